Background: an optimization exercise with open tools, aiming at small area, a short achievable clock period and few clock cycles per item. Do not read the settings as production practice.
At most, simulation tests tie the RTL to the original design; equivalence was not proved.
Runs are listed by start time; runs that overlapped did not see each other's results, and the first one shown may already differ from the original design.
Some runs may be left out. An edit can pass the tests and still lose a function that they never use.
Only the layout flow was run in runs 2 to 9, 11, 14, 15, 17, 27 to 29, 32 and 35; the RTL was not checked for function there.

===== config.mk =====
export PLATFORM = sky130hd
export DESIGN_NAME = ex_stage_muldiv
export DESIGN_NICKNAME = ex_stage_muldiv
export VERILOG_FILES = /design/flow/design.v
export SDC_FILE = /design/flow/constraint.sdc
export NUM_CORES = 4
export LEC_CHECK = 0
export CAP_MARGIN = 20
export CORE_MARGIN = 2
export CORE_UTILIZATION = 40
export SLEW_MARGIN = 20

===== constraint.sdc =====
create_clock -name core_clock -period 16.0 [get_ports {clk}]
set_input_delay 3.2000 -clock core_clock [delete_from_list [all_inputs] [get_ports {clk}]]
set_output_delay 3.2000 -clock core_clock [all_outputs]
set_load 0.01 [all_outputs]

===== design.v =====
module muldiv_unit
#(
  parameter int unsigned XLEN    = 32,
  parameter int unsigned MUL_LAT = 2
) (
  input  logic            clk,
  input  logic            rst_n,
  input  logic            md_valid,
  input  logic [2:0]      md_op,
  input  logic            flush,
  input  logic [XLEN-1:0] op_a,
  input  logic [XLEN-1:0] op_b,
  output logic            stall,
  output logic            busy,
  output logic            done,
  output logic [XLEN-1:0] result
);
  localparam int unsigned CW = $clog2(XLEN);
  localparam logic [2:0] MD_MUL    = 3'd0;
  localparam logic [2:0] MD_MULH   = 3'd1;
  localparam logic [2:0] MD_MULHSU = 3'd2;
  localparam logic [2:0] MD_MULHU  = 3'd3;
  localparam logic [2:0] MD_DIV    = 3'd4;
  localparam logic [2:0] MD_DIVU   = 3'd5;
  localparam logic [2:0] MD_REM    = 3'd6;
  localparam logic [2:0] MD_REMU   = 3'd7;
  localparam logic [1:0] S_IDLE = 2'd0;
  localparam logic [1:0] S_MUL  = 2'd1;
  localparam logic [1:0] S_DIV  = 2'd2;
  localparam logic [1:0] S_DONE = 2'd3;
  localparam logic [XLEN-1:0] MIN_NEG = {1'b1, {(XLEN-1){1'b0}}};
  logic [1:0]      state;
  logic [CW-1:0]   cnt;
  logic [2:0]      op_q;
  logic [XLEN-1:0] a_q, b_q, dvs_q, rem_q, quo_q, result_q;
  logic [2:0]      cur_op;
  logic [XLEN-1:0] cur_a, cur_b, mag_a, mag_b;
  logic            cur_sa, cur_sb;
  logic [2*XLEN-1:0] product;
  logic [XLEN-1:0] mul_res;
  logic [XLEN:0]   rem_sh;
  logic [XLEN-1:0] diff, q_nxt, r_nxt, quo_fin, rem_fin, div_res;
  logic            a_signed, b_signed;
  logic            sub_ok, div_zero, div_ovf, early_out;
  always_comb begin
    cur_op  = (state == S_IDLE) ? md_op : op_q;
    cur_a   = (state == S_IDLE) ? op_a : a_q;
    cur_b   = (state == S_IDLE) ? op_b : b_q;
    a_signed = (cur_op == MD_MULH) || (cur_op == MD_MULHSU) || (cur_op == MD_DIV) || (cur_op == MD_REM);
    b_signed = (cur_op == MD_MULH) || (cur_op == MD_DIV) || (cur_op == MD_REM);
    cur_sa  = a_signed & cur_a[XLEN-1];
    cur_sb  = b_signed & cur_b[XLEN-1];
    mag_a   = cur_sa ? -cur_a : cur_a;
    mag_b   = cur_sb ? -cur_b : cur_b;
    product = {{XLEN{cur_sa}}, cur_a} * {{XLEN{cur_sb}}, cur_b};
    mul_res = (cur_op == MD_MUL) ? product[XLEN-1:0] : product[2*XLEN-1:XLEN];
    rem_sh  = {rem_q, quo_q[XLEN-1]};
    sub_ok  = rem_sh >= {1'b0, dvs_q};
    diff    = rem_sh[XLEN-1:0] - dvs_q;
    q_nxt   = {quo_q[XLEN-2:0], sub_ok};
    r_nxt   = sub_ok ? diff : rem_sh[XLEN-1:0];
    div_zero = (cur_b == '0);
    div_ovf  = b_signed && (cur_a == MIN_NEG) && (cur_b == '1);
    quo_fin  = (cur_sa ^ cur_sb) ? -q_nxt : q_nxt;
    rem_fin  = cur_sa ? -r_nxt : r_nxt;
    if (div_zero) begin
      quo_fin = '1;
      rem_fin = cur_a;
    end else if (div_ovf) begin
      quo_fin = cur_a;
      rem_fin = '0;
    end
    div_res = ((cur_op == MD_REM) || (cur_op == MD_REMU)) ? rem_fin : quo_fin;
  end
  assign early_out = 1'b0;
  always_ff @(posedge clk or negedge rst_n) begin
    if (!rst_n) begin
      state    <= S_IDLE;
      cnt      <= '0;
      op_q     <= MD_MUL;
      a_q      <= '0;
      b_q      <= '0;
      dvs_q    <= '0;
      rem_q    <= '0;
      quo_q    <= '0;
      result_q <= '0;
    end else if (flush) begin
      state <= S_IDLE;
    end else begin
      case (state)
        S_IDLE: begin
          if (md_valid) begin
            op_q  <= cur_op;
            a_q   <= op_a;
            b_q   <= op_b;
            quo_q <= mag_a;
            dvs_q <= mag_b;
            rem_q <= '0;
            if (md_op[2]) begin
              if (early_out) begin
                state    <= S_DONE;
                result_q <= div_res;
              end else begin
                state <= S_DIV;
                cnt   <= CW'(XLEN - 1);
              end
            end else if (MUL_LAT == 0) begin
              state    <= S_DONE;
              result_q <= mul_res;
            end else begin
              state <= S_MUL;
              cnt   <= CW'(MUL_LAT - 1);
            end
          end
        end
        S_MUL: begin
          if (cnt == '0) begin
            state    <= S_DONE;
            result_q <= mul_res;
          end else begin
            cnt <= cnt - 1'b1;
          end
        end
        S_DIV: begin
          rem_q <= r_nxt;
          quo_q <= q_nxt;
          if (cnt == '0) begin
            state    <= S_DONE;
            result_q <= div_res;
          end else begin
            cnt <= cnt - 1'b1;
          end
        end
        S_DONE:  state <= S_IDLE;
        default: state <= S_IDLE;
      endcase
    end
  end
  assign stall  = rst_n && !flush &&
                  ((state == S_IDLE && md_valid) || state == S_MUL || state == S_DIV);
  assign busy   = (state == S_MUL) || (state == S_DIV);
  assign done   = (state == S_DONE);
  assign result = result_q;
endmodule
module ex_stage_muldiv
#(
  parameter int unsigned XLEN    = 32,
  parameter int unsigned MUL_LAT = 2
) (
  input  logic            clk,
  input  logic            rst_n,
  input  logic [3:0]      ALUCode_ex,
  input  logic            ALUSrcA_ex,
  input  logic [1:0]      ALUSrcB_ex,
  input  logic [XLEN-1:0] Imm_ex,
  input  logic [XLEN-1:0] PC_ex,
  input  logic [4:0]      rs1Addr_ex,
  input  logic [4:0]      rs2Addr_ex,
  input  logic [XLEN-1:0] rs1Data_ex,
  input  logic [XLEN-1:0] rs2Data_ex,
  input  logic [XLEN-1:0] ALUResult_mem,
  input  logic [4:0]      rdAddr_mem,
  input  logic            RegWrite_mem,
  input  logic [XLEN-1:0] RegWriteData_wb,
  input  logic [4:0]      rdAddr_wb,
  input  logic            RegWrite_wb,
  input  logic            MdValid_ex,
  input  logic [2:0]      MdOp_ex,
  input  logic            Flush_ex,
  output logic [XLEN-1:0] ALUResult_ex,
  output logic [XLEN-1:0] MemWriteData_ex,
  output logic [XLEN-1:0] ALU_A,
  output logic [XLEN-1:0] ALU_B,
  output logic            Stall_ex,
  output logic            MdBusy
);
  localparam int unsigned SW = $clog2(XLEN);
  localparam logic [3:0] ALU_ADD  = 4'd0;
  localparam logic [3:0] ALU_SUB  = 4'd1;
  localparam logic [3:0] ALU_SLL  = 4'd2;
  localparam logic [3:0] ALU_SLT  = 4'd3;
  localparam logic [3:0] ALU_SLTU = 4'd4;
  localparam logic [3:0] ALU_XOR  = 4'd5;
  localparam logic [3:0] ALU_SRL  = 4'd6;
  localparam logic [3:0] ALU_SRA  = 4'd7;
  localparam logic [3:0] ALU_OR   = 4'd8;
  localparam logic [3:0] ALU_AND  = 4'd9;
  localparam logic [3:0] ALU_LUI  = 4'd10;
  localparam logic [1:0] FWD_REG = 2'd0;
  localparam logic [1:0] FWD_WB  = 2'd1;
  localparam logic [1:0] FWD_MEM = 2'd2;
  logic [1:0]      fwd_a, fwd_b;
  logic [XLEN-1:0] fwd_a_data, fwd_b_data, alu_result, md_result;
  logic [SW-1:0]   shamt;
  logic            md_done;
  assign fwd_a = (RegWrite_mem && rdAddr_mem != 5'd0 && rdAddr_mem == rs1Addr_ex) ? FWD_MEM :
                 (RegWrite_wb  && rdAddr_wb  != 5'd0 && rdAddr_wb  == rs1Addr_ex) ? FWD_WB  : FWD_REG;
  assign fwd_b = (RegWrite_mem && rdAddr_mem != 5'd0 && rdAddr_mem == rs2Addr_ex) ? FWD_MEM :
                 (RegWrite_wb  && rdAddr_wb  != 5'd0 && rdAddr_wb  == rs2Addr_ex) ? FWD_WB  : FWD_REG;
  always_comb begin
    case (fwd_a)
      FWD_MEM: fwd_a_data = ALUResult_mem;
      FWD_WB:  fwd_a_data = RegWriteData_wb;
      default: fwd_a_data = rs1Data_ex;
    endcase
    case (fwd_b)
      FWD_MEM: fwd_b_data = ALUResult_mem;
      FWD_WB:  fwd_b_data = RegWriteData_wb;
      default: fwd_b_data = rs2Data_ex;
    endcase
  end
  assign MemWriteData_ex = fwd_b_data;
  assign ALU_A           = ALUSrcA_ex ? PC_ex : fwd_a_data;
  always_comb begin
    case (ALUSrcB_ex)
      2'd0:    ALU_B = fwd_b_data;
      2'd1:    ALU_B = Imm_ex;
      2'd2:    ALU_B = XLEN'(4);
      default: ALU_B = '0;
    endcase
  end
  assign shamt = ALU_B[SW-1:0];
  always_comb begin
    case (ALUCode_ex)
      ALU_ADD:  alu_result = ALU_A + ALU_B;
      ALU_SUB:  alu_result = ALU_A - ALU_B;
      ALU_SLL:  alu_result = ALU_A << shamt;
      ALU_SLT:  alu_result = {{(XLEN-1){1'b0}}, $signed(ALU_A) < $signed(ALU_B)};
      ALU_SLTU: alu_result = {{(XLEN-1){1'b0}}, ALU_A < ALU_B};
      ALU_XOR:  alu_result = ALU_A ^ ALU_B;
      ALU_SRL:  alu_result = ALU_A >> shamt;
      ALU_SRA:  alu_result = $signed(ALU_A) >>> shamt;
      ALU_OR:   alu_result = ALU_A | ALU_B;
      ALU_AND:  alu_result = ALU_A & ALU_B;
      ALU_LUI:  alu_result = ALU_B;
      default:  alu_result = '0;
    endcase
  end
  muldiv_unit #(
    .XLEN    (XLEN),
    .MUL_LAT (MUL_LAT)
  ) u_muldiv (
    .clk      (clk),
    .rst_n    (rst_n),
    .md_valid (MdValid_ex),
    .md_op    (MdOp_ex),
    .flush    (Flush_ex),
    .op_a     (fwd_a_data),
    .op_b     (fwd_b_data),
    .stall    (Stall_ex),
    .busy     (MdBusy),
    .done     (md_done),
    .result   (md_result)
  );
  assign ALUResult_ex = md_done ? md_result : alu_result;
endmodule

===== run.sh =====
#!/bin/bash
# synth_recipe.tcl (not shown) runs the flow's synth.tcl, then flattens the netlist and writes it again
# the make line also repeats each setting of config.mk as NAME=value (left out here)
make -C /OpenROAD-flow-scripts/flow DESIGN_CONFIG=/design/flow/config.mk WORK_HOME=/design/flow/orfs CLKGATE_MAP_FILE= SYNTH_SCRIPT=/design/flow/synth_recipe.tcl finish

==> results of run 1 <==
layout make-up:
class	instances	area (um2)	share of cell area, %
Sequential cell	202	5050	6.90
Timing Repair Buffer	687	6110	8.34
Antenna cell	13	32.5	0.0444
Inverter	1305	4900	6.69
Multi-Input combinational cell	6036	53600	73.1
Clock buffer	29	649	0.886
Tap cell	2160	2700	3.69
Clock inverter	15	254	0.347
state kept, by name (all words and copies together) (netlist names):
signal             count
u_muldiv.state         2
u_muldiv.cnt           5
u_muldiv.rem_q        32
u_muldiv.b_q          32
u_muldiv.op_q          3
u_muldiv.a_q          32
u_muldiv.quo_q        32
u_muldiv.result_q     32
u_muldiv.dvs_q        32
worst max-delay path, cell delays in order:
cell and delay (ns):
clkdlybuf4s50_1 0.47, or4_4 0.59, o211ai_4 0.36, or2_2 0.61, buf_4 0.32, nor2_1 0.08
o41ai_2 0.88, inv_1 0.14, ha_1 0.48, inv_1 0.13, a21o_1 0.19, a221o_1 0.35
o311ai_0 0.32, buf_4 0.22, a211oi_1 0.16, buf_4 0.21, o41ai_1 0.57, a31o_2 0.29
a311oi_1 0.18, o22ai_1 0.22, a21oi_1 0.09, or2_2 0.29, a31oi_1 0.42, clkdlybuf4s50_1 1.11
Yosys cell counts, types with 33 or more instances:
library cell	n
o211ai_1	54
a21oi_1	337
inv_1	1292
nor2b_1	41
a31oi_1	63
nand2b_1	36
o21ai_0	344
dfrtp_1	202
nor3_1	155
xnor2_1	169
o31ai_1	63
a211oi_1	52
a22oi_1	33
and3_1	38
fa_1	1128
xor2_1	71
mux2i_1	155
or3_1	65
o41ai_1	38
nand2_1	1150
and2_1	46
a21o_1	77
ha_1	352
o21ai_1	46
o221ai_1	33
buf_1	35
nor2_1	776
o22ai_1	43
nand3_1	89
o21a_1	41
clkbuf_1	376
placed cells by master (no fill, tap or decap), types with 54 or more instances in the layout:
cell type,count
nand2_1,1149
clkdlybuf4s50_1,354
ha_1,349
a31oi_1,61
or3_1,65
buf_4,324
a21oi_1,328
o31ai_1,55
nor3_1,153
a21o_1,72
o21ai_0,340
nor2_1,770
mux2i_1,150
inv_1,1292
dfrtp_1,202
xnor2_1,168
nand3_1,88
o211ai_1,54
xor2_1,71
fa_1,1128
cell families (layout without fill, tap and decap cells):
| kind of cell | Yosys count | after routing | share of synthesized area [%] |
|---|---|---|---|
| AND/OR/NAND/NOR | 2568 | 2568 | 17.3 |
| adder cells (fa/ha/maj) | 1480 | 1480 | 41.7 |
| AO/OA/AOI/OAI | 1558 | 1558 | 16.4 |
| flip-flops | 202 | 202 | 7.80 |
| buffers and inverters | 1772 | 2036 | 10.6 |
| other | 0 | 13 | 0 |
| XOR/XNOR | 241 | 241 | 3.27 |
| multiplexers | 189 | 189 | 3.03 |
layer usage:
metal / track usage (%) / vias to the layer above / wire (um)
met5: 0 / - / 129
met4: 29.8 / 18 / 30700
met3: 11.2 / 1053 / 37000
met2: 64.3 / 4037 / 151000
met1: 52.0 / 32700 / 131000
li1: - / 26500 / -
path summary, 6_finish.rpt:
| kind | startpoint | end | slack (ns) | cells past startpoint |
|---|---|---|---|---|
| worst max register to register | u_muldiv.state[0] | u_muldiv.result_q[30] | 3.87 | 32 |
| worst min-delay path | u_muldiv.a_q[10] | u_muldiv.a_q[10] | 0.48 | 2 |
| worst max-delay path | rdAddr_mem[1] | ALUResult_ex[29] | 0.88 | 24 |
| worst min register to register | u_muldiv.a_q[10] | u_muldiv.a_q[10] | 0.48 | 2 |
| max in group asynchronous | rst_n | u_muldiv.a_q[10] | 12.13 | 2 |
| min in group asynchronous | rst_n | u_muldiv.rem_q[5] | 2.52 | 1 |
stage by stage:
step	area (um2)	cells	setup slack, ns
finish	73300	10400	0.880
global route	73300	10400	0.800
CTS	73200	10400	1.33
detailed placement	72300	10400	0.866
global placement	72300	10400	0.784
floorplan	64800	8010	2.73
==> impl_metrics.env, run 1 <==
export IMPL_status="finished clean"
export IMPL_ant_nets=0
export IMPL_drive_gt1_share_pct=7.58
export IMPL_post_cts_resized=0
export IMPL_pin_count=358
export IMPL_row_count=147
export IMPL_synth_area_per_cell_um2=8.09
export IMPL_die_w_um=406
export IMPL_tns_ns=0
export IMPL_synth_distinct_cells=111
export IMPL_nFillCells=16100
export IMPL_cts_clk_slew_worst_paths_ns=0.06
export IMPL_fmax_ghz=0.0661
export IMPL_via_per_inst=6.16
export IMPL_setup_violations=0
export IMPL_path_class="in2out"
export IMPL_holdBufCountCts=0
export IMPL_cp_data_required_time_ns=12.80
export IMPL_ys_seq_area_share_pct=7.80
export IMPL_final_core_utilization_pct=45.6
export IMPL_syn2layout_area_growth_pct=13.1
export IMPL_clock_latency_ns=0.59
export IMPL_synth_area_leaders="fa_1, dfrtp_1, inv_1"
export IMPL_min_period_over_period_pct=94.5
export IMPL_hold_viol_final=0
export IMPL_crit_path_end_kind="primary output"
export IMPL_post_cts_buffers=0
export IMPL_fin_skew_ns=0.0332
export IMPL_critical_path_max_fanout=24
export IMPL_grt_pass1_vias=64800
export IMPL_drv_slew=0
export IMPL_core_area_um2=161000
export IMPL_cts_tree="done"
export IMPL_grt_pass1_wl_mm=493
export IMPL_dieArea_um2=165000
export IMPL_holdWs_ns=0.479
export IMPL_rsz0062_at_grt="no"
export IMPL_worstSetupStartpointType="primary input"
export IMPL_grt_use_total_pct=42.2
export IMPL_synth_largest_area_cell="fa_1"
export IMPL_worst_pin_slew_ns=1.32
export IMPL_arrival_ns=11.92
export IMPL_drt_pass1_iter_count=8
export IMPL_ys_seq_elements=202
export IMPL_synth_edf_count=0
export IMPL_synth_cells=8010
export IMPL_gp_congestion=1.15
export IMPL_cts_htree_levels=1
export IMPL_maxCapViolCount=0
export IMPL_maxSlewHeadroom_pct=10.9
export IMPL_drt_iter0_markers=7611
export IMPL_syn_nets=9718
export IMPL_post_dp_hpwl_mm=285
export IMPL_start_util_pct=40.3
export IMPL_clock_sinks=202
export IMPL_syn_area_um2=64800
export IMPL_wirelength_mm=351
export IMPL_synth_top_area_share_pct=34.9
export IMPL_grt_antenna_before_repair=25
export IMPL_num_nets_final=9964
export IMPL_grt_start_max_net_pins=92
export IMPL_port_buffers=357
export IMPL_root_buffer="clkbuf_16"
export IMPL_synthArstFlopShare_pct=100
export IMPL_die_y_um=406
export IMPL_wire_per_inst_um=33.6
export IMPL_holdCritPathClass="reg2reg"
export IMPL_cts_made_buffers=24
export IMPL_synth_flop_cell="dfrtp_1"
export IMPL_overflow=0
export IMPL_drc=0
export IMPL_yosys_warnings=2
export IMPL_cts_buffer_depth=3
export IMPL_vias=64300
export IMPL_finalCriticalPeriod_ns=15.12
Testbench counts, summed over its fixed seeds: cycles 96,972, instrs 12,000.
Power of run 1 is left out: the tool's default activity adds up to more than one toggle a clock period on the data nets, which glitch-free logic cannot reach.
==> run 2, diff against run 1 <==
==> design.v (replaced) <==
module muldiv_unit (
  input  logic        clk,
  input  logic        rst_n,
  input  logic        md_valid,
  input  logic [2:0]  md_op,
  input  logic        flush,
  input  logic [31:0] op_a,
  input  logic [31:0] op_b,
  output logic        stall,
  output logic        busy,
  output logic        done,
  output logic [31:0] result,
  output logic        sh_sel,    
  output logic [31:0] sh_in,
  output logic [4:0]  sh_amt,
  input  logic [31:0] sh_res
);
  localparam logic [2:0] MD_MUL    = 3'd0;
  localparam logic [2:0] MD_MULH   = 3'd1;
  localparam logic [2:0] MD_MULHSU = 3'd2;
  localparam logic [2:0] MD_MULHU  = 3'd3;
  localparam logic [1:0] S_IDLE = 2'd0;
  localparam logic [1:0] S_MUL  = 2'd1;   
  localparam logic [1:0] S_DIV  = 2'd2;   
  function automatic [5:0] lzc32(input [31:0] x);
    integer i;
    begin
      lzc32 = 6'd32;
      for (i = 0; i < 32; i = i + 1) if (x[i]) lzc32 = 31 - i;
    end
  endfunction
  logic [1:0]  st;
  logic [31:0] rq, qq, dq;      
  logic        aq_hi;           
  logic [1:0]  bh;              
  logic        bx;              
  logic        mul_hi;          
  logic [5:0]  pos;             
  logic        op_rem, q_neg, r_neg, q_ones;
  logic        idle, start, is_div;
  assign idle   = (st == S_IDLE);
  assign start  = idle && md_valid;
  assign is_div = md_op[2];
  logic        a_sgn, b_sgn;
  logic [32:0] m_a;
  logic [16:0] m_b;
  logic [32:0] m_acc;
  logic        m_x;
  logic [48:0] cs_s, cs_c, m_out;
  logic        m_co;
  assign a_sgn = (md_op == MD_MULH) || (md_op == MD_MULHSU);
  assign b_sgn = (md_op == MD_MULH);
  assign m_a   = idle ? {a_sgn & op_a[31], op_a} : {aq_hi, dq};
  assign m_b   = idle ? {op_b[15:0], 1'b0} : {bh[0], qq[31:17], bh[1]};
  assign m_acc = idle ? 33'd0 : {rq[31], rq, qq[16]};
  assign m_x   = ~idle & bx;
  mul_array u_arr (.m_a(m_a), .m_b(m_b), .m_acc(m_acc), .m_x(m_x), .cs_s(cs_s), .cs_c(cs_c));
  md_add #(49) u_cpa (.a(cs_s), .b(cs_c), .ci(1'b0), .s(m_out), .co(m_co));
  logic        d_sgn, d_sa, d_sb, d_bz;
  logic [31:0] d_ma, d_mb;
  logic [5:0]  d_za, d_zb;
  assign d_sgn = ~md_op[0];
  assign d_sa  = d_sgn & op_a[31];
  assign d_sb  = d_sgn & op_b[31];
  md_cneg u_nega (.x(op_a), .en(d_sa), .y(d_ma));
  md_cneg u_negb (.x(op_b), .en(d_sb), .y(d_mb));
  assign d_bz  = (op_b == 32'd0);
  assign d_za  = lzc32(d_ma);
  assign d_zb  = lzc32(d_mb);
  assign sh_sel = start & is_div;
  assign sh_in  = d_mb;
  assign sh_amt = d_zb[4:0] - d_za[4:0];
  logic [31:0] t1, t2, r1, rn, qn, d2;
  logic        c1, c2, ge1, ge2, two, last, pos_neg;
  logic [5:0]  pos_nx;
  assign pos_neg = pos[5];
  assign two  = ~pos_neg & (pos != 6'd0);
  assign last = pos_neg | (pos[4:1] == 4'd0);
  md_add #(32) u_sub1 (.a(rq), .b(~dq), .ci(1'b1), .s(t1), .co(c1));
  assign ge1  = c1 & ~pos_neg;
  assign r1   = ge1 ? t1 : rq;
  assign d2   = {1'b0, dq[31:1]};
  md_add #(32) u_sub2 (.a(r1), .b(~d2), .ci(1'b1), .s(t2), .co(c2));
  assign ge2  = c2 & two;
  assign rn   = ge2 ? t2 : r1;
  assign qn   = two ? {qq[29:0], ge1, ge2} : {qq[30:0], ge1};
  assign pos_nx = pos - 6'd2;
  logic [31:0] mul_res, div_val, div_res;
  assign mul_res = mul_hi ? m_out[47:16] : {m_out[15:0], qq[15:0]};
  assign div_val = op_rem ? rn : qn;
  md_cneg u_negr (.x(div_val), .en(op_rem ? r_neg : q_neg), .y(div_res));
  assign done   = (st == S_MUL) || (st == S_DIV && last);
  assign result = (st == S_MUL) ? mul_res : (div_res | {32{q_ones}});
  assign stall  = rst_n && !flush && (start || (st == S_DIV && !last));
  assign busy   = (st == S_DIV) && !last;
  always_ff @(posedge clk or negedge rst_n) begin
    if (!rst_n) begin
      st <= S_IDLE;
    end else if (flush) begin
      st <= S_IDLE;
    end else begin
      case (st)
        S_IDLE:  if (md_valid) st <= is_div ? S_DIV : S_MUL;
        S_DIV:   if (last) st <= S_IDLE;
        default: st <= S_IDLE;
      endcase
    end
  end
  always_ff @(posedge clk) begin
    if (start) begin
      if (is_div) begin
        rq     <= d_ma;
        dq     <= sh_res;
        qq     <= 32'd0;
        pos    <= (d_bz || d_za > d_zb) ? 6'h3f : {1'b0, sh_amt};
        op_rem <= md_op[1];
        q_neg  <= d_sa ^ d_sb;
        r_neg  <= d_sa;
        q_ones <= d_bz & ~md_op[1];
      end else begin
        rq     <= m_out[48:17];
        qq     <= {op_b[30:16], m_out[16:0]};
        dq     <= op_a;
        aq_hi  <= a_sgn & op_a[31];
        bh     <= {op_b[15], op_b[31]};
        bx     <= ~b_sgn & op_b[31];
        mul_hi <= (md_op != MD_MUL);
        q_ones <= 1'b0;
      end
    end else if (st == S_DIV) begin
      rq  <= rn;
      qq  <= qn;
      dq  <= {2'b0, dq[31:2]};
      pos <= pos_nx;
    end
  end
endmodule
module md_cneg (
  input  logic [31:0] x,
  input  logic        en,
  output logic [31:0] y
);
  logic [31:0] o [0:5];
  assign o[0] = x;
  for (genvar l = 0; l < 5; l++) begin : lv
    for (genvar i = 0; i < 32; i++) begin : bt
      if ((i >> l) & 1) begin : c
        assign o[l+1][i] = o[l][i] | o[l][((i >> l) << l) - 1];
      end else begin : p
        assign o[l+1][i] = o[l][i];
      end
    end
  end
  assign y = x ^ ({o[5][30:0], 1'b0} & {32{en}});
endmodule
module md_add #(parameter int W = 32) (
  input  logic [W-1:0] a,
  input  logic [W-1:0] b,
  input  logic         ci,
  output logic [W-1:0] s,
  output logic         co
);
  localparam int L = $clog2(W);
  logic [W-1:0] p, g;
  logic [W-1:0] G [0:2*L];
  logic [W-1:0] P [0:2*L];
  assign p = a ^ b;
  assign g = a & b;
  assign G[0] = {g[W-1:1], g[0] | (p[0] & ci)};
  assign P[0] = p;
  for (genvar l = 0; l < L; l++) begin : up
    for (genvar i = 0; i < W; i++) begin : bt
      if ((i % (2 << l)) == (2 << l) - 1) begin : c
        assign G[l+1][i] = G[l][i] | (P[l][i] & G[l][i - (1 << l)]);
        assign P[l+1][i] = P[l][i] & P[l][i - (1 << l)];
      end else begin : p
        assign G[l+1][i] = G[l][i];
        assign P[l+1][i] = P[l][i];
      end
    end
  end
  for (genvar l = L - 2; l >= 0; l--) begin : dn
    for (genvar i = 0; i < W; i++) begin : bt
      if (((i + 1) % (2 << l)) == (1 << l) && i >= (2 << l)) begin : c
        assign G[2*L-1-l][i] = G[2*L-2-l][i] | (P[2*L-2-l][i] & G[2*L-2-l][i - (1 << l)]);
        assign P[2*L-1-l][i] = P[2*L-2-l][i] & P[2*L-2-l][i - (1 << l)];
      end else begin : p
        assign G[2*L-1-l][i] = G[2*L-2-l][i];
        assign P[2*L-1-l][i] = P[2*L-2-l][i];
      end
    end
  end
  assign s  = p ^ {G[2*L-1][W-2:0], ci};
  assign co = G[2*L-1][W-1];
endmodule
module mul_array (
  input  logic [32:0] m_a,     
  input  logic [16:0] m_b,     
  input  logic [32:0] m_acc,   
  input  logic        m_x,     
  output logic [48:0] cs_s,
  output logic [48:0] cs_c
);
  logic [7:0]  neg, one, two;
  logic [33:0] pp0, pp1, pp2, pp3, pp4, pp5, pp6, pp7;
  logic [32:0] xr;
  assign xr = m_a & {33{m_x}};
  always_comb begin
    for (int i = 0; i < 8; i++) begin
      neg[i] = m_b[2*i+2];
      one[i] = m_b[2*i+1] ^ m_b[2*i];
      two[i] = (m_b[2*i+2] & ~m_b[2*i+1] & ~m_b[2*i]) | (~m_b[2*i+2] & m_b[2*i+1] & m_b[2*i]);
    end
  end
  assign pp0 = (({34{one[0]}} & {m_a[32], m_a}) | ({34{two[0]}} & {m_a, 1'b0})) ^ {34{neg[0]}};
  assign pp1 = (({34{one[1]}} & {m_a[32], m_a}) | ({34{two[1]}} & {m_a, 1'b0})) ^ {34{neg[1]}};
  assign pp2 = (({34{one[2]}} & {m_a[32], m_a}) | ({34{two[2]}} & {m_a, 1'b0})) ^ {34{neg[2]}};
  assign pp3 = (({34{one[3]}} & {m_a[32], m_a}) | ({34{two[3]}} & {m_a, 1'b0})) ^ {34{neg[3]}};
  assign pp4 = (({34{one[4]}} & {m_a[32], m_a}) | ({34{two[4]}} & {m_a, 1'b0})) ^ {34{neg[4]}};
  assign pp5 = (({34{one[5]}} & {m_a[32], m_a}) | ({34{two[5]}} & {m_a, 1'b0})) ^ {34{neg[5]}};
  assign pp6 = (({34{one[6]}} & {m_a[32], m_a}) | ({34{two[6]}} & {m_a, 1'b0})) ^ {34{neg[6]}};
  assign pp7 = (({34{one[7]}} & {m_a[32], m_a}) | ({34{two[7]}} & {m_a, 1'b0})) ^ {34{neg[7]}};
  logic s1, c2, s3, c4, s5, c6, s7, c8, s9, c10, s11, c12, s13, c14, s15, c16, s17, c18, s19, c20, s21, c22, s23, c24, s25, c26, s27, c28, s29, c30, s31, c32, s33, c34, s35, c36, s37, c38, s39, c40, s41, c42, s43, c44, s45, c46, s47, c48, s49, c50, s51, c52, s53, c54, s55, c56, s57, c58, s59, c60, s61, c62, s63, c64, s65, c66, s67, c68, s69, c70, s71, c72, s73, c74, s75, c76, s77, c78, s79, c80, s81, c82, s83, c84, s85, c86, s87, c88, s89, c90, s91, c92, s93, c94, s95, c96, s97, c98, s99, c100, s101, c102, s103, c104, s105, c106, s107, c108, s109, c110, s111, c112, s113, c114, s115, c116, s117, c118, s119, c120, s121, c122, s123, c124, s125, c126, s127, c128, s129, c130, s131, c132, s133, c134, s135, c136, s137, c138, s139, c140, s141, c142, s143, c144, s145, c146, s147, c148, s149, c150, s151, c152, s153, c154, s155, c156, s157, c158, s159, c160, s161, c162, s163, c164, s165, c166, s167, c168, s169, c170, s171, c172, s173, c174, s175, c176, s177, c178, s179, c180, s181, c182, s183, c184, s185, c186, s187, c188, s189, c190, s191, c192, s193, c194, s195, c196, s197, c198, s199, c200, s201, c202, s203, c204, s205, c206, s207, c208, s209, c210, s211, c212, s213, c214, s215, c216, s217, c218, s219, c220, s221, c222, s223, c224, s225, c226, s227, c228, s229, c230, s231, c232, s233, c234, s235, c236, s237, c238, s239, c240, s241, c242, s243, c244, s245, c246, s247, c248, s249, c250, s251, c252, s253, c254, s255, c256, s257, c258, s259, c260, s261, c262, s263, c264, s265, c266, s267, c268, s269, c270, s271, c272, s273, c274, s275, c276, s277, c278, s279, c280, s281, c282, s283, c284, s285, c286, s287, c288, s289, c290, s291, c292, s293, c294, s295, c296, s297, c298, s299, c300, s301, c302, s303, c304, s305, c306, s307, c308, s309, c310, s311, c312, s313, c314, s315, c316, s317, c318, s319, c320, s321, c322, s323, c324, s325, c326, s327, c328, s329, c330, s331, c332, s333, c334, s335, c336, s337, c338, s339, c340, s341, c342, s343, c344, s345, c346, s347, c348, s349, c350, s351, c352, s353, c354, s355, c356, s357, c358, s359, c360, s361, c362, s363, c364, s365, c366, s367, c368, s369, c370, s371, c372, s373, c374, s375, c376, s377, c378, s379, c380, s381, c382, s383, c384, s385, c386, s387, c388, s389, c390, s391, c392, s393, c394, s395, c396, s397, c398, s399, c400, s401, c402, s403, c404, s405, c406, s407, c408, s409, c410, s411, c412, s413, c414, s415, c416, s417, c418, s419, c420, s421, c422, s423, c424, s425, c426, s427, c428, s429, c430, s431, c432, s433, c434, s435, c436, s437, c438, s439, c440, s441, c442, s443, c444, s445, c446, s447, c448, s449, c450, s451, c452, s453, c454, s455, c456, s457, c458, s459, c460, s461, c462, s463, c464, s465, c466, s467, c468, s469, c470, s471, c472, s473, c474, s475, c476, s477, c478, s479, c480, s481, c482, s483, c484, s485, c486, s487, c488, s489, c490, s491, c492, s493, c494, s495, c496, s497, c498, s499, c500, s501, c502, s503, c504, s505, c506, s507, c508, s509, c510, s511, c512, s513, c514, s515, c516, s517, c518, s519, c520, s521, c522, s523, c524, s525, c526, s527, c528, s529, c530, s531, c532, s533, c534, s535, c536, s537, c538, s539, c540, s541, c542, s543, c544, s545, c546, s547, c548, s549, c550, s551, c552, s553, c554, s555, c556, s557, c558, s559, c560;
  assign s1 = pp0[14] ^ pp1[12];
  assign c2 = pp0[14] & pp1[12];
  assign s3 = pp0[15] ^ pp1[13];
  assign c4 = pp0[15] & pp1[13];
  assign s5 = pp0[16] ^ pp1[14] ^ pp2[12];
  assign c6 = (pp0[16] & pp1[14]) | (pp0[16] & pp2[12]) | (pp1[14] & pp2[12]);
  assign s7 = pp0[17] ^ pp1[15] ^ pp2[13];
  assign c8 = (pp0[17] & pp1[15]) | (pp0[17] & pp2[13]) | (pp1[15] & pp2[13]);
  assign s9 = pp0[18] ^ pp1[16] ^ pp2[14];
  assign c10 = (pp0[18] & pp1[16]) | (pp0[18] & pp2[14]) | (pp1[16] & pp2[14]);
  assign s11 = pp0[19] ^ pp1[17] ^ pp2[15];
  assign c12 = (pp0[19] & pp1[17]) | (pp0[19] & pp2[15]) | (pp1[17] & pp2[15]);
  assign s13 = pp0[20] ^ pp1[18] ^ pp2[16];
  assign c14 = (pp0[20] & pp1[18]) | (pp0[20] & pp2[16]) | (pp1[18] & pp2[16]);
  assign s15 = pp0[21] ^ pp1[19] ^ pp2[17];
  assign c16 = (pp0[21] & pp1[19]) | (pp0[21] & pp2[17]) | (pp1[19] & pp2[17]);
  assign s17 = pp0[22] ^ pp1[20] ^ pp2[18];
  assign c18 = (pp0[22] & pp1[20]) | (pp0[22] & pp2[18]) | (pp1[20] & pp2[18]);
  assign s19 = pp0[23] ^ pp1[21] ^ pp2[19];
  assign c20 = (pp0[23] & pp1[21]) | (pp0[23] & pp2[19]) | (pp1[21] & pp2[19]);
  assign s21 = pp0[24] ^ pp1[22] ^ pp2[20];
  assign c22 = (pp0[24] & pp1[22]) | (pp0[24] & pp2[20]) | (pp1[22] & pp2[20]);
  assign s23 = pp0[25] ^ pp1[23] ^ pp2[21];
  assign c24 = (pp0[25] & pp1[23]) | (pp0[25] & pp2[21]) | (pp1[23] & pp2[21]);
  assign s25 = pp0[26] ^ pp1[24] ^ pp2[22];
  assign c26 = (pp0[26] & pp1[24]) | (pp0[26] & pp2[22]) | (pp1[24] & pp2[22]);
  assign s27 = pp0[27] ^ pp1[25] ^ pp2[23];
  assign c28 = (pp0[27] & pp1[25]) | (pp0[27] & pp2[23]) | (pp1[25] & pp2[23]);
  assign s29 = pp0[28] ^ pp1[26] ^ pp2[24];
  assign c30 = (pp0[28] & pp1[26]) | (pp0[28] & pp2[24]) | (pp1[26] & pp2[24]);
  assign s31 = pp0[29] ^ pp1[27] ^ pp2[25];
  assign c32 = (pp0[29] & pp1[27]) | (pp0[29] & pp2[25]) | (pp1[27] & pp2[25]);
  assign s33 = pp0[30] ^ pp1[28] ^ pp2[26];
  assign c34 = (pp0[30] & pp1[28]) | (pp0[30] & pp2[26]) | (pp1[28] & pp2[26]);
  assign s35 = pp0[31] ^ pp1[29] ^ pp2[27];
  assign c36 = (pp0[31] & pp1[29]) | (pp0[31] & pp2[27]) | (pp1[29] & pp2[27]);
  assign s37 = pp0[32] ^ pp1[30] ^ pp2[28];
  assign c38 = (pp0[32] & pp1[30]) | (pp0[32] & pp2[28]) | (pp1[30] & pp2[28]);
  assign s39 = pp3[26] ^ pp4[24];
  assign c40 = pp3[26] & pp4[24];
  assign s41 = ~pp0[33] ^ pp1[31] ^ pp2[29];
  assign c42 = (~pp0[33] & pp1[31]) | (~pp0[33] & pp2[29]) | (pp1[31] & pp2[29]);
  assign s43 = pp1[32] ^ pp2[30];
  assign c44 = pp1[32] & pp2[30];
  assign s45 = pp0[8] ^ pp1[6];
  assign c46 = pp0[8] & pp1[6];
  assign s47 = pp0[9] ^ pp1[7];
  assign c48 = pp0[9] & pp1[7];
  assign s49 = pp0[10] ^ pp1[8] ^ pp2[6];
  assign c50 = (pp0[10] & pp1[8]) | (pp0[10] & pp2[6]) | (pp1[8] & pp2[6]);
  assign s51 = pp3[4] ^ pp4[2];
  assign c52 = pp3[4] & pp4[2];
  assign s53 = pp0[11] ^ pp1[9] ^ pp2[7];
  assign c54 = (pp0[11] & pp1[9]) | (pp0[11] & pp2[7]) | (pp1[9] & pp2[7]);
  assign s55 = pp3[5] ^ pp4[3];
  assign c56 = pp3[5] & pp4[3];
  assign s57 = pp0[12] ^ pp1[10] ^ pp2[8];
  assign c58 = (pp0[12] & pp1[10]) | (pp0[12] & pp2[8]) | (pp1[10] & pp2[8]);
  assign s59 = pp3[6] ^ pp4[4] ^ pp5[2];
  assign c60 = (pp3[6] & pp4[4]) | (pp3[6] & pp5[2]) | (pp4[4] & pp5[2]);
  assign s61 = pp6[0] ^ neg[6];
  assign c62 = pp6[0] & neg[6];
  assign s63 = pp0[13] ^ pp1[11] ^ pp2[9];
  assign c64 = (pp0[13] & pp1[11]) | (pp0[13] & pp2[9]) | (pp1[11] & pp2[9]);
  assign s65 = pp3[7] ^ pp4[5] ^ pp5[3];
  assign c66 = (pp3[7] & pp4[5]) | (pp3[7] & pp5[3]) | (pp4[5] & pp5[3]);
  assign s67 = pp6[1] ^ m_acc[13];
  assign c68 = pp6[1] & m_acc[13];
  assign s69 = s1 ^ pp2[10] ^ pp3[8];
  assign c70 = (s1 & pp2[10]) | (s1 & pp3[8]) | (pp2[10] & pp3[8]);
  assign s71 = pp4[6] ^ pp5[4] ^ pp6[2];
  assign c72 = (pp4[6] & pp5[4]) | (pp4[6] & pp6[2]) | (pp5[4] & pp6[2]);
  assign s73 = pp7[0] ^ neg[7] ^ m_acc[14];
  assign c74 = (pp7[0] & neg[7]) | (pp7[0] & m_acc[14]) | (neg[7] & m_acc[14]);
  assign s75 = c2 ^ s3 ^ pp2[11];
  assign c76 = (c2 & s3) | (c2 & pp2[11]) | (s3 & pp2[11]);
  assign s77 = pp3[9] ^ pp4[7] ^ pp5[5];
  assign c78 = (pp3[9] & pp4[7]) | (pp3[9] & pp5[5]) | (pp4[7] & pp5[5]);
  assign s79 = pp6[3] ^ pp7[1] ^ m_acc[15];
  assign c80 = (pp6[3] & pp7[1]) | (pp6[3] & m_acc[15]) | (pp7[1] & m_acc[15]);
  assign s81 = c4 ^ s5 ^ pp3[10];
  assign c82 = (c4 & s5) | (c4 & pp3[10]) | (s5 & pp3[10]);
  assign s83 = pp4[8] ^ pp5[6] ^ pp6[4];
  assign c84 = (pp4[8] & pp5[6]) | (pp4[8] & pp6[4]) | (pp5[6] & pp6[4]);
  assign s85 = pp7[2] ^ m_acc[16] ^ xr[0];
  assign c86 = (pp7[2] & m_acc[16]) | (pp7[2] & xr[0]) | (m_acc[16] & xr[0]);
  assign s87 = c6 ^ s7 ^ pp3[11];
  assign c88 = (c6 & s7) | (c6 & pp3[11]) | (s7 & pp3[11]);
  assign s89 = pp4[9] ^ pp5[7] ^ pp6[5];
  assign c90 = (pp4[9] & pp5[7]) | (pp4[9] & pp6[5]) | (pp5[7] & pp6[5]);
  assign s91 = pp7[3] ^ m_acc[17] ^ xr[1];
  assign c92 = (pp7[3] & m_acc[17]) | (pp7[3] & xr[1]) | (m_acc[17] & xr[1]);
  assign s93 = c8 ^ s9 ^ pp3[12];
  assign c94 = (c8 & s9) | (c8 & pp3[12]) | (s9 & pp3[12]);
  assign s95 = pp4[10] ^ pp5[8] ^ pp6[6];
  assign c96 = (pp4[10] & pp5[8]) | (pp4[10] & pp6[6]) | (pp5[8] & pp6[6]);
  assign s97 = pp7[4] ^ m_acc[18] ^ xr[2];
  assign c98 = (pp7[4] & m_acc[18]) | (pp7[4] & xr[2]) | (m_acc[18] & xr[2]);
  assign s99 = c10 ^ s11 ^ pp3[13];
  assign c100 = (c10 & s11) | (c10 & pp3[13]) | (s11 & pp3[13]);
  assign s101 = pp4[11] ^ pp5[9] ^ pp6[7];
  assign c102 = (pp4[11] & pp5[9]) | (pp4[11] & pp6[7]) | (pp5[9] & pp6[7]);
  assign s103 = pp7[5] ^ m_acc[19] ^ xr[3];
  assign c104 = (pp7[5] & m_acc[19]) | (pp7[5] & xr[3]) | (m_acc[19] & xr[3]);
  assign s105 = c12 ^ s13 ^ pp3[14];
  assign c106 = (c12 & s13) | (c12 & pp3[14]) | (s13 & pp3[14]);
  assign s107 = pp4[12] ^ pp5[10] ^ pp6[8];
  assign c108 = (pp4[12] & pp5[10]) | (pp4[12] & pp6[8]) | (pp5[10] & pp6[8]);
  assign s109 = pp7[6] ^ m_acc[20] ^ xr[4];
  assign c110 = (pp7[6] & m_acc[20]) | (pp7[6] & xr[4]) | (m_acc[20] & xr[4]);
  assign s111 = c14 ^ s15 ^ pp3[15];
  assign c112 = (c14 & s15) | (c14 & pp3[15]) | (s15 & pp3[15]);
  assign s113 = pp4[13] ^ pp5[11] ^ pp6[9];
  assign c114 = (pp4[13] & pp5[11]) | (pp4[13] & pp6[9]) | (pp5[11] & pp6[9]);
  assign s115 = pp7[7] ^ m_acc[21] ^ xr[5];
  assign c116 = (pp7[7] & m_acc[21]) | (pp7[7] & xr[5]) | (m_acc[21] & xr[5]);
  assign s117 = c16 ^ s17 ^ pp3[16];
  assign c118 = (c16 & s17) | (c16 & pp3[16]) | (s17 & pp3[16]);
  assign s119 = pp4[14] ^ pp5[12] ^ pp6[10];
  assign c120 = (pp4[14] & pp5[12]) | (pp4[14] & pp6[10]) | (pp5[12] & pp6[10]);
  assign s121 = pp7[8] ^ m_acc[22] ^ xr[6];
  assign c122 = (pp7[8] & m_acc[22]) | (pp7[8] & xr[6]) | (m_acc[22] & xr[6]);
  assign s123 = c18 ^ s19 ^ pp3[17];
  assign c124 = (c18 & s19) | (c18 & pp3[17]) | (s19 & pp3[17]);
  assign s125 = pp4[15] ^ pp5[13] ^ pp6[11];
  assign c126 = (pp4[15] & pp5[13]) | (pp4[15] & pp6[11]) | (pp5[13] & pp6[11]);
  assign s127 = pp7[9] ^ m_acc[23] ^ xr[7];
  assign c128 = (pp7[9] & m_acc[23]) | (pp7[9] & xr[7]) | (m_acc[23] & xr[7]);
  assign s129 = c20 ^ s21 ^ pp3[18];
  assign c130 = (c20 & s21) | (c20 & pp3[18]) | (s21 & pp3[18]);
  assign s131 = pp4[16] ^ pp5[14] ^ pp6[12];
  assign c132 = (pp4[16] & pp5[14]) | (pp4[16] & pp6[12]) | (pp5[14] & pp6[12]);
  assign s133 = pp7[10] ^ m_acc[24] ^ xr[8];
  assign c134 = (pp7[10] & m_acc[24]) | (pp7[10] & xr[8]) | (m_acc[24] & xr[8]);
  assign s135 = c22 ^ s23 ^ pp3[19];
  assign c136 = (c22 & s23) | (c22 & pp3[19]) | (s23 & pp3[19]);
  assign s137 = pp4[17] ^ pp5[15] ^ pp6[13];
  assign c138 = (pp4[17] & pp5[15]) | (pp4[17] & pp6[13]) | (pp5[15] & pp6[13]);
  assign s139 = pp7[11] ^ m_acc[25] ^ xr[9];
  assign c140 = (pp7[11] & m_acc[25]) | (pp7[11] & xr[9]) | (m_acc[25] & xr[9]);
  assign s141 = c24 ^ s25 ^ pp3[20];
  assign c142 = (c24 & s25) | (c24 & pp3[20]) | (s25 & pp3[20]);
  assign s143 = pp4[18] ^ pp5[16] ^ pp6[14];
  assign c144 = (pp4[18] & pp5[16]) | (pp4[18] & pp6[14]) | (pp5[16] & pp6[14]);
  assign s145 = pp7[12] ^ m_acc[26] ^ xr[10];
  assign c146 = (pp7[12] & m_acc[26]) | (pp7[12] & xr[10]) | (m_acc[26] & xr[10]);
  assign s147 = c26 ^ s27 ^ pp3[21];
  assign c148 = (c26 & s27) | (c26 & pp3[21]) | (s27 & pp3[21]);
  assign s149 = pp4[19] ^ pp5[17] ^ pp6[15];
  assign c150 = (pp4[19] & pp5[17]) | (pp4[19] & pp6[15]) | (pp5[17] & pp6[15]);
  assign s151 = pp7[13] ^ m_acc[27] ^ xr[11];
  assign c152 = (pp7[13] & m_acc[27]) | (pp7[13] & xr[11]) | (m_acc[27] & xr[11]);
  assign s153 = c28 ^ s29 ^ pp3[22];
  assign c154 = (c28 & s29) | (c28 & pp3[22]) | (s29 & pp3[22]);
  assign s155 = pp4[20] ^ pp5[18] ^ pp6[16];
  assign c156 = (pp4[20] & pp5[18]) | (pp4[20] & pp6[16]) | (pp5[18] & pp6[16]);
  assign s157 = pp7[14] ^ m_acc[28] ^ xr[12];
  assign c158 = (pp7[14] & m_acc[28]) | (pp7[14] & xr[12]) | (m_acc[28] & xr[12]);
  assign s159 = c30 ^ s31 ^ pp3[23];
  assign c160 = (c30 & s31) | (c30 & pp3[23]) | (s31 & pp3[23]);
  assign s161 = pp4[21] ^ pp5[19] ^ pp6[17];
  assign c162 = (pp4[21] & pp5[19]) | (pp4[21] & pp6[17]) | (pp5[19] & pp6[17]);
  assign s163 = pp7[15] ^ m_acc[29] ^ xr[13];
  assign c164 = (pp7[15] & m_acc[29]) | (pp7[15] & xr[13]) | (m_acc[29] & xr[13]);
  assign s165 = c32 ^ s33 ^ pp3[24];
  assign c166 = (c32 & s33) | (c32 & pp3[24]) | (s33 & pp3[24]);
  assign s167 = pp4[22] ^ pp5[20] ^ pp6[18];
  assign c168 = (pp4[22] & pp5[20]) | (pp4[22] & pp6[18]) | (pp5[20] & pp6[18]);
  assign s169 = pp7[16] ^ m_acc[30] ^ xr[14];
  assign c170 = (pp7[16] & m_acc[30]) | (pp7[16] & xr[14]) | (m_acc[30] & xr[14]);
  assign s171 = c34 ^ s35 ^ pp3[25];
  assign c172 = (c34 & s35) | (c34 & pp3[25]) | (s35 & pp3[25]);
  assign s173 = pp4[23] ^ pp5[21] ^ pp6[19];
  assign c174 = (pp4[23] & pp5[21]) | (pp4[23] & pp6[19]) | (pp5[21] & pp6[19]);
  assign s175 = pp7[17] ^ m_acc[31] ^ xr[15];
  assign c176 = (pp7[17] & m_acc[31]) | (pp7[17] & xr[15]) | (m_acc[31] & xr[15]);
  assign s177 = c36 ^ s37 ^ s39;
  assign c178 = (c36 & s37) | (c36 & s39) | (s37 & s39);
  assign s179 = pp5[22] ^ pp6[20] ^ pp7[18];
  assign c180 = (pp5[22] & pp6[20]) | (pp5[22] & pp7[18]) | (pp6[20] & pp7[18]);
  assign s181 = ~m_acc[32] ^ xr[16] ^ 1'b1;
  assign c182 = (~m_acc[32] & xr[16]) | (~m_acc[32] & 1'b1) | (xr[16] & 1'b1);
  assign s183 = c38 ^ c40 ^ s41;
  assign c184 = (c38 & c40) | (c38 & s41) | (c40 & s41);
  assign s185 = pp3[27] ^ pp4[25] ^ pp5[23];
  assign c186 = (pp3[27] & pp4[25]) | (pp3[27] & pp5[23]) | (pp4[25] & pp5[23]);
  assign s187 = pp6[21] ^ pp7[19] ^ xr[17];
  assign c188 = (pp6[21] & pp7[19]) | (pp6[21] & xr[17]) | (pp7[19] & xr[17]);
  assign s189 = c42 ^ s43 ^ pp3[28];
  assign c190 = (c42 & s43) | (c42 & pp3[28]) | (s43 & pp3[28]);
  assign s191 = pp4[26] ^ pp5[24] ^ pp6[22];
  assign c192 = (pp4[26] & pp5[24]) | (pp4[26] & pp6[22]) | (pp5[24] & pp6[22]);
  assign s193 = pp7[20] ^ xr[18] ^ 1'b1;
  assign c194 = (pp7[20] & xr[18]) | (pp7[20] & 1'b1) | (xr[18] & 1'b1);
  assign s195 = c44 ^ ~pp1[33] ^ pp2[31];
  assign c196 = (c44 & ~pp1[33]) | (c44 & pp2[31]) | (~pp1[33] & pp2[31]);
  assign s197 = pp3[29] ^ pp4[27] ^ pp5[25];
  assign c198 = (pp3[29] & pp4[27]) | (pp3[29] & pp5[25]) | (pp4[27] & pp5[25]);
  assign s199 = pp6[23] ^ pp7[21] ^ xr[19];
  assign c200 = (pp6[23] & pp7[21]) | (pp6[23] & xr[19]) | (pp7[21] & xr[19]);
  assign s201 = pp2[32] ^ pp3[30] ^ pp4[28];
  assign c202 = (pp2[32] & pp3[30]) | (pp2[32] & pp4[28]) | (pp3[30] & pp4[28]);
  assign s203 = pp5[26] ^ pp6[24] ^ pp7[22];
  assign c204 = (pp5[26] & pp6[24]) | (pp5[26] & pp7[22]) | (pp6[24] & pp7[22]);
  assign s205 = xr[20] ^ 1'b1;
  assign c206 = xr[20] & 1'b1;
  assign s207 = ~pp2[33] ^ pp3[31] ^ pp4[29];
  assign c208 = (~pp2[33] & pp3[31]) | (~pp2[33] & pp4[29]) | (pp3[31] & pp4[29]);
  assign s209 = pp5[27] ^ pp6[25] ^ pp7[23];
  assign c210 = (pp5[27] & pp6[25]) | (pp5[27] & pp7[23]) | (pp6[25] & pp7[23]);
  assign s211 = pp3[32] ^ pp4[30] ^ pp5[28];
  assign c212 = (pp3[32] & pp4[30]) | (pp3[32] & pp5[28]) | (pp4[30] & pp5[28]);
  assign s213 = pp6[26] ^ pp7[24];
  assign c214 = pp6[26] & pp7[24];
  assign s215 = ~pp3[33] ^ pp4[31] ^ pp5[29];
  assign c216 = (~pp3[33] & pp4[31]) | (~pp3[33] & pp5[29]) | (pp4[31] & pp5[29]);
  assign s217 = pp4[32] ^ pp5[30];
  assign c218 = pp4[32] & pp5[30];
  assign s219 = pp0[4] ^ pp1[2];
  assign c220 = pp0[4] & pp1[2];
  assign s221 = pp0[5] ^ pp1[3];
  assign c222 = pp0[5] & pp1[3];
  assign s223 = pp0[6] ^ pp1[4] ^ pp2[2];
  assign c224 = (pp0[6] & pp1[4]) | (pp0[6] & pp2[2]) | (pp1[4] & pp2[2]);
  assign s225 = pp3[0] ^ neg[3];
  assign c226 = pp3[0] & neg[3];
  assign s227 = pp0[7] ^ pp1[5] ^ pp2[3];
  assign c228 = (pp0[7] & pp1[5]) | (pp0[7] & pp2[3]) | (pp1[5] & pp2[3]);
  assign s229 = pp3[1] ^ m_acc[7];
  assign c230 = pp3[1] & m_acc[7];
  assign s231 = s45 ^ pp2[4] ^ pp3[2];
  assign c232 = (s45 & pp2[4]) | (s45 & pp3[2]) | (pp2[4] & pp3[2]);
  assign s233 = pp4[0] ^ neg[4] ^ m_acc[8];
  assign c234 = (pp4[0] & neg[4]) | (pp4[0] & m_acc[8]) | (neg[4] & m_acc[8]);
  assign s235 = c46 ^ s47 ^ pp2[5];
  assign c236 = (c46 & s47) | (c46 & pp2[5]) | (s47 & pp2[5]);
  assign s237 = pp3[3] ^ pp4[1] ^ m_acc[9];
  assign c238 = (pp3[3] & pp4[1]) | (pp3[3] & m_acc[9]) | (pp4[1] & m_acc[9]);
  assign s239 = c48 ^ s49 ^ s51;
  assign c240 = (c48 & s49) | (c48 & s51) | (s49 & s51);
  assign s241 = pp5[0] ^ neg[5] ^ m_acc[10];
  assign c242 = (pp5[0] & neg[5]) | (pp5[0] & m_acc[10]) | (neg[5] & m_acc[10]);
  assign s243 = c50 ^ c52 ^ s53;
  assign c244 = (c50 & c52) | (c50 & s53) | (c52 & s53);
  assign s245 = s55 ^ pp5[1] ^ m_acc[11];
  assign c246 = (s55 & pp5[1]) | (s55 & m_acc[11]) | (pp5[1] & m_acc[11]);
  assign s247 = c54 ^ c56 ^ s57;
  assign c248 = (c54 & c56) | (c54 & s57) | (c56 & s57);
  assign s249 = s59 ^ s61 ^ m_acc[12];
  assign c250 = (s59 & s61) | (s59 & m_acc[12]) | (s61 & m_acc[12]);
  assign s251 = c58 ^ c60 ^ c62;
  assign c252 = (c58 & c60) | (c58 & c62) | (c60 & c62);
  assign s253 = s63 ^ s65 ^ s67;
  assign c254 = (s63 & s65) | (s63 & s67) | (s65 & s67);
  assign s255 = c64 ^ c66 ^ c68;
  assign c256 = (c64 & c66) | (c64 & c68) | (c66 & c68);
  assign s257 = s69 ^ s71 ^ s73;
  assign c258 = (s69 & s71) | (s69 & s73) | (s71 & s73);
  assign s259 = c70 ^ c72 ^ c74;
  assign c260 = (c70 & c72) | (c70 & c74) | (c72 & c74);
  assign s261 = s75 ^ s77 ^ s79;
  assign c262 = (s75 & s77) | (s75 & s79) | (s77 & s79);
  assign s263 = c76 ^ c78 ^ c80;
  assign c264 = (c76 & c78) | (c76 & c80) | (c78 & c80);
  assign s265 = s81 ^ s83 ^ s85;
  assign c266 = (s81 & s83) | (s81 & s85) | (s83 & s85);
  assign s267 = c82 ^ c84 ^ c86;
  assign c268 = (c82 & c84) | (c82 & c86) | (c84 & c86);
  assign s269 = s87 ^ s89 ^ s91;
  assign c270 = (s87 & s89) | (s87 & s91) | (s89 & s91);
  assign s271 = c88 ^ c90 ^ c92;
  assign c272 = (c88 & c90) | (c88 & c92) | (c90 & c92);
  assign s273 = s93 ^ s95 ^ s97;
  assign c274 = (s93 & s95) | (s93 & s97) | (s95 & s97);
  assign s275 = c94 ^ c96 ^ c98;
  assign c276 = (c94 & c96) | (c94 & c98) | (c96 & c98);
  assign s277 = s99 ^ s101 ^ s103;
  assign c278 = (s99 & s101) | (s99 & s103) | (s101 & s103);
  assign s279 = c100 ^ c102 ^ c104;
  assign c280 = (c100 & c102) | (c100 & c104) | (c102 & c104);
  assign s281 = s105 ^ s107 ^ s109;
  assign c282 = (s105 & s107) | (s105 & s109) | (s107 & s109);
  assign s283 = c106 ^ c108 ^ c110;
  assign c284 = (c106 & c108) | (c106 & c110) | (c108 & c110);
  assign s285 = s111 ^ s113 ^ s115;
  assign c286 = (s111 & s113) | (s111 & s115) | (s113 & s115);
  assign s287 = c112 ^ c114 ^ c116;
  assign c288 = (c112 & c114) | (c112 & c116) | (c114 & c116);
  assign s289 = s117 ^ s119 ^ s121;
  assign c290 = (s117 & s119) | (s117 & s121) | (s119 & s121);
  assign s291 = c118 ^ c120 ^ c122;
  assign c292 = (c118 & c120) | (c118 & c122) | (c120 & c122);
  assign s293 = s123 ^ s125 ^ s127;
  assign c294 = (s123 & s125) | (s123 & s127) | (s125 & s127);
  assign s295 = c124 ^ c126 ^ c128;
  assign c296 = (c124 & c126) | (c124 & c128) | (c126 & c128);
  assign s297 = s129 ^ s131 ^ s133;
  assign c298 = (s129 & s131) | (s129 & s133) | (s131 & s133);
  assign s299 = c130 ^ c132 ^ c134;
  assign c300 = (c130 & c132) | (c130 & c134) | (c132 & c134);
  assign s301 = s135 ^ s137 ^ s139;
  assign c302 = (s135 & s137) | (s135 & s139) | (s137 & s139);
  assign s303 = c136 ^ c138 ^ c140;
  assign c304 = (c136 & c138) | (c136 & c140) | (c138 & c140);
  assign s305 = s141 ^ s143 ^ s145;
  assign c306 = (s141 & s143) | (s141 & s145) | (s143 & s145);
  assign s307 = c142 ^ c144 ^ c146;
  assign c308 = (c142 & c144) | (c142 & c146) | (c144 & c146);
  assign s309 = s147 ^ s149 ^ s151;
  assign c310 = (s147 & s149) | (s147 & s151) | (s149 & s151);
  assign s311 = c148 ^ c150 ^ c152;
  assign c312 = (c148 & c150) | (c148 & c152) | (c150 & c152);
  assign s313 = s153 ^ s155 ^ s157;
  assign c314 = (s153 & s155) | (s153 & s157) | (s155 & s157);
  assign s315 = c154 ^ c156 ^ c158;
  assign c316 = (c154 & c156) | (c154 & c158) | (c156 & c158);
  assign s317 = s159 ^ s161 ^ s163;
  assign c318 = (s159 & s161) | (s159 & s163) | (s161 & s163);
  assign s319 = c160 ^ c162 ^ c164;
  assign c320 = (c160 & c162) | (c160 & c164) | (c162 & c164);
  assign s321 = s165 ^ s167 ^ s169;
  assign c322 = (s165 & s167) | (s165 & s169) | (s167 & s169);
  assign s323 = c166 ^ c168 ^ c170;
  assign c324 = (c166 & c168) | (c166 & c170) | (c168 & c170);
  assign s325 = s171 ^ s173 ^ s175;
  assign c326 = (s171 & s173) | (s171 & s175) | (s173 & s175);
  assign s327 = c172 ^ c174 ^ c176;
  assign c328 = (c172 & c174) | (c172 & c176) | (c174 & c176);
  assign s329 = s177 ^ s179 ^ s181;
  assign c330 = (s177 & s179) | (s177 & s181) | (s179 & s181);
  assign s331 = c178 ^ c180 ^ c182;
  assign c332 = (c178 & c180) | (c178 & c182) | (c180 & c182);
  assign s333 = s183 ^ s185 ^ s187;
  assign c334 = (s183 & s185) | (s183 & s187) | (s185 & s187);
  assign s335 = c184 ^ c186 ^ c188;
  assign c336 = (c184 & c186) | (c184 & c188) | (c186 & c188);
  assign s337 = s189 ^ s191 ^ s193;
  assign c338 = (s189 & s191) | (s189 & s193) | (s191 & s193);
  assign s339 = c190 ^ c192 ^ c194;
  assign c340 = (c190 & c192) | (c190 & c194) | (c192 & c194);
  assign s341 = s195 ^ s197 ^ s199;
  assign c342 = (s195 & s197) | (s195 & s199) | (s197 & s199);
  assign s343 = c196 ^ c198 ^ c200;
  assign c344 = (c196 & c198) | (c196 & c200) | (c198 & c200);
  assign s345 = s201 ^ s203 ^ s205;
  assign c346 = (s201 & s203) | (s201 & s205) | (s203 & s205);
  assign s347 = c202 ^ c204 ^ c206;
  assign c348 = (c202 & c204) | (c202 & c206) | (c204 & c206);
  assign s349 = s207 ^ s209 ^ xr[21];
  assign c350 = (s207 & s209) | (s207 & xr[21]) | (s209 & xr[21]);
  assign s351 = c208 ^ c210 ^ s211;
  assign c352 = (c208 & c210) | (c208 & s211) | (c210 & s211);
  assign s353 = s213 ^ xr[22] ^ 1'b1;
  assign c354 = (s213 & xr[22]) | (s213 & 1'b1) | (xr[22] & 1'b1);
  assign s355 = c212 ^ c214 ^ s215;
  assign c356 = (c212 & c214) | (c212 & s215) | (c214 & s215);
  assign s357 = pp6[27] ^ pp7[25] ^ xr[23];
  assign c358 = (pp6[27] & pp7[25]) | (pp6[27] & xr[23]) | (pp7[25] & xr[23]);
  assign s359 = c216 ^ s217 ^ pp6[28];
  assign c360 = (c216 & s217) | (c216 & pp6[28]) | (s217 & pp6[28]);
  assign s361 = pp7[26] ^ xr[24] ^ 1'b1;
  assign c362 = (pp7[26] & xr[24]) | (pp7[26] & 1'b1) | (xr[24] & 1'b1);
  assign s363 = c218 ^ ~pp4[33] ^ pp5[31];
  assign c364 = (c218 & ~pp4[33]) | (c218 & pp5[31]) | (~pp4[33] & pp5[31]);
  assign s365 = pp6[29] ^ pp7[27] ^ xr[25];
  assign c366 = (pp6[29] & pp7[27]) | (pp6[29] & xr[25]) | (pp7[27] & xr[25]);
  assign s367 = pp5[32] ^ pp6[30] ^ pp7[28];
  assign c368 = (pp5[32] & pp6[30]) | (pp5[32] & pp7[28]) | (pp6[30] & pp7[28]);
  assign s369 = xr[26] ^ 1'b1;
  assign c370 = xr[26] & 1'b1;
  assign s371 = ~pp5[33] ^ pp6[31] ^ pp7[29];
  assign c372 = (~pp5[33] & pp6[31]) | (~pp5[33] & pp7[29]) | (pp6[31] & pp7[29]);
  assign s373 = pp6[32] ^ pp7[30];
  assign c374 = pp6[32] & pp7[30];
  assign s375 = pp0[2] ^ pp1[0];
  assign c376 = pp0[2] & pp1[0];
  assign s377 = pp0[3] ^ pp1[1];
  assign c378 = pp0[3] & pp1[1];
  assign s379 = s219 ^ pp2[0] ^ neg[2];
  assign c380 = (s219 & pp2[0]) | (s219 & neg[2]) | (pp2[0] & neg[2]);
  assign s381 = c220 ^ s221 ^ pp2[1];
  assign c382 = (c220 & s221) | (c220 & pp2[1]) | (s221 & pp2[1]);
  assign s383 = c222 ^ s223 ^ s225;
  assign c384 = (c222 & s223) | (c222 & s225) | (s223 & s225);
  assign s385 = c224 ^ c226 ^ s227;
  assign c386 = (c224 & c226) | (c224 & s227) | (c226 & s227);
  assign s387 = c228 ^ c230 ^ s231;
  assign c388 = (c228 & c230) | (c228 & s231) | (c230 & s231);
  assign s389 = c232 ^ c234 ^ s235;
  assign c390 = (c232 & c234) | (c232 & s235) | (c234 & s235);
  assign s391 = c236 ^ c238 ^ s239;
  assign c392 = (c236 & c238) | (c236 & s239) | (c238 & s239);
  assign s393 = c240 ^ c242 ^ s243;
  assign c394 = (c240 & c242) | (c240 & s243) | (c242 & s243);
  assign s395 = c244 ^ c246 ^ s247;
  assign c396 = (c244 & c246) | (c244 & s247) | (c246 & s247);
  assign s397 = c248 ^ c250 ^ s251;
  assign c398 = (c248 & c250) | (c248 & s251) | (c250 & s251);
  assign s399 = c252 ^ c254 ^ s255;
  assign c400 = (c252 & c254) | (c252 & s255) | (c254 & s255);
  assign s401 = c256 ^ c258 ^ s259;
  assign c402 = (c256 & c258) | (c256 & s259) | (c258 & s259);
  assign s403 = c260 ^ c262 ^ s263;
  assign c404 = (c260 & c262) | (c260 & s263) | (c262 & s263);
  assign s405 = c264 ^ c266 ^ s267;
  assign c406 = (c264 & c266) | (c264 & s267) | (c266 & s267);
  assign s407 = c268 ^ c270 ^ s271;
  assign c408 = (c268 & c270) | (c268 & s271) | (c270 & s271);
  assign s409 = c272 ^ c274 ^ s275;
  assign c410 = (c272 & c274) | (c272 & s275) | (c274 & s275);
  assign s411 = c276 ^ c278 ^ s279;
  assign c412 = (c276 & c278) | (c276 & s279) | (c278 & s279);
  assign s413 = c280 ^ c282 ^ s283;
  assign c414 = (c280 & c282) | (c280 & s283) | (c282 & s283);
  assign s415 = c284 ^ c286 ^ s287;
  assign c416 = (c284 & c286) | (c284 & s287) | (c286 & s287);
  assign s417 = c288 ^ c290 ^ s291;
  assign c418 = (c288 & c290) | (c288 & s291) | (c290 & s291);
  assign s419 = c292 ^ c294 ^ s295;
  assign c420 = (c292 & c294) | (c292 & s295) | (c294 & s295);
  assign s421 = c296 ^ c298 ^ s299;
  assign c422 = (c296 & c298) | (c296 & s299) | (c298 & s299);
  assign s423 = c300 ^ c302 ^ s303;
  assign c424 = (c300 & c302) | (c300 & s303) | (c302 & s303);
  assign s425 = c304 ^ c306 ^ s307;
  assign c426 = (c304 & c306) | (c304 & s307) | (c306 & s307);
  assign s427 = c308 ^ c310 ^ s311;
  assign c428 = (c308 & c310) | (c308 & s311) | (c310 & s311);
  assign s429 = c312 ^ c314 ^ s315;
  assign c430 = (c312 & c314) | (c312 & s315) | (c314 & s315);
  assign s431 = c316 ^ c318 ^ s319;
  assign c432 = (c316 & c318) | (c316 & s319) | (c318 & s319);
  assign s433 = c320 ^ c322 ^ s323;
  assign c434 = (c320 & c322) | (c320 & s323) | (c322 & s323);
  assign s435 = c324 ^ c326 ^ s327;
  assign c436 = (c324 & c326) | (c324 & s327) | (c326 & s327);
  assign s437 = c328 ^ c330 ^ s331;
  assign c438 = (c328 & c330) | (c328 & s331) | (c330 & s331);
  assign s439 = c332 ^ c334 ^ s335;
  assign c440 = (c332 & c334) | (c332 & s335) | (c334 & s335);
  assign s441 = c336 ^ c338 ^ s339;
  assign c442 = (c336 & c338) | (c336 & s339) | (c338 & s339);
  assign s443 = c340 ^ c342 ^ s343;
  assign c444 = (c340 & c342) | (c340 & s343) | (c342 & s343);
  assign s445 = c344 ^ c346 ^ s347;
  assign c446 = (c344 & c346) | (c344 & s347) | (c346 & s347);
  assign s447 = c348 ^ c350 ^ s351;
  assign c448 = (c348 & c350) | (c348 & s351) | (c350 & s351);
  assign s449 = c352 ^ c354 ^ s355;
  assign c450 = (c352 & c354) | (c352 & s355) | (c354 & s355);
  assign s451 = c356 ^ c358 ^ s359;
  assign c452 = (c356 & c358) | (c356 & s359) | (c358 & s359);
  assign s453 = c360 ^ c362 ^ s363;
  assign c454 = (c360 & c362) | (c360 & s363) | (c362 & s363);
  assign s455 = c364 ^ c366 ^ s367;
  assign c456 = (c364 & c366) | (c364 & s367) | (c366 & s367);
  assign s457 = c368 ^ c370 ^ s371;
  assign c458 = (c368 & c370) | (c368 & s371) | (c370 & s371);
  assign s459 = c372 ^ s373 ^ xr[28];
  assign c460 = (c372 & s373) | (c372 & xr[28]) | (s373 & xr[28]);
  assign s461 = c374 ^ ~pp6[33] ^ pp7[31];
  assign c462 = (c374 & ~pp6[33]) | (c374 & pp7[31]) | (~pp6[33] & pp7[31]);
  assign s463 = pp7[32] ^ xr[30];
  assign c464 = pp7[32] & xr[30];
  assign s465 = pp0[0] ^ neg[0];
  assign c466 = pp0[0] & neg[0];
  assign s467 = pp0[1] ^ m_acc[1];
  assign c468 = pp0[1] & m_acc[1];
  assign s469 = s375 ^ neg[1] ^ m_acc[2];
  assign c470 = (s375 & neg[1]) | (s375 & m_acc[2]) | (neg[1] & m_acc[2]);
  assign s471 = c376 ^ s377 ^ m_acc[3];
  assign c472 = (c376 & s377) | (c376 & m_acc[3]) | (s377 & m_acc[3]);
  assign s473 = c378 ^ s379 ^ m_acc[4];
  assign c474 = (c378 & s379) | (c378 & m_acc[4]) | (s379 & m_acc[4]);
  assign s475 = c380 ^ s381 ^ m_acc[5];
  assign c476 = (c380 & s381) | (c380 & m_acc[5]) | (s381 & m_acc[5]);
  assign s477 = c382 ^ s383 ^ m_acc[6];
  assign c478 = (c382 & s383) | (c382 & m_acc[6]) | (s383 & m_acc[6]);
  assign s479 = c384 ^ s385 ^ s229;
  assign c480 = (c384 & s385) | (c384 & s229) | (s385 & s229);
  assign s481 = c386 ^ s387 ^ s233;
  assign c482 = (c386 & s387) | (c386 & s233) | (s387 & s233);
  assign s483 = c388 ^ s389 ^ s237;
  assign c484 = (c388 & s389) | (c388 & s237) | (s389 & s237);
  assign s485 = c390 ^ s391 ^ s241;
  assign c486 = (c390 & s391) | (c390 & s241) | (s391 & s241);
  assign s487 = c392 ^ s393 ^ s245;
  assign c488 = (c392 & s393) | (c392 & s245) | (s393 & s245);
  assign s489 = c394 ^ s395 ^ s249;
  assign c490 = (c394 & s395) | (c394 & s249) | (s395 & s249);
  assign s491 = c396 ^ s397 ^ s253;
  assign c492 = (c396 & s397) | (c396 & s253) | (s397 & s253);
  assign s493 = c398 ^ s399 ^ s257;
  assign c494 = (c398 & s399) | (c398 & s257) | (s399 & s257);
  assign s495 = c400 ^ s401 ^ s261;
  assign c496 = (c400 & s401) | (c400 & s261) | (s401 & s261);
  assign s497 = c402 ^ s403 ^ s265;
  assign c498 = (c402 & s403) | (c402 & s265) | (s403 & s265);
  assign s499 = c404 ^ s405 ^ s269;
  assign c500 = (c404 & s405) | (c404 & s269) | (s405 & s269);
  assign s501 = c406 ^ s407 ^ s273;
  assign c502 = (c406 & s407) | (c406 & s273) | (s407 & s273);
  assign s503 = c408 ^ s409 ^ s277;
  assign c504 = (c408 & s409) | (c408 & s277) | (s409 & s277);
  assign s505 = c410 ^ s411 ^ s281;
  assign c506 = (c410 & s411) | (c410 & s281) | (s411 & s281);
  assign s507 = c412 ^ s413 ^ s285;
  assign c508 = (c412 & s413) | (c412 & s285) | (s413 & s285);
  assign s509 = c414 ^ s415 ^ s289;
  assign c510 = (c414 & s415) | (c414 & s289) | (s415 & s289);
  assign s511 = c416 ^ s417 ^ s293;
  assign c512 = (c416 & s417) | (c416 & s293) | (s417 & s293);
  assign s513 = c418 ^ s419 ^ s297;
  assign c514 = (c418 & s419) | (c418 & s297) | (s419 & s297);
  assign s515 = c420 ^ s421 ^ s301;
  assign c516 = (c420 & s421) | (c420 & s301) | (s421 & s301);
  assign s517 = c422 ^ s423 ^ s305;
  assign c518 = (c422 & s423) | (c422 & s305) | (s423 & s305);
  assign s519 = c424 ^ s425 ^ s309;
  assign c520 = (c424 & s425) | (c424 & s309) | (s425 & s309);
  assign s521 = c426 ^ s427 ^ s313;
  assign c522 = (c426 & s427) | (c426 & s313) | (s427 & s313);
  assign s523 = c428 ^ s429 ^ s317;
  assign c524 = (c428 & s429) | (c428 & s317) | (s429 & s317);
  assign s525 = c430 ^ s431 ^ s321;
  assign c526 = (c430 & s431) | (c430 & s321) | (s431 & s321);
  assign s527 = c432 ^ s433 ^ s325;
  assign c528 = (c432 & s433) | (c432 & s325) | (s433 & s325);
  assign s529 = c434 ^ s435 ^ s329;
  assign c530 = (c434 & s435) | (c434 & s329) | (s435 & s329);
  assign s531 = c436 ^ s437 ^ s333;
  assign c532 = (c436 & s437) | (c436 & s333) | (s437 & s333);
  assign s533 = c438 ^ s439 ^ s337;
  assign c534 = (c438 & s439) | (c438 & s337) | (s439 & s337);
  assign s535 = c440 ^ s441 ^ s341;
  assign c536 = (c440 & s441) | (c440 & s341) | (s441 & s341);
  assign s537 = c442 ^ s443 ^ s345;
  assign c538 = (c442 & s443) | (c442 & s345) | (s443 & s345);
  assign s539 = c444 ^ s445 ^ s349;
  assign c540 = (c444 & s445) | (c444 & s349) | (s445 & s349);
  assign s541 = c446 ^ s447 ^ s353;
  assign c542 = (c446 & s447) | (c446 & s353) | (s447 & s353);
  assign s543 = c448 ^ s449 ^ s357;
  assign c544 = (c448 & s449) | (c448 & s357) | (s449 & s357);
  assign s545 = c450 ^ s451 ^ s361;
  assign c546 = (c450 & s451) | (c450 & s361) | (s451 & s361);
  assign s547 = c452 ^ s453 ^ s365;
  assign c548 = (c452 & s453) | (c452 & s365) | (s453 & s365);
  assign s549 = c454 ^ s455 ^ s369;
  assign c550 = (c454 & s455) | (c454 & s369) | (s455 & s369);
  assign s551 = c456 ^ s457 ^ xr[27];
  assign c552 = (c456 & s457) | (c456 & xr[27]) | (s457 & xr[27]);
  assign s553 = c458 ^ s459 ^ 1'b1;
  assign c554 = (c458 & s459) | (c458 & 1'b1) | (s459 & 1'b1);
  assign s555 = c460 ^ s461 ^ xr[29];
  assign c556 = (c460 & s461) | (c460 & xr[29]) | (s461 & xr[29]);
  assign s557 = c462 ^ s463 ^ 1'b1;
  assign c558 = (c462 & s463) | (c462 & 1'b1) | (s463 & 1'b1);
  assign s559 = c464 ^ ~pp7[33] ^ xr[31];
  assign c560 = (c464 & ~pp7[33]) | (c464 & xr[31]) | (~pp7[33] & xr[31]);
  assign cs_s = {c560, c558, c556, c554, c552, c550, c548, c546, c544, c542, c540, c538, c536, c534, c532, c530, c528, c526, c524, c522, c520, c518, c516, c514, c512, c510, c508, c506, c504, c502, c500, c498, c496, c494, c492, c490, c488, c486, c484, c482, c480, c478, c476, c474, c472, c470, c468, c466, s465};
  assign cs_c = {~xr[32], s559, s557, s555, s553, s551, s549, s547, s545, s543, s541, s539, s537, s535, s533, s531, s529, s527, s525, s523, s521, s519, s517, s515, s513, s511, s509, s507, s505, s503, s501, s499, s497, s495, s493, s491, s489, s487, s485, s483, s481, s479, s477, s475, s473, s471, s469, s467, m_acc[0]};
endmodule
module ex_stage_muldiv
#(
  parameter int unsigned XLEN    = 32,
  parameter int unsigned MUL_LAT = 2
) (
  input  logic            clk,
  input  logic            rst_n,
  input  logic [3:0]      ALUCode_ex,
  input  logic            ALUSrcA_ex,
  input  logic [1:0]      ALUSrcB_ex,
  input  logic [XLEN-1:0] Imm_ex,
  input  logic [XLEN-1:0] PC_ex,
  input  logic [4:0]      rs1Addr_ex,
  input  logic [4:0]      rs2Addr_ex,
  input  logic [XLEN-1:0] rs1Data_ex,
  input  logic [XLEN-1:0] rs2Data_ex,
  input  logic [XLEN-1:0] ALUResult_mem,
  input  logic [4:0]      rdAddr_mem,
  input  logic            RegWrite_mem,
  input  logic [XLEN-1:0] RegWriteData_wb,
  input  logic [4:0]      rdAddr_wb,
  input  logic            RegWrite_wb,
  input  logic            MdValid_ex,
  input  logic [2:0]      MdOp_ex,
  input  logic            Flush_ex,
  output logic [XLEN-1:0] ALUResult_ex,
  output logic [XLEN-1:0] MemWriteData_ex,
  output logic [XLEN-1:0] ALU_A,
  output logic [XLEN-1:0] ALU_B,
  output logic            Stall_ex,
  output logic            MdBusy
);
  localparam logic [3:0] ALU_ADD  = 4'd0;
  localparam logic [3:0] ALU_SUB  = 4'd1;
  localparam logic [3:0] ALU_SLL  = 4'd2;
  localparam logic [3:0] ALU_SLT  = 4'd3;
  localparam logic [3:0] ALU_SLTU = 4'd4;
  localparam logic [3:0] ALU_XOR  = 4'd5;
  localparam logic [3:0] ALU_SRL  = 4'd6;
  localparam logic [3:0] ALU_SRA  = 4'd7;
  localparam logic [3:0] ALU_OR   = 4'd8;
  localparam logic [3:0] ALU_AND  = 4'd9;
  localparam logic [3:0] ALU_LUI  = 4'd10;
  logic            mem_a, mem_b, wb_a, wb_b;
  logic [XLEN-1:0] fwd_a_data, fwd_b_data, alu_result, md_result;
  logic            md_done;
  assign mem_a = RegWrite_mem && rdAddr_mem != 5'd0 && rdAddr_mem == rs1Addr_ex;
  assign mem_b = RegWrite_mem && rdAddr_mem != 5'd0 && rdAddr_mem == rs2Addr_ex;
  assign wb_a  = RegWrite_wb  && rdAddr_wb  != 5'd0 && rdAddr_wb  == rs1Addr_ex;
  assign wb_b  = RegWrite_wb  && rdAddr_wb  != 5'd0 && rdAddr_wb  == rs2Addr_ex;
  assign fwd_a_data = mem_a ? ALUResult_mem : wb_a ? RegWriteData_wb : rs1Data_ex;
  assign fwd_b_data = mem_b ? ALUResult_mem : wb_b ? RegWriteData_wb : rs2Data_ex;
  assign MemWriteData_ex = fwd_b_data;
  assign ALU_A           = ALUSrcA_ex ? PC_ex : fwd_a_data;
  always_comb begin
    case (ALUSrcB_ex)
      2'd0:    ALU_B = fwd_b_data;
      2'd1:    ALU_B = Imm_ex;
      2'd2:    ALU_B = XLEN'(4);
      default: ALU_B = '0;
    endcase
  end
  logic            is_sub, is_sll, is_sra, sll_eff, lt_s, lt_u, co;
  logic [XLEN-1:0] bx, sum, sh_src, sh_in, sh_out, sh_res, dv_sh_in;
  logic [4:0]      shamt, dv_sh_amt;
  logic            dv_sh_sel;
  assign is_sub = (ALUCode_ex == ALU_SUB) || (ALUCode_ex == ALU_SLT) || (ALUCode_ex == ALU_SLTU);
  assign bx     = ALU_B ^ {XLEN{is_sub}};
  md_add #(XLEN) u_add (.a(ALU_A), .b(bx), .ci(is_sub), .s(sum), .co(co));
  assign lt_u   = ~co;
  assign lt_s   = (ALU_A[XLEN-1] ^ ALU_B[XLEN-1]) ? ALU_A[XLEN-1] : sum[XLEN-1];
  assign is_sll  = (ALUCode_ex == ALU_SLL);
  assign is_sra  = (ALUCode_ex == ALU_SRA);
  assign sll_eff = is_sll | dv_sh_sel;
  assign shamt   = dv_sh_sel ? dv_sh_amt : ALU_B[4:0];
  assign sh_src  = dv_sh_sel ? dv_sh_in : ALU_A;
  always_comb begin
    for (int i = 0; i < XLEN; i++) sh_in[i] = sll_eff ? sh_src[XLEN-1-i] : sh_src[i];
  end
  assign sh_out = XLEN'($signed({is_sra & ~dv_sh_sel & ALU_A[XLEN-1], sh_in}) >>> shamt);
  always_comb begin
    for (int i = 0; i < XLEN; i++) sh_res[i] = sll_eff ? sh_out[XLEN-1-i] : sh_out[i];
  end
  always_comb begin
    case (ALUCode_ex)
      ALU_ADD, ALU_SUB:          alu_result = sum;
      ALU_SLL, ALU_SRL, ALU_SRA: alu_result = sh_res;
      ALU_SLT:                   alu_result = {{(XLEN-1){1'b0}}, lt_s};
      ALU_SLTU:                  alu_result = {{(XLEN-1){1'b0}}, lt_u};
      ALU_XOR:                   alu_result = ALU_A ^ ALU_B;
      ALU_OR:                    alu_result = ALU_A | ALU_B;
      ALU_AND:                   alu_result = ALU_A & ALU_B;
      ALU_LUI:                   alu_result = ALU_B;
      default:                   alu_result = '0;
    endcase
  end
  muldiv_unit u_muldiv (
    .clk      (clk),
    .rst_n    (rst_n),
    .md_valid (MdValid_ex),
    .md_op    (MdOp_ex),
    .flush    (Flush_ex),
    .op_a     (fwd_a_data),
    .op_b     (fwd_b_data),
    .stall    (Stall_ex),
    .busy     (MdBusy),
    .done     (md_done),
    .result   (md_result),
    .sh_sel   (dv_sh_sel),
    .sh_in    (dv_sh_in),
    .sh_amt   (dv_sh_amt),
    .sh_res   (sh_res)
  );
  assign ALUResult_ex = md_done ? md_result : alu_result;
endmodule
--- a/config.mk
+++ b/config.mk
@@ -5,6 +5,7 @@
 export SDC_FILE = /design/flow/constraint.sdc
 export NUM_CORES = 4
 export LEC_CHECK = 0
+export ABC_AREA = 1
 export CAP_MARGIN = 20
 export CORE_MARGIN = 2
 export CORE_UTILIZATION = 40
==> run 2 against run 1 <==
Count of clock-buffer cells in the layout decreased by 11. Via count fell by 34%. Core utilization rose by 2.8 points. Fmax is 2.8% lower. Synthesized cell count is 33% lower. Register-to-register slack better by 3.0 ns. Critical endpoint is now ALUResult_ex[30]. Highest routed layer unchanged.
==> impl_metrics.env, run 2 <==
export IMPL_status="finished clean"
export IMPL_overflow=0
export IMPL_num_nets_final=6576
export IMPL_syn2layout_area_growth_pct=20.2
export IMPL_final_common_cell="nand2_1"
export IMPL_drive_gt1_share_pct=11.8
export IMPL_synth_area_mux_share_pct=0.190
export IMPL_synth_fa_ha_area_share_pct=25.5
export IMPL_cts_made_buffers=17
export IMPL_synth_compound_area_share_pct=18.6
export IMPL_synth_flop_cell="edfxtp_1"
export IMPL_worstSetupStartpointType="primary input"
export IMPL_rsz0062_at_grt="no"
export IMPL_min_path_cells=3
export IMPL_gp_congestion=1.07
export IMPL_clock_sinks=113
export IMPL_dieArea_um2=94600
export IMPL_synthXorXnorAreaFrac_pct=10.5
export IMPL_drt_iter0_markers=5082
export IMPL_grt_use_total_pct=41.7
export IMPL_post_dp_hpwl_mm=166
export IMPL_port_buffers=357
export IMPL_syn_nets=6135
export IMPL_drt_pass1_iter_count=9
export IMPL_cts_clk_slew_worst_paths_ns=0.06
export IMPL_worst_pin_slew_ns=1.29
export IMPL_crit_path_top_delay_cell="fa_1"
export IMPL_hold_viol_final=0
export IMPL_cts_tree="done"
export IMPL_via_per_inst=6.03
export IMPL_path_class="in2out"
export IMPL_grt_antenna_before_repair=10
export IMPL_synth_edf_count=111
export IMPL_drv_slew=0
export IMPL_multi_input_area_um2=29400
export IMPL_ys_seq_elements=113
export IMPL_synth_comb_area_leader="adder cells"
export IMPL_root_buffer="clkbuf_16"
export IMPL_critical_path_max_fanout=32
export IMPL_setup_violations=0
export IMPL_mostFrequentLayoutCells="nand2_1, inv_1, nand3_1, buf_4, clkdlybuf4s50_1"
export IMPL_top_regs="u_muldiv.dq: 32 flops, u_muldiv.qq: 32 flops, u_muldiv.rq: 32 flops"
export IMPL_row_count=111
export IMPL_yosys_warnings=14
export IMPL_min_period_over_period_pct=97.3
export IMPL_rr_worst_depth=38
export IMPL_finalCriticalPeriod_ns=15.56
export IMPL_yosys_area_share_simple_pct=24.5
export IMPL_grt_pass1_vias=41000
export IMPL_yosysMostFrequentCell="nand2_1"
export IMPL_die_y_um=308
export IMPL_drc=0
export IMPL_ys_seq_area_share_pct=9.18
export IMPL_syn_area_um2=36900
export IMPL_crit_top_cell="nand2_1"
export IMPL_synth_largest_area_cell="fa_1"
export IMPL_grt_start_max_net_pins=74
export IMPL_synth_top_area_share_pct=17.3
export IMPL_clock_latency_ns=0.47
export IMPL_maxCapViolCount=0
export IMPL_nFillCells=9332
export IMPL_synth_cells=5347
export IMPL_vias=42200
export IMPL_cts_buffer_depth=2
export IMPL_pin_count=358
export IMPL_register_area_um2=3380
export IMPL_wire_per_inst_um=28.7
export IMPL_holdCritPathClass="reg2reg"
export IMPL_holdBufCountCts=0
export IMPL_synth_area_leaders="fa_1, nand2_1, edfxtp_1"
export IMPL_synth_distinct_cells=78
export IMPL_fmax_ghz=0.0643
export IMPL_maxSlewHeadroom_pct=13.4
export IMPL_grt_pass1_wl_mm=286
export IMPL_die_w_um=308
export IMPL_wirelength_mm=201
export IMPL_cp_data_required_time_ns=12.80
export IMPL_arrival_ns=12.36
export IMPL_fin_skew_ns=0.0146
export IMPL_start_util_pct=40.3
export IMPL_critPathMaxStageDelay_ns=0.54
export IMPL_crit_path_end_kind="primary output"
export IMPL_synth_common_cells="nand2_1, inv_1, nand3_1"
export IMPL_synth_area_per_cell_um2=6.89
export IMPL_core_area_um2=91500
export IMPL_synthArstFlopShare_pct=1.77
export IMPL_ant_nets=0
export IMPL_cts_htree_levels=4
export IMPL_tns_ns=0
## run 2: path summary, 6_finish.rpt
| path | from | endpoint | slack (ns) |
|---|---|---|---|
| max | rs2Addr_ex[3] | ALUResult_ex[30] | 0.44 |
| min | u_muldiv.st[0] | u_muldiv.st[1] | 0.70 |
| max reg2reg | u_muldiv.st[0] | u_muldiv.rq[19] | 6.89 |
| min reg2reg | u_muldiv.st[0] | u_muldiv.st[1] | 0.70 |
| max in group asynchronous | rst_n | u_muldiv.st[0] | 12.95 |
| min in group asynchronous | rst_n | u_muldiv.st[1] | 2.92 |
## run 2: metrics by stage
stage / instances / hold slack [ns] / utilization [%] / setup slack [ns] / cell area [um2]
final: 6993 / 0.702 / 48.4 / 0.439 / 44300
after global routing: 6991 / 0.747 / 48.4 / 0.0121 / 44300
after CTS: 6976 / 0.698 / 48.2 / 0.0337 / 44100
after detailed placement: 6944 / 0.690 / 47.6 / 0.0748 / 43600
after global placement: 6943 / 0.663 / 47.6 / 0.109 / 43600
after floorplan: 5347 / 0.579 / - / 1.81 / 36900
## run 2: repair_timing
| item | 4_1_cts | 5_1_grt |
|---|---|---|
| setup buffers | 0 | 10 |
| setup endpoints to repair | 0 | 23 |
| gates resized for setup | 0 | 27 |
## run 2: logic make-up after synthesis
kind of cell               after synthesis
AOI/OAI and AO/OA                     1094
DFF                                    113
muxes                                    7
buffers and inverters                 1073
adders and majority gates              560
and+or+nand+nor                       2068
xor gates and xnor gates               432
## run 2: area by class of cell
type | instances | area share, %
clock inverters | 14 | 0.263
flip-flops and latches | 113 | 7.64
multi-input cells | 4162 | 66.4
diodes | 6 | 0.0339
clock buffers | 18 | 0.969
inverters | 754 | 6.40
well taps | 1186 | 3.35
repair buffers | 740 | 14.9
## run 2: critical path: cells and delay by family
kind | cells | cell delay (ns)
adders and majority gates | 6 | 2.67
buffers and inverters | 7 | 1.78
and+or+nand+nor | 19 | 2.49
xor gates and xnor gates | 2 | 0.38
AOI/OAI and AO/OA | 10 | 1.79
## run 2: layer usage
layer / vias up / part of all wire, % / GRT usage, %
met5: - / 0.0065 / 0
met4: 2 / 9.1 / 31.7
met3: 603 / 9.5 / 7.59
met2: 2592 / 44 / 66.0
met1: 20400 / 37 / 50.5
li1: 18600 / - / -
Power of run 2 is left out for the same reason.
==> run 3, diff against run 2 <==
--- a/design.v
+++ b/design.v
@@ -9,18 +9,15 @@
   output logic        stall,
   output logic        busy,
   output logic        done,
-  output logic [31:0] result,
-  output logic        sh_sel,    
-  output logic [31:0] sh_in,
-  output logic [4:0]  sh_amt,
-  input  logic [31:0] sh_res
+  output logic [31:0] result
 );
   localparam logic [2:0] MD_MUL    = 3'd0;
   localparam logic [2:0] MD_MULH   = 3'd1;
   localparam logic [2:0] MD_MULHSU = 3'd2;
   localparam logic [2:0] MD_MULHU  = 3'd3;
   localparam logic [1:0] S_IDLE = 2'd0;
-  localparam logic [1:0] S_MUL  = 2'd1;   
+  localparam logic [1:0] S_M1   = 2'd1;   
+  localparam logic [1:0] S_M2   = 2'd3;   
   localparam logic [1:0] S_DIV  = 2'd2;   
   function automatic [5:0] lzc32(input [31:0] x);
     integer i;
@@ -32,7 +29,7 @@
   logic [1:0]  st;
   logic [31:0] rq, qq, dq;      
   logic        aq_hi;           
-  logic [1:0]  bh;              
+  logic        b15, p16;        
   logic        bx;              
   logic        mul_hi;          
   logic [5:0]  pos;             
@@ -50,10 +47,10 @@
   logic        m_co;
   assign a_sgn = (md_op == MD_MULH) || (md_op == MD_MULHSU);
   assign b_sgn = (md_op == MD_MULH);
-  assign m_a   = idle ? {a_sgn & op_a[31], op_a} : {aq_hi, dq};
-  assign m_b   = idle ? {op_b[15:0], 1'b0} : {bh[0], qq[31:17], bh[1]};
-  assign m_acc = idle ? 33'd0 : {rq[31], rq, qq[16]};
-  assign m_x   = ~idle & bx;
+  assign m_a   = {aq_hi, dq};
+  assign m_b   = (st == S_M1) ? {qq[15:0], 1'b0} : {qq[31:16], b15};
+  assign m_acc = (st == S_M1) ? 33'd0 : {rq[31], rq, p16};
+  assign m_x   = (st == S_M2) & bx;
   mul_array u_arr (.m_a(m_a), .m_b(m_b), .m_acc(m_acc), .m_x(m_x), .cs_s(cs_s), .cs_c(cs_c));
   md_add #(49) u_cpa (.a(cs_s), .b(cs_c), .ci(1'b0), .s(m_out), .co(m_co));
   logic        d_sgn, d_sa, d_sb, d_bz;
@@ -67,9 +64,10 @@
   assign d_bz  = (op_b == 32'd0);
   assign d_za  = lzc32(d_ma);
   assign d_zb  = lzc32(d_mb);
-  assign sh_sel = start & is_div;
-  assign sh_in  = d_mb;
+  logic [4:0]  sh_amt;
+  logic [31:0] d_al;
   assign sh_amt = d_zb[4:0] - d_za[4:0];
+  assign d_al   = d_mb << sh_amt;
   logic [31:0] t1, t2, r1, rn, qn, d2;
   logic        c1, c2, ge1, ge2, two, last, pos_neg;
   logic [5:0]  pos_nx;
@@ -89,10 +87,10 @@
   assign mul_res = mul_hi ? m_out[47:16] : {m_out[15:0], qq[15:0]};
   assign div_val = op_rem ? rn : qn;
   md_cneg u_negr (.x(div_val), .en(op_rem ? r_neg : q_neg), .y(div_res));
-  assign done   = (st == S_MUL) || (st == S_DIV && last);
-  assign result = (st == S_MUL) ? mul_res : (div_res | {32{q_ones}});
-  assign stall  = rst_n && !flush && (start || (st == S_DIV && !last));
-  assign busy   = (st == S_DIV) && !last;
+  assign done   = (st == S_M2) || (st == S_DIV && last);
+  assign result = (st == S_M2) ? mul_res : (div_res | {32{q_ones}});
+  assign stall  = rst_n && !flush && (start || (st == S_M1) || (st == S_DIV && !last));
+  assign busy   = (st == S_M1) || (st == S_DIV && !last);
   always_ff @(posedge clk or negedge rst_n) begin
     if (!rst_n) begin
       st <= S_IDLE;
@@ -100,7 +98,8 @@
       st <= S_IDLE;
     end else begin
       case (st)
-        S_IDLE:  if (md_valid) st <= is_div ? S_DIV : S_MUL;
+        S_IDLE:  if (md_valid) st <= is_div ? S_DIV : S_M1;
+        S_M1:    st <= S_M2;
         S_DIV:   if (last) st <= S_IDLE;
         default: st <= S_IDLE;
       endcase
@@ -110,7 +109,7 @@
     if (start) begin
       if (is_div) begin
         rq     <= d_ma;
-        dq     <= sh_res;
+        dq     <= d_al;
         qq     <= 32'd0;
         pos    <= (d_bz || d_za > d_zb) ? 6'h3f : {1'b0, sh_amt};
         op_rem <= md_op[1];
@@ -118,15 +117,18 @@
         r_neg  <= d_sa;
         q_ones <= d_bz & ~md_op[1];
       end else begin
-        rq     <= m_out[48:17];
-        qq     <= {op_b[30:16], m_out[16:0]};
+        qq     <= op_b;
         dq     <= op_a;
         aq_hi  <= a_sgn & op_a[31];
-        bh     <= {op_b[15], op_b[31]};
+        b15    <= op_b[15];
         bx     <= ~b_sgn & op_b[31];
         mul_hi <= (md_op != MD_MUL);
         q_ones <= 1'b0;
       end
+    end else if (st == S_M1) begin
+      rq        <= m_out[48:17];
+      p16       <= m_out[16];
+      qq[15:0]  <= m_out[15:0];
     end else if (st == S_DIV) begin
       rq  <= rn;
       qq  <= qn;
@@ -846,10 +848,9 @@
       default: ALU_B = '0;
     endcase
   end
-  logic            is_sub, is_sll, is_sra, sll_eff, lt_s, lt_u, co;
-  logic [XLEN-1:0] bx, sum, sh_src, sh_in, sh_out, sh_res, dv_sh_in;
-  logic [4:0]      shamt, dv_sh_amt;
-  logic            dv_sh_sel;
+  logic            is_sub, is_sll, is_sra, lt_s, lt_u, co;
+  logic [XLEN-1:0] bx, sum, sh_in, sh_out, sh_res;
+  logic [4:0]      shamt;
   assign is_sub = (ALUCode_ex == ALU_SUB) || (ALUCode_ex == ALU_SLT) || (ALUCode_ex == ALU_SLTU);
   assign bx     = ALU_B ^ {XLEN{is_sub}};
   md_add #(XLEN) u_add (.a(ALU_A), .b(bx), .ci(is_sub), .s(sum), .co(co));
@@ -857,15 +858,13 @@
   assign lt_s   = (ALU_A[XLEN-1] ^ ALU_B[XLEN-1]) ? ALU_A[XLEN-1] : sum[XLEN-1];
   assign is_sll  = (ALUCode_ex == ALU_SLL);
   assign is_sra  = (ALUCode_ex == ALU_SRA);
-  assign sll_eff = is_sll | dv_sh_sel;
-  assign shamt   = dv_sh_sel ? dv_sh_amt : ALU_B[4:0];
-  assign sh_src  = dv_sh_sel ? dv_sh_in : ALU_A;
+  assign shamt   = ALU_B[4:0];
   always_comb begin
-    for (int i = 0; i < XLEN; i++) sh_in[i] = sll_eff ? sh_src[XLEN-1-i] : sh_src[i];
+    for (int i = 0; i < XLEN; i++) sh_in[i] = is_sll ? ALU_A[XLEN-1-i] : ALU_A[i];
   end
-  assign sh_out = XLEN'($signed({is_sra & ~dv_sh_sel & ALU_A[XLEN-1], sh_in}) >>> shamt);
+  assign sh_out = XLEN'($signed({is_sra & ALU_A[XLEN-1], sh_in}) >>> shamt);
   always_comb begin
-    for (int i = 0; i < XLEN; i++) sh_res[i] = sll_eff ? sh_out[XLEN-1-i] : sh_out[i];
+    for (int i = 0; i < XLEN; i++) sh_res[i] = is_sll ? sh_out[XLEN-1-i] : sh_out[i];
   end
   always_comb begin
     case (ALUCode_ex)
@@ -891,11 +890,7 @@
     .stall    (Stall_ex),
     .busy     (MdBusy),
     .done     (md_done),
-    .result   (md_result),
-    .sh_sel   (dv_sh_sel),
-    .sh_in    (dv_sh_in),
-    .sh_amt   (dv_sh_amt),
-    .sh_res   (sh_res)
+    .result   (md_result)
   );
   assign ALUResult_ex = md_done ? md_result : alu_result;
 endmodule
==> run 3 against run 2 <==
Largest cell class unchanged. Die area is 0.88% higher. Flip-flop and latch count stayed put. Non-clock buffer count is 225 lower. Sequential share of layout area is 0.26 points higher. Cell count is 0.77% lower. Synthesized cell count is 2.5% higher. Core utilization is 1.8 points lower. Register-to-register slack worse by 0.93 ns.
==> impl_metrics.env, run 3 <==
export IMPL_clock_latency_ns=0.46
export IMPL_worstSetupStartpointType="register"
export IMPL_crit_top_cell="nand2_1"
export IMPL_ant_nets=0
export IMPL_crit_path_top_delay_cell="xor2_1"
export IMPL_synthArstFlopShare_pct=1.77
export IMPL_cp_data_required_time_ns=12.80
export IMPL_grt_antenna_before_repair=4
export IMPL_drt_iter0_markers=4902
export IMPL_grt_pass1_vias=38200
export IMPL_holdBufCountCts=0
export IMPL_die_w_um=309
export IMPL_synth_largest_area_cell="fa_1"
export IMPL_clock_sinks=113
export IMPL_synth_top_area_share_pct=17.2
export IMPL_synth_flop_cell="edfxtp_1"
export IMPL_synth_edf_count=111
export IMPL_crit_path_end_kind="primary output"
export IMPL_yosysMostFrequentCell="nand2_1"
export IMPL_dieArea_um2=95400
export IMPL_cts_htree_levels=4
export IMPL_row_count=111
export IMPL_drc=0
export IMPL_post_cts_buffers=0
export IMPL_synth_cells=5481
export IMPL_wirelength_mm=180
export IMPL_path_class="reg2out"
export IMPL_fin_skew_ns=0.0140
export IMPL_syn_nets=6273
export IMPL_die_y_um=309
export IMPL_pin_count=358
export IMPL_post_cts_resized=0
export IMPL_syn_area_um2=37200
export IMPL_cts_clk_slew_worst_paths_ns=0.06
export IMPL_mostFrequentLayoutCells="nand2_1, inv_1, o21ai_0, xor2_1, clkdlybuf4s50_1"
export IMPL_worstPathBufferInverterCount=6
export IMPL_ys_seq_elements=113
export IMPL_cts_buffer_depth=2
export IMPL_ys_seq_area_share_pct=9.10
export IMPL_min_period_over_period_pct=89.6
export IMPL_worst_pin_slew_ns=1.20
export IMPL_vias=40700
export IMPL_drv_slew=0
export IMPL_arrival_ns=11.13
export IMPL_finalCriticalPeriod_ns=14.33
export IMPL_core_area_um2=91900
export IMPL_syn2layout_area_growth_pct=15.2
export IMPL_critical_path_max_fanout=39
export IMPL_status="finished clean"
export IMPL_maxSlewHeadroom_pct=18.8
export IMPL_cts_tree="done"
export IMPL_drive_gt1_share_pct=6.22
export IMPL_cp_top_family="adder cells"
export IMPL_wire_per_inst_um=25.9
export IMPL_synth_distinct_cells=72
export IMPL_tns_ns=0
export IMPL_drt_pass1_iter_count=6
export IMPL_final_core_utilization_pct=46.6
export IMPL_grt_start_max_net_pins=69
export IMPL_synth_area_per_cell_um2=6.78
export IMPL_top_regs="u_muldiv.dq: 32 flops, u_muldiv.qq: 32 flops, u_muldiv.rq: 32 flops"
export IMPL_synth_area_leaders="fa_1, nand2_1, edfxtp_1"
export IMPL_grt_pass1_wl_mm=262
export IMPL_final_common_cell="nand2_1"
export IMPL_yosys_warnings=14
export IMPL_hold_viol_final=0
export IMPL_cts_made_buffers=17
export IMPL_gp_congestion=1.05
export IMPL_maxCapViolCount=0
export IMPL_post_dp_hpwl_mm=145
export IMPL_fmax_ghz=0.0698
export IMPL_num_nets_final=6470
export IMPL_overflow=0
export IMPL_start_util_pct=40.4
export IMPL_setup_violations=0
export IMPL_via_per_inst=5.86
export IMPL_critPathMaxStageDelay_ns=0.77
export IMPL_root_buffer="clkbuf_16"
export IMPL_synth_common_cells="nand2_1, inv_1, o21ai_0"
export IMPL_rsz0062_at_grt="no"
export IMPL_grt_use_total_pct=37.2
export IMPL_port_buffers=357
export IMPL_holdCritPathClass="reg2reg"
run 3: changes by cell type in the layout (fill, tap and decap cells not counted), moves of 33 or more:
cell,before,now
buf_4,367,156
clkinv_1,9,45
inv_1,695,746
nand2_1,1256,1302
nand3_1,419,223
o211ai_1,45,101
o21ai_0,221,466
o21ai_1,151,63
o21ai_2,44,11
run 3: worst reg2reg max path, delay by kind of cell (launching register included):
kind | cells | cell delay, ns
compound gates | 8 | 1.82
xor+xnor | 2 | 0.96
fa+ha+maj | 7 | 2.96
buf+inv | 5 | 1.05
flops | 1 | 0.40
simple gates | 18 | 2.64
run 3: per-layer routing:
layer  wire, um  up-vias  share of wire, %  global-route usage (%)
met1      71200    19400                40                    47.6
met3      17100      444               9.5                    7.02
met4      12300        4               6.8                    22.2
met2      79400     2317                44                    58.3
li1           -    18500                 -                       -
met5         29        -             0.016                       0
run 3: area by class of cell:
class                           count  area (um2)
Antenna cell                        5        12.5
Clock buffer                       17         425
Clock inverter                     15         158
Fill cell                        9669       49100
Inverter                          814        3060
Multi-Input combinational cell   4217       29400
Sequential cell                   113        3380
Tap cell                         1243        1560
Timing Repair Buffer              515        4770
run 3: cell families (layout without fill, tap and decap cells):
family	after synthesis	in the layout	synth area share, %
simple gates	1905	1905	21.5
compound gates	1303	1303	21.2
buf+inv	1151	1361	12.2
fa+ha+maj	564	564	25.4
xor+xnor	432	432	10.2
flops	113	113	9.10
mux	13	13	0.350
other cells	0	5	0
run 3: metrics by stage:
stage	area, um2	cells	setup slack, ns	hold WS, ns
detailed placement	42200	6900	1.98	0.632
finish	42800	6939	1.67	0.642
CTS	42800	6932	1.85	0.639
global placement	42200	6900	2.06	0.627
floorplan	37200	5481	4.08	0.565
global route	42800	6934	1.08	0.701
run 3: worst paths after layout:
kind	slack [ns]	cells past startpoint	to	from
min in group asynchronous	2.97	1	u_muldiv.st[1]	rst_n
hold / removal	0.64	1	u_muldiv.pos[1]	u_muldiv.pos[1]
setup reg to reg	5.96	40	u_muldiv.rq[22]	u_muldiv.st[1]
hold reg to reg	0.64	1	u_muldiv.pos[1]	u_muldiv.pos[1]
max in group asynchronous	12.83	1	u_muldiv.st[0]	rst_n
setup / recovery	1.67	44	ALUResult_ex[23]	u_muldiv.st[1]
Power of run 3 is left out for the same reason.
==> run 4, diff against run 3 <==
--- a/config.mk
+++ b/config.mk
@@ -9,4 +9,5 @@
 export CAP_MARGIN = 20
 export CORE_MARGIN = 2
 export CORE_UTILIZATION = 40
+export SETUP_SLACK_MARGIN = 4
 export SLEW_MARGIN = 20
==> run 4 against run 3 <==
Hold slack lost 0.0048 ns. Setup slack gained 2.4 ns. First-iteration DRC count grew 4.9%. Cell area grew 7.6%. Routed wire length grew 5.3%. Core utilization grew 3.6 points. Highest routed layer unchanged. Critical path depth shrank 15. Flip-flop and latch count is the same. Die area is the same. Clock skew grew 0.0013 ns. Non-clock buffer count grew 151. Via count grew 3.7%. Still clean on timing, DRC and antenna.
==> impl_metrics.env, run 4 <==
export IMPL_crit_top_cell="nand2_2"
export IMPL_status="finished clean"
export IMPL_maxCapViolCount=0
export IMPL_die_y_um=309
export IMPL_fin_skew_ns=0.0153
export IMPL_finalCriticalPeriod_ns=11.94
export IMPL_grt_use_total_pct=38.5
export IMPL_top_regs="u_muldiv.dq: 32 flops, u_muldiv.qq: 32 flops, u_muldiv.rq: 32 flops"
export IMPL_cts_buffer_depth=2
export IMPL_row_count=111
export IMPL_syn_nets=6273
export IMPL_ys_seq_elements=113
export IMPL_drc=0
export IMPL_drive_gt1_share_pct=12.8
export IMPL_synth_top_area_share_pct=17.2
export IMPL_mostFrequentLayoutCells="nand2_1, inv_1, o21ai_0, xor2_1, clkdlybuf4s50_1"
export IMPL_grt_pass1_vias=39200
export IMPL_syn_area_um2=37200
export IMPL_final_core_utilization_pct=50.1
export IMPL_core_area_um2=91900
export IMPL_register_area_um2=3380
export IMPL_yosys_warnings=14
export IMPL_worst_pin_slew_ns=1.21
export IMPL_synth_flop_cell="edfxtp_1"
export IMPL_grt_pass1_wl_mm=270
export IMPL_r2r_start="u_muldiv.st[1]"
export IMPL_fmax_ghz=0.0838
export IMPL_critPathMaxStageDelay_ns=0.72
export IMPL_overflow=0
export IMPL_yosysMostFrequentCell="nand2_1"
export IMPL_hp_start="u_muldiv.pos[1]"
export IMPL_worstSetupStartpointType="primary input"
export IMPL_dp_cells=6900
export IMPL_cp_top_family="compound AO/OA/AOI/OAI gates"
export IMPL_num_nets_final=6629
export IMPL_rsz0062_at_grt="yes"
export IMPL_drt_pass1_iter_count=7
export IMPL_die_w_um=309
export IMPL_final_common_cell="nand2_1"
export IMPL_synth_cells=5481
export IMPL_synth_distinct_cells=72
export IMPL_dieArea_um2=95400
export IMPL_synthArstFlopShare_pct=1.77
export IMPL_ant_nets=0
export IMPL_ys_seq_area_share_pct=9.10
export IMPL_cts_tree="done"
export IMPL_synth_largest_area_cell="fa_1"
export IMPL_worstPathBufferInverterCount=8
export IMPL_setup_violations=0
export IMPL_final_cells=7098
export IMPL_post_dp_hpwl_mm=145
export IMPL_nFillCells=9387
export IMPL_port_buffers=357
export IMPL_synth_area_leaders="fa_1, nand2_1, edfxtp_1"
export IMPL_cp_data_required_time_ns=12.80
export IMPL_holdBufCountCts=0
export IMPL_clock_sinks=113
export IMPL_vias=42200
export IMPL_wire_per_inst_um=26.7
export IMPL_min_period_over_period_pct=74.6
export IMPL_holdWs_ns=0.637
export IMPL_cts_htree_levels=4
export IMPL_crit_path_end_kind="primary output"
export IMPL_critical_path_max_fanout=5
export IMPL_via_per_inst=5.94
export IMPL_path_class="in2out"
export IMPL_cts_made_buffers=17
export IMPL_clock_latency_ns=0.46
export IMPL_cts_clk_slew_worst_paths_ns=0.06
export IMPL_gp_congestion=1.05
export IMPL_synth_area_per_cell_um2=6.78
export IMPL_synth_common_cells="nand2_1, inv_1, o21ai_0"
export IMPL_root_buffer="clkbuf_16"
export IMPL_pin_count=358
export IMPL_synth_edf_count=111
export IMPL_holdCritPathClass="reg2reg"
export IMPL_drt_iter0_markers=5142
export IMPL_grt_antenna_before_repair=6
export IMPL_arrival_ns=8.74
export IMPL_crit_start="RegWrite_mem"
export IMPL_drv_slew=0
export IMPL_crit_path_top_delay_cell="a221oi_1"
export IMPL_hold_viol_final=0
export IMPL_wirelength_mm=189
export IMPL_start_util_pct=40.4
export IMPL_grt_start_max_net_pins=69
export IMPL_multi_input_area_um2=31000
export IMPL_maxSlewHeadroom_pct=18.3
export IMPL_syn2layout_area_growth_pct=24.0
export IMPL_tns_ns=0
[run 4: cell counts after synthesis]
No cell type changed its count.
[run 4: worst paths after layout]
check	end	slack, ns	depth (start not counted)
worst max-delay path	ALUResult_ex[14]	4.06	29
worst min-delay path	u_muldiv.pos[1]	0.64	1
worst max register to register	u_muldiv.rq[25]	7.97	35
worst min register to register	u_muldiv.pos[1]	0.64	1
max in group asynchronous	u_muldiv.st[0]	12.84	1
min in group asynchronous	u_muldiv.st[1]	2.97	1
[run 4: what timing repair did]
item,4_1_cts,5_1_grt
setup buffers,84,57
setup endpoints to repair,32,32
hold endpoints to repair,0,0
gates resized for setup,313,206
gates cloned,12,8
pin swaps,62,79
[run 4: area by class of cell]
class	count	area share [%]
Antenna cell	5	0.0271
Tap cell	1243	3.37
Timing Repair Buffer	666	14.0
Clock buffer	17	0.923
Multi-Input combinational cell	4225	67.2
Inverter	814	6.75
Clock inverter	15	0.342
Sequential cell	113	7.34
[run 4: cell families after synthesis]
kind of cell / share of synthesized area [%]
and+or+nand+nor: 21.5
AOI/OAI and AO/OA: 21.2
buffers and inverters: 12.2
adders and majority gates: 25.4
xor gates and xnor gates: 10.2
DFF: 9.10
muxes: 0.350
[run 4: metrics by stage]
step,setup slack (ns),instance area [um2]
5_1_grt,3.89,46100
2_1_floorplan,4.08,37200
3_3_place_gp,2.06,42200
4_1_cts,3.96,44700
3_5_place_dp,1.98,42200
6_report,4.06,46100
[run 4: per-layer routing]
metal | track usage [%] | share of wire, % | vias up
met3 | 7.60 | 10 | 595
li1 | - | - | 18900
met5 | 0 | 0.018 | -
met2 | 60.3 | 44 | 2609
met1 | 48.7 | 38 | 20100
met4 | 23.9 | 7.7 | 6
Power of run 4 is left out for the same reason.
==> run 5, diff against run 4 <==
--- a/config.mk
+++ b/config.mk
@@ -8,6 +8,6 @@
 export ABC_AREA = 1
 export CAP_MARGIN = 20
 export CORE_MARGIN = 2
-export CORE_UTILIZATION = 40
-export SETUP_SLACK_MARGIN = 4
+export CORE_UTILIZATION = 60
+export SETUP_SLACK_MARGIN = 5
 export SLEW_MARGIN = 20
==> run 5 against run 4 <==
The flow now stops in global routing (5_1_grt). Synthesized cell count unchanged. Area after synthesis unchanged.
==> impl_metrics.env, run 5 <==
export IMPL_gp_congestion=1.07
export IMPL_die_w_um=253
export IMPL_status="did not finish"
export IMPL_pin_count=358
export IMPL_grt_use_total_pct=72.6
export IMPL_pre_cts_ws_ns=2.17
export IMPL_yosysMostFrequentCell="nand2_1"
export IMPL_port_buffers=357
export IMPL_die_y_um=253
export IMPL_ys_seq_elements=113
export IMPL_synth_area_leaders="fa_1, nand2_1, edfxtp_1"
export IMPL_yosys_warnings=14
export IMPL_synth_area_per_cell_um2=6.78
export IMPL_start_util_pct=60.5
export IMPL_cts_buffer_depth=2
export IMPL_row_count=91
export IMPL_cts_made_buffers=17
export IMPL_holdBufCountCts=0
export IMPL_synth_edf_count=111
export IMPL_ys_seq_area_share_pct=9.10
export IMPL_post_dp_hpwl_mm=136
export IMPL_first_error="[ERROR GRT-0232] Routing congestion too high. Check the congestion heatmap in the GUI."
export IMPL_synth_distinct_cells=72
export IMPL_synth_common_cells="nand2_1, inv_1, o21ai_0"
export IMPL_synth_top_area_share_pct=17.2
export IMPL_cts_htree_levels=4
export IMPL_stop_stage="global routing (5_1_grt)"
export IMPL_synth_cells=5481
export IMPL_grt_worst_endpoint="ALUResult_ex[31]"
export IMPL_grt_start_max_net_pins=70
export IMPL_root_buffer="clkbuf_16"
export IMPL_worstEndpointType="top-level output"
export IMPL_syn_nets=6273
export IMPL_synth_flop_cell="edfxtp_1"
export IMPL_clock_sinks=113
export IMPL_synth_largest_area_cell="fa_1"
export IMPL_overflow=6
export IMPL_syn_area_um2=37200
export IMPL_synthArstFlopShare_pct=1.77
## run 5: how the worst min path moves through the flow
stage	depth (start not counted)	start	to	slack, ns
3_5_place_dp	1	u_muldiv.pos[1]	u_muldiv.pos[1]	0.63
2_1_floorplan	2	u_muldiv.st[1]	u_muldiv.st[1]	0.57
3_3_place_gp	1	u_muldiv.pos[1]	u_muldiv.pos[1]	0.61
4_1_cts	1	u_muldiv.pos[1]	u_muldiv.pos[1]	0.64
## run 5: stage by stage
stage	cell area [um2]	cells
detailed placement	41600	6435
global placement	41600	6435
CTS	45900	6636
floorplan	37300	5481
## run 5: kinds of logic after synthesis
logic type | Yosys count | share of synthesized area [%]
AND/OR/NAND/NOR | 1905 | 21.5
AO/OA/AOI/OAI | 1303 | 21.2
buffers and inverters | 1151 | 12.2
adder cells (fa/ha/maj) | 564 | 25.4
XOR/XNOR | 432 | 10.2
flip-flops | 113 | 9.10
multiplexers | 13 | 0.350
## run 5: metal layers
layer / track usage (%) / overflow
met5: 31.0 / 0
met4: 69.1 / 2
met2: 89.0 / 4
met1: 73.6 / 0
met3: 57.4 / 0
## run 5: repair_timing
item | in CTS
cloned | 31
setup buffers | 138
endpoints found under the setup margin | 32
gates resized for setup | 661
pin swaps | 162
==> run 6, diff against run 5 <==
--- a/config.mk
+++ b/config.mk
@@ -8,6 +8,7 @@
 export ABC_AREA = 1
 export CAP_MARGIN = 20
 export CORE_MARGIN = 2
-export CORE_UTILIZATION = 60
+export CORE_UTILIZATION = 70
+export PLACE_DENSITY = 0.8
 export SETUP_SLACK_MARGIN = 5
 export SLEW_MARGIN = 20
==> run 6 against run 5 <==
The flow again stops in global routing (5_1_grt). Area after synthesis did not move. Synthesized cell count stayed put.
==> impl_metrics.env, run 6 <==
export IMPL_synth_flop_cell="edfxtp_1"
export IMPL_synth_edf_count=111
export IMPL_clock_sinks=113
export IMPL_grt_pass1_wl_mm=373
export IMPL_holdBufCountCts=0
export IMPL_root_buffer="clkbuf_16"
export IMPL_cts_made_buffers=17
export IMPL_first_error="[ERROR GRT-0116] Global routing finished with congestion. Check the congestion regions in the DRC Viewer."
export IMPL_syn_area_um2=37200
export IMPL_synth_area_leaders="fa_1, nand2_1, edfxtp_1"
export IMPL_pin_count=358
export IMPL_gp_congestion=1.12
export IMPL_grt_pass1_vias=54500
export IMPL_die_w_um=234
export IMPL_start_util_pct=70.8
export IMPL_ys_seq_area_share_pct=9.10
export IMPL_cts_buffer_depth=2
export IMPL_overflow=923
export IMPL_syn_nets=6273
export IMPL_cts_htree_levels=4
export IMPL_synth_common_cells="nand2_1, inv_1, o21ai_0"
export IMPL_post_dp_hpwl_mm=134
export IMPL_synth_largest_area_cell="fa_1"
export IMPL_synthArstFlopShare_pct=1.77
export IMPL_grt_use_total_pct=90.6
export IMPL_grt_start_max_net_pins=73
export IMPL_stop_stage="global routing (5_1_grt)"
export IMPL_synth_distinct_cells=72
export IMPL_port_buffers=357
export IMPL_synth_area_per_cell_um2=6.78
export IMPL_yosys_warnings=14
export IMPL_die_y_um=234
export IMPL_synth_cells=5481
export IMPL_yosysMostFrequentCell="nand2_1"
export IMPL_row_count=84
export IMPL_ys_seq_elements=113
export IMPL_status="did not finish"
export IMPL_synth_top_area_share_pct=17.2
run 6: worst min path at each step:
| stage | from | endpoint | slack [ns] |
|---|---|---|---|
| after floorplan | u_muldiv.st[1] | u_muldiv.st[1] | 0.57 |
| after global placement | u_muldiv.pos[1] | u_muldiv.pos[1] | 0.62 |
| after detailed placement | u_muldiv.pos[1] | u_muldiv.pos[1] | 0.63 |
| after CTS | u_muldiv.pos[1] | u_muldiv.pos[1] | 0.64 |
run 6: cells by family after synthesis:
| family | synth area share, % |
|---|---|
| and+or+nand+nor | 21.5 |
| AOI/OAI and AO/OA | 21.2 |
| buffers and inverters | 12.2 |
| adders and majority gates | 25.4 |
| xor gates and xnor gates | 10.2 |
| DFF | 9.10 |
| muxes | 0.350 |
run 6: stage by stage:
stage                     worst slack (ns)  hold WS (ns)  cell area (um2)  instances
after global placement                2.15         0.621            41400       6323
after CTS                             4.49         0.636            46000       6548
after detailed placement              2.07         0.627            41400       6323
after floorplan                       4.56         0.565            37300       5481
run 6: routing by layer:
layer | overflow | global-route usage [%]
met2 | 460 | 102
met4 | 265 | 93.2
met1 | 80 | 87.3
met5 | 11 | 64.9
met3 | 107 | 82.6
run 6: timing repair:
action | in CTS
resized for setup | 649
setup buffers | 161
setup endpoints to repair | 32
gates cloned | 32
pin swaps | 188
==> run 7, diff against run 6 <==
--- a/design.v
+++ b/design.v
@@ -155,7 +155,7 @@
   end
   assign y = x ^ ({o[5][30:0], 1'b0} & {32{en}});
 endmodule
-module md_add #(parameter int W = 32) (
+module md_add #(parameter int W = 32, parameter bit FAST = 0) (
   input  logic [W-1:0] a,
   input  logic [W-1:0] b,
   input  logic         ci,
@@ -170,25 +170,43 @@
   assign g = a & b;
   assign G[0] = {g[W-1:1], g[0] | (p[0] & ci)};
   assign P[0] = p;
-  for (genvar l = 0; l < L; l++) begin : up
-    for (genvar i = 0; i < W; i++) begin : bt
-      if ((i % (2 << l)) == (2 << l) - 1) begin : c
-        assign G[l+1][i] = G[l][i] | (P[l][i] & G[l][i - (1 << l)]);
-        assign P[l+1][i] = P[l][i] & P[l][i - (1 << l)];
-      end else begin : p
-        assign G[l+1][i] = G[l][i];
-        assign P[l+1][i] = P[l][i];
+  if (FAST) begin : skl
+    for (genvar l = 0; l < L; l++) begin : lv
+      for (genvar i = 0; i < W; i++) begin : bt
+        if ((i >> l) & 1) begin : c
+          assign G[l+1][i] = G[l][i] | (P[l][i] & G[l][((i >> l) << l) - 1]);
+          assign P[l+1][i] = P[l][i] & P[l][((i >> l) << l) - 1];
+        end else begin : p
+          assign G[l+1][i] = G[l][i];
+          assign P[l+1][i] = P[l][i];
+        end
       end
     end
-  end
-  for (genvar l = L - 2; l >= 0; l--) begin : dn
-    for (genvar i = 0; i < W; i++) begin : bt
-      if (((i + 1) % (2 << l)) == (1 << l) && i >= (2 << l)) begin : c
-        assign G[2*L-1-l][i] = G[2*L-2-l][i] | (P[2*L-2-l][i] & G[2*L-2-l][i - (1 << l)]);
-        assign P[2*L-1-l][i] = P[2*L-2-l][i] & P[2*L-2-l][i - (1 << l)];
-      end else begin : p
-        assign G[2*L-1-l][i] = G[2*L-2-l][i];
-        assign P[2*L-1-l][i] = P[2*L-2-l][i];
+    for (genvar l = L; l < 2*L-1; l++) begin : cp
+      assign G[l+1] = G[l];
+      assign P[l+1] = P[l];
+    end
+  end else begin : bk
+    for (genvar l = 0; l < L; l++) begin : up
+      for (genvar i = 0; i < W; i++) begin : bt
+        if ((i % (2 << l)) == (2 << l) - 1) begin : c
+          assign G[l+1][i] = G[l][i] | (P[l][i] & G[l][i - (1 << l)]);
+          assign P[l+1][i] = P[l][i] & P[l][i - (1 << l)];
+        end else begin : p
+          assign G[l+1][i] = G[l][i];
+          assign P[l+1][i] = P[l][i];
+        end
+      end
+    end
+    for (genvar l = L - 2; l >= 0; l--) begin : dn
+      for (genvar i = 0; i < W; i++) begin : bt
+        if (((i + 1) % (2 << l)) == (1 << l) && i >= (2 << l)) begin : c
+          assign G[2*L-1-l][i] = G[2*L-2-l][i] | (P[2*L-2-l][i] & G[2*L-2-l][i - (1 << l)]);
+          assign P[2*L-1-l][i] = P[2*L-2-l][i] & P[2*L-2-l][i - (1 << l)];
+        end else begin : p
+          assign G[2*L-1-l][i] = G[2*L-2-l][i];
+          assign P[2*L-1-l][i] = P[2*L-2-l][i];
+        end
       end
     end
   end
@@ -853,7 +871,7 @@
   logic [4:0]      shamt;
   assign is_sub = (ALUCode_ex == ALU_SUB) || (ALUCode_ex == ALU_SLT) || (ALUCode_ex == ALU_SLTU);
   assign bx     = ALU_B ^ {XLEN{is_sub}};
-  md_add #(XLEN) u_add (.a(ALU_A), .b(bx), .ci(is_sub), .s(sum), .co(co));
+  md_add #(XLEN, 1) u_add (.a(ALU_A), .b(bx), .ci(is_sub), .s(sum), .co(co));
   assign lt_u   = ~co;
   assign lt_s   = (ALU_A[XLEN-1] ^ ALU_B[XLEN-1]) ? ALU_A[XLEN-1] : sum[XLEN-1];
   assign is_sll  = (ALUCode_ex == ALU_SLL);
@@ -866,19 +884,21 @@
   always_comb begin
     for (int i = 0; i < XLEN; i++) sh_res[i] = is_sll ? sh_out[XLEN-1-i] : sh_out[i];
   end
-  always_comb begin
-    case (ALUCode_ex)
-      ALU_ADD, ALU_SUB:          alu_result = sum;
-      ALU_SLL, ALU_SRL, ALU_SRA: alu_result = sh_res;
-      ALU_SLT:                   alu_result = {{(XLEN-1){1'b0}}, lt_s};
-      ALU_SLTU:                  alu_result = {{(XLEN-1){1'b0}}, lt_u};
-      ALU_XOR:                   alu_result = ALU_A ^ ALU_B;
-      ALU_OR:                    alu_result = ALU_A | ALU_B;
-      ALU_AND:                   alu_result = ALU_A & ALU_B;
-      ALU_LUI:                   alu_result = ALU_B;
-      default:                   alu_result = '0;
-    endcase
-  end
+  logic sel_sum, sel_sh, sel_xor, sel_or, sel_and, sel_b, sel_slt, sel_sltu;
+  logic [XLEN-1:0] res_other;
+  assign sel_sum  = ~md_done & ((ALUCode_ex == ALU_ADD) || (ALUCode_ex == ALU_SUB));
+  assign sel_sh   = ~md_done & ((ALUCode_ex == ALU_SLL) || (ALUCode_ex == ALU_SRL) || (ALUCode_ex == ALU_SRA));
+  assign sel_xor  = ~md_done & (ALUCode_ex == ALU_XOR);
+  assign sel_or   = ~md_done & (ALUCode_ex == ALU_OR);
+  assign sel_and  = ~md_done & (ALUCode_ex == ALU_AND);
+  assign sel_b    = ~md_done & (ALUCode_ex == ALU_LUI);
+  assign sel_slt  = ~md_done & (ALUCode_ex == ALU_SLT);
+  assign sel_sltu = ~md_done & (ALUCode_ex == ALU_SLTU);
+  assign res_other = (sh_res & {XLEN{sel_sh}}) | ((ALU_A ^ ALU_B) & {XLEN{sel_xor}}) |
+                     ((ALU_A | ALU_B) & {XLEN{sel_or}}) | ((ALU_A & ALU_B) & {XLEN{sel_and}}) |
+                     (ALU_B & {XLEN{sel_b}}) | (md_result & {XLEN{md_done}}) |
+                     {{(XLEN-1){1'b0}}, (lt_s & sel_slt) | (lt_u & sel_sltu)};
+  assign alu_result = (sum & {XLEN{sel_sum}}) | res_other;
   muldiv_unit u_muldiv (
     .clk      (clk),
     .rst_n    (rst_n),
@@ -892,5 +912,5 @@
     .done     (md_done),
     .result   (md_result)
   );
-  assign ALUResult_ex = md_done ? md_result : alu_result;
+  assign ALUResult_ex = alu_result;
 endmodule
==> flow/run.sh (new file) <==
#!/bin/bash
# The standard layout (standard.sh), except that the port buffers are plain buf_2 cells
# instead of the delay buffers buffer_ports picks by default. Every port still gets a buffer.
cp standard.sh standard.sh.txt
export BUFFER_PORTS_ARGS="-buffer_cell sky130_fd_sc_hd__buf_2"
bash standard.sh > standard.log 2>&1
==> standard.sh (new file) <==
#!/bin/bash
# synth_recipe.tcl (not shown) runs the flow's synth.tcl, then flattens the netlist and writes it again
# the make line also repeats each setting of config.mk as NAME=value (left out here)
make -C /OpenROAD-flow-scripts/flow DESIGN_CONFIG=/design/flow/config.mk WORK_HOME=/design/flow/orfs CLKGATE_MAP_FILE= SYNTH_SCRIPT=/design/flow/synth_recipe.tcl "${@:-finish}"
--- a/config.mk
+++ b/config.mk
@@ -8,7 +8,6 @@
 export ABC_AREA = 1
 export CAP_MARGIN = 20
 export CORE_MARGIN = 2
-export CORE_UTILIZATION = 70
-export PLACE_DENSITY = 0.8
+export CORE_UTILIZATION = 40
 export SETUP_SLACK_MARGIN = 5
 export SLEW_MARGIN = 20
removed: run.sh
==> run 7 against run 6 <==
Area after synthesis grew 0.57%. The run now finishes clean. Synthesized cell count grew 1.1%.
==> impl_metrics.env, run 7 <==
export IMPL_ys_seq_area_share_pct=9.05
export IMPL_hold_viol_final=0
export IMPL_grt_antenna_before_repair=20
export IMPL_grtUsageMet1_pct=50.9
export IMPL_clock_sinks=113
export IMPL_die_y_um=310
export IMPL_row_count=112
export IMPL_synth_largest_area_cell="fa_1"
export IMPL_wire_per_inst_um=28.2
export IMPL_top_regs="u_muldiv.dq: 32 flops, u_muldiv.qq: 32 flops, u_muldiv.rq: 32 flops"
export IMPL_syn_area_um2=37400
export IMPL_synth_flop_cell="edfxtp_1"
export IMPL_synthArstFlopShare_pct=1.77
export IMPL_crit_path_end_kind="primary output"
export IMPL_synth_edf_count=111
export IMPL_root_buffer="clkbuf_16"
export IMPL_use_met3_pct=11.3
export IMPL_setup_violations=0
export IMPL_final_common_cell="nand2_1"
export IMPL_vias=44400
export IMPL_status="finished clean"
export IMPL_fin_skew_ns=0.0116
export IMPL_cp_data_required_time_ns=12.80
export IMPL_cts_clk_slew_worst_paths_ns=0.06
export IMPL_grt_pass1_vias=41400
export IMPL_wirelength_mm=206
export IMPL_worstSetupStartpointType="primary input"
export IMPL_min_period_over_period_pct=71.0
export IMPL_ant_nets=0
export IMPL_yosysMostFrequentCell="nand2_1"
export IMPL_syn_nets=6325
export IMPL_cts_htree_levels=4
export IMPL_start_util_pct=40.2
export IMPL_crit_path_top_delay_cell="fa_2"
export IMPL_drv_slew=0
export IMPL_pin_count=358
export IMPL_finalCriticalPeriod_ns=11.36
export IMPL_cts_made_buffers=17
export IMPL_grt_start_max_net_pins=73
export IMPL_dieArea_um2=95900
export IMPL_critical_path_max_fanout=10
export IMPL_synth_top_area_share_pct=16.5
export IMPL_maxCapViolCount=0
export IMPL_fmax_ghz=0.0881
export IMPL_path_class="in2out"
export IMPL_pre_cts_ws_ns=2.95
export IMPL_grt_use_total_pct=41.5
export IMPL_drt_iter0_markers=5958
export IMPL_drc=0
export IMPL_drt_pass1_iter_count=8
export IMPL_synth_area_leaders="fa_1, nand2_1, edfxtp_1"
export IMPL_synth_distinct_cells=72
export IMPL_clock_latency_ns=0.47
export IMPL_port_buffers=357
export IMPL_arrival_ns=8.16
export IMPL_top_usage_layer="met2"
export IMPL_yosys_warnings=14
export IMPL_num_nets_final=6798
export IMPL_core_area_um2=93000
export IMPL_cts_tree="done"
export IMPL_crit_top_cell="buf_6"
export IMPL_gp_congestion=1.07
export IMPL_maxSlewHeadroom_pct=25.0
export IMPL_grt_use_met2_pct=61.4
export IMPL_grt_pass1_wl_mm=288
export IMPL_overflow=0
export IMPL_holdBufCountCts=0
export IMPL_synth_cells=5544
export IMPL_post_dp_hpwl_mm=149
export IMPL_tns_ns=0
export IMPL_critPathMaxStageDelay_ns=0.37
export IMPL_holdCritPathClass="reg2reg"
export IMPL_synth_common_cells="nand2_1, inv_1, o21ai_0"
export IMPL_mostFrequentLayoutCells="nand2_1, inv_1, o21ai_0, buf_2, xor2_1"
export IMPL_cts_buffer_depth=2
export IMPL_synth_area_per_cell_um2=6.75
export IMPL_worst_pin_slew_ns=1.12
export IMPL_ys_seq_elements=113
export IMPL_die_w_um=310
export IMPL_postLayoutSetupSlackWorst_ns=4.64
export IMPL_syn2layout_area_growth_pct=25.9
export IMPL_rsz0062_at_grt="yes"
export IMPL_via_per_inst=6.08
export IMPL_drive_gt1_share_pct=23.3
[run 7: stage by stage]
stage | utilization, % | hold WS (ns) | cell area [um2] | instances
floorplan | - | 0.557 | 37400 | 5544
global placement | 43.5 | 0.614 | 40500 | 6985
detailed placement | 43.5 | 0.606 | 40500 | 6985
CTS | 48.6 | 0.615 | 45200 | 7220
global route | 50.6 | 0.654 | 47100 | 7293
finish | 50.6 | 0.622 | 47100 | 7296
[run 7: worst max-delay path, delay by kind of cell]
family	cells	cell delay, ns
buffers and inverters	12	1.45
XOR/XNOR	3	0.49
AND/OR/NAND/NOR	8	0.93
AO/OA/AOI/OAI	6	1.38
adder cells (fa/ha/maj)	2	0.67
[run 7: worst paths after layout]
path	startpoint	end	slack, ns	cells after the start
max	rdAddr_mem[1]	ALUResult_ex[9]	4.64	31
min	u_muldiv.pos[1]	u_muldiv.pos[1]	0.62	1
max reg2reg	u_muldiv.st[1]	u_muldiv.rq[30]	7.64	32
min reg2reg	u_muldiv.pos[1]	u_muldiv.pos[1]	0.62	1
max in group asynchronous	rst_n	u_muldiv.st[0]	13.34	1
min in group asynchronous	rst_n	u_muldiv.st[1]	2.53	1
[run 7: cells by family (layout without fill, tap and decap cells)]
family / Yosys count / in the layout / synth area share (%)
and+or+nand+nor: 1999 / 2009 / 22.9
AOI/OAI and AO/OA: 1302 / 1302 / 20.5
muxes: 14 / 14 / 0.398
other: 0 / 12 / 0
buffers and inverters: 1140 / 1616 / 12.5
adders and majority gates: 553 / 553 / 24.7
DFF: 113 / 113 / 9.05
xor gates and xnor gates: 423 / 423 / 9.95
[run 7: per-layer routing]
| metal | share of wire [%] | vias to the layer above |
|---|---|---|
| met1 | 36 | 20900 |
| li1 | - | 19200 |
| met5 | 0.046 | - |
| met3 | 12 | 934 |
| met4 | 10 | 14 |
| met2 | 41 | 3360 |
[run 7: cell type report]
| type | instances | area (um2) |
|---|---|---|
| Fill cell | 9310 | 46000 |
| Multi-Input combinational cell | 4301 | 31900 |
| Timing Repair Buffer | 767 | 6370 |
| Sequential cell | 113 | 3380 |
| Inverter | 815 | 3160 |
| Tap cell | 1254 | 1570 |
| Clock buffer | 21 | 440 |
| Clock inverter | 11 | 233 |
| Antenna cell | 12 | 30.0 |
| Timing Repair inverter | 2 | 17.5 |
[run 7: repair_timing]
action,CTS,global route
cloned,33,8
resized for setup,433,304
setup endpoints to repair,32,53
pin swaps,151,184
setup buffers,170,56
Power of run 7 is left out for the same reason.
==> run 8, diff against run 7 <==
--- a/design.v
+++ b/design.v
@@ -8,8 +8,9 @@
   input  logic [31:0] op_b,
   output logic        stall,
   output logic        busy,
-  output logic        done,
-  output logic [31:0] result
+  output logic        done,      
+  output logic        owns,      
+  output logic [31:0] result     
 );
   localparam logic [2:0] MD_MUL    = 3'd0;
   localparam logic [2:0] MD_MULH   = 3'd1;
@@ -34,10 +35,11 @@
   logic        mul_hi;          
   logic [5:0]  pos;             
   logic        op_rem, q_neg, r_neg, q_ones;
-  logic        idle, start, is_div;
+  logic        idle, start, is_div, d_q0, fast;
   assign idle   = (st == S_IDLE);
   assign start  = idle && md_valid;
   assign is_div = md_op[2];
+  assign fast   = is_div && d_q0;     
   logic        a_sgn, b_sgn;
   logic [32:0] m_a;
   logic [16:0] m_b;
@@ -64,6 +66,7 @@
   assign d_bz  = (op_b == 32'd0);
   assign d_za  = lzc32(d_ma);
   assign d_zb  = lzc32(d_mb);
+  assign d_q0  = (d_za > d_zb);
   logic [4:0]  sh_amt;
   logic [31:0] d_al;
   assign sh_amt = d_zb[4:0] - d_za[4:0];
@@ -87,9 +90,11 @@
   assign mul_res = mul_hi ? m_out[47:16] : {m_out[15:0], qq[15:0]};
   assign div_val = op_rem ? rn : qn;
   md_cneg u_negr (.x(div_val), .en(op_rem ? r_neg : q_neg), .y(div_res));
-  assign done   = (st == S_M2) || (st == S_DIV && last);
-  assign result = (st == S_M2) ? mul_res : (div_res | {32{q_ones}});
-  assign stall  = rst_n && !flush && (start || (st == S_M1) || (st == S_DIV && !last));
+  assign done   = (start && fast) || (st == S_M2) || (st == S_DIV && last);
+  assign owns   = ~idle | md_valid;
+  assign result = idle ? (op_a & {32{md_valid & fast & md_op[1]}}) :
+                  (st == S_M2) ? mul_res : (div_res | {32{q_ones}});
+  assign stall  = rst_n && !flush && ((start && !fast) || (st == S_M1) || (st == S_DIV && !last));
   assign busy   = (st == S_M1) || (st == S_DIV && !last);
   always_ff @(posedge clk or negedge rst_n) begin
     if (!rst_n) begin
@@ -98,7 +103,7 @@
       st <= S_IDLE;
     end else begin
       case (st)
-        S_IDLE:  if (md_valid) st <= is_div ? S_DIV : S_M1;
+        S_IDLE:  if (md_valid && !fast) st <= is_div ? S_DIV : S_M1;
         S_M1:    st <= S_M2;
         S_DIV:   if (last) st <= S_IDLE;
         default: st <= S_IDLE;
@@ -111,7 +116,7 @@
         rq     <= d_ma;
         dq     <= d_al;
         qq     <= 32'd0;
-        pos    <= (d_bz || d_za > d_zb) ? 6'h3f : {1'b0, sh_amt};
+        pos    <= d_bz ? 6'h3f : {1'b0, sh_amt};
         op_rem <= md_op[1];
         q_neg  <= d_sa ^ d_sb;
         r_neg  <= d_sa;
@@ -849,7 +854,7 @@
   localparam logic [3:0] ALU_LUI  = 4'd10;
   logic            mem_a, mem_b, wb_a, wb_b;
   logic [XLEN-1:0] fwd_a_data, fwd_b_data, alu_result, md_result;
-  logic            md_done;
+  logic            md_done, md_owns;
   assign mem_a = RegWrite_mem && rdAddr_mem != 5'd0 && rdAddr_mem == rs1Addr_ex;
   assign mem_b = RegWrite_mem && rdAddr_mem != 5'd0 && rdAddr_mem == rs2Addr_ex;
   assign wb_a  = RegWrite_wb  && rdAddr_wb  != 5'd0 && rdAddr_wb  == rs1Addr_ex;
@@ -886,17 +891,17 @@
   end
   logic sel_sum, sel_sh, sel_xor, sel_or, sel_and, sel_b, sel_slt, sel_sltu;
   logic [XLEN-1:0] res_other;
-  assign sel_sum  = ~md_done & ((ALUCode_ex == ALU_ADD) || (ALUCode_ex == ALU_SUB));
-  assign sel_sh   = ~md_done & ((ALUCode_ex == ALU_SLL) || (ALUCode_ex == ALU_SRL) || (ALUCode_ex == ALU_SRA));
-  assign sel_xor  = ~md_done & (ALUCode_ex == ALU_XOR);
-  assign sel_or   = ~md_done & (ALUCode_ex == ALU_OR);
-  assign sel_and  = ~md_done & (ALUCode_ex == ALU_AND);
-  assign sel_b    = ~md_done & (ALUCode_ex == ALU_LUI);
-  assign sel_slt  = ~md_done & (ALUCode_ex == ALU_SLT);
-  assign sel_sltu = ~md_done & (ALUCode_ex == ALU_SLTU);
+  assign sel_sum  = ~md_owns & ((ALUCode_ex == ALU_ADD) || (ALUCode_ex == ALU_SUB));
+  assign sel_sh   = ~md_owns & ((ALUCode_ex == ALU_SLL) || (ALUCode_ex == ALU_SRL) || (ALUCode_ex == ALU_SRA));
+  assign sel_xor  = ~md_owns & (ALUCode_ex == ALU_XOR);
+  assign sel_or   = ~md_owns & (ALUCode_ex == ALU_OR);
+  assign sel_and  = ~md_owns & (ALUCode_ex == ALU_AND);
+  assign sel_b    = ~md_owns & (ALUCode_ex == ALU_LUI);
+  assign sel_slt  = ~md_owns & (ALUCode_ex == ALU_SLT);
+  assign sel_sltu = ~md_owns & (ALUCode_ex == ALU_SLTU);
   assign res_other = (sh_res & {XLEN{sel_sh}}) | ((ALU_A ^ ALU_B) & {XLEN{sel_xor}}) |
                      ((ALU_A | ALU_B) & {XLEN{sel_or}}) | ((ALU_A & ALU_B) & {XLEN{sel_and}}) |
-                     (ALU_B & {XLEN{sel_b}}) | (md_result & {XLEN{md_done}}) |
+                     (ALU_B & {XLEN{sel_b}}) | md_result |
                      {{(XLEN-1){1'b0}}, (lt_s & sel_slt) | (lt_u & sel_sltu)};
   assign alu_result = (sum & {XLEN{sel_sum}}) | res_other;
   muldiv_unit u_muldiv (
@@ -910,6 +915,7 @@
     .stall    (Stall_ex),
     .busy     (MdBusy),
     .done     (md_done),
+    .owns     (md_owns),
     .result   (md_result)
   );
   assign ALUResult_ex = alu_result;
==> run 8 against run 7 <==
Still clean. Routed wire length shrank 2.2%. Cell count grew 0.11%. Global-route usage shrank 0.87 points. Die area shrank 0.70%. Register-to-register slack gained 0.30 ns. Flip-flop and latch count is the same. Sequential share of layout area grew 0.20 points. Critical path type unchanged.
==> impl_metrics.env, run 8 <==
export IMPL_crit_top_cell="nand2_1"
export IMPL_port_buffers=357
export IMPL_worstSetupStartpointType="primary input"
export IMPL_overflow=0
export IMPL_worstPathBufferInverterCount=11
export IMPL_setup_violations=0
export IMPL_synth_area_leaders="fa_1, nand2_1, edfxtp_1"
export IMPL_yosysMostFrequentCell="nand2_1"
export IMPL_cts_made_buffers=17
export IMPL_critPathMaxStageDelay_ns=0.35
export IMPL_fin_skew_ns=0.0176
export IMPL_synth_area_per_cell_um2=6.64
export IMPL_grt_pass1_wl_mm=284
export IMPL_top_regs="u_muldiv.dq: 32 flops, u_muldiv.qq: 32 flops, u_muldiv.rq: 32 flops"
export IMPL_rsz0062_at_grt="yes"
export IMPL_die_y_um=309
export IMPL_cts_htree_levels=4
export IMPL_pin_count=358
export IMPL_gp_congestion=1.06
export IMPL_cp_data_required_time_ns=12.80
export IMPL_drt_iter0_markers=6062
export IMPL_wire_per_inst_um=27.5
export IMPL_syn_area_um2=37100
export IMPL_arrival_ns=8.92
export IMPL_final_common_cell="nand2_1"
export IMPL_synth_fa_ha_area_share_pct=24.9
export IMPL_dieArea_um2=95300
export IMPL_register_area_um2=3380
export IMPL_via_per_inst=6.08
export IMPL_drc=0
export IMPL_status="finished clean"
export IMPL_mostFrequentLayoutCells="nand2_1, inv_1, o21ai_0, xor2_1, buf_2"
export IMPL_post_dp_hpwl_mm=152
export IMPL_ant_nets=0
export IMPL_synth_area_mux_share_pct=0.324
export IMPL_vias=44400
export IMPL_cts_clk_slew_worst_paths_ns=0.05
export IMPL_ys_seq_elements=113
export IMPL_synthXorXnorAreaFrac_pct=9.94
export IMPL_clock_sinks=113
export IMPL_cts_tree="done"
export IMPL_num_nets_final=6817
export IMPL_cp_top_family="simple AND/OR/NAND/NOR gates"
export IMPL_grt_antenna_before_repair=22
export IMPL_synth_largest_area_cell="fa_1"
export IMPL_min_period_over_period_pct=75.8
export IMPL_synthArstFlopShare_pct=1.77
export IMPL_nFillCells=9280
export IMPL_drive_gt1_share_pct=19.8
export IMPL_wirelength_mm=201
export IMPL_synth_top_area_share_pct=16.6
export IMPL_start_util_pct=40.4
export IMPL_synth_comb_area_leader="adder cells"
export IMPL_ys_seq_area_share_pct=9.11
export IMPL_grt_pass1_vias=41000
export IMPL_yosys_area_share_simple_pct=23.9
export IMPL_die_w_um=309
export IMPL_synth_distinct_cells=71
export IMPL_worst_pin_slew_ns=1.23
export IMPL_syn2layout_area_growth_pct=23.4
export IMPL_core_area_um2=91800
export IMPL_drv_slew=0
export IMPL_synth_edf_count=111
export IMPL_drt_pass1_iter_count=8
export IMPL_crit_path_top_delay_cell="xor2_1"
export IMPL_yosys_warnings=14
export IMPL_holdCritPathClass="reg2reg"
export IMPL_clock_latency_ns=0.46
export IMPL_synth_common_cells="nand2_1, inv_1, o21ai_0"
export IMPL_fmax_ghz=0.0825
export IMPL_critical_path_max_fanout=7
export IMPL_tns_ns=0
export IMPL_maxSlewHeadroom_pct=17.6
export IMPL_syn_nets=6373
export IMPL_multi_input_area_um2=31500
export IMPL_grt_start_max_net_pins=78
export IMPL_crit_path_end_kind="primary output"
export IMPL_path_class="in2out"
export IMPL_maxCapViolCount=0
export IMPL_synth_compound_area_share_pct=20.5
export IMPL_row_count=111
export IMPL_synth_flop_cell="edfxtp_1"
export IMPL_synth_cells=5592
export IMPL_finalCriticalPeriod_ns=12.12
export IMPL_root_buffer="clkbuf_16"
export IMPL_hold_viol_final=0
export IMPL_cts_buffer_depth=2
export IMPL_grt_use_total_pct=40.6
==> run 8: cell count changes after synthesis, sizes merged, moves of 11 or more <==
cell,delta
buf,+22
clkbuf,-15
inv,-72
nand2,+42
nand3,+75
nor2,+14
o211ai,-47
o21ai,-35
o221ai,+11
xnor2,-42
xor2,+38
==> run 8: final cells by class <==
type	instances	area share [%]
Sequential cell	113	7.38
Timing Repair inverter	4	0.0737
Antenna cell	14	0.0765
Clock buffer	18	0.937
Tap cell	1243	3.39
Clock inverter	12	0.314
Timing Repair Buffer	747	12.5
Inverter	743	6.43
Multi-Input combinational cell	4410	68.9
==> run 8: what timing repair did <==
action / 4_1_cts / 5_1_grt
hold buffers: 0 / 0
setup endpoints to repair: 33 / 33
setup buffers: 105 / 97
pin swaps: 72 / 125
resized for setup: 287 / 281
gates cloned: 16 / 12
==> run 8: worst paths after layout <==
path	startpoint	to	slack, ns	cells past startpoint
setup / recovery	rdAddr_mem[3]	ALUResult_ex[20]	3.88	40
hold / removal	u_muldiv.dq[25]	u_muldiv.dq[23]	0.60	2
setup reg to reg	u_muldiv.st[1]	u_muldiv.rq[30]	7.94	35
hold reg to reg	u_muldiv.dq[25]	u_muldiv.dq[23]	0.60	2
max in group asynchronous	rst_n	u_muldiv.st[1]	13.31	1
min in group asynchronous	rst_n	u_muldiv.st[0]	2.56	1
==> run 8: logic make-up (layout without fill, tap and decap cells) <==
family,Yosys count,count (layout)
multiplexers,12,12
adder cells (fa/ha/maj),553,553
AND/OR/NAND/NOR,2132,2138
buffers and inverters,1075,1524
AO/OA/AOI/OAI,1288,1288
XOR/XNOR,419,419
flip-flops,113,113
other,0,14
==> run 8: worst register-to-register path, delay by kind of cell, from the launching register on <==
family          cells  cell delay (ns)
xor+xnor            2             0.40
flops               1             0.40
buf+inv             8             1.17
compound gates     11             1.89
simple gates        7             1.00
fa+ha+maj           7             2.91
==> run 8: metal layers <==
| layer | routed length (um) | up-vias | GRT usage [%] |
|---|---|---|---|
| li1 | - | 19400 | - |
| met1 | 74300 | 21000 | 51.1 |
| met2 | 84200 | 3204 | 60.7 |
| met3 | 24100 | 805 | 9.60 |
| met4 | 18400 | 18 | 29.7 |
| met5 | 162 | - | 0 |
==> run 8: metrics by stage <==
step	worst slack (ns)	std cells	utilization, %	cell area, um2	hold slack, ns
global placement	2.01	7029	44.2	40600	0.577
CTS	4.08	7180	47.5	43600	0.601
finish	3.88	7304	49.9	45800	0.596
global route	3.80	7292	49.9	45800	0.654
detailed placement	1.94	7029	44.2	40600	0.587
floorplan	5.00	5592	-	37200	0.545
Power of run 8 is left out for the same reason.
==> run 9, diff against run 8 <==
--- a/config.mk
+++ b/config.mk
@@ -11,3 +11,4 @@
 export CORE_UTILIZATION = 40
 export SETUP_SLACK_MARGIN = 5
 export SLEW_MARGIN = 20
+export TNS_END_PERCENT = 0
==> run 9 against run 8 <==
Highest routed layer unchanged. Hold slack better by 0.0090 ns. Critical path type unchanged. Register-to-register slack got worse by 0.05 ns. Core utilization fell by 0.46 points. Via count shrank 0.99%. Sequential share of layout area grew 0.069 points. Non-clock buffer count down 4. Area after synthesis stayed put. Fmax is 1.1% higher. Cell area down 0.93%. Still clean. Global-route usage down 0.80 points. First-iteration DRC count fell by 8.0%.
==> impl_metrics.env, run 9 <==
export IMPL_start_util_pct=40.4
export IMPL_wirelength_mm=195
export IMPL_drc=0
export IMPL_mostFrequentLayoutCells="nand2_1, inv_1, o21ai_0, buf_2, xor2_1"
export IMPL_fmax_ghz=0.0834
export IMPL_dpl_cell_area_um2=40600
export IMPL_hold_viol_final=0
export IMPL_grt_pass1_vias=40600
export IMPL_holdCritPathClass="reg2reg"
export IMPL_min_path_cells=2
export IMPL_post_dp_hpwl_mm=149
export IMPL_rr_worst_depth=34
export IMPL_arrival_ns=8.80
export IMPL_synth_area_per_cell_um2=6.64
export IMPL_cts_buffer_depth=2
export IMPL_die_y_um=309
export IMPL_fin_skew_ns=0.0149
export IMPL_synth_cells=5592
export IMPL_worst_pin_slew_ns=1.22
export IMPL_synth_area_leaders="fa_1, nand2_1, edfxtp_1"
export IMPL_critical_path_max_fanout=8
export IMPL_critPathMaxStageDelay_ns=0.31
export IMPL_synth_edf_count=111
export IMPL_pin_count=358
export IMPL_ys_seq_area_share_pct=9.11
export IMPL_maxCapViolCount=0
export IMPL_drv_slew=0
export IMPL_via_per_inst=6.03
export IMPL_crit_path_top_delay_cell="a221oi_1"
export IMPL_crit_path_end_kind="primary output"
export IMPL_final_common_cell="nand2_1"
export IMPL_worstSetupStartpointType="primary input"
export IMPL_core_area_um2=91800
export IMPL_syn2layout_area_growth_pct=22.2
export IMPL_row_count=111
export IMPL_path_class="in2out"
export IMPL_clock_latency_ns=0.45
export IMPL_wire_per_inst_um=26.7
export IMPL_fin_area_um2=45400
export IMPL_tns_ns=0
export IMPL_syn_nets=6373
export IMPL_gp_congestion=1.08
export IMPL_grt_pass1_wl_mm=279
export IMPL_ys_seq_elements=113
export IMPL_num_nets_final=6815
export IMPL_synth_largest_area_cell="fa_1"
export IMPL_vias=44000
export IMPL_port_buffers=357
export IMPL_r2r_start="u_muldiv.st[1]"
export IMPL_holdBufCountCts=0
export IMPL_cp_data_required_time_ns=12.80
export IMPL_rsz0062_at_grt="yes"
export IMPL_synth_top_area_share_pct=16.6
export IMPL_yosysMostFrequentCell="nand2_1"
export IMPL_setup_violations=0
export IMPL_crit_top_cell="buf_4"
export IMPL_cts_tree="done"
export IMPL_grt_start_max_net_pins=78
export IMPL_regToRegEndpoint="u_muldiv.rq[21]"
export IMPL_drt_iter0_markers=5579
export IMPL_synthArstFlopShare_pct=1.77
export IMPL_hold_end="u_muldiv.dq[23]"
export IMPL_cts_htree_levels=4
export IMPL_drt_pass1_iter_count=8
export IMPL_hp_start="u_muldiv.dq[25]"
export IMPL_min_period_over_period_pct=75.0
export IMPL_maxSlewHeadroom_pct=18.9
export IMPL_synth_distinct_cells=71
export IMPL_syn_area_um2=37100
export IMPL_die_w_um=309
export IMPL_finalCriticalPeriod_ns=12.00
export IMPL_nFillCells=9364
export IMPL_ant_nets=0
export IMPL_r2r_slack_ns=7.89
export IMPL_dieArea_um2=95300
export IMPL_grt_antenna_before_repair=15
export IMPL_grt_use_total_pct=39.8
export IMPL_clock_sinks=113
export IMPL_cts_clk_slew_worst_paths_ns=0.06
export IMPL_synth_common_cells="nand2_1, inv_1, o21ai_0"
export IMPL_synth_flop_cell="edfxtp_1"
export IMPL_top_regs="u_muldiv.dq: 32 flops, u_muldiv.qq: 32 flops, u_muldiv.rq: 32 flops"
export IMPL_crit_start="rdAddr_mem[2]"
export IMPL_yosys_warnings=14
export IMPL_drive_gt1_share_pct=20.0
export IMPL_overflow=0
export IMPL_cts_made_buffers=17
export IMPL_root_buffer="clkbuf_16"
export IMPL_status="finished clean"
## run 9: cell counts after synthesis
Identical to the previous run, type by type.
## run 9: through the flow
| stage | worst slack [ns] | hold slack, ns | util (%) | std cells |
|---|---|---|---|---|
| after floorplan | 4.98 | 0.545 | - | 5592 |
| after global placement | 1.52 | 0.588 | 44.2 | 7030 |
| after detailed placement | 1.87 | 0.591 | 44.2 | 7030 |
| after CTS | 4.20 | 0.607 | 47.7 | 7200 |
| after global routing | 3.84 | 0.627 | 49.4 | 7290 |
| final | 4.00 | 0.605 | 49.4 | 7300 |
## run 9: worst max-delay path, delay by kind of cell
kind,cells,cell delay (ns)
adders and majority gates,1,0.17
buffers and inverters,15,1.82
and+or+nand+nor,18,2.17
xor gates and xnor gates,1,0.15
AOI/OAI and AO/OA,7,1.22
## run 9: worst max path at each step
stage,end,slack (ns)
4_1_cts,ALUResult_ex[11],4.20
3_5_place_dp,ALUResult_ex[6],1.87
2_1_floorplan,ALUResult_ex[29],4.98
6_report,ALUResult_ex[10],4.00
3_3_place_gp,ALUResult_ex[6],1.52
5_1_grt,ALUResult_ex[11],3.84
## run 9: metal layers
metal	track usage (%)	vias up	share of wire, %
met5	0	-	0.045
met4	28.3	14	9.2
met3	8.44	738	12
met2	59.2	3089	41
met1	51.3	20800	38
li1	-	19400	-
## run 9: layout make-up
type | instances | area (um2) | share of cell area (%)
multi-input combinational | 4411 | 31400 | 69.2
antenna | 10 | 25.0 | 0.0551
clock inverter | 15 | 161 | 0.356
timing repair buffer | 743 | 5460 | 12.0
inverter | 743 | 2920 | 6.44
clock buffer | 17 | 425 | 0.937
tap | 1243 | 1560 | 3.43
sequential | 113 | 3380 | 7.45
timing repair inverter | 5 | 33.8 | 0.0744
## run 9: cells by family after synthesis
family                     share of synthesized area [%]
and+or+nand+nor                                     23.9
adders and majority gates                           24.9
muxes                                              0.324
buffers and inverters                               11.3
DFF                                                 9.11
xor gates and xnor gates                            9.94
AOI/OAI and AO/OA                                   20.5
## run 9: repair_timing
item,CTS,global route
endpoints found under the setup margin,33,33
setup buffers,120,85
gates cloned,18,5
resized for setup,337,205
pin swaps,84,102
Power of run 9 is left out for the same reason.
==> run 10, diff against run 9 <==
--- a/design.v
+++ b/design.v
@@ -66,7 +66,14 @@
   assign d_bz  = (op_b == 32'd0);
   assign d_za  = lzc32(d_ma);
   assign d_zb  = lzc32(d_mb);
-  assign d_q0  = (d_za > d_zb);
+  logic [31:0] d_ua, d_ub, d_ub_hi;
+  assign d_ua = d_sa ? {op_a[30:0] ^ 31'h7fff_ffff, 1'b1} : op_a;
+  assign d_ub = op_b ^ {32{d_sb}};
+  always_comb begin
+    d_ub_hi[31] = 1'b0;                        
+    for (int i = 30; i >= 0; i--) d_ub_hi[i] = d_ub_hi[i+1] | d_ub[i+1];
+  end
+  assign d_q0  = ~|(d_ua & ~d_ub_hi) & (d_ub_hi[0] | d_ub[0] | d_sb);
   logic [4:0]  sh_amt;
   logic [31:0] d_al;
   assign sh_amt = d_zb[4:0] - d_za[4:0];
@@ -116,7 +123,7 @@
         rq     <= d_ma;
         dq     <= d_al;
         qq     <= 32'd0;
-        pos    <= d_bz ? 6'h3f : {1'b0, sh_amt};
+        pos    <= (d_bz || d_za > d_zb) ? 6'h3f : {1'b0, sh_amt};
         op_rem <= md_op[1];
         q_neg  <= d_sa ^ d_sb;
         r_neg  <= d_sa;
--- a/config.mk
+++ b/config.mk
@@ -11,4 +11,3 @@
 export CORE_UTILIZATION = 40
 export SETUP_SLACK_MARGIN = 5
 export SLEW_MARGIN = 20
-export TNS_END_PERCENT = 0
==> run 10 against run 9 <==
Still clean. Sequential share of layout area decreased by 0.31 points. Area after synthesis rose by 2.1%. Routed wire length is 6.8% higher. Hold slack worse by 0.023 ns. Count of clock-buffer cells in the layout unchanged. Cell count increased by 2.3%. Critical path type is now reg2out. Critical endpoint is now ALUResult_ex[13]. Highest routed layer unchanged.
==> impl_metrics.env, run 10 <==
export IMPL_nFillCells=9555
export IMPL_rsz0062_at_grt="yes"
export IMPL_fmax_ghz=0.0881
export IMPL_grt_antenna_before_repair=16
export IMPL_die_y_um=312
export IMPL_start_util_pct=40.5
export IMPL_cp_data_required_time_ns=12.80
export IMPL_cts_clk_slew_worst_paths_ns=0.06
export IMPL_tns_ns=0
export IMPL_dieArea_um2=97300
export IMPL_synth_area_leaders="fa_1, nand2_1, edfxtp_1"
export IMPL_final_core_utilization_pct=50.6
export IMPL_drc=0
export IMPL_cts_tree="done"
export IMPL_wirelength_mm=208
export IMPL_worst_pin_slew_ns=1.13
export IMPL_drv_slew=0
export IMPL_yosysMostFrequentCell="nand2_1"
export IMPL_maxSlewHeadroom_pct=24.5
export IMPL_worstPathBufferInverterCount=9
export IMPL_row_count=112
export IMPL_worstSetupStartpointType="register"
export IMPL_cts_made_buffers=17
export IMPL_cts_htree_levels=4
export IMPL_crit_top_cell="buf_4"
export IMPL_final_cells=7467
export IMPL_path_class="reg2out"
export IMPL_grt_pass1_wl_mm=296
export IMPL_ys_seq_area_share_pct=8.92
export IMPL_via_per_inst=6.08
export IMPL_regToRegEndpoint="u_muldiv.rq[29]"
export IMPL_final_common_cell="nand2_1"
export IMPL_synth_area_per_cell_um2=6.62
export IMPL_synthArstFlopShare_pct=1.77
export IMPL_mostFrequentLayoutCells="nand2_1, inv_1, o21ai_0, buf_2, xor2_1"
export IMPL_hp_start="u_muldiv.pos[1]"
export IMPL_synth_largest_area_cell="fa_1"
export IMPL_pin_count=358
export IMPL_r2r_slack_ns=8.36
export IMPL_gp_congestion=1.03
export IMPL_yosys_warnings=14
export IMPL_dp_cells=7167
export IMPL_vias=45400
export IMPL_core_area_um2=93600
export IMPL_cts_buffer_depth=2
export IMPL_cp_top_family="adder cells"
export IMPL_holdBufCountCts=0
export IMPL_hold_viol_final=0
export IMPL_ys_seq_elements=113
export IMPL_syn2layout_area_growth_pct=24.8
export IMPL_die_w_um=312
export IMPL_finalCriticalPeriod_ns=11.35
export IMPL_port_buffers=357
export IMPL_crit_start="u_muldiv.st[0]"
export IMPL_maxCapViolCount=0
export IMPL_min_path_cells=1
export IMPL_synth_top_area_share_pct=16.3
export IMPL_root_buffer="clkbuf_16"
export IMPL_drt_pass1_iter_count=7
export IMPL_drive_gt1_share_pct=22.2
export IMPL_overflow=0
export IMPL_crit_path_top_delay_cell="fa_1"
export IMPL_clock_latency_ns=0.46
export IMPL_grt_pass1_vias=42800
export IMPL_rr_worst_depth=40
export IMPL_fin_skew_ns=0.0126
export IMPL_synth_cells=5732
export IMPL_setup_violations=0
export IMPL_synth_edf_count=111
export IMPL_critical_path_max_fanout=12
export IMPL_clock_sinks=113
export IMPL_top_regs="u_muldiv.dq: 32 flops, u_muldiv.qq: 32 flops, u_muldiv.rq: 32 flops"
export IMPL_arrival_ns=8.15
export IMPL_syn_area_um2=37900
export IMPL_ant_nets=0
export IMPL_r2r_start="u_muldiv.st[1]"
export IMPL_wire_per_inst_um=27.9
export IMPL_grt_use_total_pct=41.3
export IMPL_holdCritPathClass="reg2reg"
export IMPL_synth_common_cells="nand2_1, inv_1, o21ai_0"
export IMPL_crit_path_end_kind="primary output"
export IMPL_num_nets_final=6969
export IMPL_drt_iter0_markers=6130
export IMPL_synth_flop_cell="edfxtp_1"
export IMPL_min_period_over_period_pct=70.9
export IMPL_status="finished clean"
export IMPL_post_dp_hpwl_mm=156
export IMPL_hold_end="u_muldiv.pos[1]"
export IMPL_syn_nets=6514
export IMPL_critPathMaxStageDelay_ns=0.52
export IMPL_synth_distinct_cells=76
export IMPL_grt_start_max_net_pins=69
-- run 10: changes by cell type after synthesis, moves of 10 or more --
cell | before | now
o21ai_1 | 71 | 116
a21oi_1 | 156 | 193
o211ai_1 | 39 | 66
inv_2 | 22 | 43
o21ai_0 | 490 | 473
nand2_1 | 1391 | 1405
xor2_1 | 370 | 357
nor2_1 | 282 | 270
a31oi_1 | 19 | 9
-- run 10: worst max path at each step --
| stage | endpoint | slack, ns | depth (start not counted) |
|---|---|---|---|
| floorplan | ALUResult_ex[29] | 5.01 | 40 |
| global placement | ALUResult_ex[18] | 2.84 | 40 |
| detailed placement | ALUResult_ex[18] | 2.81 | 40 |
| CTS | ALUResult_ex[31] | 4.69 | 43 |
| global route | ALUResult_ex[14] | 4.44 | 34 |
| finish | ALUResult_ex[13] | 4.65 | 32 |
-- run 10: logic make-up (layout without fill, tap and decap cells) --
| logic type | Yosys count | after routing | share of synthesized area, % |
|---|---|---|---|
| xor gates and xnor gates | 408 | 408 | 9.46 |
| muxes | 17 | 17 | 0.449 |
| adders and majority gates | 554 | 554 | 24.4 |
| buffers and inverters | 1109 | 1572 | 11.4 |
| and+or+nand+nor | 2143 | 2148 | 23.7 |
| other | 0 | 13 | 0 |
| DFF | 113 | 113 | 8.92 |
| AOI/OAI and AO/OA | 1388 | 1388 | 21.7 |
-- run 10: worst reg2reg max path: cells and delay by family, from the launching register on --
family	cells	cell delay (ns)
flip-flops	1	0.39
buffers and inverters	10	1.14
multiplexers	1	0.34
adder cells (fa/ha/maj)	7	3.01
XOR/XNOR	1	0.19
AO/OA/AOI/OAI	6	0.72
AND/OR/NAND/NOR	15	1.58
-- run 10: routing by layer --
| metal | track usage (%) | up-vias | wire [um] |
|---|---|---|---|
| li1 | - | 20000 | - |
| met1 | 50.3 | 21400 | 76000 |
| met2 | 60.8 | 3230 | 86100 |
| met3 | 10.2 | 870 | 23900 |
| met4 | 35.5 | 12 | 22400 |
| met5 | 0 | - | 81 |
-- run 10: metrics by stage --
stage,hold slack (ns),setup WS [ns],cell area [um2]
after floorplan,0.528,5.01,38000
after global placement,0.559,2.84,41300
after detailed placement,0.568,2.81,41300
after CTS,0.590,4.69,45600
after global routing,0.600,4.44,47300
final,0.583,4.65,47300
-- run 10: final cells by class --
| cell class | instances | area (um2) | area share [%] |
|---|---|---|---|
| Multi-Input combinational cell | 4515 | 32600 | 68.9 |
| Timing Repair Buffer | 764 | 6050 | 12.8 |
| Sequential cell | 113 | 3380 | 7.15 |
| Inverter | 771 | 3060 | 6.47 |
| Tap cell | 1254 | 1570 | 3.31 |
| Clock buffer | 17 | 425 | 0.899 |
| Clock inverter | 15 | 143 | 0.301 |
| Timing Repair inverter | 5 | 42.5 | 0.0899 |
| Antenna cell | 13 | 32.5 | 0.0687 |
-- run 10: timing repair --
item                                    CTS  global route
gates resized for setup                 449           276
gates cloned                             26             9
endpoints found under the setup margin   58            64
pin swaps                               122           153
setup buffers                           149            70
Testbench counts for the RTL of run 10, summed over its fixed seeds: cycles 25,297, instrs 12,000.
Power of run 10 is left out for the same reason.
==> run 11, diff against run 10 <==
--- a/design.v
+++ b/design.v
@@ -66,14 +66,7 @@
   assign d_bz  = (op_b == 32'd0);
   assign d_za  = lzc32(d_ma);
   assign d_zb  = lzc32(d_mb);
-  logic [31:0] d_ua, d_ub, d_ub_hi;
-  assign d_ua = d_sa ? {op_a[30:0] ^ 31'h7fff_ffff, 1'b1} : op_a;
-  assign d_ub = op_b ^ {32{d_sb}};
-  always_comb begin
-    d_ub_hi[31] = 1'b0;                        
-    for (int i = 30; i >= 0; i--) d_ub_hi[i] = d_ub_hi[i+1] | d_ub[i+1];
-  end
-  assign d_q0  = ~|(d_ua & ~d_ub_hi) & (d_ub_hi[0] | d_ub[0] | d_sb);
+  assign d_q0  = (d_za > d_zb);
   logic [4:0]  sh_amt;
   logic [31:0] d_al;
   assign sh_amt = d_zb[4:0] - d_za[4:0];
@@ -123,7 +116,7 @@
         rq     <= d_ma;
         dq     <= d_al;
         qq     <= 32'd0;
-        pos    <= (d_bz || d_za > d_zb) ? 6'h3f : {1'b0, sh_amt};
+        pos    <= d_bz ? 6'h3f : {1'b0, sh_amt};
         op_rem <= md_op[1];
         q_neg  <= d_sa ^ d_sb;
         r_neg  <= d_sa;
==> run.sh (new file) <==
#!/bin/bash
# synth_recipe.tcl (not shown) runs the flow's synth.tcl, then flattens the netlist and writes it again
# the make line also repeats each setting of config.mk as NAME=value (left out here)
make -C /OpenROAD-flow-scripts/flow DESIGN_CONFIG=/design/flow/config.mk WORK_HOME=/design/flow/orfs CLKGATE_MAP_FILE= SYNTH_SCRIPT=/design/flow/synth_recipe.tcl finish
--- a/config.mk
+++ b/config.mk
@@ -11,3 +11,4 @@
 export CORE_UTILIZATION = 40
 export SETUP_SLACK_MARGIN = 5
 export SLEW_MARGIN = 20
+export TNS_END_PERCENT = 0
removed: flow/run.sh
removed: standard.sh
==> run 11 against run 10 <==
Via count is 2.2% lower. First-iteration DRC count is 4.6% lower. Cell area is 1.4% higher.
==> impl_metrics.env, run 11 <==
export IMPL_status="finished clean"
export IMPL_synthArstFlopShare_pct=1.77
export IMPL_synth_top_area_share_pct=16.6
export IMPL_worst_pin_slew_ns=1.16
export IMPL_mostFrequentLayoutCells="nand2_1, inv_1, o21ai_0, buf_4, xor2_1"
export IMPL_synth_area_per_cell_um2=6.64
export IMPL_die_y_um=309
export IMPL_clock_sinks=113
export IMPL_rr_worst_depth=28
export IMPL_crit_path_top_delay_cell="ha_1"
export IMPL_ant_nets=0
export IMPL_hold_end="u_muldiv.dq[23]"
export IMPL_grt_antenna_before_repair=22
export IMPL_setup_violations=0
export IMPL_yosysMostFrequentCell="nand2_1"
export IMPL_regToRegEndpoint="u_muldiv.rq[10]"
export IMPL_dieArea_um2=95300
export IMPL_min_period_over_period_pct=75.2
export IMPL_hp_start="u_muldiv.dq[25]"
export IMPL_synth_area_leaders="fa_1, nand2_1, edfxtp_1"
export IMPL_grt_pass1_vias=41700
export IMPL_overflow=0
export IMPL_clock_latency_ns=0.45
export IMPL_ys_seq_elements=113
export IMPL_core_area_um2=91800
export IMPL_critical_path_max_fanout=7
export IMPL_holdWs_ns=0.614
export IMPL_final_common_cell="nand2_1"
export IMPL_r2r_slack_ns=7.45
export IMPL_wire_per_inst_um=28.4
export IMPL_die_w_um=309
export IMPL_finalCriticalPeriod_ns=12.02
export IMPL_r2r_start="u_muldiv.st[1]"
export IMPL_worstSetupStartpointType="primary input"
export IMPL_synth_distinct_cells=71
export IMPL_pre_cts_ws_ns=1.60
export IMPL_via_per_inst=6.05
export IMPL_drt_pass1_iter_count=6
export IMPL_start_util_pct=40.4
export IMPL_ys_seq_area_share_pct=9.11
export IMPL_row_count=111
export IMPL_grt_start_max_net_pins=78
export IMPL_grt_pass1_wl_mm=293
export IMPL_syn2layout_area_growth_pct=29.3
export IMPL_cts_htree_levels=4
export IMPL_grt_use_total_pct=42.3
export IMPL_path_class="in2out"
export IMPL_crit_path_end_kind="primary output"
export IMPL_hold_viol_final=0
export IMPL_drt_iter0_markers=5849
export IMPL_post_dp_hpwl_mm=159
export IMPL_worstPathBufferInverterCount=10
export IMPL_pin_count=358
export IMPL_gp_congestion=1.08
export IMPL_drive_gt1_share_pct=16.0
export IMPL_cts_made_buffers=17
export IMPL_cp_data_required_time_ns=12.80
export IMPL_cp_top_family="simple AND/OR/NAND/NOR gates"
export IMPL_fin_skew_ns=0.0130
export IMPL_top_regs="u_muldiv.dq: 32 flops, u_muldiv.qq: 32 flops, u_muldiv.rq: 32 flops"
export IMPL_vias=44400
export IMPL_multi_input_area_um2=31800
export IMPL_maxSlewHeadroom_pct=22.5
export IMPL_root_buffer="clkbuf_16"
export IMPL_cts_tree="done"
export IMPL_maxCapViolCount=0
export IMPL_syn_nets=6373
export IMPL_holdCritPathClass="reg2reg"
export IMPL_synth_common_cells="nand2_1, inv_1, o21ai_0"
export IMPL_drv_slew=0
export IMPL_nFillCells=9203
export IMPL_tns_ns=0
export IMPL_postLayoutSetupSlackWorst_ns=3.98
export IMPL_port_buffers=357
export IMPL_cts_buffer_depth=2
export IMPL_drc=0
export IMPL_min_path_cells=2
export IMPL_path_depth=38
export IMPL_num_nets_final=6857
export IMPL_critPathMaxStageDelay_ns=0.35
export IMPL_wirelength_mm=209
export IMPL_synth_largest_area_cell="fa_1"
export IMPL_crit_top_cell="nor2_4"
export IMPL_synth_flop_cell="edfxtp_1"
export IMPL_arrival_ns=8.82
export IMPL_fmax_ghz=0.0832
export IMPL_syn_area_um2=37100
export IMPL_rsz0062_at_grt="yes"
export IMPL_cts_clk_slew_worst_paths_ns=0.06
export IMPL_yosys_warnings=14
export IMPL_register_area_um2=3380
export IMPL_synth_cells=5592
export IMPL_synth_edf_count=111
==> run 11: changes by cell type in the layout (fill, tap and decap cells not counted), moves of 21 or more <==
cell,change
o21ai_0,+56
a21oi_1,-23
fa_1,+45
o21ai_1,-80
buf_2,-330
buf_4,+27
inv_2,-28
o22ai_1,+21
o211ai_1,-27
clkdlybuf4s50_1,+303
fa_2,-45
==> run 11: worst max-delay path by stage <==
stage / start / slack, ns / endpoint
finish: rdAddr_wb[2] / 3.98 / ALUResult_ex[2]
global route: rdAddr_wb[4] / 3.64 / ALUResult_ex[2]
CTS: RegWrite_mem / 4.02 / ALUResult_ex[2]
detailed placement: rdAddr_mem[1] / 1.60 / ALUResult_ex[6]
global placement: rdAddr_mem[0] / 1.70 / ALUResult_ex[4]
floorplan: rdAddr_wb[2] / 4.98 / ALUResult_ex[29]
==> run 11: area by class of cell <==
| cell class | instances | share of cell area, % |
|---|---|---|
| multi-input combinational | 4415 | 66.3 |
| timing repair buffer | 785 | 15.8 |
| sequential | 113 | 7.05 |
| inverter | 743 | 6.12 |
| tap | 1243 | 3.24 |
| clock buffer | 17 | 0.886 |
| clock inverter | 15 | 0.485 |
| antenna | 11 | 0.0573 |
| timing repair inverter | 1 | 0.0104 |
==> run 11: tightest hold or removal path, stage by stage (launching register included) <==
cell and delay, ns:
edfxtp_1 0.36, nand2_1 0.06, nand3_1 0.08
==> run 11: kinds of logic after synthesis <==
group | Yosys count | synth area share [%]
compound gates | 1288 | 20.5
fa+ha+maj | 553 | 24.9
mux | 12 | 0.324
buf+inv | 1075 | 11.3
xor+xnor | 419 | 9.94
simple gates | 2132 | 23.9
flops | 113 | 9.11
==> run 11: through the flow <==
stage               utilization (%)  cells  instance area [um2]
floorplan                         -   5592                37200
global placement               46.2   7043                42400
detailed placement             46.2   7043                42400
CTS                            50.1   7214                46000
global route                   52.3   7338                48000
finish                         52.3   7343                48000
==> run 11: what timing repair did <==
| action | CTS | global route |
|---|---|---|
| pin swaps | 93 | 111 |
| gates cloned | 19 | 9 |
| setup buffers | 120 | 109 |
| hold buffers | 0 | 0 |
| gates resized for setup | 470 | 306 |
| hold endpoints to repair | 0 | 0 |
| setup endpoints to repair | 33 | 33 |
==> run 11: routing by layer <==
metal | global-route usage [%] | up-vias | routed length [um]
met4 | 31.8 | 24 | 19700
met2 | 64.2 | 3079 | 88300
met1 | 52.9 | 21000 | 78200
met3 | 8.55 | 787 | 22500
met5 | 0 | - | 151
li1 | - | 19500 | -
Power of run 11 is left out for the same reason.
==> run 12, diff against run 11 <==
--- a/design.v
+++ b/design.v
@@ -66,7 +66,14 @@
   assign d_bz  = (op_b == 32'd0);
   assign d_za  = lzc32(d_ma);
   assign d_zb  = lzc32(d_mb);
-  assign d_q0  = (d_za > d_zb);
+  logic [31:0] d_ua, d_ub, d_ub_hi;
+  assign d_ua = d_sa ? {op_a[30:0] ^ 31'h7fff_ffff, 1'b1} : op_a;
+  assign d_ub = op_b ^ {32{d_sb}};
+  always_comb begin
+    d_ub_hi[31] = 1'b0;                        
+    for (int i = 30; i >= 0; i--) d_ub_hi[i] = d_ub_hi[i+1] | d_ub[i+1];
+  end
+  assign d_q0  = ~|(d_ua & ~d_ub_hi) & (d_ub_hi[0] | d_ub[0] | d_sb);
   logic [4:0]  sh_amt;
   logic [31:0] d_al;
   assign sh_amt = d_zb[4:0] - d_za[4:0];
@@ -116,7 +123,7 @@
         rq     <= d_ma;
         dq     <= d_al;
         qq     <= 32'd0;
-        pos    <= d_bz ? 6'h3f : {1'b0, sh_amt};
+        pos    <= (d_bz || d_za > d_zb) ? 6'h3f : {1'b0, sh_amt};
         op_rem <= md_op[1];
         q_neg  <= d_sa ^ d_sb;
         r_neg  <= d_sa;
==> flow/run.sh (new file) <==
#!/bin/bash
# The standard layout (standard.sh), except that the port buffers are plain buf_2 cells
# instead of the delay buffers buffer_ports picks by default. Every port still gets a buffer.
cp standard.sh standard.sh.txt
export BUFFER_PORTS_ARGS="-buffer_cell sky130_fd_sc_hd__buf_2"
bash standard.sh > standard.log 2>&1
==> standard.sh (new file) <==
#!/bin/bash
# synth_recipe.tcl (not shown) runs the flow's synth.tcl, then flattens the netlist and writes it again
# the make line also repeats each setting of config.mk as NAME=value (left out here)
make -C /OpenROAD-flow-scripts/flow DESIGN_CONFIG=/design/flow/config.mk WORK_HOME=/design/flow/orfs CLKGATE_MAP_FILE= SYNTH_SCRIPT=/design/flow/synth_recipe.tcl "${@:-finish}"
removed: run.sh
==> run 12 against run 11 <==
Core utilization down 3.5 points. Die area is 2.1% higher. Synthesized cell count is 2.5% higher. Fmax up 4.8%. Critical path type unchanged. Via count grew 1.2%. Sequential share of layout area is 0.36 points higher. First-iteration DRC count rose by 3.4%. Count of clock-buffer cells in the layout stayed put.
==> impl_metrics.env, run 12 <==
export IMPL_wirelength_mm=205
export IMPL_synth_area_leaders="fa_1, nand2_1, edfxtp_1"
export IMPL_syn_area_um2=37900
export IMPL_drc=0
export IMPL_ant_nets=0
export IMPL_grt_pass1_vias=42000
export IMPL_synth_area_per_cell_um2=6.62
export IMPL_syn2layout_area_growth_pct=20.5
export IMPL_die_y_um=312
export IMPL_mostFrequentLayoutCells="nand2_1, inv_1, o21ai_0, buf_2, xor2_1"
export IMPL_synth_top_area_share_pct=16.3
export IMPL_drive_gt1_share_pct=18.8
export IMPL_synth_common_cells="nand2_1, inv_1, o21ai_0"
export IMPL_start_util_pct=40.5
export IMPL_fin_skew_ns=0.0133
export IMPL_yosys_warnings=14
export IMPL_cts_tree="done"
export IMPL_cts_clk_slew_worst_paths_ns=0.05
export IMPL_root_buffer="clkbuf_16"
export IMPL_synth_largest_area_cell="fa_1"
export IMPL_pin_count=358
export IMPL_synth_distinct_cells=76
export IMPL_gp_congestion=1.03
export IMPL_finalCriticalPeriod_ns=11.48
export IMPL_status="finished clean"
export IMPL_clock_latency_ns=0.47
export IMPL_drv_slew=0
export IMPL_ys_seq_area_share_pct=8.92
export IMPL_final_common_cell="nand2_1"
export IMPL_die_w_um=312
export IMPL_min_path_cells=1
export IMPL_arrival_ns=8.28
export IMPL_row_count=112
export IMPL_fmax_ghz=0.0871
export IMPL_num_nets_final=6882
export IMPL_synth_flop_cell="edfxtp_1"
export IMPL_grt_use_total_pct=40.6
export IMPL_maxSlewHeadroom_pct=23.5
export IMPL_port_buffers=357
export IMPL_path_class="in2out"
export IMPL_grt_pass1_wl_mm=292
export IMPL_rr_worst_depth=33
export IMPL_top_regs="u_muldiv.dq: 32 flops, u_muldiv.qq: 32 flops, u_muldiv.rq: 32 flops"
export IMPL_cts_made_buffers=17
export IMPL_drt_iter0_markers=6047
export IMPL_syn_nets=6514
export IMPL_grt_start_max_net_pins=69
export IMPL_via_per_inst=6.08
export IMPL_worst_pin_slew_ns=1.14
export IMPL_yosysMostFrequentCell="nand2_1"
export IMPL_synth_edf_count=111
export IMPL_worstSetupStartpointType="primary input"
export IMPL_crit_start="rs1Addr_ex[0]"
export IMPL_synthArstFlopShare_pct=1.77
export IMPL_setup_violations=0
export IMPL_post_dp_hpwl_mm=156
export IMPL_crit_path_end_kind="primary output"
export IMPL_maxCapViolCount=0
export IMPL_holdCritPathClass="reg2reg"
export IMPL_clock_sinks=113
export IMPL_ys_seq_elements=113
export IMPL_synth_cells=5732
export IMPL_rsz0062_at_grt="yes"
export IMPL_cts_buffer_depth=2
export IMPL_tns_ns=0
export IMPL_nFillCells=9765
export IMPL_hp_start="u_muldiv.pos[1]"
export IMPL_r2r_start="u_muldiv.st[1]"
export IMPL_min_period_over_period_pct=71.7
export IMPL_cts_htree_levels=4
export IMPL_hold_viol_final=0
export IMPL_wire_per_inst_um=27.8
export IMPL_critical_path_max_fanout=31
export IMPL_dieArea_um2=97300
export IMPL_core_area_um2=93600
export IMPL_grt_antenna_before_repair=21
export IMPL_drt_pass1_iter_count=10
export IMPL_cp_data_required_time_ns=12.80
export IMPL_vias=44900
export IMPL_overflow=0
## run 12: cell types whose count changed after synthesis, moves of 8 or more
| cell | delta |
|---|---|
| a31oi_1 | -10 |
| clkbuf_1 | +8 |
| inv_2 | +21 |
| nor2_1 | -12 |
| nand2_1 | +14 |
| o21ai_1 | +45 |
| o211ai_1 | +27 |
| o21ai_0 | -17 |
| or2_2 | -8 |
| xor2_1 | -13 |
| a21oi_1 | +37 |
| inv_1 | +8 |
## run 12: area by class of cell
| class | count | area, um2 | share of cell area, % |
|---|---|---|---|
| Sequential cell | 113 | 3380 | 7.40 |
| Inverter | 771 | 3030 | 6.62 |
| Timing Repair Buffer | 678 | 5230 | 11.4 |
| Antenna cell | 20 | 50.0 | 0.110 |
| Multi-Input combinational cell | 4515 | 31800 | 69.7 |
| Clock buffer | 17 | 425 | 0.931 |
| Clock inverter | 15 | 143 | 0.312 |
| Tap cell | 1254 | 1570 | 3.43 |
| Timing Repair inverter | 4 | 30.0 | 0.0657 |
## run 12: critical path, stage by stage
cell       delay (ns)
buf_2            0.13
xnor2_2          0.14
nand2_1          0.10
nor2_2           0.17
nand3_4          0.12
buf_4            0.18
buf_4            0.14
bufbuf_16        0.30
o21ai_1          0.89
nand2_1          0.09
o21ai_1          0.31
o21ai_0          0.23
nand2_1          0.10
o21ai_1          0.08
o21ai_0          0.27
o21ai_1          0.14
o21ai_0          0.39
o22ai_1          0.15
nand2_1          0.09
nand3_1          0.10
o2111ai_1        0.36
nor2_1           0.15
o21ai_0          0.20
buf_2            0.23
## run 12: per-layer routing
metal | wire (um) | part of all wire (%) | track usage (%)
met1 | 75200 | 37 | 49.8
met2 | 84700 | 41 | 59.8
met3 | 23500 | 11 | 10.3
met4 | 22000 | 11 | 34.0
met5 | 99 | 0.048 | 0
## run 12: final timing paths
check / slack, ns / to
setup / recovery: 4.52 / ALUResult_ex[1]
hold / removal: 0.59 / u_muldiv.pos[1]
setup reg to reg: 8.33 / u_muldiv.rq[26]
hold reg to reg: 0.59 / u_muldiv.pos[1]
max in group asynchronous: 13.25 / u_muldiv.st[0]
min in group asynchronous: 2.58 / u_muldiv.st[1]
## run 12: cells by family after synthesis
group	share of synthesized area [%]
AO/OA/AOI/OAI	21.7
XOR/XNOR	9.46
adder cells (fa/ha/maj)	24.4
buffers and inverters	11.4
flip-flops	8.92
multiplexers	0.449
AND/OR/NAND/NOR	23.7
## run 12: metrics by stage
stage	util [%]	area, um2	worst slack, ns	hold WS [ns]	cells
final	48.8	45700	4.52	0.593	7387
after global routing	48.8	45700	4.45	0.600	7376
after CTS	47.3	44300	4.66	0.590	7313
after detailed placement	44.1	41300	2.81	0.568	7167
after global placement	44.1	41300	2.84	0.559	7167
after floorplan	-	38000	5.01	0.528	5732
## run 12: repair_timing
item,in CTS,in global routing
setup buffers,93,41
cloned,21,13
pin swaps,71,127
hold buffers,0,0
setup endpoints to repair,58,71
resized for setup,259,213
Testbench counts for the RTL of run 12, summed over its fixed seeds: cycles 25,297, instrs 12,000.
Power of run 12 is left out for the same reason.
==> run 13, diff against run 12 <==
--- a/design.v
+++ b/design.v
@@ -50,9 +50,9 @@
   assign a_sgn = (md_op == MD_MULH) || (md_op == MD_MULHSU);
   assign b_sgn = (md_op == MD_MULH);
   assign m_a   = {aq_hi, dq};
-  assign m_b   = (st == S_M1) ? {qq[15:0], 1'b0} : {qq[31:16], b15};
-  assign m_acc = (st == S_M1) ? 33'd0 : {rq[31], rq, p16};
-  assign m_x   = (st == S_M2) & bx;
+  assign m_b   = {qq[15:0], b15 & st[1]};
+  assign m_acc = st[1] ? {rq[31], rq, p16} : 33'd0;
+  assign m_x   = st[1] & bx;
   mul_array u_arr (.m_a(m_a), .m_b(m_b), .m_acc(m_acc), .m_x(m_x), .cs_s(cs_s), .cs_c(cs_c));
   md_add #(49) u_cpa (.a(cs_s), .b(cs_c), .ci(1'b0), .s(m_out), .co(m_co));
   logic        d_sgn, d_sa, d_sb, d_bz;
@@ -94,13 +94,13 @@
   assign qn   = two ? {qq[29:0], ge1, ge2} : {qq[30:0], ge1};
   assign pos_nx = pos - 6'd2;
   logic [31:0] mul_res, div_val, div_res;
-  assign mul_res = mul_hi ? m_out[47:16] : {m_out[15:0], qq[15:0]};
+  assign mul_res = mul_hi ? m_out[47:16] : {m_out[15:0], qq[31:16]};
   assign div_val = op_rem ? rn : qn;
   md_cneg u_negr (.x(div_val), .en(op_rem ? r_neg : q_neg), .y(div_res));
   assign done   = (start && fast) || (st == S_M2) || (st == S_DIV && last);
   assign owns   = ~idle | md_valid;
   assign result = idle ? (op_a & {32{md_valid & fast & md_op[1]}}) :
-                  (st == S_M2) ? mul_res : (div_res | {32{q_ones}});
+                  st[0] ? mul_res : (div_res | {32{q_ones}});       
   assign stall  = rst_n && !flush && ((start && !fast) || (st == S_M1) || (st == S_DIV && !last));
   assign busy   = (st == S_M1) || (st == S_DIV && !last);
   always_ff @(posedge clk or negedge rst_n) begin
@@ -140,7 +140,7 @@
     end else if (st == S_M1) begin
       rq        <= m_out[48:17];
       p16       <= m_out[16];
-      qq[15:0]  <= m_out[15:0];
+      qq        <= {m_out[15:0], qq[31:16]};
     end else if (st == S_DIV) begin
       rq  <= rn;
       qq  <= qn;
==> flow/run.sh (replaced) <==
#!/bin/bash
# The standard layout (standard.sh), except that the port buffers are plain buf_2 cells
# instead of the delay buffers buffer_ports picks by default. Every port still gets a buffer.
# make's full output goes to standard.log; ORFS's per-step logs stay under orfs/logs.
export BUFFER_PORTS_ARGS="-buffer_cell sky130_fd_sc_hd__buf_2"
bash standard.sh > standard.log 2>&1
==> run 13 against run 12 <==
Critical path depth grew 1. Critical endpoint is now ALUResult_ex[2]. Via count barely moved. Global-route usage rose by 0.83 points. Flip-flop and latch count is the same.
==> impl_metrics.env, run 13 <==
export IMPL_status="finished clean"
export IMPL_syn2layout_area_growth_pct=16.3
export IMPL_vias=45000
export IMPL_r2r_slack_ns=8.29
export IMPL_drt_iter0_markers=6208
export IMPL_synth_top_area_share_pct=16.1
export IMPL_top_usage_layer="met2"
export IMPL_rr_worst_depth=32
export IMPL_synthArstFlopShare_pct=1.77
export IMPL_final_common_cell="nand2_1"
export IMPL_rsz0062_at_grt="yes"
export IMPL_mostFrequentLayoutCells="nand2_1, inv_1, o21ai_0, buf_2, nand3_1"
export IMPL_ys_seq_elements=113
export IMPL_ant_nets=0
export IMPL_cts_made_buffers=17
export IMPL_crit_path_end_kind="primary output"
export IMPL_grtUsageMet1_pct=52.5
export IMPL_synth_distinct_cells=77
export IMPL_clock_sinks=113
export IMPL_synth_flop_cell="edfxtp_1"
export IMPL_cts_tree="done"
export IMPL_synth_common_cells="nand2_1, inv_1, o21ai_0"
export IMPL_cts_clk_slew_worst_paths_ns=0.05
export IMPL_via_per_inst=6.08
export IMPL_tns_ns=0
export IMPL_die_w_um=313
export IMPL_grt_start_max_net_pins=70
export IMPL_ys_seq_area_share_pct=8.84
export IMPL_finalCriticalPeriod_ns=11.56
export IMPL_drt_pass1_iter_count=8
export IMPL_grt_use_total_pct=41.5
export IMPL_grt_pass1_vias=42200
export IMPL_grt_antenna_before_repair=19
export IMPL_dp_cells=7240
export IMPL_dieArea_um2=98200
export IMPL_pin_count=358
export IMPL_hold_viol_final=0
export IMPL_overflow=0
export IMPL_die_y_um=313
export IMPL_r2r_start="u_muldiv.qq[13]"
export IMPL_nFillCells=9939
export IMPL_use_met3_pct=8.34
export IMPL_clock_latency_ns=0.45
export IMPL_synth_area_per_cell_um2=6.58
export IMPL_drc=0
export IMPL_final_cells=7391
export IMPL_crit_path_top_delay_cell="o21ai_0"
export IMPL_cp_data_required_time_ns=12.80
export IMPL_wirelength_mm=209
export IMPL_drive_gt1_share_pct=15.9
export IMPL_maxSlewHeadroom_pct=14.4
export IMPL_fin_skew_ns=0.0158
export IMPL_core_area_um2=94900
export IMPL_post_dp_hpwl_mm=158
export IMPL_synth_area_leaders="fa_1, nand2_1, edfxtp_1"
export IMPL_start_util_pct=40.3
export IMPL_row_count=113
export IMPL_maxCapViolCount=0
export IMPL_path_class="in2out"
export IMPL_hold_end="u_muldiv.pos[1]"
export IMPL_grt_use_met2_pct=62.4
export IMPL_register_area_um2=3380
export IMPL_synth_cells=5814
export IMPL_yosys_warnings=14
export IMPL_synth_edf_count=111
export IMPL_syn_nets=6595
export IMPL_multi_input_area_um2=31500
export IMPL_regToRegEndpoint="u_muldiv.rq[30]"
export IMPL_min_period_over_period_pct=72.3
export IMPL_top_regs="u_muldiv.dq: 32 flops, u_muldiv.qq: 32 flops, u_muldiv.rq: 32 flops"
export IMPL_critical_path_max_fanout=20
export IMPL_min_path_cells=1
export IMPL_cts_buffer_depth=2
export IMPL_cts_htree_levels=4
export IMPL_critPathMaxStageDelay_ns=0.80
export IMPL_worstSetupStartpointType="primary input"
export IMPL_syn_area_um2=38300
export IMPL_wire_per_inst_um=28.3
export IMPL_num_nets_final=6880
export IMPL_arrival_ns=8.36
export IMPL_gp_congestion=1.05
export IMPL_port_buffers=357
export IMPL_yosysMostFrequentCell="nand2_1"
export IMPL_root_buffer="clkbuf_16"
export IMPL_hp_start="u_muldiv.pos[1]"
export IMPL_fmax_ghz=0.0865
export IMPL_holdCritPathClass="reg2reg"
export IMPL_worst_pin_slew_ns=1.27
export IMPL_grt_pass1_wl_mm=298
export IMPL_synth_largest_area_cell="fa_1"
export IMPL_drv_slew=0
export IMPL_setup_violations=0
[run 13: cell families after synthesis]
group	synth area share [%]
mux	0.497
fa+ha+maj	24.1
flops	8.84
xor+xnor	9.22
buf+inv	11.7
compound gates	20.8
simple gates	24.8
[run 13: layout make-up]
class | instances | area share [%]
antenna | 14 | 0.0787
clock buffer | 17 | 0.956
clock inverter | 15 | 0.576
inverter | 803 | 6.91
multi-input combinational | 4563 | 70.9
sequential | 113 | 7.60
tap | 1265 | 3.56
timing repair buffer | 601 | 9.44
[run 13: timing repair]
item,4_1_cts,5_1_grt
pin swaps,50,37
endpoints found under the setup margin,33,33
cloned,18,4
hold buffers,0,0
gates resized for setup,216,72
setup buffers,68,14
[run 13: worst max-delay path by stage]
stage                       start          endpoint  cells after the start
finish              rs1Addr_ex[2]   ALUResult_ex[2]                     25
global route        rdAddr_mem[1]  ALUResult_ex[16]                     37
CTS                 rdAddr_mem[0]  ALUResult_ex[16]                     37
detailed placement  rs1Addr_ex[2]  ALUResult_ex[16]                     36
global placement    rs1Addr_ex[2]  ALUResult_ex[16]                     36
floorplan            rdAddr_wb[2]  ALUResult_ex[17]                     40
[run 13: per-layer routing]
metal / vias up / share of wire (%)
met5: - / 0.023
met4: 8 / 9.5
met3: 770 / 11
met2: 3126 / 42
met1: 21200 / 37
li1: 19900 / -
[run 13: critical path: cells and delay by family]
kind	cells	cell delay [ns]
and+or+nand+nor	9	1.05
buffers and inverters	4	0.83
xor gates and xnor gates	1	0.18
AOI/OAI and AO/OA	11	3.07
[run 13: stage by stage]
stage                     util (%)  hold WS [ns]  worst slack [ns]  area, um2
after floorplan                  -         0.569              4.82      38400
after global placement        43.7         0.619              3.04      41500
after detailed placement      43.7         0.625              3.01      41500
after CTS                     46.4         0.635              4.67      44000
after global routing          46.9         0.673              4.33      44500
final                         46.9         0.643              4.44      44500
Testbench counts for the RTL of run 13, summed over its fixed seeds: cycles 25,297, instrs 12,000.
Power of run 13 is left out for the same reason.
==> run 14, diff against run 13 <==
--- a/design.v
+++ b/design.v
@@ -883,7 +883,8 @@
   logic [4:0]      shamt;
   assign is_sub = (ALUCode_ex == ALU_SUB) || (ALUCode_ex == ALU_SLT) || (ALUCode_ex == ALU_SLTU);
   assign bx     = ALU_B ^ {XLEN{is_sub}};
-  md_add #(XLEN, 1) u_add (.a(ALU_A), .b(bx), .ci(is_sub), .s(sum), .co(co));
+  logic            sum_lsb;
+  assign {co, sum, sum_lsb} = {1'b0, ALU_A, 1'b1} + {1'b0, bx, is_sub};
   assign lt_u   = ~co;
   assign lt_s   = (ALU_A[XLEN-1] ^ ALU_B[XLEN-1]) ? ALU_A[XLEN-1] : sum[XLEN-1];
   assign is_sll  = (ALUCode_ex == ALU_SLL);
==> run 14 against run 13 <==
Routed wire length rose by 5.1%. Flip-flop and latch count did not move. Global-route usage rose by 1.5 points. First-iteration DRC count fell by 5.0%. Via count rose by 4.1%. Register-to-register slack improved by 0.18 ns. Critical path depth rose by 3. Largest cell class unchanged.
==> impl_metrics.env, run 14 <==
export IMPL_grt_pass1_vias=43400
export IMPL_register_area_um2=3390
export IMPL_cts_buffer_depth=2
export IMPL_grt_use_total_pct=42.9
export IMPL_synth_top_area_share_pct=15.7
export IMPL_crit_path_top_delay_cell="o21ai_0"
export IMPL_path_class="reg2out"
export IMPL_maxCapViolCount=0
export IMPL_cts_made_buffers=17
export IMPL_ys_seq_area_share_pct=8.77
export IMPL_nFillCells=9803
export IMPL_cts_clk_slew_worst_paths_ns=0.06
export IMPL_root_buffer="clkbuf_16"
export IMPL_synth_distinct_cells=71
export IMPL_vias=46800
export IMPL_hold_viol_final=0
export IMPL_syn_area_um2=38600
export IMPL_final_common_cell="nand2_1"
export IMPL_core_area_um2=95300
export IMPL_post_dp_hpwl_mm=162
export IMPL_finalCriticalPeriod_ns=11.17
export IMPL_drt_pass1_iter_count=9
export IMPL_grt_antenna_before_repair=25
export IMPL_drive_gt1_share_pct=19.6
export IMPL_synth_cells=5852
export IMPL_arrival_ns=7.97
export IMPL_die_w_um=315
export IMPL_pin_count=358
export IMPL_dieArea_um2=99000
export IMPL_holdCritPathClass="reg2reg"
export IMPL_gp_congestion=1.10
export IMPL_clock_latency_ns=0.46
export IMPL_crit_path_end_kind="primary output"
export IMPL_mostFrequentLayoutCells="nand2_1, inv_1, o21ai_0, buf_2, xor2_1"
export IMPL_worstPathBufferInverterCount=6
export IMPL_setup_violations=0
export IMPL_synth_area_leaders="fa_1, nand2_1, edfxtp_1"
export IMPL_top_regs="u_muldiv.dq: 32 flops, u_muldiv.qq: 32 flops, u_muldiv.rq: 32 flops"
export IMPL_status="finished clean"
export IMPL_fin_skew_ns=0.0132
export IMPL_synth_largest_area_cell="fa_1"
export IMPL_row_count=113
export IMPL_port_buffers=357
export IMPL_crit_top_cell="fa_1"
export IMPL_die_y_um=315
export IMPL_ant_nets=0
export IMPL_cp_data_required_time_ns=12.80
export IMPL_cts_htree_levels=4
export IMPL_worst_pin_slew_ns=1.12
export IMPL_yosysMostFrequentCell="nand2_1"
export IMPL_grt_pass1_wl_mm=308
export IMPL_synthArstFlopShare_pct=1.77
export IMPL_fmax_ghz=0.0895
export IMPL_ys_seq_elements=113
export IMPL_start_util_pct=40.5
export IMPL_synth_area_per_cell_um2=6.59
export IMPL_tns_ns=0
export IMPL_yosys_warnings=11
export IMPL_syn2layout_area_growth_pct=21.6
export IMPL_num_nets_final=7043
export IMPL_drv_slew=0
export IMPL_cts_tree="done"
export IMPL_via_per_inst=6.19
export IMPL_synth_flop_cell="edfxtp_1"
export IMPL_grt_start_max_net_pins=69
export IMPL_drt_iter0_markers=5900
export IMPL_synth_edf_count=111
export IMPL_critical_path_max_fanout=12
export IMPL_rsz0062_at_grt="yes"
export IMPL_cp_top_family="adder cells"
export IMPL_clock_sinks=113
export IMPL_overflow=0
export IMPL_min_period_over_period_pct=69.8
export IMPL_multi_input_area_um2=32700
export IMPL_wire_per_inst_um=29.1
export IMPL_critPathMaxStageDelay_ns=0.78
export IMPL_drc=0
export IMPL_wirelength_mm=220
export IMPL_synth_common_cells="nand2_1, inv_1, o21ai_0"
export IMPL_syn_nets=6630
export IMPL_worstSetupStartpointType="register"
export IMPL_maxSlewHeadroom_pct=24.7
==> run 14: routing by layer <==
| metal | share of wire, % | GRT usage (%) | up-vias |
|---|---|---|---|
| met5 | 0.049 | 0 | - |
| met4 | 11 | 36.2 | 18 |
| met3 | 13 | 10.9 | 946 |
| met2 | 42 | 63.5 | 3508 |
| met1 | 35 | 52.2 | 22000 |
| li1 | - | - | 20300 |
==> run 14: worst paths after layout <==
path | from | end | slack [ns] | depth (start not counted)
max | u_muldiv.qq[1] | ALUResult_ex[31] | 4.83 | 28
min | u_muldiv.pos[1] | u_muldiv.pos[1] | 0.63 | 1
max reg2reg | u_muldiv.qq[1] | u_muldiv.rq[30] | 8.47 | 26
min reg2reg | u_muldiv.pos[1] | u_muldiv.pos[1] | 0.63 | 1
max in group asynchronous | rst_n | u_muldiv.st[1] | 13.31 | 1
min in group asynchronous | rst_n | u_muldiv.st[1] | 2.55 | 1
==> run 14: what timing repair did <==
action / in CTS / in global routing
cloned: 31 / 6
hold buffers: 0 / 0
setup endpoints to repair: 42 / 33
setup buffers: 110 / 72
endpoints found under the hold margin: 0 / 0
pin swaps: 59 / 135
gates resized for setup: 284 / 246
==> run 14: layout make-up <==
| cell class | count | share of cell area (%) |
|---|---|---|
| clock buffer | 19 | 0.922 |
| timing repair inverter | 5 | 0.0906 |
| inverter | 814 | 6.70 |
| tap | 1265 | 3.37 |
| antenna | 19 | 0.101 |
| multi-input combinational | 4588 | 69.6 |
| sequential | 113 | 7.22 |
| clock inverter | 9 | 0.203 |
| timing repair buffer | 726 | 11.8 |
==> run 14: cells by family (layout without fill, tap and decap cells) <==
| kind of cell | after synthesis | after routing | synth area share [%] |
|---|---|---|---|
| AND/OR/NAND/NOR | 2177 | 2189 | 24.1 |
| AO/OA/AOI/OAI | 1413 | 1414 | 21.7 |
| buffers and inverters | 1164 | 1573 | 11.7 |
| adder cells (fa/ha/maj) | 550 | 550 | 23.7 |
| XOR/XNOR | 417 | 417 | 9.47 |
| flip-flops | 113 | 113 | 8.77 |
| multiplexers | 18 | 18 | 0.467 |
| other | 0 | 19 | 0 |
==> run 14: stage by stage <==
| stage | cells | util [%] | setup slack, ns | cell area, um2 | hold slack, ns |
|---|---|---|---|---|---|
| floorplan | 5852 | - | 5.23 | 38600 | 0.569 |
| global placement | 7291 | 43.9 | 3.10 | 41900 | 0.621 |
| detailed placement | 7291 | 43.9 | 3.26 | 41900 | 0.623 |
| CTS | 7460 | 47.5 | 4.93 | 45200 | 0.631 |
| global route | 7550 | 49.2 | 4.73 | 46900 | 0.638 |
| finish | 7558 | 49.3 | 4.83 | 46900 | 0.631 |
Power of run 14 is left out for the same reason.
==> run 15, diff against run 14 <==
--- a/design.v
+++ b/design.v
@@ -118,18 +118,20 @@
     end
   end
   always_ff @(posedge clk) begin
+    rq  <= st[1] ? rn : (st[0] ? m_out[48:17] : d_ma);
+    qq  <= st[1] ? qn : (st[0] ? {m_out[15:0], qq[31:16]} : (op_b & {32{~is_div}}));
+    p16 <= m_out[16];
+    pos <= idle ? ((d_bz || d_za > d_zb) ? 6'h3f : {1'b0, sh_amt}) : pos_nx;
+  end
+  always_ff @(posedge clk) begin
     if (start) begin
       if (is_div) begin
-        rq     <= d_ma;
         dq     <= d_al;
-        qq     <= 32'd0;
-        pos    <= (d_bz || d_za > d_zb) ? 6'h3f : {1'b0, sh_amt};
         op_rem <= md_op[1];
         q_neg  <= d_sa ^ d_sb;
         r_neg  <= d_sa;
         q_ones <= d_bz & ~md_op[1];
       end else begin
-        qq     <= op_b;
         dq     <= op_a;
         aq_hi  <= a_sgn & op_a[31];
         b15    <= op_b[15];
@@ -137,15 +139,8 @@
         mul_hi <= (md_op != MD_MUL);
         q_ones <= 1'b0;
       end
-    end else if (st == S_M1) begin
-      rq        <= m_out[48:17];
-      p16       <= m_out[16];
-      qq        <= {m_out[15:0], qq[31:16]};
     end else if (st == S_DIV) begin
-      rq  <= rn;
-      qq  <= qn;
       dq  <= {2'b0, dq[31:2]};
-      pos <= pos_nx;
     end
   end
 endmodule
@@ -883,8 +878,7 @@
   logic [4:0]      shamt;
   assign is_sub = (ALUCode_ex == ALU_SUB) || (ALUCode_ex == ALU_SLT) || (ALUCode_ex == ALU_SLTU);
   assign bx     = ALU_B ^ {XLEN{is_sub}};
-  logic            sum_lsb;
-  assign {co, sum, sum_lsb} = {1'b0, ALU_A, 1'b1} + {1'b0, bx, is_sub};
+  md_add #(XLEN, 1) u_add (.a(ALU_A), .b(bx), .ci(is_sub), .s(sum), .co(co));
   assign lt_u   = ~co;
   assign lt_s   = (ALU_A[XLEN-1] ^ ALU_B[XLEN-1]) ? ALU_A[XLEN-1] : sum[XLEN-1];
   assign is_sll  = (ALUCode_ex == ALU_SLL);
==> run 15 against run 14 <==
Critical path depth shrank 6. Hold slack lost 0.093 ns. Clock skew shrank 0.0023 ns. Still clean. Cell area shrank 4.0%. Sequential share of layout area shrank 1.2 points. Cell count shrank 3.3%. Count of clock-buffer cells in the layout grew 2. Highest routed layer unchanged. Flip-flop and latch count is the same.
==> impl_metrics.env, run 15 <==
export IMPL_status="finished clean"
export IMPL_grt_start_max_net_pins=70
export IMPL_worst_pin_slew_ns=1.24
export IMPL_critPathMaxStageDelay_ns=0.76
export IMPL_min_period_over_period_pct=71.8
export IMPL_path_class="in2out"
export IMPL_cp_top_family="compound AO/OA/AOI/OAI gates"
export IMPL_fin_skew_ns=0.0109
export IMPL_cts_tree="done"
export IMPL_cts_htree_levels=4
export IMPL_drv_slew=0
export IMPL_rsz0062_at_grt="yes"
export IMPL_synth_distinct_cells=69
export IMPL_ant_nets=0
export IMPL_synth_largest_area_cell="fa_1"
export IMPL_die_w_um=308
export IMPL_finalCriticalPeriod_ns=11.49
export IMPL_num_nets_final=6863
export IMPL_nFillCells=9519
export IMPL_synth_flop_cell="dfxtp_1"
export IMPL_syn_nets=6451
export IMPL_maxSlewHeadroom_pct=16.6
export IMPL_cts_made_buffers=17
export IMPL_hold_viol_final=0
export IMPL_multi_input_area_um2=31400
export IMPL_synth_area_leaders="fa_1, nand2_1, xor2_1"
export IMPL_ys_seq_elements=113
export IMPL_ys_seq_area_share_pct=7.25
export IMPL_yosysMostFrequentCell="nand2_1"
export IMPL_synth_cells=5673
export IMPL_final_common_cell="nand2_1"
export IMPL_drt_iter0_markers=5968
export IMPL_yosys_warnings=14
export IMPL_post_dp_hpwl_mm=157
export IMPL_clock_sinks=113
export IMPL_crit_path_end_kind="primary output"
export IMPL_gp_congestion=1.08
export IMPL_cts_clk_slew_worst_paths_ns=0.06
export IMPL_cts_buffer_depth=2
export IMPL_overflow=0
export IMPL_synth_area_per_cell_um2=6.52
export IMPL_cp_data_required_time_ns=12.80
export IMPL_vias=44300
export IMPL_synth_edf_count=41
export IMPL_setup_violations=0
export IMPL_drc=0
export IMPL_syn2layout_area_growth_pct=21.8
export IMPL_drive_gt1_share_pct=19.3
export IMPL_clock_latency_ns=0.45
export IMPL_wire_per_inst_um=28.0
export IMPL_start_util_pct=40.4
export IMPL_top_regs="u_muldiv.dq: 32 flops, u_muldiv.qq: 32 flops, u_muldiv.rq: 32 flops"
export IMPL_synthArstFlopShare_pct=1.77
export IMPL_row_count=111
export IMPL_grt_pass1_vias=40900
export IMPL_register_area_um2=2690
export IMPL_grt_use_total_pct=41.9
export IMPL_synth_top_area_share_pct=16.7
export IMPL_root_buffer="clkbuf_16"
export IMPL_path_cells="buf_2, xnor2_1, nand2_1, nor2_4, buf_4, nand3_2, o21ai_1, nand2_1, o21ai_0, inv_1, o21ai_0, inv_1, o21ai_0, nand2_1, nand2_1, o21ai_0, o21ai_0, nand2_1, a31oi_1, a211oi_1, o21ai_2, buf_2"
export IMPL_syn_area_um2=37000
export IMPL_pin_count=358
export IMPL_drt_pass1_iter_count=7
export IMPL_synth_common_cells="nand2_1, inv_1, o21ai_0"
export IMPL_critical_path_max_fanout=12
export IMPL_holdCritPathClass="reg2reg"
export IMPL_maxCapViolCount=0
export IMPL_arrival_ns=8.29
export IMPL_die_y_um=308
export IMPL_tns_ns=0
export IMPL_mostFrequentLayoutCells="nand2_1, inv_1, o21ai_0, buf_2, xor2_1"
export IMPL_grt_antenna_before_repair=29
export IMPL_dieArea_um2=94900
export IMPL_worstSetupStartpointType="primary input"
export IMPL_port_buffers=357
export IMPL_grt_pass1_wl_mm=288
export IMPL_wirelength_mm=205
export IMPL_crit_path_top_delay_cell="o21ai_1"
export IMPL_worstPathBufferInverterCount=5
export IMPL_fmax_ghz=0.0870
export IMPL_via_per_inst=6.06
export IMPL_core_area_um2=91700
-- run 15: cells by family (layout without fill, tap and decap cells) --
| kind of cell | Yosys count | after routing | share of synthesized area, % |
|---|---|---|---|
| simple gates | 2038 | 2049 | 23.4 |
| compound gates | 1357 | 1357 | 22.0 |
| buf+inv | 1199 | 1613 | 12.6 |
| fa+ha+maj | 550 | 550 | 24.9 |
| xor+xnor | 405 | 405 | 9.61 |
| flops | 113 | 113 | 7.25 |
| mux | 11 | 11 | 0.298 |
| other cells | 0 | 22 | 0 |
-- run 15: path summary, 6_finish.rpt --
check                      depth (start not counted)             from  slack (ns)         endpoint
setup / recovery                                  22    rs1Addr_ex[0]        4.51  ALUResult_ex[1]
hold / removal                                     2  u_muldiv.qq[31]        0.54  u_muldiv.qq[15]
setup reg to reg                                  31  u_muldiv.qq[15]        8.94  u_muldiv.rq[27]
hold reg to reg                                    2  u_muldiv.qq[31]        0.54  u_muldiv.qq[15]
max in group asynchronous                          1            rst_n       13.25   u_muldiv.st[1]
min in group asynchronous                          1            rst_n        2.58   u_muldiv.st[0]
-- run 15: routing by layer --
| layer | vias to the layer above | GRT usage, % | part of all wire, % |
|---|---|---|---|
| li1 | 19600 | - | - |
| met1 | 20800 | 51.4 | 37 |
| met2 | 3113 | 62.2 | 41 |
| met3 | 777 | 9.55 | 12 |
| met4 | 14 | 35.2 | 10 |
| met5 | - | 0 | 0.047 |
-- run 15: area by class of cell --
cell class / instances / area share (%)
Antenna cell: 22 / 0.122
Clock buffer: 21 / 1.09
Clock inverter: 11 / 0.211
Inverter: 861 / 7.39
Multi-Input combinational cell: 4372 / 69.8
Sequential cell: 113 / 5.98
Tap cell: 1186 / 3.29
Timing Repair Buffer: 717 / 12.1
Timing Repair inverter: 3 / 0.0555
-- run 15: tightest hold or removal path, delay by kind of cell (launching register included) --
family	cells	cell delay (ns)
flip-flops	1	0.30
buffers and inverters	1	0.07
AO/OA/AOI/OAI	1	0.11
-- run 15: through the flow --
stage | util (%) | cell area (um2) | worst slack [ns] | hold slack [ns] | instances
global placement | 44.0 | 40300 | 3.17 | 0.505 | 7057
global route | 49.1 | 45000 | 4.43 | 0.571 | 7302
floorplan | - | 37000 | 4.99 | 0.459 | 5673
detailed placement | 44.0 | 40300 | 3.01 | 0.517 | 7057
finish | 49.1 | 45100 | 4.51 | 0.538 | 7306
CTS | 47.6 | 43600 | 4.72 | 0.526 | 7226
-- run 15: timing repair --
action                     in CTS  in global routing
cloned                         27                  7
hold buffers                    0                  0
resized for setup             286                211
pin swaps                      92                123
setup endpoints to repair      65                 62
setup buffers                 110                 49
Power of run 15 is left out for the same reason.
==> run 16, diff against run 15 <==
--- a/design.v
+++ b/design.v
@@ -878,7 +878,8 @@
   logic [4:0]      shamt;
   assign is_sub = (ALUCode_ex == ALU_SUB) || (ALUCode_ex == ALU_SLT) || (ALUCode_ex == ALU_SLTU);
   assign bx     = ALU_B ^ {XLEN{is_sub}};
-  md_add #(XLEN, 1) u_add (.a(ALU_A), .b(bx), .ci(is_sub), .s(sum), .co(co));
+  logic            sum_lsb;
+  assign {co, sum, sum_lsb} = {1'b0, ALU_A, 1'b1} + {1'b0, bx, is_sub};
   assign lt_u   = ~co;
   assign lt_s   = (ALU_A[XLEN-1] ^ ALU_B[XLEN-1]) ? ALU_A[XLEN-1] : sum[XLEN-1];
   assign is_sll  = (ALUCode_ex == ALU_SLL);
==> run 16 against run 15 <==
Core utilization fell by 1.3 points. Critical path depth grew 4. First-iteration DRC count up 9.8%. Critical path type unchanged.
==> impl_metrics.env, run 16 <==
export IMPL_overflow=0
export IMPL_yosysMostFrequentCell="nand2_1"
export IMPL_grt_start_max_net_pins=66
export IMPL_dieArea_um2=95800
export IMPL_drive_gt1_share_pct=17.9
export IMPL_fmax_ghz=0.0877
export IMPL_via_per_inst=6.11
export IMPL_post_dp_hpwl_mm=163
export IMPL_grt_antenna_before_repair=26
export IMPL_maxCapViolCount=0
export IMPL_critical_path_max_fanout=31
export IMPL_maxSlewHeadroom_pct=20.9
export IMPL_drv_slew=0
export IMPL_synth_cells=5729
export IMPL_tns_ns=0
export IMPL_holdCritPathClass="reg2reg"
export IMPL_ant_nets=0
export IMPL_clock_sinks=113
export IMPL_wirelength_mm=211
export IMPL_cp_data_required_time_ns=12.80
export IMPL_cts_clk_slew_worst_paths_ns=0.06
export IMPL_path_class="in2out"
export IMPL_holdWs_ns=0.521
export IMPL_top_regs="u_muldiv.dq: 32 flops, u_muldiv.qq: 32 flops, u_muldiv.rq: 32 flops"
export IMPL_status="finished clean"
export IMPL_wire_per_inst_um=28.6
export IMPL_drt_iter0_markers=6551
export IMPL_clock_latency_ns=0.45
export IMPL_synth_area_leaders="fa_1, nand2_1, xor2_1"
export IMPL_min_path_cells=1
export IMPL_die_w_um=310
export IMPL_num_nets_final=6861
export IMPL_synth_fa_ha_area_share_pct=24.4
export IMPL_crit_top_cell="nand2_1"
export IMPL_rr_worst_depth=30
export IMPL_finalCriticalPeriod_ns=11.40
export IMPL_syn2layout_area_growth_pct=19.1
export IMPL_synth_compound_area_share_pct=22.2
export IMPL_yosys_warnings=11
export IMPL_setup_violations=0
export IMPL_cts_buffer_depth=2
export IMPL_synth_area_mux_share_pct=0.295
export IMPL_drc=0
export IMPL_crit_path_end_kind="primary output"
export IMPL_hold_viol_final=0
export IMPL_critPathMaxStageDelay_ns=0.51
export IMPL_min_period_over_period_pct=71.3
export IMPL_grt_pass1_wl_mm=296
export IMPL_synth_edf_count=41
export IMPL_final_common_cell="nand2_1"
export IMPL_cts_made_buffers=17
export IMPL_arrival_ns=8.20
export IMPL_row_count=112
export IMPL_rsz0062_at_grt="yes"
export IMPL_syn_area_um2=37300
export IMPL_gp_congestion=1.11
export IMPL_worst_pin_slew_ns=1.18
export IMPL_ys_seq_elements=113
export IMPL_core_area_um2=92900
export IMPL_synthXorXnorAreaFrac_pct=9.58
export IMPL_cts_htree_levels=4
export IMPL_synth_top_area_share_pct=16.2
export IMPL_synth_comb_area_leader="adder cells"
export IMPL_grt_pass1_vias=41900
export IMPL_pin_count=358
export IMPL_port_buffers=357
export IMPL_synth_common_cells="nand2_1, inv_1, o21ai_0"
export IMPL_final_core_utilization_pct=47.9
export IMPL_drt_pass1_iter_count=10
export IMPL_worstSetupStartpointType="primary input"
export IMPL_die_y_um=310
export IMPL_mostFrequentLayoutCells="nand2_1, inv_1, o21ai_0, xor2_1, buf_2"
export IMPL_synth_distinct_cells=76
export IMPL_synth_flop_cell="dfxtp_1"
export IMPL_vias=45000
export IMPL_start_util_pct=40.2
export IMPL_ys_seq_area_share_pct=7.19
export IMPL_syn_nets=6504
export IMPL_crit_path_top_delay_cell="o21ai_0"
export IMPL_fin_skew_ns=0.0142
export IMPL_yosys_area_share_simple_pct=24.2
export IMPL_cts_tree="done"
export IMPL_synth_area_per_cell_um2=6.52
export IMPL_synth_largest_area_cell="fa_1"
export IMPL_root_buffer="clkbuf_16"
export IMPL_synthArstFlopShare_pct=1.77
export IMPL_grt_use_total_pct=42.7
==> run 16: cell types whose count changed after synthesis, moves of 8 or more <==
| cell | previous run | this run |
|---|---|---|
| nand3_1 | 256 | 310 |
| inv_1 | 781 | 758 |
| nand4_1 | 54 | 32 |
| a21oi_1 | 204 | 224 |
| o211ai_1 | 84 | 98 |
| o21a_1 | 4 | 15 |
| o22ai_1 | 308 | 297 |
| nor2_1 | 249 | 258 |
| clkinv_1 | 47 | 39 |
==> run 16: through the flow <==
step	cell area, um2	worst slack (ns)	cells
after floorplan	37300	5.09	5729
after global placement	40700	3.23	7171
after detailed placement	40700	3.17	7171
after CTS	43500	4.83	7304
after global routing	44500	4.46	7366
final	44500	4.60	7373
==> run 16: per-layer routing <==
layer / GRT usage [%] / vias to the layer above / part of all wire [%]
li1: - / 19700 / -
met5: 0 / - / 0.032
met3: 10.4 / 845 / 12
met1: 52.3 / 21200 / 36
met2: 62.9 / 3286 / 41
met4: 36.4 / 10 / 11
==> run 16: cells by family after synthesis <==
group	Yosys count
xor gates and xnor gates	406
and+or+nand+nor	2106
buffers and inverters	1166
adders and majority gates	547
muxes	11
DFF	113
AOI/OAI and AO/OA	1380
==> run 16: final timing paths <==
check / start / to / slack (ns)
setup / recovery: rs1Addr_ex[1] / ALUResult_ex[5] / 4.60
max in group asynchronous: rst_n / u_muldiv.st[1] / 13.24
hold reg to reg: u_muldiv.pos[1] / u_muldiv.pos[1] / 0.52
setup reg to reg: u_muldiv.st[1] / u_muldiv.rq[29] / 8.96
hold / removal: u_muldiv.pos[1] / u_muldiv.pos[1] / 0.52
min in group asynchronous: rst_n / u_muldiv.st[0] / 2.58
==> run 16: critical path, delay by kind of cell <==
kind / cells / cell delay [ns]
AOI/OAI and AO/OA: 11 / 2.78
xor gates and xnor gates: 1 / 0.15
buffers and inverters: 5 / 0.75
and+or+nand+nor: 9 / 1.31
==> run 16: cell type report <==
| type | count | area, um2 |
|---|---|---|
| diodes | 20 | 50.0 |
| clock buffers | 18 | 450 |
| clock inverters | 14 | 151 |
| fillers | 9745 | 48400 |
| inverters | 834 | 3260 |
| multi-input cells | 4460 | 31500 |
| flip-flops and latches | 113 | 2700 |
| well taps | 1254 | 1570 |
| repair buffers | 656 | 4720 |
| repair inverters | 4 | 40.0 |
==> run 16: timing repair <==
item,in CTS,in global routing
gates resized for setup,313,102
setup endpoints to repair,33,35
gates cloned,19,8
endpoints found under the hold margin,0,0
hold buffers,0,0
pin swaps,84,73
setup buffers,82,39
Testbench counts for the RTL of run 16, summed over its fixed seeds: cycles 25,297, instrs 12,000.
Power of run 16 is left out for the same reason.
==> run 17, diff against run 16 <==
--- a/design.v
+++ b/design.v
@@ -32,6 +32,7 @@
   logic        aq_hi;           
   logic        b15, p16;        
   logic        bx;              
+  logic        b15n, bxn;       
   logic        mul_hi;          
   logic [5:0]  pos;             
   logic        op_rem, q_neg, r_neg, q_ones;
@@ -50,9 +51,9 @@
   assign a_sgn = (md_op == MD_MULH) || (md_op == MD_MULHSU);
   assign b_sgn = (md_op == MD_MULH);
   assign m_a   = {aq_hi, dq};
-  assign m_b   = {qq[15:0], b15 & st[1]};
-  assign m_acc = st[1] ? {rq[31], rq, p16} : 33'd0;
-  assign m_x   = st[1] & bx;
+  assign m_b   = {qq[15:0], b15};
+  assign m_acc = {rq[31], rq, p16};
+  assign m_x   = bx;
   mul_array u_arr (.m_a(m_a), .m_b(m_b), .m_acc(m_acc), .m_x(m_x), .cs_s(cs_s), .cs_c(cs_c));
   md_add #(49) u_cpa (.a(cs_s), .b(cs_c), .ci(1'b0), .s(m_out), .co(m_co));
   logic        d_sgn, d_sa, d_sb, d_bz;
@@ -118,9 +119,9 @@
     end
   end
   always_ff @(posedge clk) begin
-    rq  <= st[1] ? rn : (st[0] ? m_out[48:17] : d_ma);
+    rq  <= st[1] ? rn : (st[0] ? m_out[48:17] : (d_ma & {32{is_div}}));
     qq  <= st[1] ? qn : (st[0] ? {m_out[15:0], qq[31:16]} : (op_b & {32{~is_div}}));
-    p16 <= m_out[16];
+    p16 <= st[0] & m_out[16];
     pos <= idle ? ((d_bz || d_za > d_zb) ? 6'h3f : {1'b0, sh_amt}) : pos_nx;
   end
   always_ff @(posedge clk) begin
@@ -134,13 +135,18 @@
       end else begin
         dq     <= op_a;
         aq_hi  <= a_sgn & op_a[31];
-        b15    <= op_b[15];
-        bx     <= ~b_sgn & op_b[31];
+        b15n   <= op_b[15];
+        bxn    <= ~b_sgn & op_b[31];
+        b15    <= 1'b0;
+        bx     <= 1'b0;
         mul_hi <= (md_op != MD_MUL);
         q_ones <= 1'b0;
       end
     end else if (st == S_DIV) begin
       dq  <= {2'b0, dq[31:2]};
+    end else if (st == S_M1) begin
+      b15 <= b15n;
+      bx  <= bxn;
     end
   end
 endmodule
==> run 17 against run 16 <==
Die area is 0.68% lower. Register-to-register slack better by 0.04 ns. Via count is 0.19% lower. Synthesized cell count is 1.9% lower. Clock skew is 0.0059 ns higher. Area after synthesis is 0.69% lower. Cell area is 3.6% higher. Largest cell class unchanged. Flip-flop and latch count is 2 higher. Critical endpoint is now ALUResult_ex[9]. Still clean. Cell count is 0.56% lower. Sequential share of layout area is 0.076 points lower.
==> impl_metrics.env, run 17 <==
export IMPL_status="finished clean"
export IMPL_drt_iter0_markers=6326
export IMPL_synth_cells=5622
export IMPL_rr_worst_depth=33
export IMPL_wirelength_mm=214
export IMPL_r2r_slack_ns=9.00
export IMPL_port_buffers=357
export IMPL_grt_antenna_before_repair=22
export IMPL_clock_sinks=115
export IMPL_vias=45000
export IMPL_syn_area_um2=37100
export IMPL_hold_end="u_muldiv.qq[15]"
export IMPL_min_period_over_period_pct=70.7
export IMPL_fmax_ghz=0.0883
export IMPL_cts_clk_slew_worst_paths_ns=0.07
export IMPL_finalCriticalPeriod_ns=11.32
export IMPL_setup_violations=0
export IMPL_synth_flop_cell="dfxtp_1"
export IMPL_yosysMostFrequentCell="nand2_1"
export IMPL_critPathMaxStageDelay_ns=0.77
export IMPL_num_nets_final=6835
export IMPL_core_area_um2=91800
export IMPL_die_w_um=308
export IMPL_hp_start="u_muldiv.qq[31]"
export IMPL_hold_viol_final=0
export IMPL_r2r_start="u_muldiv.qq[15]"
export IMPL_drive_gt1_share_pct=21.3
export IMPL_maxSlewHeadroom_pct=24.5
export IMPL_ys_seq_elements=115
export IMPL_tns_ns=0
export IMPL_min_path_cells=2
export IMPL_overflow=0
export IMPL_synth_common_cells="nand2_1, inv_1, o21ai_0"
export IMPL_synthArstFlopShare_pct=1.74
export IMPL_final_common_cell="nand2_1"
export IMPL_holdCritPathClass="reg2reg"
export IMPL_path_class="reg2out"
export IMPL_gp_congestion=1.09
export IMPL_clock_latency_ns=0.46
export IMPL_grt_use_total_pct=43.4
export IMPL_synth_largest_area_cell="fa_1"
export IMPL_drt_pass1_iter_count=6
export IMPL_nFillCells=9327
export IMPL_crit_path_top_delay_cell="o21ai_0"
export IMPL_holdBufCountCts=0
export IMPL_worst_pin_slew_ns=1.13
export IMPL_ant_nets=0
export IMPL_top_regs="u_muldiv.dq: 32 flops, u_muldiv.qq: 32 flops, u_muldiv.rq: 32 flops"
export IMPL_dieArea_um2=95100
export IMPL_via_per_inst=6.13
export IMPL_crit_top_cell="fa_1"
export IMPL_maxCapViolCount=0
export IMPL_synth_top_area_share_pct=16.4
export IMPL_crit_path_end_kind="primary output"
export IMPL_yosys_warnings=11
export IMPL_worstPathBufferInverterCount=6
export IMPL_cp_data_required_time_ns=12.80
export IMPL_cts_buffer_depth=2
export IMPL_worstSetupStartpointType="register"
export IMPL_ys_seq_area_share_pct=7.40
export IMPL_synth_distinct_cells=79
export IMPL_die_y_um=308
export IMPL_cts_tree="done"
export IMPL_syn_nets=6397
export IMPL_synth_edf_count=43
export IMPL_drc=0
export IMPL_final_core_utilization_pct=50.2
export IMPL_start_util_pct=40.4
export IMPL_grt_pass1_wl_mm=297
export IMPL_wire_per_inst_um=29.2
export IMPL_pin_count=358
export IMPL_arrival_ns=8.12
export IMPL_syn2layout_area_growth_pct=24.2
export IMPL_grt_start_max_net_pins=70
export IMPL_fin_skew_ns=0.0201
export IMPL_cts_made_buffers=17
export IMPL_root_buffer="clkbuf_16"
export IMPL_synth_area_leaders="fa_1, nand2_1, xor2_1"
export IMPL_row_count=111
export IMPL_drv_slew=0
export IMPL_cts_htree_levels=4
export IMPL_rsz0062_at_grt="yes"
export IMPL_post_dp_hpwl_mm=163
export IMPL_regToRegEndpoint="u_muldiv.rq[29]"
export IMPL_cp_top_family="adder cells"
export IMPL_grt_pass1_vias=41200
export IMPL_critical_path_max_fanout=32
export IMPL_synth_area_per_cell_um2=6.59
export IMPL_mostFrequentLayoutCells="nand2_1, inv_1, o21ai_0, xor2_1, buf_2"
[run 17: kinds of logic after synthesis]
family | Yosys count | share of synthesized area [%]
xor+xnor | 405 | 9.63
fa+ha+maj | 547 | 24.6
simple gates | 1965 | 22.8
mux | 19 | 0.516
buf+inv | 1145 | 12.0
flops | 115 | 7.40
compound gates | 1426 | 23.0
[run 17: what timing repair did]
action                                  4_1_cts  5_1_grt
resized for setup                           456      222
setup buffers                               134       62
pin swaps                                   137      138
endpoints found under the setup margin       63       65
gates cloned                                 31        5
[run 17: worst register-to-register path: cells and delay by family, from the launching register on]
| family | cells | cell delay, ns |
|---|---|---|
| AOI/OAI and AO/OA | 10 | 1.76 |
| and+or+nand+nor | 8 | 0.62 |
| buffers and inverters | 8 | 1.28 |
| DFF | 1 | 0.31 |
| adders and majority gates | 6 | 2.73 |
| xor gates and xnor gates | 1 | 0.18 |
[run 17: worst max path at each step]
stage / from / endpoint / cells after the start
after floorplan: rs2Addr_ex[2] / ALUResult_ex[22] / 34
after global placement: u_muldiv.qq[3] / ALUResult_ex[26] / 37
after detailed placement: u_muldiv.qq[3] / ALUResult_ex[31] / 36
after CTS: u_muldiv.b15 / ALUResult_ex[31] / 47
after global routing: rs2Addr_ex[0] / ALUResult_ex[29] / 28
final: u_muldiv.qq[15] / ALUResult_ex[9] / 30
[run 17: stage by stage]
stage | instance area (um2) | hold WS [ns] | instances | worst slack [ns]
after floorplan | 37100 | 0.469 | 5622 | 5.11
after global placement | 40300 | 0.524 | 7052 | 2.99
after detailed placement | 40300 | 0.539 | 7052 | 2.89
after CTS | 44600 | 0.549 | 7249 | 4.88
after global routing | 46000 | 0.576 | 7326 | 4.55
final | 46100 | 0.551 | 7332 | 4.68
[run 17: final cells by class]
type | count | area, um2 | area share (%)
Antenna cell | 16 | 40.0 | 0.0869
Inverter | 819 | 3230 | 7.00
Timing Repair Buffer | 729 | 5700 | 12.4
Timing Repair inverter | 4 | 33.8 | 0.0734
Clock inverter | 14 | 141 | 0.307
Clock buffer | 18 | 450 | 0.978
Tap cell | 1243 | 1560 | 3.38
Sequential cell | 115 | 2770 | 6.00
Multi-Input combinational cell | 4374 | 32100 | 69.8
[run 17: layer usage]
layer | vias to the layer above | track usage (%) | wire [um]
met5 | - | 0 | 84
met3 | 757 | 8.43 | 24900
met1 | 21300 | 56.9 | 81600
met2 | 3323 | 64.0 | 88200
met4 | 14 | 30.0 | 19500
li1 | 19600 | - | -
Power of run 17 is left out for the same reason.
==> run 18, diff against run 17 <==
--- a/design.v
+++ b/design.v
@@ -32,7 +32,6 @@
   logic        aq_hi;           
   logic        b15, p16;        
   logic        bx;              
-  logic        b15n, bxn;       
   logic        mul_hi;          
   logic [5:0]  pos;             
   logic        op_rem, q_neg, r_neg, q_ones;
@@ -51,9 +50,9 @@
   assign a_sgn = (md_op == MD_MULH) || (md_op == MD_MULHSU);
   assign b_sgn = (md_op == MD_MULH);
   assign m_a   = {aq_hi, dq};
-  assign m_b   = {qq[15:0], b15};
-  assign m_acc = {rq[31], rq, p16};
-  assign m_x   = bx;
+  assign m_b   = {qq[15:0], b15 & st[1]};
+  assign m_acc = st[1] ? {rq[31], rq, p16} : 33'd0;
+  assign m_x   = st[1] & bx;
   mul_array u_arr (.m_a(m_a), .m_b(m_b), .m_acc(m_acc), .m_x(m_x), .cs_s(cs_s), .cs_c(cs_c));
   md_add #(49) u_cpa (.a(cs_s), .b(cs_c), .ci(1'b0), .s(m_out), .co(m_co));
   logic        d_sgn, d_sa, d_sb, d_bz;
@@ -119,9 +118,9 @@
     end
   end
   always_ff @(posedge clk) begin
-    rq  <= st[1] ? rn : (st[0] ? m_out[48:17] : (d_ma & {32{is_div}}));
+    rq  <= st[1] ? rn : (st[0] ? m_out[48:17] : d_ma);
     qq  <= st[1] ? qn : (st[0] ? {m_out[15:0], qq[31:16]} : (op_b & {32{~is_div}}));
-    p16 <= st[0] & m_out[16];
+    p16 <= m_out[16];
     pos <= idle ? ((d_bz || d_za > d_zb) ? 6'h3f : {1'b0, sh_amt}) : pos_nx;
   end
   always_ff @(posedge clk) begin
@@ -135,18 +134,13 @@
       end else begin
         dq     <= op_a;
         aq_hi  <= a_sgn & op_a[31];
-        b15n   <= op_b[15];
-        bxn    <= ~b_sgn & op_b[31];
-        b15    <= 1'b0;
-        bx     <= 1'b0;
+        b15    <= op_b[15];
+        bx     <= ~b_sgn & op_b[31];
         mul_hi <= (md_op != MD_MUL);
         q_ones <= 1'b0;
       end
     end else if (st == S_DIV) begin
       dq  <= {2'b0, dq[31:2]};
-    end else if (st == S_M1) begin
-      b15 <= b15n;
-      bx  <= bxn;
     end
   end
 endmodule
==> flow/run.sh (replaced) <==
#!/bin/bash
# The standard layout (standard.sh), except that the port buffers are plain buf_2 cells
# instead of the delay buffers buffer_ports picks by default (every port still gets a buffer),
# and that timing is not repaired again after global routing.
# make's full output goes to standard.log; ORFS's per-step logs stay under orfs/logs.
export BUFFER_PORTS_ARGS="-buffer_cell sky130_fd_sc_hd__buf_2"
export SKIP_INCREMENTAL_REPAIR=1
bash standard.sh > standard.log 2>&1
==> run 18 against run 17 <==
Global-route usage is 0.65 points lower. Critical endpoint is now ALUResult_ex[5]. Synthesized cell count increased by 1.9%. Register-to-register slack lost 0.16 ns. Still clean on timing, DRC and antenna. Core utilization decreased by 3.3 points. Area after synthesis up 0.70%. Via count down 1.1%.
==> impl_metrics.env, run 18 <==
export IMPL_synth_largest_area_cell="fa_1"
export IMPL_tns_ns=0
export IMPL_grt_use_met2_pct=62.9
export IMPL_grt_pass1_vias=41900
export IMPL_min_period_over_period_pct=72.0
export IMPL_crit_start="rdAddr_wb[0]"
export IMPL_pre_cts_ws_ns=3.17
export IMPL_row_count=112
export IMPL_start_util_pct=40.2
export IMPL_synth_edf_count=41
export IMPL_critPathMaxStageDelay_ns=0.43
export IMPL_ys_seq_elements=113
export IMPL_setup_violations=0
export IMPL_synth_distinct_cells=76
export IMPL_clock_sinks=113
export IMPL_path_class="in2out"
export IMPL_grt_antenna_before_repair=26
export IMPL_worst_pin_slew_ns=1.31
export IMPL_die_w_um=310
export IMPL_post_cts_resized=313
export IMPL_grt_start_max_net_pins=66
export IMPL_post_dp_hpwl_mm=163
export IMPL_hp_start="u_muldiv.pos[1]"
export IMPL_holdCritPathClass="reg2reg"
export IMPL_mostFrequentLayoutCells="nand2_1, inv_1, o21ai_0, xor2_1, buf_2"
export IMPL_overflow=0
export IMPL_port_buffers=357
export IMPL_wire_per_inst_um=28.5
export IMPL_root_buffer="clkbuf_16"
export IMPL_synth_flop_cell="dfxtp_1"
export IMPL_grt_use_total_pct=42.7
export IMPL_via_per_inst=6.07
export IMPL_num_nets_final=6812
export IMPL_synth_area_mux_share_pct=0.295
export IMPL_maxCapViolCount=0
export IMPL_drt_iter0_markers=6411
export IMPL_yosysMostFrequentCell="nand2_1"
export IMPL_vias=44500
export IMPL_wirelength_mm=209
export IMPL_grt_pass1_wl_mm=296
export IMPL_synth_top_area_share_pct=16.2
export IMPL_post_cts_buffers=82
export IMPL_use_met3_pct=10.4
export IMPL_arrival_ns=8.32
export IMPL_drc=0
export IMPL_cts_tree="done"
export IMPL_multi_input_area_um2=31100
export IMPL_hold_viol_final=0
export IMPL_holdBufCountCts=0
export IMPL_synth_fa_ha_area_share_pct=24.4
export IMPL_worstSetupStartpointType="primary input"
export IMPL_nFillCells=9849
export IMPL_cts_htree_levels=4
export IMPL_syn_nets=6504
export IMPL_gp_congestion=1.11
export IMPL_synthArstFlopShare_pct=1.77
export IMPL_cts_made_buffers=17
export IMPL_cts_buffer_depth=2
export IMPL_yosys_area_share_simple_pct=24.2
export IMPL_drive_gt1_share_pct=16.2
export IMPL_finalCriticalPeriod_ns=11.52
export IMPL_postLayoutSetupSlackWorst_ns=4.48
export IMPL_status="finished clean"
export IMPL_syn_area_um2=37300
export IMPL_synth_common_cells="nand2_1, inv_1, o21ai_0"
export IMPL_die_y_um=310
export IMPL_final_common_cell="nand2_1"
export IMPL_ant_nets=0
export IMPL_pin_count=358
export IMPL_crit_path_end_kind="primary output"
export IMPL_synth_compound_area_share_pct=22.2
export IMPL_top_usage_layer="met2"
export IMPL_maxSlewHeadroom_pct=12.3
export IMPL_register_area_um2=2700
export IMPL_top_regs="u_muldiv.dq: 32 flops, u_muldiv.qq: 32 flops, u_muldiv.rq: 32 flops"
export IMPL_yosys_warnings=11
export IMPL_ys_seq_area_share_pct=7.19
export IMPL_synth_area_leaders="fa_1, nand2_1, xor2_1"
export IMPL_synth_cells=5729
export IMPL_core_area_um2=92900
export IMPL_dieArea_um2=95800
export IMPL_drv_slew=0
export IMPL_cp_data_required_time_ns=12.80
export IMPL_drt_pass1_iter_count=8
export IMPL_fmax_ghz=0.0868
export IMPL_crit_path_top_delay_cell="o21ai_0"
export IMPL_grtUsageMet1_pct=52.3
export IMPL_cts_clk_slew_worst_paths_ns=0.06
export IMPL_critical_path_max_fanout=20
export IMPL_fin_skew_ns=0.0148
export IMPL_synth_area_per_cell_um2=6.52
export IMPL_synthXorXnorAreaFrac_pct=9.58
export IMPL_syn2layout_area_growth_pct=16.7
export IMPL_r2r_start="u_muldiv.st[1]"
export IMPL_clock_latency_ns=0.45
export IMPL_synth_comb_area_leader="adder cells"
## run 18: changes by cell type in the layout (fill, tap and decap cells not counted), sizes merged, moves of 14 or more
cell	change
o21ai	-59
nand4	-14
buf	-107
inv	+21
nand3	+59
nand2	+70
## run 18: worst paths after layout
| path | end | slack, ns | depth (start not counted) |
|---|---|---|---|
| hold reg to reg | u_muldiv.pos[1] | 0.52 | 1 |
| min in group asynchronous | u_muldiv.st[0] | 2.58 | 1 |
| hold / removal | u_muldiv.pos[1] | 0.52 | 1 |
| setup / recovery | ALUResult_ex[5] | 4.48 | 29 |
| setup reg to reg | u_muldiv.rq[25] | 8.84 | 28 |
| max in group asynchronous | u_muldiv.st[1] | 13.24 | 1 |
## run 18: routing by layer
metal / vias up / routed length, um
li1: 19600 / -
met5: - / 138
met3: 813 / 24000
met4: 14 / 22200
met1: 20900 / 76700
met2: 3126 / 85700
## run 18: cell families (layout without fill, tap and decap cells)
kind of cell | Yosys count | after routing
flops | 113 | 113
mux | 11 | 11
fa+ha+maj | 547 | 547
compound gates | 1380 | 1380
xor+xnor | 406 | 406
buf+inv | 1166 | 1479
other cells | 0 | 20
simple gates | 2106 | 2114
## run 18: through the flow
stage	instances	util, %	hold WS, ns	area, um2
2_1_floorplan	5729	-	0.450	37300
3_3_place_gp	7171	43.8	0.476	40700
3_5_place_dp	7171	43.8	0.512	40700
4_1_cts	7304	46.8	0.523	43500
5_1_grt	7317	46.9	0.562	43600
6_report	7324	46.9	0.520	43600
## run 18: layout make-up
cell class                      instances  share of cell area, %
Tap cell                             1254                   3.60
Sequential cell                       113                   6.20
Timing Repair Buffer                  612                   9.85
Antenna cell                           20                  0.115
Clock inverter                         14                  0.347
Clock buffer                           18                   1.03
Inverter                              834                   7.43
Multi-Input combinational cell       4458                   71.4
Timing Repair inverter                  1                 0.0201
## run 18: worst max-delay path, delay by kind of cell
family          cells  cell delay (ns)
compound gates     11             2.44
buf+inv             7             1.19
simple gates       11             1.47
Testbench counts for the RTL of run 18, summed over its fixed seeds: cycles 25,297, instrs 12,000.
Power of run 18 is left out for the same reason.
==> run 19, diff against run 18 <==
==> flow/run.sh (replaced) <==
#!/bin/bash
# The standard layout (standard.sh), except that the port buffers are plain buf_2 cells
# instead of the delay buffers buffer_ports picks by default. Every port still gets a buffer.
# make's full output goes to standard.log; ORFS's per-step logs stay under orfs/logs.
export BUFFER_PORTS_ARGS="-buffer_cell sky130_fd_sc_hd__buf_2"
bash standard.sh > standard.log 2>&1
--- a/config.mk
+++ b/config.mk
@@ -9,6 +9,6 @@
 export CAP_MARGIN = 20
 export CORE_MARGIN = 2
 export CORE_UTILIZATION = 40
-export SETUP_SLACK_MARGIN = 5
+export SETUP_SLACK_MARGIN = 4
 export SLEW_MARGIN = 20
 export TNS_END_PERCENT = 0
==> run 19 against run 18 <==
Hold slack improved by 0.00063 ns. Area after synthesis did not move. Die area did not move. Core utilization fell by 1.7 points. Cell area fell by 3.5%. Register-to-register slack got worse by 0.36 ns. Fmax fell by 3.6%. Synthesized cell count did not move. Sequential share of layout area rose by 0.22 points. Critical path depth fell by 3. Non-clock buffer count fell by 72. Largest cell class unchanged.
==> impl_metrics.env, run 19 <==
export IMPL_die_w_um=310
export IMPL_hold_viol_final=0
export IMPL_row_count=112
export IMPL_synth_area_leaders="fa_1, nand2_1, xor2_1"
export IMPL_synthArstFlopShare_pct=1.77
export IMPL_crit_top_cell="o21ai_0"
export IMPL_die_y_um=310
export IMPL_synth_distinct_cells=76
export IMPL_drt_pass1_iter_count=7
export IMPL_nFillCells=9967
export IMPL_vias=43900
export IMPL_worstPathBufferInverterCount=5
export IMPL_dpl_cell_area_um2=40700
export IMPL_port_buffers=357
export IMPL_path_class="in2out"
export IMPL_maxSlewHeadroom_pct=21.5
export IMPL_ant_nets=0
export IMPL_syn_area_um2=37300
export IMPL_finalCriticalPeriod_ns=11.94
export IMPL_grt_use_total_pct=41.7
export IMPL_ys_seq_elements=113
export IMPL_grt_pass1_wl_mm=289
export IMPL_status="finished clean"
export IMPL_synth_largest_area_cell="fa_1"
export IMPL_setup_violations=0
export IMPL_yosys_warnings=11
export IMPL_worstSetupStartpointType="primary input"
export IMPL_cts_htree_levels=4
export IMPL_yosysMostFrequentCell="nand2_1"
export IMPL_top_regs="u_muldiv.dq: 32 flops, u_muldiv.qq: 32 flops, u_muldiv.rq: 32 flops"
export IMPL_final_cells=7245
export IMPL_fmax_ghz=0.0837
export IMPL_critical_path_max_fanout=41
export IMPL_pre_cts_ws_ns=3.17
export IMPL_drive_gt1_share_pct=13.7
export IMPL_dp_cells=7171
export IMPL_critPathMaxStageDelay_ns=0.49
export IMPL_clock_latency_ns=0.45
export IMPL_grt_antenna_before_repair=23
export IMPL_cts_made_buffers=17
export IMPL_syn_nets=6504
export IMPL_start_util_pct=40.2
export IMPL_drv_slew=0
export IMPL_overflow=0
export IMPL_cp_top_family="compound AO/OA/AOI/OAI gates"
export IMPL_gp_congestion=1.11
export IMPL_pin_count=358
export IMPL_grt_start_max_net_pins=66
export IMPL_num_nets_final=6735
export IMPL_syn2layout_area_growth_pct=12.6
export IMPL_holdCritPathClass="reg2reg"
export IMPL_via_per_inst=6.06
export IMPL_core_area_um2=92900
export IMPL_wirelength_mm=205
export IMPL_holdBufCountCts=0
export IMPL_fin_area_um2=42000
export IMPL_final_common_cell="nand2_1"
export IMPL_ys_seq_area_share_pct=7.19
export IMPL_maxCapViolCount=0
export IMPL_cts_tree="done"
export IMPL_cts_buffer_depth=2
export IMPL_clock_sinks=113
export IMPL_crit_path_end_kind="primary output"
export IMPL_arrival_ns=8.74
export IMPL_crit_path_top_delay_cell="o21ai_0"
export IMPL_grt_pass1_vias=40700
export IMPL_synth_area_per_cell_um2=6.52
export IMPL_drt_iter0_markers=5820
export IMPL_post_dp_hpwl_mm=163
export IMPL_cp_data_required_time_ns=12.80
export IMPL_drc=0
export IMPL_synth_top_area_share_pct=16.2
export IMPL_cts_clk_slew_worst_paths_ns=0.06
export IMPL_root_buffer="clkbuf_16"
export IMPL_mostFrequentLayoutCells="nand2_1, inv_1, o21ai_0, xor2_1, buf_2"
export IMPL_postLayoutSetupSlackWorst_ns=4.06
export IMPL_min_period_over_period_pct=74.7
export IMPL_worst_pin_slew_ns=1.17
export IMPL_fin_skew_ns=0.0141
export IMPL_rsz0062_at_grt="yes"
export IMPL_synth_edf_count=41
export IMPL_wire_per_inst_um=28.2
export IMPL_synth_common_cells="nand2_1, inv_1, o21ai_0"
export IMPL_dieArea_um2=95800
export IMPL_synth_cells=5729
export IMPL_tns_ns=0
export IMPL_synth_flop_cell="dfxtp_1"
-- run 19: final timing paths --
check,depth (start not counted),startpoint,end,slack [ns]
hold reg to reg,1,u_muldiv.pos[1],u_muldiv.pos[1],0.52
min in group asynchronous,1,rst_n,u_muldiv.st[0],2.58
hold / removal,1,u_muldiv.pos[1],u_muldiv.pos[1],0.52
setup reg to reg,32,u_muldiv.qq[15],u_muldiv.rq[25],8.48
max in group asynchronous,1,rst_n,u_muldiv.st[1],13.25
setup / recovery,26,rdAddr_wb[0],ALUResult_ex[13],4.06
-- run 19: stage by stage --
| stage | utilization, % | hold WS (ns) |
|---|---|---|
| after CTS | 44.7 | 0.523 |
| after floorplan | - | 0.450 |
| after global routing | 45.2 | 0.562 |
| final | 45.2 | 0.521 |
| after global placement | 43.8 | 0.476 |
| after detailed placement | 43.8 | 0.512 |
-- run 19: worst reg2reg max path, delay by kind of cell (launching register included) --
| family | cells | cell delay, ns |
|---|---|---|
| adders and majority gates | 6 | 2.82 |
| xor gates and xnor gates | 1 | 0.21 |
| buffers and inverters | 4 | 0.88 |
| AOI/OAI and AO/OA | 10 | 2.05 |
| DFF | 1 | 0.30 |
| and+or+nand+nor | 11 | 1.06 |
-- run 19: cells by family after synthesis --
logic type                 synth area share [%]
and+or+nand+nor                            24.2
DFF                                        7.19
xor gates and xnor gates                   9.58
muxes                                     0.295
adders and majority gates                  24.4
AOI/OAI and AO/OA                          22.2
buffers and inverters                      12.1
-- run 19: what timing repair did --
item                                    4_1_cts  5_1_grt
cloned                                        2        3
setup buffers                                 6       12
resized for setup                            63       83
endpoints found under the setup margin       32       32
pin swaps                                     6       11
-- run 19: cell type report --
| type | count | area, um2 | area share [%] |
|---|---|---|---|
| Multi-Input combinational cell | 4454 | 30600 | 72.8 |
| Timing Repair Buffer | 540 | 3340 | 7.94 |
| Inverter | 834 | 3190 | 7.60 |
| Sequential cell | 113 | 2700 | 6.41 |
| Tap cell | 1254 | 1570 | 3.73 |
| Clock buffer | 18 | 450 | 1.07 |
| Clock inverter | 14 | 151 | 0.360 |
| Antenna cell | 18 | 45.0 | 0.107 |
-- run 19: metal layers --
layer	global-route usage, %	share of wire [%]
met5	0	0.043
met1	51.9	37
met4	33.4	9.9
met2	61.5	41
met3	9.78	11
Power of run 19 is left out for the same reason.
==> run 20, diff against run 19 <==
==> flow/run.sh (replaced) <==
#!/bin/bash
# The standard layout (standard.sh), except that the port buffers are plain buf_2 cells
# instead of the delay buffers buffer_ports picks by default (every port still gets a buffer),
# and that timing is not repaired again after global routing.
# make's full output goes to standard.log; ORFS's per-step logs stay under orfs/logs.
export BUFFER_PORTS_ARGS="-buffer_cell sky130_fd_sc_hd__buf_2"
export SKIP_INCREMENTAL_REPAIR=1
bash standard.sh > standard.log 2>&1
--- a/config.mk
+++ b/config.mk
@@ -6,9 +6,9 @@
 export NUM_CORES = 4
 export LEC_CHECK = 0
 export ABC_AREA = 1
-export CAP_MARGIN = 20
+export CAP_MARGIN = 10
 export CORE_MARGIN = 2
 export CORE_UTILIZATION = 40
 export SETUP_SLACK_MARGIN = 4
-export SLEW_MARGIN = 20
+export SLEW_MARGIN = 10
 export TNS_END_PERCENT = 0
==> run 20 against run 19 <==
The layout now fails its checks (capacitance limit). Highest routed layer unchanged. Register-to-register slack got worse by 0.23 ns. Area after synthesis did not move. First-iteration DRC count rose by 5.7%. Setup slack got worse by 0.33 ns. Hold slack got worse by 0.0026 ns. Synthesized cell count did not move. Core utilization fell by 0.53 points. Cell count barely moved. Routed wire length fell by 0.26%. Non-clock buffer count fell by 14. Die area did not move. Largest cell class unchanged. Global-route usage barely moved.
==> impl_metrics.env, run 20 <==
export IMPL_holdBufCountCts=0
export IMPL_cts_buffer_depth=2
export IMPL_cts_tree="done"
export IMPL_synth_common_cells="nand2_1, inv_1, o21ai_0"
export IMPL_critical_path_max_fanout=25
export IMPL_via_per_inst=6.06
export IMPL_overflow=0
export IMPL_ys_seq_elements=113
export IMPL_cts_htree_levels=4
export IMPL_syn_nets=6504
export IMPL_clock_latency_ns=0.44
export IMPL_wire_per_inst_um=28.2
export IMPL_ant_nets=0
export IMPL_root_buffer="clkbuf_16"
export IMPL_synth_top_area_share_pct=16.2
export IMPL_die_w_um=310
export IMPL_fin_area_um2=41500
export IMPL_drt_iter0_markers=6149
export IMPL_cts_made_buffers=17
export IMPL_drc=0
export IMPL_finalCriticalPeriod_ns=12.28
export IMPL_crit_path_top_delay_cell="inv_2"
export IMPL_start_util_pct=40.2
export IMPL_clock_sinks=113
export IMPL_tns_ns=0
export IMPL_die_y_um=310
export IMPL_syn2layout_area_growth_pct=11.3
export IMPL_port_buffers=357
export IMPL_synth_distinct_cells=76
export IMPL_cts_clk_slew_worst_paths_ns=0.06
export IMPL_yosysMostFrequentCell="nand2_1"
export IMPL_drt_pass1_iter_count=6
export IMPL_grt_pass1_wl_mm=290
export IMPL_crit_path_end_kind="primary output"
export IMPL_dieArea_um2=95800
export IMPL_crit_top_cell="nand2_1"
export IMPL_critPathMaxStageDelay_ns=0.61
export IMPL_drv_slew=6
export IMPL_maxSlewHeadroom_pct=-4.43
export IMPL_grt_antenna_before_repair=26
export IMPL_post_cts_resized=64
export IMPL_dpl_cell_area_um2=40700
export IMPL_min_period_over_period_pct=76.7
export IMPL_gp_congestion=1.11
export IMPL_r2r_slack_ns=8.25
export IMPL_top_regs="u_muldiv.dq: 32 flops, u_muldiv.qq: 32 flops, u_muldiv.rq: 32 flops"
export IMPL_mostFrequentLayoutCells="nand2_1, inv_1, o21ai_0, xor2_1, buf_2"
export IMPL_status="finished with violations"
export IMPL_maxCapViolCount=1
export IMPL_synth_flop_cell="dfxtp_1"
export IMPL_cp_data_required_time_ns=12.80
export IMPL_synth_area_leaders="fa_1, nand2_1, xor2_1"
export IMPL_wirelength_mm=204
export IMPL_synthArstFlopShare_pct=1.77
export IMPL_post_dp_hpwl_mm=163
export IMPL_pin_count=358
export IMPL_worstSetupStartpointType="register"
export IMPL_fin_skew_ns=0.0145
export IMPL_synth_area_per_cell_um2=6.52
export IMPL_yosys_warnings=11
export IMPL_grt_use_total_pct=41.7
export IMPL_core_area_um2=92900
export IMPL_grt_start_max_net_pins=66
export IMPL_worst_pin_slew_ns=1.56
export IMPL_setup_violations=0
export IMPL_synth_largest_area_cell="fa_1"
export IMPL_synth_cells=5729
export IMPL_num_nets_final=6719
export IMPL_final_common_cell="nand2_1"
export IMPL_syn_area_um2=37300
export IMPL_drive_gt1_share_pct=13.0
export IMPL_fmax_ghz=0.0815
export IMPL_ys_seq_area_share_pct=7.19
export IMPL_row_count=112
export IMPL_post_cts_buffers=6
export IMPL_holdCritPathClass="reg2reg"
export IMPL_synth_edf_count=41
export IMPL_arrival_ns=9.08
export IMPL_violations="capacitance limit"
export IMPL_grt_pass1_vias=40700
export IMPL_hold_viol_final=0
export IMPL_vias=43900
export IMPL_path_class="reg2out"
## run 20: cell count changes in the layout (fill, tap and decap cells not counted), sizes merged
cell / change
buf: -13
nand2: -2
clkinv: +2
diode: +9
inv: -2
bufinv: -1
## run 20: worst paths after layout
check,startpoint,to,depth (start not counted)
max,u_muldiv.st[1],ALUResult_ex[31],36
min,u_muldiv.pos[1],u_muldiv.pos[1],1
max reg2reg,u_muldiv.st[1],u_muldiv.rq[25],29
min reg2reg,u_muldiv.pos[1],u_muldiv.pos[1],1
max in group asynchronous,rst_n,u_muldiv.st[1],1
min in group asynchronous,rst_n,u_muldiv.st[0],1
## run 20: cell families after synthesis
group,after synthesis,synth area share (%)
compound gates,1380,22.2
xor+xnor,406,9.58
fa+ha+maj,547,24.4
buf+inv,1166,12.1
flops,113,7.19
mux,11,0.295
simple gates,2106,24.2
## run 20: critical path: cells and delay by family, from the launching register on
kind / cells / cell delay (ns)
buf+inv: 4 / 1.23
flops: 1 / 0.46
compound gates: 10 / 1.81
simple gates: 15 / 2.10
fa+ha+maj: 6 / 2.68
xor+xnor: 1 / 0.29
## run 20: metal layers
layer / vias to the layer above / part of all wire (%) / global-route usage (%)
met5: - / 0.031 / 0
met4: 10 / 9.6 / 33.6
met3: 678 / 12 / 9.50
met2: 3087 / 41 / 61.3
met1: 20700 / 37 / 52.2
li1: 19400 / - / -
## run 20: stage by stage
step / cells / util (%) / setup slack, ns / hold WS (ns)
3_5_place_dp: 7171 / 43.8 / 3.17 / 0.506
2_1_floorplan: 5729 / - / 5.09 / 0.450
3_3_place_gp: 7171 / 43.8 / 3.23 / 0.476
5_1_grt: 7225 / 44.7 / 3.12 / 0.571
6_report: 7238 / 44.7 / 3.72 / 0.518
4_1_cts: 7211 / 44.6 / 3.98 / 0.515
## run 20: final cells by class
type,instances,area [um2]
Multi-Input combinational cell,4452,30400
Sequential cell,113,2690
Fill cell,10000,51400
Clock inverter,13,114
Clock buffer,19,433
Antenna cell,27,67.6
Tap cell,1254,1570
Timing Repair Buffer,526,3120
Inverter,834,3170
Power of run 20 is left out for the same reason.
==> run 21, diff against run 20 <==
--- a/design.v
+++ b/design.v
@@ -33,6 +33,7 @@
   logic        b15, p16;        
   logic        bx;              
   logic        mul_hi;          
+  logic        m_short;         
   logic [5:0]  pos;             
   logic        op_rem, q_neg, r_neg, q_ones;
   logic        idle, start, is_div, d_q0, fast;
@@ -47,8 +48,17 @@
   logic        m_x;
   logic [48:0] cs_s, cs_c, m_out;
   logic        m_co;
-  assign a_sgn = (md_op == MD_MULH) || (md_op == MD_MULHSU);
-  assign b_sgn = (md_op == MD_MULH);
+  assign a_sgn = (md_op != MD_MULHU);
+  assign b_sgn = ~md_op[1];
+  logic [32:0] a_ext, b_ext, mc_ext, mp_ext;
+  logic        a_fit, b_fit, swap;
+  assign a_ext  = {a_sgn & op_a[31], op_a};
+  assign b_ext  = {b_sgn & op_b[31], op_b};
+  assign a_fit  = (&a_ext[32:15]) | ~(|a_ext[32:15]);
+  assign b_fit  = (&b_ext[32:15]) | ~(|b_ext[32:15]);
+  assign swap   = a_fit & ~b_fit;
+  assign mc_ext = swap ? b_ext : a_ext;      
+  assign mp_ext = swap ? a_ext : b_ext;      
   assign m_a   = {aq_hi, dq};
   assign m_b   = {qq[15:0], b15 & st[1]};
   assign m_acc = st[1] ? {rq[31], rq, p16} : 33'd0;
@@ -94,15 +104,23 @@
   assign qn   = two ? {qq[29:0], ge1, ge2} : {qq[30:0], ge1};
   assign pos_nx = pos - 6'd2;
   logic [31:0] mul_res, div_val, div_res;
-  assign mul_res = mul_hi ? m_out[47:16] : {m_out[15:0], qq[31:16]};
+  always_comb begin
+    case ({st[1], mul_hi})
+      2'b00:   mul_res = m_out[31:0];                           
+      2'b01:   mul_res = {{15{m_out[48]}}, m_out[48:32]};       
+      2'b10:   mul_res = {m_out[15:0], qq[31:16]};              
+      default: mul_res = m_out[47:16];                          
+    endcase
+  end
   assign div_val = op_rem ? rn : qn;
   md_cneg u_negr (.x(div_val), .en(op_rem ? r_neg : q_neg), .y(div_res));
-  assign done   = (start && fast) || (st == S_M2) || (st == S_DIV && last);
+  assign done   = (start && fast) || (st == S_M1 && m_short) || (st == S_M2) || (st == S_DIV && last);
   assign owns   = ~idle | md_valid;
   assign result = idle ? (op_a & {32{md_valid & fast & md_op[1]}}) :
                   st[0] ? mul_res : (div_res | {32{q_ones}});       
-  assign stall  = rst_n && !flush && ((start && !fast) || (st == S_M1) || (st == S_DIV && !last));
-  assign busy   = (st == S_M1) || (st == S_DIV && !last);
+  assign stall  = rst_n && !flush && ((start && !fast) || (st == S_M1 && !m_short) ||
+                                      (st == S_DIV && !last));
+  assign busy   = (st == S_M1 && !m_short) || (st == S_DIV && !last);
   always_ff @(posedge clk or negedge rst_n) begin
     if (!rst_n) begin
       st <= S_IDLE;
@@ -111,7 +129,7 @@
     end else begin
       case (st)
         S_IDLE:  if (md_valid && !fast) st <= is_div ? S_DIV : S_M1;
-        S_M1:    st <= S_M2;
+        S_M1:    st <= m_short ? S_IDLE : S_M2;
         S_DIV:   if (last) st <= S_IDLE;
         default: st <= S_IDLE;
       endcase
@@ -119,7 +137,7 @@
   end
   always_ff @(posedge clk) begin
     rq  <= st[1] ? rn : (st[0] ? m_out[48:17] : d_ma);
-    qq  <= st[1] ? qn : (st[0] ? {m_out[15:0], qq[31:16]} : (op_b & {32{~is_div}}));
+    qq  <= st[1] ? qn : (st[0] ? {m_out[15:0], qq[31:16]} : (mp_ext[31:0] & {32{~is_div}}));
     p16 <= m_out[16];
     pos <= idle ? ((d_bz || d_za > d_zb) ? 6'h3f : {1'b0, sh_amt}) : pos_nx;
   end
@@ -132,11 +150,12 @@
         r_neg  <= d_sa;
         q_ones <= d_bz & ~md_op[1];
       end else begin
-        dq     <= op_a;
-        aq_hi  <= a_sgn & op_a[31];
-        b15    <= op_b[15];
-        bx     <= ~b_sgn & op_b[31];
+        dq     <= mc_ext[31:0];
+        aq_hi  <= mc_ext[32];
+        b15    <= mp_ext[15];
+        bx     <= ~mp_ext[32] & mp_ext[31];
         mul_hi <= (md_op != MD_MUL);
+        m_short <= a_fit | b_fit;
         q_ones <= 1'b0;
       end
     end else if (st == S_DIV) begin
--- a/config.mk
+++ b/config.mk
@@ -6,9 +6,9 @@
 export NUM_CORES = 4
 export LEC_CHECK = 0
 export ABC_AREA = 1
-export CAP_MARGIN = 10
+export CAP_MARGIN = 20
 export CORE_MARGIN = 2
 export CORE_UTILIZATION = 40
 export SETUP_SLACK_MARGIN = 4
-export SLEW_MARGIN = 10
+export SLEW_MARGIN = 20
 export TNS_END_PERCENT = 0
==> run 21 against run 20 <==
Non-clock buffer count is the same. Now clean on timing, DRC and antenna. Core utilization is essentially flat. Routed wire length grew 4.0%. First-iteration DRC count shrank 0.55%. Cell area rose by 2.5%. Flip-flop and latch count rose by 1.
==> impl_metrics.env, run 21 <==
export IMPL_clock_latency_ns=0.45
export IMPL_post_cts_resized=37
export IMPL_dp_cells=7281
export IMPL_syn_area_um2=38500
export IMPL_drc=0
export IMPL_critPathMaxStageDelay_ns=0.92
export IMPL_post_dp_hpwl_mm=169
export IMPL_num_nets_final=6823
export IMPL_cts_clk_slew_worst_paths_ns=0.06
export IMPL_crit_top_cell="nand2_1"
export IMPL_synth_common_cells="nand2_1, inv_1, o21ai_0"
export IMPL_finalCriticalPeriod_ns=12.45
export IMPL_via_per_inst=6.14
export IMPL_synth_flop_cell="dfxtp_1"
export IMPL_min_period_over_period_pct=77.8
export IMPL_drt_iter0_markers=6115
export IMPL_top_layer="met5"
export IMPL_arrival_ns=9.25
export IMPL_ys_seq_elements=114
export IMPL_grt_pass1_vias=42200
export IMPL_nFillCells=10200
export IMPL_root_buffer="clkbuf_16"
export IMPL_holdBufCountCts=0
export IMPL_crit_path_top_delay_cell="o21ai_2"
export IMPL_final_cells=7346
export IMPL_wirelength_mm=212
export IMPL_vias=45100
export IMPL_r2r_slack_ns=8.39
export IMPL_syn2layout_area_growth_pct=10.7
export IMPL_synthXorXnorAreaFrac_pct=9.47
export IMPL_worst_pin_slew_ns=1.40
export IMPL_port_buffers=357
export IMPL_status="finished clean"
export IMPL_synth_cells=5841
export IMPL_die_y_um=314
export IMPL_multi_input_area_um2=31400
export IMPL_synth_comb_area_leader="compound AO/OA/AOI/OAI gates"
export IMPL_cts_buffer_depth=2
export IMPL_grt_start_max_net_pins=85
export IMPL_synth_compound_area_share_pct=24.2
export IMPL_synth_area_leaders="fa_1, nand2_1, xor2_1"
export IMPL_critical_path_max_fanout=63
export IMPL_wire_per_inst_um=28.9
export IMPL_clock_sinks=114
export IMPL_cts_htree_levels=4
export IMPL_maxCapViolCount=0
export IMPL_ys_seq_area_share_pct=7.05
export IMPL_gp_congestion=1.08
export IMPL_cp_data_required_time_ns=12.80
export IMPL_yosys_warnings=11
export IMPL_die_w_um=314
export IMPL_synth_area_mux_share_pct=0.338
export IMPL_ant_nets=0
export IMPL_pin_count=358
export IMPL_synthArstFlopShare_pct=1.75
export IMPL_synth_edf_count=42
export IMPL_synth_area_per_cell_um2=6.58
export IMPL_drv_slew=0
export IMPL_path_class="in2out"
export IMPL_grt_pass1_wl_mm=303
export IMPL_syn_nets=6616
export IMPL_start_util_pct=40.4
export IMPL_synth_fa_ha_area_share_pct=23.7
export IMPL_post_cts_buffers=9
export IMPL_met2_length_mm=88.5
export IMPL_synth_top_area_share_pct=15.8
export IMPL_synth_distinct_cells=84
export IMPL_register_area_um2=2720
export IMPL_setup_violations=0
export IMPL_drt_pass1_iter_count=7
export IMPL_crit_path_end_kind="primary output"
export IMPL_hold_viol_final=0
export IMPL_wl_met1_mm=82.5
export IMPL_fin_skew_ns=0.0139
export IMPL_worstSetupStartpointType="primary input"
export IMPL_dieArea_um2=98600
export IMPL_yosys_area_share_simple_pct=23.2
export IMPL_fmax_ghz=0.0803
export IMPL_mostFrequentLayoutCells="nand2_1, inv_1, o21ai_0, xor2_1, buf_2"
export IMPL_drive_gt1_share_pct=13.6
export IMPL_tns_ns=0
export IMPL_maxSlewHeadroom_pct=5.51
export IMPL_core_area_um2=95200
export IMPL_grt_use_total_pct=42.0
export IMPL_final_common_cell="nand2_1"
export IMPL_overflow=0
export IMPL_row_count=113
export IMPL_top_regs="u_muldiv.dq: 32 flops, u_muldiv.qq: 32 flops, u_muldiv.rq: 32 flops"
export IMPL_wl_met3_mm=23.3
export IMPL_grt_antenna_before_repair=26
export IMPL_yosysMostFrequentCell="nand2_1"
export IMPL_cts_tree="done"
export IMPL_cts_made_buffers=17
export IMPL_holdCritPathClass="reg2reg"
export IMPL_synth_largest_area_cell="fa_1"
==> run 21: layout make-up <==
type,count,share of cell area (%)
Clock inverter,14,0.306
Multi-Input combinational cell,4545,73.7
Clock buffer,18,1.06
Timing Repair Buffer,526,7.20
Sequential cell,114,6.40
Tap cell,1265,3.72
Timing Repair inverter,1,0.0118
Inverter,843,7.52
Antenna cell,20,0.118
==> run 21: logic make-up after synthesis <==
family	Yosys count
AND/OR/NAND/NOR	2044
AO/OA/AOI/OAI	1529
buffers and inverters	1185
adder cells (fa/ha/maj)	547
multiplexers	13
XOR/XNOR	409
flip-flops	114
==> run 21: through the flow <==
step / util, % / setup WS (ns) / hold WS (ns) / area (um2)
after detailed placement: 43.8 / 2.83 / 0.475 / 41700
after CTS: 44.7 / 3.86 / 0.483 / 42500
final: 44.7 / 3.55 / 0.495 / 42600
after global routing: 44.7 / 3.12 / 0.495 / 42500
after global placement: 43.8 / 2.98 / 0.473 / 41700
after floorplan: - / 5.40 / 0.449 / 38500
==> run 21: path summary, 6_finish.rpt <==
check                           cells after the start               end            start
min in group asynchronous                           1    u_muldiv.st[0]            rst_n
worst max register to register                     29   u_muldiv.rq[22]   u_muldiv.qq[1]
worst min-delay path                                1   u_muldiv.pos[1]  u_muldiv.pos[1]
max in group asynchronous                           1    u_muldiv.st[1]            rst_n
worst max-delay path                               28  ALUResult_ex[30]    rs2Addr_ex[0]
worst min register to register                      1   u_muldiv.pos[1]  u_muldiv.pos[1]
==> run 21: critical path: cells and delay by family <==
kind | cells | cell delay (ns)
XOR/XNOR | 2 | 0.46
AND/OR/NAND/NOR | 15 | 2.15
adder cells (fa/ha/maj) | 1 | 0.37
buffers and inverters | 4 | 0.70
AO/OA/AOI/OAI | 6 | 2.34
==> run 21: metal layers <==
| metal | global-route usage (%) | vias up |
|---|---|---|
| met5 | 0 | - |
| met4 | 30.5 | 17 |
| met3 | 9.34 | 662 |
| met2 | 62.1 | 3064 |
| met1 | 53.9 | 21400 |
| li1 | - | 20000 |
Testbench counts for the RTL of run 21, summed over its fixed seeds: cycles 23,621, instrs 12,000.
Power of run 21 is left out for the same reason.
==> run 22, diff against run 21 <==
==> flow/run.sh (replaced) <==
#!/bin/bash
# The standard layout (standard.sh), except that the port buffers are plain buf_2 cells
# instead of the delay buffers buffer_ports picks by default. Every port still gets a buffer.
# make's full output goes to standard.log; ORFS's per-step logs stay under orfs/logs.
export BUFFER_PORTS_ARGS="-buffer_cell sky130_fd_sc_hd__buf_2"
bash standard.sh > standard.log 2>&1
--- a/config.mk
+++ b/config.mk
@@ -9,6 +9,6 @@
 export CAP_MARGIN = 20
 export CORE_MARGIN = 2
 export CORE_UTILIZATION = 40
-export SETUP_SLACK_MARGIN = 4
+export SETUP_SLACK_MARGIN = 5
 export SLEW_MARGIN = 20
 export TNS_END_PERCENT = 0
==> run 22 against run 21 <==
Flip-flop and latch count stayed put. Cell area grew 11%. Critical path depth rose by 1. Fmax up 11%. Via count increased by 4.0%. Synthesized cell count unchanged. Setup slack improved by 1.2 ns. Global-route usage increased by 2.0 points. First-iteration DRC count increased by 5.9%. Sequential share of layout area down 0.60 points. Clock skew decreased by 0.0023 ns. Routed wire length is 6.1% higher. Critical path type is now reg2out.
==> impl_metrics.env, run 22 <==
export IMPL_synth_flop_cell="dfxtp_1"
export IMPL_status="finished clean"
export IMPL_die_w_um=314
export IMPL_synth_area_mux_share_pct=0.338
export IMPL_cts_clk_slew_worst_paths_ns=0.07
export IMPL_worst_pin_slew_ns=1.21
export IMPL_arrival_ns=8.02
export IMPL_synth_edf_count=42
export IMPL_wire_per_inst_um=29.7
export IMPL_pre_cts_ws_ns=2.83
export IMPL_vias=46900
export IMPL_worstSetupStartpointType="register"
export IMPL_multi_input_area_um2=33400
export IMPL_holdWs_ns=0.493
export IMPL_top_regs="u_muldiv.dq: 32 flops, u_muldiv.qq: 32 flops, u_muldiv.rq: 32 flops"
export IMPL_grt_start_max_net_pins=85
export IMPL_via_per_inst=6.20
export IMPL_fmax_ghz=0.0891
export IMPL_ys_seq_elements=114
export IMPL_syn_nets=6616
export IMPL_drive_gt1_share_pct=21.6
export IMPL_crit_top_cell="fa_1"
export IMPL_cts_htree_levels=4
export IMPL_yosys_warnings=11
export IMPL_wirelength_mm=225
export IMPL_ys_seq_area_share_pct=7.05
export IMPL_port_buffers=357
export IMPL_yosysMostFrequentCell="nand2_1"
export IMPL_drt_pass1_iter_count=9
export IMPL_dpl_cell_area_um2=41700
export IMPL_overflow=0
export IMPL_mostFrequentLayoutCells="nand2_1, inv_1, o21ai_0, buf_2, xor2_1"
export IMPL_register_area_um2=2730
export IMPL_grt_use_total_pct=44.1
export IMPL_crit_path_end_kind="primary output"
export IMPL_yosys_area_share_simple_pct=23.2
export IMPL_synthArstFlopShare_pct=1.75
export IMPL_cts_tree="done"
export IMPL_maxSlewHeadroom_pct=19.2
export IMPL_synth_fa_ha_area_share_pct=23.7
export IMPL_num_nets_final=7044
export IMPL_syn2layout_area_growth_pct=22.6
export IMPL_clock_latency_ns=0.45
export IMPL_synth_comb_area_leader="compound AO/OA/AOI/OAI gates"
export IMPL_core_area_um2=95200
export IMPL_start_util_pct=40.4
export IMPL_postLayoutSetupSlackWorst_ns=4.78
export IMPL_syn_area_um2=38500
export IMPL_tns_ns=0
export IMPL_crit_path_top_delay_cell="fa_1"
export IMPL_r2r_slack_ns=9.17
export IMPL_fin_area_um2=47100
export IMPL_grt_pass1_vias=44100
export IMPL_grt_antenna_before_repair=27
export IMPL_post_dp_hpwl_mm=169
export IMPL_nFillCells=9736
export IMPL_clock_sinks=114
export IMPL_hold_viol_final=0
export IMPL_synth_top_area_share_pct=15.8
export IMPL_synth_compound_area_share_pct=24.2
export IMPL_grt_pass1_wl_mm=316
export IMPL_synth_area_leaders="fa_1, nand2_1, xor2_1"
export IMPL_min_period_over_period_pct=70.1
export IMPL_fin_skew_ns=0.0116
export IMPL_synthXorXnorAreaFrac_pct=9.47
export IMPL_dieArea_um2=98600
export IMPL_path_class="reg2out"
export IMPL_synth_cells=5841
export IMPL_holdCritPathClass="reg2reg"
export IMPL_setup_violations=0
export IMPL_drc=0
export IMPL_row_count=113
export IMPL_critical_path_max_fanout=7
export IMPL_synth_largest_area_cell="fa_1"
export IMPL_critPathMaxStageDelay_ns=0.60
export IMPL_pin_count=358
export IMPL_synth_distinct_cells=84
export IMPL_drv_slew=0
export IMPL_rsz0062_at_grt="yes"
export IMPL_synth_area_per_cell_um2=6.58
export IMPL_cts_made_buffers=17
export IMPL_cp_data_required_time_ns=12.80
export IMPL_synth_common_cells="nand2_1, inv_1, o21ai_0"
export IMPL_drt_iter0_markers=6473
export IMPL_cts_buffer_depth=2
export IMPL_die_y_um=314
export IMPL_final_common_cell="nand2_1"
export IMPL_finalCriticalPeriod_ns=11.22
export IMPL_maxCapViolCount=0
export IMPL_gp_congestion=1.08
export IMPL_root_buffer="clkbuf_16"
export IMPL_ant_nets=0
==> run 22: changes by cell type in the layout (fill, tap and decap cells not counted), sizes merged, moves of 3 or more <==
cell,change
buf,+192
bufbuf,+9
nand2,+7
clkbuf,+5
clkinvlp,+5
diode,-3
nand3,+3
==> run 22: timing repair <==
action / 4_1_cts / 5_1_grt
setup buffers: 145 / 56
setup endpoints to repair: 33 / 43
cloned: 28 / 5
pin swaps: 121 / 120
hold buffers: 0 / 0
gates resized for setup: 352 / 238
==> run 22: final timing paths <==
check,to,cells after the start,startpoint
worst max-delay path,ALUResult_ex[1],29,u_muldiv.st[1]
worst min-delay path,u_muldiv.pos[1],1,u_muldiv.pos[1]
worst max register to register,u_muldiv.rq[22],27,u_muldiv.st[1]
worst min register to register,u_muldiv.pos[1],1,u_muldiv.pos[1]
max in group asynchronous,u_muldiv.st[1],1,rst_n
min in group asynchronous,u_muldiv.st[0],1,rst_n
==> run 22: cells by family after synthesis <==
family / count (synthesis)
simple gates: 2044
buf+inv: 1185
xor+xnor: 409
fa+ha+maj: 547
flops: 114
compound gates: 1529
mux: 13
==> run 22: cell type report <==
| cell class | instances | share of cell area [%] |
|---|---|---|
| multi-input combinational | 4555 | 70.8 |
| timing repair buffer | 732 | 11.7 |
| inverter | 843 | 6.97 |
| sequential | 114 | 5.80 |
| tap | 1265 | 3.36 |
| clock buffer | 18 | 0.955 |
| clock inverter | 14 | 0.276 |
| timing repair inverter | 6 | 0.119 |
| antenna | 17 | 0.0902 |
==> run 22: worst max-delay path, delay by kind of cell, from the launching register on <==
family	cells	cell delay [ns]
AOI/OAI and AO/OA	9	1.83
xor gates and xnor gates	2	0.47
adders and majority gates	7	3.20
buffers and inverters	4	0.51
DFF	1	0.43
and+or+nand+nor	7	1.08
==> run 22: metal layers <==
metal	share of wire (%)	vias up	wire length [um]	track usage (%)
li1	-	20400	-	-
met1	36	21900	82100	54.5
met2	41	3579	92700	64.8
met3	12	924	27700	11.3
met4	9.9	20	22300	35.3
met5	0.069	-	156	0
==> run 22: through the flow <==
step,utilization (%),std cells
finish,49.5,7564
global route,49.5,7554
CTS,47.9,7486
detailed placement,43.8,7281
global placement,43.8,7281
floorplan,-,5841
Power of run 22 is left out for the same reason.
==> run 23, diff against run 22 <==
--- a/config.mk
+++ b/config.mk
@@ -9,6 +9,6 @@
 export CAP_MARGIN = 20
 export CORE_MARGIN = 2
 export CORE_UTILIZATION = 40
-export SETUP_SLACK_MARGIN = 5
+export SETUP_SLACK_MARGIN = 4
 export SLEW_MARGIN = 20
 export TNS_END_PERCENT = 0
==> run 23 against run 22 <==
Still clean on timing, DRC and antenna. Area after synthesis unchanged. First-iteration DRC count down 4.1%. Flip-flop and latch count unchanged. Die area unchanged. Clock skew up 0.0023 ns. Count of clock-buffer cells in the layout unchanged. Fmax down 6.0%. Cell count down 2.4%. Global-route usage down 2.0 points. Core utilization down 4.1 points. Critical path type unchanged. Largest cell class unchanged. Highest routed layer unchanged.
==> impl_metrics.env, run 23 <==
export IMPL_clock_sinks=114
export IMPL_vias=45300
export IMPL_synth_area_leaders="fa_1, nand2_1, xor2_1"
export IMPL_cts_tree="done"
export IMPL_wirelength_mm=213
export IMPL_ys_seq_area_share_pct=7.05
export IMPL_grtUsageMet1_pct=53.9
export IMPL_start_util_pct=40.4
export IMPL_top_regs="u_muldiv.dq: 32 flops, u_muldiv.qq: 32 flops, u_muldiv.rq: 32 flops"
export IMPL_synth_area_per_cell_um2=6.58
export IMPL_critPathMaxStageDelay_ns=0.51
export IMPL_root_buffer="clkbuf_16"
export IMPL_grt_pass1_vias=42200
export IMPL_synth_top_area_share_pct=15.8
export IMPL_grt_antenna_before_repair=26
export IMPL_hold_viol_final=0
export IMPL_crit_top_cell="fa_1"
export IMPL_post_dp_hpwl_mm=169
export IMPL_worst_pin_slew_ns=1.26
export IMPL_die_w_um=314
export IMPL_gp_congestion=1.08
export IMPL_grt_pass1_wl_mm=303
export IMPL_drive_gt1_share_pct=14.8
export IMPL_tns_ns=0
export IMPL_row_count=113
export IMPL_ant_nets=0
export IMPL_cp_data_required_time_ns=12.80
export IMPL_port_buffers=357
export IMPL_maxSlewHeadroom_pct=16.0
export IMPL_yosys_warnings=11
export IMPL_via_per_inst=6.13
export IMPL_synth_common_cells="nand2_1, inv_1, o21ai_0"
export IMPL_status="finished clean"
export IMPL_drt_iter0_markers=6207
export IMPL_finalCriticalPeriod_ns=11.94
export IMPL_core_area_um2=95200
export IMPL_clock_latency_ns=0.46
export IMPL_ys_seq_elements=114
export IMPL_critical_path_max_fanout=19
export IMPL_grt_start_max_net_pins=85
export IMPL_min_period_over_period_pct=74.6
export IMPL_drc=0
export IMPL_dieArea_um2=98600
export IMPL_die_y_um=314
export IMPL_synth_cells=5841
export IMPL_syn_area_um2=38500
export IMPL_cts_buffer_depth=2
export IMPL_mostFrequentLayoutCells="nand2_1, inv_1, o21ai_0, xor2_1, buf_2"
export IMPL_path_class="reg2out"
export IMPL_holdCritPathClass="reg2reg"
export IMPL_cts_clk_slew_worst_paths_ns=0.06
export IMPL_top_usage_layer="met2"
export IMPL_worstSetupStartpointType="register"
export IMPL_grt_use_met2_pct=62.1
export IMPL_final_common_cell="nand2_1"
export IMPL_arrival_ns=8.74
export IMPL_synthArstFlopShare_pct=1.75
export IMPL_drt_pass1_iter_count=6
export IMPL_cp_top_family="adder cells"
export IMPL_maxCapViolCount=0
export IMPL_fin_skew_ns=0.0139
export IMPL_crit_path_top_delay_cell="fa_1"
export IMPL_yosysMostFrequentCell="nand2_1"
export IMPL_overflow=0
export IMPL_synth_flop_cell="dfxtp_1"
export IMPL_num_nets_final=6863
export IMPL_grt_use_total_pct=42.0
export IMPL_crit_path_end_kind="primary output"
export IMPL_synth_edf_count=42
export IMPL_wire_per_inst_um=28.9
export IMPL_worstPathBufferInverterCount=7
export IMPL_rsz0062_at_grt="yes"
export IMPL_pin_count=358
export IMPL_drv_slew=0
export IMPL_synth_largest_area_cell="fa_1"
export IMPL_use_met3_pct=9.34
export IMPL_synth_distinct_cells=84
export IMPL_holdWs_ns=0.487
export IMPL_syn_nets=6616
export IMPL_fmax_ghz=0.0837
export IMPL_setup_violations=0
export IMPL_syn2layout_area_growth_pct=12.5
export IMPL_cts_made_buffers=17
export IMPL_cts_htree_levels=4
[run 23: path summary, 6_finish.rpt]
check / slack (ns) / endpoint / start / cells past startpoint
hold / removal: 0.49 / u_muldiv.pos[1] / u_muldiv.pos[1] / 1
setup / recovery: 4.06 / ALUResult_ex[18] / u_muldiv.dq[12] / 28
setup reg to reg: 8.77 / u_muldiv.rq[29] / u_muldiv.dq[12] / 28
hold reg to reg: 0.49 / u_muldiv.pos[1] / u_muldiv.pos[1] / 1
min in group asynchronous: 2.60 / u_muldiv.st[0] / rst_n / 1
max in group asynchronous: 13.19 / u_muldiv.st[1] / rst_n / 1
[run 23: logic make-up after synthesis]
| logic type | Yosys count | synth area share, % |
|---|---|---|
| DFF | 114 | 7.05 |
| buffers and inverters | 1185 | 12.0 |
| muxes | 13 | 0.338 |
| adders and majority gates | 547 | 23.7 |
| and+or+nand+nor | 2044 | 23.2 |
| AOI/OAI and AO/OA | 1529 | 24.2 |
| xor gates and xnor gates | 409 | 9.47 |
[run 23: stage by stage]
stage | setup slack, ns | utilization (%) | cell area, um2 | std cells
final | 4.06 | 45.5 | 43300 | 7384
after global routing | 3.85 | 45.4 | 43200 | 7375
after CTS | 3.86 | 44.7 | 42500 | 7326
after detailed placement | 2.83 | 43.8 | 41700 | 7281
after global placement | 2.98 | 43.8 | 41700 | 7281
after floorplan | 5.40 | - | 38500 | 5841
[run 23: layout make-up]
class / count / area (um2)
Tap cell: 1265 / 1580
Clock buffer: 18 / 450
Timing Repair inverter: 1 / 5.00
Fill cell: 10100 / 51900
Multi-Input combinational cell: 4547 / 31600
Antenna cell: 18 / 45.0
Sequential cell: 114 / 2730
Clock inverter: 14 / 130
Timing Repair Buffer: 564 / 3450
Inverter: 843 / 3220
[run 23: metal layers]
metal | part of all wire (%) | routed length, um
met1 | 38 | 81800
met2 | 42 | 88600
met3 | 11 | 23900
met4 | 8.8 | 18700
met5 | 0.061 | 130
[run 23: worst register-to-register path, delay by kind of cell, from the launching register on]
kind	cells	cell delay (ns)
buffers and inverters	7	0.98
and+or+nand+nor	4	0.42
AOI/OAI and AO/OA	9	1.85
adders and majority gates	7	3.18
DFF	1	0.47
xor gates and xnor gates	1	0.24
[run 23: timing repair]
item | 4_1_cts | 5_1_grt
gates resized for setup | 37 | 87
pin swaps | 4 | 11
endpoints found under the setup margin | 32 | 34
setup buffers | 9 | 38
hold buffers | 0 | 0
cloned | 4 | 2
Power of run 23 is left out for the same reason.
==> run 24, diff against run 23 <==
--- a/config.mk
+++ b/config.mk
@@ -9,6 +9,6 @@
 export CAP_MARGIN = 20
 export CORE_MARGIN = 2
 export CORE_UTILIZATION = 40
-export SETUP_SLACK_MARGIN = 4
+export SETUP_SLACK_MARGIN = 3.5
 export SLEW_MARGIN = 20
 export TNS_END_PERCENT = 0
==> run 24 against run 23 <==
Global-route usage shrank 0.17 points. Core utilization shrank 0.58 points. Largest cell class unchanged. Critical path type is now in2out. Sequential share of layout area grew 0.076 points.
==> impl_metrics.env, run 24 <==
export IMPL_status="finished clean"
export IMPL_yosys_warnings=11
export IMPL_clock_sinks=114
export IMPL_synth_area_per_cell_um2=6.58
export IMPL_drc=0
export IMPL_synth_largest_area_cell="fa_1"
export IMPL_yosysMostFrequentCell="nand2_1"
export IMPL_synth_flop_cell="dfxtp_1"
export IMPL_fin_area_um2=42700
export IMPL_rsz0062_at_grt="yes"
export IMPL_cp_data_required_time_ns=12.80
export IMPL_die_y_um=314
export IMPL_row_count=113
export IMPL_post_dp_hpwl_mm=169
export IMPL_holdCritPathClass="reg2reg"
export IMPL_mostFrequentLayoutCells="nand2_1, inv_1, o21ai_0, xor2_1, buf_2"
export IMPL_die_w_um=314
export IMPL_fin_skew_ns=0.0134
export IMPL_synth_edf_count=42
export IMPL_grt_pass1_vias=42100
export IMPL_syn_area_um2=38500
export IMPL_r2r_start="u_muldiv.qq[5]"
export IMPL_pre_cts_ws_ns=2.83
export IMPL_dpl_cell_area_um2=41700
export IMPL_maxCapViolCount=0
export IMPL_drive_gt1_share_pct=13.8
export IMPL_vias=45200
export IMPL_syn2layout_area_growth_pct=11.0
export IMPL_tns_ns=0
export IMPL_cts_tree="done"
export IMPL_pin_count=358
export IMPL_holdWs_ns=0.496
export IMPL_via_per_inst=6.15
export IMPL_worst_pin_slew_ns=1.21
export IMPL_finalCriticalPeriod_ns=12.27
export IMPL_endpoint="ALUResult_ex[30]"
export IMPL_fmax_ghz=0.0815
export IMPL_crit_top_cell="nand2_1"
export IMPL_wire_per_inst_um=28.9
export IMPL_setup_violations=0
export IMPL_min_period_over_period_pct=76.7
export IMPL_critical_path_max_fanout=44
export IMPL_synth_area_leaders="fa_1, nand2_1, xor2_1"
export IMPL_worstSetupStartpointType="primary input"
export IMPL_path_class="in2out"
export IMPL_regToRegEndpoint="u_muldiv.rq[29]"
export IMPL_critPathMaxStageDelay_ns=0.46
export IMPL_top_regs="u_muldiv.dq: 32 flops, u_muldiv.qq: 32 flops, u_muldiv.rq: 32 flops"
export IMPL_drt_pass1_iter_count=6
export IMPL_grt_start_max_net_pins=85
export IMPL_syn_nets=6616
export IMPL_crit_path_end_kind="primary output"
export IMPL_num_nets_final=6831
export IMPL_drv_slew=0
export IMPL_synthArstFlopShare_pct=1.75
export IMPL_grt_antenna_before_repair=26
export IMPL_clock_latency_ns=0.45
export IMPL_ant_nets=0
export IMPL_hold_viol_final=0
export IMPL_synth_distinct_cells=84
export IMPL_holdBufCountCts=0
export IMPL_r2r_slack_ns=8.52
export IMPL_synth_common_cells="nand2_1, inv_1, o21ai_0"
export IMPL_arrival_ns=9.07
export IMPL_cts_made_buffers=17
export IMPL_dieArea_um2=98600
export IMPL_drt_iter0_markers=6219
export IMPL_root_buffer="clkbuf_16"
export IMPL_gp_congestion=1.08
export IMPL_cts_clk_slew_worst_paths_ns=0.06
export IMPL_core_area_um2=95200
export IMPL_port_buffers=357
export IMPL_start_util_pct=40.4
export IMPL_ys_seq_elements=114
export IMPL_crit_path_top_delay_cell="ha_1"
export IMPL_synth_top_area_share_pct=15.8
export IMPL_grt_pass1_wl_mm=302
export IMPL_synth_cells=5841
export IMPL_grt_use_total_pct=41.9
export IMPL_overflow=0
export IMPL_cts_buffer_depth=2
export IMPL_cts_htree_levels=4
export IMPL_final_common_cell="nand2_1"
export IMPL_crit_start="rdAddr_wb[3]"
export IMPL_rr_worst_depth=29
export IMPL_wirelength_mm=213
export IMPL_maxSlewHeadroom_pct=19.2
export IMPL_nFillCells=10200
export IMPL_postLayoutSetupSlackWorst_ns=3.73
export IMPL_ys_seq_area_share_pct=7.05
## run 24: area by class of cell
class / count / area, um2 / share of cell area (%)
diodes: 15 / 37.5 / 0.0879
multi-input cells: 4545 / 31400 / 73.5
repair buffers: 534 / 3170 / 7.43
flip-flops and latches: 114 / 2720 / 6.38
clock inverters: 14 / 130 / 0.305
repair inverters: 1 / 5.00 / 0.0117
clock buffers: 18 / 450 / 1.05
inverters: 843 / 3210 / 7.51
well taps: 1265 / 1580 / 3.71
## run 24: what timing repair did
action | in CTS | in global routing
pin swaps | 0 | 6
resized for setup | 17 | 40
cloned | 1 | 3
setup endpoints to repair | 32 | 32
endpoints found under the hold margin | 0 | 0
setup buffers | 2 | 15
## run 24: logic make-up (layout without fill, tap and decap cells)
group,after synthesis,after routing,share of synthesized area (%)
mux,13,13,0.338
buf+inv,1185,1410,12.0
simple gates,2044,2047,23.2
fa+ha+maj,547,547,23.7
flops,114,114,7.05
other cells,0,15,0
compound gates,1529,1529,24.2
xor+xnor,409,409,9.47
## run 24: per-layer routing
layer  up-vias  part of all wire, %  global-route usage, %
met5         -                0.060                      0
met4        16                  8.4                   29.5
met3       671                   11                   8.72
met2      3165                   42                   62.1
met1     21300                   38                   54.2
li1      20000                    -                      -
## run 24: worst min path at each step
stage	start	to	slack [ns]	cells past startpoint
floorplan	u_muldiv.pos[1]	u_muldiv.pos[1]	0.45	1
global placement	u_muldiv.pos[1]	u_muldiv.pos[1]	0.47	1
detailed placement	u_muldiv.pos[1]	u_muldiv.pos[1]	0.48	1
CTS	u_muldiv.pos[1]	u_muldiv.pos[1]	0.48	1
global route	u_muldiv.pos[1]	u_muldiv.pos[1]	0.50	1
finish	u_muldiv.pos[1]	u_muldiv.pos[1]	0.50	1
## run 24: worst max-delay path, delay by kind of cell
family	cells	cell delay, ns
simple gates	17	2.72
compound gates	5	1.32
buf+inv	5	1.14
fa+ha+maj	1	0.46
xor+xnor	1	0.17
## run 24: metrics by stage
step                util, %  std cells
floorplan                 -       5841
global placement       43.8       7281
detailed placement     43.8       7281
CTS                    44.5       7316
global route           44.9       7341
finish                 44.9       7349
Power of run 24 is left out for the same reason.
==> run 25, diff against run 24 <==
--- a/config.mk
+++ b/config.mk
@@ -9,6 +9,7 @@
 export CAP_MARGIN = 20
 export CORE_MARGIN = 2
 export CORE_UTILIZATION = 40
-export SETUP_SLACK_MARGIN = 3.5
+export PLACE_DENSITY = 0.7
+export SETUP_SLACK_MARGIN = 4
 export SLEW_MARGIN = 20
 export TNS_END_PERCENT = 0
==> run 25 against run 24 <==
Clock skew rose by 0.0013 ns. Cell count grew 0.34%. Setup slack better by 0.24 ns. Cell area is 1.7% higher. Hold slack improved by 0.0043 ns. Flip-flop and latch count is the same. Via count grew 2.4%. Critical path type unchanged. Largest cell class unchanged. Highest routed layer unchanged.
==> impl_metrics.env, run 25 <==
export IMPL_crit_path_end_kind="primary output"
export IMPL_worstSetupStartpointType="primary input"
export IMPL_holdWs_ns=0.500
export IMPL_pin_count=358
export IMPL_yosys_warnings=11
export IMPL_critPathMaxStageDelay_ns=0.80
export IMPL_via_per_inst=6.27
export IMPL_tns_ns=0
export IMPL_register_area_um2=2730
export IMPL_synth_flop_cell="dfxtp_1"
export IMPL_multi_input_area_um2=31700
export IMPL_pre_cts_ws_ns=2.79
export IMPL_cts_made_buffers=17
export IMPL_fmax_ghz=0.0831
export IMPL_rsz0062_at_grt="yes"
export IMPL_yosysMostFrequentCell="nand2_1"
export IMPL_maxSlewHeadroom_pct=22.1
export IMPL_die_y_um=314
export IMPL_arrival_ns=8.83
export IMPL_synth_largest_area_cell="fa_1"
export IMPL_cts_htree_levels=4
export IMPL_final_common_cell="nand2_1"
export IMPL_drt_iter0_markers=7524
export IMPL_holdBufCountCts=0
export IMPL_fin_skew_ns=0.0146
export IMPL_postLayoutSetupSlackWorst_ns=3.97
export IMPL_cts_buffer_depth=2
export IMPL_path_class="in2out"
export IMPL_post_dp_hpwl_mm=164
export IMPL_grt_use_total_pct=41.0
export IMPL_clock_latency_ns=0.44
export IMPL_crit_path_top_delay_cell="o21ai_2"
export IMPL_crit_top_cell="nand2_1"
export IMPL_nFillCells=9983
export IMPL_status="finished clean"
export IMPL_wirelength_mm=211
export IMPL_synth_area_leaders="fa_1, nand2_1, xor2_1"
export IMPL_synth_area_per_cell_um2=6.58
export IMPL_gp_congestion=1.11
export IMPL_cp_data_required_time_ns=12.80
export IMPL_grt_pass1_wl_mm=297
export IMPL_cp_top_family="simple AND/OR/NAND/NOR gates"
export IMPL_top_regs="u_muldiv.dq: 32 flops, u_muldiv.qq: 32 flops, u_muldiv.rq: 32 flops"
export IMPL_holdCritPathClass="reg2reg"
export IMPL_worstPathBufferInverterCount=3
export IMPL_synth_distinct_cells=84
export IMPL_port_buffers=357
export IMPL_drv_slew=0
export IMPL_root_buffer="clkbuf_16"
export IMPL_row_count=113
export IMPL_synth_top_area_share_pct=15.8
export IMPL_cts_clk_slew_worst_paths_ns=0.06
export IMPL_synth_common_cells="nand2_1, inv_1, o21ai_0"
export IMPL_syn2layout_area_growth_pct=12.9
export IMPL_maxCapViolCount=0
export IMPL_ys_seq_area_share_pct=7.05
export IMPL_die_w_um=314
export IMPL_overflow=0
export IMPL_setup_violations=0
export IMPL_drt_pass1_iter_count=6
export IMPL_wire_per_inst_um=28.6
export IMPL_syn_area_um2=38500
export IMPL_start_util_pct=40.4
export IMPL_mostFrequentLayoutCells="nand2_1, inv_1, o21ai_0, xor2_1, buf_2"
export IMPL_dieArea_um2=98600
export IMPL_clock_sinks=114
export IMPL_drc=0
export IMPL_grt_pass1_vias=42000
export IMPL_num_nets_final=6856
export IMPL_synthArstFlopShare_pct=1.75
export IMPL_worst_pin_slew_ns=1.17
export IMPL_critical_path_max_fanout=32
export IMPL_drive_gt1_share_pct=14.6
export IMPL_synth_edf_count=42
export IMPL_cts_tree="done"
export IMPL_grt_antenna_before_repair=22
export IMPL_min_period_over_period_pct=75.2
export IMPL_hold_viol_final=0
export IMPL_finalCriticalPeriod_ns=12.03
export IMPL_vias=46300
export IMPL_syn_nets=6616
export IMPL_ant_nets=0
export IMPL_grt_start_max_net_pins=74
export IMPL_core_area_um2=95200
export IMPL_ys_seq_elements=114
export IMPL_synth_cells=5841
## run 25: worst paths after layout
path | from | end | slack (ns) | cells past startpoint
setup / recovery | rs2Addr_ex[1] | ALUResult_ex[31] | 3.97 | 26
hold / removal | u_muldiv.pos[1] | u_muldiv.pos[1] | 0.50 | 1
setup reg to reg | u_muldiv.st[1] | u_muldiv.rq[29] | 8.63 | 31
hold reg to reg | u_muldiv.pos[1] | u_muldiv.pos[1] | 0.50 | 1
max in group asynchronous | rst_n | u_muldiv.st[1] | 13.23 | 1
min in group asynchronous | rst_n | u_muldiv.st[0] | 2.59 | 1
## run 25: timing repair
item	CTS	global route
gates cloned	4	9
pin swaps	4	14
resized for setup	44	98
setup buffers	4	32
hold endpoints to repair	0	0
endpoints found under the setup margin	32	36
## run 25: routing by layer
layer	part of all wire [%]	routed length [um]	GRT usage, %
met5	0.039	82	0
met1	36	76400	52.7
met3	14	29400	10.8
met4	9.4	19800	30.0
met2	40	85000	58.8
## run 25: logic make-up after synthesis
group                    synth area share [%]
AND/OR/NAND/NOR                          23.2
multiplexers                            0.338
XOR/XNOR                                 9.47
flip-flops                               7.05
AO/OA/AOI/OAI                            24.2
adder cells (fa/ha/maj)                  23.7
buffers and inverters                    12.0
## run 25: layout make-up
class | instances | area share, %
timing repair inverter | 3 | 0.0432
sequential | 114 | 6.28
multi-input combinational | 4548 | 73.0
tap | 1265 | 3.65
clock inverter | 12 | 0.326
antenna | 15 | 0.0865
timing repair buffer | 554 | 8.05
inverter | 843 | 7.44
clock buffer | 20 | 1.13
## run 25: stage by stage
step,cells,util (%),instance area [um2]
detailed placement,7275,43.8,41600
global placement,7275,43.8,41600
floorplan,5841,-,38500
CTS,7315,44.7,42500
global route,7365,45.6,43400
finish,7374,45.6,43400
Power of run 25 is left out for the same reason.
==> run 26, diff against run 25 <==
--- a/config.mk
+++ b/config.mk
@@ -9,7 +9,6 @@
 export CAP_MARGIN = 20
 export CORE_MARGIN = 2
 export CORE_UTILIZATION = 40
-export PLACE_DENSITY = 0.7
-export SETUP_SLACK_MARGIN = 4
+export SETUP_SLACK_MARGIN = 4.5
 export SLEW_MARGIN = 20
 export TNS_END_PERCENT = 0
==> run 26 against run 25 <==
Highest routed layer unchanged. Setup slack better by 0.48 ns. Critical path type is now reg2out. Core utilization increased by 1.4 points. Clock skew fell by 0.0042 ns.
==> impl_metrics.env, run 26 <==
export IMPL_drv_slew=0
export IMPL_synth_common_cells="nand2_1, inv_1, o21ai_0"
export IMPL_grt_pass1_wl_mm=305
export IMPL_critical_path_max_fanout=20
export IMPL_drc=0
export IMPL_cts_made_buffers=17
export IMPL_hold_end="u_muldiv.pos[1]"
export IMPL_die_y_um=314
export IMPL_synth_flop_cell="dfxtp_1"
export IMPL_core_area_um2=95200
export IMPL_synth_area_per_cell_um2=6.58
export IMPL_start_util_pct=40.4
export IMPL_worstSetupStartpointType="register"
export IMPL_regToRegEndpoint="u_muldiv.rq[22]"
export IMPL_maxSlewHeadroom_pct=14.4
export IMPL_hold_viol_final=0
export IMPL_grt_pass1_vias=42500
export IMPL_dieArea_um2=98600
export IMPL_synth_largest_area_cell="fa_1"
export IMPL_crit_path_end_kind="primary output"
export IMPL_min_period_over_period_pct=72.2
export IMPL_synth_cells=5841
export IMPL_status="finished clean"
export IMPL_row_count=113
export IMPL_critPathMaxStageDelay_ns=0.54
export IMPL_final_common_cell="nand2_1"
export IMPL_gp_congestion=1.08
export IMPL_drive_gt1_share_pct=17.4
export IMPL_ys_seq_elements=114
export IMPL_vias=46200
export IMPL_cts_buffer_depth=2
export IMPL_cp_top_family="adder cells"
export IMPL_holdCritPathClass="reg2reg"
export IMPL_crit_top_cell="fa_1"
export IMPL_cts_htree_levels=4
export IMPL_synth_edf_count=42
export IMPL_worst_pin_slew_ns=1.27
export IMPL_rr_worst_depth=29
export IMPL_clock_sinks=114
export IMPL_finalCriticalPeriod_ns=11.55
export IMPL_synth_area_leaders="fa_1, nand2_1, xor2_1"
export IMPL_synthArstFlopShare_pct=1.75
export IMPL_r2r_slack_ns=8.97
export IMPL_pin_count=358
export IMPL_wire_per_inst_um=29.3
export IMPL_drt_pass1_iter_count=6
export IMPL_drt_iter0_markers=6460
export IMPL_mostFrequentLayoutCells="nand2_1, inv_1, o21ai_0, xor2_1, buf_2"
export IMPL_path_class="reg2out"
export IMPL_tns_ns=0
export IMPL_grt_antenna_before_repair=25
export IMPL_grt_use_total_pct=42.4
export IMPL_overflow=0
export IMPL_r2r_start="u_muldiv.qq[3]"
export IMPL_die_w_um=314
export IMPL_num_nets_final=6924
export IMPL_maxCapViolCount=0
export IMPL_path_depth=30
export IMPL_yosysMostFrequentCell="nand2_1"
export IMPL_ant_nets=0
export IMPL_cp_data_required_time_ns=12.80
export IMPL_root_buffer="clkbuf_16"
export IMPL_arrival_ns=8.35
export IMPL_yosys_warnings=11
export IMPL_syn2layout_area_growth_pct=16.3
export IMPL_fin_area_um2=44700
export IMPL_wirelength_mm=218
export IMPL_crit_path_top_delay_cell="fa_1"
export IMPL_syn_nets=6616
export IMPL_synth_top_area_share_pct=15.8
export IMPL_grt_start_max_net_pins=85
export IMPL_clock_latency_ns=0.45
export IMPL_dpl_cell_area_um2=41700
export IMPL_setup_violations=0
export IMPL_holdBufCountCts=0
export IMPL_top_regs="u_muldiv.dq: 32 flops, u_muldiv.qq: 32 flops, u_muldiv.rq: 32 flops"
export IMPL_syn_area_um2=38500
export IMPL_ys_seq_area_share_pct=7.05
export IMPL_synth_distinct_cells=84
export IMPL_worstPathBufferInverterCount=5
export IMPL_min_path_cells=1
export IMPL_post_dp_hpwl_mm=169
export IMPL_fmax_ghz=0.0866
export IMPL_fin_skew_ns=0.0105
export IMPL_via_per_inst=6.20
export IMPL_port_buffers=357
export IMPL_cts_clk_slew_worst_paths_ns=0.07
export IMPL_hp_start="u_muldiv.pos[1]"
export IMPL_cts_tree="done"
export IMPL_rsz0062_at_grt="yes"
-- run 26: changes by cell type in the layout (fill, tap and decap cells not counted), moves of 10 or more --
cell / delta
a21oi_1: -10
nand2_4: +10
buf_4: +40
nand2_1: -18
buf_6: +17
inv_1: -15
inv_2: +19
-- run 26: worst max-delay path by stage --
stage,startpoint,to,slack [ns]
floorplan,rs2Addr_ex[3],ALUResult_ex[30],5.40
global placement,u_muldiv.qq[1],ALUResult_ex[2],2.98
detailed placement,u_muldiv.qq[1],ALUResult_ex[15],2.83
CTS,u_muldiv.qq[3],ALUResult_ex[1],4.43
global route,u_muldiv.qq[3],ALUResult_ex[4],4.38
finish,u_muldiv.qq[3],ALUResult_ex[1],4.45
-- run 26: area by class of cell --
class                           count  area, um2
Clock buffer                       18        450
Inverter                          843       3260
Timing Repair inverter              4       36.3
Clock inverter                     14        130
Fill cell                       10000      50400
Sequential cell                   114       2730
Tap cell                         1265       1580
Multi-Input combinational cell   4551      32300
Antenna cell                       21       52.6
Timing Repair Buffer              618       4170
-- run 26: what timing repair did --
| item | in CTS | in global routing |
|---|---|---|
| cloned | 7 | 13 |
| endpoints found under the setup margin | 33 | 34 |
| resized for setup | 129 | 184 |
| pin swaps | 14 | 59 |
| setup buffers | 30 | 64 |
-- run 26: cells by family (layout without fill, tap and decap cells) --
kind of cell / after synthesis / count (layout) / share of synthesized area (%)
and+or+nand+nor: 2044 / 2053 / 23.2
AOI/OAI and AO/OA: 1529 / 1529 / 24.2
xor gates and xnor gates: 409 / 409 / 9.47
other: 0 / 21 / 0
muxes: 13 / 13 / 0.338
DFF: 114 / 114 / 7.05
adders and majority gates: 547 / 547 / 23.7
buffers and inverters: 1185 / 1497 / 12.0
-- run 26: per-stage QoR --
step                cells  hold WS [ns]  worst slack (ns)  utilization, %
finish               7448         0.496              4.45            47.0
global route         7434         0.495              4.38            47.0
CTS                  7350         0.483              4.43            45.3
detailed placement   7281         0.475              2.83            43.8
global placement     7281         0.473              2.98            43.8
floorplan            5841         0.449              5.40               -
-- run 26: layer usage --
metal | routed length (um) | global-route usage [%]
met1 | 82300 | 54.4
met2 | 91100 | 62.9
met3 | 25200 | 8.96
met4 | 19400 | 30.7
met5 | 71 | 0
Power of run 26 is left out for the same reason.
==> run 27, diff against run 26 <==
--- a/design.v
+++ b/design.v
@@ -32,6 +32,7 @@
   logic        aq_hi;           
   logic        b15, p16;        
   logic        bx;              
+  logic        bx1;             
   logic        mul_hi;          
   logic        m_short;         
   logic [5:0]  pos;             
@@ -54,15 +55,15 @@
   logic        a_fit, b_fit, swap;
   assign a_ext  = {a_sgn & op_a[31], op_a};
   assign b_ext  = {b_sgn & op_b[31], op_b};
-  assign a_fit  = (&a_ext[32:15]) | ~(|a_ext[32:15]);
-  assign b_fit  = (&b_ext[32:15]) | ~(|b_ext[32:15]);
+  assign a_fit  = (&a_ext[32:15]) | ~(|a_ext[32:16]);
+  assign b_fit  = (&b_ext[32:15]) | ~(|b_ext[32:16]);
   assign swap   = a_fit & ~b_fit;
   assign mc_ext = swap ? b_ext : a_ext;      
   assign mp_ext = swap ? a_ext : b_ext;      
   assign m_a   = {aq_hi, dq};
   assign m_b   = {qq[15:0], b15 & st[1]};
-  assign m_acc = st[1] ? {rq[31], rq, p16} : 33'd0;
-  assign m_x   = st[1] & bx;
+  assign m_acc = st[1] ? {rq, p16} : 33'd0;
+  assign m_x   = st[1] ? bx : bx1;
   mul_array u_arr (.m_a(m_a), .m_b(m_b), .m_acc(m_acc), .m_x(m_x), .cs_s(cs_s), .cs_c(cs_c));
   md_add #(49) u_cpa (.a(cs_s), .b(cs_c), .ci(1'b0), .s(m_out), .co(m_co));
   logic        d_sgn, d_sa, d_sb, d_bz;
@@ -154,6 +155,7 @@
         aq_hi  <= mc_ext[32];
         b15    <= mp_ext[15];
         bx     <= ~mp_ext[32] & mp_ext[31];
+        bx1    <= ~(|mp_ext[32:16]) & mp_ext[15];    
         mul_hi <= (md_op != MD_MUL);
         m_short <= a_fit | b_fit;
         q_ones <= 1'b0;
--- a/config.mk
+++ b/config.mk
@@ -9,6 +9,6 @@
 export CAP_MARGIN = 20
 export CORE_MARGIN = 2
 export CORE_UTILIZATION = 40
-export SETUP_SLACK_MARGIN = 4.5
+export SETUP_SLACK_MARGIN = 4
 export SLEW_MARGIN = 20
 export TNS_END_PERCENT = 0
==> run 27 against run 26 <==
Cell area is 3.3% lower. Hold slack better by 0.11 ns. Setup slack worse by 0.46 ns. Highest routed layer unchanged. Via count is 0.14% higher. Fmax is 3.8% lower. Register-to-register slack worse by 0.33 ns. Largest cell class unchanged.
==> impl_metrics.env, run 27 <==
export IMPL_arrival_ns=8.81
export IMPL_holdBufCountCts=0
export IMPL_critPathMaxStageDelay_ns=0.78
export IMPL_via_per_inst=6.21
export IMPL_cts_htree_levels=4
export IMPL_synth_common_cells="nand2_1, inv_1, o21ai_0"
export IMPL_drive_gt1_share_pct=13.6
export IMPL_core_area_um2=94900
export IMPL_die_y_um=313
export IMPL_setup_violations=0
export IMPL_drt_pass1_iter_count=7
export IMPL_path_class="reg2out"
export IMPL_synth_top_area_share_pct=15.9
export IMPL_synth_cells=5906
export IMPL_r2r_start="u_muldiv.st[1]"
export IMPL_overflow=0
export IMPL_top_regs="u_muldiv.dq: 32 flops, u_muldiv.qq: 32 flops, u_muldiv.rq: 32 flops"
export IMPL_synth_area_per_cell_um2=6.47
export IMPL_crit_start="u_muldiv.aq_hi"
export IMPL_critical_path_max_fanout=16
export IMPL_grt_start_max_net_pins=97
export IMPL_final_core_utilization_pct=45.6
export IMPL_min_path_cells=2
export IMPL_synth_distinct_cells=73
export IMPL_cts_buffer_depth=2
export IMPL_maxCapViolCount=0
export IMPL_min_period_over_period_pct=75.1
export IMPL_post_dp_hpwl_mm=171
export IMPL_grt_pass1_vias=42800
export IMPL_root_buffer="clkbuf_16"
export IMPL_fmax_ghz=0.0833
export IMPL_hp_start="u_muldiv.qq[31]"
export IMPL_regToRegEndpoint="u_muldiv.rq[18]"
export IMPL_clock_sinks=115
export IMPL_synth_area_leaders="fa_1, nand2_1, xor2_1"
export IMPL_final_common_cell="nand2_1"
export IMPL_ys_seq_area_share_pct=7.17
export IMPL_worst_pin_slew_ns=1.19
export IMPL_syn_area_um2=38200
export IMPL_vias=46200
export IMPL_die_w_um=313
export IMPL_synth_edf_count=43
export IMPL_yosys_warnings=11
export IMPL_row_count=113
export IMPL_synth_largest_area_cell="fa_1"
export IMPL_status="finished clean"
export IMPL_grt_antenna_before_repair=18
export IMPL_yosysMostFrequentCell="nand2_1"
export IMPL_fin_skew_ns=0.0171
export IMPL_dpl_cell_area_um2=41600
export IMPL_grt_use_total_pct=42.4
export IMPL_gp_congestion=1.09
export IMPL_syn_nets=6681
export IMPL_synthArstFlopShare_pct=1.74
export IMPL_drc=0
export IMPL_cts_clk_slew_worst_paths_ns=0.07
export IMPL_r2r_slack_ns=8.64
export IMPL_grt_pass1_wl_mm=305
export IMPL_drt_iter0_markers=7046
export IMPL_wirelength_mm=216
export IMPL_finalCriticalPeriod_ns=12.01
export IMPL_rsz0062_at_grt="yes"
export IMPL_ys_seq_elements=115
export IMPL_num_nets_final=6933
export IMPL_ant_nets=0
export IMPL_drv_slew=0
export IMPL_clock_latency_ns=0.45
export IMPL_dieArea_um2=98100
export IMPL_crit_top_cell="fa_1"
export IMPL_crit_path_end_kind="primary output"
export IMPL_worstPathBufferInverterCount=4
export IMPL_cts_made_buffers=17
export IMPL_worstSetupStartpointType="register"
export IMPL_fin_area_um2=43300
export IMPL_port_buffers=357
export IMPL_wire_per_inst_um=29.0
export IMPL_holdCritPathClass="reg2reg"
export IMPL_synth_flop_cell="dfxtp_1"
export IMPL_tns_ns=0
export IMPL_cp_data_required_time_ns=12.80
export IMPL_cts_tree="done"
export IMPL_mostFrequentLayoutCells="nand2_1, inv_1, o21ai_0, buf_2, xor2_1"
export IMPL_rr_worst_depth=27
export IMPL_maxSlewHeadroom_pct=20.3
export IMPL_crit_path_top_delay_cell="edfxtp_1"
export IMPL_hold_viol_final=0
export IMPL_hold_end="u_muldiv.qq[15]"
export IMPL_pin_count=358
export IMPL_syn2layout_area_growth_pct=13.1
export IMPL_cp_top_family="adder cells"
export IMPL_start_util_pct=40.3
run 27: logic make-up after synthesis:
group,after synthesis,synth area share [%]
XOR/XNOR,410,9.43
buffers and inverters,1211,12.3
multiplexers,16,0.419
AND/OR/NAND/NOR,2069,23.0
AO/OA/AOI/OAI,1538,23.9
flip-flops,115,7.17
adder cells (fa/ha/maj),547,23.9
run 27: how the worst max path moves through the flow:
stage	endpoint	cells after the start	slack (ns)
6_report	ALUResult_ex[14]	26	3.99
3_3_place_gp	ALUResult_ex[22]	36	2.20
5_1_grt	ALUResult_ex[10]	34	3.90
3_5_place_dp	ALUResult_ex[22]	36	2.24
4_1_cts	ALUResult_ex[17]	46	3.60
2_1_floorplan	ALUResult_ex[22]	37	4.95
run 27: layer usage:
metal / wire length, um / track usage (%)
met1: 80300 / 54.7
met2: 89300 / 62.7
met3: 25500 / 7.56
met4: 20500 / 32.4
met5: 110 / 0
run 27: final cells by class:
type / count / area [um2]
Inverter: 859 / 3300
Clock inverter: 13 / 97.6
Antenna cell: 6 / 15.0
Multi-Input combinational cell: 4584 / 31300
Tap cell: 1265 / 1580
Fill cell: 10100 / 51600
Timing Repair Buffer: 579 / 3710
Timing Repair inverter: 2 / 10.0
Sequential cell: 115 / 2760
Clock buffer: 19 / 458
run 27: repair_timing:
item,CTS,global route
gates resized for setup,57,107
setup endpoints to repair,33,33
setup buffers,6,34
cloned,3,9
pin swaps,1,19
run 27: per-stage QoR:
step	worst slack (ns)	instances	hold slack, ns
CTS	3.60	7393	0.566
global placement	2.20	7351	0.566
detailed placement	2.24	7352	0.551
global route	3.90	7442	0.606
finish	3.99	7442	0.602
floorplan	4.95	5906	0.481
run 27: worst register-to-register path: cells and delay by family (launching register included):
| family | cells | cell delay (ns) |
|---|---|---|
| XOR/XNOR | 1 | 0.60 |
| AO/OA/AOI/OAI | 6 | 1.16 |
| AND/OR/NAND/NOR | 6 | 1.02 |
| flip-flops | 1 | 0.52 |
| adder cells (fa/ha/maj) | 6 | 2.62 |
| buffers and inverters | 8 | 1.32 |
Power of run 27 is left out for the same reason.
==> run 28, diff against run 27 <==
--- a/config.mk
+++ b/config.mk
@@ -9,6 +9,5 @@
 export CAP_MARGIN = 20
 export CORE_MARGIN = 2
 export CORE_UTILIZATION = 40
-export SETUP_SLACK_MARGIN = 4
+export SETUP_SLACK_MARGIN = 4.5
 export SLEW_MARGIN = 20
-export TNS_END_PERCENT = 0
==> run 28 against run 27 <==
Clock skew barely moved. Cell area up 4.6%. Sequential share of layout area is 0.27 points lower. Via count up 2.1%. Register-to-register slack improved by 0.31 ns.
==> impl_metrics.env, run 28 <==
export IMPL_drive_gt1_share_pct=17.3
export IMPL_clock_sinks=115
export IMPL_rsz0062_at_grt="yes"
export IMPL_cts_htree_levels=4
export IMPL_num_nets_final=7034
export IMPL_regToRegEndpoint="u_muldiv.rq[18]"
export IMPL_hold_end="u_muldiv.qq[15]"
export IMPL_cp_top_family="simple AND/OR/NAND/NOR gates"
export IMPL_cts_buffer_depth=2
export IMPL_yosys_warnings=11
export IMPL_pre_cts_ws_ns=2.24
export IMPL_synth_flop_cell="dfxtp_1"
export IMPL_core_area_um2=94900
export IMPL_grt_antenna_before_repair=21
export IMPL_post_dp_hpwl_mm=171
export IMPL_critical_path_max_fanout=19
export IMPL_worst_pin_slew_ns=1.24
export IMPL_register_area_um2=2770
export IMPL_nFillCells=9936
export IMPL_grt_pass1_wl_mm=310
export IMPL_row_count=113
export IMPL_crit_path_end_kind="primary output"
export IMPL_crit_path_top_delay_cell="o21ai_2"
export IMPL_synth_area_per_cell_um2=6.47
export IMPL_tns_ns=0
export IMPL_drt_pass1_iter_count=6
export IMPL_cts_tree="done"
export IMPL_syn_area_um2=38200
export IMPL_mostFrequentLayoutCells="nand2_1, inv_1, o21ai_0, buf_2, xor2_1"
export IMPL_syn_nets=6681
export IMPL_fmax_ghz=0.0867
export IMPL_arrival_ns=8.33
export IMPL_finalCriticalPeriod_ns=11.53
export IMPL_grt_pass1_vias=43800
export IMPL_worstSetupStartpointType="primary input"
export IMPL_die_w_um=313
export IMPL_vias=47200
export IMPL_setup_violations=0
export IMPL_drt_iter0_markers=6799
export IMPL_synth_cells=5906
export IMPL_final_cells=7552
export IMPL_final_common_cell="nand2_1"
export IMPL_cts_made_buffers=17
export IMPL_ys_seq_elements=115
export IMPL_via_per_inst=6.25
export IMPL_holdBufCountCts=0
export IMPL_postLayoutSetupSlackWorst_ns=4.47
export IMPL_top_regs="u_muldiv.dq: 32 flops, u_muldiv.qq: 32 flops, u_muldiv.rq: 32 flops"
export IMPL_min_period_over_period_pct=72.1
export IMPL_min_path_cells=2
export IMPL_synthArstFlopShare_pct=1.74
export IMPL_synth_area_leaders="fa_1, nand2_1, xor2_1"
export IMPL_grt_use_total_pct=43.2
export IMPL_synth_largest_area_cell="fa_1"
export IMPL_final_core_utilization_pct=47.7
export IMPL_start_util_pct=40.3
export IMPL_fin_skew_ns=0.0169
export IMPL_hp_start="u_muldiv.qq[31]"
export IMPL_wire_per_inst_um=29.2
export IMPL_critPathMaxStageDelay_ns=0.43
export IMPL_dieArea_um2=98100
export IMPL_yosysMostFrequentCell="nand2_1"
export IMPL_grt_start_max_net_pins=97
export IMPL_cp_data_required_time_ns=12.80
export IMPL_rr_worst_depth=26
export IMPL_r2r_start="u_muldiv.st[1]"
export IMPL_drv_slew=0
export IMPL_die_y_um=313
export IMPL_ys_seq_area_share_pct=7.17
export IMPL_pin_count=358
export IMPL_synth_distinct_cells=73
export IMPL_port_buffers=357
export IMPL_root_buffer="clkbuf_16"
export IMPL_maxCapViolCount=0
export IMPL_holdCritPathClass="reg2reg"
export IMPL_dp_cells=7352
export IMPL_hold_viol_final=0
export IMPL_path_depth=26
export IMPL_synth_edf_count=43
export IMPL_cts_clk_slew_worst_paths_ns=0.06
export IMPL_gp_congestion=1.09
export IMPL_r2r_slack_ns=8.95
export IMPL_multi_input_area_um2=32100
export IMPL_ant_nets=0
export IMPL_wirelength_mm=221
export IMPL_drc=0
export IMPL_clock_latency_ns=0.46
export IMPL_maxSlewHeadroom_pct=17.3
export IMPL_worstPathBufferInverterCount=7
export IMPL_overflow=0
export IMPL_syn2layout_area_growth_pct=18.4
export IMPL_status="finished clean"
export IMPL_synth_top_area_share_pct=15.9
export IMPL_path_class="in2out"
export IMPL_synth_common_cells="nand2_1, inv_1, o21ai_0"
[run 28: cell counts after synthesis]
No cell type changed its count.
[run 28: worst max path at each step]
stage / start / to / slack, ns
2_1_floorplan: rs2Addr_ex[0] / ALUResult_ex[22] / 4.95
3_3_place_gp: rdAddr_wb[3] / ALUResult_ex[22] / 2.20
3_5_place_dp: rs2Addr_ex[3] / ALUResult_ex[22] / 2.24
4_1_cts: u_muldiv.st[1] / ALUResult_ex[6] / 4.48
5_1_grt: u_muldiv.st[1] / ALUResult_ex[10] / 4.34
6_report: rs2Addr_ex[0] / ALUResult_ex[17] / 4.47
[run 28: worst register-to-register path, cell delays in order, from the launching register on]
cell and delay, ns:
dfrtp_4 0.58, nand3_4 0.18, nand2_4 0.09, buf_16 0.16, o22ai_2 0.15, xor2_1 0.24, fa_1 0.48, inv_2 0.08
fa_2 0.44, fa_2 0.40, fa_1 0.50, inv_1 0.05, fa_1 0.52, ha_4 0.23, a21oi_4 0.16, nor2_1 0.07
a211oi_2 0.21, o221a_2 0.26, nand2_4 0.08, a21oi_4 0.20, o21ai_4 0.12, inv_1 0.12, o31ai_2 0.08, fa_1 0.40
xor2_1 0.62, inv_1 0.25, o221ai_1 0.29
[run 28: layout make-up]
type	count	area share [%]
Timing Repair Buffer	674	10.6
Sequential cell	115	6.11
Timing Repair inverter	5	0.0747
Multi-Input combinational cell	4587	71.0
Inverter	859	7.42
Clock buffer	19	1.01
Clock inverter	13	0.216
Tap cell	1265	3.50
Antenna cell	15	0.0830
[run 28: layer usage]
metal / part of all wire [%] / global-route usage [%]
met5: 0.042 / 0
met4: 10 / 34.7
met3: 12 / 9.04
met2: 41 / 64.0
met1: 37 / 54.4
[run 28: timing repair]
action,in CTS,in global routing
pin swaps,42,92
resized for setup,208,199
setup endpoints to repair,37,33
setup buffers,57,71
gates cloned,15,10
[run 28: cell families (layout without fill, tap and decap cells)]
family          count (synthesis)  in the layout  share of synthesized area (%)
buf+inv                      1211           1570                           12.3
fa+ha+maj                     547            547                           23.9
mux                            16             16                          0.419
compound gates               1538           1538                           23.9
other cells                     0             15                              0
flops                         115            115                           7.17
simple gates                 2069           2076                           23.0
xor+xnor                      410            410                           9.43
[run 28: per-stage QoR]
stage               cell area [um2]  hold WS [ns]
finish                        45300         0.599
CTS                           43600         0.566
global placement              41600         0.566
global route                  45200         0.606
floorplan                     38200         0.481
detailed placement            41600         0.551
Power of run 28 is left out for the same reason.
==> run 29, diff against run 28 <==
--- a/config.mk
+++ b/config.mk
@@ -9,5 +9,5 @@
 export CAP_MARGIN = 20
 export CORE_MARGIN = 2
 export CORE_UTILIZATION = 40
-export SETUP_SLACK_MARGIN = 4.5
+export SETUP_SLACK_MARGIN = 4
 export SLEW_MARGIN = 20
==> run 29 against run 28 <==
Highest routed layer unchanged. Die area unchanged. Clock skew about the same. Routed wire length fell by 2.2%. Count of clock-buffer cells in the layout stayed put. Non-clock buffer count shrank 92. Synthesized cell count did not move. Area after synthesis is the same. Cell count is 1.3% lower.
==> impl_metrics.env, run 29 <==
export IMPL_status="finished clean"
export IMPL_pin_count=358
export IMPL_hold_viol_final=0
export IMPL_synth_cells=5906
export IMPL_fin_skew_ns=0.0173
export IMPL_grt_antenna_before_repair=13
export IMPL_holdCritPathClass="reg2reg"
export IMPL_yosysMostFrequentCell="nand2_1"
export IMPL_syn_nets=6681
export IMPL_dieArea_um2=98100
export IMPL_post_dp_hpwl_mm=171
export IMPL_num_nets_final=6937
export IMPL_top_regs="u_muldiv.dq: 32 flops, u_muldiv.qq: 32 flops, u_muldiv.rq: 32 flops"
export IMPL_grt_start_max_net_pins=97
export IMPL_row_count=113
export IMPL_core_area_um2=94900
export IMPL_via_per_inst=6.20
export IMPL_syn2layout_area_growth_pct=13.5
export IMPL_grt_use_total_pct=42.5
export IMPL_worstSetupStartpointType="register"
export IMPL_drv_slew=0
export IMPL_synth_distinct_cells=73
export IMPL_root_buffer="clkbuf_16"
export IMPL_synth_area_leaders="fa_1, nand2_1, xor2_1"
export IMPL_mostFrequentLayoutCells="nand2_1, inv_1, o21ai_0, xor2_1, buf_2"
export IMPL_holdBufCountCts=0
export IMPL_drc=0
export IMPL_gp_congestion=1.09
export IMPL_ys_seq_elements=115
export IMPL_synthArstFlopShare_pct=1.74
export IMPL_crit_start="u_muldiv.st[1]"
export IMPL_die_y_um=313
export IMPL_cts_tree="done"
export IMPL_tns_ns=0
export IMPL_fmax_ghz=0.0837
export IMPL_ys_seq_area_share_pct=7.17
export IMPL_drt_iter0_markers=6604
export IMPL_maxCapViolCount=0
export IMPL_wirelength_mm=216
export IMPL_crit_path_end_kind="primary output"
export IMPL_drive_gt1_share_pct=13.8
export IMPL_dpl_cell_area_um2=41600
export IMPL_finalCriticalPeriod_ns=11.94
export IMPL_syn_area_um2=38200
export IMPL_rsz0062_at_grt="yes"
export IMPL_port_buffers=357
export IMPL_synth_edf_count=43
export IMPL_synth_top_area_share_pct=15.9
export IMPL_synth_flop_cell="dfxtp_1"
export IMPL_start_util_pct=40.3
export IMPL_holdWs_ns=0.597
export IMPL_final_common_cell="nand2_1"
export IMPL_ant_nets=0
export IMPL_worst_pin_slew_ns=1.19
export IMPL_fin_area_um2=43400
export IMPL_setup_violations=0
export IMPL_die_w_um=313
export IMPL_hp_start="u_muldiv.qq[31]"
export IMPL_critical_path_max_fanout=32
export IMPL_min_period_over_period_pct=74.6
export IMPL_critPathMaxStageDelay_ns=0.62
export IMPL_synth_area_per_cell_um2=6.47
export IMPL_overflow=0
export IMPL_path_class="reg2out"
export IMPL_cts_htree_levels=4
export IMPL_drt_pass1_iter_count=7
export IMPL_clock_sinks=115
export IMPL_grt_pass1_vias=43100
export IMPL_nFillCells=10100
export IMPL_r2r_start="u_muldiv.st[1]"
export IMPL_grt_pass1_wl_mm=306
export IMPL_maxSlewHeadroom_pct=20.4
export IMPL_yosys_warnings=11
export IMPL_cts_made_buffers=17
export IMPL_synth_common_cells="nand2_1, inv_1, o21ai_0"
export IMPL_crit_path_top_delay_cell="fa_2"
export IMPL_clock_latency_ns=0.46
export IMPL_cp_data_required_time_ns=12.80
export IMPL_cts_clk_slew_worst_paths_ns=0.06
export IMPL_wire_per_inst_um=28.9
export IMPL_arrival_ns=8.74
export IMPL_vias=46200
export IMPL_synth_largest_area_cell="fa_1"
export IMPL_cts_buffer_depth=2
[run 29: cell counts after synthesis]
Identical to the previous run, type by type.
[run 29: routing by layer]
metal  routed length (um)  track usage [%]  vias to the layer above
li1                     -                -                    20200
met1                80500             54.5                    21700
met2                88900             63.2                     3473
met3                25200             8.04                      803
met4                21100             32.4                        2
met5                   13                0                        -
[run 29: worst paths after layout]
kind                               endpoint  slack [ns]  cells past startpoint
max                        ALUResult_ex[14]        4.06                     32
min in group asynchronous    u_muldiv.st[0]        2.58                      1
min reg2reg                 u_muldiv.qq[15]        0.60                      2
min                         u_muldiv.qq[15]        0.60                      2
max reg2reg                 u_muldiv.rq[22]        8.48                     29
max in group asynchronous    u_muldiv.st[1]       13.20                      1
[run 29: logic make-up after synthesis]
| logic type | synth area share (%) |
|---|---|
| AND/OR/NAND/NOR | 23.0 |
| AO/OA/AOI/OAI | 23.9 |
| buffers and inverters | 12.3 |
| adder cells (fa/ha/maj) | 23.9 |
| XOR/XNOR | 9.43 |
| flip-flops | 7.17 |
| multiplexers | 0.419 |
[run 29: layout make-up]
type	count	area, um2	share of cell area [%]
inverters	859	3330	7.67
repair inverters	3	15.0	0.0346
repair buffers	582	3720	8.57
flip-flops and latches	115	2760	6.37
clock buffers	19	458	1.06
well taps	1265	1580	3.65
multi-input cells	4584	31400	72.4
clock inverters	13	97.6	0.225
diodes	13	32.5	0.0750
[run 29: repair_timing]
action / in CTS / in global routing
pin swaps: 7 / 18
endpoints found under the setup margin: 33 / 33
endpoints found under the hold margin: 0 / 0
cloned: 6 / 6
setup buffers: 16 / 28
resized for setup: 95 / 92
[run 29: per-stage QoR]
stage / std cells / util [%] / setup WS [ns]
floorplan: 5906 / - / 4.95
global placement: 7351 / 43.8 / 2.20
detailed placement: 7352 / 43.8 / 2.24
CTS: 7406 / 45.0 / 3.98
global route: 7447 / 45.7 / 3.91
finish: 7453 / 45.7 / 4.06
[run 29: critical path, delay by kind of cell (launching register included)]
family | cells | cell delay, ns
adders and majority gates | 6 | 2.84
AOI/OAI and AO/OA | 11 | 2.37
buffers and inverters | 9 | 1.39
and+or+nand+nor | 6 | 1.08
DFF | 1 | 0.53
Power of run 29 is left out for the same reason.
==> run 30, diff against run 29 <==
--- a/design.v
+++ b/design.v
@@ -32,7 +32,6 @@
   logic        aq_hi;           
   logic        b15, p16;        
   logic        bx;              
-  logic        bx1;             
   logic        mul_hi;          
   logic        m_short;         
   logic [5:0]  pos;             
@@ -55,15 +54,15 @@
   logic        a_fit, b_fit, swap;
   assign a_ext  = {a_sgn & op_a[31], op_a};
   assign b_ext  = {b_sgn & op_b[31], op_b};
-  assign a_fit  = (&a_ext[32:15]) | ~(|a_ext[32:16]);
-  assign b_fit  = (&b_ext[32:15]) | ~(|b_ext[32:16]);
+  assign a_fit  = (&a_ext[32:15]) | ~(|a_ext[32:15]);
+  assign b_fit  = (&b_ext[32:15]) | ~(|b_ext[32:15]);
   assign swap   = a_fit & ~b_fit;
   assign mc_ext = swap ? b_ext : a_ext;      
   assign mp_ext = swap ? a_ext : b_ext;      
   assign m_a   = {aq_hi, dq};
   assign m_b   = {qq[15:0], b15 & st[1]};
-  assign m_acc = st[1] ? {rq, p16} : 33'd0;
-  assign m_x   = st[1] ? bx : bx1;
+  assign m_acc = st[1] ? {rq[31], rq, p16} : 33'd0;
+  assign m_x   = st[1] & bx;
   mul_array u_arr (.m_a(m_a), .m_b(m_b), .m_acc(m_acc), .m_x(m_x), .cs_s(cs_s), .cs_c(cs_c));
   md_add #(49) u_cpa (.a(cs_s), .b(cs_c), .ci(1'b0), .s(m_out), .co(m_co));
   logic        d_sgn, d_sa, d_sb, d_bz;
@@ -155,7 +154,6 @@
         aq_hi  <= mc_ext[32];
         b15    <= mp_ext[15];
         bx     <= ~mp_ext[32] & mp_ext[31];
-        bx1    <= ~(|mp_ext[32:16]) & mp_ext[15];    
         mul_hi <= (md_op != MD_MUL);
         m_short <= a_fit | b_fit;
         q_ones <= 1'b0;
==> run 30 against run 29 <==
Still clean on timing, DRC and antenna. Die area rose by 0.59%. Non-clock buffer count fell by 17. Register-to-register slack better by 0.43 ns. Cell area down 0.10%. Critical path depth fell by 2. Count of clock-buffer cells in the layout shrank 1.
==> impl_metrics.env, run 30 <==
export IMPL_via_per_inst=6.15
export IMPL_synthArstFlopShare_pct=1.75
export IMPL_die_w_um=314
export IMPL_overflow=0
export IMPL_synth_area_leaders="fa_1, nand2_1, xor2_1"
export IMPL_synth_edf_count=42
export IMPL_drt_iter0_markers=6197
export IMPL_cts_buffer_depth=2
export IMPL_hold_viol_final=0
export IMPL_worst_pin_slew_ns=1.23
export IMPL_syn_area_um2=38500
export IMPL_wirelength_mm=214
export IMPL_clock_latency_ns=0.45
export IMPL_worstSetupStartpointType="primary input"
export IMPL_syn2layout_area_growth_pct=12.7
export IMPL_yosys_area_share_simple_pct=23.2
export IMPL_critPathMaxStageDelay_ns=0.43
export IMPL_vias=45400
export IMPL_setup_violations=0
export IMPL_synth_area_per_cell_um2=6.58
export IMPL_synth_flop_cell="dfxtp_1"
export IMPL_yosysMostFrequentCell="nand2_1"
export IMPL_pin_count=358
export IMPL_yosys_warnings=11
export IMPL_hp_start="u_muldiv.pos[1]"
export IMPL_grt_pass1_wl_mm=303
export IMPL_core_area_um2=95200
export IMPL_gp_congestion=1.08
export IMPL_synth_largest_area_cell="fa_1"
export IMPL_crit_path_end_kind="primary output"
export IMPL_r2r_slack_ns=8.91
export IMPL_grt_pass1_vias=42300
export IMPL_cts_made_buffers=17
export IMPL_grt_start_max_net_pins=85
export IMPL_ys_seq_area_share_pct=7.05
export IMPL_ys_seq_elements=114
export IMPL_synth_cells=5841
export IMPL_port_buffers=357
export IMPL_root_buffer="clkbuf_16"
export IMPL_tns_ns=0
export IMPL_holdBufCountCts=0
export IMPL_synth_compound_area_share_pct=24.2
export IMPL_start_util_pct=40.4
export IMPL_mostFrequentLayoutCells="nand2_1, inv_1, o21ai_0, xor2_1, buf_2"
export IMPL_maxSlewHeadroom_pct=15.8
export IMPL_cp_data_required_time_ns=12.80
export IMPL_grt_antenna_before_repair=24
export IMPL_drv_slew=0
export IMPL_finalCriticalPeriod_ns=11.83
export IMPL_synthXorXnorAreaFrac_pct=9.47
export IMPL_num_nets_final=6867
export IMPL_grt_use_total_pct=42.0
export IMPL_drive_gt1_share_pct=15.0
export IMPL_drt_pass1_iter_count=6
export IMPL_dieArea_um2=98600
export IMPL_synth_area_mux_share_pct=0.338
export IMPL_synth_top_area_share_pct=15.8
export IMPL_holdWs_ns=0.496
export IMPL_cts_tree="done"
export IMPL_min_period_over_period_pct=73.9
export IMPL_r2r_start="u_muldiv.dq[12]"
export IMPL_synth_fa_ha_area_share_pct=23.7
export IMPL_crit_path_top_delay_cell="ha_1"
export IMPL_top_regs="u_muldiv.dq: 32 flops, u_muldiv.qq: 32 flops, u_muldiv.rq: 32 flops"
export IMPL_syn_nets=6616
export IMPL_final_common_cell="nand2_1"
export IMPL_path_class="in2out"
export IMPL_synth_distinct_cells=84
export IMPL_holdCritPathClass="reg2reg"
export IMPL_maxCapViolCount=0
export IMPL_fin_skew_ns=0.0149
export IMPL_row_count=113
export IMPL_post_dp_hpwl_mm=169
export IMPL_rsz0062_at_grt="yes"
export IMPL_synth_common_cells="nand2_1, inv_1, o21ai_0"
export IMPL_wire_per_inst_um=28.9
export IMPL_crit_top_cell="nand2_1"
export IMPL_crit_start="rdAddr_wb[2]"
export IMPL_arrival_ns=8.63
export IMPL_synth_comb_area_leader="compound AO/OA/AOI/OAI gates"
export IMPL_clock_sinks=114
export IMPL_critical_path_max_fanout=22
export IMPL_cts_clk_slew_worst_paths_ns=0.06
export IMPL_die_y_um=314
export IMPL_status="finished clean"
export IMPL_cts_htree_levels=4
export IMPL_fmax_ghz=0.0845
export IMPL_drc=0
export IMPL_ant_nets=0
[run 30: cell count changes after synthesis, moves of 42 or more]
cell	before	now
o21ai_1	40	147
o21ai_0	560	441
inv_1	794	752
nor2_1	309	235
[run 30: repair_timing]
item,in CTS,in global routing
setup buffers,9,39
endpoints found under the setup margin,32,33
pin swaps,4,14
resized for setup,50,90
cloned,4,5
[run 30: metrics by stage]
| stage | instance area (um2) | utilization, % | setup slack, ns | std cells |
|---|---|---|---|---|
| 2_1_floorplan | 38500 | - | 5.40 | 5841 |
| 3_3_place_gp | 41700 | 43.8 | 2.98 | 7281 |
| 3_5_place_dp | 41700 | 43.8 | 2.83 | 7281 |
| 4_1_cts | 42600 | 44.7 | 3.96 | 7326 |
| 5_1_grt | 43300 | 45.5 | 3.97 | 7379 |
| 6_report | 43400 | 45.6 | 4.17 | 7391 |
[run 30: cells by family after synthesis]
family	Yosys count
compound gates	1529
xor+xnor	409
fa+ha+maj	547
buf+inv	1185
flops	114
mux	13
simple gates	2044
[run 30: critical path, delay by kind of cell]
| family | cells | cell delay [ns] |
|---|---|---|
| AND/OR/NAND/NOR | 15 | 1.99 |
| AO/OA/AOI/OAI | 8 | 1.94 |
| buffers and inverters | 6 | 1.03 |
| adder cells (fa/ha/maj) | 1 | 0.43 |
[run 30: layout make-up]
cell class	instances	area, um2
fillers	10100	51800
flip-flops and latches	114	2730
well taps	1265	1580
repair buffers	565	3460
clock buffers	18	450
inverters	843	3230
clock inverters	14	130
repair inverters	3	22.5
multi-input cells	4548	31700
diodes	21	52.6
[run 30: path summary, 6_finish.rpt]
kind	to	depth (start not counted)
worst max-delay path	ALUResult_ex[30]	30
worst min-delay path	u_muldiv.pos[1]	1
worst max register to register	u_muldiv.rq[26]	27
worst min register to register	u_muldiv.pos[1]	1
max in group asynchronous	u_muldiv.st[1]	1
min in group asynchronous	u_muldiv.st[0]	1
[run 30: layer usage]
| layer | routed length, um | vias up | track usage, % |
|---|---|---|---|
| li1 | - | 20100 | - |
| met1 | 82400 | 21500 | 53.9 |
| met2 | 89200 | 3198 | 62.2 |
| met3 | 23800 | 694 | 9.19 |
| met4 | 18300 | 10 | 30.6 |
| met5 | 76 | - | 0 |
Testbench counts for the RTL of run 30, summed over its fixed seeds: cycles 23,621, instrs 12,000.
Power of run 30 is left out for the same reason.
==> run 31, diff against run 30 <==
==> flow/run.sh (replaced) <==
#!/bin/bash
# The standard layout (standard.sh), except that the port buffers are plain buf_1 cells
# instead of the delay buffers buffer_ports picks by default. Every port still gets a buffer.
# make's full output goes to standard.log; ORFS's per-step logs stay under orfs/logs.
export BUFFER_PORTS_ARGS="-buffer_cell sky130_fd_sc_hd__buf_1"
bash standard.sh > standard.log 2>&1
==> run 31 against run 30 <==
Critical endpoint unchanged. Still clean. Core utilization fell by 0.50 points. Global-route usage fell by 0.075 points. Register-to-register slack got worse by 0.10 ns. Fmax fell by 1.0%. Setup slack got worse by 0.12 ns.
==> impl_metrics.env, run 31 <==
export IMPL_synthXorXnorAreaFrac_pct=9.47
export IMPL_drc=0
export IMPL_maxCapViolCount=0
export IMPL_drv_slew=0
export IMPL_cts_clk_slew_worst_paths_ns=0.06
export IMPL_clock_latency_ns=0.46
export IMPL_final_cells=7356
export IMPL_holdBufCountCts=0
export IMPL_cp_data_required_time_ns=12.80
export IMPL_crit_path_end_kind="primary output"
export IMPL_yosys_area_share_simple_pct=23.2
export IMPL_mostFrequentLayoutCells="nand2_1, inv_1, o21ai_0, xor2_1, buf_1"
export IMPL_synth_edf_count=42
export IMPL_grt_pass1_wl_mm=301
export IMPL_syn_area_um2=38500
export IMPL_grt_pass1_vias=41800
export IMPL_num_nets_final=6840
export IMPL_drt_iter0_markers=6238
export IMPL_synth_distinct_cells=84
export IMPL_overflow=0
export IMPL_regToRegEndpoint="u_muldiv.rq[29]"
export IMPL_via_per_inst=6.15
export IMPL_grt_use_total_pct=42.0
export IMPL_ys_seq_elements=114
export IMPL_status="finished clean"
export IMPL_fmax_ghz=0.0837
export IMPL_synth_fa_ha_area_share_pct=23.7
export IMPL_pin_count=358
export IMPL_drive_gt1_share_pct=9.07
export IMPL_synth_area_mux_share_pct=0.338
export IMPL_dieArea_um2=98600
export IMPL_die_w_um=314
export IMPL_rr_worst_depth=30
export IMPL_row_count=113
export IMPL_vias=45200
export IMPL_crit_start="rdAddr_mem[3]"
export IMPL_holdCritPathClass="reg2reg"
export IMPL_arrival_ns=8.75
export IMPL_rsz0062_at_grt="no"
export IMPL_hp_start="u_muldiv.pos[1]"
export IMPL_hold_viol_final=0
export IMPL_synthArstFlopShare_pct=1.75
export IMPL_worstSetupStartpointType="primary input"
export IMPL_critical_path_max_fanout=15
export IMPL_path_class="in2out"
export IMPL_wirelength_mm=214
export IMPL_synth_comb_area_leader="compound AO/OA/AOI/OAI gates"
export IMPL_post_dp_hpwl_mm=169
export IMPL_fin_skew_ns=0.0161
export IMPL_finalCriticalPeriod_ns=11.95
export IMPL_synth_compound_area_share_pct=24.2
export IMPL_grt_start_max_net_pins=97
export IMPL_start_util_pct=40.4
export IMPL_hold_end="u_muldiv.pos[1]"
export IMPL_port_buffers=357
export IMPL_ys_seq_area_share_pct=7.05
export IMPL_cts_htree_levels=4
export IMPL_min_period_over_period_pct=74.7
export IMPL_cts_tree="done"
export IMPL_grt_antenna_before_repair=22
export IMPL_tns_ns=0
export IMPL_synth_flop_cell="dfxtp_1"
export IMPL_yosys_warnings=11
export IMPL_syn_nets=6616
export IMPL_r2r_start="u_muldiv.b15"
export IMPL_core_area_um2=95200
export IMPL_drt_pass1_iter_count=8
export IMPL_root_buffer="clkbuf_16"
export IMPL_wire_per_inst_um=29.1
export IMPL_maxSlewHeadroom_pct=17.7
export IMPL_dp_cells=7272
export IMPL_cts_buffer_depth=2
export IMPL_die_y_um=314
export IMPL_nFillCells=10300
export IMPL_synth_cells=5841
export IMPL_setup_violations=0
export IMPL_clock_sinks=114
export IMPL_cts_made_buffers=17
export IMPL_top_regs="u_muldiv.dq: 32 flops, u_muldiv.qq: 32 flops, u_muldiv.rq: 32 flops"
export IMPL_synth_top_area_share_pct=15.8
export IMPL_synth_area_leaders="fa_1, nand2_1, xor2_1"
export IMPL_syn2layout_area_growth_pct=11.5
export IMPL_synth_largest_area_cell="fa_1"
export IMPL_r2r_slack_ns=8.81
export IMPL_final_common_cell="nand2_1"
export IMPL_synth_common_cells="nand2_1, inv_1, o21ai_0"
export IMPL_min_path_cells=1
export IMPL_gp_congestion=1.06
export IMPL_worst_pin_slew_ns=1.22
export IMPL_yosysMostFrequentCell="nand2_1"
export IMPL_ant_nets=0
export IMPL_synth_area_per_cell_um2=6.58
## run 31: cell counts after synthesis
No cell type changed its count.
## run 31: area by class of cell
| type | instances | area [um2] | area share [%] |
|---|---|---|---|
| Antenna cell | 13 | 32.5 | 0.0759 |
| Inverter | 843 | 3240 | 7.55 |
| Sequential cell | 114 | 2720 | 6.35 |
| Clock inverter | 14 | 131 | 0.306 |
| Clock buffer | 18 | 450 | 1.05 |
| Multi-Input combinational cell | 4547 | 31800 | 74.1 |
| Timing Repair inverter | 2 | 13.8 | 0.0321 |
| Timing Repair Buffer | 540 | 2940 | 6.85 |
| Tap cell | 1265 | 1580 | 3.69 |
## run 31: kinds of logic (layout without fill, tap and decap cells)
kind of cell,after synthesis,in the layout
simple gates,2044,2049
buf+inv,1185,1417
mux,13,13
flops,114,114
other cells,0,13
compound gates,1529,1529
fa+ha+maj,547,547
xor+xnor,409,409
## run 31: worst max-delay path by stage
stage,end,slack (ns),cells after the start
after CTS,ALUResult_ex[14],4.00,37
after global routing,ALUResult_ex[14],3.98,38
after global placement,ALUResult_ex[30],2.80,38
after floorplan,ALUResult_ex[30],5.40,31
after detailed placement,ALUResult_ex[15],2.72,36
final,ALUResult_ex[30],4.05,19
## run 31: worst max-delay path: stages
cell and delay (ns):
clkbuf_2 0.13, xor2_1 0.18, nor2_2 0.37, nand3_2 0.47
nand3_1 0.25, nand2_1 0.38, nand2_1 0.18, o21ai_1 0.38
nand4_1 0.57, nand2_1 0.12, nand2_1 0.14, a21oi_1 0.09
o21ai_0 0.43, a21oi_1 0.16, o21ai_0 0.18, a31oi_1 0.11
a2111oi_1 0.86, nand3_2 0.31, buf_1 0.21
## run 31: what timing repair did
action | in CTS | in global routing
endpoints found under the setup margin | 32 | 34
pin swaps | 9 | 13
setup buffers | 17 | 12
hold endpoints to repair | 0 | 0
cloned | 4 | 6
resized for setup | 80 | 100
## run 31: metal layers
metal	GRT usage, %	part of all wire [%]
met1	54.5	39
met2	62.1	42
met3	8.02	11
met4	30.4	8.9
met5	0.0967	0.056
## run 31: through the flow
stage / setup WS (ns) / hold WS [ns] / util [%] / area [um2]
CTS: 4.00 / 0.505 / 44.4 / 42300
global placement: 2.80 / 0.486 / 43.3 / 41200
global route: 3.98 / 0.524 / 45.0 / 42900
finish: 4.05 / 0.506 / 45.1 / 42900
detailed placement: 2.72 / 0.491 / 43.3 / 41200
floorplan: 5.40 / 0.449 / - / 38500
Power of run 31 is left out for the same reason.
==> run 32, diff against run 31 <==
--- a/design.v
+++ b/design.v
@@ -32,6 +32,7 @@
   logic        aq_hi;           
   logic        b15, p16;        
   logic        bx;              
+  logic        bx1;             
   logic        mul_hi;          
   logic        m_short;         
   logic [5:0]  pos;             
@@ -54,15 +55,15 @@
   logic        a_fit, b_fit, swap;
   assign a_ext  = {a_sgn & op_a[31], op_a};
   assign b_ext  = {b_sgn & op_b[31], op_b};
-  assign a_fit  = (&a_ext[32:15]) | ~(|a_ext[32:15]);
-  assign b_fit  = (&b_ext[32:15]) | ~(|b_ext[32:15]);
+  assign a_fit  = (&a_ext[32:15]) | ~(|a_ext[32:16]);
+  assign b_fit  = (&b_ext[32:15]) | ~(|b_ext[32:16]);
   assign swap   = a_fit & ~b_fit;
   assign mc_ext = swap ? b_ext : a_ext;      
   assign mp_ext = swap ? a_ext : b_ext;      
   assign m_a   = {aq_hi, dq};
   assign m_b   = {qq[15:0], b15 & st[1]};
-  assign m_acc = st[1] ? {rq[31], rq, p16} : 33'd0;
-  assign m_x   = st[1] & bx;
+  assign m_acc = st[1] ? {rq, p16} : 33'd0;
+  assign m_x   = st[1] ? bx : bx1;
   mul_array u_arr (.m_a(m_a), .m_b(m_b), .m_acc(m_acc), .m_x(m_x), .cs_s(cs_s), .cs_c(cs_c));
   md_add #(49) u_cpa (.a(cs_s), .b(cs_c), .ci(1'b0), .s(m_out), .co(m_co));
   logic        d_sgn, d_sa, d_sb, d_bz;
@@ -154,6 +155,7 @@
         aq_hi  <= mc_ext[32];
         b15    <= mp_ext[15];
         bx     <= ~mp_ext[32] & mp_ext[31];
+        bx1    <= ~(|mp_ext[32:16]) & mp_ext[15];    
         mul_hi <= (md_op != MD_MUL);
         m_short <= a_fit | b_fit;
         q_ones <= 1'b0;
==> flow/run.sh (replaced) <==
#!/bin/bash
# The standard layout (standard.sh), except that the port buffers are plain buf_2 cells
# instead of the delay buffers buffer_ports picks by default. Every port still gets a buffer.
# make's full output goes to standard.log; ORFS's per-step logs stay under orfs/logs.
export BUFFER_PORTS_ARGS="-buffer_cell sky130_fd_sc_hd__buf_2"
bash standard.sh > standard.log 2>&1
--- a/config.mk
+++ b/config.mk
@@ -8,6 +8,6 @@
 export ABC_AREA = 1
 export CAP_MARGIN = 20
 export CORE_MARGIN = 2
-export CORE_UTILIZATION = 40
+export CORE_UTILIZATION = 50
 export SETUP_SLACK_MARGIN = 4
 export SLEW_MARGIN = 20
==> run 32 against run 31 <==
Hold slack improved by 0.077 ns. Synthesized cell count rose by 1.1%. Setup slack lost 0.043 ns. First-iteration DRC count up 9.5%. Area after synthesis shrank 0.59%. Global-route usage up 9.3 points. Via count up 2.4%. Count of clock-buffer cells in the layout fell by 1. Highest routed layer unchanged. Flip-flop and latch count rose by 1.
==> impl_metrics.env, run 32 <==
export IMPL_grt_start_max_net_pins=97
export IMPL_post_dp_hpwl_mm=160
export IMPL_cts_made_buffers=17
export IMPL_grt_pass1_vias=42900
export IMPL_rr_worst_depth=26
export IMPL_r2r_start="u_muldiv.qq[15]"
export IMPL_grt_use_met2_pct=74.5
export IMPL_use_met3_pct=12.6
export IMPL_syn2layout_area_growth_pct=12.5
export IMPL_synth_largest_area_cell="fa_1"
export IMPL_crit_top_cell="fa_1"
export IMPL_cts_tree="done"
export IMPL_synthArstFlopShare_pct=1.74
export IMPL_drc=0
export IMPL_syn_nets=6681
export IMPL_drv_slew=0
export IMPL_drive_gt1_share_pct=13.6
export IMPL_cts_clk_slew_worst_paths_ns=0.07
export IMPL_rsz0062_at_grt="yes"
export IMPL_grt_pass1_wl_mm=295
export IMPL_holdBufCountCts=0
export IMPL_grt_antenna_before_repair=28
export IMPL_top_regs="u_muldiv.dq: 32 flops, u_muldiv.qq: 32 flops, u_muldiv.rq: 32 flops"
export IMPL_via_per_inst=6.46
export IMPL_mostFrequentLayoutCells="nand2_1, inv_1, o21ai_0, buf_2, xor2_1"
export IMPL_crit_start="u_muldiv.qq[15]"
export IMPL_clock_latency_ns=0.46
export IMPL_hold_viol_final=0
export IMPL_ant_nets=0
export IMPL_cp_data_required_time_ns=12.80
export IMPL_dp_cells=7055
export IMPL_crit_path_end_kind="primary output"
export IMPL_critPathMaxStageDelay_ns=0.94
export IMPL_hp_start="u_muldiv.qq[30]"
export IMPL_cts_buffer_depth=2
export IMPL_register_area_um2=2750
export IMPL_pin_count=358
export IMPL_r2r_slack_ns=8.61
export IMPL_synth_common_cells="nand2_1, inv_1, o21ai_0"
export IMPL_holdCritPathClass="reg2reg"
export IMPL_drt_pass1_iter_count=9
export IMPL_yosys_warnings=11
export IMPL_final_cells=7169
export IMPL_path_depth=31
export IMPL_cp_top_family="compound AO/OA/AOI/OAI gates"
export IMPL_fin_skew_ns=0.0175
export IMPL_path_class="reg2out"
export IMPL_wirelength_mm=207
export IMPL_grt_use_total_pct=51.3
export IMPL_gp_congestion=1.10
export IMPL_clock_sinks=115
export IMPL_port_buffers=357
export IMPL_finalCriticalPeriod_ns=12.00
export IMPL_root_buffer="clkbuf_16"
export IMPL_arrival_ns=8.80
export IMPL_postLayoutSetupSlackWorst_ns=4.00
export IMPL_fmax_ghz=0.0834
export IMPL_drt_iter0_markers=6830
export IMPL_syn_area_um2=38200
export IMPL_yosysMostFrequentCell="nand2_1"
export IMPL_synth_area_per_cell_um2=6.47
export IMPL_crit_path_top_delay_cell="a221oi_1"
export IMPL_overflow=0
export IMPL_dieArea_um2=78700
export IMPL_row_count=101
export IMPL_status="finished clean"
export IMPL_vias=46300
export IMPL_synth_flop_cell="dfxtp_1"
export IMPL_endpoint="ALUResult_ex[1]"
export IMPL_ys_seq_elements=115
export IMPL_start_util_pct=50.4
export IMPL_tns_ns=0
export IMPL_num_nets_final=6929
export IMPL_wire_per_inst_um=28.9
export IMPL_top_usage_layer="met2"
export IMPL_synth_cells=5906
export IMPL_grtUsageMet1_pct=63.5
export IMPL_synth_edf_count=43
export IMPL_multi_input_area_um2=31400
export IMPL_synth_distinct_cells=73
export IMPL_die_y_um=281
export IMPL_nFillCells=7710
export IMPL_synth_area_leaders="fa_1, nand2_1, xor2_1"
export IMPL_regToRegEndpoint="u_muldiv.rq[14]"
export IMPL_pre_cts_ws_ns=2.66
export IMPL_worstSetupStartpointType="register"
export IMPL_holdWs_ns=0.582
export IMPL_core_area_um2=75800
export IMPL_cts_htree_levels=4
export IMPL_maxCapViolCount=0
export IMPL_synth_top_area_share_pct=15.9
export IMPL_final_common_cell="nand2_1"
export IMPL_die_w_um=281
export IMPL_ys_seq_area_share_pct=7.17
export IMPL_worst_pin_slew_ns=1.26
export IMPL_maxSlewHeadroom_pct=15.8
export IMPL_worstPathBufferInverterCount=7
export IMPL_min_period_over_period_pct=75.0
export IMPL_critical_path_max_fanout=32
export IMPL_setup_violations=0
-- run 32: changes by cell type after synthesis, sizes merged, moves of 9 or more --
cell,before,now
buf,116,92
nor3,35,26
o2111ai,17,6
inv,798,817
clkbuf,226,260
a21oi,250,280
nand2,1357,1295
or2,29,45
nand4,62,83
nor2,266,323
-- run 32: through the flow --
stage	util, %	cell area (um2)
2_1_floorplan	-	38200
3_3_place_gp	54.3	41100
4_1_cts	55.9	42300
6_report	56.7	43000
3_5_place_dp	54.3	41100
5_1_grt	56.7	43000
-- run 32: layout make-up --
type,instances,area share (%)
Clock buffer,17,0.989
Multi-Input combinational cell,4585,72.9
Timing Repair Buffer,575,8.64
Inverter,859,7.65
Timing Repair inverter,1,0.0174
Tap cell,978,2.84
Clock inverter,15,0.422
Antenna cell,24,0.140
Sequential cell,115,6.40
-- run 32: tightest hold or removal path: stages, from the launching register on --
cell and delay, ns:
dfxtp_1 0.31, inv_1 0.07, o221ai_1 0.16
-- run 32: timing repair --
item,in CTS,in global routing
gates cloned,7,5
gates resized for setup,85,92
pin swaps,8,11
setup endpoints to repair,33,33
setup buffers,22,24
-- run 32: worst min-delay path by stage --
stage	end	slack [ns]	cells past startpoint
floorplan	u_muldiv.qq[13]	0.48	2
global placement	u_muldiv.qq[14]	0.55	2
detailed placement	u_muldiv.qq[14]	0.55	2
CTS	u_muldiv.qq[14]	0.57	2
global route	u_muldiv.qq[14]	0.60	2
finish	u_muldiv.qq[14]	0.58	2
-- run 32: cell families after synthesis --
kind of cell | Yosys count | share of synthesized area, %
adders and majority gates | 547 | 23.9
AOI/OAI and AO/OA | 1538 | 23.9
muxes | 16 | 0.419
DFF | 115 | 7.17
and+or+nand+nor | 2069 | 23.0
xor gates and xnor gates | 410 | 9.43
buffers and inverters | 1211 | 12.3
-- run 32: per-layer routing --
metal,up-vias,wire length (um)
li1,20300,-
met1,21300,74300
met2,3731,83700
met3,1003,27100
met4,14,22300
met5,-,87
Power of run 32 is left out for the same reason.
==> run 33, diff against run 32 <==
--- a/design.v
+++ b/design.v
@@ -32,7 +32,6 @@
   logic        aq_hi;           
   logic        b15, p16;        
   logic        bx;              
-  logic        bx1;             
   logic        mul_hi;          
   logic        m_short;         
   logic [5:0]  pos;             
@@ -55,15 +54,15 @@
   logic        a_fit, b_fit, swap;
   assign a_ext  = {a_sgn & op_a[31], op_a};
   assign b_ext  = {b_sgn & op_b[31], op_b};
-  assign a_fit  = (&a_ext[32:15]) | ~(|a_ext[32:16]);
-  assign b_fit  = (&b_ext[32:15]) | ~(|b_ext[32:16]);
+  assign a_fit  = (&a_ext[32:15]) | ~(|a_ext[32:15]);
+  assign b_fit  = (&b_ext[32:15]) | ~(|b_ext[32:15]);
   assign swap   = a_fit & ~b_fit;
   assign mc_ext = swap ? b_ext : a_ext;      
   assign mp_ext = swap ? a_ext : b_ext;      
   assign m_a   = {aq_hi, dq};
   assign m_b   = {qq[15:0], b15 & st[1]};
-  assign m_acc = st[1] ? {rq, p16} : 33'd0;
-  assign m_x   = st[1] ? bx : bx1;
+  assign m_acc = st[1] ? {rq[31], rq, p16} : 33'd0;
+  assign m_x   = st[1] & bx;
   mul_array u_arr (.m_a(m_a), .m_b(m_b), .m_acc(m_acc), .m_x(m_x), .cs_s(cs_s), .cs_c(cs_c));
   md_add #(49) u_cpa (.a(cs_s), .b(cs_c), .ci(1'b0), .s(m_out), .co(m_co));
   logic        d_sgn, d_sa, d_sb, d_bz;
@@ -155,7 +154,6 @@
         aq_hi  <= mc_ext[32];
         b15    <= mp_ext[15];
         bx     <= ~mp_ext[32] & mp_ext[31];
-        bx1    <= ~(|mp_ext[32:16]) & mp_ext[15];    
         mul_hi <= (md_op != MD_MUL);
         m_short <= a_fit | b_fit;
         q_ones <= 1'b0;
==> run 33 against run 32 <==
Routed wire length fell by 1.3%. Clock skew fell by 0.0063 ns. Synthesized cell count fell by 1.1%. Critical path depth fell by 6. Critical path type is now in2out. Register-to-register slack got worse by 0.04 ns. Core utilization fell by 0.36 points. Flip-flop and latch count fell by 1. Fmax rose by 0.49%. First-iteration DRC count fell by 5.1%. Sequential share of layout area fell by 0.053 points. Still clean on timing, DRC and antenna. Hold slack got worse by 0.085 ns.
==> impl_metrics.env, run 33 <==
export IMPL_synth_area_leaders="fa_1, nand2_1, xor2_1"
export IMPL_grt_pass1_vias=42700
export IMPL_r2r_slack_ns=8.57
export IMPL_tns_ns=0
export IMPL_drt_pass1_iter_count=9
export IMPL_final_common_cell="nand2_1"
export IMPL_synth_fa_ha_area_share_pct=23.7
export IMPL_clock_sinks=114
export IMPL_synth_distinct_cells=84
export IMPL_cts_buffer_depth=2
export IMPL_yosys_warnings=11
export IMPL_worst_pin_slew_ns=1.24
export IMPL_yosysMostFrequentCell="nand2_1"
export IMPL_top_regs="u_muldiv.dq: 32 flops, u_muldiv.qq: 32 flops, u_muldiv.rq: 32 flops"
export IMPL_syn_nets=6616
export IMPL_cts_clk_slew_worst_paths_ns=0.06
export IMPL_crit_path_end_kind="primary output"
export IMPL_die_y_um=281
export IMPL_wire_per_inst_um=28.7
export IMPL_rsz0062_at_grt="yes"
export IMPL_maxSlewHeadroom_pct=17.1
export IMPL_setup_violations=0
export IMPL_yosys_area_share_simple_pct=23.2
export IMPL_drv_slew=0
export IMPL_synth_area_mux_share_pct=0.338
export IMPL_holdCritPathClass="reg2reg"
export IMPL_arrival_ns=8.74
export IMPL_synth_comb_area_leader="compound AO/OA/AOI/OAI gates"
export IMPL_grt_use_total_pct=50.6
export IMPL_synthArstFlopShare_pct=1.75
export IMPL_path_class="in2out"
export IMPL_mostFrequentLayoutCells="nand2_1, inv_1, o21ai_0, xor2_1, buf_2"
export IMPL_root_buffer="clkbuf_16"
export IMPL_dieArea_um2=79200
export IMPL_cts_tree="done"
export IMPL_grt_start_max_net_pins=98
export IMPL_ys_seq_area_share_pct=7.05
export IMPL_synth_cells=5841
export IMPL_synth_common_cells="nand2_1, inv_1, o21ai_0"
export IMPL_ant_nets=0
export IMPL_synth_largest_area_cell="fa_1"
export IMPL_fin_skew_ns=0.0112
export IMPL_postLayoutSetupSlackWorst_ns=4.06
export IMPL_syn2layout_area_growth_pct=11.5
export IMPL_hold_viol_final=0
export IMPL_min_period_over_period_pct=74.6
export IMPL_cp_data_required_time_ns=12.80
export IMPL_syn_area_um2=38500
export IMPL_drc=0
export IMPL_core_area_um2=76100
export IMPL_row_count=101
export IMPL_post_dp_hpwl_mm=160
export IMPL_wirelength_mm=205
export IMPL_clock_latency_ns=0.46
export IMPL_die_w_um=281
export IMPL_synth_compound_area_share_pct=24.2
export IMPL_drt_iter0_markers=6481
export IMPL_grt_pass1_wl_mm=292
export IMPL_status="finished clean"
export IMPL_worstSetupStartpointType="primary input"
export IMPL_fmax_ghz=0.0838
export IMPL_via_per_inst=6.41
export IMPL_cts_htree_levels=4
export IMPL_critical_path_max_fanout=30
export IMPL_pre_cts_ws_ns=3.13
export IMPL_synth_flop_cell="dfxtp_1"
export IMPL_holdBufCountCts=0
export IMPL_grt_antenna_before_repair=32
export IMPL_maxCapViolCount=0
export IMPL_vias=45800
export IMPL_cts_made_buffers=17
export IMPL_synth_edf_count=42
export IMPL_drive_gt1_share_pct=14.6
export IMPL_finalCriticalPeriod_ns=11.94
export IMPL_port_buffers=357
export IMPL_pin_count=358
export IMPL_ys_seq_elements=114
export IMPL_gp_congestion=1.08
export IMPL_num_nets_final=6839
export IMPL_synth_top_area_share_pct=15.8
export IMPL_synth_area_per_cell_um2=6.58
export IMPL_synthXorXnorAreaFrac_pct=9.47
export IMPL_overflow=0
export IMPL_start_util_pct=50.6
[run 33: stage by stage]
| step | instances | utilization, % | hold slack [ns] | instance area [um2] |
|---|---|---|---|---|
| floorplan | 5841 | - | 0.449 | 38500 |
| global placement | 7037 | 54.3 | 0.472 | 41300 |
| detailed placement | 7039 | 54.4 | 0.478 | 41400 |
| CTS | 7088 | 55.6 | 0.491 | 42300 |
| global route | 7121 | 56.3 | 0.531 | 42900 |
| finish | 7134 | 56.4 | 0.498 | 42900 |
[run 33: path summary, 6_finish.rpt]
check,startpoint,to,depth (start not counted)
max in group asynchronous,rst_n,u_muldiv.st[1],1
worst min-delay path,u_muldiv.pos[1],u_muldiv.pos[1],1
min in group asynchronous,rst_n,u_muldiv.st[0],1
worst max-delay path,rs2Addr_ex[3],ALUResult_ex[30],25
worst max register to register,u_muldiv.dq[11],u_muldiv.rq[29],30
worst min register to register,u_muldiv.pos[1],u_muldiv.pos[1],1
[run 33: cells by family after synthesis]
group | after synthesis
AND/OR/NAND/NOR | 2044
AO/OA/AOI/OAI | 1529
buffers and inverters | 1185
adder cells (fa/ha/maj) | 547
XOR/XNOR | 409
flip-flops | 114
multiplexers | 13
[run 33: metal layers]
metal / vias up / part of all wire, % / track usage (%)
met2: 3394 / 42 / 74.9
met4: 18 / 10 / 43.3
met3: 912 / 12 / 12.8
met1: 21400 / 36 / 61.4
met5: - / 0.057 / 0
li1: 20000 / - / -
[run 33: final cells by class]
type                       count  area (um2)
timing repair buffer         538        3320
antenna                       27        67.6
clock inverter                15         133
fill                        7806       33200
timing repair inverter         1        5.00
clock buffer                  17         425
inverter                     843        3260
multi-input combinational   4549       31700
tap                         1030        1290
sequential                   114        2720
[run 33: repair_timing]
action | CTS | global route
setup buffers | 12 | 15
pin swaps | 6 | 12
setup endpoints to repair | 32 | 41
hold endpoints to repair | 0 | 0
gates cloned | 5 | 4
gates resized for setup | 57 | 89
[run 33: worst max-delay path: stages]
cell and delay, ns:
buf_2 0.13, xor2_1 0.18, nor2_4 0.35, nand2_8 0.24, o211ai_1 0.27, o21ai_1 0.14
o22ai_1 0.93, xor2_1 0.19, ha_1 0.46, nand4_1 0.28, nor4_2 0.27, nand4_1 0.14
nand2_1 0.25, nand3_1 0.10, nand2_1 0.13, a31oi_2 0.14, o21ai_1 0.22, nand3_1 0.10
nand2_1 0.11, nand2_1 0.06, nand3_1 0.11, nand2_1 0.14, nor2_1 0.11, nand3_1 0.22
buf_2 0.26
Testbench counts for the RTL of run 33, summed over its fixed seeds: cycles 23,621, instrs 12,000.
Power of run 33 is left out for the same reason.
==> run 34, diff against run 33 <==
--- a/config.mk
+++ b/config.mk
@@ -5,9 +5,9 @@
 export SDC_FILE = /design/flow/constraint.sdc
 export NUM_CORES = 4
 export LEC_CHECK = 0
-export ABC_AREA = 1
+export ABC_AREA = 0
 export CAP_MARGIN = 20
 export CORE_MARGIN = 2
-export CORE_UTILIZATION = 50
+export CORE_UTILIZATION = 40
 export SETUP_SLACK_MARGIN = 4
 export SLEW_MARGIN = 20
==> run 34 against run 33 <==
Critical path depth grew 6. Routed wire length is 37% higher. Via count increased by 28%. Register-to-register slack worse by 0.19 ns. Die area grew 53%. Cell area is 26% higher. Sequential share of layout area down 1.2 points. Clock skew grew 0.0047 ns. Core utilization decreased by 10 points. Hold slack lost 0.025 ns. Count of clock-buffer cells in the layout up 4. First-iteration DRC count grew 49%.
==> impl_metrics.env, run 34 <==
export IMPL_synth_area_mux_share_pct=6.16
export IMPL_overflow=0
export IMPL_vias=58800
export IMPL_finalCriticalPeriod_ns=12.11
export IMPL_synthArstFlopShare_pct=1.75
export IMPL_syn2layout_area_growth_pct=14.3
export IMPL_fin_skew_ns=0.0159
export IMPL_die_y_um=348
export IMPL_crit_start="u_muldiv.qq[7]"
export IMPL_synth_compound_area_share_pct=36.4
export IMPL_grt_use_total_pct=43.7
export IMPL_tns_ns=0
export IMPL_crit_path_end_kind="primary output"
export IMPL_root_buffer="clkbuf_16"
export IMPL_syn_nets=7422
export IMPL_rsz0062_at_grt="yes"
export IMPL_endpoint="ALUResult_ex[1]"
export IMPL_maxCapViolCount=0
export IMPL_ys_seq_area_share_pct=5.74
export IMPL_ys_seq_elements=114
export IMPL_synth_area_per_cell_um2=7.11
export IMPL_via_per_inst=7.10
export IMPL_arrival_ns=8.91
export IMPL_crit_path_top_delay_cell="fa_2"
export IMPL_dieArea_um2=121000
export IMPL_synth_flop_cell="dfxtp_1"
export IMPL_final_common_cell="nand2_1"
export IMPL_synth_edf_count=42
export IMPL_synth_fa_ha_area_share_pct=19.4
export IMPL_cp_data_required_time_ns=12.80
export IMPL_cts_buffer_depth=2
export IMPL_synthXorXnorAreaFrac_pct=5.00
export IMPL_holdCritPathClass="reg2reg"
export IMPL_yosys_area_share_simple_pct=18.0
export IMPL_setup_violations=0
export IMPL_synth_area_leaders="fa_1, ha_1, a21oi_1"
export IMPL_critPathMaxStageDelay_ns=0.62
export IMPL_grt_antenna_before_repair=24
export IMPL_mostFrequentLayoutCells="nand2_1, a21oi_1, nor2_1, o21ai_0, buf_2"
export IMPL_drt_pass1_iter_count=9
export IMPL_pin_count=358
export IMPL_path_class="reg2out"
export IMPL_status="finished clean"
export IMPL_clock_latency_ns=0.45
export IMPL_synth_largest_area_cell="fa_1"
export IMPL_fmax_ghz=0.0826
export IMPL_yosysMostFrequentCell="nand2_1"
export IMPL_worst_pin_slew_ns=1.27
export IMPL_die_w_um=348
export IMPL_ant_nets=0
export IMPL_wirelength_mm=280
export IMPL_drt_iter0_markers=9676
export IMPL_cts_clk_slew_worst_paths_ns=0.05
export IMPL_post_dp_hpwl_mm=204
export IMPL_port_buffers=357
export IMPL_wire_per_inst_um=33.9
export IMPL_drive_gt1_share_pct=19.3
export IMPL_r2r_slack_ns=8.38
export IMPL_critical_path_max_fanout=30
export IMPL_worstSetupStartpointType="register"
export IMPL_top_regs="u_muldiv.dq: 32 flops, u_muldiv.qq: 32 flops, u_muldiv.rq: 32 flops"
export IMPL_hp_start="u_muldiv.pos[1]"
export IMPL_synth_common_cells="nand2_1, a21oi_1, nor2_1"
export IMPL_maxSlewHeadroom_pct=14.8
export IMPL_drv_slew=0
export IMPL_cts_made_buffers=17
export IMPL_regToRegEndpoint="u_muldiv.rq[22]"
export IMPL_start_util_pct=40.2
export IMPL_synth_comb_area_leader="compound AO/OA/AOI/OAI gates"
export IMPL_crit_top_cell="buf_4"
export IMPL_num_nets_final=7488
export IMPL_grt_pass1_vias=53500
export IMPL_row_count=126
export IMPL_cts_tree="done"
export IMPL_synth_cells=6647
export IMPL_core_area_um2=118000
export IMPL_cts_htree_levels=4
export IMPL_hold_viol_final=0
export IMPL_yosys_warnings=11
export IMPL_min_path_cells=1
export IMPL_grt_start_max_net_pins=103
export IMPL_nFillCells=12000
export IMPL_drc=0
export IMPL_clock_sinks=114
export IMPL_grt_pass1_wl_mm=390
export IMPL_syn_area_um2=47300
export IMPL_gp_congestion=1.07
export IMPL_synth_top_area_share_pct=12.8
export IMPL_min_period_over_period_pct=75.7
export IMPL_synth_distinct_cells=126
export IMPL_r2r_start="u_muldiv.qq[7]"
export IMPL_rr_worst_depth=31
## run 34: changes by cell type after synthesis, moves of 157 or more
cell      before  now
a21oi_1      244  606
a22oi_1        7  197
clkbuf_1     226  525
inv_1        752  345
nand2_1     1316  613
nand3_1      250   93
nor2_1       235  579
xor2_1       361   87
## run 34: cell type report
| class | count | area [um2] | area share [%] |
|---|---|---|---|
| multi-input combinational | 5455 | 41600 | 77.1 |
| timing repair buffer | 741 | 5600 | 10.4 |
| clock inverter | 11 | 61.3 | 0.113 |
| antenna | 11 | 27.5 | 0.0509 |
| tap | 1536 | 1920 | 3.56 |
| sequential | 114 | 2760 | 5.10 |
| inverter | 384 | 1550 | 2.87 |
| clock buffer | 21 | 472 | 0.873 |
## run 34: logic make-up (layout without fill, tap and decap cells)
family | count (synthesis) | count (layout)
AO/OA/AOI/OAI | 2539 | 2540
AND/OR/NAND/NOR | 1841 | 1845
multiplexers | 252 | 252
buffers and inverters | 1083 | 1157
XOR/XNOR | 268 | 268
other | 0 | 11
adder cells (fa/ha/maj) | 550 | 550
flip-flops | 114 | 114
## run 34: metal layers
layer	track usage (%)	routed length, um
met1	53.8	102000
met2	66.8	119000
met3	10.1	33000
met4	32.1	26800
met5	0	152
## run 34: how the worst min path moves through the flow
stage | end | slack (ns)
after detailed placement | u_muldiv.pos[1] | 0.47
final | u_muldiv.pos[1] | 0.47
after global routing | u_muldiv.pos[1] | 0.51
after CTS | u_muldiv.pos[1] | 0.48
after floorplan | u_muldiv.pos[1] | 0.45
after global placement | u_muldiv.pos[1] | 0.47
## run 34: stage by stage
step                      utilization (%)  cells  hold WS [ns]  setup WS [ns]  area (um2)
after CTS                            44.4   8180         0.481           3.99       52300
final                                45.9   8273         0.473           3.89       54000
after floorplan                         -   6647         0.447           4.55       47300
after detailed placement             42.4   8054         0.475           2.49       49900
after global routing                 45.9   8265         0.511           3.75       54000
after global placement               42.4   8053         0.468           2.62       49900
## run 34: worst max-delay path: cells and delay by family (launching register included)
family,cells,cell delay (ns)
buf+inv,7,1.16
compound gates,11,2.69
flops,1,0.41
simple gates,5,0.63
mux,1,0.32
xor+xnor,1,0.62
fa+ha+maj,6,2.60
## run 34: repair_timing
item                                    4_1_cts  5_1_grt
setup buffers                                83       70
hold buffers                                  0        0
gates cloned                                 11       10
pin swaps                                    45       99
endpoints found under the setup margin       32       32
gates resized for setup                     215      223
Power of run 34 is left out for the same reason.
==> run 35, diff against run 34 <==
--- a/design.v
+++ b/design.v
@@ -32,6 +32,7 @@
   logic        aq_hi;           
   logic        b15, p16;        
   logic        bx;              
+  logic        bx1;             
   logic        mul_hi;          
   logic        m_short;         
   logic [5:0]  pos;             
@@ -54,15 +55,15 @@
   logic        a_fit, b_fit, swap;
   assign a_ext  = {a_sgn & op_a[31], op_a};
   assign b_ext  = {b_sgn & op_b[31], op_b};
-  assign a_fit  = (&a_ext[32:15]) | ~(|a_ext[32:15]);
-  assign b_fit  = (&b_ext[32:15]) | ~(|b_ext[32:15]);
+  assign a_fit  = (&a_ext[32:15]) | ~(|a_ext[32:16]);
+  assign b_fit  = (&b_ext[32:15]) | ~(|b_ext[32:16]);
   assign swap   = a_fit & ~b_fit;
   assign mc_ext = swap ? b_ext : a_ext;      
   assign mp_ext = swap ? a_ext : b_ext;      
   assign m_a   = {aq_hi, dq};
   assign m_b   = {qq[15:0], b15 & st[1]};
-  assign m_acc = st[1] ? {rq[31], rq, p16} : 33'd0;
-  assign m_x   = st[1] & bx;
+  assign m_acc = st[1] ? {rq, p16} : 33'd0;
+  assign m_x   = st[1] ? bx : bx1;
   mul_array u_arr (.m_a(m_a), .m_b(m_b), .m_acc(m_acc), .m_x(m_x), .cs_s(cs_s), .cs_c(cs_c));
   md_add #(49) u_cpa (.a(cs_s), .b(cs_c), .ci(1'b0), .s(m_out), .co(m_co));
   logic        d_sgn, d_sa, d_sb, d_bz;
@@ -154,6 +155,7 @@
         aq_hi  <= mc_ext[32];
         b15    <= mp_ext[15];
         bx     <= ~mp_ext[32] & mp_ext[31];
+        bx1    <= ~(|mp_ext[32:16]) & mp_ext[15];    
         mul_hi <= (md_op != MD_MUL);
         m_short <= a_fit | b_fit;
         q_ones <= 1'b0;
--- a/config.mk
+++ b/config.mk
@@ -5,9 +5,10 @@
 export SDC_FILE = /design/flow/constraint.sdc
 export NUM_CORES = 4
 export LEC_CHECK = 0
-export ABC_AREA = 0
+export ABC_AREA = 1
 export CAP_MARGIN = 20
 export CORE_MARGIN = 2
 export CORE_UTILIZATION = 40
+export PLACE_DENSITY = 0.65
 export SETUP_SLACK_MARGIN = 4
 export SLEW_MARGIN = 20
==> run 35 against run 34 <==
Non-clock buffer count shrank 144. Largest cell class unchanged. Still clean on timing, DRC and antenna. Register-to-register slack better by 0.20 ns. Highest routed layer unchanged. Critical path depth is 2 lower.
==> impl_metrics.env, run 35 <==
export IMPL_syn2layout_area_growth_pct=14.3
export IMPL_mostFrequentLayoutCells="nand2_1, inv_1, o21ai_0, xor2_1, buf_2"
export IMPL_maxSlewHeadroom_pct=18.7
export IMPL_cts_made_buffers=17
export IMPL_holdCritPathClass="reg2reg"
export IMPL_synth_edf_count=43
export IMPL_maxCapViolCount=0
export IMPL_cp_data_required_time_ns=12.80
export IMPL_drt_iter0_markers=6787
export IMPL_drv_slew=0
export IMPL_cp_top_family="simple AND/OR/NAND/NOR gates"
export IMPL_gp_congestion=1.09
export IMPL_regToRegEndpoint="u_muldiv.rq[18]"
export IMPL_hp_start="u_muldiv.qq[24]"
export IMPL_yosys_warnings=11
export IMPL_pre_cts_ws_ns=2.58
export IMPL_ys_seq_elements=115
export IMPL_cts_tree="done"
export IMPL_setup_violations=0
export IMPL_synth_area_leaders="fa_1, nand2_1, xor2_1"
export IMPL_core_area_um2=94900
export IMPL_top_regs="u_muldiv.dq: 32 flops, u_muldiv.qq: 32 flops, u_muldiv.rq: 32 flops"
export IMPL_arrival_ns=8.78
export IMPL_synthArstFlopShare_pct=1.74
export IMPL_worstSetupStartpointType="primary input"
export IMPL_wire_per_inst_um=29.2
export IMPL_post_dp_hpwl_mm=172
export IMPL_num_nets_final=6949
export IMPL_min_period_over_period_pct=74.9
export IMPL_status="finished clean"
export IMPL_synth_cells=5906
export IMPL_ant_nets=0
export IMPL_final_common_cell="nand2_1"
export IMPL_synth_flop_cell="dfxtp_1"
export IMPL_clock_sinks=115
export IMPL_dieArea_um2=98100
export IMPL_die_y_um=313
export IMPL_synth_top_area_share_pct=15.9
export IMPL_drc=0
export IMPL_worst_pin_slew_ns=1.22
export IMPL_cts_htree_levels=4
export IMPL_syn_area_um2=38200
export IMPL_drt_pass1_iter_count=9
export IMPL_clock_latency_ns=0.44
export IMPL_r2r_start="u_muldiv.qq[3]"
export IMPL_synth_area_per_cell_um2=6.47
export IMPL_wirelength_mm=218
export IMPL_r2r_slack_ns=8.58
export IMPL_path_depth=29
export IMPL_crit_top_cell="nand2_1"
export IMPL_synth_largest_area_cell="fa_1"
export IMPL_hold_viol_final=0
export IMPL_grt_pass1_wl_mm=307
export IMPL_pin_count=358
export IMPL_critical_path_max_fanout=29
export IMPL_path_class="in2out"
export IMPL_rr_worst_depth=28
export IMPL_worstPathBufferInverterCount=5
export IMPL_yosysMostFrequentCell="nand2_1"
export IMPL_cts_buffer_depth=2
export IMPL_rsz0062_at_grt="yes"
export IMPL_crit_path_top_delay_cell="o21ai_1"
export IMPL_grt_antenna_before_repair=24
export IMPL_via_per_inst=6.23
export IMPL_cts_clk_slew_worst_paths_ns=0.06
export IMPL_synth_common_cells="nand2_1, inv_1, o21ai_0"
export IMPL_fin_skew_ns=0.0150
export IMPL_finalCriticalPeriod_ns=11.98
export IMPL_drive_gt1_share_pct=14.1
export IMPL_vias=46500
export IMPL_overflow=0
export IMPL_synth_distinct_cells=73
export IMPL_crit_path_end_kind="primary output"
export IMPL_postLayoutSetupSlackWorst_ns=4.02
export IMPL_crit_start="rs2Addr_ex[1]"
export IMPL_tns_ns=0
export IMPL_critPathMaxStageDelay_ns=0.64
export IMPL_nFillCells=10000
export IMPL_endpoint="ALUResult_ex[31]"
export IMPL_grt_use_total_pct=42.8
export IMPL_row_count=113
export IMPL_die_w_um=313
export IMPL_syn_nets=6681
export IMPL_fmax_ghz=0.0835
export IMPL_root_buffer="clkbuf_16"
export IMPL_grt_pass1_vias=43100
export IMPL_ys_seq_area_share_pct=7.17
export IMPL_start_util_pct=40.3
export IMPL_port_buffers=357
export IMPL_grt_start_max_net_pins=97
[run 35: changes by cell type in the layout (fill, tap and decap cells not counted), moves of 121 or more]
cell and change:
nand2_1 +663, inv_1 +458, a21oi_1 -324, xor2_1 +277
nor2_1 -268, a22oi_1 -178, nand3_1 +163, o21ai_0 +154
mux2i_1 -138, a211oi_1 -122, nor3_1 -121
[run 35: routing by layer]
metal  GRT usage, %  share of wire [%]  wire length (um)  vias up
met5              0              0.049               106        -
met4           31.2                9.5             20800       16
met3           9.51                 12             25600      832
met2           62.9                 41             89300     3457
met1           55.1                 38             82500    21900
li1               -                  -                 -    20300
[run 35: worst register-to-register path, delay by kind of cell (launching register included)]
| family | cells | cell delay [ns] |
|---|---|---|
| and+or+nand+nor | 4 | 0.57 |
| AOI/OAI and AO/OA | 8 | 1.49 |
| buffers and inverters | 7 | 1.03 |
| adders and majority gates | 7 | 3.13 |
| xor gates and xnor gates | 2 | 0.75 |
| DFF | 1 | 0.33 |
[run 35: stage by stage]
step	instances	util, %	area, um2	hold WS (ns)
final	7462	46.1	43700	0.570
after CTS	7404	45.0	42700	0.557
after global placement	7357	43.9	41600	0.544
after global routing	7460	46.1	43700	0.606
after floorplan	5906	-	38200	0.481
after detailed placement	7357	43.9	41600	0.547
[run 35: how the worst min path moves through the flow]
stage	end	slack [ns]	depth (start not counted)
2_1_floorplan	u_muldiv.qq[13]	0.48	2
3_3_place_gp	u_muldiv.qq[8]	0.54	2
3_5_place_dp	u_muldiv.qq[8]	0.55	2
4_1_cts	u_muldiv.qq[8]	0.56	2
5_1_grt	u_muldiv.qq[14]	0.61	2
6_report	u_muldiv.qq[8]	0.57	2
[run 35: kinds of logic after synthesis]
| group | after synthesis | synth area share [%] |
|---|---|---|
| AO/OA/AOI/OAI | 1538 | 23.9 |
| XOR/XNOR | 410 | 9.43 |
| adder cells (fa/ha/maj) | 547 | 23.9 |
| buffers and inverters | 1211 | 12.3 |
| flip-flops | 115 | 7.17 |
| multiplexers | 16 | 0.419 |
| AND/OR/NAND/NOR | 2069 | 23.0 |
[run 35: cell type report]
type                       instances  area [um2]  area share, %
antenna                           10        25.0         0.0573
multi-input combinational       4584       31400           72.0
inverter                         859        3330           7.63
sequential                       115        2750           6.30
timing repair buffer             597        3970           9.08
clock inverter                    11        87.6          0.200
tap                             1265        1580           3.62
clock buffer                      21         505           1.16
[run 35: repair_timing]
action,4_1_cts,5_1_grt
setup buffers,12,41
cloned,3,7
hold buffers,0,0
endpoints found under the setup margin,33,33
pin swaps,5,29
gates resized for setup,94,133
Power of run 35 is left out for the same reason.

-- separate check: timing with driven ports --
How much do the figures lean on ideal ports? The routed layouts below were timed once more, with nothing changed but the port constraints. Step 1, drivers: a clkbuf_16 drives clk and a buf_2 each remaining input, both assumed. Step 2 times the ports against the registers' clock, not the clock port: input delays grow and output delays shrink by t, the midpoint of the rising clock arrivals with the driver on. Slacks: no drivers / after step 1 / after step 2; pairs: no drivers / after step 1.
| run | t, ns | setup WS [ns] | worst register clock-pin slew, ns | pins driven straight from the clock port |
|---|---|---|---|---|
| run 1 | 0.637 | 0.880 / 0.852 / 0.432 | 0.08 / 0.08 | 1 |
| run 2 | 0.525 | 0.439 / 0.409 / 0.409 | 0.07 / 0.07 | 1 |
| run 3 | 0.506 | 1.665 / 1.610 / 1.793 | 0.07 / 0.07 | 1 |
| run 4 | 0.514 | 4.061 / 4.037 / 4.037 | 0.07 / 0.07 | 1 |
| run 7 | 0.526 | 4.643 / 4.594 / 4.604 | 0.07 / 0.07 | 1 |
| run 8 | 0.496 | 3.879 / 3.848 / 3.848 | 0.06 / 0.06 | 1 |
| run 9 | 0.491 | 4.005 / 3.958 / 3.958 | 0.07 / 0.07 | 1 |
| run 10 | 0.512 | 4.655 / 4.596 / 4.705 | 0.07 / 0.07 | 1 |
| run 11 | 0.506 | 3.975 / 3.946 / 3.946 | 0.07 / 0.07 | 1 |
| run 12 | 0.517 | 4.522 / 4.503 / 4.503 | 0.07 / 0.07 | 1 |
| run 13 | 0.504 | 4.436 / 4.417 / 4.417 | 0.07 / 0.07 | 1 |
| run 14 | 0.512 | 4.831 / 4.773 / 4.906 | 0.06 / 0.06 | 1 |
| run 15 | 0.500 | 4.511 / 4.489 / 4.489 | 0.06 / 0.06 | 1 |
| run 16 | 0.490 | 4.597 / 4.569 / 4.577 | 0.07 / 0.07 | 1 |
| run 17 | 0.503 | 4.681 / 4.629 / 4.698 | 0.08 / 0.08 | 1 |
| run 18 | 0.495 | 4.482 / 4.464 / 4.464 | 0.07 / 0.07 | 1 |
| run 19 | 0.498 | 4.055 / 4.037 / 4.037 | 0.07 / 0.07 | 1 |
| run 20 | 0.487 | 3.724 / 3.671 / 3.738 | 0.06 / 0.06 | 1 |
| run 21 | 0.502 | 3.546 / 3.511 / 3.524 | 0.07 / 0.07 | 1 |
| run 22 | 0.514 | 4.778 / 4.712 / 4.755 | 0.07 / 0.07 | 1 |
| run 23 | 0.505 | 4.059 / 4.003 / 4.129 | 0.07 / 0.07 | 1 |
| run 24 | 0.500 | 3.728 / 3.706 / 3.706 | 0.07 / 0.07 | 1 |
| run 25 | 0.491 | 3.970 / 3.945 / 3.945 | 0.07 / 0.07 | 1 |
| run 26 | 0.510 | 4.449 / 4.385 / 4.488 | 0.07 / 0.07 | 1 |
| run 27 | 0.506 | 3.990 / 3.931 / 4.080 | 0.07 / 0.07 | 1 |
| run 28 | 0.508 | 4.469 / 4.438 / 4.438 | 0.07 / 0.07 | 1 |
| run 29 | 0.514 | 4.058 / 3.997 / 4.146 | 0.07 / 0.07 | 1 |
| run 30 | 0.501 | 4.172 / 4.148 / 4.148 | 0.07 / 0.07 | 1 |
| run 31 | 0.506 | 4.048 / 4.026 / 4.026 | 0.07 / 0.07 | 1 |
| run 32 | 0.500 | 4.005 / 3.953 / 4.092 | 0.07 / 0.07 | 1 |
| run 33 | 0.509 | 4.063 / 4.026 / 4.038 | 0.07 / 0.07 | 1 |
| run 34 | 0.509 | 3.891 / 3.822 / 3.895 | 0.07 / 0.07 | 1 |
| run 35 | 0.488 | 4.018 / 3.997 / 3.997 | 0.07 / 0.07 | 1 |
For run 1, which loses most, drivers alone change the setup slack by -0.028 ns; drivers and shift together by -0.448 ns.
